Background: an optimization exercise with open tools, aiming at small area and a short achievable clock period. Do not read the settings as production practice.
RTL that was checked went through simulation tests only; none was proved equivalent to the original.
Order is by start time. A run may have started before the one above it ended, and the first run may already hold edits.
The series may have gaps, and a smaller design here may also do less where the tests do not look.
For runs 2 to 6, 8 to 12, 24, 25 and 33, only the layout was checked, not whether the RTL still works.

### flow/run.sh
#!/bin/bash
# synth_recipe.tcl (not shown) runs the flow's synth.tcl, then flattens the netlist and writes it again
# the make line also repeats each setting of config.mk as NAME=value (left out here)
make -C /OpenROAD-flow-scripts/flow DESIGN_CONFIG=/design/flow/config.mk WORK_HOME=/design/flow/orfs CLKGATE_MAP_FILE= SYNTH_SCRIPT=/design/flow/synth_recipe.tcl finish
### flow/config.mk
export PLATFORM = sky130hd
export DESIGN_NAME = mecanum_wheel_mixer_top
export DESIGN_NICKNAME = mecanum_wheel_mixer_top
export VERILOG_FILES = /design/flow/design.v
export SDC_FILE = /design/flow/constraint.sdc
export NUM_CORES = 4
export LEC_CHECK = 0
export CAP_MARGIN = 20
export CORE_MARGIN = 2
export CORE_UTILIZATION = 40
export SLEW_MARGIN = 20
### flow/constraint.sdc
create_clock -name core_clock -period 8.5 [get_ports {clk_i}]
set_input_delay 1.7000 -clock core_clock [delete_from_list [all_inputs] [get_ports {clk_i}]]
set_output_delay 1.7000 -clock core_clock [all_outputs]
set_load 0.01 [all_outputs]
### flow/design.v
`timescale 1ns / 1ps
`default_nettype none
package mwm_pkg;
  localparam int CMD_W   = 9;    
  localparam int OUT_W   = 9;    
  localparam int MP_W    = 8;    
  localparam int PWR_W   = 11;   
  localparam int MAG_W   = 10;   
  localparam int LANES   = 4;    
  localparam int OUT_LIMIT = 255;
  localparam logic [MP_W-1:0] MP_RESET = 8'd25;
  localparam int FULL_SCALE_DEF = 255;
  localparam int APB_AW    = 3;
  localparam int APB_DW    = 32;
  localparam int REG_IDX_W = 1;
  localparam logic [REG_IDX_W-1:0] REG_MIN_POWER = 1'b0;
  localparam int LANE_FL = 0;
  localparam int LANE_FR = 1;
  localparam int LANE_BL = 2;
  localparam int LANE_BR = 3;
endpackage
`default_nettype wire
`timescale 1ns / 1ps
`default_nettype none
import mwm_pkg::*;
module mwm_apb (
  input  logic              clk_i,
  input  logic              rst_ni,
  input  logic              psel,
  input  logic              penable,
  input  logic              pwrite,
  input  logic [APB_AW-1:0] paddr,
  input  logic [APB_DW-1:0] pwdata,
  output logic [APB_DW-1:0] prdata,
  output logic              pready,
  output logic [MP_W-1:0]   min_power_o
);
  logic [MP_W-1:0]      min_power_q, min_power_d;
  logic [REG_IDX_W-1:0] reg_idx;
  logic                 wr_en;
  assign pready  = 1'b1;
  assign reg_idx = paddr[APB_AW-1:2];
  assign wr_en   = psel && penable && pwrite && pready;
  always_comb begin
    min_power_d = min_power_q;
    if (wr_en && (reg_idx == REG_MIN_POWER)) begin
      min_power_d = pwdata[MP_W-1:0];
    end
  end
  always_ff @(posedge clk_i or negedge rst_ni) begin
    if (!rst_ni) begin
      min_power_q <= MP_RESET;
    end else begin
      min_power_q <= min_power_d;
    end
  end
  always_comb begin
    case (reg_idx)
      REG_MIN_POWER: prdata = APB_DW'(min_power_q);
      default:       prdata = '0;
    endcase
  end
  assign min_power_o = min_power_q;
endmodule
`default_nettype wire
`timescale 1ns / 1ps
`default_nettype none
import mwm_pkg::*;
module mwm_mix #(
  parameter int FULL_SCALE = FULL_SCALE_DEF,
  parameter int QW = $clog2(FULL_SCALE + 1),
  parameter int NW = MAG_W + QW
) (
  input  logic                         clk_i,
  input  logic                         rst_ni,
  input  logic                         valid_i,
  input  logic signed [CMD_W-1:0]      strafe_i,
  input  logic signed [CMD_W-1:0]      forward_i,
  input  logic signed [CMD_W-1:0]      rotate_i,
  output logic                         valid_o,
  output logic                         scale_o,
  output logic [LANES-1:0][PWR_W-1:0]  p_o,
  output logic [LANES-1:0][NW-1:0]     num_o,
  output logic [MAG_W-1:0]             top_o
);
  logic signed [PWR_W-1:0]    x, y, z;
  logic [LANES-1:0][PWR_W-1:0] mix_d;
  logic [LANES-1:0][PWR_W-1:0] p1_q;
  logic                        v1_q;
  logic [LANES-1:0][MAG_W-1:0] mag;
  logic [MAG_W-1:0]            max01, max23, top_d;
  logic [LANES-1:0][NW-1:0]    num_d;
  logic [LANES-1:0][PWR_W-1:0] p2_q;
  logic [LANES-1:0][NW-1:0]    num_q;
  logic [MAG_W-1:0]            top_q;
  logic                        valid_q, scale_q, scale_d;
  always_comb begin
    x = PWR_W'(strafe_i);
    y = PWR_W'(forward_i);
    z = PWR_W'(rotate_i);
    mix_d[LANE_FL] = y + x + z;
    mix_d[LANE_FR] = y - x - z;
    mix_d[LANE_BL] = y - x + z;
    mix_d[LANE_BR] = y + x - z;
  end
  always_ff @(posedge clk_i) begin
    p1_q <= mix_d;
  end
  always_ff @(posedge clk_i or negedge rst_ni) begin
    if (!rst_ni) begin
      v1_q <= 1'b0;
    end else begin
      v1_q <= valid_i;
    end
  end
  always_comb begin
    for (int l = 0; l < LANES; l++) begin
      mag[l]   = p1_q[l][PWR_W-1] ? MAG_W'(-p1_q[l]) : MAG_W'(p1_q[l]);
      num_d[l] = NW'(mag[l]) * NW'(FULL_SCALE);
    end
    max01   = (mag[1] > mag[0]) ? mag[1] : mag[0];
    max23   = (mag[3] > mag[2]) ? mag[3] : mag[2];
    top_d   = (max23 > max01) ? max23 : max01;
    scale_d = 32'(top_d) > 32'(FULL_SCALE);
  end
  always_ff @(posedge clk_i) begin
    p2_q  <= p1_q;
    num_q <= num_d;
    top_q <= top_d;
  end
  always_ff @(posedge clk_i or negedge rst_ni) begin
    if (!rst_ni) begin
      valid_q <= 1'b0;
      scale_q <= 1'b0;
    end else begin
      valid_q <= v1_q;
      scale_q <= scale_d;
    end
  end
  assign valid_o = valid_q;
  assign scale_o = scale_q;
  assign p_o     = p2_q;
  assign num_o   = num_q;
  assign top_o   = top_q;
endmodule
`default_nettype wire
`timescale 1ns / 1ps
`default_nettype none
import mwm_pkg::*;
module mwm_div #(
  parameter int FULL_SCALE = FULL_SCALE_DEF,
  parameter int QW = $clog2(FULL_SCALE + 1),
  parameter int NW = MAG_W + QW
) (
  input  logic                        clk_i,
  input  logic                        rst_ni,
  input  logic                        valid_i,
  input  logic                        scale_i,
  input  logic [LANES-1:0][PWR_W-1:0] p_i,
  input  logic [LANES-1:0][NW-1:0]    num_i,
  input  logic [MAG_W-1:0]            top_i,
  output logic                        valid_o,
  output logic [LANES-1:0][PWR_W-1:0] p_o
);
  logic [QW-1:0][LANES-1:0][NW-1:0]    rem_q;
  logic [QW-1:0][LANES-1:0][QW-1:0]    quo_q;
  logic [QW-1:0][LANES-1:0][PWR_W-1:0] p_q;
  logic [QW-1:0][MAG_W-1:0]            top_q;
  logic [QW-1:0]                       valid_q;
  logic [QW-1:0]                       scale_q;
  logic [QW-1:0][LANES-1:0][NW-1:0]    rem_in;
  logic [QW-1:0][LANES-1:0][QW-1:0]    quo_in;
  logic [QW-1:0][LANES-1:0][PWR_W-1:0] p_in;
  logic [QW-1:0][MAG_W-1:0]            top_in;
  logic [QW-1:0]                       valid_in, scale_in;
  logic [QW-1:0][NW-1:0]               dvs;
  logic [QW-1:0][LANES-1:0][NW-1:0]    rem_d;
  logic [QW-1:0][LANES-1:0][QW-1:0]    quo_d;
  assign rem_in[0]   = num_i;
  assign quo_in[0]   = '0;
  assign p_in[0]     = p_i;
  assign top_in[0]   = top_i;
  assign valid_in[0] = valid_i;
  assign scale_in[0] = scale_i;
  for (genvar i = 1; i < QW; i++) begin : g_link
    assign rem_in[i]   = rem_q[i-1];
    assign quo_in[i]   = quo_q[i-1];
    assign p_in[i]     = p_q[i-1];
    assign top_in[i]   = top_q[i-1];
    assign valid_in[i] = valid_q[i-1];
    assign scale_in[i] = scale_q[i-1];
  end
  for (genvar i = 0; i < QW; i++) begin : g_stage
    localparam int B = QW - 1 - i;
    always_comb begin
      dvs[i] = NW'(top_in[i]) << B;
      for (int l = 0; l < LANES; l++) begin
        rem_d[i][l] = rem_in[i][l];
        quo_d[i][l] = quo_in[i][l];
        if (rem_in[i][l] >= dvs[i]) begin
          rem_d[i][l] = rem_in[i][l] - dvs[i];
          quo_d[i][l] = quo_in[i][l] | (QW'(1) << B);
        end
      end
    end
    always_ff @(posedge clk_i) begin
      rem_q[i] <= rem_d[i];
      quo_q[i] <= quo_d[i];
      p_q[i]   <= p_in[i];
      top_q[i] <= top_in[i];
    end
    always_ff @(posedge clk_i or negedge rst_ni) begin
      if (!rst_ni) begin
        valid_q[i] <= 1'b0;
        scale_q[i] <= 1'b0;
      end else begin
        valid_q[i] <= valid_in[i];
        scale_q[i] <= scale_in[i];
      end
    end
  end
  logic [LANES-1:0][PWR_W-1:0] qs;
  always_comb begin
    for (int l = 0; l < LANES; l++) begin
      qs[l] = PWR_W'(quo_q[QW-1][l]);
      if (scale_q[QW-1]) begin
        p_o[l] = p_q[QW-1][l][PWR_W-1] ? PWR_W'(-qs[l]) : qs[l];
      end else begin
        p_o[l] = p_q[QW-1][l];
      end
    end
  end
  assign valid_o = valid_q[QW-1];
endmodule
`default_nettype wire
`timescale 1ns / 1ps
`default_nettype none
import mwm_pkg::*;
module mwm_dband (
  input  logic                        clk_i,
  input  logic                        rst_ni,
  input  logic                        valid_i,
  input  logic [LANES-1:0][PWR_W-1:0] p_i,
  input  logic [MP_W-1:0]             min_power_i,
  output logic                        valid_o,
  output logic [LANES-1:0][OUT_W-1:0] pwr_o
);
  localparam int PROD_W = MAG_W + MP_W;     
  localparam int P257_W = PROD_W + 9;       
  localparam int RES_W  = PWR_W + 1;
  localparam int SHIFT  = 16;
  logic [LANES-1:0][PWR_W-1:0]  base;
  logic [LANES-1:0][MAG_W-1:0]  bmag;
  logic [MP_W-1:0]              span;
  logic [LANES-1:0][PROD_W-1:0] m_d;
  logic [LANES-1:0][PROD_W-1:0] ma_q;
  logic [LANES-1:0]             pnega_q;
  logic [LANES-1:0]             nega_q;
  logic [LANES-1:0]             zeroa_q;
  logic [MP_W-1:0]              mpa_q;
  logic                         va_q;
  always_comb begin
    span = MP_W'(OUT_LIMIT) - min_power_i;
    for (int l = 0; l < LANES; l++) begin
      base[l] = p_i[l][PWR_W-1] ? p_i[l] + PWR_W'(OUT_LIMIT) : p_i[l];
      bmag[l] = base[l][PWR_W-1] ? MAG_W'(-base[l]) : MAG_W'(base[l]);
      m_d[l]  = PROD_W'(bmag[l]) * PROD_W'(span);
    end
  end
  always_ff @(posedge clk_i) begin
    for (int l = 0; l < LANES; l++) begin
      ma_q[l]    <= m_d[l];
      pnega_q[l] <= base[l][PWR_W-1];
      nega_q[l]  <= p_i[l][PWR_W-1];
      zeroa_q[l] <= (p_i[l] == '0);
    end
    mpa_q <= min_power_i;
  end
  logic [LANES-1:0][P257_W-1:0] p257;
  logic [LANES-1:0][MAG_W-1:0]  estb_q;
  logic [LANES-1:0][PROD_W-1:0] mb_q;
  logic [LANES-1:0]             pnegb_q;
  logic [LANES-1:0]             negb_q;
  logic [LANES-1:0]             zerob_q;
  logic [MP_W-1:0]              mpb_q;
  logic                         vb_q;
  always_comb begin
    for (int l = 0; l < LANES; l++) begin
      p257[l] = (P257_W'(ma_q[l]) << 8) + P257_W'(ma_q[l]);
    end
  end
  always_ff @(posedge clk_i) begin
    for (int l = 0; l < LANES; l++) begin
      estb_q[l]  <= MAG_W'(p257[l] >> SHIFT);
      mb_q[l]    <= ma_q[l];
      pnegb_q[l] <= pnega_q[l];
      negb_q[l]  <= nega_q[l];
      zerob_q[l] <= zeroa_q[l];
    end
    mpb_q <= mpa_q;
  end
  logic [LANES-1:0][PROD_W-1:0] est255;
  logic [LANES-1:0][PROD_W-1:0] rem;
  logic [LANES-1:0][MAG_W-1:0]  quo;
  logic signed [RES_W-1:0]      qs;
  logic signed [RES_W-1:0]      res;
  logic [LANES-1:0][OUT_W-1:0]  pwr_d;
  logic [LANES-1:0][OUT_W-1:0]  pwr_q;
  logic                         vc_q;
  always_comb begin
    qs  = '0;
    res = '0;
    for (int l = 0; l < LANES; l++) begin
      est255[l] = (PROD_W'(estb_q[l]) << 8) - PROD_W'(estb_q[l]);
      rem[l]    = mb_q[l] - est255[l];
      quo[l]    = (rem[l] >= PROD_W'(OUT_LIMIT)) ? estb_q[l] + MAG_W'(1) : estb_q[l];
      qs        = RES_W'(quo[l]);
      if (pnegb_q[l]) begin
        qs = -qs;
      end
      if (negb_q[l]) begin
        res = qs - RES_W'(OUT_LIMIT);
      end else begin
        res = qs + RES_W'(mpb_q);
      end
      if (zerob_q[l]) begin
        pwr_d[l] = '0;
      end else if (res > $signed(RES_W'(OUT_LIMIT))) begin
        pwr_d[l] = OUT_W'(OUT_LIMIT);
      end else if (res < -$signed(RES_W'(OUT_LIMIT))) begin
        pwr_d[l] = OUT_W'(-OUT_LIMIT);
      end else begin
        pwr_d[l] = OUT_W'(res);
      end
    end
  end
  always_ff @(posedge clk_i) begin
    pwr_q <= pwr_d;
  end
  always_ff @(posedge clk_i or negedge rst_ni) begin
    if (!rst_ni) begin
      va_q <= 1'b0;
      vb_q <= 1'b0;
      vc_q <= 1'b0;
    end else begin
      va_q <= valid_i;
      vb_q <= va_q;
      vc_q <= vb_q;
    end
  end
  assign valid_o = vc_q;
  assign pwr_o   = pwr_q;
endmodule
`default_nettype wire
`timescale 1ns / 1ps
`default_nettype none
import mwm_pkg::*;
module mecanum_wheel_mixer_top #(
  parameter int FULL_SCALE = FULL_SCALE_DEF
) (
  input  logic                    clk_i,
  input  logic                    rst_ni,
  input  logic                    start,
  output logic                    busy,
  input  logic signed [CMD_W-1:0] strafe_cmd_i,
  input  logic signed [CMD_W-1:0] forward_cmd_i,
  input  logic signed [CMD_W-1:0] rotate_cmd_i,
  output logic                    done_o,
  output logic signed [OUT_W-1:0] front_left_power_o,
  output logic signed [OUT_W-1:0] front_right_power_o,
  output logic signed [OUT_W-1:0] back_left_power_o,
  output logic signed [OUT_W-1:0] back_right_power_o,
  input  logic                    psel,
  input  logic                    penable,
  input  logic                    pwrite,
  input  logic [APB_AW-1:0]       paddr,
  input  logic [APB_DW-1:0]       pwdata,
  output logic [APB_DW-1:0]       prdata,
  output logic                    pready
);
  localparam int QW = $clog2(FULL_SCALE + 1);
  localparam int NW = MAG_W + QW;
  logic                    busy_q;
  logic                    accept;
  logic [MP_W-1:0]         min_power;
  logic                        mix_valid;
  logic                        mix_scale;
  logic [LANES-1:0][PWR_W-1:0] mix_p;
  logic [LANES-1:0][NW-1:0]    mix_num;
  logic [MAG_W-1:0]            mix_top;
  logic                        div_valid;
  logic [LANES-1:0][PWR_W-1:0] div_p;
  logic [LANES-1:0][OUT_W-1:0] pwr;
  always_ff @(posedge clk_i or negedge rst_ni) begin
    if (!rst_ni) begin
      busy_q <= 1'b1;
    end else begin
      busy_q <= 1'b0;
    end
  end
  assign busy   = busy_q;
  assign accept = start && !busy_q;
  mwm_apb u_apb (
    .clk_i       (clk_i),
    .rst_ni      (rst_ni),
    .psel        (psel),
    .penable     (penable),
    .pwrite      (pwrite),
    .paddr       (paddr),
    .pwdata      (pwdata),
    .prdata      (prdata),
    .pready      (pready),
    .min_power_o (min_power)
  );
  mwm_mix #(.FULL_SCALE(FULL_SCALE)) u_mix (
    .clk_i     (clk_i),
    .rst_ni    (rst_ni),
    .valid_i   (accept),
    .strafe_i  (strafe_cmd_i),
    .forward_i (forward_cmd_i),
    .rotate_i  (rotate_cmd_i),
    .valid_o   (mix_valid),
    .scale_o   (mix_scale),
    .p_o       (mix_p),
    .num_o     (mix_num),
    .top_o     (mix_top)
  );
  mwm_div #(.FULL_SCALE(FULL_SCALE)) u_div (
    .clk_i   (clk_i),
    .rst_ni  (rst_ni),
    .valid_i (mix_valid),
    .scale_i (mix_scale),
    .p_i     (mix_p),
    .num_i   (mix_num),
    .top_i   (mix_top),
    .valid_o (div_valid),
    .p_o     (div_p)
  );
  mwm_dband u_dband (
    .clk_i       (clk_i),
    .rst_ni      (rst_ni),
    .valid_i     (div_valid),
    .p_i         (div_p),
    .min_power_i (min_power),
    .valid_o     (done_o),
    .pwr_o       (pwr)
  );
  assign front_left_power_o  = pwr[LANE_FL];
  assign front_right_power_o = pwr[LANE_FR];
  assign back_left_power_o   = pwr[LANE_BL];
  assign back_right_power_o  = pwr[LANE_BR];
endmodule
`default_nettype wire
==> results of run 1 <==
synthesized netlist by cell type (all sizes together), types with 43 or more instances:
master	number	area, sq um
dfxtp	1448	29000
inv	1079	4050
ha	939	11700
nor2	732	2750
a21oi	608	3050
nand2	501	1880
xnor2	402	3520
fa	398	7970
o21ai	392	1970
xor2	298	2620
a21o	219	1640
nand2b	204	1280
clkbuf	159	598
or2	143	895
nor2b	132	826
nor3	116	602
nand3	115	581
nor4	103	666
nand4	82	513
mux2i	72	721
o21bai	57	432
o31ai	56	430
and2	55	344
or3	46	288
buf	43	269
area by class of cell:
type                            count  area share (%)
Clock buffer                      196            4.53
Tap cell                         2805            3.71
Inverter                         1085            4.31
Clock inverter                     93            1.44
Antenna cell                        4          0.0106
Multi-Input combinational cell   6276            52.8
Sequential cell                  1479            31.5
Timing Repair Buffer              176            1.66
worst min path at each step:
| stage | start | end | slack (ns) | cells past startpoint |
|---|---|---|---|---|
| finish | u_div.quo_q[219]$_DFF_P_ | u_div.quo_q[251]$_DFF_P_ | 0.30 | 0 |
| global route | u_div.quo_q[205]$_DFF_P_ | u_div.quo_q[237]$_DFF_P_ | 0.32 | 0 |
| CTS | u_div.quo_q[219]$_DFF_P_ | u_div.quo_q[251]$_DFF_P_ | 0.31 | 0 |
| detailed placement | u_dband.mpa_q[3]$_DFF_P_ | u_dband.mpb_q[3]$_DFF_P_ | 0.31 | 0 |
| global placement | u_dband.mpa_q[1]$_DFF_P_ | u_dband.mpb_q[1]$_DFF_P_ | 0.31 | 0 |
| floorplan | u_dband.mpa_q[0]$_DFF_P_ | u_dband.mpb_q[0]$_DFF_P_ | 0.31 | 0 |
per-stage QoR:
step / setup slack [ns] / hold WS, ns / utilization [%]
finish: 0.546 / 0.304 / 45.1
detailed placement: 0.349 / 0.312 / 42.3
global placement: 0.492 / 0.310 / 42.3
CTS: 0.307 / 0.309 / 45.0
floorplan: 1.21 / 0.310 / -
global route: 0.00243 / 0.322 / 45.1
timing repair:
action                                  CTS  global route
endpoints found under the setup margin    0            38
hold buffers                              0             0
gates resized for setup                   0            24
setup buffers                             0             7
cells by family after synthesis:
kind of cell	count (synthesis)
other	2
xor gates and xnor gates	704
and+or+nand+nor	2390
buffers and inverters	1287
AOI/OAI and AO/OA	1714
DFF	1479
muxes	104
adders and majority gates	1338
state kept, by name (all words and copies together), names as in the netlist, 8 cells and up:
name	cells
u_dband.mb_q	72
u_dband.estb_q	40
u_div.top_q	70
u_dband.mpa_q	8
u_apb.min_power_q	8
u_div.quo_q	144
u_div.scale_q	8
u_mix.top_q	10
u_div.valid_q	8
u_mix.p1_q	42
u_mix.p2_q	42
u_mix.num_q	68
u_dband.mpb_q	8
u_div.rem_q	482
u_dband.pwr_q	36
u_div.p_q	330
u_dband.ma_q	72
per-layer routing:
layer	GRT usage, %	vias up
li1	-	30593
met1	23.6	28096
met2	32.9	1102
met3	2.29	404
met4	8.56	2
met5	0	-
==> flow_summary.ini, run 1 <==
[status]
status = complete, no violations

[detailed_routing]
drtIter0Drc = 3053
vias = 60197
via_per_inst = 4.97
wl_per_cell_microns = 17.1
dr.pass1.iters = 5
met1_length_microns = 91200
antenna_left = 0
wl_microns = 207000
drc_errors = 0
dr_wl_met2_microns = 99200
highest_layer = met5
wl_met3_microns = 6590

[clock_tree]
clk_pin_slew_ns = 0.06
htree_levels = 4
clockBufferDepth = 3
clkSinkCount = 1479
worstSkewPairLatency_ns = 0.80
cts_buffers = 156
cts_tree = built
cts_root_buf = clkbuf_16

[critical_path]
startpoint_type = flip-flop
path_max_fanout = 11
path_delay_family = compound AO/OA/AOI/OAI gates
r2r_slack_ns = 0.55
cp_data_arrival_time_ns = 8.66
path_common_cell = ha_1
worstSetupEndpointType = flip-flop
cp_num_buf_inv = 4
r2r-end = u_dband.pwr_q[12]$_SDFF_PP0_
worstRegToRegCells = 31
cp-startpoint = u_dband.estb_q[12]$_DFF_P_
cp_slowest_cell = dfxtp_1
worstSetupPathType = reg2reg
cp_num_cells = 31
r2r-start = u_dband.estb_q[12]$_DFF_P_
critPathRequiredTime_ns = 9.20
setup.worst_path.end = u_dband.pwr_q[12]$_SDFF_PP0_
cpPeakStageDelay_ns = 0.56

[finish]
final_common_cell = dfxtp_1
drive_gt1_share_pct = 6.66
final_cell_area_sq_um = 94500
n_fill_cell = 19881
final_cells = 12114
multiInputGateArea_sq_um = 49900
nets = 10579
syn2layout_area_growth_pct = 12.0
mostFrequentLayoutCells = dfxtp_1, inv_1, ha_1, nor2_1, a21oi_1
seqCellArea_sq_um = 29800

[logic_synthesis]
synth_comb_area_leader = adder cells
post_synth.cell_area_avg_sq_um = 9.36
synthArstFlopShare_pct = 2.10
ys.flop_type = dfxtp_1
synth_cell_type_count = 116
synth_compound_area_share_pct = 12.7
synth_area_sq_um = 84400
ys_warn_count = 5
synth_xor_area_share_pct = 7.38
synthSimpleGateAreaFrac_pct = 14.1
netlist_instances = 9018
ys_seq_elements = 1479
seq_area_frac_synth_pct = 35.3
muxShareOfSynthArea_pct = 1.28
synthAdderAreaFrac_pct = 23.4
synth_edf_count = 0

[grt]
grt_pass1_vias = 60538
grt_pass1_wl_microns = 328000
track_usage_pct = 19.0
grt_max_degree = 44
grt_remaining_overflow = 0
antenna_found_initial = 9

[sta]
hold_violations = 0
rsz0062_at_grt = no
finalSetupViolCount = 0
min_period_ns = 7.95
fmax_mhz = 126
slew_headroom_pct = 18.7
tns_ns = 0
fin_crit_sh_pct = 93.6
tightest_slew_ns = 1.21
finClkSkew_ns = 0.0354
drv_slew = 0

[floorplan]
rows = 168
core_sq_um = 210000
start_util_pct = 40.3
die_area_sq_um = 215000
dieWidth_microns = 463
io_pins = 139
die_h_microns = 463

[placed_design]
gp_congestion = 0.916
io_buffers = 87
placement.cell_area_sq_um = 88700
place_inst = 11813
dp.final_hpwl_microns = 169000

[run]
maxCapViolations = 0

[min_path]
hold_class = reg2reg
Power of run 1 is left out: the tool's default activity adds up to more than one toggle a clock period on the data nets, which glitch-free logic cannot reach.
==> run 2, diff against run 1 <==
==> flow/design.v (replaced) <==
`timescale 1ns / 1ps
`default_nettype none
package mwm_pkg;
  localparam int CMD_W   = 9;    
  localparam int OUT_W   = 9;    
  localparam int MP_W    = 8;    
  localparam int PWR_W   = 11;   
  localparam int MAG_W   = 10;   
  localparam int QW      = 8;    
  localparam int DW      = 2 * MAG_W - 2;   
  localparam int LANES   = 4;    
  localparam int OUT_LIMIT = 255;
  localparam logic [MP_W-1:0] MP_RESET = 8'd25;
  localparam int APB_AW    = 3;
  localparam int APB_DW    = 32;
  localparam int REG_IDX_W = 1;
  localparam logic [REG_IDX_W-1:0] REG_MIN_POWER = 1'b0;
  localparam int LANE_FL = 0;
  localparam int LANE_FR = 1;
  localparam int LANE_BL = 2;
  localparam int LANE_BR = 3;
endpackage
`default_nettype wire
`timescale 1ns / 1ps
`default_nettype none
import mwm_pkg::*;
module mwm_apb (
  input  logic              clk_i,
  input  logic              rst_ni,
  input  logic              psel,
  input  logic              penable,
  input  logic              pwrite,
  input  logic [APB_AW-1:0] paddr,
  input  logic [APB_DW-1:0] pwdata,
  output logic [APB_DW-1:0] prdata,
  output logic              pready,
  output logic [MP_W-1:0]   min_power_o
);
  logic [MP_W-1:0]      min_power_q, min_power_d;
  logic [REG_IDX_W-1:0] reg_idx;
  logic                 wr_en;
  assign pready  = 1'b1;
  assign reg_idx = paddr[APB_AW-1:2];
  assign wr_en   = psel && penable && pwrite && pready;
  always_comb begin
    min_power_d = min_power_q;
    if (wr_en && (reg_idx == REG_MIN_POWER)) begin
      min_power_d = pwdata[MP_W-1:0];
    end
  end
  always_ff @(posedge clk_i or negedge rst_ni) begin
    if (!rst_ni) begin
      min_power_q <= MP_RESET;
    end else begin
      min_power_q <= min_power_d;
    end
  end
  always_comb begin
    case (reg_idx)
      REG_MIN_POWER: prdata = APB_DW'(min_power_q);
      default:       prdata = '0;
    endcase
  end
  assign min_power_o = min_power_q;
endmodule
`default_nettype wire
`timescale 1ns / 1ps
`default_nettype none
import mwm_pkg::*;
module mwm_mix (
  input  logic                        clk_i,
  input  logic signed [CMD_W-1:0]     strafe_i,
  input  logic signed [CMD_W-1:0]     forward_i,
  input  logic signed [CMD_W-1:0]     rotate_i,
  output logic [LANES-1:0][MAG_W-1:0] mag_o,
  output logic [LANES-1:0]            neg_o,
  output logic [MAG_W-1:0]            dvs_o
);
  logic [CMD_W-1:0]        ax, az;
  logic signed [CMD_W-1:0] y_q;
  logic signed [MAG_W-1:0] s_q, d_q;
  logic [MAG_W-1:0]        e_q;
  always_comb begin
    ax = strafe_i[CMD_W-1] ? CMD_W'(-strafe_i) : CMD_W'(strafe_i);
    az = rotate_i[CMD_W-1] ? CMD_W'(-rotate_i) : CMD_W'(rotate_i);
  end
  always_ff @(posedge clk_i) begin
    y_q <= forward_i;
    s_q <= MAG_W'(strafe_i) + MAG_W'(rotate_i);
    d_q <= MAG_W'(strafe_i) - MAG_W'(rotate_i);
    e_q <= MAG_W'(ax) + MAG_W'(az);
  end
  logic signed [PWR_W-1:0]     y, s, d;
  logic [LANES-1:0][PWR_W-1:0] p;
  logic [CMD_W-1:0]            ay;
  logic [MAG_W-1:0]            top;
  always_comb begin
    y = PWR_W'(y_q);
    s = PWR_W'(s_q);
    d = PWR_W'(d_q);
    p[LANE_FL] = y + s;
    p[LANE_FR] = y - s;
    p[LANE_BL] = y - d;
    p[LANE_BR] = y + d;
    ay  = y_q[CMD_W-1] ? CMD_W'(-y_q) : CMD_W'(y_q);
    top = MAG_W'(ay) + e_q;
    dvs_o = (top > MAG_W'(OUT_LIMIT)) ? top : MAG_W'(OUT_LIMIT);
  end
  for (genvar l = 0; l < LANES; l++) begin : g_lane
    assign neg_o[l] = p[l][PWR_W-1];
    assign mag_o[l] = neg_o[l] ? MAG_W'(-p[l]) : MAG_W'(p[l]);
  end
endmodule
`default_nettype wire
`timescale 1ns / 1ps
`default_nettype none
import mwm_pkg::*;
module mwm_div (
  input  logic [LANES-1:0][DW-1:0] w_i,
  input  logic [MAG_W-1:0]         dvs_i,
  output logic [LANES-1:0][DW-1:0] w_o
);
  logic [LANES-1:0][MAG_W:0]   r2;
  logic [LANES-1:0][MAG_W+1:0] diff;
  logic [LANES-1:0]          ge;
  for (genvar l = 0; l < LANES; l++) begin : g_lane
    assign r2[l]     = w_i[l][DW-1:DW-MAG_W-1];
    assign diff[l]   = {1'b0, r2[l]} - {2'b0, dvs_i};
    assign ge[l]     = !diff[l][MAG_W+1];
    assign w_o[l] = {ge[l] ? diff[l][MAG_W-1:0] : r2[l][MAG_W-1:0], w_i[l][DW-MAG_W-2:0], ge[l]};
  end
endmodule
`default_nettype wire
`timescale 1ns / 1ps
`default_nettype none
import mwm_pkg::*;
module mwm_dband (
  input  logic [QW-1:0]   a_i,
  input  logic            neg_i,
  input  logic [MP_W-1:0] mp_i,
  output logic [QW-1:0]   hi_o,
  output logic            c_o
);
  logic [MP_W-1:0] span;
  logic [15:0]     n;
  logic [8:0]      u;
  always_comb begin
    span = ~mp_i;
    n    = 16'(a_i) * 16'(span);
    u    = 9'(n[15:8]) + 9'(n[7:0]) + 9'(!neg_i);
    hi_o = n[15:8];
    c_o  = u[8];
  end
endmodule
`default_nettype wire
`timescale 1ns / 1ps
`default_nettype none
import mwm_pkg::*;
module mecanum_wheel_mixer_top (
  input  logic                    clk_i,
  input  logic                    rst_ni,
  input  logic                    start,
  output logic                    busy,
  input  logic signed [CMD_W-1:0] strafe_cmd_i,
  input  logic signed [CMD_W-1:0] forward_cmd_i,
  input  logic signed [CMD_W-1:0] rotate_cmd_i,
  output logic                    done_o,
  output logic signed [OUT_W-1:0] front_left_power_o,
  output logic signed [OUT_W-1:0] front_right_power_o,
  output logic signed [OUT_W-1:0] back_left_power_o,
  output logic signed [OUT_W-1:0] back_right_power_o,
  input  logic                    psel,
  input  logic                    penable,
  input  logic                    pwrite,
  input  logic [APB_AW-1:0]       paddr,
  input  logic [APB_DW-1:0]       pwdata,
  output logic [APB_DW-1:0]       prdata,
  output logic                    pready
);
  localparam logic [QW-1:0] CUT = 8'b1010_1010;
  localparam int NDIVR = $countones(CUT);
  localparam int NV    = 4 + NDIVR;    
  logic            busy_q;
  logic [MP_W-1:0] min_power;
  logic [NV-1:0]   v_q;
  always_ff @(posedge clk_i or negedge rst_ni) begin
    if (!rst_ni) begin
      busy_q <= 1'b1;
      v_q    <= '0;
    end else begin
      busy_q <= 1'b0;
      v_q    <= {v_q[NV-2:0], start && !busy_q};
    end
  end
  assign busy   = busy_q;
  assign done_o = v_q[NV-1];
  mwm_apb u_apb (
    .clk_i       (clk_i),
    .rst_ni      (rst_ni),
    .psel        (psel),
    .penable     (penable),
    .pwrite      (pwrite),
    .paddr       (paddr),
    .pwdata      (pwdata),
    .prdata      (prdata),
    .pready      (pready),
    .min_power_o (min_power)
  );
  logic [LANES-1:0][MAG_W-1:0] mag;
  logic [LANES-1:0]            neg;
  logic [MAG_W-1:0]            dvs;
  mwm_mix u_mix (
    .clk_i     (clk_i),
    .strafe_i  (strafe_cmd_i),
    .forward_i (forward_cmd_i),
    .rotate_i  (rotate_cmd_i),
    .mag_o     (mag),
    .neg_o     (neg),
    .dvs_o     (dvs)
  );
  logic [LANES-1:0][MAG_W-1:0] mag_q;
  logic [LANES-1:0]            neg_q;
  logic [MAG_W-1:0]            dvs_q;
  always_ff @(posedge clk_i) begin
    mag_q <= mag;
    neg_q <= neg;
    dvs_q <= dvs;
  end
  logic [QW:0][LANES-1:0][DW-1:0] w;
  logic [QW:0][LANES-1:0]         sg;
  logic [QW:0][MAG_W-1:0]         dv;
  logic [QW-1:0][LANES-1:0][DW-1:0] w_d;
  always_comb begin
    for (int l = 0; l < LANES; l++) begin
      w[0][l] = (DW'(mag_q[l]) << 8) - DW'(mag_q[l]);
    end
    sg[0] = neg_q;
    dv[0] = dvs_q;
  end
  for (genvar i = 0; i < QW; i++) begin : g_step
    localparam int B = QW - 1 - i;
    mwm_div u_div (
      .w_i   (w[i]),
      .dvs_i (dv[i]),
      .w_o   (w_d[i])
    );
    if (CUT[B]) begin : g_reg
      always_ff @(posedge clk_i) begin
        w[i+1]  <= w_d[i];
        sg[i+1] <= sg[i];
        dv[i+1] <= dv[i];
      end
    end else begin : g_wire
      assign w[i+1]  = w_d[i];
      assign sg[i+1] = sg[i];
      assign dv[i+1] = dv[i];
    end
  end
  logic [LANES-1:0][QW-1:0] q_q;
  logic [LANES-1:0]         qneg_q;
  always_ff @(posedge clk_i) begin
    for (int l = 0; l < LANES; l++) begin
      q_q[l] <= w[QW][l][QW-1:0];
    end
    qneg_q <= sg[QW];
  end
  logic [LANES-1:0][QW-1:0] hi_d, hi_q;
  logic [LANES-1:0]         c_d, c_q, tneg_q, tnz_q;
  for (genvar l = 0; l < LANES; l++) begin : g_db
    mwm_dband u_db (
      .a_i   (q_q[l]),
      .neg_i (qneg_q[l]),
      .mp_i  (min_power),
      .hi_o  (hi_d[l]),
      .c_o   (c_d[l])
    );
  end
  always_ff @(posedge clk_i) begin
    hi_q   <= hi_d;
    c_q    <= c_d;
    tneg_q <= qneg_q;
    for (int l = 0; l < LANES; l++) begin
      tnz_q[l] <= (q_q[l] != '0);
    end
  end
  logic [MP_W-1:0]             mm_pos, mm_neg;
  logic [LANES-1:0][QW-1:0]    t;
  logic [LANES-1:0][OUT_W-1:0] pwr;
  assign mm_pos = min_power;
  assign mm_neg = (min_power == 8'hff) ? 8'hfe : min_power;
  always_comb begin
    for (int l = 0; l < LANES; l++) begin
      t[l] = (tneg_q[l] ? mm_neg : mm_pos) + hi_q[l] + QW'(c_q[l]);
      if (!tnz_q[l]) begin
        pwr[l] = '0;
      end else if (tneg_q[l]) begin
        pwr[l] = {1'b1, ~t[l]};
      end else begin
        pwr[l] = {1'b0, t[l]};
      end
    end
  end
  assign front_left_power_o  = pwr[LANE_FL];
  assign front_right_power_o = pwr[LANE_FR];
  assign back_left_power_o   = pwr[LANE_BL];
  assign back_right_power_o  = pwr[LANE_BR];
endmodule
`default_nettype wire
==> flow_summary.ini, run 2 <==
[critical_path]
path_max_fanout = 39
cp_data_arrival_time_ns = 4.71
worstPathCellList = nand4_1, or2_2, o21ai_0, fa_1, inv_1, fa_1, nand2_1, nand2_1, a21o_1, nand2_1, nand2_1, a21oi_1, xnor2_1, and2_1, clkdlybuf4s50_1
worstSetupPathType = reg2out
r2r_slack_ns = 2.50
cpPeakStageDelay_ns = 1.18
critPathRequiredTime_ns = 6.80
r2r-start = dv[11]$_DFF_P_
worstSetupEndpointType = primary output
r2r-end = g_step[3].u_div.w_i[67]$_DFF_P_
path_common_cell = nand2_1
startpoint_type = flip-flop
cp_slowest_cell = dfstp_2
cp-startpoint = u_apb.min_power_q[3]$_DFFE_PN1P_
worstRegToRegCells = 19

[sta]
drv_slew = 0
fmax_mhz = 156
fin_crit_sh_pct = 75.5
tightest_slew_ns = 1.06
hold_violations = 0
tns_ns = 0
finalSetupViolCount = 0
finClkSkew_ns = 0.0309
slew_headroom_pct = 29.3
min_period_ns = 6.41
rsz0062_at_grt = no

[placed_design]
io_buffers = 87
gp_congestion = 0.865
dp.final_hpwl_microns = 73600

[min_path]
hold_class = reg2reg
whs_path_depth = 0
hp-start = g_step[7].u_div.w_i[22]$_DFF_P_
hold_path_end = q_q[13]$_DFF_P_

[grt]
track_usage_pct = 17.3
grt_pass1_vias = 29610
grt_remaining_overflow = 0
antenna_found_initial = 2
grt_pass1_wl_microns = 152000
grt_max_degree = 43

[floorplan]
start_util_pct = 40.3
dieWidth_microns = 327
die_h_microns = 327
core_sq_um = 103000
rows = 118
die_area_sq_um = 107000
io_pins = 139

[detailed_routing]
drtIter0Drc = 1137
dr.pass1.iters = 5
drc_errors = 0
wl_per_cell_microns = 15.3
wl_microns = 91900
antenna_left = 0
via_per_inst = 4.95
vias = 29742

[logic_synthesis]
synthArstFlopShare_pct = 3.29
seq_area_frac_synth_pct = 25.0
ys.flop_type = dfxtp_1
post_synth.cell_area_avg_sq_um = 9.22
ys_seq_elements = 517
synth_most_common_cell = ha_1
synth_comb_area_leader = adder cells
synth_xor_area_share_pct = 9.42
synthSimpleGateAreaFrac_pct = 14.0
synth_compound_area_share_pct = 12.0
synth_area_leaders = dfxtp_1, ha_1, fa_1
ys_warn_count = 16
synth_common_cells = ha_1, dfxtp_1, inv_1, nor2b_1, xnor2_1
synth_edf_count = 0
muxShareOfSynthArea_pct = 6.38
netlist_instances = 4529
synthAdderAreaFrac_pct = 27.2
synth_area_sq_um = 41700
yosys.area.top_type = dfxtp_1
synth_top_cell_area_share_pct = 24.0
synth_cell_type_count = 86

[clock_tree]
cts_buffers = 56
clockBufferDepth = 3
cts_setup_buffers = 0
clkSinkCount = 517
worstSkewPairLatency_ns = 0.64
cts.repair.resized = 0
clk_pin_slew_ns = 0.07
cts_root_buf = clkbuf_16
cts_tree = built
cts_hold_buf = 0
htree_levels = 2

[run]
maxCapViolations = 0

[finish]
final_common_cell = ha_1
nets = 5449
mostFrequentLayoutCells = ha_1, dfxtp_1, inv_1, nor2b_1, xnor2_1
largest_reg_flops = 276
syn2layout_area_growth_pct = 10.0
n_antenna_cell = 0
drive_gt1_share_pct = 7.71

[status]
status = complete, no violations
-- run 2: cell types whose count changed in the layout (fill, tap and decap cells not counted), sizes merged, moves of 199 or more --
cell	change
dfxtp	-948
inv	-593
nor2	-476
a21oi	-409
ha	-332
nand2	-302
fa	-210
nor2b	+205
o21ai	-199
-- run 2: final cells by class --
type,count,area (sq um)
flip-flops and latches,517,10400
well taps,1380,1730
clock buffers,67,1560
multi-input cells,3409,28900
inverters,493,1850
fillers,9997,57600
clock inverters,37,407
repair buffers,109,1040
-- run 2: worst max path at each step --
stage | endpoint | slack, ns | depth (start not counted)
after floorplan | c_q[3]$_DFF_P_ | 3.10 | 24
after global placement | g_step[3].u_div.w_i[67]$_DFF_P_ | 2.55 | 19
after detailed placement | g_step[5].u_div.w_i[66]$_DFF_P_ | 2.46 | 20
after CTS | back_left_power_o[6] | 1.96 | 15
after global routing | back_left_power_o[6] | 1.74 | 15
final | back_right_power_o[6] | 2.09 | 15
-- run 2: stage by stage --
stage	hold slack [ns]	worst slack, ns	instance area [sq um]	util (%)	cells
floorplan	0.310	3.10	41800	-	4553
global placement	0.310	2.55	44000	42.5	5908
detailed placement	0.312	2.46	44000	42.5	5908
CTS	0.324	1.96	45900	44.4	6012
global route	0.330	1.74	45900	44.4	6012
finish	0.322	2.09	45900	44.4	6012
-- run 2: logic make-up after synthesis --
logic type,Yosys count
compound gates,778
simple gates,1119
xor+xnor,449
flops,517
other cells,2
fa+ha+maj,795
mux,242
buf+inv,627
-- run 2: worst max-delay path: cells and delay by family, from the launching register on --
kind                       cells  cell delay [ns]
AOI/OAI and AO/OA              3             0.62
xor gates and xnor gates       1             0.13
adders and majority gates      2             0.62
buffers and inverters          2             0.58
DFF                            1             1.18
and+or+nand+nor                7             0.96
-- run 2: layer usage --
layer | vias up | global-route usage (%) | share of wire (%)
met3 | 139 | 1.77 | 3.0
met5 | - | 0 | 0
met4 | 0 | 5.92 | 3.3
met1 | 13882 | 22.5 | 47
li1 | 15313 | - | -
met2 | 408 | 29.9 | 47
Power of run 2 is left out for the same reason.
==> run 3, diff against run 2 <==
==> flow/design.v (replaced) <==
`timescale 1ns / 1ps
`default_nettype none
package mwm_pkg;
  localparam int CMD_W   = 9;    
  localparam int OUT_W   = 9;    
  localparam int MP_W    = 8;    
  localparam int PWR_W   = 11;   
  localparam int MAG_W   = 10;   
  localparam int QW      = 8;    
  localparam int DW      = MAG_W + QW;   
  localparam int D3_W    = MAG_W + 2;    
  localparam int LANES   = 4;    
  localparam int DL      = 3;    
  localparam int OUT_LIMIT = 255;
  localparam logic [MP_W-1:0] MP_RESET = 8'd25;
  localparam int APB_AW    = 3;
  localparam int APB_DW    = 32;
  localparam int REG_IDX_W = 1;
  localparam logic [REG_IDX_W-1:0] REG_MIN_POWER = 1'b0;
  localparam int LANE_FL = 0;
  localparam int LANE_FR = 1;
  localparam int LANE_BL = 2;
  localparam int LANE_BR = 3;
endpackage
`default_nettype wire
`timescale 1ns / 1ps
`default_nettype none
import mwm_pkg::*;
module mwm_apb (
  input  logic              clk_i,
  input  logic              rst_ni,
  input  logic              psel,
  input  logic              penable,
  input  logic              pwrite,
  input  logic [APB_AW-1:0] paddr,
  input  logic [APB_DW-1:0] pwdata,
  output logic [APB_DW-1:0] prdata,
  output logic              pready,
  output logic [MP_W-1:0]   min_power_o
);
  logic [MP_W-1:0]      min_power_q, min_power_d;
  logic [REG_IDX_W-1:0] reg_idx;
  logic                 wr_en;
  assign pready  = 1'b1;
  assign reg_idx = paddr[APB_AW-1:2];
  assign wr_en   = psel && penable && pwrite && pready;
  always_comb begin
    min_power_d = min_power_q;
    if (wr_en && (reg_idx == REG_MIN_POWER)) begin
      min_power_d = pwdata[MP_W-1:0];
    end
  end
  always_ff @(posedge clk_i or negedge rst_ni) begin
    if (!rst_ni) begin
      min_power_q <= MP_RESET;
    end else begin
      min_power_q <= min_power_d;
    end
  end
  always_comb begin
    case (reg_idx)
      REG_MIN_POWER: prdata = APB_DW'(min_power_q);
      default:       prdata = '0;
    endcase
  end
  assign min_power_o = min_power_q;
endmodule
`default_nettype wire
`timescale 1ns / 1ps
`default_nettype none
import mwm_pkg::*;
module mwm_mix (
  input  logic                        clk_i,
  input  logic signed [CMD_W-1:0]     strafe_i,
  input  logic signed [CMD_W-1:0]     forward_i,
  input  logic signed [CMD_W-1:0]     rotate_i,
  output logic [DL-1:0][MAG_W-1:0]    mag_o,    
  output logic [LANES-1:0]            neg_o,    
  output logic [MAG_W-1:0]            dvs_o,    
  output logic [QW-1:0]               qtop_o,   
  output logic                        tp1_o,    
  output logic                        tfirst_o  
);
  logic [CMD_W-1:0]        ax, az;
  logic signed [CMD_W-1:0] y_q;
  logic signed [MAG_W-1:0] s_q, d_q;
  logic [MAG_W-1:0]        e_q;
  logic                    tp1_q;
  always_comb begin
    ax = strafe_i[CMD_W-1] ? CMD_W'(-strafe_i) : CMD_W'(strafe_i);
    az = rotate_i[CMD_W-1] ? CMD_W'(-rotate_i) : CMD_W'(rotate_i);
  end
  always_ff @(posedge clk_i) begin
    y_q   <= forward_i;
    s_q   <= MAG_W'(strafe_i) + MAG_W'(rotate_i);
    d_q   <= MAG_W'(strafe_i) - MAG_W'(rotate_i);
    e_q   <= MAG_W'(ax) + MAG_W'(az);
    tp1_q <= (strafe_i == '0) || (rotate_i == '0) ||
             (strafe_i[CMD_W-1] == rotate_i[CMD_W-1]);
  end
  logic signed [PWR_W-1:0]     y, s, d;
  logic [LANES-1:0][PWR_W-1:0] p;
  logic [LANES-1:0][MAG_W-1:0] mag;
  logic [CMD_W-1:0]            ay;
  logic [MAG_W-1:0]            top;
  logic                        f1, f2;
  always_comb begin
    y = PWR_W'(y_q);
    s = PWR_W'(s_q);
    d = PWR_W'(d_q);
    p[LANE_FL] = y + s;
    p[LANE_FR] = y - s;
    p[LANE_BL] = y - d;
    p[LANE_BR] = y + d;
    ay  = y_q[CMD_W-1] ? CMD_W'(-y_q) : CMD_W'(y_q);
    top = MAG_W'(ay) + e_q;
    dvs_o  = (top > MAG_W'(OUT_LIMIT)) ? top : MAG_W'(OUT_LIMIT);
    qtop_o = (top > MAG_W'(OUT_LIMIT)) ? QW'(OUT_LIMIT) : QW'(top);
    f1 = (y_q == '0) || (s_q == '0) || (y_q[CMD_W-1] == s_q[MAG_W-1]);
    f2 = (y_q == '0) || (d_q == '0) || (y_q[CMD_W-1] == d_q[MAG_W-1]);
    tp1_o    = tp1_q;
    tfirst_o = tp1_q ? f1 : f2;
  end
  for (genvar l = 0; l < LANES; l++) begin : g_lane
    assign neg_o[l] = p[l][PWR_W-1];
    assign mag[l]   = neg_o[l] ? MAG_W'(-p[l]) : MAG_W'(p[l]);
  end
  always_comb begin
    if (tp1_q) begin
      mag_o[0] = f1 ? mag[LANE_FR] : mag[LANE_FL];
      mag_o[1] = mag[LANE_BL];
      mag_o[2] = mag[LANE_BR];
    end else begin
      mag_o[0] = f2 ? mag[LANE_BL] : mag[LANE_BR];
      mag_o[1] = mag[LANE_FL];
      mag_o[2] = mag[LANE_FR];
    end
  end
endmodule
`default_nettype wire
`timescale 1ns / 1ps
`default_nettype none
import mwm_pkg::*;
module mwm_div (
  input  logic [DL-1:0][DW-1:0] w_i,
  input  logic [MAG_W-1:0]      dvs_i,
  input  logic [D3_W-1:0]       dvs3_i,
  output logic [DL-1:0][DW-1:0] w_o
);
  logic [DL-1:0][D3_W-1:0] r4;
  logic [DL-1:0][D3_W:0]   e1, e2, e3;
  logic [DL-1:0]           g1, g2, g3;
  logic [DL-1:0][MAG_W-1:0] rn;
  logic [DL-1:0][1:0]      qd;
  for (genvar l = 0; l < DL; l++) begin : g_lane
    assign r4[l] = w_i[l][DW-1:DW-D3_W];
    assign e1[l] = {1'b0, r4[l]} - {3'b0, dvs_i};
    assign e2[l] = {1'b0, r4[l]} - {2'b0, dvs_i, 1'b0};
    assign e3[l] = {1'b0, r4[l]} - {1'b0, dvs3_i};
    assign g1[l] = !e1[l][D3_W];
    assign g2[l] = !e2[l][D3_W];
    assign g3[l] = !e3[l][D3_W];
    assign rn[l] = g3[l] ? e3[l][MAG_W-1:0] :
                   g2[l] ? e2[l][MAG_W-1:0] :
                   g1[l] ? e1[l][MAG_W-1:0] : r4[l][MAG_W-1:0];
    assign qd[l] = {g2[l], g3[l] | (g1[l] & !g2[l])};
    assign w_o[l] = {rn[l], w_i[l][DW-D3_W-1:0], qd[l]};
  end
endmodule
`default_nettype wire
`timescale 1ns / 1ps
`default_nettype none
import mwm_pkg::*;
module mwm_dband (
  input  logic [QW-1:0]   a_i,
  input  logic [MP_W-1:0] span_i,    
  input  logic [MP_W+1:0] span3_i,   
  output logic [15:0]     n_o
);
  logic [3:0][MP_W+1:0] pp;
  always_comb begin
    for (int k = 0; k < 4; k++) begin
      case (a_i[2*k +: 2])
        2'd0:    pp[k] = '0;
        2'd1:    pp[k] = (MP_W+2)'(span_i);
        2'd2:    pp[k] = (MP_W+2)'({span_i, 1'b0});
        default: pp[k] = span3_i;
      endcase
    end
    n_o = 16'(pp[0]) + (16'(pp[1]) << 2) + (16'(pp[2]) << 4) + (16'(pp[3]) << 6);
  end
endmodule
`default_nettype wire
`timescale 1ns / 1ps
`default_nettype none
import mwm_pkg::*;
module mecanum_wheel_mixer_top (
  input  logic                    clk_i,
  input  logic                    rst_ni,
  input  logic                    start,
  output logic                    busy,
  input  logic signed [CMD_W-1:0] strafe_cmd_i,
  input  logic signed [CMD_W-1:0] forward_cmd_i,
  input  logic signed [CMD_W-1:0] rotate_cmd_i,
  output logic                    done_o,
  output logic signed [OUT_W-1:0] front_left_power_o,
  output logic signed [OUT_W-1:0] front_right_power_o,
  output logic signed [OUT_W-1:0] back_left_power_o,
  output logic signed [OUT_W-1:0] back_right_power_o,
  input  logic                    psel,
  input  logic                    penable,
  input  logic                    pwrite,
  input  logic [APB_AW-1:0]       paddr,
  input  logic [APB_DW-1:0]       pwdata,
  output logic [APB_DW-1:0]       prdata,
  output logic                    pready
);
  localparam int             NSTEP = QW / 2;
  localparam logic [NSTEP-2:0] CUT  = 3'b111;
  localparam int             CUTN  = 0;
  localparam int             NV    = 5 + CUTN + $countones(CUT);
  logic            busy_q;
  logic [MP_W-1:0] min_power;
  logic [NV-1:0]   v_q;
  always_ff @(posedge clk_i or negedge rst_ni) begin
    if (!rst_ni) begin
      busy_q <= 1'b1;
      v_q    <= '0;
    end else begin
      busy_q <= 1'b0;
      v_q    <= {v_q[NV-2:0], start && !busy_q};
    end
  end
  assign busy   = busy_q;
  assign done_o = v_q[NV-1];
  mwm_apb u_apb (
    .clk_i       (clk_i),
    .rst_ni      (rst_ni),
    .psel        (psel),
    .penable     (penable),
    .pwrite      (pwrite),
    .paddr       (paddr),
    .pwdata      (pwdata),
    .prdata      (prdata),
    .pready      (pready),
    .min_power_o (min_power)
  );
  logic [DL-1:0][MAG_W-1:0] mag, mag_q;
  logic [LANES-1:0]         neg, neg_q;
  logic [MAG_W-1:0]         dvs, dvs_q;
  logic [QW-1:0]            qtop, qtop_q;
  logic                     tp1, tp1_q, tfirst, tfirst_q;
  mwm_mix u_mix (
    .clk_i    (clk_i),
    .strafe_i (strafe_cmd_i),
    .forward_i(forward_cmd_i),
    .rotate_i (rotate_cmd_i),
    .mag_o    (mag),
    .neg_o    (neg),
    .dvs_o    (dvs),
    .qtop_o   (qtop),
    .tp1_o    (tp1),
    .tfirst_o (tfirst)
  );
  always_ff @(posedge clk_i) begin
    mag_q    <= mag;
    neg_q    <= neg;
    dvs_q    <= dvs;
    qtop_q   <= qtop;
    tp1_q    <= tp1;
    tfirst_q <= tfirst;
  end
  localparam int SB_W = LANES + QW + 2;
  logic [NSTEP:0][DL-1:0][DW-1:0] w;
  logic [NSTEP:0][MAG_W-1:0]      dv;
  logic [NSTEP:0][D3_W-1:0]       dv3;
  logic [NSTEP:0][SB_W-1:0]       sb;
  logic [NSTEP-1:0][DL-1:0][DW-1:0] w_d;
  logic [DL-1:0][DW-1:0] w0;
  logic [D3_W-1:0]       d3;
  always_comb begin
    for (int l = 0; l < DL; l++) begin
      w0[l] = (DW'(mag_q[l]) << 8) - DW'(mag_q[l]);
    end
    d3 = (D3_W'(dvs_q) << 1) + D3_W'(dvs_q);
  end
  if (CUTN != 0) begin : g_cutn
    always_ff @(posedge clk_i) begin
      w[0]   <= w0;
      dv[0]  <= dvs_q;
      dv3[0] <= d3;
      sb[0]  <= {neg_q, qtop_q, tp1_q, tfirst_q};
    end
  end else begin : g_nocutn
    assign w[0]   = w0;
    assign dv[0]  = dvs_q;
    assign dv3[0] = d3;
    assign sb[0]  = {neg_q, qtop_q, tp1_q, tfirst_q};
  end
  for (genvar k = 0; k < NSTEP; k++) begin : g_step
    mwm_div u_div (
      .w_i    (w[k]),
      .dvs_i  (dv[k]),
      .dvs3_i (dv3[k]),
      .w_o    (w_d[k])
    );
    if (k == NSTEP - 1 || CUT[k]) begin : g_reg
      always_ff @(posedge clk_i) begin
        w[k+1]   <= w_d[k];
        dv[k+1]  <= dv[k];
        dv3[k+1] <= dv3[k];
        sb[k+1]  <= sb[k];
      end
    end else begin : g_wire
      assign w[k+1]   = w_d[k];
      assign dv[k+1]  = dv[k];
      assign dv3[k+1] = dv3[k];
      assign sb[k+1]  = sb[k];
    end
  end
  logic [DL-1:0][QW-1:0]    qd;
  logic [LANES-1:0][QW-1:0] q;
  logic [LANES-1:0]         qneg;
  logic [QW-1:0]            qt;
  logic                     qp1, qfirst;
  always_comb begin
    for (int l = 0; l < DL; l++) begin
      qd[l] = w[NSTEP][l][QW-1:0];
    end
    {qneg, qt, qp1, qfirst} = sb[NSTEP];
    if (qp1) begin
      q[LANE_FL] = qfirst ? qt : qd[0];
      q[LANE_FR] = qfirst ? qd[0] : qt;
      q[LANE_BL] = qd[1];
      q[LANE_BR] = qd[2];
    end else begin
      q[LANE_FL] = qd[1];
      q[LANE_FR] = qd[2];
      q[LANE_BL] = qfirst ? qd[0] : qt;
      q[LANE_BR] = qfirst ? qt : qd[0];
    end
  end
  logic [MP_W-1:0] span;
  logic [MP_W+1:0] span3_q;
  assign span = ~min_power;
  always_ff @(posedge clk_i) begin
    span3_q <= (MP_W+2)'({span, 1'b0}) + (MP_W+2)'(span);
  end
  logic [LANES-1:0][15:0] n_d, n_q;
  logic [LANES-1:0]       nneg_q, nnz_q;
  for (genvar l = 0; l < LANES; l++) begin : g_db
    mwm_dband u_db (
      .a_i     (q[l]),
      .span_i  (span),
      .span3_i (span3_q),
      .n_o     (n_d[l])
    );
  end
  always_ff @(posedge clk_i) begin
    n_q    <= n_d;
    nneg_q <= qneg;
    for (int l = 0; l < LANES; l++) begin
      nnz_q[l] <= (q[l] != '0);
    end
  end
  logic [MP_W-1:0]             mm_pos, mm_neg;
  logic [LANES-1:0][8:0]       u;
  logic [LANES-1:0][QW-1:0]    t;
  logic [LANES-1:0][OUT_W-1:0] pwr_d, pwr;
  assign mm_pos = min_power;
  assign mm_neg = (min_power == 8'hff) ? 8'hfe : min_power;
  always_comb begin
    for (int l = 0; l < LANES; l++) begin
      u[l] = 9'(n_q[l][15:8]) + 9'(n_q[l][7:0]) + 9'(!nneg_q[l]);
      t[l] = (nneg_q[l] ? mm_neg : mm_pos) + n_q[l][15:8] + QW'(u[l][8]);
      if (!nnz_q[l]) begin
        pwr_d[l] = '0;
      end else if (nneg_q[l]) begin
        pwr_d[l] = {1'b1, ~t[l]};
      end else begin
        pwr_d[l] = {1'b0, t[l]};
      end
    end
  end
  always_ff @(posedge clk_i) begin
    pwr <= pwr_d;
  end
  assign front_left_power_o  = pwr[LANE_FL];
  assign front_right_power_o = pwr[LANE_FR];
  assign back_left_power_o   = pwr[LANE_BL];
  assign back_right_power_o  = pwr[LANE_BR];
endmodule
`default_nettype wire
--- a/flow/config.mk
+++ b/flow/config.mk
@@ -8,4 +8,5 @@
 export CAP_MARGIN = 20
 export CORE_MARGIN = 2
 export CORE_UTILIZATION = 40
+export SETUP_SLACK_MARGIN = 3.5
 export SLEW_MARGIN = 20
==> flow_summary.ini, run 3 <==
[logic_synthesis]
synth_compound_area_share_pct = 21.9
muxShareOfSynthArea_pct = 2.39
synthAdderAreaFrac_pct = 22.3
seq_area_frac_synth_pct = 25.4
synth_most_common_cell = ha_1
synth_top_cell_area_share_pct = 24.4
synth_cell_type_count = 96
ys_warn_count = 4
synth_edf_count = 0
ys_seq_elements = 528
synth_area_leaders = dfxtp_1, ha_1, xnor2_1
synth_common_cells = ha_1, dfxtp_1, inv_1, nand2_1, nor2_1
ys.flop_type = dfxtp_1
synthSimpleGateAreaFrac_pct = 13.7
synthArstFlopShare_pct = 3.22
synth_area_sq_um = 41900
netlist_instances = 4930
post_synth.cell_area_avg_sq_um = 8.50
synth_xor_area_share_pct = 8.46
yosys.area.top_type = dfxtp_1
synth_comb_area_leader = adder cells

[grt]
grt_pass1_wl_microns = 181000
antenna_found_initial = 4
grt_pass1_vias = 33298
track_usage_pct = 21.2
grt_remaining_overflow = 0
grt_max_degree = 54

[detailed_routing]
dr_wl_met2_microns = 52200
drtIter0Drc = 2497
wl_microns = 118000
antenna_left = 0
met1_length_microns = 54600
wl_met3_microns = 6930
vias = 35127
dr.pass1.iters = 6
highest_layer = met5
wl_per_cell_microns = 18.2
drc_errors = 0
via_per_inst = 5.41

[critical_path]
worstPathCellList = buf_4, nand2_1, o21ai_0, o22ai_1, ha_1, a21oi_2, o21bai_1, a21oi_2, o21bai_1, a21oi_2, xor2_1, fa_1, inv_1, ha_1, a21boi_1, o21ai_2, a21boi_1, o21ai_1, a21boi_2, or4_1, nand3_1
worstSetupEndpointType = flip-flop
path_delay_family = compound AO/OA/AOI/OAI gates
cpPeakStageDelay_ns = 0.89
path_max_fanout = 22
cp_num_buf_inv = 2
startpoint_type = flip-flop
cp_num_cells = 21
path_common_cell = a21oi_2
cp_slowest_cell = dfstp_2
worstRegToRegCells = 21
worstSetupPathType = reg2reg
cp_data_arrival_time_ns = 5.66
critPathRequiredTime_ns = 9.10
r2r_slack_ns = 3.43

[finish]
drive_gt1_share_pct = 10.1
nets = 5831
syn2layout_area_growth_pct = 14.7
mostFrequentLayoutCells = ha_1, dfxtp_1, inv_1, nand2_1, nor2_1
final_common_cell = ha_1
largest_reg_flops = 159

[clock_tree]
htree_levels = 2
cts_tree = built
cts_buffers = 58
clk_pin_slew_ns = 0.06
clockBufferDepth = 3
worstSkewPairLatency_ns = 0.66
cts_root_buf = clkbuf_16
cts_hold_buf = 0
clkSinkCount = 528

[sta]
fin_crit_sh_pct = 59.6
drv_slew = 0
hold_violations = 0
finClkSkew_ns = 0.0272
slew_headroom_pct = 38.0
finalSetupViolCount = 0
rsz0062_at_grt = yes
fmax_mhz = 197
min_period_ns = 5.07
tightest_slew_ns = 0.928
tns_ns = 0

[floorplan]
start_util_pct = 40.4
die_h_microns = 328
die_area_sq_um = 107000
dieWidth_microns = 328
rows = 118
core_sq_um = 104000
io_pins = 139

[status]
status = complete, no violations

[placed_design]
dp.final_hpwl_microns = 89700
io_buffers = 87
gp_congestion = 0.906

[run]
maxCapViolations = 0

[min_path]
hold_class = reg2reg
whs_path_depth = 0
-- run 3: changes by cell type in the layout (fill, tap and decap cells not counted), moves of 62 or more --
cell and change:
fa_1 -113, mux2_2 -168, inv_1 -95, a21o_1 +103, nor2b_1 -222, buf_4 +99, o21ai_1 +94, xnor2_1 -63
o22ai_1 +62, nand2_1 +156
-- run 3: kinds of logic (layout without fill, tap and decap cells) --
kind of cell / count (synthesis) / in the layout
mux: 96 / 96
xor+xnor: 404 / 404
fa+ha+maj: 699 / 699
other cells: 2 / 27
compound gates: 1404 / 1406
flops: 528 / 528
simple gates: 1189 / 1189
buf+inv: 608 / 763
-- run 3: path summary, 6_finish.rpt --
kind / start / endpoint
worst max-delay path: u_apb.min_power_q[3]$_DFFE_PN1P_ / n_q[47]$_DFF_P_
worst max register to register: u_apb.min_power_q[3]$_DFFE_PN1P_ / n_q[47]$_DFF_P_
max in group asynchronous: rst_ni / u_apb.min_power_q[1]$_DFFE_PN0P_
worst min-delay path: tp1_q$_DFF_P_ / sb[15]$_DFF_P_
worst min register to register: tp1_q$_DFF_P_ / sb[15]$_DFF_P_
min in group asynchronous: rst_ni / v_q[3]$_DFF_PN0_
-- run 3: cell type report --
type                       count  area, sq um
antenna                        1         2.50
clock buffer                  71         1580
clock inverter                36          480
fill                        9953        55700
inverter                     416         1580
multi-input combinational   3820        29900
sequential                   528        10700
tap                         1380         1730
timing repair buffer         240         2110
-- run 3: worst reg2reg max path: stages (launching register included) --
cell	delay, ns
dfstp_2	0.89
buf_4	0.34
nand2_1	0.09
o21ai_0	0.11
o22ai_1	0.14
ha_1	0.38
a21oi_2	0.20
o21bai_1	0.10
a21oi_2	0.18
o21bai_1	0.10
a21oi_2	0.19
xor2_1	0.11
fa_1	0.55
inv_1	0.05
ha_1	0.32
a21boi_1	0.16
o21ai_2	0.16
a21boi_1	0.10
o21ai_1	0.21
a21boi_2	0.10
or4_1	0.47
nand3_1	0.09
-- run 3: repair_timing --
item	CTS	global route
resized for setup	76	160
setup endpoints to repair	34	35
setup buffers	25	67
pin swaps	30	124
gates cloned	5	6
endpoints found under the hold margin	0	0
-- run 3: through the flow --
step	cell area (sq um)	utilization, %	cells	setup slack [ns]	hold WS [ns]
finish	48100	46.3	6492	3.43	0.316
global route	48100	46.3	6491	3.19	0.329
CTS	46800	45.1	6418	3.33	0.326
floorplan	42100	-	4954	3.49	0.310
detailed placement	44200	42.6	6281	2.37	0.312
global placement	44200	42.6	6281	2.45	0.310
-- run 3: layer usage --
layer | vias to the layer above | track usage, %
li1 | 17574 | -
met1 | 16392 | 28.6
met2 | 945 | 34.3
met3 | 210 | 3.18
met4 | 6 | 7.27
met5 | - | 0
Power of run 3 is left out for the same reason.
==> run 4, diff against run 3 <==
--- a/flow/config.mk
+++ b/flow/config.mk
@@ -8,5 +8,5 @@
 export CAP_MARGIN = 20
 export CORE_MARGIN = 2
 export CORE_UTILIZATION = 40
-export SETUP_SLACK_MARGIN = 3.5
+export SETUP_SLACK_MARGIN = 4.3
 export SLEW_MARGIN = 20
==> flow_summary.ini, run 4 <==
[status]
status = complete, no violations

[logic_synthesis]
synth_area_leaders = dfxtp_1, ha_1, xnor2_1
yosys.area.top_type = dfxtp_1
synth_top_cell_area_share_pct = 24.4
synth_most_common_cell = ha_1
netlist_instances = 4930
ys_warn_count = 4
ys.flop_type = dfxtp_1
synth_cell_type_count = 96
synth_area_sq_um = 41900
ys_seq_elements = 528
post_synth.cell_area_avg_sq_um = 8.50
seq_area_frac_synth_pct = 25.4
synthArstFlopShare_pct = 3.22
synth_edf_count = 0
synth_common_cells = ha_1, dfxtp_1, inv_1, nand2_1, nor2_1

[min_path]
hp-start = g_step[1].u_div.w_i[0]$_DFF_P_
whs_path_depth = 0
hold_path_end = g_step[2].u_div.w_i[2]$_DFF_P_
hold_class = reg2reg

[detailed_routing]
vias = 35287
wl_microns = 119000
drc_errors = 0
wl_per_cell_microns = 18.2
via_per_inst = 5.40
antenna_left = 0
dr.pass1.iters = 6
drtIter0Drc = 2587

[critical_path]
r2r-end = n_q[47]$_DFF_P_
cp_data_arrival_time_ns = 5.42
critPathRequiredTime_ns = 9.07
worstSetupEndpointType = flip-flop
path_max_fanout = 5
r2r-start = sb[56]$_DFF_P_
path_common_cell = a21oi_2
cp-startpoint = sb[56]$_DFF_P_
worstRegToRegCells = 26
cpPeakStageDelay_ns = 0.50
worstSetupPathType = reg2reg
cp_slowest_cell = fa_1
r2r_slack_ns = 3.65
startpoint_type = flip-flop
cp_num_buf_inv = 5
path_delay_family = compound AO/OA/AOI/OAI gates

[floorplan]
dieWidth_microns = 328
die_h_microns = 328
io_pins = 139
core_sq_um = 104000
die_area_sq_um = 107000
start_util_pct = 40.4
rows = 118

[placed_design]
dp_slack_ns = 2.61
gp_congestion = 0.911
place_inst = 6278
dp.final_hpwl_microns = 89700
io_buffers = 87

[finish]
final_cells = 6532
n_fill_cell = 9899
largest_reg_flops = 159
multiInputGateArea_sq_um = 30500
syn2layout_area_growth_pct = 16.9
nets = 5869
drive_gt1_share_pct = 12.9
seqCellArea_sq_um = 10700
mostFrequentLayoutCells = ha_1, dfxtp_1, inv_1, nand2_1, nor2_1
final_common_cell = ha_1

[clock_tree]
cts_hold_buf = 0
htree_levels = 2
clkSinkCount = 528
cts_tree = built
clk_pin_slew_ns = 0.06
cts_root_buf = clkbuf_16
worstSkewPairLatency_ns = 0.64
cts_buffers = 56
clockBufferDepth = 3

[grt]
track_usage_pct = 21.5
grt_max_degree = 54
grt_remaining_overflow = 0
grt_pass1_vias = 34222
antenna_found_initial = 2
grt_pass1_wl_microns = 186000

[sta]
rsz0062_at_grt = yes
setup_ws_ns = 3.65
min_period_ns = 4.85
hold_violations = 0
tightest_slew_ns = 1.03
slew_headroom_pct = 30.9
drv_slew = 0
holdWs_ns = 0.323
tns_ns = 0
fin_crit_sh_pct = 57.1
finClkSkew_ns = 0.0166
fmax_mhz = 206
finalSetupViolCount = 0

[run]
maxCapViolations = 0
[run 4: cell counts after synthesis]
No cell type changed its count.
[run 4: cells by family after synthesis]
kind of cell             after synthesis  share of synthesized area [%]
AND/OR/NAND/NOR                     1189                           13.7
flip-flops                           528                           25.4
buffers and inverters                608                           5.74
XOR/XNOR                             404                           8.46
AO/OA/AOI/OAI                       1404                           21.9
multiplexers                          96                           2.39
other                                  2                         0.0179
adder cells (fa/ha/maj)              699                           22.3
[run 4: through the flow]
| step | area [sq um] | utilization, % |
|---|---|---|
| after floorplan | 42500 | - |
| after global placement | 44500 | 42.9 |
| after detailed placement | 44500 | 42.9 |
| after CTS | 48000 | 46.2 |
| after global routing | 49000 | 47.2 |
| final | 49000 | 47.2 |
[run 4: metal layers]
metal	wire length, microns	global-route usage [%]	vias up
met2	54100	36.1	938
met4	3260	6.05	0
met3	6560	2.68	179
met1	54700	29.0	16519
li1	-	-	17651
met5	0	0	-
[run 4: timing repair]
action,CTS,global route
pin swaps,88,85
endpoints found under the hold margin,0,0
endpoints found under the setup margin,87,71
resized for setup,158,145
gates cloned,12,1
setup buffers,94,38
[run 4: area by class of cell]
type / instances / share of cell area (%)
antenna: 3 / 0.0153
clock buffer: 69 / 3.08
clock inverter: 36 / 1.11
inverter: 416 / 3.22
multi-input combinational: 3819 / 62.2
sequential: 528 / 21.8
tap: 1380 / 3.52
timing repair buffer: 281 / 5.06
[run 4: how the worst max path moves through the flow]
stage	endpoint	cells past startpoint	slack (ns)
finish	n_q[47]$_DFF_P_	26	3.65
global route	n_q[31]$_DFF_P_	26	3.37
floorplan	n_q[63]$_DFF_P_	27	3.82
detailed placement	n_q[63]$_DFF_P_	23	2.61
global placement	n_q[63]$_DFF_P_	23	2.64
CTS	n_q[15]$_DFF_P_	25	3.71
Power of run 4 is left out for the same reason.
==> run 5, diff against run 4 <==
--- a/flow/design.v
+++ b/flow/design.v
@@ -178,6 +178,7 @@
   output logic [15:0]     n_o
 );
   logic [3:0][MP_W+1:0] pp;
+  logic [15:0]          r0, r1, r2, s1, c1, s2, c2;
   always_comb begin
     for (int k = 0; k < 4; k++) begin
       case (a_i[2*k +: 2])
@@ -187,7 +188,15 @@
         default: pp[k] = span3_i;
       endcase
     end
-    n_o = 16'(pp[0]) + (16'(pp[1]) << 2) + (16'(pp[2]) << 4) + (16'(pp[3]) << 6);
+    r0  = 16'(pp[0]);
+    r1  = 16'(pp[1]) << 2;
+    r2  = 16'(pp[2]) << 4;
+    s1  = r0 ^ r1 ^ r2;
+    c1  = ((r0 & r1) | (r0 & r2) | (r1 & r2)) << 1;
+    r2  = 16'(pp[3]) << 6;
+    s2  = s1 ^ c1 ^ r2;
+    c2  = ((s1 & c1) | (s1 & r2) | (c1 & r2)) << 1;
+    n_o = s2 + c2;
   end
 endmodule
 `default_nettype wire
@@ -271,10 +280,10 @@
     tfirst_q <= tfirst;
   end
   localparam int SB_W = LANES + QW + 2;
-  logic [NSTEP:0][DL-1:0][DW-1:0] w;
-  logic [NSTEP:0][MAG_W-1:0]      dv;
-  logic [NSTEP:0][D3_W-1:0]       dv3;
-  logic [NSTEP:0][SB_W-1:0]       sb;
+  logic [NSTEP-1:0][DL-1:0][DW-1:0] w;
+  logic [NSTEP-1:0][MAG_W-1:0]      dv;
+  logic [NSTEP-1:0][D3_W-1:0]       dv3;
+  logic [NSTEP-1:0][SB_W-1:0]       sb;
   logic [NSTEP-1:0][DL-1:0][DW-1:0] w_d;
   logic [DL-1:0][DW-1:0] w0;
   logic [D3_W-1:0]       d3;
@@ -297,14 +306,14 @@
     assign dv3[0] = d3;
     assign sb[0]  = {neg_q, qtop_q, tp1_q, tfirst_q};
   end
-  for (genvar k = 0; k < NSTEP; k++) begin : g_step
+  for (genvar k = 0; k < NSTEP - 1; k++) begin : g_step
     mwm_div u_div (
       .w_i    (w[k]),
       .dvs_i  (dv[k]),
       .dvs3_i (dv3[k]),
       .w_o    (w_d[k])
     );
-    if (k == NSTEP - 1 || CUT[k]) begin : g_reg
+    if (CUT[k]) begin : g_reg
       always_ff @(posedge clk_i) begin
         w[k+1]   <= w_d[k];
         dv[k+1]  <= dv[k];
@@ -318,28 +327,38 @@
       assign sb[k+1]  = sb[k];
     end
   end
+  mwm_div u_div_last (
+    .w_i    (w[NSTEP-1]),
+    .dvs_i  (dv[NSTEP-1]),
+    .dvs3_i (dv3[NSTEP-1]),
+    .w_o    (w_d[NSTEP-1])
+  );
   logic [DL-1:0][QW-1:0]    qd;
-  logic [LANES-1:0][QW-1:0] q;
-  logic [LANES-1:0]         qneg;
+  logic [LANES-1:0][QW-1:0] q_d, q;
+  logic [LANES-1:0]         qn_d, qneg;
   logic [QW-1:0]            qt;
   logic                     qp1, qfirst;
   always_comb begin
     for (int l = 0; l < DL; l++) begin
-      qd[l] = w[NSTEP][l][QW-1:0];
+      qd[l] = w_d[NSTEP-1][l][QW-1:0];
     end
-    {qneg, qt, qp1, qfirst} = sb[NSTEP];
+    {qn_d, qt, qp1, qfirst} = sb[NSTEP-1];
     if (qp1) begin
-      q[LANE_FL] = qfirst ? qt : qd[0];
-      q[LANE_FR] = qfirst ? qd[0] : qt;
-      q[LANE_BL] = qd[1];
-      q[LANE_BR] = qd[2];
+      q_d[LANE_FL] = qfirst ? qt : qd[0];
+      q_d[LANE_FR] = qfirst ? qd[0] : qt;
+      q_d[LANE_BL] = qd[1];
+      q_d[LANE_BR] = qd[2];
     end else begin
-      q[LANE_FL] = qd[1];
-      q[LANE_FR] = qd[2];
-      q[LANE_BL] = qfirst ? qd[0] : qt;
-      q[LANE_BR] = qfirst ? qt : qd[0];
+      q_d[LANE_FL] = qd[1];
+      q_d[LANE_FR] = qd[2];
+      q_d[LANE_BL] = qfirst ? qd[0] : qt;
+      q_d[LANE_BR] = qfirst ? qt : qd[0];
     end
   end
+  always_ff @(posedge clk_i) begin
+    q    <= q_d;
+    qneg <= qn_d;
+  end
   logic [MP_W-1:0] span;
   logic [MP_W+1:0] span3_q;
   assign span = ~min_power;
@@ -365,20 +384,21 @@
   end
   logic [MP_W-1:0]             mm_pos, mm_neg;
   logic [LANES-1:0][8:0]       u;
-  logic [LANES-1:0][QW-1:0]    t;
+  logic [LANES-1:0][QW-1:0]    t0, t1;
   logic [LANES-1:0][OUT_W-1:0] pwr_d, pwr;
   assign mm_pos = min_power;
   assign mm_neg = (min_power == 8'hff) ? 8'hfe : min_power;
   always_comb begin
     for (int l = 0; l < LANES; l++) begin
       u[l] = 9'(n_q[l][15:8]) + 9'(n_q[l][7:0]) + 9'(!nneg_q[l]);
-      t[l] = (nneg_q[l] ? mm_neg : mm_pos) + n_q[l][15:8] + QW'(u[l][8]);
+      t0[l] = (nneg_q[l] ? mm_neg : mm_pos) + n_q[l][15:8];
+      t1[l] = (nneg_q[l] ? mm_neg : mm_pos) + n_q[l][15:8] + 8'd1;
       if (!nnz_q[l]) begin
         pwr_d[l] = '0;
       end else if (nneg_q[l]) begin
-        pwr_d[l] = {1'b1, ~t[l]};
+        pwr_d[l] = {1'b1, ~(u[l][8] ? t1[l] : t0[l])};
       end else begin
-        pwr_d[l] = {1'b0, t[l]};
+        pwr_d[l] = {1'b0, u[l][8] ? t1[l] : t0[l]};
       end
     end
   end
--- a/flow/config.mk
+++ b/flow/config.mk
@@ -8,5 +8,5 @@
 export CAP_MARGIN = 20
 export CORE_MARGIN = 2
 export CORE_UTILIZATION = 40
-export SETUP_SLACK_MARGIN = 4.3
+export SETUP_SLACK_MARGIN = 4.8
 export SLEW_MARGIN = 20
==> flow_summary.ini, run 5 <==
[status]
status = complete, no violations

[detailed_routing]
antenna_left = 0
drtIter0Drc = 2437
drc_errors = 0
via_per_inst = 5.43
wl_per_cell_microns = 19.1
wl_microns = 127000
vias = 36197
dr.pass1.iters = 5

[floorplan]
core_sq_um = 105000
die_area_sq_um = 108000
rows = 119
dieWidth_microns = 329
start_util_pct = 40.2
io_pins = 139
die_h_microns = 329

[placed_design]
io_buffers = 87
place_inst = 6326
dp_slack_ns = 3.56
gp_congestion = 0.913
dp.final_hpwl_microns = 93600

[critical_path]
r2r_slack_ns = 4.47
path_max_fanout = 8
critPathRequiredTime_ns = 9.09
worstPathCellList = buf_6, buf_12, buf_6, o21ai_2, fa_1, fa_1, ha_4, a21oi_4, nor2b_4, o21a_1, o311a_1, o21a_1, o21a_1, o41a_1, xnor2_1
path_delay_family = compound AO/OA/AOI/OAI gates
worstRegToRegCells = 15
worstSetupPathType = reg2reg
startpoint_type = flip-flop
path_common_cell = o21a_1
cpPeakStageDelay_ns = 0.68
worstSetupEndpointType = flip-flop
r2r-end = n_q[15]$_DFF_P_
cp_num_buf_inv = 3
cp_data_arrival_time_ns = 4.61
r2r-start = u_apb.min_power_q[4]$_DFFE_PN1P_
cp_slowest_cell = dfstp_4

[sta]
tns_ns = 0
slew_headroom_pct = 32.6
fmax_mhz = 248
fin_crit_sh_pct = 47.4
finClkSkew_ns = 0.0596
hold_violations = 0
setup_ws_ns = 4.47
finalSetupViolCount = 0
rsz0062_at_grt = yes
drv_slew = 0
min_period_ns = 4.03
tightest_slew_ns = 1.01

[logic_synthesis]
synth_area_sq_um = 42300
post_synth.cell_area_avg_sq_um = 8.50
synth_cell_type_count = 98
ys_seq_elements = 526
ys.flop_type = dfxtp_1
synth_edf_count = 0
synth_top_cell_area_share_pct = 24.1
synthArstFlopShare_pct = 3.23
netlist_instances = 4975
seq_area_frac_synth_pct = 25.1
synth_most_common_cell = ha_1
ys_warn_count = 4
synth_area_leaders = dfxtp_1, ha_1, xnor2_1
synth_common_cells = ha_1, dfxtp_1, o21ai_0, nand2_1, inv_1
yosys.area.top_type = dfxtp_1

[finish]
n_fill_cell = 9872
mostFrequentLayoutCells = ha_1, dfxtp_1, nand2_1, o21ai_0, inv_1
seqCellArea_sq_um = 10800
multiInputGateArea_sq_um = 31900
drive_gt1_share_pct = 16.2
nets = 6008
syn2layout_area_growth_pct = 20.9
largest_reg_flops = 159
final_cells = 6665
final_common_cell = ha_1

[clock_tree]
clk_pin_slew_ns = 0.07
cts_hold_buf = 0
worstSkewPairLatency_ns = 0.69
cts_tree = built
clkSinkCount = 526
cts_buffers = 59
htree_levels = 2
clockBufferDepth = 3
cts_root_buf = clkbuf_16

[min_path]
hold_path_end = sb[46]$_DFF_P_
hold_class = reg2reg
whs_path_depth = 0
hp-start = sb[32]$_DFF_P_

[grt]
grt_pass1_vias = 35054
track_usage_pct = 22.7
grt_max_degree = 47
grt_pass1_wl_microns = 194000
antenna_found_initial = 2
grt_remaining_overflow = 0

[run]
maxCapViolations = 0
[run 5: how the worst max path moves through the flow]
stage / start / to / slack, ns / cells past startpoint
final: u_apb.min_power_q[4]$_DFFE_PN1P_ / n_q[15]$_DFF_P_ / 4.47 / 15
after global routing: dvs_q[1]$_SDFF_PP1_ / w[100]$_DFF_P_ / 4.34 / 23
after CTS: q[4]$_DFF_P_ / n_q[15]$_DFF_P_ / 4.54 / 12
after detailed placement: paddr[2] / prdata[1] / 3.56 / 3
after global placement: paddr[2] / prdata[2] / 3.62 / 3
after floorplan: dvs_q[1]$_SDFF_PP1_ / w[89]$_DFF_P_ / 4.69 / 21
[run 5: cell type report]
type	count	share of cell area (%)
multi-input combinational	3959	62.4
tap	1391	3.40
clock buffer	75	3.30
inverter	341	2.58
clock inverter	37	1.06
antenna	1	0.00489
sequential	526	21.1
timing repair buffer	335	6.21
[run 5: logic make-up after synthesis]
family / after synthesis / share of synthesized area (%)
buf+inv: 518 / 4.92
flops: 526 / 25.1
simple gates: 1289 / 14.7
mux: 142 / 3.46
fa+ha+maj: 718 / 23.0
compound gates: 1340 / 19.7
xor+xnor: 440 / 9.11
other cells: 2 / 0.0178
[run 5: timing repair]
action                                  in CTS  in global routing
endpoints found under the setup margin     119                118
pin swaps                                  126                133
gates resized for setup                    396                252
cloned                                       5                  2
setup buffers                              150                 69
endpoints found under the hold margin        0                  0
[run 5: layer usage]
metal	vias up	share of wire, %	global-route usage, %
met5	-	0.022	0
met4	4	5.1	10.6
met3	312	4.8	3.14
met2	1014	47	38.9
met1	17003	43	28.2
li1	17864	-	-
[run 5: through the flow]
stage	instance area (sq um)	util [%]	hold slack, ns
3_5_place_dp	44600	42.4	0.312
6_report	51200	48.7	0.305
5_1_grt	51200	48.7	0.317
3_3_place_gp	44600	42.4	0.311
2_1_floorplan	42800	-	0.310
4_1_cts	49600	47.1	0.310
[run 5: worst register-to-register path: stages, from the launching register on]
cell	delay [ns]
dfstp_4	0.68
buf_6	0.12
buf_12	0.12
buf_6	0.10
o21ai_2	0.05
fa_1	0.51
fa_1	0.58
ha_4	0.23
a21oi_4	0.16
nor2b_4	0.05
o21a_1	0.18
o311a_1	0.30
o21a_1	0.19
o21a_1	0.19
o41a_1	0.32
xnor2_1	0.13
Power of run 5 is left out for the same reason.
==> run 6, diff against run 5 <==
--- a/flow/config.mk
+++ b/flow/config.mk
@@ -8,5 +8,5 @@
 export CAP_MARGIN = 20
 export CORE_MARGIN = 2
 export CORE_UTILIZATION = 40
-export SETUP_SLACK_MARGIN = 4.8
+export SETUP_SLACK_MARGIN = 4.5
 export SLEW_MARGIN = 20
==> flow_summary.ini, run 6 <==
[detailed_routing]
antenna_left = 0
via_per_inst = 5.41
drc_errors = 0
drtIter0Drc = 2555
wl_per_cell_microns = 18.6
wl_microns = 122000
dr.pass1.iters = 6
vias = 35500

[logic_synthesis]
netlist_instances = 4975
yosys.area.top_type = dfxtp_1
ys_seq_elements = 526
seq_area_frac_synth_pct = 25.1
synth_edf_count = 0
synth_top_cell_area_share_pct = 24.1
post_synth.cell_area_avg_sq_um = 8.50
synthArstFlopShare_pct = 3.23
synth_most_common_cell = ha_1
ys.flop_type = dfxtp_1
synth_common_cells = ha_1, dfxtp_1, o21ai_0, nand2_1, inv_1
synth_cell_type_count = 98
synth_area_leaders = dfxtp_1, ha_1, xnor2_1
ys_warn_count = 4
synth_area_sq_um = 42300

[sta]
min_period_ns = 4.01
slew_headroom_pct = 37.5
tightest_slew_ns = 0.914
tns_ns = 0
fin_crit_sh_pct = 47.2
hold_violations = 0
finalSetupViolCount = 0
finClkSkew_ns = 0.0360
fmax_mhz = 250
setup_ws_ns = 4.49
drv_slew = 0
rsz0062_at_grt = yes

[critical_path]
r2r_slack_ns = 4.49
cp-startpoint = u_apb.min_power_q[3]$_DFFE_PN1P_
r2r-start = u_apb.min_power_q[3]$_DFFE_PN1P_
worstPathCellList = buf_12, o21ai_2, a21oi_1, fa_1, inv_2, ha_4, ha_4, a21o_1, a21oi_2, nor2b_1, o21a_1, o311a_1, o21a_1, o21a_1, o41a_1, xnor2_1
cpPeakStageDelay_ns = 0.73
worstSetupEndpointType = flip-flop
worstSetupPathType = reg2reg
cp_num_buf_inv = 2
cp_data_arrival_time_ns = 4.50
r2r-end = n_q[63]$_DFF_P_
critPathRequiredTime_ns = 8.99
path_max_fanout = 8
startpoint_type = flip-flop
cp_slowest_cell = dfstp_4
path_common_cell = o21a_1
worstRegToRegCells = 16
path_delay_family = compound AO/OA/AOI/OAI gates

[grt]
grt_pass1_vias = 33739
antenna_found_initial = 4
grt_pass1_wl_microns = 188000
grt_remaining_overflow = 0
track_usage_pct = 22.0
grt_max_degree = 47

[clock_tree]
clk_pin_slew_ns = 0.06
htree_levels = 3
clockBufferDepth = 3
cts_root_buf = clkbuf_16
worstSkewPairLatency_ns = 0.64
clkSinkCount = 526
cts_tree = built
cts_hold_buf = 0
cts_buffers = 66

[placed_design]
gp_congestion = 0.911
io_buffers = 87
place_inst = 6328
dp_slack_ns = 3.47
dp.final_hpwl_microns = 93300

[finish]
final_common_cell = ha_1
largest_reg_flops = 159
syn2layout_area_growth_pct = 15.7
nets = 5912
final_cells = 6565
drive_gt1_share_pct = 10.9
mostFrequentLayoutCells = ha_1, dfxtp_1, nand2_1, o21ai_0, inv_1

[floorplan]
io_pins = 139
dieWidth_microns = 329
core_sq_um = 105000
rows = 119
start_util_pct = 40.2
die_area_sq_um = 108000
die_h_microns = 329

[min_path]
hold_path_end = sb[16]$_DFF_P_
hp-start = qtop_q[0]$_SDFF_PN1_
whs_path_depth = 0
hold_class = reg2reg

[status]
status = complete, no violations

[run]
maxCapViolations = 0
## run 6: cell counts after synthesis
Identical to the previous run, type by type.
## run 6: worst max-delay path by stage
stage | to | cells after the start | slack (ns)
2_1_floorplan | n_q[15]$_DFF_P_ | 15 | 4.50
3_3_place_gp | w[107]$_DFF_P_ | 21 | 3.50
3_5_place_dp | w[107]$_DFF_P_ | 21 | 3.47
4_1_cts | n_q[46]$_DFF_P_ | 16 | 4.50
5_1_grt | w[82]$_DFF_P_ | 16 | 4.33
6_report | n_q[63]$_DFF_P_ | 16 | 4.49
## run 6: repair_timing
| item | 4_1_cts | 5_1_grt |
|---|---|---|
| endpoints found under the hold margin | 0 | 0 |
| endpoints found under the setup margin | 73 | 60 |
| pin swaps | 26 | 86 |
| gates cloned | 1 | 1 |
| gates resized for setup | 143 | 193 |
| setup buffers | 47 | 72 |
## run 6: cell families after synthesis
logic type      Yosys count  share of synthesized area, %
other cells               2                        0.0178
simple gates           1289                          14.7
xor+xnor                440                          9.11
compound gates         1340                          19.7
mux                     142                          3.46
buf+inv                 518                          4.92
fa+ha+maj               718                          23.0
flops                   526                          25.1
## run 6: cell type report
type	instances	area [sq um]
antenna	1	2.50
clock buffer	80	1770
clock inverter	35	515
fill	10134	56200
inverter	341	1290
multi-input combinational	3956	30800
sequential	526	10700
tap	1391	1740
timing repair buffer	235	2120
## run 6: worst reg2reg max path: stages, from the launching register on
cell and delay (ns):
dfstp_4 0.73, buf_12 0.17, o21ai_2 0.07, a21oi_1 0.18
fa_1 0.45, inv_2 0.08, ha_4 0.16, ha_4 0.20
a21o_1 0.18, a21oi_2 0.16, nor2b_1 0.06, o21a_1 0.18
o311a_1 0.34, o21a_1 0.20, o21a_1 0.18, o41a_1 0.38
xnor2_1 0.13
## run 6: per-stage QoR
step | hold WS, ns | util (%) | cell area (sq um)
after floorplan | 0.310 | - | 42400
after global placement | 0.312 | 42.3 | 44400
after detailed placement | 0.312 | 42.3 | 44400
after CTS | 0.310 | 45.3 | 47600
after global routing | 0.321 | 46.6 | 49000
final | 0.311 | 46.6 | 49000
## run 6: per-layer routing
layer / track usage [%] / share of wire, %
met1: 28.0 / 44
met2: 37.6 / 47
met3: 2.66 / 4.7
met4: 9.09 / 4.1
met5: 0 / 0.020
Power of run 6 is left out for the same reason.
==> run 7, diff against run 6 <==
--- a/flow/design.v
+++ b/flow/design.v
@@ -227,7 +227,7 @@
   localparam int             NSTEP = QW / 2;
   localparam logic [NSTEP-2:0] CUT  = 3'b111;
   localparam int             CUTN  = 0;
-  localparam int             NV    = 5 + CUTN + $countones(CUT);
+  localparam int             NV    = 5 + CUTN + int'(CUT[0]) + int'(CUT[1]) + int'(CUT[2]);
   logic            busy_q;
   logic [MP_W-1:0] min_power;
   logic [NV-1:0]   v_q;
==> flow_summary.ini, run 7 <==
[run]
maxCapViolations = 0

[grt]
grt_pass1_vias = 33739
track_usage_pct = 22.0
grt_remaining_overflow = 0
grt_max_degree = 47
grt_pass1_wl_microns = 188000
antenna_found_initial = 4

[clock_tree]
clk_pin_slew_ns = 0.06
worstSkewPairLatency_ns = 0.64
clockBufferDepth = 3
cts_root_buf = clkbuf_16
htree_levels = 3
clkSinkCount = 526
cts_tree = built
cts_buffers = 66

[critical_path]
r2r-end = n_q[63]$_DFF_P_
r2r-start = u_apb.min_power_q[3]$_DFFE_PN1P_
critPathRequiredTime_ns = 8.99
cpPeakStageDelay_ns = 0.73
startpoint_type = flip-flop
worstRegToRegCells = 16
worstSetupEndpointType = flip-flop
worstPathCellList = buf_12, o21ai_2, a21oi_1, fa_1, inv_2, ha_4, ha_4, a21o_1, a21oi_2, nor2b_1, o21a_1, o311a_1, o21a_1, o21a_1, o41a_1, xnor2_1
cp_data_arrival_time_ns = 4.50
setup.worst_path.end = n_q[63]$_DFF_P_
cp-startpoint = u_apb.min_power_q[3]$_DFFE_PN1P_
cp_slowest_cell = dfstp_4
path_max_fanout = 8
r2r_slack_ns = 4.49
worstSetupPathType = reg2reg
path_common_cell = o21a_1

[min_path]
hold_class = reg2reg

[sta]
finClkSkew_ns = 0.0360
slew_headroom_pct = 37.5
rsz0062_at_grt = yes
fmax_mhz = 250
min_period_ns = 4.01
finalSetupViolCount = 0
drv_slew = 0
fin_crit_sh_pct = 47.2
tns_ns = 0
hold_violations = 0
tightest_slew_ns = 0.914

[logic_synthesis]
post_synth.cell_area_avg_sq_um = 8.50
synth_area_sq_um = 42300
synth_area_leaders = dfxtp_1, ha_1, xnor2_1
ys_seq_elements = 526
ys_warn_count = 4
seq_area_frac_synth_pct = 25.1
synth_common_cells = ha_1, dfxtp_1, o21ai_0, nand2_1, inv_1
synthArstFlopShare_pct = 3.23
synth_edf_count = 0
yosys.area.top_type = dfxtp_1
netlist_instances = 4975
synth_top_cell_area_share_pct = 24.1
ys.flop_type = dfxtp_1
synth_cell_type_count = 98
synth_most_common_cell = ha_1

[finish]
mostFrequentLayoutCells = ha_1, dfxtp_1, nand2_1, o21ai_0, inv_1
nets = 5912
n_fill_cell = 10134
largest_reg_flops = 159
final_common_cell = ha_1
syn2layout_area_growth_pct = 15.7
drive_gt1_share_pct = 10.9

[placed_design]
io_buffers = 87
gp_congestion = 0.911
dp.final_hpwl_microns = 93300

[floorplan]
rows = 119
dieWidth_microns = 329
start_util_pct = 40.2
io_pins = 139
die_h_microns = 329
die_area_sq_um = 108000
core_sq_um = 105000

[detailed_routing]
wl_per_cell_microns = 18.6
wl_microns = 122000
drtIter0Drc = 2555
vias = 35500
dr.pass1.iters = 6
antenna_left = 0
drc_errors = 0
via_per_inst = 5.41

[status]
status = complete, no violations
[run 7: cell counts after synthesis]
Identical to the previous run, type by type.
[run 7: per-layer routing]
metal	share of wire, %	routed length, microns	vias to the layer above	global-route usage (%)
met2	47	57700	932	37.6
li1	-	-	17677	-
met5	0.020	24	-	0
met3	4.7	5710	232	2.66
met4	4.1	5000	4	9.09
met1	44	53700	16655	28.0
[run 7: timing repair]
item / 4_1_cts / 5_1_grt
gates cloned: 1 / 1
gates resized for setup: 143 / 193
hold buffers: 0 / 0
pin swaps: 26 / 86
setup endpoints to repair: 73 / 60
setup buffers: 47 / 72
[run 7: how the worst min path moves through the flow]
stage | start | to | slack [ns] | depth (start not counted)
finish | qtop_q[0]$_SDFF_PN1_ | sb[16]$_DFF_P_ | 0.31 | 0
global route | qtop_q[0]$_SDFF_PN1_ | sb[16]$_DFF_P_ | 0.32 | 0
CTS | qtop_q[0]$_SDFF_PN1_ | sb[16]$_DFF_P_ | 0.31 | 0
detailed placement | sb[53]$_DFF_P_ | qneg[1]$_DFF_P_ | 0.31 | 0
global placement | qneg[0]$_DFF_P_ | nneg_q[0]$_DFF_P_ | 0.31 | 0
floorplan | qneg[0]$_DFF_P_ | nneg_q[0]$_DFF_P_ | 0.31 | 0
[run 7: worst max-delay path: cells and delay by family, from the launching register on]
kind / cells / cell delay, ns
xor gates and xnor gates: 1 / 0.13
adders and majority gates: 3 / 0.81
AOI/OAI and AO/OA: 9 / 1.85
DFF: 1 / 0.73
and+or+nand+nor: 1 / 0.06
buffers and inverters: 2 / 0.25
[run 7: layout make-up]
| cell class | count | area [sq um] | share of cell area, % |
|---|---|---|---|
| multi-input combinational | 3956 | 30800 | 62.9 |
| clock inverter | 35 | 515 | 1.05 |
| tap | 1391 | 1740 | 3.56 |
| antenna | 1 | 2.50 | 0.00511 |
| sequential | 526 | 10700 | 21.9 |
| clock buffer | 80 | 1770 | 3.62 |
| inverter | 341 | 1290 | 2.63 |
| timing repair buffer | 235 | 2120 | 4.32 |
[run 7: stage by stage]
stage	instances	utilization (%)	worst slack (ns)	cell area, sq um	hold slack, ns
4_1_cts	6491	45.3	4.50	47600	0.310
3_3_place_gp	6328	42.3	3.50	44400	0.312
6_report	6565	46.6	4.49	49000	0.311
2_1_floorplan	4999	-	4.50	42400	0.310
5_1_grt	6564	46.6	4.33	49000	0.321
3_5_place_dp	6328	42.3	3.47	44400	0.312
[run 7: kinds of logic after synthesis]
kind of cell             share of synthesized area, %
AO/OA/AOI/OAI                                    19.7
AND/OR/NAND/NOR                                  14.7
adder cells (fa/ha/maj)                          23.0
flip-flops                                       25.1
buffers and inverters                            4.92
XOR/XNOR                                         9.11
multiplexers                                     3.46
other                                          0.0178
Power of run 7 is left out for the same reason.
==> run 8, diff against run 7 <==
--- a/flow/design.v
+++ b/flow/design.v
@@ -141,7 +141,9 @@
 `timescale 1ns / 1ps
 `default_nettype none
 import mwm_pkg::*;
-module mwm_div (
+module mwm_div #(
+  parameter bit FAST = 1'b1   
+) (
   input  logic [DL-1:0][DW-1:0] w_i,
   input  logic [MAG_W-1:0]      dvs_i,
   input  logic [D3_W-1:0]       dvs3_i,
@@ -154,17 +156,29 @@
   logic [DL-1:0][1:0]      qd;
   for (genvar l = 0; l < DL; l++) begin : g_lane
     assign r4[l] = w_i[l][DW-1:DW-D3_W];
-    assign e1[l] = {1'b0, r4[l]} - {3'b0, dvs_i};
-    assign e2[l] = {1'b0, r4[l]} - {2'b0, dvs_i, 1'b0};
-    assign e3[l] = {1'b0, r4[l]} - {1'b0, dvs3_i};
-    assign g1[l] = !e1[l][D3_W];
-    assign g2[l] = !e2[l][D3_W];
-    assign g3[l] = !e3[l][D3_W];
-    assign rn[l] = g3[l] ? e3[l][MAG_W-1:0] :
-                   g2[l] ? e2[l][MAG_W-1:0] :
-                   g1[l] ? e1[l][MAG_W-1:0] : r4[l][MAG_W-1:0];
     assign qd[l] = {g2[l], g3[l] | (g1[l] & !g2[l])};
     assign w_o[l] = {rn[l], w_i[l][DW-D3_W-1:0], qd[l]};
+    if (FAST) begin : g_fast
+      assign e1[l] = {1'b0, r4[l]} - {3'b0, dvs_i};
+      assign e2[l] = {1'b0, r4[l]} - {2'b0, dvs_i, 1'b0};
+      assign e3[l] = {1'b0, r4[l]} - {1'b0, dvs3_i};
+      assign g1[l] = !e1[l][D3_W];
+      assign g2[l] = !e2[l][D3_W];
+      assign g3[l] = !e3[l][D3_W];
+      assign rn[l] = g3[l] ? e3[l][MAG_W-1:0] :
+                     g2[l] ? e2[l][MAG_W-1:0] :
+                     g1[l] ? e1[l][MAG_W-1:0] : r4[l][MAG_W-1:0];
+    end else begin : g_compact
+      assign g1[l] = (r4[l] >= {2'b0, dvs_i});
+      assign g2[l] = (r4[l] >= {1'b0, dvs_i, 1'b0});
+      assign g3[l] = (r4[l] >= dvs3_i);
+      assign e1[l] = '0;
+      assign e2[l] = '0;
+      assign e3[l] = g3[l] ? {1'b0, dvs3_i} :
+                     g2[l] ? {2'b0, dvs_i, 1'b0} :
+                     g1[l] ? {3'b0, dvs_i} : '0;
+      assign rn[l] = r4[l][MAG_W-1:0] - e3[l][MAG_W-1:0];
+    end
   end
 endmodule
 `default_nettype wire
@@ -175,7 +189,10 @@
   input  logic [QW-1:0]   a_i,
   input  logic [MP_W-1:0] span_i,    
   input  logic [MP_W+1:0] span3_i,   
-  output logic [15:0]     n_o
+  output logic [QW-1:0]   lo_o,      
+  output logic            c8_o,      
+  output logic [QW-1:0]   hs_o,      
+  output logic [QW-1:0]   hc_o
 );
   logic [3:0][MP_W+1:0] pp;
   logic [15:0]          r0, r1, r2, s1, c1, s2, c2;
@@ -196,7 +213,9 @@
     r2  = 16'(pp[3]) << 6;
     s2  = s1 ^ c1 ^ r2;
     c2  = ((s1 & c1) | (s1 & r2) | (c1 & r2)) << 1;
-    n_o = s2 + c2;
+    {c8_o, lo_o} = 9'(s2[7:0]) + 9'(c2[7:0]);
+    hs_o = s2[15:8];
+    hc_o = c2[15:8];
   end
 endmodule
 `default_nettype wire
@@ -226,7 +245,8 @@
 );
   localparam int             NSTEP = QW / 2;
   localparam logic [NSTEP-2:0] CUT  = 3'b111;
-  localparam int             CUTN  = 0;
+  localparam int             CUTN  = 1;
+  localparam logic [NSTEP-1:0] FAST = 4'b0111;
   localparam int             NV    = 5 + CUTN + int'(CUT[0]) + int'(CUT[1]) + int'(CUT[2]);
   logic            busy_q;
   logic [MP_W-1:0] min_power;
@@ -307,7 +327,7 @@
     assign sb[0]  = {neg_q, qtop_q, tp1_q, tfirst_q};
   end
   for (genvar k = 0; k < NSTEP - 1; k++) begin : g_step
-    mwm_div u_div (
+    mwm_div #(.FAST(FAST[k])) u_div (
       .w_i    (w[k]),
       .dvs_i  (dv[k]),
       .dvs3_i (dv3[k]),
@@ -327,7 +347,7 @@
       assign sb[k+1]  = sb[k];
     end
   end
-  mwm_div u_div_last (
+  mwm_div #(.FAST(FAST[NSTEP-1])) u_div_last (
     .w_i    (w[NSTEP-1]),
     .dvs_i  (dv[NSTEP-1]),
     .dvs3_i (dv3[NSTEP-1]),
@@ -365,24 +385,31 @@
   always_ff @(posedge clk_i) begin
     span3_q <= (MP_W+2)'({span, 1'b0}) + (MP_W+2)'(span);
   end
-  logic [LANES-1:0][15:0] n_d, n_q;
-  logic [LANES-1:0]       nneg_q, nnz_q;
+  logic [LANES-1:0][QW-1:0] lo_d, lo_q, hs_d, hs_q, hc_d, hc_q;
+  logic [LANES-1:0]         c8_d, c8_q, nneg_q, nnz_q;
   for (genvar l = 0; l < LANES; l++) begin : g_db
     mwm_dband u_db (
       .a_i     (q[l]),
       .span_i  (span),
       .span3_i (span3_q),
-      .n_o     (n_d[l])
+      .lo_o    (lo_d[l]),
+      .c8_o    (c8_d[l]),
+      .hs_o    (hs_d[l]),
+      .hc_o    (hc_d[l])
     );
   end
   always_ff @(posedge clk_i) begin
-    n_q    <= n_d;
+    lo_q   <= lo_d;
+    c8_q   <= c8_d;
+    hs_q   <= hs_d;
+    hc_q   <= hc_d;
     nneg_q <= qneg;
     for (int l = 0; l < LANES; l++) begin
       nnz_q[l] <= (q[l] != '0);
     end
   end
   logic [MP_W-1:0]             mm_pos, mm_neg;
+  logic [LANES-1:0][QW-1:0]    hi;
   logic [LANES-1:0][8:0]       u;
   logic [LANES-1:0][QW-1:0]    t0, t1;
   logic [LANES-1:0][OUT_W-1:0] pwr_d, pwr;
@@ -390,9 +417,10 @@
   assign mm_neg = (min_power == 8'hff) ? 8'hfe : min_power;
   always_comb begin
     for (int l = 0; l < LANES; l++) begin
-      u[l] = 9'(n_q[l][15:8]) + 9'(n_q[l][7:0]) + 9'(!nneg_q[l]);
-      t0[l] = (nneg_q[l] ? mm_neg : mm_pos) + n_q[l][15:8];
-      t1[l] = (nneg_q[l] ? mm_neg : mm_pos) + n_q[l][15:8] + 8'd1;
+      hi[l] = hs_q[l] + hc_q[l] + QW'(c8_q[l]);
+      u[l]  = 9'(hi[l]) + 9'(lo_q[l]) + 9'(!nneg_q[l]);
+      t0[l] = (nneg_q[l] ? mm_neg : mm_pos) + hi[l];
+      t1[l] = (nneg_q[l] ? mm_neg : mm_pos) + hi[l] + 8'd1;
       if (!nnz_q[l]) begin
         pwr_d[l] = '0;
       end else if (nneg_q[l]) begin
--- a/flow/config.mk
+++ b/flow/config.mk
@@ -8,5 +8,5 @@
 export CAP_MARGIN = 20
 export CORE_MARGIN = 2
 export CORE_UTILIZATION = 40
-export SETUP_SLACK_MARGIN = 4.5
+export SETUP_SLACK_MARGIN = 4.8
 export SLEW_MARGIN = 20
==> flow_summary.ini, run 8 <==
[status]
status = complete, no violations

[grt]
track_usage_pct = 20.7
antenna_found_initial = 2
grt_remaining_overflow = 0
grt_max_degree = 47
grt_pass1_vias = 33566
grt_pass1_wl_microns = 187000

[floorplan]
core_sq_um = 111000
io_pins = 139
die_h_microns = 338
dieWidth_microns = 338
die_area_sq_um = 114000
rows = 122
start_util_pct = 40.3

[min_path]
hold_path_end = sb[48]$_DFF_P_
hp-start = sb[34]$_DFF_P_
hold_class = reg2reg
whs_path_depth = 0

[detailed_routing]
wl_per_cell_microns = 17.8
via_per_inst = 5.19
antenna_left = 0
dr.pass1.iters = 6
drc_errors = 0
drtIter0Drc = 2397
wl_microns = 119000
vias = 34853

[logic_synthesis]
ys_seq_elements = 647
synth_area_sq_um = 44600
synth_top_cell_area_share_pct = 28.2
netlist_instances = 5092
synth_edf_count = 0
synth_common_cells = dfxtp_1, ha_1, o21ai_0, inv_1, nor2_1
synthArstFlopShare_pct = 2.78
seq_area_frac_synth_pct = 29.3
post_synth.cell_area_avg_sq_um = 8.76
ys.flop_type = dfxtp_1
ys_warn_count = 4
synth_area_leaders = dfxtp_1, ha_1, xnor2_1
yosys.area.top_type = dfxtp_1
synth_most_common_cell = dfxtp_1
synth_cell_type_count = 89

[placed_design]
io_buffers = 87
gp_congestion = 0.897
dp.final_hpwl_microns = 92100
dp_slack_ns = 3.83
placement.cell_area_sq_um = 46800

[clock_tree]
worstSkewPairLatency_ns = 0.64
clockBufferDepth = 3
cts_buffers = 74
clkSinkCount = 647
clk_pin_slew_ns = 0.06
cts_tree = built
cts_root_buf = clkbuf_16
htree_levels = 3

[sta]
rsz0062_at_grt = yes
hold_violations = 0
finClkSkew_ns = 0.0195
setup_ws_ns = 4.66
fin_crit_sh_pct = 45.2
fmax_mhz = 260
slew_headroom_pct = 31.7
min_period_ns = 3.84
drv_slew = 0
tns_ns = 0
tightest_slew_ns = 1.02
finalSetupViolCount = 0

[run]
maxCapViolations = 0

[finish]
final_common_cell = dfxtp_1
drive_gt1_share_pct = 6.66
syn2layout_area_growth_pct = 12.4
largest_reg_flops = 212
mostFrequentLayoutCells = dfxtp_1, ha_1, o21ai_0, inv_1, nor2_1
nets = 5957
final_util_pct = 45.3
final_cell_area_sq_um = 50100

[critical_path]
r2r_slack_ns = 4.95
worstRegToRegCells = 13
worstSetupPathType = in2out
cp-startpoint = paddr[2]
r2r-start = u_mix.y_q[0]$_DFF_P_
path_max_fanout = 5
r2r-end = mag_q[9]$_DFF_P_
critPathRequiredTime_ns = 6.80
cp_data_arrival_time_ns = 2.14
worstSetupEndpointType = primary output
startpoint_type = primary input
-- run 8: cell types whose count changed in the layout (fill, tap and decap cells not counted), sizes merged, moves of 25 or more --
cell | before | now
a211oi | 38 | 93
nor2 | 278 | 376
nand2 | 458 | 367
mux2i | 109 | 134
inv | 347 | 383
o21ai | 488 | 445
dfxtp | 509 | 629
buf | 149 | 75
xnor2 | 300 | 263
-- run 8: layout make-up --
| cell class | count | area [sq um] |
|---|---|---|
| clock buffer | 96 | 2080 |
| multi-input combinational | 3901 | 29700 |
| clock inverter | 39 | 453 |
| tap | 1488 | 1860 |
| sequential | 647 | 13100 |
| antenna | 3 | 7.51 |
| inverter | 385 | 1480 |
| fill | 10669 | 60600 |
| timing repair buffer | 154 | 1460 |
-- run 8: per-stage QoR --
stage | cells | hold WS [ns]
after global routing | 6710 | 0.320
after CTS | 6694 | 0.317
final | 6713 | 0.316
after detailed placement | 6536 | 0.312
after global placement | 6536 | 0.310
after floorplan | 5116 | 0.310
-- run 8: worst max-delay path by stage --
| stage | end | slack (ns) | cells after the start |
|---|---|---|---|
| 2_1_floorplan | prdata[1] | 4.78 | 2 |
| 3_3_place_gp | prdata[4] | 3.85 | 3 |
| 3_5_place_dp | prdata[1] | 3.83 | 3 |
| 4_1_cts | prdata[7] | 4.63 | 4 |
| 5_1_grt | prdata[7] | 4.58 | 5 |
| 6_report | prdata[6] | 4.66 | 4 |
-- run 8: cells by family after synthesis --
logic type	Yosys count	synth area share (%)
AO/OA/AOI/OAI	1278	17.6
XOR/XNOR	425	8.47
adder cells (fa/ha/maj)	726	22.1
buffers and inverters	568	5.05
flip-flops	647	29.3
multiplexers	162	3.72
other	2	0.0168
AND/OR/NAND/NOR	1284	13.8
-- run 8: critical path: stages --
cell and delay, ns:
buf_12 0.11, buf_4 0.14, nor2_4 0.08, buf_6 0.11
-- run 8: repair_timing --
item | CTS | global route
gates resized for setup | 76 | 65
endpoints found under the hold margin | 0 | 0
endpoints found under the setup margin | 59 | 49
hold buffers | 0 | 0
setup buffers | 22 | 16
pin swaps | 4 | 14
cloned | 1 | 0
-- run 8: layer usage --
layer / vias to the layer above / GRT usage [%] / share of wire (%)
li1: 17770 / - / -
met1: 16049 / 27.8 / 47
met5: - / 0 / 0
met2: 786 / 33.2 / 44
met3: 248 / 2.68 / 4.3
met4: 0 / 9.49 / 4.8
Power of run 8 is left out for the same reason.
==> run 9, diff against run 8 <==
--- a/flow/config.mk
+++ b/flow/config.mk
@@ -8,5 +8,5 @@
 export CAP_MARGIN = 20
 export CORE_MARGIN = 2
 export CORE_UTILIZATION = 40
-export SETUP_SLACK_MARGIN = 4.8
+export SETUP_SLACK_MARGIN = 4.6
 export SLEW_MARGIN = 20
==> flow_summary.ini, run 9 <==
[status]
status = complete, no violations

[finish]
syn2layout_area_growth_pct = 11.6
largest_reg_flops = 212
final_common_cell = dfxtp_1
drive_gt1_share_pct = 5.42
final_cells = 6690
n_antenna_cell = 0
mostFrequentLayoutCells = dfxtp_1, ha_1, o21ai_0, inv_1, nor2_1
nets = 5940

[logic_synthesis]
synth_area_leaders = dfxtp_1, ha_1, xnor2_1
synth_cell_type_count = 89
netlist_instances = 5092
synth_edf_count = 0
synth_top_cell_area_share_pct = 28.2
yosys.area.top_type = dfxtp_1
synthAdderAreaFrac_pct = 22.1
synth_xor_area_share_pct = 8.47
synth_area_sq_um = 44600
synthSimpleGateAreaFrac_pct = 13.8
synth_most_common_cell = dfxtp_1
muxShareOfSynthArea_pct = 3.72
seq_area_frac_synth_pct = 29.3
synth_compound_area_share_pct = 17.6
ys_seq_elements = 647
synth_common_cells = dfxtp_1, ha_1, o21ai_0, inv_1, nor2_1
ys.flop_type = dfxtp_1
synthArstFlopShare_pct = 2.78
post_synth.cell_area_avg_sq_um = 8.76
synth_comb_area_leader = adder cells
ys_warn_count = 4

[grt]
grt_remaining_overflow = 0
track_usage_pct = 20.7
grt_max_degree = 47
grt_pass1_wl_microns = 185000
antenna_found_initial = 5
grt_pass1_vias = 33051

[sta]
slew_headroom_pct = 33.3
rsz0062_at_grt = yes
fmax_mhz = 258
drv_slew = 0
min_period_ns = 3.87
finalSetupViolCount = 0
setup_ws_ns = 4.63
finClkSkew_ns = 0.0232
hold_violations = 0
fin_crit_sh_pct = 45.5
tightest_slew_ns = 0.999
tns_ns = 0

[critical_path]
cp_slowest_cell = clkdlybuf4s15_2
cp_num_buf_inv = 2
worstSetupPathType = in2out
cpPeakStageDelay_ns = 0.23
worstSetupEndpointType = primary output
path_max_fanout = 9
worstPathCellList = buf_2, nor2_1, clkdlybuf4s15_2
startpoint_type = primary input
critPathRequiredTime_ns = 6.80
cp_data_arrival_time_ns = 2.17
path_delay_family = buffers and inverters

[clock_tree]
cts_root_buf = clkbuf_16
clk_pin_slew_ns = 0.06
cts_tree = built
htree_levels = 3
cts_buffers = 73
clkSinkCount = 647
clockBufferDepth = 3
worstSkewPairLatency_ns = 0.63

[floorplan]
dieWidth_microns = 338
start_util_pct = 40.3
die_area_sq_um = 114000
die_h_microns = 338
core_sq_um = 111000
io_pins = 139
rows = 122

[placed_design]
gp_congestion = 0.894
dp_slack_ns = 3.86
dp.final_hpwl_microns = 92000
io_buffers = 87
place_inst = 6535

[detailed_routing]
drc_errors = 0
drtIter0Drc = 2583
dr.pass1.iters = 5
antenna_left = 0
wl_per_cell_microns = 17.7
vias = 34654
wl_microns = 118000
via_per_inst = 5.18

[min_path]
hold_class = reg2reg

[run]
maxCapViolations = 0
==> run 9: cell counts after synthesis <==
Identical to the previous run, type by type.
==> run 9: logic make-up (layout without fill, tap and decap cells) <==
logic type      count (synthesis)  count (layout)
xor+xnor                      425             425
compound gates               1278            1278
mux                           162             162
fa+ha+maj                     726             726
flops                         647             647
other cells                     2              26
simple gates                 1284            1284
buf+inv                       568             654
==> run 9: worst register-to-register path, cell delays in order (launching register included) <==
cell and delay (ns):
dfxtp_1 0.77, ha_1 0.44, fa_1 0.28, nor2b_1 0.06, o21ai_0 0.25, a21oi_1 0.15, o41ai_1 0.64, o21ai_2 0.38
nor2_1 0.18, a211oi_1 0.07, a211oi_1 0.29, a21oi_1 0.08
==> run 9: cell type report <==
class / count / area (sq um)
clock buffer: 95 / 2060
timing repair buffer: 138 / 1260
tap: 1488 / 1860
inverter: 385 / 1470
multi-input combinational: 3901 / 29500
clock inverter: 36 / 563
fill: 10704 / 60900
sequential: 647 / 13100
==> run 9: through the flow <==
stage                     hold slack [ns]  utilization [%]  area (sq um)
after floorplan                     0.310                -         44700
after global placement              0.311             42.3         46800
after detailed placement            0.312             42.3         46800
after CTS                           0.319             44.8         49500
after global routing                0.327             44.9         49700
final                               0.320             44.9         49700
==> run 9: path summary, 6_finish.rpt <==
path                                     to            start  slack, ns  cells past startpoint
max reg2reg                  w[209]$_DFF_P_  dv3[24]$_DFF_P_       4.77                     11
min                          sb[29]$_DFF_P_   sb[15]$_DFF_P_       0.32                      0
max                               prdata[1]         paddr[2]       4.63                      3
max in group asynchronous  v_q[8]$_DFF_PN0_           rst_ni       6.40                      1
min in group asynchronous  v_q[2]$_DFF_PN0_           rst_ni       1.57                      1
min reg2reg                  sb[29]$_DFF_P_   sb[15]$_DFF_P_       0.32                      0
==> run 9: timing repair <==
action | in CTS | in global routing
endpoints found under the setup margin | 24 | 46
hold buffers | 0 | 0
hold endpoints to repair | 0 | 0
setup buffers | 7 | 17
resized for setup | 39 | 24
pin swaps | 0 | 5
==> run 9: per-layer routing <==
layer / vias up / track usage [%] / wire [microns]
met1: 15944 / 27.6 / 55100
met2: 775 / 33.7 / 52900
met5: - / 0 / 0
met4: 0 / 7.95 / 4730
li1: 17731 / - / -
met3: 204 / 2.85 / 5410
Power of run 9 is left out for the same reason.
==> run 10, diff against run 9 <==
--- a/flow/config.mk
+++ b/flow/config.mk
@@ -7,6 +7,7 @@
 export LEC_CHECK = 0
 export CAP_MARGIN = 20
 export CORE_MARGIN = 2
-export CORE_UTILIZATION = 40
+export CORE_UTILIZATION = 60
+export PLACE_DENSITY = 0.75
 export SETUP_SLACK_MARGIN = 4.6
 export SLEW_MARGIN = 20
==> flow_summary.ini, run 10 <==
[detailed_routing]
drtIter0Drc = 2637
drc_errors = 0
via_per_inst = 5.81
vias = 35717
dr.pass1.iters = 6
wl_microns = 113000
wl_per_cell_microns = 18.4
antenna_left = 0

[critical_path]
cp-startpoint = paddr[2]
path_max_fanout = 9
cp_data_arrival_time_ns = 2.17
r2r-start = u_apb.min_power_q[3]$_DFFE_PN1P_
cp_num_buf_inv = 2
worstPathCellList = buf_2, nor2_1, clkdlybuf4s15_2
r2r_slack_ns = 4.74
cp_num_cells = 3
r2r-end = pwr[16]$_SDFF_PN0_
cp_slowest_cell = clkdlybuf4s15_2
startpoint_type = primary input
worstSetupPathType = in2out
cpPeakStageDelay_ns = 0.23
critPathRequiredTime_ns = 6.80
path_delay_family = buffers and inverters
worstSetupEndpointType = primary output
worstRegToRegCells = 15

[floorplan]
dieWidth_microns = 277
die_h_microns = 277
io_pins = 139
rows = 99
start_util_pct = 60.9
core_sq_um = 73200
die_area_sq_um = 76500

[sta]
min_period_ns = 3.87
finClkSkew_ns = 0.0302
slew_headroom_pct = 35.8
holdWs_ns = 0.311
finalSetupViolCount = 0
fmax_mhz = 258
tightest_slew_ns = 0.961
hold_violations = 0
tns_ns = 0
drv_slew = 0
fin_crit_sh_pct = 45.5
rsz0062_at_grt = yes

[finish]
drive_gt1_share_pct = 5.38
final_cells = 6148
seqCellArea_sq_um = 13100
syn2layout_area_growth_pct = 9.52
n_fill_cell = 5889
final_util_pct = 66.7
multiInputGateArea_sq_um = 29500
nets = 5927
mostFrequentLayoutCells = dfxtp_1, ha_1, o21ai_0, inv_1, nor2_1
n_antenna_cell = 0
final_common_cell = dfxtp_1
largest_reg_flops = 212

[clock_tree]
cts_buffers = 70
worstSkewPairLatency_ns = 0.63
clk_pin_slew_ns = 0.06
cts_root_buf = clkbuf_16
htree_levels = 3
cts_hold_buf = 0
clockBufferDepth = 3
cts_tree = built
clkSinkCount = 647

[logic_synthesis]
synth_area_leaders = dfxtp_1, ha_1, xnor2_1
seq_area_frac_synth_pct = 29.3
ys_warn_count = 4
ys_seq_elements = 647
synth_common_cells = dfxtp_1, ha_1, o21ai_0, inv_1, nor2_1
synthArstFlopShare_pct = 2.78
synth_most_common_cell = dfxtp_1
post_synth.cell_area_avg_sq_um = 8.76
synth_edf_count = 0
synth_area_sq_um = 44600
ys.flop_type = dfxtp_1
yosys.area.top_type = dfxtp_1
synth_top_cell_area_share_pct = 28.2
netlist_instances = 5092
synth_cell_type_count = 89

[placed_design]
gp_congestion = 0.923
dp.final_hpwl_microns = 86600
io_buffers = 87
place_inst = 6003

[grt]
grt_pass1_wl_microns = 179000
antenna_found_initial = 2
grt_pass1_vias = 34159
grt_max_degree = 47
grt_remaining_overflow = 0
track_usage_pct = 28.8

[min_path]
hold_path_end = nneg_q[1]$_DFF_P_
hold_class = reg2reg
hp-start = qneg[1]$_DFF_P_
whs_path_depth = 0

[status]
status = complete, no violations

[run]
maxCapViolations = 0
-- run 10: worst max path at each step --
stage	to
floorplan	prdata[0]
global placement	prdata[4]
detailed placement	prdata[4]
CTS	prdata[2]
global route	pwr[34]$_SDFF_PN0_
finish	prdata[4]
-- run 10: timing repair --
item                                    CTS  global route
resized for setup                        38            33
endpoints found under the setup margin   20            36
pin swaps                                 0             7
setup buffers                             3            14
-- run 10: layout make-up --
class	count	share of cell area, %
Sequential cell	647	26.7
Clock inverter	41	1.05
Timing Repair Buffer	128	2.41
Multi-Input combinational cell	3901	60.4
Inverter	385	2.99
Clock buffer	87	3.94
Tap cell	959	2.46
-- run 10: metal layers --
layer	global-route usage, %	routed length [microns]
met1	37.7	49700
met4	11.4	4410
met5	0	0
met3	3.61	6420
met2	48.3	52700
-- run 10: logic make-up after synthesis --
family | Yosys count | synth area share (%)
compound gates | 1278 | 17.6
xor+xnor | 425 | 8.47
fa+ha+maj | 726 | 22.1
buf+inv | 568 | 5.05
flops | 647 | 29.3
mux | 162 | 3.72
other cells | 2 | 0.0168
simple gates | 1284 | 13.8
-- run 10: stage by stage --
stage / setup slack [ns] / area [sq um]
after floorplan: 4.76 / 44700
after global placement: 3.87 / 46100
after detailed placement: 3.85 / 46100
after CTS: 4.62 / 48600
after global routing: 4.56 / 48800
final: 4.63 / 48800
Power of run 10 is left out for the same reason.
==> run 11, diff against run 10 <==
--- a/flow/design.v
+++ b/flow/design.v
@@ -76,8 +76,7 @@
   input  logic signed [CMD_W-1:0]     rotate_i,
   output logic [DL-1:0][MAG_W-1:0]    mag_o,    
   output logic [LANES-1:0]            neg_o,    
-  output logic [MAG_W-1:0]            dvs_o,    
-  output logic [QW-1:0]               qtop_o,   
+  output logic [MAG_W-1:0]            top_o,    
   output logic                        tp1_o,    
   output logic                        tfirst_o  
 );
@@ -114,8 +113,7 @@
     p[LANE_BR] = y + d;
     ay  = y_q[CMD_W-1] ? CMD_W'(-y_q) : CMD_W'(y_q);
     top = MAG_W'(ay) + e_q;
-    dvs_o  = (top > MAG_W'(OUT_LIMIT)) ? top : MAG_W'(OUT_LIMIT);
-    qtop_o = (top > MAG_W'(OUT_LIMIT)) ? QW'(OUT_LIMIT) : QW'(top);
+    top_o = top;
     f1 = (y_q == '0) || (s_q == '0) || (y_q[CMD_W-1] == s_q[MAG_W-1]);
     f2 = (y_q == '0) || (d_q == '0) || (y_q[CMD_W-1] == d_q[MAG_W-1]);
     tp1_o    = tp1_q;
@@ -276,8 +274,7 @@
   );
   logic [DL-1:0][MAG_W-1:0] mag, mag_q;
   logic [LANES-1:0]         neg, neg_q;
-  logic [MAG_W-1:0]         dvs, dvs_q;
-  logic [QW-1:0]            qtop, qtop_q;
+  logic [MAG_W-1:0]         top, top_q;
   logic                     tp1, tp1_q, tfirst, tfirst_q;
   mwm_mix u_mix (
     .clk_i    (clk_i),
@@ -286,20 +283,18 @@
     .rotate_i (rotate_cmd_i),
     .mag_o    (mag),
     .neg_o    (neg),
-    .dvs_o    (dvs),
-    .qtop_o   (qtop),
+    .top_o    (top),
     .tp1_o    (tp1),
     .tfirst_o (tfirst)
   );
   always_ff @(posedge clk_i) begin
     mag_q    <= mag;
     neg_q    <= neg;
-    dvs_q    <= dvs;
-    qtop_q   <= qtop;
+    top_q    <= top;
     tp1_q    <= tp1;
     tfirst_q <= tfirst;
   end
-  localparam int SB_W = LANES + QW + 2;
+  localparam int SB_W = LANES + 2;
   logic [NSTEP-1:0][DL-1:0][DW-1:0] w;
   logic [NSTEP-1:0][MAG_W-1:0]      dv;
   logic [NSTEP-1:0][D3_W-1:0]       dv3;
@@ -307,29 +302,35 @@
   logic [NSTEP-1:0][DL-1:0][DW-1:0] w_d;
   logic [DL-1:0][DW-1:0] w0;
   logic [D3_W-1:0]       d3;
+  logic [NSTEP-1:0][MAG_W-1:0] dve;
+  logic [MAG_W-1:0]            dve0;
+  assign dve0 = {top_q[MAG_W-1:QW], top_q[QW-1:0] | {QW{!(|top_q[MAG_W-1:QW])}}};
+  for (genvar k = 0; k < NSTEP; k++) begin : g_dve
+    assign dve[k] = {dv[k][MAG_W-1:QW], dv[k][QW-1:0] | {QW{!(|dv[k][MAG_W-1:QW])}}};
+  end
   always_comb begin
     for (int l = 0; l < DL; l++) begin
       w0[l] = (DW'(mag_q[l]) << 8) - DW'(mag_q[l]);
     end
-    d3 = (D3_W'(dvs_q) << 1) + D3_W'(dvs_q);
+    d3 = (D3_W'(dve0) << 1) + D3_W'(dve0);
   end
   if (CUTN != 0) begin : g_cutn
     always_ff @(posedge clk_i) begin
       w[0]   <= w0;
-      dv[0]  <= dvs_q;
+      dv[0]  <= top_q;
       dv3[0] <= d3;
-      sb[0]  <= {neg_q, qtop_q, tp1_q, tfirst_q};
+      sb[0]  <= {neg_q, tp1_q, tfirst_q};
     end
   end else begin : g_nocutn
     assign w[0]   = w0;
-    assign dv[0]  = dvs_q;
+    assign dv[0]  = top_q;
     assign dv3[0] = d3;
-    assign sb[0]  = {neg_q, qtop_q, tp1_q, tfirst_q};
+    assign sb[0]  = {neg_q, tp1_q, tfirst_q};
   end
   for (genvar k = 0; k < NSTEP - 1; k++) begin : g_step
     mwm_div #(.FAST(FAST[k])) u_div (
       .w_i    (w[k]),
-      .dvs_i  (dv[k]),
+      .dvs_i  (dve[k]),
       .dvs3_i (dv3[k]),
       .w_o    (w_d[k])
     );
@@ -349,7 +350,7 @@
   end
   mwm_div #(.FAST(FAST[NSTEP-1])) u_div_last (
     .w_i    (w[NSTEP-1]),
-    .dvs_i  (dv[NSTEP-1]),
+    .dvs_i  (dve[NSTEP-1]),
     .dvs3_i (dv3[NSTEP-1]),
     .w_o    (w_d[NSTEP-1])
   );
@@ -362,7 +363,8 @@
     for (int l = 0; l < DL; l++) begin
       qd[l] = w_d[NSTEP-1][l][QW-1:0];
     end
-    {qn_d, qt, qp1, qfirst} = sb[NSTEP-1];
+    {qn_d, qp1, qfirst} = sb[NSTEP-1];
+    qt = dv[NSTEP-1][QW-1:0] | {QW{|dv[NSTEP-1][MAG_W-1:QW]}};
     if (qp1) begin
       q_d[LANE_FL] = qfirst ? qt : qd[0];
       q_d[LANE_FR] = qfirst ? qd[0] : qt;
--- a/flow/config.mk
+++ b/flow/config.mk
@@ -8,6 +8,8 @@
 export CAP_MARGIN = 20
 export CORE_MARGIN = 2
 export CORE_UTILIZATION = 60
+export CTS_BUF_LIST = sky130_fd_sc_hd__clkbuf_4 sky130_fd_sc_hd__clkbuf_8
+export CTS_CLUSTER_SIZE = 30
 export PLACE_DENSITY = 0.75
 export SETUP_SLACK_MARGIN = 4.6
 export SLEW_MARGIN = 20
==> flow_summary.ini, run 11 <==
[status]
status = complete, no violations

[floorplan]
start_util_pct = 60.6
dieWidth_microns = 275
core_sq_um = 73000
rows = 99
io_pins = 139
die_h_microns = 275
die_area_sq_um = 75900

[finish]
nets = 5952
largest_reg_flops = 212
drive_gt1_share_pct = 7.24
mostFrequentLayoutCells = ha_1, dfxtp_1, o21ai_0, nand2_1, nor2_1
seqCellArea_sq_um = 12300
syn2layout_area_growth_pct = 9.60
final_cell_area_sq_um = 48500
n_fill_cell = 6011
multiInputGateArea_sq_um = 30000
final_common_cell = ha_1

[detailed_routing]
wl_microns = 115000
drtIter0Drc = 2426
via_per_inst = 5.77
dr.pass1.iters = 6
antenna_left = 0
vias = 35665
wl_per_cell_microns = 18.6
drc_errors = 0

[clock_tree]
cts_tree = built
cts_hold_buf = 0
clockBufferDepth = 3
cts_root_buf = clkbuf_8
clk_pin_slew_ns = 0.07
cts_buffers = 98
worstSkewPairLatency_ns = 0.75
htree_levels = 3
clkSinkCount = 611

[grt]
antenna_found_initial = 3
grt_pass1_wl_microns = 179000
grt_pass1_vias = 33809
grt_max_degree = 37
grt_remaining_overflow = 0
track_usage_pct = 29.9

[logic_synthesis]
synthArstFlopShare_pct = 2.95
netlist_instances = 5055
synth_common_cells = ha_1, dfxtp_1, o21ai_0, nand2_1, nor2_1
synth_edf_count = 0
synth_most_common_cell = ha_1
synth_top_cell_area_share_pct = 26.9
yosys.area.top_type = dfxtp_1
post_synth.cell_area_avg_sq_um = 8.75
ys_warn_count = 4
synth_area_sq_um = 44200
synth_cell_type_count = 88
synth_area_leaders = dfxtp_1, ha_1, xnor2_1
ys_seq_elements = 611
ys.flop_type = dfxtp_1
seq_area_frac_synth_pct = 27.9

[sta]
fin_crit_sh_pct = 45.8
slew_headroom_pct = 32.2
drv_slew = 0
tns_ns = 0
hold_violations = 0
finalSetupViolCount = 0
tightest_slew_ns = 1.02
fmax_mhz = 257
finClkSkew_ns = 0.0587
min_period_ns = 3.89
rsz0062_at_grt = yes

[min_path]
hold_class = reg2reg
hp-start = w[19]$_DFF_P_
whs_path_depth = 0
hold_path_end = w[75]$_DFF_P_

[critical_path]
r2r-start = u_apb.min_power_q[0]$_DFFE_PN1P_
critPathRequiredTime_ns = 6.80
cp_data_arrival_time_ns = 2.19
startpoint_type = primary input
r2r_slack_ns = 4.63
worstPathCellList = buf_4, nor2_1, clkdlybuf4s15_1
cp_slowest_cell = clkdlybuf4s15_1
r2r-end = pwr[7]$_SDFF_PN0_
worstRegToRegCells = 16
worstSetupEndpointType = primary output
worstSetupPathType = in2out
path_max_fanout = 9
cpPeakStageDelay_ns = 0.26

[placed_design]
dp.final_hpwl_microns = 89700
gp_congestion = 0.920
placement.cell_area_sq_um = 45900
io_buffers = 87

[run]
maxCapViolations = 0
==> run 11: changes by cell type after synthesis, sizes merged, moves of 15 or more <==
cell,previous run,this run
xnor2,263,292
inv,384,357
dfxtp,629,593
o21ai,445,393
mux2i,134,154
nand2,367,382
nor2b,108,90
==> run 11: through the flow <==
| stage | utilization (%) | setup WS, ns | std cells | hold slack (ns) |
|---|---|---|---|---|
| 3_5_place_dp | 62.9 | 3.82 | 5984 | 0.312 |
| 4_1_cts | 66.1 | 4.60 | 6171 | 0.308 |
| 6_report | 66.4 | 4.61 | 6186 | 0.291 |
| 5_1_grt | 66.4 | 4.42 | 6184 | 0.316 |
| 2_1_floorplan | - | 4.76 | 5079 | 0.310 |
| 3_3_place_gp | 62.9 | 3.88 | 5984 | 0.311 |
==> run 11: critical path: cells and delay by family <==
family	cells	cell delay (ns)
AND/OR/NAND/NOR	1	0.09
buffers and inverters	2	0.40
==> run 11: how the worst max path moves through the flow <==
| stage | from | to | slack (ns) | cells past startpoint |
|---|---|---|---|---|
| finish | paddr[2] | prdata[6] | 4.61 | 3 |
| global route | u_apb.min_power_q[3]$_DFFE_PN1P_ | pwr[7]$_SDFF_PN0_ | 4.42 | 16 |
| CTS | paddr[2] | prdata[4] | 4.60 | 3 |
| detailed placement | paddr[2] | prdata[0] | 3.82 | 3 |
| global placement | paddr[2] | prdata[5] | 3.88 | 3 |
| floorplan | paddr[2] | prdata[0] | 4.76 | 2 |
==> run 11: cells by family (layout without fill, tap and decap cells) <==
family / Yosys count / in the layout / synth area share (%)
buffers and inverters: 536 / 681 / 4.82
AND/OR/NAND/NOR: 1295 / 1295 / 14.0
flip-flops: 611 / 611 / 27.9
multiplexers: 181 / 181 / 4.17
AO/OA/AOI/OAI: 1250 / 1250 / 17.6
other: 2 / 29 / 0.0170
adder cells (fa/ha/maj): 739 / 739 / 22.7
XOR/XNOR: 441 / 441 / 8.86
==> run 11: area by class of cell <==
type | count | area share (%)
Multi-Input combinational cell | 3932 | 62.0
Sequential cell | 611 | 25.4
Clock buffer | 142 | 3.78
Inverter | 359 | 2.84
Timing Repair Buffer | 143 | 2.71
Tap cell | 959 | 2.48
Clock inverter | 37 | 0.738
Antenna cell | 3 | 0.0155
==> run 11: timing repair <==
action	in CTS	in global routing
endpoints found under the setup margin	80	103
pin swaps	0	7
setup buffers	8	12
cloned	0	0
gates resized for setup	46	39
==> run 11: per-layer routing <==
metal  global-route usage [%]  share of wire [%]  vias to the layer above
li1                         -                  -                    17793
met1                     39.4                 44                    16417
met2                     48.4                 45                     1159
met3                     4.73                6.6                      296
met4                     13.5                4.8                        0
met5                        0                  0                        -
Power of run 11 is left out for the same reason.
==> run 12, diff against run 11 <==
--- a/flow/config.mk
+++ b/flow/config.mk
@@ -8,8 +8,6 @@
 export CAP_MARGIN = 20
 export CORE_MARGIN = 2
 export CORE_UTILIZATION = 60
-export CTS_BUF_LIST = sky130_fd_sc_hd__clkbuf_4 sky130_fd_sc_hd__clkbuf_8
-export CTS_CLUSTER_SIZE = 30
 export PLACE_DENSITY = 0.75
 export SETUP_SLACK_MARGIN = 4.6
 export SLEW_MARGIN = 20
==> flow_summary.ini, run 12 <==
[critical_path]
path_max_fanout = 9
worstPathCellList = buf_4, nor2_1, clkdlybuf4s15_2
cp_slowest_cell = clkdlybuf4s15_2
cpPeakStageDelay_ns = 0.24
worstSetupEndpointType = primary output
cp_data_arrival_time_ns = 2.17
startpoint_type = primary input
worstSetupPathType = in2out
critPathRequiredTime_ns = 6.80

[logic_synthesis]
synthArstFlopShare_pct = 2.95
synth_edf_count = 0
netlist_instances = 5055
synth_cell_type_count = 88
ys_seq_elements = 611
ys.flop_type = dfxtp_1
synth_common_cells = ha_1, dfxtp_1, o21ai_0, nand2_1, nor2_1
post_synth.cell_area_avg_sq_um = 8.75
synth_most_common_cell = ha_1
yosys.area.top_type = dfxtp_1
ys_warn_count = 4
synth_area_sq_um = 44200
synth_area_leaders = dfxtp_1, ha_1, xnor2_1
synth_top_cell_area_share_pct = 26.9
seq_area_frac_synth_pct = 27.9

[grt]
antenna_found_initial = 4
grt_remaining_overflow = 0
grt_max_degree = 37
track_usage_pct = 30.2
grt_pass1_vias = 33906
grt_pass1_wl_microns = 181000

[floorplan]
rows = 99
start_util_pct = 60.6
dieWidth_microns = 275
die_h_microns = 275
core_sq_um = 73000
io_pins = 139
die_area_sq_um = 75900

[sta]
rsz0062_at_grt = yes
setup_ws_ns = 4.63
finClkSkew_ns = 0.0211
finalSetupViolCount = 0
min_period_ns = 3.87
holdWs_ns = 0.316
tns_ns = 0
slew_headroom_pct = 32.5
fmax_mhz = 258
hold_violations = 0
drv_slew = 0
tightest_slew_ns = 1.01
fin_crit_sh_pct = 45.5

[finish]
n_fill_cell = 5972
final_common_cell = ha_1
n_antenna_cell = 0
mostFrequentLayoutCells = ha_1, dfxtp_1, o21ai_0, nand2_1, nor2_1
drive_gt1_share_pct = 6.30
nets = 5925
syn2layout_area_growth_pct = 10.1
largest_reg_flops = 212
final_util_pct = 66.7

[clock_tree]
worstSkewPairLatency_ns = 0.62
cts_hold_buf = 0
clkSinkCount = 611
clockBufferDepth = 3
cts_tree = built
cts_root_buf = clkbuf_16
htree_levels = 3
cts_buffers = 68
clk_pin_slew_ns = 0.06

[detailed_routing]
dr.pass1.iters = 6
drtIter0Drc = 2498
antenna_left = 0
vias = 35621
via_per_inst = 5.81
wl_microns = 115000
drc_errors = 0
wl_per_cell_microns = 18.8

[status]
status = complete, no violations

[placed_design]
dp_slack_ns = 3.82
io_buffers = 87
dp.final_hpwl_microns = 89700
gp_congestion = 0.920

[min_path]
hold_class = reg2reg

[run]
maxCapViolations = 0
## run 12: cell counts after synthesis
No cell type changed its count.
## run 12: area by class of cell
type                    count  area, sq um  area share [%]
multi-input cells        3932        30000            61.7
flip-flops and latches    611        12300            25.3
clock buffers              86         1910            3.93
inverters                 359         1370            2.82
repair buffers            146         1330            2.73
well taps                 959         1200            2.47
clock inverters            38          488            1.00
## run 12: per-stage QoR
stage | instances | area [sq um]
CTS | 6113 | 48400
global placement | 5984 | 45900
finish | 6131 | 48700
global route | 6131 | 48700
detailed placement | 5984 | 45900
floorplan | 5079 | 44300
## run 12: path summary, 6_finish.rpt
check,startpoint,end,slack (ns),cells after the start
hold / removal,tp1_q$_DFF_P_,sb[1]$_DFF_P_,0.32,0
setup reg to reg,u_apb.min_power_q[3]$_DFFE_PN1P_,pwr[7]$_SDFF_PN0_,4.75,15
min in group asynchronous,rst_ni,v_q[8]$_DFF_PN0_,1.58,1
max in group asynchronous,rst_ni,u_apb.min_power_q[1]$_DFFE_PN0P_,6.38,1
setup / recovery,paddr[2],prdata[6],4.63,3
hold reg to reg,tp1_q$_DFF_P_,sb[1]$_DFF_P_,0.32,0
## run 12: what timing repair did
item,CTS,global route
pin swaps,0,7
setup endpoints to repair,77,103
resized for setup,41,50
hold endpoints to repair,0,0
setup buffers,5,18
## run 12: cells by family (layout without fill, tap and decap cells)
family / after synthesis / in the layout / share of synthesized area [%]
and+or+nand+nor: 1295 / 1295 / 14.0
AOI/OAI and AO/OA: 1250 / 1250 / 17.6
adders and majority gates: 739 / 739 / 22.7
DFF: 611 / 611 / 27.9
buffers and inverters: 536 / 629 / 4.82
xor gates and xnor gates: 441 / 441 / 8.86
muxes: 181 / 181 / 4.17
other: 2 / 26 / 0.0170
## run 12: routing by layer
| layer | track usage (%) | routed length [microns] |
|---|---|---|
| met1 | 39.7 | 50600 |
| met2 | 49.1 | 52000 |
| met5 | 0 | 0 |
| met3 | 4.25 | 7230 |
| met4 | 14.0 | 5570 |
## run 12: worst max-delay path: cells and delay by family
kind / cells / cell delay (ns)
buffers and inverters: 2 / 0.38
and+or+nand+nor: 1 / 0.09
Power of run 12 is left out for the same reason.
==> run 13, diff against run 12 <==
--- a/flow/design.v
+++ b/flow/design.v
@@ -97,41 +97,42 @@
     tp1_q <= (strafe_i == '0) || (rotate_i == '0) ||
              (strafe_i[CMD_W-1] == rotate_i[CMD_W-1]);
   end
-  logic signed [PWR_W-1:0]     y, s, d;
-  logic [LANES-1:0][PWR_W-1:0] p;
-  logic [LANES-1:0][MAG_W-1:0] mag;
-  logic [CMD_W-1:0]            ay;
-  logic [MAG_W-1:0]            top;
-  logic                        f1, f2;
+  logic signed [MAG_W-1:0] v, w;
+  logic signed [PWR_W-1:0] y, pa, pb;
+  logic [CMD_W-1:0]        ay;
+  logic [PWR_W-1:0]        df;
+  logic                    ge, sy, sw, negp, negm, na, nb;
   always_comb begin
-    y = PWR_W'(y_q);
-    s = PWR_W'(s_q);
-    d = PWR_W'(d_q);
-    p[LANE_FL] = y + s;
-    p[LANE_FR] = y - s;
-    p[LANE_BL] = y - d;
-    p[LANE_BR] = y + d;
-    ay  = y_q[CMD_W-1] ? CMD_W'(-y_q) : CMD_W'(y_q);
-    top = MAG_W'(ay) + e_q;
-    top_o = top;
-    f1 = (y_q == '0) || (s_q == '0) || (y_q[CMD_W-1] == s_q[MAG_W-1]);
-    f2 = (y_q == '0) || (d_q == '0) || (y_q[CMD_W-1] == d_q[MAG_W-1]);
+    v  = tp1_q ? d_q : s_q;
+    w  = tp1_q ? s_q : d_q;
+    y  = PWR_W'(y_q);
+    pa = y + PWR_W'(v);
+    pb = y - PWR_W'(v);
+    na = pa[PWR_W-1];
+    nb = pb[PWR_W-1];
+    ay = y_q[CMD_W-1] ? CMD_W'(-y_q) : CMD_W'(y_q);
+    top_o = MAG_W'(ay) + e_q;
+    df = PWR_W'(ay) - PWR_W'(e_q);
+    ge = !df[PWR_W-1];              
+    sy = y_q[CMD_W-1];
+    sw = w[MAG_W-1];
+    negp = ge ? sy : sw;            
+    negm = ge ? sy : !sw;           
+    mag_o[0] = ge ? MAG_W'(df) : MAG_W'(-df);
+    mag_o[1] = na ? MAG_W'(-pa) : MAG_W'(pa);
+    mag_o[2] = nb ? MAG_W'(-pb) : MAG_W'(pb);
     tp1_o    = tp1_q;
-    tfirst_o = tp1_q ? f1 : f2;
-  end
-  for (genvar l = 0; l < LANES; l++) begin : g_lane
-    assign neg_o[l] = p[l][PWR_W-1];
-    assign mag[l]   = neg_o[l] ? MAG_W'(-p[l]) : MAG_W'(p[l]);
-  end
-  always_comb begin
+    tfirst_o = (y_q == '0) || (w == '0) || (sy == sw);
     if (tp1_q) begin
-      mag_o[0] = f1 ? mag[LANE_FR] : mag[LANE_FL];
-      mag_o[1] = mag[LANE_BL];
-      mag_o[2] = mag[LANE_BR];
+      neg_o[LANE_FL] = negp;
+      neg_o[LANE_FR] = negm;
+      neg_o[LANE_BR] = na;
+      neg_o[LANE_BL] = nb;
     end else begin
-      mag_o[0] = f2 ? mag[LANE_BL] : mag[LANE_BR];
-      mag_o[1] = mag[LANE_FL];
-      mag_o[2] = mag[LANE_FR];
+      neg_o[LANE_BR] = negp;
+      neg_o[LANE_BL] = negm;
+      neg_o[LANE_FL] = na;
+      neg_o[LANE_FR] = nb;
     end
   end
 endmodule
@@ -187,10 +188,7 @@
   input  logic [QW-1:0]   a_i,
   input  logic [MP_W-1:0] span_i,    
   input  logic [MP_W+1:0] span3_i,   
-  output logic [QW-1:0]   lo_o,      
-  output logic            c8_o,      
-  output logic [QW-1:0]   hs_o,      
-  output logic [QW-1:0]   hc_o
+  output logic [15:0]     n_o
 );
   logic [3:0][MP_W+1:0] pp;
   logic [15:0]          r0, r1, r2, s1, c1, s2, c2;
@@ -211,9 +209,7 @@
     r2  = 16'(pp[3]) << 6;
     s2  = s1 ^ c1 ^ r2;
     c2  = ((s1 & c1) | (s1 & r2) | (c1 & r2)) << 1;
-    {c8_o, lo_o} = 9'(s2[7:0]) + 9'(c2[7:0]);
-    hs_o = s2[15:8];
-    hc_o = c2[15:8];
+    n_o = s2 + c2;
   end
 endmodule
 `default_nettype wire
@@ -368,13 +364,13 @@
     if (qp1) begin
       q_d[LANE_FL] = qfirst ? qt : qd[0];
       q_d[LANE_FR] = qfirst ? qd[0] : qt;
-      q_d[LANE_BL] = qd[1];
-      q_d[LANE_BR] = qd[2];
+      q_d[LANE_BR] = qd[1];
+      q_d[LANE_BL] = qd[2];
     end else begin
+      q_d[LANE_BR] = qfirst ? qt : qd[0];
+      q_d[LANE_BL] = qfirst ? qd[0] : qt;
       q_d[LANE_FL] = qd[1];
       q_d[LANE_FR] = qd[2];
-      q_d[LANE_BL] = qfirst ? qd[0] : qt;
-      q_d[LANE_BR] = qfirst ? qt : qd[0];
     end
   end
   always_ff @(posedge clk_i) begin
@@ -387,24 +383,18 @@
   always_ff @(posedge clk_i) begin
     span3_q <= (MP_W+2)'({span, 1'b0}) + (MP_W+2)'(span);
   end
-  logic [LANES-1:0][QW-1:0] lo_d, lo_q, hs_d, hs_q, hc_d, hc_q;
-  logic [LANES-1:0]         c8_d, c8_q, nneg_q, nnz_q;
+  logic [LANES-1:0][15:0] n_d, n_q;
+  logic [LANES-1:0]       nneg_q, nnz_q;
   for (genvar l = 0; l < LANES; l++) begin : g_db
     mwm_dband u_db (
       .a_i     (q[l]),
       .span_i  (span),
       .span3_i (span3_q),
-      .lo_o    (lo_d[l]),
-      .c8_o    (c8_d[l]),
-      .hs_o    (hs_d[l]),
-      .hc_o    (hc_d[l])
+      .n_o     (n_d[l])
     );
   end
   always_ff @(posedge clk_i) begin
-    lo_q   <= lo_d;
-    c8_q   <= c8_d;
-    hs_q   <= hs_d;
-    hc_q   <= hc_d;
+    n_q    <= n_d;
     nneg_q <= qneg;
     for (int l = 0; l < LANES; l++) begin
       nnz_q[l] <= (q[l] != '0);
@@ -419,8 +409,8 @@
   assign mm_neg = (min_power == 8'hff) ? 8'hfe : min_power;
   always_comb begin
     for (int l = 0; l < LANES; l++) begin
-      hi[l] = hs_q[l] + hc_q[l] + QW'(c8_q[l]);
-      u[l]  = 9'(hi[l]) + 9'(lo_q[l]) + 9'(!nneg_q[l]);
+      hi[l] = n_q[l][15:8];
+      u[l]  = 9'(hi[l]) + 9'(n_q[l][7:0]) + 9'(!nneg_q[l]);
       t0[l] = (nneg_q[l] ? mm_neg : mm_pos) + hi[l];
       t1[l] = (nneg_q[l] ? mm_neg : mm_pos) + hi[l] + 8'd1;
       if (!nnz_q[l]) begin
==> flow_summary.ini, run 13 <==
[critical_path]
cp_data_arrival_time_ns = 2.17
startpoint_type = primary input
path_max_fanout = 9
worstSetupEndpointType = primary output
worstSetupPathType = in2out
critPathRequiredTime_ns = 6.80

[finish]
multiInputGateArea_sq_um = 29500
largest_reg_flops = 205
final_cell_area_sq_um = 47000
final_cells = 6016
n_fill_cell = 5781
seqCellArea_sq_um = 11600
mostFrequentLayoutCells = ha_1, dfxtp_1, nand2_1, o21ai_0, nor2_1
drive_gt1_share_pct = 7.33
syn2layout_area_growth_pct = 10.4
final_common_cell = ha_1
nets = 5818

[sta]
finClkSkew_ns = 0.0239
slew_headroom_pct = 18.6
fmax_mhz = 258
rsz0062_at_grt = yes
tns_ns = 0
drv_slew = 0
setup_ws_ns = 4.63
fin_crit_sh_pct = 45.5
finalSetupViolCount = 0
min_period_ns = 3.87
tightest_slew_ns = 1.22
hold_violations = 0

[floorplan]
dieWidth_microns = 270
io_pins = 139
die_h_microns = 270
start_util_pct = 60.7
rows = 97
die_area_sq_um = 73100
core_sq_um = 70100

[logic_synthesis]
seq_area_frac_synth_pct = 27.0
synth_edf_count = 0
yosys.area.top_type = dfxtp_1
synth_area_leaders = dfxtp_1, ha_1, xnor2_1
synthArstFlopShare_pct = 3.16
synth_area_sq_um = 42600
ys_seq_elements = 569
ys_warn_count = 4
synth_cell_type_count = 85
ys.flop_type = dfxtp_1
synth_top_cell_area_share_pct = 25.9
synth_common_cells = ha_1, dfxtp_1, nand2_1, o21ai_0, nor2_1
synth_most_common_cell = ha_1
post_synth.cell_area_avg_sq_um = 8.57
netlist_instances = 4969

[placed_design]
io_buffers = 87
gp_congestion = 0.932
dp.final_hpwl_microns = 84200
placement.cell_area_sq_um = 44100
place_inst = 5877
dp_slack_ns = 3.86

[clock_tree]
cts_buffers = 58
cts_tree = built
worstSkewPairLatency_ns = 0.64
clockBufferDepth = 3
cts_root_buf = clkbuf_16
clk_pin_slew_ns = 0.06
htree_levels = 2
clkSinkCount = 569

[detailed_routing]
wl_per_cell_microns = 18.4
antenna_left = 0
wl_microns = 111000
drtIter0Drc = 2733
via_per_inst = 5.85
dr.pass1.iters = 6
drc_errors = 0
vias = 35192

[grt]
grt_pass1_wl_microns = 175000
grt_pass1_vias = 33172
track_usage_pct = 29.4
grt_remaining_overflow = 0
antenna_found_initial = 8
grt_max_degree = 36

[status]
status = complete, no violations

[min_path]
hold_class = reg2reg

[run]
maxCapViolations = 0
-- run 13: cells by family after synthesis --
family | share of synthesized area [%]
AOI/OAI and AO/OA | 18.5
xor gates and xnor gates | 8.82
adders and majority gates | 22.9
buffers and inverters | 4.69
DFF | 27.0
muxes | 3.48
other | 0.0176
and+or+nand+nor | 14.5
-- run 13: worst paths after layout --
| kind | from | to | slack (ns) | depth (start not counted) |
|---|---|---|---|---|
| max reg2reg | u_apb.min_power_q[3]$_DFFE_PN1P_ | n_q[30]$_DFF_P_ | 4.68 | 16 |
| min reg2reg | w[131]$_DFF_P_ | w[187]$_DFF_P_ | 0.32 | 0 |
| max in group asynchronous | rst_ni | u_apb.min_power_q[6]$_DFFE_PN0P_ | 6.30 | 1 |
| min in group asynchronous | rst_ni | u_apb.min_power_q[6]$_DFFE_PN0P_ | 1.56 | 1 |
| min | w[131]$_DFF_P_ | w[187]$_DFF_P_ | 0.32 | 0 |
| max | paddr[2] | prdata[3] | 4.63 | 3 |
-- run 13: metrics by stage --
step           hold WS (ns)  util [%]
2_1_floorplan         0.310         -
3_3_place_gp          0.311      62.9
3_5_place_dp          0.312      62.9
4_1_cts               0.314      66.4
5_1_grt               0.329      67.0
6_report              0.322      67.0
-- run 13: final cells by class --
class,count,share of cell area (%)
Multi-Input combinational cell,3922,62.9
Sequential cell,569,24.6
Clock buffer,72,3.46
Timing Repair Buffer,143,2.82
Inverter,333,2.68
Tap cell,940,2.50
Clock inverter,36,0.993
Antenna cell,1,0.00533
-- run 13: critical path: stages --
cell and delay [ns]:
buf_4 0.14, nor2_1 0.08, clkdlybuf4s15_1 0.25
-- run 13: layer usage --
| metal | global-route usage [%] | routed length (microns) |
|---|---|---|
| met5 | 0 | 23 |
| met4 | 10.3 | 3820 |
| met3 | 3.62 | 7100 |
| met2 | 48.9 | 51000 |
| met1 | 39.4 | 48800 |
-- run 13: timing repair --
item                                   4_1_cts  5_1_grt
setup buffers                               18       12
endpoints found under the hold margin        0        0
pin swaps                                    3       11
hold buffers                                 0        0
setup endpoints to repair                   80      101
resized for setup                           81      108
Power of run 13 is left out for the same reason.
==> run 14, diff against run 13 <==
--- a/flow/config.mk
+++ b/flow/config.mk
@@ -7,7 +7,7 @@
 export LEC_CHECK = 0
 export CAP_MARGIN = 20
 export CORE_MARGIN = 2
-export CORE_UTILIZATION = 60
-export PLACE_DENSITY = 0.75
-export SETUP_SLACK_MARGIN = 4.6
+export CORE_UTILIZATION = 70
+export PLACE_DENSITY = 0.85
+export SETUP_SLACK_MARGIN = 4.65
 export SLEW_MARGIN = 20
==> flow_summary.ini, run 14 <==
[floorplan]
die_h_microns = 251
rows = 90
io_pins = 139
core_sq_um = 60200
start_util_pct = 70.6
die_area_sq_um = 62800
dieWidth_microns = 251

[grt]
grt_pass1_wl_microns = 179000
track_usage_pct = 35.2
grt_remaining_overflow = 0
grt_max_degree = 37
grt_pass1_vias = 34582
antenna_found_initial = 2

[logic_synthesis]
muxShareOfSynthArea_pct = 3.48
synth_cell_type_count = 85
post_synth.cell_area_avg_sq_um = 8.57
synth_xor_area_share_pct = 8.82
synth_common_cells = ha_1, dfxtp_1, nand2_1, o21ai_0, nor2_1
synthArstFlopShare_pct = 3.16
synth_comb_area_leader = adder cells
ys_warn_count = 4
synth_most_common_cell = ha_1
seq_area_frac_synth_pct = 27.0
synth_area_leaders = dfxtp_1, ha_1, xnor2_1
yosys.area.top_type = dfxtp_1
netlist_instances = 4969
ys.flop_type = dfxtp_1
synthAdderAreaFrac_pct = 22.9
ys_seq_elements = 569
synth_compound_area_share_pct = 18.5
synth_top_cell_area_share_pct = 25.9
synthSimpleGateAreaFrac_pct = 14.5
synth_area_sq_um = 42600
synth_edf_count = 0

[finish]
largest_reg_flops = 205
final_cell_area_sq_um = 47100
final_common_cell = ha_1
n_antenna_cell = 0
nets = 5823
drive_gt1_share_pct = 8.42
syn2layout_area_growth_pct = 10.7
mostFrequentLayoutCells = ha_1, dfxtp_1, nand2_1, o21ai_0, nor2_1

[clock_tree]
cts_hold_buf = 0
cts_buffers = 57
clkSinkCount = 569
htree_levels = 2
clk_pin_slew_ns = 0.07
cts_tree = built
cts_root_buf = clkbuf_16
worstSkewPairLatency_ns = 0.65
clockBufferDepth = 3

[min_path]
hp-start = w[127]$_DFF_P_
hold_path_end = w[183]$_DFF_P_
whs_path_depth = 0
hold_class = reg2reg

[critical_path]
worstRegToRegCells = 14
startpoint_type = flip-flop
worstSetupEndpointType = flip-flop
worstSetupPathType = reg2reg
cp_data_arrival_time_ns = 4.74
path_max_fanout = 34
r2r_slack_ns = 4.29
critPathRequiredTime_ns = 9.04
r2r-end = n_q[15]$_DFF_P_
r2r-start = u_apb.min_power_q[1]$_DFFE_PN0P_

[placed_design]
gp_congestion = 0.943
io_buffers = 87
dp.final_hpwl_microns = 83600
placement.cell_area_sq_um = 43900
dp_slack_ns = 3.86

[sta]
fmax_mhz = 238
setup_ws_ns = 4.29
tightest_slew_ns = 1.00
slew_headroom_pct = 33.1
hold_violations = 0
drv_slew = 0
tns_ns = 0
rsz0062_at_grt = yes
fin_crit_sh_pct = 49.5
finalSetupViolCount = 0
finClkSkew_ns = 0.0466
holdWs_ns = 0.314
min_period_ns = 4.21

[detailed_routing]
antenna_left = 0
dr.pass1.iters = 11
drc_errors = 0
via_per_inst = 6.26
vias = 36695
wl_microns = 116000
drtIter0Drc = 3622
wl_per_cell_microns = 19.9

[status]
status = complete, no violations

[run]
maxCapViolations = 0
run 14: how the worst max path moves through the flow:
| stage | startpoint | slack (ns) | cells after the start | to |
|---|---|---|---|---|
| 3_5_place_dp | paddr[2] | 3.86 | 3 | prdata[7] |
| 5_1_grt | span3_q[1]$_DFF_P_ | 4.24 | 15 | n_q[15]$_DFF_P_ |
| 3_3_place_gp | paddr[2] | 3.87 | 3 | prdata[7] |
| 4_1_cts | paddr[2] | 4.60 | 3 | prdata[7] |
| 2_1_floorplan | q[0]$_DFF_P_ | 4.70 | 18 | n_q[14]$_DFF_P_ |
| 6_report | u_apb.min_power_q[1]$_DFFE_PN0P_ | 4.29 | 14 | n_q[15]$_DFF_P_ |
run 14: repair_timing:
action	CTS	global route
setup buffers	16	20
resized for setup	113	146
pin swaps	3	34
endpoints found under the setup margin	99	96
cloned	0	1
run 14: cell families (layout without fill, tap and decap cells):
kind of cell | after synthesis | count (layout)
simple gates | 1326 | 1326
compound gates | 1282 | 1282
fa+ha+maj | 723 | 723
flops | 569 | 569
buf+inv | 502 | 590
xor+xnor | 422 | 422
mux | 143 | 143
other cells | 2 | 26
run 14: layer usage:
metal	track usage, %	routed length (microns)	vias up
li1	-	-	17488
met1	45.3	46800	17078
met2	58.2	53100	1620
met3	4.89	9630	507
met4	17.3	6890	2
met5	0	13	-
run 14: critical path, cell delays in order (launching register included):
cell	delay (ns)
dfrtp_2	0.46
buf_12	0.19
mux2i_2	0.19
nand2_1	0.09
o21ai_1	0.31
fa_1	0.54
fa_1	0.61
ha_4	0.23
a21oi_1	0.33
nor2b_1	0.14
o211ai_1	0.24
nand2_1	0.14
a41oi_2	0.27
a21oi_1	0.13
xnor2_1	0.21
run 14: final cells by class:
cell class / instances / area [sq um]
clock buffer: 67 / 1560
clock inverter: 41 / 561
fill: 3943 / 13100
inverter: 333 / 1260
multi-input combinational: 3922 / 29800
sequential: 569 / 11600
tap: 782 / 978
timing repair buffer: 149 / 1410
run 14: metrics by stage:
step,instances,util [%]
floorplan,4993,-
global placement,5717,72.9
detailed placement,5717,72.9
CTS,5841,77.0
global route,5863,78.2
finish,5863,78.2
Power of run 14 is left out for the same reason.
==> run 15, diff against run 14 <==
==> flow/config.mk (replaced) <==
export PLATFORM = sky130hd
export DESIGN_NAME = mecanum_wheel_mixer_top
export DESIGN_NICKNAME = mecanum_wheel_mixer_top
export VERILOG_FILES = /design/flow/design.v
export SDC_FILE = /design/flow/constraint.sdc
export NUM_CORES = 4
export LEC_CHECK = 0
export CAP_MARGIN = 5
export CORE_MARGIN = 2
export CORE_UTILIZATION = 60
export PLACE_DENSITY = 0.75
export SETUP_SLACK_MARGIN = 4.65
export SLEW_MARGIN = 5
==> flow_summary.ini, run 15 <==
[critical_path]
critPathRequiredTime_ns = 9.03
startpoint_type = flip-flop
r2r-end = n_q[46]$_DFF_P_
worstSetupPathType = reg2reg
worstSetupEndpointType = flip-flop
r2r-start = u_apb.min_power_q[3]$_DFFE_PN1P_
path_max_fanout = 5
worstRegToRegCells = 15
r2r_slack_ns = 4.69
cp-startpoint = u_apb.min_power_q[3]$_DFFE_PN1P_
cp_data_arrival_time_ns = 4.33

[logic_synthesis]
yosys.area.top_type = dfxtp_1
synthArstFlopShare_pct = 3.16
synth_common_cells = ha_1, dfxtp_1, nand2_1, o21ai_0, nor2_1
synth_cell_type_count = 85
synth_top_cell_area_share_pct = 25.9
netlist_instances = 4969
synth_area_sq_um = 42600
synth_edf_count = 0
post_synth.cell_area_avg_sq_um = 8.57
ys_warn_count = 4
seq_area_frac_synth_pct = 27.0
synth_area_leaders = dfxtp_1, ha_1, xnor2_1
ys_seq_elements = 569
ys.flop_type = dfxtp_1
synth_most_common_cell = ha_1

[floorplan]
dieWidth_microns = 270
core_sq_um = 70100
die_area_sq_um = 73100
start_util_pct = 60.7
io_pins = 139
die_h_microns = 270
rows = 97

[detailed_routing]
via_per_inst = 5.83
antenna_left = 0
dr.pass1.iters = 5
drtIter0Drc = 2843
drc_errors = 0
wl_microns = 111000
wl_per_cell_microns = 18.4
vias = 35097

[finish]
syn2layout_area_growth_pct = 10.7
mostFrequentLayoutCells = ha_1, dfxtp_1, nand2_1, o21ai_0, nor2_1
final_common_cell = ha_1
largest_reg_flops = 205
drive_gt1_share_pct = 7.78
nets = 5820
final_util_pct = 67.1

[sta]
rsz0062_at_grt = yes
fin_crit_sh_pct = 44.8
tightest_slew_ns = 1.21
min_period_ns = 3.81
hold_violations = 0
slew_headroom_pct = 19.1
finClkSkew_ns = 0.0236
tns_ns = 0
finalSetupViolCount = 0
fmax_mhz = 263
drv_slew = 0

[min_path]
whs_path_depth = 0
hp-start = w[126]$_DFF_P_
hold_class = reg2reg
hold_path_end = w[182]$_DFF_P_

[clock_tree]
clockBufferDepth = 3
clk_pin_slew_ns = 0.06
cts_hold_buf = 0
clkSinkCount = 569
cts_tree = built
worstSkewPairLatency_ns = 0.64
cts_root_buf = clkbuf_16
htree_levels = 2
cts_buffers = 58

[grt]
grt_max_degree = 36
grt_pass1_vias = 33135
track_usage_pct = 29.4
grt_remaining_overflow = 0
antenna_found_initial = 8
grt_pass1_wl_microns = 175000

[placed_design]
dp.final_hpwl_microns = 84200
gp_congestion = 0.932
io_buffers = 87

[run]
maxCapViolations = 0

[status]
status = complete, no violations
[run 15: logic make-up (layout without fill, tap and decap cells)]
| family | count (synthesis) | in the layout | share of synthesized area, % |
|---|---|---|---|
| and+or+nand+nor | 1326 | 1326 | 14.5 |
| AOI/OAI and AO/OA | 1282 | 1282 | 18.5 |
| adders and majority gates | 723 | 723 | 22.9 |
| DFF | 569 | 569 | 27.0 |
| buffers and inverters | 502 | 586 | 4.69 |
| xor gates and xnor gates | 422 | 422 | 8.82 |
| muxes | 143 | 143 | 3.48 |
| other | 2 | 27 | 0.0176 |
[run 15: critical path: stages (launching register included)]
cell,delay [ns]
dfstp_4,0.66
buf_4,0.15
o21ai_0,0.08
nand2_1,0.07
o21ai_0,0.09
fa_1,0.49
fa_1,0.51
ha_1,0.33
a21o_1,0.21
a21oi_2,0.17
o21bai_1,0.09
a21oi_2,0.19
o21ai_2,0.10
a21o_1,0.21
a21oi_2,0.17
xnor2_1,0.18
[run 15: how the worst max path moves through the flow]
stage                          to  slack (ns)  cells after the start
2_1_floorplan     n_q[14]$_DFF_P_        4.70                     18
3_3_place_gp            prdata[7]        3.86                      3
3_5_place_dp            prdata[7]        3.86                      3
4_1_cts                 prdata[7]        4.60                      3
5_1_grt        pwr[34]$_SDFF_PN0_        4.51                     13
6_report          n_q[46]$_DFF_P_        4.69                     15
[run 15: layer usage]
layer,wire (microns),up-vias,global-route usage (%)
li1,-,17468,-
met1,48800,16274,39.5
met2,50800,1123,48.9
met3,7080,228,3.41
met4,3890,4,10.3
met5,26,-,0
[run 15: stage by stage]
stage                     instances  instance area, sq um  setup WS (ns)  hold WS [ns]
after CTS                      6000                 46500           4.60         0.314
final                          6018                 47100           4.69         0.322
after detailed placement       5877                 44100           3.86         0.312
after global placement         5877                 44100           3.86         0.311
after floorplan                4993                 42700           4.70         0.310
after global routing           6017                 47100           4.51         0.329
[run 15: layout make-up]
type	instances	area (sq um)
Sequential cell	569	11600
Clock inverter	36	467
Inverter	333	1260
Fill cell	5775	23000
Timing Repair Buffer	145	1350
Antenna cell	1	2.50
Clock buffer	72	1630
Multi-Input combinational cell	3922	29600
Tap cell	940	1180
[run 15: what timing repair did]
| item | 4_1_cts | 5_1_grt |
|---|---|---|
| endpoints found under the setup margin | 101 | 104 |
| setup buffers | 15 | 17 |
| pin swaps | 5 | 21 |
| resized for setup | 103 | 124 |
Power of run 15 is left out for the same reason.
==> run 16, diff against run 15 <==
--- a/flow/config.mk
+++ b/flow/config.mk
@@ -5,9 +5,9 @@
 export SDC_FILE = /design/flow/constraint.sdc
 export NUM_CORES = 4
 export LEC_CHECK = 0
-export CAP_MARGIN = 5
+export CAP_MARGIN = 20
 export CORE_MARGIN = 2
 export CORE_UTILIZATION = 60
 export PLACE_DENSITY = 0.75
-export SETUP_SLACK_MARGIN = 4.65
-export SLEW_MARGIN = 5
+export SETUP_SLACK_MARGIN = 4.8
+export SLEW_MARGIN = 20
==> flow_summary.ini, run 16 <==
[clock_tree]
clockBufferDepth = 3
clk_pin_slew_ns = 0.07
cts_root_buf = clkbuf_16
htree_levels = 2
cts_buffers = 59
cts_tree = built
cts_hold_buf = 0
clkSinkCount = 569
worstSkewPairLatency_ns = 0.66

[sta]
finClkSkew_ns = 0.0309
drv_slew = 0
hold_violations = 0
tightest_slew_ns = 0.936
min_period_ns = 3.78
rsz0062_at_grt = yes
fin_crit_sh_pct = 44.5
finalSetupViolCount = 0
fmax_mhz = 265
tns_ns = 0
slew_headroom_pct = 37.4

[logic_synthesis]
yosys.area.top_type = dfxtp_1
synth_area_sq_um = 42600
synthArstFlopShare_pct = 3.16
ys_seq_elements = 569
synth_edf_count = 0
synth_common_cells = ha_1, dfxtp_1, nand2_1, o21ai_0, nor2_1
post_synth.cell_area_avg_sq_um = 8.57
netlist_instances = 4969
ys_warn_count = 4
synth_cell_type_count = 85
synth_area_leaders = dfxtp_1, ha_1, xnor2_1
synth_top_cell_area_share_pct = 25.9
synth_most_common_cell = ha_1
seq_area_frac_synth_pct = 27.0
ys.flop_type = dfxtp_1

[grt]
track_usage_pct = 29.6
grt_max_degree = 36
grt_pass1_wl_microns = 175000
antenna_found_initial = 3
grt_pass1_vias = 33079
grt_remaining_overflow = 0

[floorplan]
dieWidth_microns = 270
rows = 97
io_pins = 139
start_util_pct = 60.7
core_sq_um = 70100
die_h_microns = 270
die_area_sq_um = 73100

[critical_path]
cp_num_buf_inv = 4
cp_data_arrival_time_ns = 2.08
cp_slowest_cell = dfstp_4
path_max_fanout = 6
cpPeakStageDelay_ns = 0.69
startpoint_type = flip-flop
worstSetupEndpointType = primary output
r2r_slack_ns = 4.79
path_delay_family = flip-flops
worstSetupPathType = reg2out
worstPathCellList = buf_6, buf_4, clkinvlp_4, nor2_2, buf_2
critPathRequiredTime_ns = 6.80

[finish]
final_common_cell = ha_1
n_fill_cell = 5542
syn2layout_area_growth_pct = 13.1
largest_reg_flops = 205
drive_gt1_share_pct = 9.94
mostFrequentLayoutCells = ha_1, dfxtp_1, nand2_1, o21ai_0, nor2_1
nets = 5849

[detailed_routing]
wl_microns = 114000
dr.pass1.iters = 8
wl_per_cell_microns = 18.9
drtIter0Drc = 2745
drc_errors = 0
antenna_left = 0
via_per_inst = 5.87
vias = 35486

[run]
maxCapViolations = 0

[placed_design]
io_buffers = 87
gp_congestion = 0.911
dp.final_hpwl_microns = 84300

[status]
status = complete, no violations

[min_path]
hold_class = reg2reg
==> run 16: cell counts after synthesis <==
Identical to the previous run, type by type.
==> run 16: logic make-up after synthesis <==
logic type | Yosys count | synth area share (%)
AO/OA/AOI/OAI | 1282 | 18.5
XOR/XNOR | 422 | 8.82
adder cells (fa/ha/maj) | 723 | 22.9
multiplexers | 143 | 3.48
flip-flops | 569 | 27.0
other | 2 | 0.0176
buffers and inverters | 502 | 4.69
AND/OR/NAND/NOR | 1326 | 14.5
==> run 16: timing repair <==
item | 4_1_cts | 5_1_grt
setup endpoints to repair | 154 | 113
gates resized for setup | 158 | 208
pin swaps | 14 | 80
cloned | 1 | 2
setup buffers | 26 | 29
==> run 16: final cells by class <==
type | instances | area (sq um) | area share (%)
inverters | 333 | 1270 | 2.64
clock buffers | 63 | 1530 | 3.18
well taps | 940 | 1180 | 2.44
clock inverters | 49 | 669 | 1.39
diodes | 1 | 2.50 | 0.00520
multi-input cells | 3922 | 30200 | 62.6
repair buffers | 173 | 1760 | 3.65
flip-flops and latches | 569 | 11600 | 24.1
==> run 16: routing by layer <==
layer  part of all wire [%]  vias up  track usage (%)
met3                    6.3      325             3.18
met2                     46     1210             48.8
li1                       -    17552                -
met4                    5.0        0             13.2
met1                     43    16399             39.0
met5                      0        -                0
==> run 16: final timing paths <==
kind                                                  start                          endpoint  depth (start not counted)
max in group asynchronous                            rst_ni  u_apb.min_power_q[6]$_DFFE_PN0P_                          1
max                        u_apb.min_power_q[0]$_DFFE_PN1P_                         prdata[0]                          5
max reg2reg                              span3_q[8]$_DFF_P_                   n_q[14]$_DFF_P_                         13
min in group asynchronous                            rst_ni  u_apb.min_power_q[2]$_DFFE_PN0P_                          1
min                                            w[2]$_DFF_P_                     w[58]$_DFF_P_                          0
min reg2reg                                    w[2]$_DFF_P_                     w[58]$_DFF_P_                          0
==> run 16: stage by stage <==
stage          cell area, sq um  utilization [%]  hold WS [ns]  cells  setup slack [ns]
6_report                  48200             68.6         0.319   6050              4.72
2_1_floorplan             42700                -         0.310   4993              4.78
4_1_cts                   46900             66.9         0.321   6017              4.73
3_3_place_gp              44200             62.9         0.311   5878              3.86
3_5_place_dp              44200             62.9         0.312   5878              3.86
5_1_grt                   48200             68.6         0.321   6049              4.60
Power of run 16 is left out for the same reason.
==> run 17, diff against run 16 <==
--- a/flow/config.mk
+++ b/flow/config.mk
@@ -8,6 +8,8 @@
 export CAP_MARGIN = 20
 export CORE_MARGIN = 2
 export CORE_UTILIZATION = 60
+export CTS_CLUSTER_DIAMETER = 60
+export CTS_CLUSTER_SIZE = 25
 export PLACE_DENSITY = 0.75
-export SETUP_SLACK_MARGIN = 4.8
+export SETUP_SLACK_MARGIN = 4.75
 export SLEW_MARGIN = 20
==> flow_summary.ini, run 17 <==
[logic_synthesis]
ys_warn_count = 4
synth_cell_type_count = 85
ys_seq_elements = 569
netlist_instances = 4969
synthArstFlopShare_pct = 3.16
synth_most_common_cell = ha_1
synth_top_cell_area_share_pct = 25.9
synth_edf_count = 0
synth_area_leaders = dfxtp_1, ha_1, xnor2_1
seq_area_frac_synth_pct = 27.0
synth_area_sq_um = 42600
yosys.area.top_type = dfxtp_1
ys.flop_type = dfxtp_1
post_synth.cell_area_avg_sq_um = 8.57
synth_common_cells = ha_1, dfxtp_1, nand2_1, o21ai_0, nor2_1

[clock_tree]
clk_pin_slew_ns = 0.09
cts_root_buf = clkbuf_16
htree_levels = 2
cts_buffers = 43
worstSkewPairLatency_ns = 0.63
clockBufferDepth = 3
clkSinkCount = 569
cts_tree = built

[sta]
min_period_ns = 3.73
slew_headroom_pct = 27.4
tns_ns = 0
finalSetupViolCount = 0
drv_slew = 0
rsz0062_at_grt = yes
finClkSkew_ns = 0.0412
fin_crit_sh_pct = 43.9
fmax_mhz = 268
tightest_slew_ns = 1.09
hold_violations = 0

[floorplan]
dieWidth_microns = 270
die_h_microns = 270
core_sq_um = 70100
start_util_pct = 60.7
io_pins = 139
die_area_sq_um = 73100
rows = 97

[grt]
antenna_found_initial = 3
grt_pass1_vias = 32981
grt_pass1_wl_microns = 173000
grt_remaining_overflow = 0
track_usage_pct = 29.0
grt_max_degree = 37

[detailed_routing]
vias = 35175
wl_per_cell_microns = 18.4
wl_microns = 111000
dr.pass1.iters = 6
drtIter0Drc = 2787
via_per_inst = 5.85
antenna_left = 0
drc_errors = 0

[run]
maxCapViolations = 0

[placed_design]
dp.final_hpwl_microns = 84000
gp_congestion = 0.921
io_buffers = 87

[critical_path]
worstRegToRegCells = 13
startpoint_type = primary input
r2r-end = n_q[15]$_DFF_P_
critPathRequiredTime_ns = 6.80
path_max_fanout = 9
r2r-start = u_apb.min_power_q[3]$_DFFE_PN1P_
cp-startpoint = paddr[2]
setup.worst_path.end = prdata[1]
worstSetupEndpointType = primary output
worstSetupPathType = in2out
cp_data_arrival_time_ns = 2.03
r2r_slack_ns = 4.79

[finish]
syn2layout_area_growth_pct = 10.8
nets = 5825
drive_gt1_share_pct = 8.34
largest_reg_flops = 205
final_common_cell = ha_1
n_antenna_cell = 0
mostFrequentLayoutCells = ha_1, dfxtp_1, nand2_1, o21ai_0, nor2_1

[status]
status = complete, no violations

[min_path]
hold_class = reg2reg
-- run 17: changes by cell type in the layout (fill, tap and decap cells not counted), moves of 6 or more --
cell	previous run	this run
bufinv_16	12	2
ha_1	603	609
inv_12	0	7
clkinv_8	0	7
clkinvlp_4	13	5
o21ai_0	400	407
clkinv_2	9	1
buf_2	2	8
inv_6	9	3
o21ai_2	19	8
clkbuf_16	62	44
nor2_1	348	356
nor2_4	8	1
-- run 17: worst min-delay path by stage --
stage	start	end	slack [ns]	depth (start not counted)
3_3_place_gp	sb[21]$_DFF_P_	qneg[1]$_DFF_P_	0.31	0
2_1_floorplan	qneg[0]$_DFF_P_	nneg_q[0]$_DFF_P_	0.31	0
4_1_cts	w[57]$_DFF_P_	w[113]$_DFF_P_	0.31	0
5_1_grt	w[129]$_DFF_P_	w[185]$_DFF_P_	0.32	0
6_report	w[57]$_DFF_P_	w[113]$_DFF_P_	0.31	0
3_5_place_dp	w[40]$_DFF_P_	w[96]$_DFF_P_	0.31	0
-- run 17: per-layer routing --
metal / track usage (%) / wire length, microns / vias up
met2: 48.4 / 51200 / 1103
met4: 12.0 / 4950 / 0
li1: - / - / 17468
met5: 0 / 0 / -
met1: 38.3 / 47900 / 16301
met3: 3.12 / 6740 / 303
-- run 17: repair_timing --
item | 4_1_cts | 5_1_grt
pin swaps | 11 | 47
hold endpoints to repair | 0 | 0
setup endpoints to repair | 138 | 105
setup buffers | 25 | 24
gates resized for setup | 151 | 143
hold buffers | 0 | 0
-- run 17: kinds of logic (layout without fill, tap and decap cells) --
kind of cell / Yosys count / after routing / synth area share (%)
simple gates: 1326 / 1326 / 14.5
fa+ha+maj: 723 / 723 / 22.9
flops: 569 / 569 / 27.0
mux: 143 / 143 / 3.48
buf+inv: 502 / 578 / 4.69
other cells: 2 / 26 / 0.0176
xor+xnor: 422 / 422 / 8.82
compound gates: 1282 / 1282 / 18.5
-- run 17: layout make-up --
type	count	area, sq um
clock inverters	32	528
well taps	940	1180
multi-input cells	3922	29900
clock buffers	48	1140
flip-flops and latches	569	11600
fillers	5788	23000
inverters	333	1260
repair buffers	165	1570
-- run 17: per-stage QoR --
step,cells,worst slack (ns),hold WS [ns],util (%),instance area [sq um]
5_1_grt,6009,4.66,0.320,67.2,47200
2_1_floorplan,4993,4.75,0.310,-,42700
3_3_place_gp,5879,3.85,0.310,63.0,44200
6_report,6009,4.77,0.309,67.2,47200
3_5_place_dp,5879,3.81,0.312,63.0,44200
4_1_cts,5984,4.64,0.306,66.1,46400
-- run 17: critical path: stages --
cell and delay (ns):
buf_6 0.11, nor2_1 0.07, buf_2 0.14
Power of run 17 is left out for the same reason.
==> run 18, diff against run 17 <==
--- a/flow/config.mk
+++ b/flow/config.mk
@@ -5,11 +5,10 @@
 export SDC_FILE = /design/flow/constraint.sdc
 export NUM_CORES = 4
 export LEC_CHECK = 0
+export ABC_AREA = 1
 export CAP_MARGIN = 20
 export CORE_MARGIN = 2
 export CORE_UTILIZATION = 60
-export CTS_CLUSTER_DIAMETER = 60
-export CTS_CLUSTER_SIZE = 25
 export PLACE_DENSITY = 0.75
 export SETUP_SLACK_MARGIN = 4.75
 export SLEW_MARGIN = 20
==> flow_summary.ini, run 18 <==
[grt]
track_usage_pct = 31.4
grt_pass1_wl_microns = 196000
antenna_found_initial = 7
grt_remaining_overflow = 0
grt_max_degree = 34
grt_pass1_vias = 38213

[logic_synthesis]
yosys.area.top_type = dfxtp_1
netlist_instances = 6091
ys_seq_elements = 569
synth_edf_count = 0
synthArstFlopShare_pct = 3.16
synth_common_cells = nand2_1, inv_1, ha_1, dfxtp_1, nor2_1
ys_warn_count = 4
synth_top_cell_area_share_pct = 24.7
synth_area_leaders = dfxtp_1, ha_1, nand2_1
synth_cell_type_count = 57
seq_area_frac_synth_pct = 25.7
synth_area_sq_um = 44600
synth_most_common_cell = nand2_1
post_synth.cell_area_avg_sq_um = 7.33
ys.flop_type = dfxtp_1

[finish]
final_util_pct = 65.8
n_fill_cell = 6520
syn2layout_area_growth_pct = 9.18
largest_reg_flops = 205
seqCellArea_sq_um = 11500
nets = 6968
drive_gt1_share_pct = 5.33
mostFrequentLayoutCells = nand2_1, inv_1, ha_1, dfxtp_1, nor2_1
multiInputGateArea_sq_um = 30000
final_common_cell = nand2_1

[min_path]
hold_class = reg2reg
whs_path_depth = 0
hp-start = w[126]$_DFF_P_
hold_path_end = w[182]$_DFF_P_

[critical_path]
worstRegToRegCells = 14
path_delay_family = buffers and inverters
cpPeakStageDelay_ns = 0.14
worstSetupEndpointType = primary output
cp_slowest_cell = buf_2
r2r-end = n_q[14]$_DFF_P_
r2r-start = span3_q[3]$_DFF_P_
cp_data_arrival_time_ns = 2.04
r2r_slack_ns = 4.86
critPathRequiredTime_ns = 6.80
cp_num_cells = 3
worstSetupPathType = in2out
startpoint_type = primary input
path_max_fanout = 9
cp_num_buf_inv = 2
worstPathCellList = buf_6, nor2_1, buf_2

[floorplan]
dieWidth_microns = 277
io_pins = 139
rows = 100
start_util_pct = 60.3
die_h_microns = 277
core_sq_um = 74100
die_area_sq_um = 76600

[clock_tree]
worstSkewPairLatency_ns = 0.65
clk_pin_slew_ns = 0.07
cts_tree = built
cts_hold_buf = 0
htree_levels = 2
clkSinkCount = 569
clockBufferDepth = 3
cts_buffers = 60
cts_root_buf = clkbuf_16

[sta]
tns_ns = 0
finClkSkew_ns = 0.0274
finalSetupViolCount = 0
fin_crit_sh_pct = 44.0
hold_violations = 0
fmax_mhz = 267
slew_headroom_pct = 34.0
min_period_ns = 3.74
tightest_slew_ns = 0.986
setup_ws_ns = 4.76
drv_slew = 0
rsz0062_at_grt = yes

[detailed_routing]
antenna_left = 0
drtIter0Drc = 3385
wl_microns = 124000
via_per_inst = 5.69
drc_errors = 0
dr.pass1.iters = 8
wl_per_cell_microns = 17.2
vias = 40958

[placed_design]
dp_slack_ns = 3.84
gp_congestion = 0.950
io_buffers = 87
dp.final_hpwl_microns = 96800

[run]
maxCapViolations = 0

[status]
status = complete, no violations
==> run 18: what timing repair did <==
action,CTS,global route
resized for setup,61,40
setup buffers,10,29
cloned,1,1
endpoints found under the setup margin,53,29
pin swaps,3,5
==> run 18: how the worst max path moves through the flow <==
stage	startpoint	end	slack, ns
CTS	u_apb.min_power_q[0]$_DFFE_PN1P_	n_q[47]$_DFF_P_	4.75
finish	paddr[2]	prdata[4]	4.76
global placement	paddr[2]	prdata[1]	3.84
floorplan	paddr[2]	prdata[0]	4.74
global route	u_apb.min_power_q[4]$_DFFE_PN1P_	n_q[60]$_DFF_P_	4.73
detailed placement	paddr[2]	prdata[4]	3.84
==> run 18: cell type report <==
class                   count  area share [%]
inverters                 690            5.43
repair buffers            143            2.71
repair inverters            1          0.0103
multi-input cells        4712            61.5
diodes                      1         0.00513
flip-flops and latches    569            23.6
well taps                 969            2.49
clock inverters            40           0.865
clock buffers              71            3.35
==> run 18: per-stage QoR <==
step | hold WS [ns] | area [sq um] | std cells
final | 0.313 | 48700 | 7196
after global routing | 0.330 | 48700 | 7195
after CTS | 0.324 | 48300 | 7165
after detailed placement | 0.312 | 46200 | 7043
after global placement | 0.311 | 46200 | 7043
after floorplan | 0.310 | 44700 | 6115
==> run 18: logic make-up (layout without fill, tap and decap cells) <==
| family | count (synthesis) | count (layout) | share of synthesized area, % |
|---|---|---|---|
| XOR/XNOR | 354 | 354 | 6.98 |
| AO/OA/AOI/OAI | 1060 | 1060 | 13.7 |
| adder cells (fa/ha/maj) | 723 | 723 | 21.9 |
| buffers and inverters | 834 | 945 | 7.52 |
| flip-flops | 569 | 569 | 25.7 |
| other | 2 | 27 | 0.0168 |
| AND/OR/NAND/NOR | 2549 | 2549 | 24.1 |
==> run 18: worst register-to-register path, stage by stage (launching register included) <==
cell and delay (ns):
dfxtp_1 0.51, clkinvlp_4 0.34, a221oi_2 0.39, fa_1 0.50, fa_1 0.55, ha_4 0.32
nand3_1 0.08, nand2_1 0.10, a21oi_1 0.07, o21bai_1 0.21, nand3_1 0.13, nor2_1 0.15
nor2_1 0.06, nand2_1 0.06, nand2_1 0.05
==> run 18: per-layer routing <==
metal | global-route usage (%) | vias to the layer above | part of all wire, %
met3 | 4.77 | 347 | 7.5
li1 | - | 20474 | -
met1 | 41.4 | 18614 | 43
met4 | 11.9 | 4 | 3.9
met5 | 0 | - | 0.085
met2 | 51.9 | 1519 | 45
Power of run 18 is left out for the same reason.
==> run 19, diff against run 18 <==
--- a/flow/design.v
+++ b/flow/design.v
@@ -80,49 +80,50 @@
   output logic                        tp1_o,    
   output logic                        tfirst_o  
 );
-  logic [CMD_W-1:0]        ax, az;
+  logic signed [MAG_W-1:0] xs, zs, s, d;
+  logic                    tp1;
   logic signed [CMD_W-1:0] y_q;
-  logic signed [MAG_W-1:0] s_q, d_q;
-  logic [MAG_W-1:0]        e_q;
+  logic signed [MAG_W-1:0] v_q, w_q;
   logic                    tp1_q;
   always_comb begin
-    ax = strafe_i[CMD_W-1] ? CMD_W'(-strafe_i) : CMD_W'(strafe_i);
-    az = rotate_i[CMD_W-1] ? CMD_W'(-rotate_i) : CMD_W'(rotate_i);
+    xs  = MAG_W'(strafe_i);
+    zs  = MAG_W'(rotate_i);
+    s   = xs + zs;
+    d   = xs - zs;
+    tp1 = (strafe_i == '0) || (rotate_i == '0) ||
+          (strafe_i[CMD_W-1] == rotate_i[CMD_W-1]);
   end
   always_ff @(posedge clk_i) begin
     y_q   <= forward_i;
-    s_q   <= MAG_W'(strafe_i) + MAG_W'(rotate_i);
-    d_q   <= MAG_W'(strafe_i) - MAG_W'(rotate_i);
-    e_q   <= MAG_W'(ax) + MAG_W'(az);
-    tp1_q <= (strafe_i == '0) || (rotate_i == '0) ||
-             (strafe_i[CMD_W-1] == rotate_i[CMD_W-1]);
+    v_q   <= tp1 ? d : s;
+    w_q   <= tp1 ? s : d;
+    tp1_q <= tp1;
   end
-  logic signed [MAG_W-1:0] v, w;
   logic signed [PWR_W-1:0] y, pa, pb;
+  logic [MAG_W-1:0]        e;
   logic [CMD_W-1:0]        ay;
   logic [PWR_W-1:0]        df;
   logic                    ge, sy, sw, negp, negm, na, nb;
   always_comb begin
-    v  = tp1_q ? d_q : s_q;
-    w  = tp1_q ? s_q : d_q;
     y  = PWR_W'(y_q);
-    pa = y + PWR_W'(v);
-    pb = y - PWR_W'(v);
+    pa = y + PWR_W'(v_q);
+    pb = y - PWR_W'(v_q);
     na = pa[PWR_W-1];
     nb = pb[PWR_W-1];
     ay = y_q[CMD_W-1] ? CMD_W'(-y_q) : CMD_W'(y_q);
-    top_o = MAG_W'(ay) + e_q;
-    df = PWR_W'(ay) - PWR_W'(e_q);
+    e  = w_q[MAG_W-1] ? MAG_W'(-w_q) : MAG_W'(w_q);    
+    top_o = MAG_W'(ay) + e;
+    df = PWR_W'(ay) - PWR_W'(e);
     ge = !df[PWR_W-1];              
     sy = y_q[CMD_W-1];
-    sw = w[MAG_W-1];
+    sw = w_q[MAG_W-1];
     negp = ge ? sy : sw;            
     negm = ge ? sy : !sw;           
     mag_o[0] = ge ? MAG_W'(df) : MAG_W'(-df);
     mag_o[1] = na ? MAG_W'(-pa) : MAG_W'(pa);
     mag_o[2] = nb ? MAG_W'(-pb) : MAG_W'(pb);
     tp1_o    = tp1_q;
-    tfirst_o = (y_q == '0) || (w == '0) || (sy == sw);
+    tfirst_o = (y_q == '0) || (w_q == '0) || (sy == sw);
     if (tp1_q) begin
       neg_o[LANE_FL] = negp;
       neg_o[LANE_FR] = negm;
@@ -403,7 +404,7 @@
   logic [MP_W-1:0]             mm_pos, mm_neg;
   logic [LANES-1:0][QW-1:0]    hi;
   logic [LANES-1:0][8:0]       u;
-  logic [LANES-1:0][QW-1:0]    t0, t1;
+  logic [LANES-1:0][QW-1:0]    t;
   logic [LANES-1:0][OUT_W-1:0] pwr_d, pwr;
   assign mm_pos = min_power;
   assign mm_neg = (min_power == 8'hff) ? 8'hfe : min_power;
@@ -411,14 +412,13 @@
     for (int l = 0; l < LANES; l++) begin
       hi[l] = n_q[l][15:8];
       u[l]  = 9'(hi[l]) + 9'(n_q[l][7:0]) + 9'(!nneg_q[l]);
-      t0[l] = (nneg_q[l] ? mm_neg : mm_pos) + hi[l];
-      t1[l] = (nneg_q[l] ? mm_neg : mm_pos) + hi[l] + 8'd1;
+      t[l] = (nneg_q[l] ? mm_neg : mm_pos) + hi[l] + QW'(u[l][8]);
       if (!nnz_q[l]) begin
         pwr_d[l] = '0;
       end else if (nneg_q[l]) begin
-        pwr_d[l] = {1'b1, ~(u[l][8] ? t1[l] : t0[l])};
+        pwr_d[l] = {1'b1, ~t[l]};
       end else begin
-        pwr_d[l] = {1'b0, u[l][8] ? t1[l] : t0[l]};
+        pwr_d[l] = {1'b0, t[l]};
       end
     end
   end
--- a/flow/config.mk
+++ b/flow/config.mk
@@ -5,10 +5,11 @@
 export SDC_FILE = /design/flow/constraint.sdc
 export NUM_CORES = 4
 export LEC_CHECK = 0
-export ABC_AREA = 1
 export CAP_MARGIN = 20
 export CORE_MARGIN = 2
 export CORE_UTILIZATION = 60
+export CTS_CLUSTER_DIAMETER = 60
+export CTS_CLUSTER_SIZE = 25
 export PLACE_DENSITY = 0.75
 export SETUP_SLACK_MARGIN = 4.75
 export SLEW_MARGIN = 20
==> flow_summary.ini, run 19 <==
[sta]
tightest_slew_ns = 1.08
tns_ns = 0
fin_crit_sh_pct = 45.0
rsz0062_at_grt = yes
hold_violations = 0
drv_slew = 0
finalSetupViolCount = 0
finClkSkew_ns = 0.0302
fmax_mhz = 261
slew_headroom_pct = 27.7
min_period_ns = 3.83

[logic_synthesis]
seq_area_frac_synth_pct = 27.3
synthArstFlopShare_pct = 3.21
ys_warn_count = 4
netlist_instances = 4792
ys_seq_elements = 560
synthAdderAreaFrac_pct = 23.2
muxShareOfSynthArea_pct = 3.59
synth_cell_type_count = 83
synth_area_sq_um = 41400
ys.flop_type = dfxtp_1
synth_area_leaders = dfxtp_1, ha_1, xnor2_1
synth_comb_area_leader = adder cells
synth_xor_area_share_pct = 8.49
yosys.area.top_type = dfxtp_1
synth_edf_count = 0
synth_common_cells = ha_1, dfxtp_1, nand2_1, o21ai_0, nor2_1
synth_most_common_cell = ha_1
synth_compound_area_share_pct = 18.4
synthSimpleGateAreaFrac_pct = 14.3
synth_top_cell_area_share_pct = 26.2
post_synth.cell_area_avg_sq_um = 8.63

[critical_path]
r2r-start = u_apb.min_power_q[3]$_DFFE_PN1P_
path_max_fanout = 5
cp_data_arrival_time_ns = 4.34
worstSetupEndpointType = flip-flop
worstRegToRegCells = 16
r2r-end = n_q[14]$_DFF_P_
cp-startpoint = u_apb.min_power_q[3]$_DFFE_PN1P_
r2r_slack_ns = 4.67
worstSetupPathType = reg2reg
startpoint_type = flip-flop
critPathRequiredTime_ns = 9.01

[clock_tree]
cts_tree = built
htree_levels = 2
clockBufferDepth = 3
clk_pin_slew_ns = 0.09
clkSinkCount = 560
cts_root_buf = clkbuf_16
cts_hold_buf = 0
worstSkewPairLatency_ns = 0.62
cts_buffers = 45

[floorplan]
dieWidth_microns = 267
start_util_pct = 60.4
rows = 96
io_pins = 139
core_sq_um = 68500
die_area_sq_um = 71000
die_h_microns = 267

[run]
maxCapViolations = 0

[min_path]
hp-start = w[129]$_DFF_P_
hold_path_end = w[185]$_DFF_P_
whs_path_depth = 0
hold_class = reg2reg

[finish]
largest_reg_flops = 204
drive_gt1_share_pct = 8.15
nets = 5620
multiInputGateArea_sq_um = 28900
mostFrequentLayoutCells = ha_1, dfxtp_1, nand2_1, o21ai_0, nor2_1
seqCellArea_sq_um = 11400
syn2layout_area_growth_pct = 10.7
n_antenna_cell = 0
n_fill_cell = 5515
final_common_cell = ha_1

[status]
status = complete, no violations

[detailed_routing]
wl_microns = 105000
dr.pass1.iters = 6
via_per_inst = 5.82
wl_per_cell_microns = 18.2
antenna_left = 0
drtIter0Drc = 2359
drc_errors = 0
vias = 33561

[placed_design]
dp.final_hpwl_microns = 80300
gp_congestion = 0.918
io_buffers = 87

[grt]
track_usage_pct = 28.7
antenna_found_initial = 4
grt_pass1_wl_microns = 164000
grt_remaining_overflow = 0
grt_pass1_vias = 31253
grt_max_degree = 37
[run 19: cell types whose count changed after synthesis, moves of 77 or more]
| cell | before | now |
|---|---|---|
| nand2_1 | 1382 | 440 |
| inv_1 | 669 | 311 |
| nand3_1 | 400 | 66 |
| xnor2_1 | 75 | 260 |
| nor2_1 | 506 | 344 |
| xor2_1 | 277 | 141 |
| a21oi_1 | 446 | 317 |
| mux2i_1 | 0 | 106 |
| nand4_1 | 88 | 5 |
| nor2b_1 | 0 | 82 |
| nand2b_1 | 0 | 80 |
| o21ai_0 | 309 | 386 |
[run 19: per-layer routing]
metal  GRT usage, %  up-vias  wire length, microns
li1               -    16785                     -
met1           38.0    15505                 45900
met2           48.5     1023                 48700
met3           2.91      248                  5910
met4           10.7        0                  4210
met5              0        -                     0
[run 19: metrics by stage]
step / hold WS (ns) / cells / setup WS (ns) / utilization [%] / instance area (sq um)
floorplan: 0.310 / 4816 / 4.75 / - / 41400
global placement: 0.311 / 5643 / 3.87 / 62.6 / 42900
detailed placement: 0.312 / 5643 / 3.82 / 62.6 / 42900
CTS: 0.320 / 5750 / 4.68 / 65.9 / 45100
global route: 0.330 / 5764 / 4.61 / 66.8 / 45800
finish: 0.321 / 5764 / 4.67 / 66.8 / 45800
[run 19: cell families (layout without fill, tap and decap cells)]
| kind of cell | count (synthesis) | after routing |
|---|---|---|
| flip-flops | 560 | 560 |
| other | 2 | 26 |
| AO/OA/AOI/OAI | 1223 | 1223 |
| adder cells (fa/ha/maj) | 706 | 706 |
| XOR/XNOR | 401 | 401 |
| multiplexers | 143 | 143 |
| buffers and inverters | 483 | 549 |
| AND/OR/NAND/NOR | 1274 | 1274 |
[run 19: repair_timing]
action                     in CTS  in global routing
setup endpoints to repair     117                 89
resized for setup             147                126
cloned                          0                  1
pin swaps                      16                 48
setup buffers                  24                 13
[run 19: worst max-delay path, cell delays in order (launching register included)]
cell	delay (ns)
dfstp_4	0.68
buf_12	0.11
buf_6	0.09
mux2i_1	0.05
nand2_1	0.08
o21ai_2	0.06
fa_1	0.54
fa_1	0.46
ha_4	0.28
nor2b_4	0.13
o21ai_2	0.16
a21boi_2	0.09
o21ai_2	0.17
a21oi_2	0.09
o21ai_2	0.16
or4b_1	0.46
o311ai_1	0.10
[run 19: how the worst max path moves through the flow]
stage / cells after the start / slack (ns) / to
floorplan: 16 / 4.75 / n_q[14]$_DFF_P_
global placement: 3 / 3.87 / prdata[2]
detailed placement: 3 / 3.82 / prdata[7]
CTS: 15 / 4.68 / n_q[14]$_DFF_P_
global route: 16 / 4.61 / n_q[14]$_DFF_P_
finish: 16 / 4.67 / n_q[14]$_DFF_P_
[run 19: layout make-up]
type                    instances  share of cell area, %
repair buffers                154                   3.19
multi-input cells            3773                   63.1
clock buffers                  49                   2.61
inverters                     312                   2.56
clock inverters                34                   1.21
well taps                     882                   2.41
flip-flops and latches        560                   24.9
Power of run 19 is left out for the same reason.
==> run 20, diff against run 19 <==
--- a/flow/config.mk
+++ b/flow/config.mk
@@ -8,8 +8,8 @@
 export CAP_MARGIN = 20
 export CORE_MARGIN = 2
 export CORE_UTILIZATION = 60
-export CTS_CLUSTER_DIAMETER = 60
-export CTS_CLUSTER_SIZE = 25
+export CTS_CLUSTER_DIAMETER = 80
+export CTS_CLUSTER_SIZE = 35
 export PLACE_DENSITY = 0.75
 export SETUP_SLACK_MARGIN = 4.75
 export SLEW_MARGIN = 20
==> flow_summary.ini, run 20 <==
[status]
status = complete, no violations

[run]
maxCapViolations = 0

[logic_synthesis]
synth_most_common_cell = ha_1
synth_area_sq_um = 41400
synth_top_cell_area_share_pct = 26.2
seq_area_frac_synth_pct = 27.3
yosys.area.top_type = dfxtp_1
synth_area_leaders = dfxtp_1, ha_1, xnor2_1
ys_seq_elements = 560
netlist_instances = 4792
ys.flop_type = dfxtp_1
synth_common_cells = ha_1, dfxtp_1, nand2_1, o21ai_0, nor2_1
ys_warn_count = 4
synthArstFlopShare_pct = 3.21
post_synth.cell_area_avg_sq_um = 8.63
synth_edf_count = 0
synth_cell_type_count = 83

[floorplan]
dieWidth_microns = 267
die_h_microns = 267
io_pins = 139
rows = 96
core_sq_um = 68500
start_util_pct = 60.4
die_area_sq_um = 71000

[min_path]
whs_path_depth = 0
hp-start = w[4]$_DFF_P_
hold_class = reg2reg

[clock_tree]
cts_tree = built
htree_levels = 1
clockBufferDepth = 3
worstSkewPairLatency_ns = 0.64
cts_buffers = 30
clkSinkCount = 560
cts_hold_buf = 0
cts_root_buf = clkbuf_16
clk_pin_slew_ns = 0.12

[detailed_routing]
highest_layer = met4
dr.pass1.iters = 5
dr_wl_met2_microns = 48600
met1_length_microns = 45500
wl_met3_microns = 5960
via_per_inst = 5.82
wl_microns = 104000
antenna_left = 0
drtIter0Drc = 2535
wl_per_cell_microns = 18.1
drc_errors = 0
vias = 33373

[finish]
nets = 5598
drive_gt1_share_pct = 7.47
syn2layout_area_growth_pct = 9.13
n_fill_cell = 5586
mostFrequentLayoutCells = ha_1, dfxtp_1, nand2_1, o21ai_0, nor2_1
n_antenna_cell = 0
largest_reg_flops = 204
final_common_cell = ha_1

[sta]
drv_slew = 0
finClkSkew_ns = 0.0294
fin_crit_sh_pct = 44.3
finalSetupViolCount = 0
slew_headroom_pct = 28.8
rsz0062_at_grt = yes
hold_violations = 0
setup_ws_ns = 4.73
tns_ns = 0
min_period_ns = 3.77
fmax_mhz = 266
tightest_slew_ns = 1.07
holdWs_ns = 0.328

[critical_path]
cp_num_cells = 3
cp_slowest_cell = buf_2
cpPeakStageDelay_ns = 0.15
worstPathCellList = buf_6, nor2_1, buf_2
r2r_slack_ns = 4.74
startpoint_type = primary input
worstSetupPathType = in2out
critPathRequiredTime_ns = 6.80
worstSetupEndpointType = primary output
path_delay_family = buffers and inverters
worstRegToRegCells = 15
path_max_fanout = 9
cp_num_buf_inv = 2
cp_data_arrival_time_ns = 2.07
r2r-start = u_apb.min_power_q[3]$_DFFE_PN1P_
cp-startpoint = paddr[2]

[grt]
grt_max_degree = 37
grt_remaining_overflow = 0
grt_pass1_vias = 30947
antenna_found_initial = 4
track_usage_pct = 28.4
grt_pass1_wl_microns = 162000

[placed_design]
gp_congestion = 0.918
dp_slack_ns = 3.82
dp.final_hpwl_microns = 80300
io_buffers = 87
-- run 20: cell counts after synthesis --
Identical to the previous run, type by type.
-- run 20: area by class of cell --
class | instances | area, sq um | share of cell area, %
inverters | 312 | 1180 | 2.61
well taps | 882 | 1100 | 2.45
flip-flops and latches | 560 | 11400 | 25.3
multi-input cells | 3773 | 28800 | 63.9
repair buffers | 147 | 1350 | 3.00
clock buffers | 33 | 793 | 1.76
clock inverters | 23 | 457 | 1.01
-- run 20: layer usage --
layer	up-vias	GRT usage, %
li1	16729	-
met1	15400	38.0
met2	1040	48.1
met3	204	2.77
met4	0	9.22
met5	-	0
-- run 20: path summary, 6_finish.rpt --
path                                                     to
max                                               prdata[2]
min                                           w[60]$_DFF_P_
max reg2reg                                 n_q[46]$_DFF_P_
min reg2reg                                   w[60]$_DFF_P_
max in group asynchronous  u_apb.min_power_q[2]$_DFFE_PN0P_
min in group asynchronous  u_apb.min_power_q[2]$_DFFE_PN0P_
-- run 20: cell families (layout without fill, tap and decap cells) --
group	after synthesis	after routing	share of synthesized area, %
AO/OA/AOI/OAI	1223	1223	18.4
adder cells (fa/ha/maj)	706	706	23.2
flip-flops	560	560	27.3
multiplexers	143	143	3.59
AND/OR/NAND/NOR	1274	1274	14.3
XOR/XNOR	401	401	8.49
buffers and inverters	483	515	4.67
other	2	26	0.0182
-- run 20: repair_timing --
item,in CTS,in global routing
setup endpoints to repair,119,103
resized for setup,145,121
hold endpoints to repair,0,0
setup buffers,27,4
pin swaps,17,30
-- run 20: metrics by stage --
| stage | cells | util (%) | cell area, sq um |
|---|---|---|---|
| floorplan | 4816 | - | 41400 |
| global placement | 5643 | 62.6 | 42900 |
| detailed placement | 5643 | 62.6 | 42900 |
| CTS | 5726 | 65.2 | 44600 |
| global route | 5730 | 65.9 | 45100 |
| finish | 5730 | 65.9 | 45100 |
Power of run 20 is left out for the same reason.
==> run 21, diff against run 20 <==
--- a/flow/config.mk
+++ b/flow/config.mk
@@ -8,8 +8,8 @@
 export CAP_MARGIN = 20
 export CORE_MARGIN = 2
 export CORE_UTILIZATION = 60
-export CTS_CLUSTER_DIAMETER = 80
-export CTS_CLUSTER_SIZE = 35
+export CTS_CLUSTER_DIAMETER = 70
+export CTS_CLUSTER_SIZE = 30
 export PLACE_DENSITY = 0.75
 export SETUP_SLACK_MARGIN = 4.75
 export SLEW_MARGIN = 20
==> flow_summary.ini, run 21 <==
[critical_path]
worstSetupEndpointType = primary output
worstSetupPathType = in2out
r2r-end = n_q[62]$_DFF_P_
cpPeakStageDelay_ns = 0.17
critPathRequiredTime_ns = 6.80
cp_slowest_cell = buf_2
worstPathCellList = buf_6, nor2_1, buf_2
r2r-start = u_apb.min_power_q[3]$_DFFE_PN1P_
startpoint_type = primary input
cp_data_arrival_time_ns = 2.11
worstRegToRegCells = 15
r2r_slack_ns = 4.70
path_max_fanout = 9

[finish]
n_antenna_cell = 0
largest_reg_flops = 204
drive_gt1_share_pct = 8.10
final_util_pct = 66.6
mostFrequentLayoutCells = ha_1, dfxtp_1, nand2_1, o21ai_0, nor2_1
seqCellArea_sq_um = 11400
nets = 5617
n_fill_cell = 5547
final_common_cell = ha_1
syn2layout_area_growth_pct = 10.3
multiInputGateArea_sq_um = 28900
final_cell_area_sq_um = 45600

[logic_synthesis]
ys_warn_count = 4
synth_top_cell_area_share_pct = 26.2
synth_area_leaders = dfxtp_1, ha_1, xnor2_1
netlist_instances = 4792
ys.flop_type = dfxtp_1
synth_most_common_cell = ha_1
seq_area_frac_synth_pct = 27.3
yosys.area.top_type = dfxtp_1
synthArstFlopShare_pct = 3.21
synth_area_sq_um = 41400
synth_common_cells = ha_1, dfxtp_1, nand2_1, o21ai_0, nor2_1
synth_edf_count = 0
ys_seq_elements = 560
synth_cell_type_count = 83
post_synth.cell_area_avg_sq_um = 8.63

[floorplan]
start_util_pct = 60.4
rows = 96
die_h_microns = 267
die_area_sq_um = 71000
core_sq_um = 68500
io_pins = 139
dieWidth_microns = 267

[detailed_routing]
wl_microns = 105000
drc_errors = 0
dr.pass1.iters = 6
antenna_left = 0
via_per_inst = 5.80
vias = 33364
wl_per_cell_microns = 18.2
drtIter0Drc = 2640

[clock_tree]
clockBufferDepth = 3
cts_buffers = 39
worstSkewPairLatency_ns = 0.61
cts_root_buf = clkbuf_16
clk_pin_slew_ns = 0.10
htree_levels = 2
cts_tree = built
cts_hold_buf = 0
clkSinkCount = 560

[placed_design]
dp_slack_ns = 3.82
io_buffers = 87
dp.final_hpwl_microns = 80300
gp_congestion = 0.918
placement.cell_area_sq_um = 42900

[sta]
finalSetupViolCount = 0
fmax_mhz = 262
finClkSkew_ns = 0.0328
slew_headroom_pct = 28.9
min_period_ns = 3.81
tightest_slew_ns = 1.07
setup_ws_ns = 4.69
rsz0062_at_grt = yes
fin_crit_sh_pct = 44.8
tns_ns = 0
drv_slew = 0
hold_violations = 0

[grt]
grt_remaining_overflow = 0
track_usage_pct = 28.7
antenna_found_initial = 4
grt_pass1_wl_microns = 164000
grt_max_degree = 37
grt_pass1_vias = 31149

[status]
status = complete, no violations

[min_path]
hp-start = sb[1]$_DFF_P_
hold_path_end = sb[7]$_DFF_P_
hold_class = reg2reg
whs_path_depth = 0

[run]
maxCapViolations = 0
run 21: cell counts after synthesis:
No cell type changed its count.
run 21: cell families (layout without fill, tap and decap cells):
kind of cell / count (synthesis) / in the layout / share of synthesized area, %
AOI/OAI and AO/OA: 1223 / 1223 / 18.4
xor gates and xnor gates: 401 / 401 / 8.49
adders and majority gates: 706 / 706 / 23.2
buffers and inverters: 483 / 541 / 4.67
DFF: 560 / 560 / 27.3
muxes: 143 / 143 / 3.59
other: 2 / 26 / 0.0182
and+or+nand+nor: 1274 / 1274 / 14.3
run 21: routing by layer:
metal  global-route usage [%]  share of wire [%]  vias up
li1                         -                  -    16758
met1                     38.2                 44    15383
met2                     48.3                 47      984
met3                     3.02                5.7      239
met4                     10.5                3.7        0
met5                        0                  0        -
run 21: worst max path at each step:
stage / from / to / slack (ns) / cells after the start
floorplan: q[4]$_DFF_P_ / n_q[14]$_DFF_P_ / 4.75 / 16
global placement: paddr[2] / prdata[2] / 3.87 / 3
detailed placement: paddr[2] / prdata[7] / 3.82 / 3
CTS: u_apb.min_power_q[3]$_DFFE_PN1P_ / n_q[14]$_DFF_P_ / 4.67 / 15
global route: u_apb.min_power_q[1]$_DFFE_PN0P_ / n_q[62]$_DFF_P_ / 4.59 / 16
finish: paddr[2] / prdata[0] / 4.69 / 3
run 21: cell type report:
type | instances | share of cell area (%)
timing repair buffer | 157 | 3.27
clock buffer | 41 | 2.18
clock inverter | 31 | 1.23
sequential | 560 | 25.0
multi-input combinational | 3773 | 63.3
inverter | 312 | 2.58
tap | 882 | 2.42
run 21: per-stage QoR:
step	hold WS, ns	instances
after floorplan	0.310	4816
after global placement	0.311	5643
after detailed placement	0.312	5643
after CTS	0.322	5747
after global routing	0.325	5756
final	0.325	5756
run 21: repair_timing:
| item | CTS | global route |
|---|---|---|
| endpoints found under the setup margin | 117 | 97 |
| gates cloned | 1 | 1 |
| resized for setup | 159 | 113 |
| pin swaps | 25 | 25 |
| setup buffers | 31 | 8 |
run 21: critical path, delay by kind of cell:
kind	cells	cell delay, ns
buf+inv	2	0.29
simple gates	1	0.12
Power of run 21 is left out for the same reason.
==> run 22, diff against run 21 <==
--- a/flow/config.mk
+++ b/flow/config.mk
@@ -8,8 +8,9 @@
 export CAP_MARGIN = 20
 export CORE_MARGIN = 2
 export CORE_UTILIZATION = 60
-export CTS_CLUSTER_DIAMETER = 70
-export CTS_CLUSTER_SIZE = 30
+export CTS_CLUSTER_DIAMETER = 80
+export CTS_CLUSTER_SIZE = 35
 export PLACE_DENSITY = 0.75
 export SETUP_SLACK_MARGIN = 4.75
 export SLEW_MARGIN = 20
+export TNS_END_PERCENT = 5
==> flow_summary.ini, run 22 <==
[detailed_routing]
via_per_inst = 5.80
drtIter0Drc = 2575
antenna_left = 0
vias = 33204
dr.pass1.iters = 6
wl_per_cell_microns = 18.0
wl_microns = 103000
drc_errors = 0

[critical_path]
path_delay_family = buffers and inverters
path_max_fanout = 9
cpPeakStageDelay_ns = 0.25
startpoint_type = primary input
cp_num_buf_inv = 2
cp_data_arrival_time_ns = 2.15
worstPathCellList = buf_6, nor2_1, clkdlybuf4s15_1
r2r-start = u_apb.min_power_q[4]$_DFFE_PN1P_
critPathRequiredTime_ns = 6.80
cp_slowest_cell = clkdlybuf4s15_1
worstSetupPathType = in2out
cp-startpoint = paddr[2]
worstSetupEndpointType = primary output

[sta]
slew_headroom_pct = 28.4
hold_violations = 0
min_period_ns = 3.85
tightest_slew_ns = 1.07
finClkSkew_ns = 0.0225
rsz0062_at_grt = yes
finalSetupViolCount = 0
fin_crit_sh_pct = 45.3
fmax_mhz = 260
drv_slew = 0
tns_ns = 0

[logic_synthesis]
muxShareOfSynthArea_pct = 3.59
synthAdderAreaFrac_pct = 23.2
synth_area_leaders = dfxtp_1, ha_1, xnor2_1
synthSimpleGateAreaFrac_pct = 14.3
synth_cell_type_count = 83
ys_warn_count = 4
post_synth.cell_area_avg_sq_um = 8.63
synth_common_cells = ha_1, dfxtp_1, nand2_1, o21ai_0, nor2_1
ys.flop_type = dfxtp_1
synth_area_sq_um = 41400
synth_top_cell_area_share_pct = 26.2
seq_area_frac_synth_pct = 27.3
synth_compound_area_share_pct = 18.4
synth_comb_area_leader = adder cells
synthArstFlopShare_pct = 3.21
yosys.area.top_type = dfxtp_1
ys_seq_elements = 560
synth_most_common_cell = ha_1
synth_xor_area_share_pct = 8.49
netlist_instances = 4792
synth_edf_count = 0

[clock_tree]
htree_levels = 1
clockBufferDepth = 3
cts_tree = built
worstSkewPairLatency_ns = 0.64
cts_hold_buf = 0
clk_pin_slew_ns = 0.12
clkSinkCount = 560
cts_buffers = 30
cts_root_buf = clkbuf_16

[finish]
largest_reg_flops = 204
final_common_cell = ha_1
syn2layout_area_growth_pct = 8.30
mostFrequentLayoutCells = ha_1, dfxtp_1, nand2_1, o21ai_0, nor2_1
nets = 5597
n_fill_cell = 5671
n_antenna_cell = 0
drive_gt1_share_pct = 5.92
final_cell_area_sq_um = 44800

[grt]
grt_pass1_wl_microns = 165000
antenna_found_initial = 6
track_usage_pct = 28.7
grt_pass1_vias = 31394
grt_max_degree = 37
grt_remaining_overflow = 0

[floorplan]
core_sq_um = 68500
io_pins = 139
die_h_microns = 267
rows = 96
dieWidth_microns = 267
die_area_sq_um = 71000
start_util_pct = 60.4

[placed_design]
dp.final_hpwl_microns = 80800
gp_congestion = 0.944
placement.cell_area_sq_um = 42900
io_buffers = 87

[run]
maxCapViolations = 0

[min_path]
hp-start = sb[14]$_DFF_P_
hold_class = reg2reg

[status]
status = complete, no violations
[run 22: cell counts after synthesis]
Identical to the previous run, type by type.
[run 22: cells by family after synthesis]
group / count (synthesis)
and+or+nand+nor: 1274
AOI/OAI and AO/OA: 1223
adders and majority gates: 706
DFF: 560
buffers and inverters: 483
xor gates and xnor gates: 401
muxes: 143
other: 2
[run 22: final cells by class]
type | count | area [sq um] | area share [%]
Clock inverter | 26 | 479 | 1.07
Tap cell | 882 | 1100 | 2.46
Inverter | 312 | 1170 | 2.62
Multi-Input combinational cell | 3773 | 28500 | 63.6
Sequential cell | 560 | 11400 | 25.5
Clock buffer | 30 | 751 | 1.68
Timing Repair Buffer | 146 | 1380 | 3.09
[run 22: final timing paths]
kind	cells after the start	end	slack [ns]
setup / recovery	3	prdata[2]	4.65
hold / removal	0	sb[20]$_DFF_P_	0.33
setup reg to reg	12	n_q[14]$_DFF_P_	4.70
hold reg to reg	0	sb[20]$_DFF_P_	0.33
max in group asynchronous	1	u_apb.min_power_q[5]$_DFFE_PN0P_	6.38
min in group asynchronous	1	v_q[7]$_DFF_PN0_	1.53
[run 22: metrics by stage]
| step | util (%) | hold slack, ns | worst slack (ns) | cells |
|---|---|---|---|---|
| final | 65.4 | 0.327 | 4.65 | 5729 |
| after floorplan | - | 0.310 | 4.74 | 4816 |
| after detailed placement | 62.7 | 0.312 | 3.85 | 5648 |
| after global placement | 62.7 | 0.311 | 3.88 | 5648 |
| after global routing | 65.4 | 0.334 | 4.50 | 5729 |
| after CTS | 64.9 | 0.328 | 4.60 | 5722 |
[run 22: repair_timing]
action / CTS / global route
pin swaps: 0 / 11
endpoints found under the hold margin: 0 / 0
setup endpoints to repair: 111 / 149
setup buffers: 18 / 7
resized for setup: 90 / 69
[run 22: per-layer routing]
layer | up-vias | global-route usage, % | routed length, microns
met5 | - | 0 | 0
met1 | 15327 | 38.6 | 45600
met3 | 205 | 2.68 | 5820
met2 | 983 | 47.9 | 47400
li1 | 16689 | - | -
met4 | 0 | 10.7 | 4330
Power of run 22 is left out for the same reason.
==> run 23, diff against run 22 <==
--- a/flow/config.mk
+++ b/flow/config.mk
@@ -10,7 +10,7 @@
 export CORE_UTILIZATION = 60
 export CTS_CLUSTER_DIAMETER = 80
 export CTS_CLUSTER_SIZE = 35
+export GPL_TIMING_DRIVEN = 0
 export PLACE_DENSITY = 0.75
 export SETUP_SLACK_MARGIN = 4.75
 export SLEW_MARGIN = 20
-export TNS_END_PERCENT = 5
==> flow_summary.ini, run 23 <==
[logic_synthesis]
synthArstFlopShare_pct = 3.21
seq_area_frac_synth_pct = 27.3
synth_area_leaders = dfxtp_1, ha_1, xnor2_1
ys.flop_type = dfxtp_1
synth_area_sq_um = 41400
synth_common_cells = ha_1, dfxtp_1, nand2_1, o21ai_0, nor2_1
yosys.area.top_type = dfxtp_1
synth_edf_count = 0
synth_cell_type_count = 83
ys_seq_elements = 560
ys_warn_count = 4
post_synth.cell_area_avg_sq_um = 8.63
netlist_instances = 4792
synth_most_common_cell = ha_1
synth_top_cell_area_share_pct = 26.2

[clock_tree]
worstSkewPairLatency_ns = 0.65
cts_buffers = 30
cts_root_buf = clkbuf_16
clk_pin_slew_ns = 0.12
cts_tree = built
clockBufferDepth = 3
htree_levels = 1
cts_hold_buf = 0
clkSinkCount = 560

[critical_path]
worstSetupPathType = reg2reg
worstSetupEndpointType = flip-flop
cp_data_arrival_time_ns = 4.37
path_max_fanout = 6
startpoint_type = flip-flop
critPathRequiredTime_ns = 9.06

[run]
maxCapViolations = 0

[finish]
final_util_pct = 67.6
final_cells = 5904
mostFrequentLayoutCells = ha_1, dfxtp_1, nand2_1, o21ai_0, nor2_1
largest_reg_flops = 204
n_fill_cell = 5611
seqCellArea_sq_um = 11300
drive_gt1_share_pct = 9.54
final_common_cell = ha_1
syn2layout_area_growth_pct = 12.0
nets = 5772
multiInputGateArea_sq_um = 28900

[sta]
min_period_ns = 3.81
drv_slew = 0
finalSetupViolCount = 0
finClkSkew_ns = 0.0496
fmax_mhz = 263
hold_violations = 0
tightest_slew_ns = 0.964
slew_headroom_pct = 35.5
fin_crit_sh_pct = 44.8
tns_ns = 0
rsz0062_at_grt = yes

[floorplan]
core_sq_um = 68500
start_util_pct = 60.4
io_pins = 139
die_h_microns = 267
rows = 96
die_area_sq_um = 71000
dieWidth_microns = 267

[detailed_routing]
dr.pass1.iters = 6
vias = 34473
drc_errors = 0
antenna_left = 0
drtIter0Drc = 2614
wl_per_cell_microns = 19.4
wl_microns = 114000
via_per_inst = 5.84

[min_path]
hold_class = reg2reg

[status]
status = complete, no violations

[grt]
grt_max_degree = 37
antenna_found_initial = 4
grt_pass1_wl_microns = 175000
grt_pass1_vias = 31981
grt_remaining_overflow = 0
track_usage_pct = 31.2

[placed_design]
place_inst = 5785
dp.final_hpwl_microns = 89800
gp_congestion = 0.971
io_buffers = 86
## run 23: final cells by class
cell class,count,share of cell area [%]
multi-input cells,3773,62.4
flip-flops and latches,560,24.5
repair buffers,150,2.99
inverters,312,2.59
plain buffers,171,2.50
well taps,882,2.38
clock buffers,31,1.63
clock inverters,24,1.01
diodes,1,0.00540
## run 23: cell families after synthesis
kind of cell,after synthesis,synth area share [%]
and+or+nand+nor,1274,14.3
xor gates and xnor gates,401,8.49
AOI/OAI and AO/OA,1223,18.4
DFF,560,27.3
other,2,0.0182
buffers and inverters,483,4.67
muxes,143,3.59
adders and majority gates,706,23.2
## run 23: timing repair
action,CTS,global route
setup buffers,28,34
gates resized for setup,233,177
setup endpoints to repair,139,131
cloned,0,1
pin swaps,17,60
## run 23: final timing paths
kind / from / cells after the start / slack [ns] / end
max reg2reg: u_apb.min_power_q[3]$_DFFE_PN1P_ / 15 / 4.69 / n_q[14]$_DFF_P_
min reg2reg: sb[15]$_DFF_P_ / 0 / 0.33 / sb[21]$_DFF_P_
max: u_apb.min_power_q[3]$_DFFE_PN1P_ / 15 / 4.69 / n_q[14]$_DFF_P_
min: sb[15]$_DFF_P_ / 0 / 0.33 / sb[21]$_DFF_P_
min in group asynchronous: rst_ni / 1 / 1.58 / v_q[3]$_DFF_PN0_
max in group asynchronous: rst_ni / 1 / 6.26 / u_apb.min_power_q[6]$_DFFE_PN0P_
## run 23: critical path: stages, from the launching register on
cell and delay [ns]:
dfstp_2 0.65, clkbuf_16 0.19, mux2i_1 0.07, nand2_1 0.08, o21ai_2 0.07, fa_1 0.57
fa_1 0.47, ha_4 0.26, nor2b_2 0.16, o21ai_2 0.14, a21boi_2 0.09, o21ai_2 0.18
a21oi_2 0.09, o21ai_2 0.14, or4b_1 0.45, o311ai_1 0.11
## run 23: per-stage QoR
| stage | cell area [sq um] | hold WS (ns) | setup slack [ns] |
|---|---|---|---|
| CTS | 45400 | 0.332 | 4.66 |
| detailed placement | 43400 | 0.312 | 3.78 |
| global placement | 43400 | 0.310 | 3.80 |
| finish | 46300 | 0.333 | 4.69 |
| floorplan | 41400 | 0.310 | 4.75 |
| global route | 46300 | 0.328 | 4.59 |
## run 23: metal layers
metal	share of wire (%)	global-route usage, %	wire (microns)	vias up
met1	44	42.4	50400	15976
met2	45	50.9	51600	1201
li1	-	-	-	17046
met4	4.5	12.1	5100	0
met3	6.4	3.36	7340	250
met5	0	0	0	-
Power of run 23 is left out for the same reason.
==> run 24, diff against run 23 <==
--- a/flow/design.v
+++ b/flow/design.v
@@ -10,7 +10,7 @@
   localparam int DW      = MAG_W + QW;   
   localparam int D3_W    = MAG_W + 2;    
   localparam int LANES   = 4;    
-  localparam int DL      = 3;    
+  localparam int DL      = 2;    
   localparam int OUT_LIMIT = 255;
   localparam logic [MP_W-1:0] MP_RESET = 8'd25;
   localparam int APB_AW    = 3;
@@ -74,17 +74,21 @@
   input  logic signed [CMD_W-1:0]     strafe_i,
   input  logic signed [CMD_W-1:0]     forward_i,
   input  logic signed [CMD_W-1:0]     rotate_i,
-  output logic [DL-1:0][MAG_W-1:0]    mag_o,    
+  output logic [DL-1:0][DW-1:0]       num_o,    
   output logic [LANES-1:0]            neg_o,    
   output logic [MAG_W-1:0]            top_o,    
+  output logic [D3_W-1:0]             dvs3_o,   
   output logic                        tp1_o,    
-  output logic                        tfirst_o  
+  output logic                        wsum_o,   
+  output logic                        vsum_o,   
+  output logic                        geae_o,   
+  output logic                        geab_o    
 );
-  logic signed [MAG_W-1:0] xs, zs, s, d;
+  logic signed [MAG_W-1:0] xs, zs, s, d, v, w;
   logic                    tp1;
-  logic signed [CMD_W-1:0] y_q;
+  logic [CMD_W-1:0]        a_q;
   logic signed [MAG_W-1:0] v_q, w_q;
-  logic                    tp1_q;
+  logic                    sy_q, tp1_q;
   always_comb begin
     xs  = MAG_W'(strafe_i);
     zs  = MAG_W'(rotate_i);
@@ -92,49 +96,53 @@
     d   = xs - zs;
     tp1 = (strafe_i == '0) || (rotate_i == '0) ||
           (strafe_i[CMD_W-1] == rotate_i[CMD_W-1]);
+    v   = tp1 ? d : s;
+    w   = tp1 ? s : d;
   end
   always_ff @(posedge clk_i) begin
-    y_q   <= forward_i;
-    v_q   <= tp1 ? d : s;
-    w_q   <= tp1 ? s : d;
+    a_q   <= forward_i[CMD_W-1] ? CMD_W'(-forward_i) : CMD_W'(forward_i);
+    v_q   <= v;
+    w_q   <= w;
+    sy_q  <= forward_i[CMD_W-1];
     tp1_q <= tp1;
   end
-  logic signed [PWR_W-1:0] y, pa, pb;
-  logic [MAG_W-1:0]        e;
-  logic [CMD_W-1:0]        ay;
-  logic [PWR_W-1:0]        df;
-  logic                    ge, sy, sw, negp, negm, na, nb;
+  logic [MAG_W-1:0] b_m, e_m;         
+  logic             sv_m, sw_m;
+  logic             geae, geab, az;
+  logic negwp, negwm, negvp, negvm;
   always_comb begin
-    y  = PWR_W'(y_q);
-    pa = y + PWR_W'(v_q);
-    pb = y - PWR_W'(v_q);
-    na = pa[PWR_W-1];
-    nb = pb[PWR_W-1];
-    ay = y_q[CMD_W-1] ? CMD_W'(-y_q) : CMD_W'(y_q);
-    e  = w_q[MAG_W-1] ? MAG_W'(-w_q) : MAG_W'(w_q);    
-    top_o = MAG_W'(ay) + e;
-    df = PWR_W'(ay) - PWR_W'(e);
-    ge = !df[PWR_W-1];              
-    sy = y_q[CMD_W-1];
-    sw = w_q[MAG_W-1];
-    negp = ge ? sy : sw;            
-    negm = ge ? sy : !sw;           
-    mag_o[0] = ge ? MAG_W'(df) : MAG_W'(-df);
-    mag_o[1] = na ? MAG_W'(-pa) : MAG_W'(pa);
-    mag_o[2] = nb ? MAG_W'(-pb) : MAG_W'(pb);
-    tp1_o    = tp1_q;
-    tfirst_o = (y_q == '0) || (w_q == '0) || (sy == sw);
+    b_m  = v_q[MAG_W-1] ? MAG_W'(-v_q) : MAG_W'(v_q);
+    e_m  = w_q[MAG_W-1] ? MAG_W'(-w_q) : MAG_W'(w_q);
+    sv_m = v_q[MAG_W-1];
+    sw_m = w_q[MAG_W-1];
+    num_o[0] = (DW'(a_q) << 8) - DW'(a_q);
+    num_o[1] = (DW'(b_m) << 8) - DW'(b_m);
+    top_o    = MAG_W'(a_q) + e_m;
+    dvs3_o   = (top_o > MAG_W'(OUT_LIMIT)) ? (D3_W'(top_o) << 1) + D3_W'(top_o)
+                                           : D3_W'(3 * OUT_LIMIT);
+    geae  = (MAG_W'(a_q) >= e_m);
+    geab  = (MAG_W'(a_q) >= b_m);
+    az    = (a_q == '0);
+    negwp = geae ? sy_q : sw_m;      
+    negwm = geae ? sy_q : !sw_m;     
+    negvp = geab ? sy_q : sv_m;      
+    negvm = geab ? sy_q : !sv_m;     
     if (tp1_q) begin
-      neg_o[LANE_FL] = negp;
-      neg_o[LANE_FR] = negm;
-      neg_o[LANE_BR] = na;
-      neg_o[LANE_BL] = nb;
+      neg_o[LANE_FL] = negwp;
+      neg_o[LANE_FR] = negwm;
+      neg_o[LANE_BR] = negvp;
+      neg_o[LANE_BL] = negvm;
     end else begin
-      neg_o[LANE_BR] = negp;
-      neg_o[LANE_BL] = negm;
-      neg_o[LANE_FL] = na;
-      neg_o[LANE_FR] = nb;
-    end
+      neg_o[LANE_BR] = negwp;
+      neg_o[LANE_BL] = negwm;
+      neg_o[LANE_FL] = negvp;
+      neg_o[LANE_FR] = negvm;
+    end
+    tp1_o  = tp1_q;
+    wsum_o = az || (e_m == '0) || (sy_q == sw_m);
+    vsum_o = az || (b_m == '0) || (sy_q == sv_m);
+    geae_o = geae;
+    geab_o = geab;
   end
 endmodule
 `default_nettype wire
@@ -185,6 +193,69 @@
 `timescale 1ns / 1ps
 `default_nettype none
 import mwm_pkg::*;
+module mwm_comb (
+  input  logic [QW-1:0]             qa_i,
+  input  logic [MAG_W-1:0]          ra_i,
+  input  logic [QW-1:0]             qb_i,
+  input  logic [MAG_W-1:0]          rb_i,
+  input  logic [MAG_W-1:0]          dvs_i,
+  input  logic [QW-1:0]             t_i,
+  input  logic                      tp1_i,
+  input  logic                      wsum_i,
+  input  logic                      vsum_i,
+  input  logic                      geae_i,
+  input  logic                      geab_i,
+  output logic [LANES-1:0][QW-1:0]  q_o
+);
+  logic [MAG_W-1:0] nd, cs_s, cs_c;
+  logic [MAG_W+1:0] cs;
+  logic [MAG_W:0]   ra2;
+  logic             c_sum, a_lt_b, b_lt_a, c_2ge, c_2gt, ra_nz;
+  logic [QW-1:0]    s0, s1, dab, dba, y0, y1, x0;
+  logic [QW-1:0]    nsum, ndif, n0, nvp, nvm, nwp, nwm;
+  always_comb begin
+    nd    = ~dvs_i;
+    cs_s  = ra_i ^ rb_i ^ nd;
+    cs_c  = (ra_i & rb_i) | (ra_i & nd) | (rb_i & nd);
+    cs    = {2'b00, cs_s} + {1'b0, cs_c, 1'b1} + {2'b11, {MAG_W{1'b0}}};
+    c_sum = !cs[MAG_W+1];
+    ra2    = {ra_i, 1'b0};
+    a_lt_b = (ra_i < rb_i);
+    b_lt_a = (rb_i < ra_i);
+    c_2ge  = (ra2 >= {1'b0, dvs_i});
+    c_2gt  = (ra2 > {1'b0, dvs_i});
+    ra_nz  = (ra_i != '0);
+    s0  = qa_i + qb_i;
+    s1  = qa_i + qb_i + 8'd1;
+    dab = qa_i - qb_i;
+    dba = qb_i - qa_i;
+    y0  = {qa_i[QW-2:0], 1'b0} - t_i;
+    y1  = {qa_i[QW-2:0], 1'b0} - t_i + 8'd1;
+    x0  = t_i - {qa_i[QW-2:0], 1'b0};
+    nsum = c_sum ? s1 : s0;
+    ndif = geab_i ? (a_lt_b ? ~dba : dab) : (b_lt_a ? ~dab : dba);
+    n0   = geae_i ? (c_2ge ? y1 : y0) : (ra_nz ? (c_2gt ? ~y1 : ~y0) : x0);
+    nwp = wsum_i ? t_i : n0;         
+    nwm = wsum_i ? n0 : t_i;         
+    nvp = vsum_i ? nsum : ndif;      
+    nvm = vsum_i ? ndif : nsum;      
+    if (tp1_i) begin
+      q_o[LANE_FL] = nwp;
+      q_o[LANE_FR] = nwm;
+      q_o[LANE_BR] = nvp;
+      q_o[LANE_BL] = nvm;
+    end else begin
+      q_o[LANE_BR] = nwp;
+      q_o[LANE_BL] = nwm;
+      q_o[LANE_FL] = nvp;
+      q_o[LANE_FR] = nvm;
+    end
+  end
+endmodule
+`default_nettype wire
+`timescale 1ns / 1ps
+`default_nettype none
+import mwm_pkg::*;
 module mwm_dband (
   input  logic [QW-1:0]   a_i,
   input  logic [MP_W-1:0] span_i,    
@@ -238,11 +309,8 @@
   output logic [APB_DW-1:0]       prdata,
   output logic                    pready
 );
-  localparam int             NSTEP = QW / 2;
-  localparam logic [NSTEP-2:0] CUT  = 3'b111;
-  localparam int             CUTN  = 1;
-  localparam logic [NSTEP-1:0] FAST = 4'b0111;
-  localparam int             NV    = 5 + CUTN + int'(CUT[0]) + int'(CUT[1]) + int'(CUT[2]);
+  localparam int NSTEP = QW / 2;
+  localparam int NV    = NSTEP + 5;
   logic            busy_q;
   logic [MP_W-1:0] min_power;
   logic [NV-1:0]   v_q;
@@ -269,114 +337,86 @@
     .pready      (pready),
     .min_power_o (min_power)
   );
-  logic [DL-1:0][MAG_W-1:0] mag, mag_q;
+  logic [DL-1:0][DW-1:0]    num, num_q;
   logic [LANES-1:0]         neg, neg_q;
   logic [MAG_W-1:0]         top, top_q;
-  logic                     tp1, tp1_q, tfirst, tfirst_q;
+  logic [D3_W-1:0]          dvs3, dvs3_q;
+  logic                     tp1, wsum, vsum, geae, geab;
+  localparam int SB_W = LANES + 5;    
+  logic [SB_W-1:0] sb0, sb0_q;
   mwm_mix u_mix (
     .clk_i    (clk_i),
     .strafe_i (strafe_cmd_i),
     .forward_i(forward_cmd_i),
     .rotate_i (rotate_cmd_i),
-    .mag_o    (mag),
+    .num_o    (num),
     .neg_o    (neg),
     .top_o    (top),
+    .dvs3_o   (dvs3),
     .tp1_o    (tp1),
-    .tfirst_o (tfirst)
+    .wsum_o   (wsum),
+    .vsum_o   (vsum),
+    .geae_o   (geae),
+    .geab_o   (geab)
   );
+  assign sb0 = {neg, tp1, wsum, vsum, geae, geab};
   always_ff @(posedge clk_i) begin
-    mag_q    <= mag;
-    neg_q    <= neg;
-    top_q    <= top;
-    tp1_q    <= tp1;
-    tfirst_q <= tfirst;
-  end
-  localparam int SB_W = LANES + 2;
-  logic [NSTEP-1:0][DL-1:0][DW-1:0] w;
-  logic [NSTEP-1:0][MAG_W-1:0]      dv;
-  logic [NSTEP-1:0][D3_W-1:0]       dv3;
-  logic [NSTEP-1:0][SB_W-1:0]       sb;
+    num_q  <= num;
+    top_q  <= top;
+    dvs3_q <= dvs3;
+    sb0_q  <= sb0;
+  end
+  logic [NSTEP:0][DL-1:0][DW-1:0]   w;
+  logic [NSTEP:0][MAG_W-1:0]        dv;
+  logic [NSTEP:0][D3_W-1:0]         dv3;
+  logic [NSTEP:0][SB_W-1:0]         sb;
   logic [NSTEP-1:0][DL-1:0][DW-1:0] w_d;
-  logic [DL-1:0][DW-1:0] w0;
-  logic [D3_W-1:0]       d3;
-  logic [NSTEP-1:0][MAG_W-1:0] dve;
-  logic [MAG_W-1:0]            dve0;
-  assign dve0 = {top_q[MAG_W-1:QW], top_q[QW-1:0] | {QW{!(|top_q[MAG_W-1:QW])}}};
-  for (genvar k = 0; k < NSTEP; k++) begin : g_dve
+  logic [NSTEP:0][MAG_W-1:0]        dve;
+  assign w[0]   = num_q;
+  assign dv[0]  = top_q;
+  assign dv3[0] = dvs3_q;
+  assign sb[0]  = sb0_q;
+  for (genvar k = 0; k <= NSTEP; k++) begin : g_dve
     assign dve[k] = {dv[k][MAG_W-1:QW], dv[k][QW-1:0] | {QW{!(|dv[k][MAG_W-1:QW])}}};
   end
-  always_comb begin
-    for (int l = 0; l < DL; l++) begin
-      w0[l] = (DW'(mag_q[l]) << 8) - DW'(mag_q[l]);
-    end
-    d3 = (D3_W'(dve0) << 1) + D3_W'(dve0);
-  end
-  if (CUTN != 0) begin : g_cutn
-    always_ff @(posedge clk_i) begin
-      w[0]   <= w0;
-      dv[0]  <= top_q;
-      dv3[0] <= d3;
-      sb[0]  <= {neg_q, tp1_q, tfirst_q};
-    end
-  end else begin : g_nocutn
-    assign w[0]   = w0;
-    assign dv[0]  = top_q;
-    assign dv3[0] = d3;
-    assign sb[0]  = {neg_q, tp1_q, tfirst_q};
-  end
-  for (genvar k = 0; k < NSTEP - 1; k++) begin : g_step
-    mwm_div #(.FAST(FAST[k])) u_div (
+  for (genvar k = 0; k < NSTEP; k++) begin : g_step
+    mwm_div #(.FAST(1'b1)) u_div (
       .w_i    (w[k]),
       .dvs_i  (dve[k]),
       .dvs3_i (dv3[k]),
       .w_o    (w_d[k])
     );
-    if (CUT[k]) begin : g_reg
-      always_ff @(posedge clk_i) begin
-        w[k+1]   <= w_d[k];
-        dv[k+1]  <= dv[k];
-        dv3[k+1] <= dv3[k];
-        sb[k+1]  <= sb[k];
-      end
-    end else begin : g_wire
-      assign w[k+1]   = w_d[k];
-      assign dv[k+1]  = dv[k];
-      assign dv3[k+1] = dv3[k];
-      assign sb[k+1]  = sb[k];
+    always_ff @(posedge clk_i) begin
+      w[k+1]   <= w_d[k];
+      dv[k+1]  <= dv[k];
+      dv3[k+1] <= dv3[k];
+      sb[k+1]  <= sb[k];
     end
   end
-  mwm_div #(.FAST(FAST[NSTEP-1])) u_div_last (
-    .w_i    (w[NSTEP-1]),
-    .dvs_i  (dve[NSTEP-1]),
-    .dvs3_i (dv3[NSTEP-1]),
-    .w_o    (w_d[NSTEP-1])
-  );
-  logic [DL-1:0][QW-1:0]    qd;
   logic [LANES-1:0][QW-1:0] q_d, q;
-  logic [LANES-1:0]         qn_d, qneg;
+  logic [LANES-1:0]         qneg;
   logic [QW-1:0]            qt;
-  logic                     qp1, qfirst;
-  always_comb begin
-    for (int l = 0; l < DL; l++) begin
-      qd[l] = w_d[NSTEP-1][l][QW-1:0];
-    end
-    {qn_d, qp1, qfirst} = sb[NSTEP-1];
-    qt = dv[NSTEP-1][QW-1:0] | {QW{|dv[NSTEP-1][MAG_W-1:QW]}};
-    if (qp1) begin
-      q_d[LANE_FL] = qfirst ? qt : qd[0];
-      q_d[LANE_FR] = qfirst ? qd[0] : qt;
-      q_d[LANE_BR] = qd[1];
-      q_d[LANE_BL] = qd[2];
-    end else begin
-      q_d[LANE_BR] = qfirst ? qt : qd[0];
-      q_d[LANE_BL] = qfirst ? qd[0] : qt;
-      q_d[LANE_FL] = qd[1];
-      q_d[LANE_FR] = qd[2];
-    end
-  end
+  logic                     ctp1, cwsum, cvsum, cgeae, cgeab;
+  logic [LANES-1:0]         cneg;
+  assign {cneg, ctp1, cwsum, cvsum, cgeae, cgeab} = sb[NSTEP];
+  assign qt = dv[NSTEP][QW-1:0] | {QW{|dv[NSTEP][MAG_W-1:QW]}};
+  mwm_comb u_comb (
+    .qa_i   (w[NSTEP][0][QW-1:0]),
+    .ra_i   (w[NSTEP][0][DW-1:QW]),
+    .qb_i   (w[NSTEP][1][QW-1:0]),
+    .rb_i   (w[NSTEP][1][DW-1:QW]),
+    .dvs_i  (dve[NSTEP]),
+    .t_i    (qt),
+    .tp1_i  (ctp1),
+    .wsum_i (cwsum),
+    .vsum_i (cvsum),
+    .geae_i (cgeae),
+    .geab_i (cgeab),
+    .q_o    (q_d)
+  );
   always_ff @(posedge clk_i) begin
     q    <= q_d;
-    qneg <= qn_d;
+    qneg <= cneg;
   end
   logic [MP_W-1:0] span;
   logic [MP_W+1:0] span3_q;
--- a/flow/config.mk
+++ b/flow/config.mk
@@ -10,7 +10,6 @@
 export CORE_UTILIZATION = 60
 export CTS_CLUSTER_DIAMETER = 80
 export CTS_CLUSTER_SIZE = 35
-export GPL_TIMING_DRIVEN = 0
 export PLACE_DENSITY = 0.75
 export SETUP_SLACK_MARGIN = 4.75
 export SLEW_MARGIN = 20
==> flow_summary.ini, run 24 <==
[critical_path]
worstSetupPathType = reg2reg
critPathRequiredTime_ns = 9.03
cp_data_arrival_time_ns = 4.31
startpoint_type = flip-flop
path_max_fanout = 6
worstSetupEndpointType = flip-flop

[logic_synthesis]
synth_comb_area_leader = adder cells
synthSimpleGateAreaFrac_pct = 14.6
synthAdderAreaFrac_pct = 21.9
synth_common_cells = ha_1, dfxtp_1, nand2_1, o21ai_0, inv_1
synth_compound_area_share_pct = 18.7
seq_area_frac_synth_pct = 26.4
post_synth.cell_area_avg_sq_um = 8.55
ys.flop_type = dfxtp_1
muxShareOfSynthArea_pct = 5.73
synth_edf_count = 0
ys_warn_count = 5
netlist_instances = 4693
synth_area_leaders = dfxtp_1, ha_1, fa_1
synth_most_common_cell = ha_1
ys_seq_elements = 525
yosys.area.top_type = dfxtp_1
synth_top_cell_area_share_pct = 25.3
synth_area_sq_um = 40100
synth_xor_area_share_pct = 7.12
synth_cell_type_count = 84
synthArstFlopShare_pct = 3.43

[sta]
tns_ns = 0
finClkSkew_ns = 0.0668
min_period_ns = 3.78
fmax_mhz = 264
hold_violations = 0
drv_slew = 0
holdWs_ns = 0.303
rsz0062_at_grt = yes
finalSetupViolCount = 0
fin_crit_sh_pct = 44.5
tightest_slew_ns = 1.11
slew_headroom_pct = 25.8

[detailed_routing]
drc_errors = 0
wl_microns = 104000
wl_per_cell_microns = 18.6
antenna_left = 0
via_per_inst = 5.92
dr.pass1.iters = 8
drtIter0Drc = 2590
vias = 33311

[finish]
syn2layout_area_growth_pct = 10.1
multiInputGateArea_sq_um = 28200
largest_reg_flops = 144
n_antenna_cell = 0
mostFrequentLayoutCells = ha_1, dfxtp_1, nand2_1, inv_1, o21ai_0
n_fill_cell = 5316
final_cells = 5626
drive_gt1_share_pct = 9.07
nets = 5445
seqCellArea_sq_um = 10700
final_common_cell = ha_1
final_cell_area_sq_um = 44200

[grt]
use_met3_pct = 3.55
grtUsageMet2_pct = 47.7
grt_util_met1_pct = 39.2
grt_pass1_vias = 31218
busiest_layer = met2
grt_pass1_wl_microns = 163000
grt_remaining_overflow = 0
grt_max_degree = 36
track_usage_pct = 28.8
antenna_found_initial = 1

[placed_design]
place_inst = 5511
placement.cell_area_sq_um = 41500
dp.final_hpwl_microns = 79100
io_buffers = 87
gp_congestion = 0.939

[clock_tree]
clk_pin_slew_ns = 0.12
cts_tree = built
cts_root_buf = clkbuf_16
cts_buffers = 29
htree_levels = 1
cts_hold_buf = 0
clockBufferDepth = 3
clkSinkCount = 525
worstSkewPairLatency_ns = 0.66

[status]
status = complete, no violations

[run]
maxCapViolations = 0

[floorplan]
io_pins = 139
rows = 94
dieWidth_microns = 263
start_util_pct = 60.8
die_h_microns = 263
core_sq_um = 66000
die_area_sq_um = 69000

[min_path]
hold_class = reg2reg
## run 24: cell types whose count changed after synthesis, sizes merged, moves of 45 or more
cell,before,now
xnor2,260,194
inv,312,390
mux2i,106,151
a21oi,320,226
nor2,344,279
ha,607,529
## run 24: area by class of cell
class / instances / area share, %
clock inverters: 24 / 1.10
repair buffers: 158 / 3.37
well taps: 864 / 2.45
clock buffers: 29 / 1.64
inverters: 393 / 3.39
multi-input cells: 3633 / 63.8
flip-flops and latches: 525 / 24.3
## run 24: worst max-delay path, stage by stage (launching register included)
cell and delay [ns]:
dfstp_4 0.69, buf_6 0.14, o21ai_2 0.07, fa_1 0.50
inv_1 0.06, fa_1 0.54, inv_1 0.08, ha_4 0.29
nor2b_1 0.22, o21ai_1 0.13, a21boi_1 0.24, o21ai_1 0.15
a21boi_1 0.20, o21ai_1 0.12, nand2_1 0.12, o311ai_2 0.09
## run 24: metrics by stage
stage / util, % / setup WS, ns
5_1_grt: 66.9 / 4.58
3_5_place_dp: 62.9 / 3.85
6_report: 66.9 / 4.72
2_1_floorplan: - / 4.76
3_3_place_gp: 62.9 / 3.87
4_1_cts: 65.5 / 4.65
## run 24: timing repair
| action | in CTS | in global routing |
|---|---|---|
| setup buffers | 32 | 30 |
| resized for setup | 151 | 193 |
| setup endpoints to repair | 143 | 126 |
| pin swaps | 17 | 67 |
## run 24: path summary, 6_finish.rpt
check | depth (start not counted) | slack [ns] | endpoint | start
setup / recovery | 15 | 4.72 | n_q[30]$_DFF_P_ | u_apb.min_power_q[4]$_DFFE_PN1P_
hold / removal | 0 | 0.30 | w[166]$_DFF_P_ | w[128]$_DFF_P_
setup reg to reg | 15 | 4.72 | n_q[30]$_DFF_P_ | u_apb.min_power_q[4]$_DFFE_PN1P_
hold reg to reg | 0 | 0.30 | w[166]$_DFF_P_ | w[128]$_DFF_P_
max in group asynchronous | 1 | 6.30 | u_apb.min_power_q[5]$_DFFE_PN0P_ | rst_ni
min in group asynchronous | 1 | 1.56 | u_apb.min_power_q[7]$_DFFE_PN0P_ | rst_ni
## run 24: logic make-up (layout without fill, tap and decap cells)
kind of cell | Yosys count | after routing
AND/OR/NAND/NOR | 1229 | 1229
AO/OA/AOI/OAI | 1194 | 1194
adder cells (fa/ha/maj) | 637 | 637
buffers and inverters | 559 | 604
flip-flops | 525 | 525
XOR/XNOR | 326 | 326
multiplexers | 221 | 221
other | 2 | 26
## run 24: per-layer routing
metal	up-vias	part of all wire (%)
met4	2	3.5
met5	-	0.011
met2	1080	46
met1	15528	44
met3	259	6.5
li1	16442	-
Power of run 24 is left out for the same reason.
==> run 25, diff against run 24 <==
--- a/flow/design.v
+++ b/flow/design.v
@@ -221,17 +221,17 @@
     c_sum = !cs[MAG_W+1];
     ra2    = {ra_i, 1'b0};
     a_lt_b = (ra_i < rb_i);
-    b_lt_a = (rb_i < ra_i);
+    b_lt_a = !a_lt_b && (ra_i != rb_i);
     c_2ge  = (ra2 >= {1'b0, dvs_i});
-    c_2gt  = (ra2 > {1'b0, dvs_i});
+    c_2gt  = c_2ge && (ra2 != {1'b0, dvs_i});
     ra_nz  = (ra_i != '0);
     s0  = qa_i + qb_i;
-    s1  = qa_i + qb_i + 8'd1;
+    s1  = s0 + 8'd1;
     dab = qa_i - qb_i;
-    dba = qb_i - qa_i;
+    dba = ~dab + 8'd1;
     y0  = {qa_i[QW-2:0], 1'b0} - t_i;
-    y1  = {qa_i[QW-2:0], 1'b0} - t_i + 8'd1;
-    x0  = t_i - {qa_i[QW-2:0], 1'b0};
+    y1  = y0 + 8'd1;
+    x0  = ~y0 + 8'd1;
     nsum = c_sum ? s1 : s0;
     ndif = geab_i ? (a_lt_b ? ~dba : dab) : (b_lt_a ? ~dab : dba);
     n0   = geae_i ? (c_2ge ? y1 : y0) : (ra_nz ? (c_2gt ? ~y1 : ~y0) : x0);
==> flow_summary.ini, run 25 <==
[grt]
track_usage_pct = 28.5
grt_pass1_vias = 30379
grt_remaining_overflow = 0
grt_max_degree = 36
grt_pass1_wl_microns = 156000
antenna_found_initial = 1

[critical_path]
worstPathCellList = buf_6, buf_6, o21ai_2, nand2_1, o21ai_2, fa_1, fa_1, ha_4, a21boi_1, o311a_1, o21a_1, o21a_1, o41a_1, xnor2_1
worstRegToRegCells = 14
cp_num_cells = 14
worstSetupPathType = reg2reg
startpoint_type = flip-flop
path_delay_family = adder cells
cp_data_arrival_time_ns = 4.56
cpPeakStageDelay_ns = 0.73
worstSetupEndpointType = flip-flop
cp_slowest_cell = dfstp_4
path_max_fanout = 6
critPathRequiredTime_ns = 9.05
cp_num_buf_inv = 2

[finish]
final_util_pct = 67.6
largest_reg_flops = 144
syn2layout_area_growth_pct = 11.7
nets = 5292
final_common_cell = ha_1
drive_gt1_share_pct = 10.9
n_antenna_cell = 0
mostFrequentLayoutCells = ha_1, dfxtp_1, nand2_1, o21ai_0, inv_1

[sta]
rsz0062_at_grt = yes
min_period_ns = 4.01
hold_violations = 0
finClkSkew_ns = 0.0339
tightest_slew_ns = 1.00
drv_slew = 0
fmax_mhz = 249
slew_headroom_pct = 33.1
finalSetupViolCount = 0
tns_ns = 0
fin_crit_sh_pct = 47.2

[detailed_routing]
wl_microns = 98800
drc_errors = 0
wl_per_cell_microns = 18.1
vias = 31757
drtIter0Drc = 2329
antenna_left = 0
via_per_inst = 5.80
dr.pass1.iters = 6

[logic_synthesis]
synth_common_cells = ha_1, dfxtp_1, o21ai_0, nand2_1, inv_1
synthSimpleGateAreaFrac_pct = 15.2
muxShareOfSynthArea_pct = 5.22
seq_area_frac_synth_pct = 27.2
synth_cell_type_count = 87
synthAdderAreaFrac_pct = 22.2
synth_edf_count = 0
synth_compound_area_share_pct = 17.0
synth_most_common_cell = ha_1
ys_warn_count = 5
synth_area_leaders = dfxtp_1, ha_1, fa_1
synth_xor_area_share_pct = 7.81
synthArstFlopShare_pct = 3.43
ys_seq_elements = 525
netlist_instances = 4523
post_synth.cell_area_avg_sq_um = 8.61
synth_area_sq_um = 38900
synth_comb_area_leader = adder cells
ys.flop_type = dfxtp_1
synth_top_cell_area_share_pct = 26.1
yosys.area.top_type = dfxtp_1

[floorplan]
core_sq_um = 64300
io_pins = 139
start_util_pct = 60.5
dieWidth_microns = 259
die_h_microns = 259
die_area_sq_um = 66900
rows = 93

[run]
maxCapViolations = 0

[clock_tree]
clk_pin_slew_ns = 0.11
cts_tree = built
cts_hold_buf = 0
cts_root_buf = clkbuf_16
htree_levels = 1
cts_buffers = 28
worstSkewPairLatency_ns = 0.64
clkSinkCount = 525
clockBufferDepth = 3

[placed_design]
io_buffers = 87
gp_congestion = 0.942
dp.final_hpwl_microns = 73800

[min_path]
hold_class = reg2reg
whs_path_depth = 0

[status]
status = complete, no violations
==> run 25: cell count changes after synthesis, moves of 37 or more <==
cell and change:
a21oi_1 +52, inv_1 -40, nand2_1 -43, o211ai_1 -42, xnor2_1 +37
==> run 25: layout make-up <==
| class | count | area [sq um] |
|---|---|---|
| Fill cell | 5098 | 20900 |
| Clock inverter | 23 | 422 |
| Inverter | 347 | 1330 |
| Multi-Input combinational cell | 3498 | 27400 |
| Tap cell | 855 | 1070 |
| Sequential cell | 525 | 10700 |
| Timing Repair Buffer | 197 | 1900 |
| Clock buffer | 28 | 701 |
==> run 25: worst reg2reg max path, stage by stage (launching register included) <==
cell and delay, ns:
dfstp_4 0.73, buf_6 0.16, buf_6 0.12, o21ai_2 0.06
nand2_1 0.08, o21ai_2 0.06, fa_1 0.49, fa_1 0.61
ha_4 0.24, a21boi_1 0.14, o311a_1 0.31, o21a_1 0.20
o21a_1 0.18, o41a_1 0.38, xnor2_1 0.18
==> run 25: metal layers <==
layer | wire length (microns) | up-vias | track usage (%)
met5 | 11 | - | 0
met4 | 3300 | 2 | 9.23
met3 | 6240 | 217 | 4.22
met2 | 45800 | 930 | 47.8
met1 | 43500 | 14864 | 37.8
li1 | - | 15744 | -
==> run 25: path summary, 6_finish.rpt <==
path                                                  startpoint                               end  slack (ns)
worst max-delay path            u_apb.min_power_q[3]$_DFFE_PN1P_                   n_q[31]$_DFF_P_        4.49
worst min-delay path                               w[74]$_DFF_P_                    w[112]$_DFF_P_        0.33
worst max register to register  u_apb.min_power_q[3]$_DFFE_PN1P_                   n_q[31]$_DFF_P_        4.49
worst min register to register                     w[74]$_DFF_P_                    w[112]$_DFF_P_        0.33
max in group asynchronous                                 rst_ni  u_apb.min_power_q[1]$_DFFE_PN0P_        7.03
min in group asynchronous                                 rst_ni  u_apb.min_power_q[5]$_DFFE_PN0P_        1.05
==> run 25: per-stage QoR <==
| step | area, sq um | setup WS [ns] | std cells | hold slack (ns) |
|---|---|---|---|---|
| after detailed placement | 40400 | 3.84 | 5333 | 0.312 |
| after global routing | 43500 | 4.42 | 5473 | 0.327 |
| after floorplan | 39200 | 4.74 | 4547 | 0.310 |
| final | 43500 | 4.49 | 5473 | 0.330 |
| after CTS | 42500 | 4.56 | 5438 | 0.333 |
| after global placement | 40400 | 3.87 | 5333 | 0.310 |
==> run 25: timing repair <==
action | 4_1_cts | 5_1_grt
gates cloned | 1 | 1
pin swaps | 56 | 82
resized for setup | 198 | 204
endpoints found under the setup margin | 124 | 103
setup buffers | 53 | 34
==> run 25: cell families (layout without fill, tap and decap cells) <==
logic type / after synthesis / in the layout
other: 2 / 26
buffers and inverters: 524 / 595
XOR/XNOR: 347 / 347
AND/OR/NAND/NOR: 1204 / 1204
AO/OA/AOI/OAI: 1096 / 1096
multiplexers: 198 / 198
adder cells (fa/ha/maj): 627 / 627
flip-flops: 525 / 525
Power of run 25 is left out for the same reason.
==> run 26, diff against run 25 <==
--- a/flow/design.v
+++ b/flow/design.v
@@ -262,6 +262,22 @@
   input  logic [MP_W+1:0] span3_i,   
   output logic [15:0]     n_o
 );
+  function automatic logic [15:0] add16(input logic [15:0] a, input logic [15:0] b);
+    logic [15:0] g, p, gn, pn;
+    g = a & b;
+    p = a ^ b;
+    for (int l = 1; l < 16; l = l * 2) begin
+      gn = g;
+      pn = p;
+      for (int i = l; i < 16; i++) begin
+        gn[i] = g[i] | (p[i] & g[i-l]);
+        pn[i] = p[i] & p[i-l];
+      end
+      g = gn;
+      p = pn;
+    end
+    add16 = (a ^ b) ^ {g[14:0], 1'b0};
+  endfunction
   logic [3:0][MP_W+1:0] pp;
   logic [15:0]          r0, r1, r2, s1, c1, s2, c2;
   always_comb begin
@@ -281,7 +297,7 @@
     r2  = 16'(pp[3]) << 6;
     s2  = s1 ^ c1 ^ r2;
     c2  = ((s1 & c1) | (s1 & r2) | (c1 & r2)) << 1;
-    n_o = s2 + c2;
+    n_o = add16(s2, c2);
   end
 endmodule
 `default_nettype wire
@@ -418,10 +434,11 @@
     q    <= q_d;
     qneg <= cneg;
   end
-  logic [MP_W-1:0] span;
+  logic [MP_W-1:0] span, span_q;
   logic [MP_W+1:0] span3_q;
   assign span = ~min_power;
   always_ff @(posedge clk_i) begin
+    span_q  <= span;
     span3_q <= (MP_W+2)'({span, 1'b0}) + (MP_W+2)'(span);
   end
   logic [LANES-1:0][15:0] n_d, n_q;
@@ -429,7 +446,7 @@
   for (genvar l = 0; l < LANES; l++) begin : g_db
     mwm_dband u_db (
       .a_i     (q[l]),
-      .span_i  (span),
+      .span_i  (span_q),
       .span3_i (span3_q),
       .n_o     (n_d[l])
     );
==> flow_summary.ini, run 26 <==
[status]
status = complete, no violations

[detailed_routing]
drtIter0Drc = 2186
vias = 31192
wl_per_cell_microns = 18.3
via_per_inst = 5.89
dr.pass1.iters = 6
wl_microns = 96800
drc_errors = 0
antenna_left = 0

[logic_synthesis]
synthSimpleGateAreaFrac_pct = 13.3
synthArstFlopShare_pct = 3.38
synth_edf_count = 0
synth_common_cells = ha_1, dfxtp_1, inv_1, nor2_1, o21ai_0
seq_area_frac_synth_pct = 27.4
synth_cell_type_count = 85
muxShareOfSynthArea_pct = 8.12
ys_warn_count = 5
synth_comb_area_leader = adder cells
ys.flop_type = dfxtp_1
synthAdderAreaFrac_pct = 21.8
synth_xor_area_share_pct = 7.55
yosys.area.top_type = dfxtp_1
ys_seq_elements = 532
synth_area_sq_um = 39200
netlist_instances = 4323
synth_area_leaders = dfxtp_1, ha_1, fa_1
synth_top_cell_area_share_pct = 26.2
synth_most_common_cell = ha_1
post_synth.cell_area_avg_sq_um = 9.07
synth_compound_area_share_pct = 16.7

[sta]
tightest_slew_ns = 1.02
finClkSkew_ns = 0.0368
finalSetupViolCount = 0
min_period_ns = 3.80
fmax_mhz = 263
fin_crit_sh_pct = 44.7
slew_headroom_pct = 31.9
rsz0062_at_grt = yes
hold_violations = 0
tns_ns = 0
drv_slew = 0

[finish]
drive_gt1_share_pct = 13.1
final_common_cell = ha_1
nets = 5106
largest_reg_flops = 144
syn2layout_area_growth_pct = 11.5
mostFrequentLayoutCells = ha_1, dfxtp_1, inv_1, xnor2_1, nand2_1
n_fill_cell = 5138
n_antenna_cell = 0

[critical_path]
cp_slowest_cell = fa_1
r2r_slack_ns = 4.70
cp_data_arrival_time_ns = 4.34
worstSetupPathType = reg2reg
worstSetupEndpointType = flip-flop
startpoint_type = flip-flop
path_max_fanout = 32
path_delay_family = compound AO/OA/AOI/OAI gates
critPathRequiredTime_ns = 9.04
cpPeakStageDelay_ns = 0.50
worstPathCellList = buf_12, mux2_2, a22oi_2, fa_1, inv_2, ha_4, ha_1, a21o_1, a21oi_2, nand2b_1, a21boi_1, o21a_1, o2111ai_1, nand3_1, o41ai_2, xor2_1
cp_num_buf_inv = 2

[clock_tree]
clkSinkCount = 532
cts_hold_buf = 0
cts_tree = built
worstSkewPairLatency_ns = 0.65
cts_root_buf = clkbuf_16
clockBufferDepth = 3
cts_buffers = 30
clk_pin_slew_ns = 0.09
htree_levels = 1

[run]
maxCapViolations = 0

[floorplan]
die_area_sq_um = 67400
die_h_microns = 260
core_sq_um = 64600
dieWidth_microns = 260
io_pins = 139
rows = 93
start_util_pct = 60.7

[placed_design]
dp.final_hpwl_microns = 72800
io_buffers = 87
gp_congestion = 0.914

[grt]
grt_pass1_vias = 29369
grt_max_degree = 37
grt_remaining_overflow = 0
grt_pass1_wl_microns = 151000
antenna_found_initial = 2
track_usage_pct = 27.5

[min_path]
hold_class = reg2reg
run 26: cell types whose count changed in the layout (fill, tap and decap cells not counted), sizes merged, moves of 9 or more:
cell      previous run  this run
nor2b              107       131
nand2              379       220
o21ai              407       239
a22oi                4        78
mux2i              159       145
clkinvlp             9         0
nand3               54        66
a22o                 0        26
nand2b              92        75
a21oi              278       226
nor2               261       242
mux2                39       154
o41ai               21        36
run 26: cells by family after synthesis:
family                   count (synthesis)
flip-flops                             532
buffers and inverters                  498
AO/OA/AOI/OAI                         1003
XOR/XNOR                               338
AND/OR/NAND/NOR                       1030
multiplexers                           299
adder cells (fa/ha/maj)                621
other                                    2
run 26: cell type report:
| cell class | instances | area, sq um | area share [%] |
|---|---|---|---|
| Multi-Input combinational cell | 3317 | 27500 | 63.0 |
| Tap cell | 855 | 1070 | 2.45 |
| Sequential cell | 532 | 10900 | 24.9 |
| Clock inverter | 22 | 443 | 1.01 |
| Clock buffer | 31 | 754 | 1.73 |
| Inverter | 341 | 1280 | 2.93 |
| Timing Repair Buffer | 195 | 1770 | 4.05 |
run 26: worst paths after layout:
kind                       depth (start not counted)               from                               end
max in group asynchronous                          1             rst_ni  u_apb.min_power_q[1]$_DFFE_PN0P_
max reg2reg                                       16  span_q[1]$_DFF_P_                   n_q[15]$_DFF_P_
min                                                0    qneg[3]$_DFF_P_                 nneg_q[3]$_DFF_P_
min in group asynchronous                          1             rst_ni                  v_q[0]$_DFF_PN0_
min reg2reg                                        0    qneg[3]$_DFF_P_                 nneg_q[3]$_DFF_P_
max                                               16  span_q[1]$_DFF_P_                   n_q[15]$_DFF_P_
run 26: what timing repair did:
| item | in CTS | in global routing |
|---|---|---|
| hold endpoints to repair | 0 | 0 |
| pin swaps | 4 | 69 |
| gates cloned | 0 | 1 |
| setup endpoints to repair | 132 | 114 |
| setup buffers | 32 | 54 |
| gates resized for setup | 178 | 192 |
run 26: routing by layer:
metal,share of wire (%),vias up,track usage [%]
li1,-,15391,-
met1,45,14714,38.3
met2,46,904,44.8
met3,5.9,183,3.11
met4,3.1,0,8.29
met5,0,-,0
run 26: metrics by stage:
stage | hold slack (ns) | worst slack, ns | utilization [%] | area (sq um) | cells
finish | 0.331 | 4.70 | 67.7 | 43700 | 5293
global route | 0.327 | 4.53 | 67.7 | 43700 | 5293
CTS | 0.330 | 4.64 | 65.8 | 42500 | 5238
detailed placement | 0.312 | 3.82 | 63.1 | 40700 | 5153
global placement | 0.310 | 3.84 | 63.1 | 40700 | 5153
floorplan | 0.310 | 4.74 | - | 39300 | 4347
run 26: worst reg2reg max path: stages (launching register included):
cell	delay, ns
dfxtp_1	0.34
buf_12	0.18
mux2_2	0.31
a22oi_2	0.19
fa_1	0.51
inv_2	0.10
ha_4	0.20
ha_1	0.26
a21o_1	0.19
a21oi_2	0.14
nand2b_1	0.12
a21boi_1	0.07
o21a_1	0.22
o2111ai_1	0.20
nand3_1	0.14
o41ai_2	0.34
xor2_1	0.21
Power of run 26 is left out for the same reason.
==> run 27, diff against run 26 <==
--- a/flow/config.mk
+++ b/flow/config.mk
@@ -11,5 +11,5 @@
 export CTS_CLUSTER_DIAMETER = 80
 export CTS_CLUSTER_SIZE = 35
 export PLACE_DENSITY = 0.75
-export SETUP_SLACK_MARGIN = 4.75
+export SETUP_SLACK_MARGIN = 4.9
 export SLEW_MARGIN = 20
==> flow_summary.ini, run 27 <==
[grt]
track_usage_pct = 28.5
grt_max_degree = 37
grt_pass1_vias = 30294
grt_remaining_overflow = 0
antenna_found_initial = 0
grt_pass1_wl_microns = 157000

[critical_path]
worstSetupPathType = reg2reg
worstRegToRegCells = 17
startpoint_type = flip-flop
worstSetupEndpointType = flip-flop
critPathRequiredTime_ns = 9.02
r2r-end = n_q[30]$_DFF_P_
setup.worst_path.end = n_q[30]$_DFF_P_
r2r_slack_ns = 4.69
cp-startpoint = span_q[5]$_DFF_P_
cp_data_arrival_time_ns = 4.33
r2r-start = span_q[5]$_DFF_P_
path_max_fanout = 7

[min_path]
hp-start = w[38]$_DFF_P_
hold_class = reg2reg

[sta]
hold_violations = 0
finClkSkew_ns = 0.0421
rsz0062_at_grt = yes
fmax_mhz = 262
slew_headroom_pct = 35.2
drv_slew = 0
tns_ns = 0
finalSetupViolCount = 0
setup_ws_ns = 4.69
fin_crit_sh_pct = 44.8
min_period_ns = 3.81
tightest_slew_ns = 0.969

[logic_synthesis]
synth_edf_count = 0
synth_area_leaders = dfxtp_1, ha_1, fa_1
ys.flop_type = dfxtp_1
ys_seq_elements = 532
synth_cell_type_count = 85
synthSimpleGateAreaFrac_pct = 13.3
post_synth.cell_area_avg_sq_um = 9.07
muxShareOfSynthArea_pct = 8.12
synth_top_cell_area_share_pct = 26.2
synth_xor_area_share_pct = 7.55
synth_common_cells = ha_1, dfxtp_1, inv_1, nor2_1, o21ai_0
yosys.area.top_type = dfxtp_1
ys_warn_count = 5
synthArstFlopShare_pct = 3.38
synth_comb_area_leader = adder cells
synth_most_common_cell = ha_1
synthAdderAreaFrac_pct = 21.8
netlist_instances = 4323
seq_area_frac_synth_pct = 27.4
synth_compound_area_share_pct = 16.7
synth_area_sq_um = 39200

[placed_design]
io_buffers = 87
gp_congestion = 0.913
dp.final_hpwl_microns = 73500
dp_slack_ns = 3.52
placement.cell_area_sq_um = 40900

[floorplan]
die_area_sq_um = 67400
die_h_microns = 260
core_sq_um = 64600
dieWidth_microns = 260
io_pins = 139
rows = 93
start_util_pct = 60.7

[finish]
mostFrequentLayoutCells = ha_1, dfxtp_1, inv_1, xnor2_1, nand2_1
final_util_pct = 70.0
n_antenna_cell = 0
final_cell_area_sq_um = 45200
largest_reg_flops = 144
nets = 5183
n_fill_cell = 4823
seqCellArea_sq_um = 10900
final_common_cell = ha_1
multiInputGateArea_sq_um = 28100
syn2layout_area_growth_pct = 15.3
drive_gt1_share_pct = 17.0

[clock_tree]
cts_root_buf = clkbuf_16
cts_hold_buf = 0
clk_pin_slew_ns = 0.11
clkSinkCount = 532
cts_tree = built
htree_levels = 1
clockBufferDepth = 3
cts_buffers = 31
worstSkewPairLatency_ns = 0.67

[status]
status = complete, no violations

[detailed_routing]
wl_microns = 102000
drc_errors = 0
antenna_left = 0
via_per_inst = 5.95
vias = 31984
dr.pass1.iters = 7
wl_per_cell_microns = 18.9
drtIter0Drc = 2237

[run]
maxCapViolations = 0
==> run 27: changes by cell type in the layout (fill, tap and decap cells not counted), sizes merged <==
cell / change
inv: +1
buf: +73
clkbuf: +2
bufbuf: +2
bufinv: -1
clkinv: +2
==> run 27: worst min-delay path by stage <==
stage                        endpoint  slack (ns)  cells after the start
floorplan           nneg_q[0]$_DFF_P_        0.31                      0
global placement      qneg[3]$_DFF_P_        0.31                      0
detailed placement     sb[11]$_DFF_P_        0.31                      0
CTS                 nneg_q[2]$_DFF_P_        0.33                      0
global route           sb[42]$_DFF_P_        0.34                      0
finish                  w[76]$_DFF_P_        0.33                      0
==> run 27: area by class of cell <==
type	count	area share, %
Multi-Input combinational cell	3317	62.2
Sequential cell	532	24.1
Timing Repair Buffer	271	5.61
Inverter	341	2.84
Tap cell	855	2.37
Clock buffer	32	1.72
Clock inverter	24	1.17
==> run 27: repair_timing <==
action / 4_1_cts / 5_1_grt
gates cloned: 4 / 1
resized for setup: 296 / 237
endpoints found under the setup margin: 166 / 136
pin swaps: 46 / 124
setup buffers: 70 / 81
==> run 27: cell families after synthesis <==
| kind of cell | count (synthesis) |
|---|---|
| AOI/OAI and AO/OA | 1003 |
| and+or+nand+nor | 1030 |
| other | 2 |
| DFF | 532 |
| xor gates and xnor gates | 338 |
| buffers and inverters | 498 |
| adders and majority gates | 621 |
| muxes | 299 |
==> run 27: critical path, cell delays in order, from the launching register on <==
cell and delay [ns]:
dfxtp_4 0.41, buf_12 0.15, buf_4 0.14, mux2_4 0.29
a22oi_2 0.21, fa_1 0.46, inv_1 0.10, fa_1 0.47
ha_4 0.26, nor2b_4 0.13, o21ai_2 0.18, a21boi_2 0.08
o21ai_1 0.12, nand2b_1 0.09, a21o_1 0.19, a21o_1 0.19
nand4_1 0.11, o311ai_2 0.10
==> run 27: through the flow <==
| stage | hold slack (ns) | std cells |
|---|---|---|
| 6_report | 0.333 | 5372 |
| 5_1_grt | 0.336 | 5372 |
| 4_1_cts | 0.335 | 5289 |
| 3_5_place_dp | 0.312 | 5159 |
| 3_3_place_gp | 0.311 | 5159 |
| 2_1_floorplan | 0.310 | 4347 |
==> run 27: per-layer routing <==
layer,GRT usage (%),vias up,routed length [microns]
li1,-,15558,-
met1,39.6,15171,45400
met2,47.6,1025,47700
met3,2.69,230,5690
met4,7.49,0,3060
met5,0,-,0
Power of run 27 is left out for the same reason.
==> run 28, diff against run 27 <==
--- a/flow/config.mk
+++ b/flow/config.mk
@@ -11,5 +11,5 @@
 export CTS_CLUSTER_DIAMETER = 80
 export CTS_CLUSTER_SIZE = 35
 export PLACE_DENSITY = 0.75
-export SETUP_SLACK_MARGIN = 4.9
+export SETUP_SLACK_MARGIN = 4.65
 export SLEW_MARGIN = 20
==> flow_summary.ini, run 28 <==
[logic_synthesis]
synth_most_common_cell = ha_1
synth_edf_count = 0
synth_top_cell_area_share_pct = 26.2
synth_cell_type_count = 85
synthArstFlopShare_pct = 3.38
ys_seq_elements = 532
ys_warn_count = 5
seq_area_frac_synth_pct = 27.4
synth_common_cells = ha_1, dfxtp_1, inv_1, nor2_1, o21ai_0
post_synth.cell_area_avg_sq_um = 9.07
yosys.area.top_type = dfxtp_1
netlist_instances = 4323
ys.flop_type = dfxtp_1
synth_area_sq_um = 39200
synth_area_leaders = dfxtp_1, ha_1, fa_1

[detailed_routing]
drtIter0Drc = 2385
antenna_left = 0
wl_microns = 96300
wl_per_cell_microns = 18.1
via_per_inst = 5.90
drc_errors = 0
vias = 31282
dr.pass1.iters = 6

[finish]
multiInputGateArea_sq_um = 27300
final_common_cell = ha_1
largest_reg_flops = 144
mostFrequentLayoutCells = ha_1, dfxtp_1, inv_1, nor2_1, xnor2_1
nets = 5116
drive_gt1_share_pct = 12.2
syn2layout_area_growth_pct = 11.2
final_util_pct = 67.6
n_fill_cell = 5082
seqCellArea_sq_um = 10900

[critical_path]
cp_slowest_cell = fa_1
path_max_fanout = 7
cp_num_cells = 15
cpPeakStageDelay_ns = 0.56
startpoint_type = flip-flop
worstSetupEndpointType = flip-flop
path_delay_family = compound AO/OA/AOI/OAI gates
worstSetupPathType = reg2reg
cp-startpoint = q[16]$_DFF_P_
setup.worst_path.end = n_q[47]$_DFF_P_
r2r-end = n_q[47]$_DFF_P_
cp_data_arrival_time_ns = 4.45
cp_num_buf_inv = 1
r2r_slack_ns = 4.64
r2r-start = q[16]$_DFF_P_
worstPathCellList = nor2b_4, a22oi_2, fa_1, inv_1, ha_1, ha_1, a21o_1, a21oi_4, nand2b_4, a21boi_2, o311a_1, o21a_1, o21a_1, o41ai_2, xor2_1
worstRegToRegCells = 15
critPathRequiredTime_ns = 9.09

[status]
status = complete, no violations

[grt]
grt_pass1_vias = 29075
track_usage_pct = 27.1
antenna_found_initial = 2
grt_pass1_wl_microns = 150000
grt_remaining_overflow = 0
grt_max_degree = 36

[floorplan]
io_pins = 139
die_area_sq_um = 67400
start_util_pct = 60.7
core_sq_um = 64600
die_h_microns = 260
dieWidth_microns = 260
rows = 93

[min_path]
hold_class = reg2reg
hp-start = w[126]$_DFF_P_

[placed_design]
gp_congestion = 0.927
dp.final_hpwl_microns = 73000
dp_slack_ns = 3.84
io_buffers = 87

[sta]
tightest_slew_ns = 0.997
rsz0062_at_grt = yes
min_period_ns = 3.86
drv_slew = 0
tns_ns = 0
finClkSkew_ns = 0.0289
setup_ws_ns = 4.64
fmax_mhz = 259
finalSetupViolCount = 0
fin_crit_sh_pct = 45.5
slew_headroom_pct = 33.4
hold_violations = 0

[clock_tree]
clockBufferDepth = 3
clk_pin_slew_ns = 0.12
htree_levels = 1
cts_buffers = 29
worstSkewPairLatency_ns = 0.66
cts_hold_buf = 0
clkSinkCount = 532
cts_root_buf = clkbuf_16
cts_tree = built

[run]
maxCapViolations = 0
## run 28: cell counts after synthesis
Identical to the previous run, type by type.
## run 28: stage by stage
stage | instance area (sq um) | cells | hold WS, ns
after detailed placement | 40700 | 5153 | 0.312
after global routing | 43600 | 5303 | 0.314
final | 43600 | 5305 | 0.320
after CTS | 42300 | 5225 | 0.324
after floorplan | 39300 | 4347 | 0.310
after global placement | 40700 | 5153 | 0.311
## run 28: cell families (layout without fill, tap and decap cells)
logic type | after synthesis | after routing | share of synthesized area (%)
other | 2 | 28 | 0.0192
buffers and inverters | 498 | 599 | 5.05
xor gates and xnor gates | 338 | 338 | 7.55
and+or+nand+nor | 1030 | 1030 | 13.3
AOI/OAI and AO/OA | 1003 | 1003 | 16.7
adders and majority gates | 621 | 621 | 21.8
DFF | 532 | 532 | 27.4
muxes | 299 | 299 | 8.12
## run 28: metal layers
layer,track usage (%),up-vias,wire length [microns]
li1,-,15398,-
met1,38.1,14734,44100
met2,44.1,954,43900
met3,2.91,196,5240
met4,7.79,0,3090
met5,0,-,0
## run 28: what timing repair did
| item | 4_1_cts | 5_1_grt |
|---|---|---|
| gates resized for setup | 137 | 172 |
| setup endpoints to repair | 118 | 108 |
| setup buffers | 20 | 77 |
| endpoints found under the hold margin | 0 | 0 |
| pin swaps | 2 | 60 |
| gates cloned | 0 | 1 |
## run 28: area by class of cell
class                           count  area share, %
Antenna cell                        2         0.0115
Clock buffer                       30           1.70
Clock inverter                     22           1.04
Inverter                          341           2.93
Multi-Input combinational cell   3317           62.6
Sequential cell                   532           24.9
Tap cell                          855           2.45
Timing Repair Buffer              206           4.32
## run 28: how the worst min path moves through the flow
stage / to / slack [ns] / depth (start not counted)
after floorplan: nneg_q[0]$_DFF_P_ / 0.31 / 0
after detailed placement: sb[20]$_DFF_P_ / 0.31 / 0
after global routing: w[164]$_DFF_P_ / 0.31 / 0
after global placement: qneg[1]$_DFF_P_ / 0.31 / 0
final: w[164]$_DFF_P_ / 0.32 / 0
after CTS: w[164]$_DFF_P_ / 0.32 / 0
Power of run 28 is left out for the same reason.
==> run 29, diff against run 28 <==
--- a/flow/config.mk
+++ b/flow/config.mk
@@ -11,5 +11,5 @@
 export CTS_CLUSTER_DIAMETER = 80
 export CTS_CLUSTER_SIZE = 35
 export PLACE_DENSITY = 0.75
-export SETUP_SLACK_MARGIN = 4.65
+export SETUP_SLACK_MARGIN = 4.6
 export SLEW_MARGIN = 20
==> flow_summary.ini, run 29 <==
[logic_synthesis]
ys.flop_type = dfxtp_1
ys_seq_elements = 532
post_synth.cell_area_avg_sq_um = 9.07
synth_edf_count = 0
ys_warn_count = 5
synth_top_cell_area_share_pct = 26.2
synth_cell_type_count = 85
seq_area_frac_synth_pct = 27.4
netlist_instances = 4323
synth_area_sq_um = 39200
synthArstFlopShare_pct = 3.38
synth_area_leaders = dfxtp_1, ha_1, fa_1
yosys.area.top_type = dfxtp_1
synth_common_cells = ha_1, dfxtp_1, inv_1, nor2_1, o21ai_0
synth_most_common_cell = ha_1

[floorplan]
rows = 93
start_util_pct = 60.7
die_h_microns = 260
dieWidth_microns = 260
core_sq_um = 64600
io_pins = 139
die_area_sq_um = 67400

[clock_tree]
cts_buffers = 29
htree_levels = 1
worstSkewPairLatency_ns = 0.64
clkSinkCount = 532
cts_hold_buf = 0
clockBufferDepth = 3
cts_tree = built
cts_root_buf = clkbuf_16
clk_pin_slew_ns = 0.11

[detailed_routing]
vias = 31013
dr.pass1.iters = 8
wl_per_cell_microns = 18.1
drtIter0Drc = 2380
via_per_inst = 5.89
wl_microns = 95200
drc_errors = 0
antenna_left = 0

[sta]
tns_ns = 0
fmax_mhz = 261
slew_headroom_pct = 30.8
tightest_slew_ns = 1.04
finClkSkew_ns = 0.0357
rsz0062_at_grt = yes
min_period_ns = 3.83
fin_crit_sh_pct = 45.1
drv_slew = 0
finalSetupViolCount = 0
hold_violations = 0

[finish]
final_common_cell = ha_1
syn2layout_area_growth_pct = 10.0
nets = 5077
drive_gt1_share_pct = 11.0
seqCellArea_sq_um = 10900
multiInputGateArea_sq_um = 27200
largest_reg_flops = 144
mostFrequentLayoutCells = ha_1, dfxtp_1, inv_1, nor2_1, xnor2_1
n_fill_cell = 5156

[grt]
grt_remaining_overflow = 0
track_usage_pct = 27.1
grt_max_degree = 36
grt_pass1_wl_microns = 149000
grt_pass1_vias = 29086
antenna_found_initial = 3

[critical_path]
critPathRequiredTime_ns = 9.07
r2r-start = span_q[6]$_DFF_P_
startpoint_type = flip-flop
worstRegToRegCells = 14
worstSetupPathType = reg2reg
r2r-end = n_q[47]$_DFF_P_
worstSetupEndpointType = flip-flop
path_max_fanout = 16
r2r_slack_ns = 4.67
cp_data_arrival_time_ns = 4.40

[min_path]
hold_class = reg2reg
hold_path_end = nneg_q[2]$_DFF_P_
hp-start = qneg[2]$_DFF_P_
whs_path_depth = 0

[placed_design]
dp.final_hpwl_microns = 72600
io_buffers = 87
gp_congestion = 0.924

[run]
maxCapViolations = 0

[status]
status = complete, no violations
## run 29: cell counts after synthesis
No cell type changed its count.
## run 29: worst max path at each step
stage / start / end / slack (ns)
2_1_floorplan: span_q[2]$_DFF_P_ / n_q[47]$_DFF_P_ / 4.60
3_3_place_gp: paddr[2] / prdata[0] / 3.85
3_5_place_dp: paddr[2] / prdata[1] / 3.84
4_1_cts: paddr[2] / prdata[2] / 4.61
5_1_grt: q[11]$_DFF_P_ / n_q[31]$_DFF_P_ / 4.47
6_report: span_q[6]$_DFF_P_ / n_q[47]$_DFF_P_ / 4.67
## run 29: cell families after synthesis
kind of cell / synth area share [%]
fa+ha+maj: 21.8
other cells: 0.0192
compound gates: 16.7
simple gates: 13.3
mux: 8.12
flops: 27.4
xor+xnor: 7.55
buf+inv: 5.05
## run 29: layer usage
layer	track usage [%]	vias up	wire length, microns
met5	0	-	0
met4	7.95	0	2660
met3	2.66	173	5260
met2	44.1	888	43500
met1	38.1	14624	43800
li1	-	15328	-
## run 29: per-stage QoR
step                      area (sq um)  util, %  std cells  hold WS, ns  worst slack, ns
after floorplan                  39300        -       4347        0.310             4.60
after global placement           40700     63.0       5153        0.310             3.85
after detailed placement         40700     63.1       5153        0.312             3.84
after CTS                        42200     65.4       5221        0.337             4.61
after global routing             43100     66.8       5263        0.339             4.47
final                            43100     66.8       5263        0.332             4.67
## run 29: layout make-up
class                           count  share of cell area, %
Timing Repair Buffer              167                   3.54
Antenna cell                        1                0.00580
Tap cell                          855                   2.48
Clock inverter                     20                  0.989
Inverter                          341                   2.97
Multi-Input combinational cell   3317                   63.1
Clock buffer                       30                   1.69
Sequential cell                   532                   25.2
## run 29: critical path, cell delays in order (launching register included)
cell      delay [ns]
dfxtp_4         0.39
buf_6           0.17
mux2_2          0.29
a22oi_2         0.18
fa_1            0.48
fa_1            0.55
inv_1           0.07
ha_4            0.26
nand2b_4        0.06
a21boi_2        0.05
o311a_1         0.36
o21a_1          0.20
o21a_1          0.21
o41ai_2         0.30
xor2_1          0.19
## run 29: what timing repair did
item	4_1_cts	5_1_grt
gates resized for setup	121	161
cloned	0	1
endpoints found under the setup margin	107	108
pin swaps	2	37
endpoints found under the hold margin	0	0
setup buffers	18	40
Power of run 29 is left out for the same reason.
==> run 30, diff against run 29 <==
--- a/flow/config.mk
+++ b/flow/config.mk
@@ -10,6 +10,6 @@
 export CORE_UTILIZATION = 60
 export CTS_CLUSTER_DIAMETER = 80
 export CTS_CLUSTER_SIZE = 35
-export PLACE_DENSITY = 0.75
+export PLACE_DENSITY = 0.85
 export SETUP_SLACK_MARGIN = 4.6
 export SLEW_MARGIN = 20
==> flow_summary.ini, run 30 <==
[clock_tree]
clkSinkCount = 532
cts_root_buf = clkbuf_16
cts_tree = built
clockBufferDepth = 3
worstSkewPairLatency_ns = 0.63
cts_buffers = 27
clk_pin_slew_ns = 0.12
htree_levels = 1

[critical_path]
critPathRequiredTime_ns = 9.02
path_delay_family = compound AO/OA/AOI/OAI gates
worstSetupPathType = reg2reg
path_max_fanout = 10
path_common_cell = o21ai_1
worstPathCellList = or3_1, nand2_1, xor2_2, inv_1, ha_1, a21oi_1, o21ai_1, xnor2_2, ha_1, o21ai_1, a21boi_2, o21ai_1, a21boi_1, o21ai_1, nand2b_1, xnor2_1, nand2_1
cp_num_buf_inv = 1
cpPeakStageDelay_ns = 0.44
cp_slowest_cell = or3_1
cp_data_arrival_time_ns = 4.51
worstSetupEndpointType = flip-flop
startpoint_type = flip-flop

[logic_synthesis]
netlist_instances = 4323
synthArstFlopShare_pct = 3.38
synth_area_sq_um = 39200
yosys.area.top_type = dfxtp_1
synth_common_cells = ha_1, dfxtp_1, inv_1, nor2_1, o21ai_0
post_synth.cell_area_avg_sq_um = 9.07
ys_seq_elements = 532
synth_top_cell_area_share_pct = 26.2
synth_most_common_cell = ha_1
synth_edf_count = 0
synth_area_leaders = dfxtp_1, ha_1, fa_1
synth_cell_type_count = 85
ys_warn_count = 5
ys.flop_type = dfxtp_1
seq_area_frac_synth_pct = 27.4

[detailed_routing]
dr.pass1.iters = 9
vias = 32217
drtIter0Drc = 2896
wl_per_cell_microns = 19.0
antenna_left = 0
wl_microns = 100000
drc_errors = 0
via_per_inst = 6.12

[floorplan]
dieWidth_microns = 260
die_h_microns = 260
io_pins = 139
die_area_sq_um = 67400
rows = 93
core_sq_um = 64600
start_util_pct = 60.7

[sta]
fmax_mhz = 250
tightest_slew_ns = 1.12
min_period_ns = 3.99
finalSetupViolCount = 0
fin_crit_sh_pct = 47.0
rsz0062_at_grt = yes
drv_slew = 0
hold_violations = 0
finClkSkew_ns = 0.0284
tns_ns = 0
slew_headroom_pct = 25.1

[grt]
antenna_found_initial = 1
grt_remaining_overflow = 0
track_usage_pct = 27.8
grt_max_degree = 36
grt_pass1_vias = 30674
grt_pass1_wl_microns = 155000

[finish]
drive_gt1_share_pct = 10.8
syn2layout_area_growth_pct = 9.40
final_common_cell = ha_1
largest_reg_flops = 144
mostFrequentLayoutCells = ha_1, dfxtp_1, inv_1, nor2_1, xnor2_1
n_antenna_cell = 0
nets = 5081
final_util_pct = 66.4

[run]
maxCapViolations = 0

[status]
status = complete, no violations

[placed_design]
dp.final_hpwl_microns = 73700
gp_congestion = 0.936
io_buffers = 87

[min_path]
hold_class = reg2reg
run 30: cell counts after synthesis:
No cell type changed its count.
run 30: through the flow:
step                      area (sq um)  hold WS, ns  instances  setup WS (ns)
after floorplan                  39300        0.310       4347           4.60
after global placement           40700        0.310       5155           3.87
after detailed placement         40700        0.312       5155           3.85
after CTS                        42100        0.336       5213           4.48
after global routing             42900        0.344       5266           4.46
final                            42900        0.336       5266           4.51
run 30: metal layers:
| metal | routed length [microns] | up-vias | track usage (%) |
|---|---|---|---|
| met5 | 0 | - | 0 |
| met4 | 5680 | 0 | 12.0 |
| met3 | 6180 | 341 | 2.88 |
| met2 | 47300 | 1332 | 47.3 |
| met1 | 41000 | 15226 | 35.7 |
| li1 | - | 15318 | - |
run 30: path summary, 6_finish.rpt:
kind,startpoint,slack (ns),cells past startpoint,to
hold reg to reg,sb[20]$_DFF_P_,0.34,0,sb[29]$_DFF_P_
max in group asynchronous,rst_ni,6.43,1,v_q[0]$_DFF_PN0_
min in group asynchronous,rst_ni,1.55,1,u_apb.min_power_q[5]$_DFFE_PN0P_
hold / removal,sb[20]$_DFF_P_,0.34,0,sb[29]$_DFF_P_
setup / recovery,u_mix.v_q[0]$_DFF_P_,4.51,17,dvs3_q[9]$_SDFF_PP1_
setup reg to reg,u_mix.v_q[0]$_DFF_P_,4.51,17,dvs3_q[9]$_SDFF_PP1_
run 30: area by class of cell:
| class | count | area, sq um |
|---|---|---|
| flip-flops and latches | 532 | 10900 |
| fillers | 4785 | 21700 |
| repair buffers | 173 | 1560 |
| well taps | 855 | 1070 |
| multi-input cells | 3317 | 27100 |
| clock inverters | 19 | 348 |
| inverters | 341 | 1280 |
| clock buffers | 29 | 703 |
run 30: cell families (layout without fill, tap and decap cells):
kind of cell,after synthesis,in the layout,share of synthesized area [%]
xor gates and xnor gates,338,338,7.55
muxes,299,299,8.12
DFF,532,532,27.4
and+or+nand+nor,1030,1030,13.3
AOI/OAI and AO/OA,1003,1003,16.7
adders and majority gates,621,621,21.8
buffers and inverters,498,562,5.05
other,2,26,0.0192
run 30: what timing repair did:
item,in CTS,in global routing
setup endpoints to repair,82,120
hold buffers,0,0
cloned,0,1
gates resized for setup,112,139
setup buffers,10,52
pin swaps,1,14
Power of run 30 is left out for the same reason.
==> run 31, diff against run 30 <==
--- a/flow/config.mk
+++ b/flow/config.mk
@@ -7,9 +7,9 @@
 export LEC_CHECK = 0
 export CAP_MARGIN = 20
 export CORE_MARGIN = 2
-export CORE_UTILIZATION = 60
+export CORE_UTILIZATION = 50
 export CTS_CLUSTER_DIAMETER = 80
 export CTS_CLUSTER_SIZE = 35
-export PLACE_DENSITY = 0.85
+export PLACE_DENSITY = 0.65
 export SETUP_SLACK_MARGIN = 4.6
 export SLEW_MARGIN = 20
==> flow_summary.ini, run 31 <==
[status]
status = complete, no violations

[floorplan]
start_util_pct = 50.5
die_h_microns = 284
core_sq_um = 77600
die_area_sq_um = 80700
dieWidth_microns = 284
io_pins = 139
rows = 102

[detailed_routing]
antenna_left = 0
wl_microns = 96900
vias = 30346
via_per_inst = 5.56
wl_per_cell_microns = 17.8
dr.pass1.iters = 5
drtIter0Drc = 1764
drc_errors = 0

[grt]
grt_pass1_vias = 29323
track_usage_pct = 23.4
antenna_found_initial = 0
grt_pass1_wl_microns = 155000
grt_max_degree = 37
grt_remaining_overflow = 0

[logic_synthesis]
seq_area_frac_synth_pct = 27.4
post_synth.cell_area_avg_sq_um = 9.07
ys_seq_elements = 532
ys.flop_type = dfxtp_1
synth_edf_count = 0
yosys.area.top_type = dfxtp_1
synth_top_cell_area_share_pct = 26.2
netlist_instances = 4323
synth_area_leaders = dfxtp_1, ha_1, fa_1
synthArstFlopShare_pct = 3.38
synth_area_sq_um = 39200
ys_warn_count = 5
synth_common_cells = ha_1, dfxtp_1, inv_1, nor2_1, o21ai_0
synth_most_common_cell = ha_1
synth_cell_type_count = 85

[clock_tree]
cts_hold_buf = 0
cts_buffers = 29
worstSkewPairLatency_ns = 0.64
cts_tree = built
clkSinkCount = 532
htree_levels = 1
cts_root_buf = clkbuf_16
clockBufferDepth = 3
clk_pin_slew_ns = 0.12

[critical_path]
cp_data_arrival_time_ns = 4.49
path_max_fanout = 8
startpoint_type = flip-flop
worstSetupEndpointType = flip-flop
critPathRequiredTime_ns = 9.07
worstSetupPathType = reg2reg

[sta]
finalSetupViolCount = 0
fmax_mhz = 255
slew_headroom_pct = 33.2
holdWs_ns = 0.314
fin_crit_sh_pct = 46.1
hold_violations = 0
min_period_ns = 3.92
setup_ws_ns = 4.58
drv_slew = 0
rsz0062_at_grt = yes
tns_ns = 0
finClkSkew_ns = 0.0358
tightest_slew_ns = 1.00

[run]
maxCapViolations = 0

[finish]
largest_reg_flops = 144
drive_gt1_share_pct = 11.3
final_common_cell = ha_1
n_fill_cell = 7049
n_antenna_cell = 0
mostFrequentLayoutCells = ha_1, dfxtp_1, inv_1, nor2_1, o21ai_0
syn2layout_area_growth_pct = 10.7
nets = 5083
final_cells = 5456

[placed_design]
place_inst = 5341
dp_slack_ns = 3.84
gp_congestion = 0.906
dp.final_hpwl_microns = 75800
io_buffers = 87

[min_path]
hold_class = reg2reg
[run 31: cell count changes in the layout (fill, tap and decap cells not counted), moves of 4 or more]
cell	previous run	this run
dfxtp_2	22	18
a22oi_2	16	29
ha_1	513	507
a22oi_1	62	49
ha_4	2	8
o21ai_0	215	223
nor2_2	6	2
o21ai_1	20	11
[run 31: worst paths after layout]
| check | from | to | slack [ns] | depth (start not counted) |
|---|---|---|---|---|
| worst max-delay path | span_q[5]$_DFF_P_ | n_q[47]$_DFF_P_ | 4.58 | 15 |
| max in group asynchronous | rst_ni | u_apb.min_power_q[2]$_DFFE_PN0P_ | 6.33 | 1 |
| worst min register to register | sb0_q[2]$_DFF_P_ | sb[11]$_DFF_P_ | 0.31 | 0 |
| worst min-delay path | sb0_q[2]$_DFF_P_ | sb[11]$_DFF_P_ | 0.31 | 0 |
| worst max register to register | span_q[5]$_DFF_P_ | n_q[47]$_DFF_P_ | 4.58 | 15 |
| min in group asynchronous | rst_ni | v_q[4]$_DFF_PN0_ | 1.58 | 1 |
[run 31: stage by stage]
step	cell area (sq um)	util (%)
final	43400	55.9
after global routing	43400	55.9
after CTS	42400	54.6
after detailed placement	41000	52.8
after global placement	41000	52.8
after floorplan	39300	-
[run 31: cell type report]
class | count | area, sq um | area share, %
Multi-Input combinational cell | 3317 | 27200 | 62.7
Timing Repair Buffer | 173 | 1580 | 3.63
Clock inverter | 23 | 408 | 0.940
Clock buffer | 30 | 729 | 1.68
Inverter | 341 | 1280 | 2.95
Sequential cell | 532 | 10900 | 25.1
Tap cell | 1040 | 1300 | 3.00
[run 31: kinds of logic after synthesis]
group / Yosys count / synth area share, %
other: 2 / 0.0192
adders and majority gates: 621 / 21.8
xor gates and xnor gates: 338 / 7.55
muxes: 299 / 8.12
AOI/OAI and AO/OA: 1003 / 16.7
buffers and inverters: 498 / 5.05
and+or+nand+nor: 1030 / 13.3
DFF: 532 / 27.4
[run 31: what timing repair did]
item	CTS	global route
pin swaps	1	30
setup endpoints to repair	108	117
resized for setup	116	154
cloned	0	1
setup buffers	4	56
[run 31: metal layers]
layer | part of all wire [%] | GRT usage [%] | vias to the layer above
li1 | - | - | 15336
met1 | 47 | 32.1 | 14358
met2 | 47 | 39.8 | 536
met3 | 3.8 | 2.37 | 116
met4 | 2.1 | 4.92 | 0
met5 | 0 | 0 | -
[run 31: worst max-delay path, stage by stage (launching register included)]
cell and delay, ns:
dfxtp_4 0.37, buf_12 0.14, mux2_2 0.28, a22oi_2 0.20
fa_1 0.46, inv_2 0.08, fa_1 0.44, ha_4 0.26
a21oi_4 0.16, nand2b_4 0.14, a21boi_2 0.05, o311a_1 0.35
o21a_1 0.21, o21a_1 0.21, o41ai_2 0.32, xor2_1 0.18
Power of run 31 is left out for the same reason.
==> run 32, diff against run 31 <==
--- a/flow/config.mk
+++ b/flow/config.mk
@@ -7,9 +7,9 @@
 export LEC_CHECK = 0
 export CAP_MARGIN = 20
 export CORE_MARGIN = 2
-export CORE_UTILIZATION = 50
-export CTS_CLUSTER_DIAMETER = 80
-export CTS_CLUSTER_SIZE = 35
-export PLACE_DENSITY = 0.65
+export CORE_UTILIZATION = 60
+export CTS_CLUSTER_DIAMETER = 100
+export CTS_CLUSTER_SIZE = 30
+export PLACE_DENSITY = 0.75
 export SETUP_SLACK_MARGIN = 4.6
 export SLEW_MARGIN = 20
==> flow_summary.ini, run 32 <==
[floorplan]
core_sq_um = 64600
die_area_sq_um = 67400
dieWidth_microns = 260
rows = 93
die_h_microns = 260
start_util_pct = 60.7
io_pins = 139

[clock_tree]
cts_buffers = 27
htree_levels = 1
cts_root_buf = clkbuf_16
cts_hold_buf = 0
cts_tree = built
clk_pin_slew_ns = 0.11
worstSkewPairLatency_ns = 0.62
clkSinkCount = 532
clockBufferDepth = 3

[sta]
tightest_slew_ns = 1.02
fin_crit_sh_pct = 45.3
min_period_ns = 3.85
finClkSkew_ns = 0.0263
finalSetupViolCount = 0
holdWs_ns = 0.321
tns_ns = 0
hold_violations = 0
rsz0062_at_grt = yes
fmax_mhz = 259
slew_headroom_pct = 32.1
drv_slew = 0

[status]
status = complete, no violations

[grt]
grt_max_degree = 33
grt_remaining_overflow = 0
grt_pass1_wl_microns = 150000
grt_pass1_vias = 29165
track_usage_pct = 27.2
antenna_found_initial = 2

[critical_path]
cp-startpoint = q[19]$_DFF_P_
r2r-end = n_q[47]$_DFF_P_
r2r_slack_ns = 4.65
worstPathCellList = buf_6, mux2_2, a22oi_2, fa_1, inv_1, ha_1, ha_2, a21o_1, a21oi_4, nand2b_4, a21boi_2, o311a_1, o21a_1, o21a_1, o41ai_2, xor2_1
path_max_fanout = 6
cp_data_arrival_time_ns = 4.40
worstSetupEndpointType = flip-flop
path_delay_family = compound AO/OA/AOI/OAI gates
path_common_cell = o21a_1
startpoint_type = flip-flop
worstRegToRegCells = 16
cpPeakStageDelay_ns = 0.45
cp_num_buf_inv = 2
critPathRequiredTime_ns = 9.05
cp_slowest_cell = fa_1
worstSetupPathType = reg2reg
r2r-start = q[19]$_DFF_P_

[min_path]
whs_path_depth = 0
hold_path_end = sb[38]$_DFF_P_
hold_class = reg2reg
hp-start = sb[29]$_DFF_P_

[logic_synthesis]
synth_area_sq_um = 39200
yosys.area.top_type = dfxtp_1
ys_warn_count = 5
synth_common_cells = ha_1, dfxtp_1, inv_1, nor2_1, o21ai_0
synth_top_cell_area_share_pct = 26.2
ys.flop_type = dfxtp_1
post_synth.cell_area_avg_sq_um = 9.07
synth_cell_type_count = 85
netlist_instances = 4323
synthArstFlopShare_pct = 3.38
seq_area_frac_synth_pct = 27.4
synth_most_common_cell = ha_1
synth_area_leaders = dfxtp_1, ha_1, fa_1
synth_edf_count = 0
ys_seq_elements = 532

[finish]
mostFrequentLayoutCells = ha_1, dfxtp_1, inv_1, nor2_1, xnor2_1
drive_gt1_share_pct = 11.1
nets = 5086
final_common_cell = ha_1
seqCellArea_sq_um = 10900
multiInputGateArea_sq_um = 27200
syn2layout_area_growth_pct = 9.75
n_fill_cell = 5173
largest_reg_flops = 144

[detailed_routing]
via_per_inst = 5.87
drtIter0Drc = 2658
dr.pass1.iters = 6
antenna_left = 0
wl_microns = 95400
wl_per_cell_microns = 18.1
drc_errors = 0
vias = 30940

[placed_design]
dp.final_hpwl_microns = 72600
gp_congestion = 0.924
io_buffers = 87

[run]
maxCapViolations = 0
[run 32: timing repair]
action / in CTS / in global routing
cloned: 0 / 1
endpoints found under the setup margin: 105 / 106
setup buffers: 19 / 50
pin swaps: 3 / 41
gates resized for setup: 123 / 162
[run 32: area by class of cell]
cell class | instances | share of cell area, %
multi-input combinational | 3317 | 63.3
sequential | 532 | 25.3
timing repair buffer | 178 | 3.86
inverter | 341 | 2.97
tap | 855 | 2.49
clock buffer | 29 | 1.59
clock inverter | 14 | 0.529
antenna | 2 | 0.0116
[run 32: worst max path at each step]
stage,end,slack [ns],cells after the start
4_1_cts,n_q[62]$_DFF_P_,4.60,13
5_1_grt,n_q[47]$_DFF_P_,4.51,16
6_report,n_q[47]$_DFF_P_,4.65,16
3_3_place_gp,prdata[0],3.85,3
3_5_place_dp,prdata[1],3.84,3
2_1_floorplan,n_q[47]$_DFF_P_,4.60,16
[run 32: cell families (layout without fill, tap and decap cells)]
family | after synthesis | after routing | synth area share [%]
simple gates | 1030 | 1030 | 13.3
xor+xnor | 338 | 338 | 7.55
fa+ha+maj | 621 | 621 | 21.8
compound gates | 1003 | 1003 | 16.7
mux | 299 | 299 | 8.12
flops | 532 | 532 | 27.4
other cells | 2 | 28 | 0.0192
buf+inv | 498 | 562 | 5.05
[run 32: per-stage QoR]
step / instances / util (%) / worst slack (ns) / area [sq um]
2_1_floorplan: 4347 / - / 4.60 / 39300
6_report: 5268 / 66.6 / 4.65 / 43000
4_1_cts: 5215 / 65.1 / 4.60 / 42000
3_3_place_gp: 5153 / 63.0 / 3.85 / 40700
3_5_place_dp: 5153 / 63.1 / 3.84 / 40700
5_1_grt: 5267 / 66.6 / 4.51 / 43000
[run 32: routing by layer]
metal  track usage (%)  wire (microns)  vias to the layer above
li1                  -               -                    15337
met3              2.82            5130                      166
met5                 0               0                        -
met1              38.0           43800                    14606
met4              7.68            2620                        0
met2              44.5           43800                      831
Power of run 32 is left out for the same reason.
==> run 33, diff against run 32 <==
--- a/flow/design.v
+++ b/flow/design.v
@@ -75,14 +75,14 @@
   input  logic signed [CMD_W-1:0]     forward_i,
   input  logic signed [CMD_W-1:0]     rotate_i,
   output logic [DL-1:0][DW-1:0]       num_o,    
-  output logic [LANES-1:0]            neg_o,    
+  output logic                        sy_o,     
+  output logic                        sv_o,
+  output logic                        sw_o,
   output logic [MAG_W-1:0]            top_o,    
   output logic [D3_W-1:0]             dvs3_o,   
   output logic                        tp1_o,    
   output logic                        wsum_o,   
-  output logic                        vsum_o,   
-  output logic                        geae_o,   
-  output logic                        geab_o    
+  output logic                        vsum_o    
 );
   logic signed [MAG_W-1:0] xs, zs, s, d, v, w;
   logic                    tp1;
@@ -108,8 +108,7 @@
   end
   logic [MAG_W-1:0] b_m, e_m;         
   logic             sv_m, sw_m;
-  logic             geae, geab, az;
-  logic negwp, negwm, negvp, negvm;
+  logic             az;
   always_comb begin
     b_m  = v_q[MAG_W-1] ? MAG_W'(-v_q) : MAG_W'(v_q);
     e_m  = w_q[MAG_W-1] ? MAG_W'(-w_q) : MAG_W'(w_q);
@@ -120,29 +119,13 @@
     top_o    = MAG_W'(a_q) + e_m;
     dvs3_o   = (top_o > MAG_W'(OUT_LIMIT)) ? (D3_W'(top_o) << 1) + D3_W'(top_o)
                                            : D3_W'(3 * OUT_LIMIT);
-    geae  = (MAG_W'(a_q) >= e_m);
-    geab  = (MAG_W'(a_q) >= b_m);
-    az    = (a_q == '0);
-    negwp = geae ? sy_q : sw_m;      
-    negwm = geae ? sy_q : !sw_m;     
-    negvp = geab ? sy_q : sv_m;      
-    negvm = geab ? sy_q : !sv_m;     
-    if (tp1_q) begin
-      neg_o[LANE_FL] = negwp;
-      neg_o[LANE_FR] = negwm;
-      neg_o[LANE_BR] = negvp;
-      neg_o[LANE_BL] = negvm;
-    end else begin
-      neg_o[LANE_BR] = negwp;
-      neg_o[LANE_BL] = negwm;
-      neg_o[LANE_FL] = negvp;
-      neg_o[LANE_FR] = negvm;
-    end
+    az     = (a_q == '0);
+    sy_o   = sy_q;
+    sv_o   = sv_m;
+    sw_o   = sw_m;
     tp1_o  = tp1_q;
     wsum_o = az || (e_m == '0) || (sy_q == sw_m);
     vsum_o = az || (b_m == '0) || (sy_q == sv_m);
-    geae_o = geae;
-    geab_o = geab;
   end
 endmodule
 `default_nettype wire
@@ -203,15 +186,19 @@
   input  logic                      tp1_i,
   input  logic                      wsum_i,
   input  logic                      vsum_i,
-  input  logic                      geae_i,
-  input  logic                      geab_i,
-  output logic [LANES-1:0][QW-1:0]  q_o
+  input  logic                      sy_i,
+  input  logic                      sv_i,
+  input  logic                      sw_i,
+  output logic [LANES-1:0][QW-1:0]  q_o,
+  output logic [LANES-1:0]          neg_o
 );
   logic [MAG_W-1:0] nd, cs_s, cs_c;
   logic [MAG_W+1:0] cs;
   logic [MAG_W:0]   ra2;
   logic             c_sum, a_lt_b, b_lt_a, c_2ge, c_2gt, ra_nz;
-  logic [QW-1:0]    s0, s1, dab, dba, y0, y1, x0;
+  logic [QW-1:0]    s0, s1, dab, dba, x0;
+  logic [QW:0]      y0, y1, dab9;
+  logic             geae, geab, negwp, negwm, negvp, negvm;
   logic [QW-1:0]    nsum, ndif, n0, nvp, nvm, nwp, nwm;
   always_comb begin
     nd    = ~dvs_i;
@@ -227,28 +214,44 @@
     ra_nz  = (ra_i != '0);
     s0  = qa_i + qb_i;
     s1  = s0 + 8'd1;
-    dab = qa_i - qb_i;
-    dba = ~dab + 8'd1;
-    y0  = {qa_i[QW-2:0], 1'b0} - t_i;
-    y1  = y0 + 8'd1;
-    x0  = ~y0 + 8'd1;
+    dab9 = {1'b0, qa_i} - {1'b0, qb_i};
+    dab  = dab9[QW-1:0];
+    dba  = ~dab + 8'd1;
+    y0   = {qa_i, 1'b0} - {1'b0, t_i};
+    y1   = y0 + 9'd1;
+    x0   = ~y0[QW-1:0] + 8'd1;
+    geae = c_2ge ? !y1[QW] : !y0[QW];
+    geab = !dab9[QW] && ((dab != '0) || !a_lt_b);
     nsum = c_sum ? s1 : s0;
-    ndif = geab_i ? (a_lt_b ? ~dba : dab) : (b_lt_a ? ~dab : dba);
-    n0   = geae_i ? (c_2ge ? y1 : y0) : (ra_nz ? (c_2gt ? ~y1 : ~y0) : x0);
+    ndif = geab ? (a_lt_b ? ~dba : dab) : (b_lt_a ? ~dab : dba);
+    n0   = geae ? (c_2ge ? y1[QW-1:0] : y0[QW-1:0])
+                  : (ra_nz ? (c_2gt ? ~y1[QW-1:0] : ~y0[QW-1:0]) : x0);
+    negwp = geae ? sy_i : sw_i;      
+    negwm = geae ? sy_i : !sw_i;     
+    negvp = geab ? sy_i : sv_i;      
+    negvm = geab ? sy_i : !sv_i;     
     nwp = wsum_i ? t_i : n0;         
     nwm = wsum_i ? n0 : t_i;         
     nvp = vsum_i ? nsum : ndif;      
     nvm = vsum_i ? ndif : nsum;      
     if (tp1_i) begin
-      q_o[LANE_FL] = nwp;
-      q_o[LANE_FR] = nwm;
-      q_o[LANE_BR] = nvp;
-      q_o[LANE_BL] = nvm;
+      q_o[LANE_FL]   = nwp;
+      q_o[LANE_FR]   = nwm;
+      q_o[LANE_BR]   = nvp;
+      q_o[LANE_BL]   = nvm;
+      neg_o[LANE_FL] = negwp;
+      neg_o[LANE_FR] = negwm;
+      neg_o[LANE_BR] = negvp;
+      neg_o[LANE_BL] = negvm;
     end else begin
-      q_o[LANE_BR] = nwp;
-      q_o[LANE_BL] = nwm;
-      q_o[LANE_FL] = nvp;
-      q_o[LANE_FR] = nvm;
+      q_o[LANE_BR]   = nwp;
+      q_o[LANE_BL]   = nwm;
+      q_o[LANE_FL]   = nvp;
+      q_o[LANE_FR]   = nvm;
+      neg_o[LANE_BR] = negwp;
+      neg_o[LANE_BL] = negwm;
+      neg_o[LANE_FL] = negvp;
+      neg_o[LANE_FR] = negvm;
     end
   end
 endmodule
@@ -354,11 +357,11 @@
     .min_power_o (min_power)
   );
   logic [DL-1:0][DW-1:0]    num, num_q;
-  logic [LANES-1:0]         neg, neg_q;
+  logic                     sy, sv, sw;
   logic [MAG_W-1:0]         top, top_q;
   logic [D3_W-1:0]          dvs3, dvs3_q;
-  logic                     tp1, wsum, vsum, geae, geab;
-  localparam int SB_W = LANES + 5;    
+  logic                     tp1, wsum, vsum;
+  localparam int SB_W = 6;    
   logic [SB_W-1:0] sb0, sb0_q;
   mwm_mix u_mix (
     .clk_i    (clk_i),
@@ -366,16 +369,16 @@
     .forward_i(forward_cmd_i),
     .rotate_i (rotate_cmd_i),
     .num_o    (num),
-    .neg_o    (neg),
+    .sy_o     (sy),
+    .sv_o     (sv),
+    .sw_o     (sw),
     .top_o    (top),
     .dvs3_o   (dvs3),
     .tp1_o    (tp1),
     .wsum_o   (wsum),
-    .vsum_o   (vsum),
-    .geae_o   (geae),
-    .geab_o   (geab)
+    .vsum_o   (vsum)
   );
-  assign sb0 = {neg, tp1, wsum, vsum, geae, geab};
+  assign sb0 = {sy, sv, sw, tp1, wsum, vsum};
   always_ff @(posedge clk_i) begin
     num_q  <= num;
     top_q  <= top;
@@ -412,9 +415,9 @@
   logic [LANES-1:0][QW-1:0] q_d, q;
   logic [LANES-1:0]         qneg;
   logic [QW-1:0]            qt;
-  logic                     ctp1, cwsum, cvsum, cgeae, cgeab;
+  logic                     csy, csv, csw, ctp1, cwsum, cvsum;
   logic [LANES-1:0]         cneg;
-  assign {cneg, ctp1, cwsum, cvsum, cgeae, cgeab} = sb[NSTEP];
+  assign {csy, csv, csw, ctp1, cwsum, cvsum} = sb[NSTEP];
   assign qt = dv[NSTEP][QW-1:0] | {QW{|dv[NSTEP][MAG_W-1:QW]}};
   mwm_comb u_comb (
     .qa_i   (w[NSTEP][0][QW-1:0]),
@@ -426,9 +429,11 @@
     .tp1_i  (ctp1),
     .wsum_i (cwsum),
     .vsum_i (cvsum),
-    .geae_i (cgeae),
-    .geab_i (cgeab),
-    .q_o    (q_d)
+    .sy_i   (csy),
+    .sv_i   (csv),
+    .sw_i   (csw),
+    .q_o    (q_d),
+    .neg_o  (cneg)
   );
   always_ff @(posedge clk_i) begin
     q    <= q_d;
--- a/flow/config.mk
+++ b/flow/config.mk
@@ -8,8 +8,8 @@
 export CAP_MARGIN = 20
 export CORE_MARGIN = 2
 export CORE_UTILIZATION = 60
-export CTS_CLUSTER_DIAMETER = 100
-export CTS_CLUSTER_SIZE = 30
+export CTS_CLUSTER_DIAMETER = 80
+export CTS_CLUSTER_SIZE = 35
 export PLACE_DENSITY = 0.75
 export SETUP_SLACK_MARGIN = 4.6
 export SLEW_MARGIN = 20
==> flow_summary.ini, run 33 <==
[logic_synthesis]
muxShareOfSynthArea_pct = 5.60
netlist_instances = 4405
synth_compound_area_share_pct = 19.9
ys_seq_elements = 517
ys.flop_type = dfxtp_1
synth_edf_count = 0
synth_area_leaders = dfxtp_1, ha_1, fa_1
synth_xor_area_share_pct = 7.59
synth_cell_type_count = 92
synth_area_sq_um = 39000
synthArstFlopShare_pct = 3.48
synth_comb_area_leader = adder cells
synth_top_cell_area_share_pct = 25.6
ys_warn_count = 5
synthSimpleGateAreaFrac_pct = 12.9
synthAdderAreaFrac_pct = 21.4
yosys.area.top_type = dfxtp_1
seq_area_frac_synth_pct = 26.8
synth_common_cells = dfxtp_1, ha_1, inv_1, nand2_1, nor2_1
post_synth.cell_area_avg_sq_um = 8.86

[sta]
finClkSkew_ns = 0.0492
min_period_ns = 3.89
fmax_mhz = 257
finalSetupViolCount = 0
hold_violations = 0
rsz0062_at_grt = yes
tightest_slew_ns = 0.924
drv_slew = 0
fin_crit_sh_pct = 45.7
slew_headroom_pct = 38.2
tns_ns = 0
holdWs_ns = 0.303

[min_path]
hold_class = reg2reg

[clock_tree]
worstSkewPairLatency_ns = 0.65
clkSinkCount = 517
cts_root_buf = clkbuf_16
cts_buffers = 28
htree_levels = 1
clk_pin_slew_ns = 0.11
cts_hold_buf = 0
clockBufferDepth = 3
cts_tree = built

[finish]
syn2layout_area_growth_pct = 11.6
final_common_cell = ha_1
nets = 5152
seqCellArea_sq_um = 10600
n_antenna_cell = 0
largest_reg_flops = 144
n_fill_cell = 5108
multiInputGateArea_sq_um = 27500
drive_gt1_share_pct = 13.2
mostFrequentLayoutCells = ha_1, dfxtp_1, inv_1, nand2_1, nor2_1

[detailed_routing]
drtIter0Drc = 2388
dr.pass1.iters = 6
wl_met3_microns = 5240
highest_layer = met4
wl_microns = 98300
met1_length_microns = 44700
dr_wl_met2_microns = 45700
vias = 31796
wl_per_cell_microns = 18.3
via_per_inst = 5.94
antenna_left = 0
drc_errors = 0

[grt]
grt_max_degree = 36
grt_remaining_overflow = 0
grt_pass1_wl_microns = 154000
track_usage_pct = 27.9
antenna_found_initial = 0
grt_pass1_vias = 29745

[floorplan]
start_util_pct = 60.6
io_pins = 139
core_sq_um = 64300
die_area_sq_um = 67100
rows = 93
dieWidth_microns = 259
die_h_microns = 259

[critical_path]
worstSetupEndpointType = flip-flop
worstSetupPathType = reg2reg
path_max_fanout = 7
critPathRequiredTime_ns = 8.97
cp_data_arrival_time_ns = 4.36
startpoint_type = flip-flop

[placed_design]
gp_congestion = 0.933
dp.final_hpwl_microns = 74800
io_buffers = 87

[run]
maxCapViolations = 0

[status]
status = complete, no violations
-- run 33: cell count changes after synthesis, moves of 41 or more --
| cell | delta |
|---|---|
| inv_1 | +41 |
| nand2_1 | +69 |
| mux2i_1 | -74 |
| o211ai_1 | +43 |
| a211oi_1 | -51 |
| a22oi_1 | +45 |
-- run 33: path summary, 6_finish.rpt --
check,startpoint,end,slack [ns],depth (start not counted)
setup / recovery,dv[48]$_DFF_P_,q[30]$_DFF_P_,4.61,11
hold / removal,w[55]$_DFF_P_,w[93]$_DFF_P_,0.30,0
setup reg to reg,dv[48]$_DFF_P_,q[30]$_DFF_P_,4.61,11
hold reg to reg,w[55]$_DFF_P_,w[93]$_DFF_P_,0.30,0
max in group asynchronous,rst_ni,u_apb.min_power_q[7]$_DFFE_PN0P_,6.38,1
min in group asynchronous,rst_ni,v_q[8]$_DFF_PN0_,1.56,1
-- run 33: kinds of logic (layout without fill, tap and decap cells) --
group / after synthesis / after routing
AND/OR/NAND/NOR: 1031 / 1031
adder cells (fa/ha/maj): 605 / 605
multiplexers: 202 / 202
flip-flops: 517 / 517
XOR/XNOR: 335 / 335
other: 2 / 26
AO/OA/AOI/OAI: 1143 / 1143
buffers and inverters: 570 / 642
-- run 33: metal layers --
| layer | global-route usage, % | vias to the layer above |
|---|---|---|
| met4 | 7.74 | 0 |
| met1 | 38.8 | 15029 |
| met2 | 46.0 | 936 |
| li1 | - | 15649 |
| met5 | 0 | - |
| met3 | 2.75 | 182 |
-- run 33: metrics by stage --
step	cells	utilization (%)	setup slack [ns]	cell area, sq um
3_5_place_dp	5216	62.9	3.71	40500
2_1_floorplan	4429	-	4.61	39100
3_3_place_gp	5216	62.9	3.74	40500
6_report	5356	67.7	4.61	43600
5_1_grt	5356	67.7	4.48	43600
4_1_cts	5290	65.7	4.53	42300
-- run 33: what timing repair did --
| action | 4_1_cts | 5_1_grt |
|---|---|---|
| setup buffers | 22 | 65 |
| resized for setup | 190 | 211 |
| gates cloned | 0 | 1 |
| pin swaps | 5 | 93 |
| setup endpoints to repair | 84 | 101 |
-- run 33: cell type report --
| cell class | count | share of cell area [%] |
|---|---|---|
| clock inverters | 23 | 0.982 |
| multi-input cells | 3342 | 63.2 |
| inverters | 389 | 3.35 |
| repair buffers | 201 | 4.15 |
| flip-flops and latches | 517 | 24.3 |
| well taps | 855 | 2.46 |
| clock buffers | 29 | 1.62 |
-- run 33: worst max-delay path, stage by stage (launching register included) --
cell	delay, ns
dfxtp_2	0.37
or3_1	0.44
fa_1	0.48
nand2b_1	0.23
a21oi_2	0.21
xnor2_2	0.18
or3_4	0.47
o311ai_0	0.46
a221o_1	0.25
nand2_1	0.06
o21ai_1	0.33
mux2i_1	0.23
Power of run 33 is left out for the same reason.

[re-timing with driven ports]
The results above use ideal ports. As a check the final layouts listed here were re-extracted and re-timed, cells and wires unchanged. Step 1: set_driving_cell puts a clkbuf_16 on clk_i and a buf_2 on each other input, an assumption about the parent block. Step 2 adds t to the input delays and takes it off the output delays; t is the mean of the earliest and latest rising clock arrival at the registers after step 1. Input paths then give back, and output paths get back, about the clock's delay inside the block. Slacks: ideal ports / drivers / drivers and shift; pairs: ideal ports / drivers.
run | t, ns | setup WS [ns] | worst setup path after step 2 | latest minus earliest clock arrival (ns)
run 1 | 0.870 | 0.546 / 0.546 / 0.546 | register to register | 0.051 / 0.050
run 2 | 0.693 | 2.087 / 2.019 / 2.502 | register to register | 0.036 / 0.035
run 3 | 0.715 | 3.432 / 3.432 / 3.432 | register to register | 0.031 / 0.030
run 4 | 0.703 | 3.645 / 3.645 / 3.645 | register to register | 0.017 / 0.018
run 5 | 0.731 | 4.474 / 4.474 / 4.254 | input to register | 0.060 / 0.060
run 6 | 0.688 | 4.492 / 4.492 / 4.103 | input to register | 0.038 / 0.038
run 7 | 0.688 | 4.492 / 4.492 / 4.103 | input to register | 0.038 / 0.038
run 8 | 0.693 | 4.660 / 4.570 / 4.329 | input to register | 0.021 / 0.021
run 9 | 0.694 | 4.631 / 4.591 / 4.058 | input to register | 0.023 / 0.023
run 10 | 0.677 | 4.629 / 4.608 / 4.107 | input to register | 0.033 / 0.033
run 11 | 0.784 | 4.608 / 4.586 / 4.037 | input to register | 0.059 / 0.058
run 12 | 0.685 | 4.630 / 4.608 / 4.174 | input to register | 0.024 / 0.024
run 13 | 0.697 | 4.631 / 4.608 / 4.099 | input to register | 0.025 / 0.024
run 14 | 0.699 | 4.293 / 4.293 / 4.129 | input to register | 0.047 / 0.047
run 15 | 0.695 | 4.692 / 4.672 / 4.174 | input to register | 0.024 / 0.024
run 16 | 0.707 | 4.721 / 4.654 / 4.273 | input to register | 0.037 / 0.038
run 17 | 0.673 | 4.771 / 4.737 / 4.298 | input to register | 0.042 / 0.042
run 18 | 0.707 | 4.758 / 4.727 / 4.237 | input to register | 0.028 / 0.028
run 19 | 0.670 | 4.674 / 4.674 / 4.267 | input to register | 0.031 / 0.030
run 20 | 0.693 | 4.734 / 4.703 / 4.302 | input to register | 0.031 / 0.031
run 21 | 0.663 | 4.689 / 4.624 / 4.273 | input to register | 0.034 / 0.035
run 22 | 0.706 | 4.652 / 4.609 / 4.154 | input to register | 0.031 / 0.031
run 23 | 0.691 | 4.691 / 4.690 / 4.315 | input to register | 0.050 / 0.051
run 24 | 0.694 | 4.718 / 4.708 / 4.270 | input to register | 0.068 / 0.068
run 25 | 0.692 | 4.491 / 4.491 / 4.219 | input to register | 0.034 / 0.033
run 26 | 0.704 | 4.699 / 4.693 / 4.304 | input to register | 0.047 / 0.047
run 27 | 0.714 | 4.688 / 4.688 / 4.391 | input to register | 0.044 / 0.044
run 28 | 0.708 | 4.636 / 4.636 / 4.161 | input to register | 0.029 / 0.029
run 29 | 0.685 | 4.668 / 4.668 / 4.127 | input to register | 0.041 / 0.041
run 30 | 0.684 | 4.507 / 4.507 / 4.102 | input to register | 0.031 / 0.030
run 31 | 0.680 | 4.580 / 4.580 / 4.189 | input to register | 0.042 / 0.043
run 32 | 0.671 | 4.646 / 4.646 / 4.113 | input to register | 0.032 / 0.031
run 33 | 0.690 | 4.613 / 4.600 / 4.246 | input to register | 0.050 / 0.050
After both steps every run listed still meets setup and hold. The setup slack of run 9, which loses most, moves by -0.040 ns with the drivers and by -0.573 ns with both steps.
